What follows belongs to an exercise in optimizing a design on an open flow for small area, a short achievable clock period and few clock cycles per item; a production flow would make more cautious choices. RTL that was checked went through simulation tests only; none was proved equivalent to the original. Runs are listed by start time; runs that overlapped did not see each other's results, and the first one shown may already differ from the original design. Some runs may be left out. An edit can pass the tests and still lose a function that they never use. The RTL of runs 2 to 4, 6 to 9, 12, 13, 16 to 22 and 25 to 28 was laid out without a check of its function.

==> flow/run.sh <==
#!/bin/bash
# synth_recipe.tcl (not shown) runs the flow's synth.tcl, then flattens the netlist and writes it again
# the make line also repeats each setting of config.mk as NAME=value (left out here)
make -C /OpenROAD-flow-scripts/flow DESIGN_CONFIG=/design/flow/config.mk WORK_HOME=/design/flow/orfs CLKGATE_MAP_FILE= SYNTH_SCRIPT=/design/flow/synth_recipe.tcl finish
==> flow/constraint.sdc <==
create_clock -name core_clock -period 5.0 [get_ports {ap_clk}]
set_input_delay 1.0000 -clock core_clock [delete_from_list [all_inputs] [get_ports {ap_clk}]]
set_output_delay 1.0000 -clock core_clock [all_outputs]
set_load 0.01 [all_outputs]
==> flow/config.mk <==
export PLATFORM = sky130hd
export DESIGN_NAME = join_top
export DESIGN_NICKNAME = join_top
export VERILOG_FILES = /design/flow/design.v
export SDC_FILE = /design/flow/constraint.sdc
export NUM_CORES = 4
export LEC_CHECK = 0
export CAP_MARGIN = 20
export CORE_MARGIN = 2
export CORE_UTILIZATION = 40
export SLEW_MARGIN = 20
==> flow/design.v <==
localparam WINDOW_DEPTH    = 16;   
localparam FIFO_DEPTH      = 8;    
localparam FIFO_AW         = 3;
localparam REG_CTRL        = 8'h00;   
localparam REG_RESULT_BASE = 8'h04;
localparam REG_RESULT_MAX  = 8'h08;
localparam REG_WINDOW      = 8'h0C;   
localparam REG_STREAM      = 8'h10;   
localparam REG_STATUS      = 8'h14;
`timescale 1ns/10ps
module host_slave (
  input  logic        ap_clk,
  input  logic        rst_n,
  input  logic        host_cyc,
  input  logic        host_stb,
  input  logic        host_we,
  input  logic [31:0] host_adr,
  input  logic [31:0] host_dat_w,
  output logic        host_ack,
  output logic [31:0] host_dat_r,
  input  logic        engine_busy,
  input  logic        fifo_empty,
  input  logic        writer_busy,
  input  logic [15:0] count,
  input  logic        over,
  output logic        window_wr,
  output logic        stream_wr,
  output logic [15:0] tuple,
  output logic        clear,
  output logic [31:0] result_base,
  output logic [15:0] result_max
);
localparam WINDOW_DEPTH    = 16;   
localparam FIFO_DEPTH      = 8;    
localparam FIFO_AW         = 3;
localparam REG_CTRL        = 8'h00;   
localparam REG_RESULT_BASE = 8'h04;
localparam REG_RESULT_MAX  = 8'h08;
localparam REG_WINDOW      = 8'h0C;   
localparam REG_STREAM      = 8'h10;   
localparam REG_STATUS      = 8'h14;
  logic        ack_q;
  logic [31:0] rd_dat;
  logic [31:0] rd_mux;
  logic [7:0]  offset;
  logic        req;         
  logic        tuple_acc;   
  logic        stall;
  logic [31:0] status;
  assign offset    = host_adr[7:0];   
  assign req       = host_cyc && host_stb && !ack_q;
  assign tuple_acc = host_we && ((offset == REG_WINDOW) || (offset == REG_STREAM));
  assign stall     = tuple_acc && engine_busy;   
  assign status = {14'h0, engine_busy || writer_busy || !fifo_empty, over, count};
  assign host_ack   = ack_q;
  assign host_dat_r = rd_dat;
  always_ff @(posedge ap_clk or negedge rst_n) begin
    if (!rst_n) begin
      ack_q       <= 1'b0;
      window_wr   <= 1'b0;
      stream_wr   <= 1'b0;
      clear       <= 1'b0;
      result_base <= '0;
      result_max  <= '0;
    end else begin
      ack_q     <= 1'b0;   
      window_wr <= 1'b0;
      stream_wr <= 1'b0;
      clear     <= 1'b0;
      if (req && !stall) begin
        ack_q <= 1'b1;
        if (host_we) begin
          case (offset)
            REG_CTRL:        clear       <= host_dat_w[0];
            REG_RESULT_BASE: result_base <= host_dat_w;
            REG_RESULT_MAX:  result_max  <= host_dat_w[15:0];
            REG_WINDOW:      window_wr   <= 1'b1;
            REG_STREAM:      stream_wr   <= 1'b1;
            default: ;   
          endcase
        end
      end
    end
  end
  always_comb begin
    case (offset)
      REG_RESULT_BASE: rd_mux = result_base;
      REG_RESULT_MAX:  rd_mux = {16'h0, result_max};
      REG_STATUS:      rd_mux = status;
      default:         rd_mux = '0;
    endcase
  end
  always_ff @(posedge ap_clk) begin
    if (req && tuple_acc) begin
      tuple <= host_dat_w[15:0];
    end
    if (req) begin
      rd_dat <= rd_mux;
    end
  end
endmodule
`timescale 1ns/10ps
module join_engine (
  input  logic        ap_clk,
  input  logic        rst_n,
  input  logic        window_wr,
  input  logic        stream_wr,
  input  logic [15:0] tuple,        
  input  logic        clear,
  input  logic        fifo_full,
  output logic        push,
  output logic [31:0] result,       
  output logic        engine_busy
);
localparam WINDOW_DEPTH    = 16;   
localparam FIFO_DEPTH      = 8;    
localparam FIFO_AW         = 3;
localparam REG_CTRL        = 8'h00;   
localparam REG_RESULT_BASE = 8'h04;
localparam REG_RESULT_MAX  = 8'h08;
localparam REG_WINDOW      = 8'h0C;   
localparam REG_STREAM      = 8'h10;   
localparam REG_STATUS      = 8'h14;
  localparam logic ENG_IDLE = 1'b0;
  localparam logic ENG_SCAN = 1'b1;
  logic [15:0]             win_mem [WINDOW_DEPTH];
  logic [WINDOW_DEPTH-1:0] slot_valid;
  logic [3:0]              wr_ptr;     
  logic [3:0]              scan_idx;
  logic [15:0]             probe;      
  logic [15:0]             cur;
  logic                    state;
  logic                    hit;
  logic                    last_slot;
  always_ff @(posedge ap_clk) begin
    if (window_wr) begin
      win_mem[wr_ptr] <= tuple;
    end
  end
  always_ff @(posedge ap_clk or negedge rst_n) begin
    if (!rst_n) begin
      slot_valid <= '0;
      wr_ptr     <= '0;
    end else if (clear) begin
      slot_valid <= '0;
      wr_ptr     <= '0;
    end else if (window_wr) begin
      slot_valid[wr_ptr] <= 1'b1;
      wr_ptr             <= wr_ptr + 1'b1;   
    end
  end
  assign cur         = win_mem[scan_idx];
  assign hit         = slot_valid[scan_idx] && (cur[15:8] == probe[15:8]);
  assign last_slot   = (scan_idx == 4'(WINDOW_DEPTH - 1));
  assign engine_busy = (state == ENG_SCAN);
  assign push        = engine_busy && hit && !fifo_full;
  assign result = {probe[15:8], probe[7:0], cur[7:0], 4'h0, scan_idx};
  always_ff @(posedge ap_clk) begin
    if (stream_wr) begin
      probe <= tuple;
    end
  end
  always_ff @(posedge ap_clk or negedge rst_n) begin
    if (!rst_n) begin
      state    <= ENG_IDLE;
      scan_idx <= '0;
    end else if (clear) begin
      state <= ENG_IDLE;
    end else begin
      case (state)
        ENG_IDLE: begin
          if (stream_wr) begin
            state    <= ENG_SCAN;
            scan_idx <= '0;
          end
        end
        ENG_SCAN: begin
          if (!fifo_full) begin   
            if (last_slot) state <= ENG_IDLE;
            scan_idx <= scan_idx + 1'b1;
          end
        end
        default: state <= ENG_IDLE;
      endcase
    end
  end
endmodule
`timescale 1ns/10ps
module result_fifo (
  input  logic        ap_clk,
  input  logic        rst_n,
  input  logic        push,
  input  logic [31:0] din,
  input  logic        pop,
  output logic [31:0] dout,
  output logic        full,
  output logic        empty
);
localparam WINDOW_DEPTH    = 16;   
localparam FIFO_DEPTH      = 8;    
localparam FIFO_AW         = 3;
localparam REG_CTRL        = 8'h00;   
localparam REG_RESULT_BASE = 8'h04;
localparam REG_RESULT_MAX  = 8'h08;
localparam REG_WINDOW      = 8'h0C;   
localparam REG_STREAM      = 8'h10;   
localparam REG_STATUS      = 8'h14;
  logic [31:0]        mem [FIFO_DEPTH];
  logic [FIFO_AW-1:0] wr_ptr;
  logic [FIFO_AW-1:0] rd_ptr;
  logic [FIFO_AW:0]   used;    
  assign full  = (used == (FIFO_AW + 1)'(FIFO_DEPTH));
  assign empty = (used == '0);
  assign dout  = mem[rd_ptr];   
  always_ff @(posedge ap_clk) begin
    if (push) begin
      mem[wr_ptr] <= din;
    end
  end
  always_ff @(posedge ap_clk or negedge rst_n) begin
    if (!rst_n) begin
      wr_ptr <= '0;
      rd_ptr <= '0;
      used   <= '0;
    end else begin
      if (push) wr_ptr <= wr_ptr + 1'b1;
      if (pop)  rd_ptr <= rd_ptr + 1'b1;
      case ({push, pop})
        2'b10:   used <= used + 1'b1;
        2'b01:   used <= used - 1'b1;
        default: ;   
      endcase
    end
  end
endmodule
`timescale 1ns/10ps
module result_writer (
  input  logic        ap_clk,
  input  logic        rst_n,
  input  logic        clear,
  input  logic        empty,
  input  logic [31:0] head,
  output logic        pop,
  input  logic [31:0] result_base,
  input  logic [15:0] result_max,
  output logic        mem_cyc,
  output logic        mem_stb,
  output logic        mem_we,
  output logic [31:0] mem_adr,
  output logic [31:0] mem_dat_w,
  input  logic        mem_ack,
  output logic [15:0] count,
  output logic        over,
  output logic        writer_busy
);
  localparam logic WR_IDLE  = 1'b0;
  localparam logic WR_WRITE = 1'b1;
  logic        state;
  logic [31:0] adr_q;
  logic [31:0] dat_q;
  logic        active;      
  logic        take;
  logic        under_max;
  assign active      = (state == WR_WRITE);
  assign under_max   = (count < result_max);
  assign take        = (state == WR_IDLE) && !empty && !clear;
  assign pop         = take;   
  assign writer_busy = active;
  assign mem_cyc   = active;
  assign mem_stb   = active;
  assign mem_we    = active;
  assign mem_adr   = adr_q;
  assign mem_dat_w = dat_q;
  always_ff @(posedge ap_clk) begin
    if (take && under_max) begin
      adr_q <= result_base + ({16'h0, count} << 2);   
      dat_q <= head;
    end
  end
  always_ff @(posedge ap_clk or negedge rst_n) begin
    if (!rst_n) begin
      state <= WR_IDLE;
      count <= '0;
      over  <= 1'b0;
    end else if (clear) begin
      state <= WR_IDLE;
      count <= '0;
      over  <= 1'b0;
    end else begin
      case (state)
        WR_IDLE: begin
          if (take) begin
            if (under_max) state <= WR_WRITE;
            else           over  <= 1'b1;   
          end
        end
        WR_WRITE: begin
          if (mem_ack) begin
            count <= count + 1'b1;
            state <= WR_IDLE;
          end
        end
        default: state <= WR_IDLE;
      endcase
    end
  end
endmodule
`timescale 1ns/10ps
module join_top (
  input  logic        ap_clk,
  input  logic        rst_n,
  input  logic        host_cyc,
  input  logic        host_stb,
  input  logic        host_we,
  input  logic [31:0] host_adr,
  input  logic [31:0] host_dat_w,
  output logic        host_ack,
  output logic [31:0] host_dat_r,
  output logic        mem_cyc,
  output logic        mem_stb,
  output logic        mem_we,
  output logic [31:0] mem_adr,
  output logic [31:0] mem_dat_w,
  input  logic        mem_ack,
  input  logic [31:0] mem_dat_r
);
  logic        window_wr;
  logic        stream_wr;
  logic [15:0] tuple;
  logic        clear;
  logic        engine_busy;
  logic        push;
  logic [31:0] push_data;
  logic        fifo_full;
  logic        fifo_empty;
  logic        pop;
  logic [31:0] head;
  logic [31:0] result_base;
  logic [15:0] result_max;
  logic [15:0] count;
  logic        over;
  logic        writer_busy;
  host_slave u_host_slave (
    .ap_clk      (ap_clk),
    .rst_n       (rst_n),
    .host_cyc    (host_cyc),
    .host_stb    (host_stb),
    .host_we     (host_we),
    .host_adr    (host_adr),
    .host_dat_w  (host_dat_w),
    .host_ack    (host_ack),
    .host_dat_r  (host_dat_r),
    .engine_busy (engine_busy),
    .fifo_empty  (fifo_empty),
    .writer_busy (writer_busy),
    .count       (count),
    .over        (over),
    .window_wr   (window_wr),
    .stream_wr   (stream_wr),
    .tuple       (tuple),
    .clear       (clear),
    .result_base (result_base),
    .result_max  (result_max)
  );
  join_engine u_join_engine (
    .ap_clk      (ap_clk),
    .rst_n       (rst_n),
    .window_wr   (window_wr),
    .stream_wr   (stream_wr),
    .tuple       (tuple),
    .clear       (clear),
    .fifo_full   (fifo_full),
    .push        (push),
    .result      (push_data),
    .engine_busy (engine_busy)
  );
  result_fifo u_result_fifo (
    .ap_clk (ap_clk),
    .rst_n  (rst_n),
    .push   (push),
    .din    (push_data),
    .pop    (pop),
    .dout   (head),
    .full   (fifo_full),
    .empty  (fifo_empty)
  );
  result_writer u_result_writer (
    .ap_clk      (ap_clk),
    .rst_n       (rst_n),
    .clear       (clear),
    .empty       (fifo_empty),
    .head        (head),
    .pop         (pop),
    .result_base (result_base),
    .result_max  (result_max),
    .mem_cyc     (mem_cyc),
    .mem_stb     (mem_stb),
    .mem_we      (mem_we),
    .mem_adr     (mem_adr),
    .mem_dat_w   (mem_dat_w),
    .mem_ack     (mem_ack),
    .count       (count),
    .over        (over),
    .writer_busy (writer_busy)
  );
endmodule
==> metrics.yaml, run 1 <==
status: "timing/DRC/antenna clean"
synth_area_mm2: 0.0284
worstSetupPathType: "reg -> reg"
multi_input_area_mm2: 0.00727
most_used_flip_flop_cell_after_synthesis: "sky130_fd_sc_hd__edfxtp_1"
die_h_um: 270
route.detailed.wl_per_inst_um: 22.8
critical_path.reg2reg.startpoint: "u_join_engine.scan_idx[0]$_DFFE_PN0P_"
timing.reg2reg.worst_path_depth: 10
number_of_enable_type_register_cells_in_the_synthesized_netlist: 604
antenna_found_initial: 2
fin_crit_sh_pct: 88.0
cts.root.buffer_cell: "sky130_fd_sc_hd__clkbuf_16"
grt_setup_unrepaired: "no"
cts_max_level: 3
crit_path_launch_type: "flip-flop"
firstDrtPassIters: 6
layout-area-overhead-vs-synth_pct: 18.7
tightestPinTransition_ns: 1.02
globalplace.congestion: 0.799
std_cell_rows: 97
finalWirelength_mm: 62.1
clk_latency_ns: 0.62
rrSetupSlack_ns: 0.60
cts_made_buffers: 74
fillCellCount: 5948
timing.critical_path.max_delay_family: "simple AND/OR/NAND/NOR gates"
endpoint_kind: "flip-flop"
vias: 14465
ys_ff_latch: 709
regArea_mm2: 0.0208
timing_max_transition_violations_final: 0
ant_nets: 0
cts.clk_slew.worst_paths_ns: 0.06
setup-tns-final_ns: 0
largest_net_degree_at_the_start_of_global_routing: 61
drt_iter0_drc: 1194
cell_by_cell_trace_of_the_critical_path: "mux4_2, nor2b_1, a211oi_1, nor3_1, a2111oi_0, or4b_1, buf_4, or2_4, nor3b_4, buf_12"
synth_cells: 1522
slew_headroom_pct: 32.0
fin_worst_skew_ns: 0.0372
cts-root-to-sink-buffers: 3
yosys_warnings: 4
num-nets-final: 1875
post-cts-setup-buffers: 0
grtUsageTotal_pct: 17.1
critPathArrivalTime_ns: 4.70
finalWorstPathRequiredPeriod_ns: 4.40
drive_gt1_share_pct: 21.4
cts.sinks: 709
critPathBufInv: 2
report.final.hold_viol_count: 0
pin_count: 202
ys_seq_area_share_pct: 73.1
dieWidth_um: 270
global_route.overflow_total: 0
cap_violations: 0
yosys.cell_types.count: 58
worst-path-max-fanout: 28
dieArea_mm2: 0.0731
grt_pass1_vias: 15230
synthArstFlopShare_pct: 14.8
io_buffers: 141
critPathSlowestCell: "sky130_fd_sc_hd__dfrtp_4"
route.detailed.drc: 0
cp-startpoint: "u_join_engine.scan_idx[0]$_DFFE_PN0P_"
timing.final.setup_violations: 0
cp_slowest_stage_delay_ns: 0.74
postSynthAreaPerCell_um2: 18.7
reg2reg_to: "u_result_fifo.mem[6][15]$_DFFE_PP_"
detail_route.vias_per_cell: 5.30
cts_repair_resize_count: 0
start_util_pct: 40.5
hold_class: "in -> async"
fp.coreArea_mm2: 0.0701
cts_tree: "built"
cts_hold_repair.buffers: 0
wire_length_of_the_first_global_routing_pass_mm: 94.4
max_freq_mhz: 227
cp.depth: 10
required_time_worst_endpoint_ns: 5.30
setup.worst_path.end: "u_result_fifo.mem[6][15]$_DFFE_PP_"
post-dp-hpwl_mm: 37.7
==> Yosys cell counts, drive strengths merged, types with 23 or more instances <==
| master | number | share of area (%) |
|---|---|---|
| buf | 30 | 0.55 |
| xor2 | 25 | 0.77 |
| edfxtp | 604 | 64 |
| nor2 | 75 | 0.99 |
| nand2 | 42 | 0.56 |
| a21oi | 29 | 0.51 |
| inv | 53 | 0.70 |
| mux4 | 127 | 10 |
| clkbuf | 36 | 0.48 |
| xnor2 | 33 | 1.0 |
| dfrtp | 105 | 9.3 |
| mux2 | 81 | 3.2 |
| ha | 44 | 1.9 |
| mux2i | 23 | 0.81 |
==> stage by stage <==
stage               utilization (%)  instance area, um2  setup slack, ns  std cells  hold slack [ns]
global route                   48.0               33700            0.401       2727            0.316
floorplan                         -               28400           0.0520       1525            0.441
detailed placement             44.7               31300            0.638       2592            0.468
global placement               44.7               31300            0.682       2592            0.471
CTS                            48.0               33700            0.607       2726            0.295
finish                         48.0               33700            0.601       2727            0.315
==> sequential cells by signal, indices dropped and copies added, names as in the netlist <==
register                  count
u_host_slave.result_max      16
u_result_fifo.rd_ptr          3
u_result_writer.over          1
u_join_engine.win_mem       256
u_join_engine.scan_idx        4
u_host_slave.result_base     32
u_host_slave.tuple           16
u_result_fifo.wr_ptr          3
u_result_writer.dat_q        28
u_result_writer.state         1
u_join_engine.slot_valid     16
u_result_writer.adr_q        32
u_host_slave.window_wr        1
u_host_slave.rd_dat          32
u_join_engine.probe          16
u_host_slave.ack_q            1
u_host_slave.clear            1
u_join_engine.state           1
u_join_engine.wr_ptr          4
u_result_fifo.used            4
u_host_slave.stream_wr        1
u_result_fifo.mem           224
u_result_writer.count        16
==> worst min path at each step <==
| stage | start | end | slack (ns) | depth (start not counted) |
|---|---|---|---|---|
| 5_1_grt | rst_n | u_result_writer.count[15]$_DFFE_PN0P_ | 0.32 | 1 |
| 3_3_place_gp | u_result_fifo.rd_ptr[2]$_DFFE_PN0P_ | u_result_fifo.rd_ptr[2]$_DFFE_PN0P_ | 0.47 | 1 |
| 4_1_cts | rst_n | u_result_writer.count[14]$_DFFE_PN0P_ | 0.30 | 1 |
| 6_report | rst_n | u_host_slave.result_max[11]$_DFFE_PN0P_ | 0.31 | 1 |
| 2_1_floorplan | u_host_slave.result_base[0]$_DFFE_PN0P_ | u_result_writer.adr_q[0]$_DFFE_PP_ | 0.44 | 0 |
| 3_5_place_dp | u_result_fifo.rd_ptr[2]$_DFFE_PN0P_ | u_result_fifo.rd_ptr[2]$_DFFE_PN0P_ | 0.47 | 1 |
==> logic make-up after synthesis <==
group,count (synthesis),share of synthesized area [%]
compound gates,135,3.33
xor+xnor,58,1.79
fa+ha+maj,45,2.01
buf+inv,119,1.72
flops,709,73.1
mux,231,14.1
other cells,1,0.0132
simple gates,224,3.91
==> metal layers <==
layer / routed length [um] / vias to the layer above / GRT usage (%)
li1: - / 6457 / -
met5: 0 / - / 0
met1: 27500 / 7554 / 23.4
met2: 30300 / 355 / 28.1
met4: 1350 / 0 / 4.33
met3: 3040 / 99 / 3.26
==> layout make-up <==
class,instances,area share (%)
Antenna cell,1,0.00743
Clock buffer,101,6.01
Clock inverter,33,0.991
Inverter,53,0.590
Multi-Input combinational cell,697,21.6
Sequential cell,709,61.7
Tap cell,940,3.49
Timing Repair Buffer,193,5.67
==> worst reg2reg max path: cells and delay by family (launching register included) <==
family,cells,cell delay (ns)
and+or+nand+nor,5,1.37
AOI/OAI and AO/OA,2,0.87
DFF,1,0.74
muxes,1,0.58
buffers and inverters,2,0.49
==> cells in the final DEF, fill, tap and decap left out, types with 6 or more instances in the layout <==
cell type,count
sky130_fd_sc_hd__nor3_1,6
sky130_fd_sc_hd__dfrtp_1,101
sky130_fd_sc_hd__mux4_2,127
sky130_fd_sc_hd__buf_12,9
sky130_fd_sc_hd__and3_1,11
sky130_fd_sc_hd__a31oi_1,17
sky130_fd_sc_hd__a22o_1,7
sky130_fd_sc_hd__clkbuf_1,21
sky130_fd_sc_hd__clkdlybuf4s50_1,140
sky130_fd_sc_hd__mux2_2,81
sky130_fd_sc_hd__inv_1,52
sky130_fd_sc_hd__and2_1,16
sky130_fd_sc_hd__buf_4,44
sky130_fd_sc_hd__nand2_1,41
sky130_fd_sc_hd__edfxtp_1,604
sky130_fd_sc_hd__nand2b_1,8
sky130_fd_sc_hd__o21ai_0,14
sky130_fd_sc_hd__xor2_1,25
sky130_fd_sc_hd__a21oi_1,29
sky130_fd_sc_hd__ha_1,44
sky130_fd_sc_hd__clkbuf_16,75
sky130_fd_sc_hd__nor2b_1,6
sky130_fd_sc_hd__mux2i_1,23
sky130_fd_sc_hd__clkinv_1,15
sky130_fd_sc_hd__nand3_1,20
sky130_fd_sc_hd__a21o_1,20
sky130_fd_sc_hd__nor2_1,74
sky130_fd_sc_hd__a222oi_1,16
sky130_fd_sc_hd__nand4_1,7
sky130_fd_sc_hd__xnor2_1,33
Testbench counts, summed over its fixed seeds: cycles 27,466, items 1,432.
Power of run 1 is not shown: the default activity estimate is doubtful for this run.
==> inputs of run 2 (changes only) <==
==> flow/design.v (replaced) <==
localparam WINDOW_DEPTH    = 16;   
localparam REG_CTRL        = 8'h00;   
localparam REG_RESULT_BASE = 8'h04;
localparam REG_RESULT_MAX  = 8'h08;
localparam REG_WINDOW      = 8'h0C;   
localparam REG_STREAM      = 8'h10;   
localparam REG_STATUS      = 8'h14;
`timescale 1ns/10ps
module join_top (
  input  logic        ap_clk,
  input  logic        rst_n,
  input  logic        host_cyc,
  input  logic        host_stb,
  input  logic        host_we,
  input  logic [31:0] host_adr,
  input  logic [31:0] host_dat_w,
  output logic        host_ack,
  output logic [31:0] host_dat_r,
  output logic        mem_cyc,
  output logic        mem_stb,
  output logic        mem_we,
  output logic [31:0] mem_adr,
  output logic [31:0] mem_dat_w,
  input  logic        mem_ack,
  input  logic [31:0] mem_dat_r
);
localparam WINDOW_DEPTH    = 16;   
localparam REG_CTRL        = 8'h00;   
localparam REG_RESULT_BASE = 8'h04;
localparam REG_RESULT_MAX  = 8'h08;
localparam REG_WINDOW      = 8'h0C;   
localparam REG_STREAM      = 8'h10;   
localparam REG_STATUS      = 8'h14;
  logic        ack_q;         
  logic        ack_o;         
  logic [7:0]  wkey [WINDOW_DEPTH];
  logic [7:0]  wval [WINDOW_DEPTH];
  logic [15:0] wvalid;
  logic [3:0]  wr_ptr;        
  logic [7:0]  p_key;         
  logic [7:0]  p_sval;
  logic [15:0] p_mask;        
  logic [31:0] result_base;
  logic [15:0] result_max;
  logic [15:0] count;
  logic        over;
  logic        room_q;        
  logic        rc_q;          
  logic        stb_q;         
  logic        stb_o;         
  logic [27:0] dat_q;         
  logic [31:2] adr_q;         
  logic        adr_c;         
  logic [31:0] rd_q;
  logic [15:0] p_below;       
  logic [15:0] p_low;         
  logic [15:0] p_rest;
  logic        p_valid, free, take, issue, pop;
  always_comb begin
    logic acc_or;
    acc_or = 1'b0;
    for (int i = 0; i < 16; i++) begin
      p_below[i] = acc_or;
      acc_or     = acc_or | p_mask[i];
    end
  end
  assign p_low   = p_mask & ~p_below;
  assign p_rest  = p_mask & p_below;
  assign p_valid = |p_mask;
  assign free    = !stb_q || mem_ack;         
  assign take    = free && p_valid;           
  assign issue   = take && room_q;
  assign pop     = take && (!room_q || (p_rest == '0));   
  logic [7:0]  offset;
  logic        req, a_win, a_str, acc_win, acc_str, acc_oth, acc;
  logic        op_base, op_max, op_clr;
  assign offset  = host_adr[7:0];
  assign req     = host_cyc && host_stb && !ack_q;
  assign a_win   = host_we && (offset == REG_WINDOW);
  assign a_str   = host_we && (offset == REG_STREAM);
  assign acc_win = req && a_win && !p_mask[wr_ptr];
  assign acc_str = req && a_str && (!p_valid || pop);
  assign acc_oth = req && !a_win && !a_str;
  assign acc     = acc_win || acc_str || acc_oth;
  assign op_base = acc_oth && host_we && (offset == REG_RESULT_BASE);
  assign op_max  = acc_oth && host_we && (offset == REG_RESULT_MAX);
  assign op_clr  = acc_oth && host_we && (offset == REG_CTRL) && host_dat_w[0];
  always_ff @(posedge ap_clk or negedge rst_n) begin
    if (!rst_n) begin
      ack_q <= 1'b0;
      ack_o <= 1'b0;
    end else begin
      ack_q <= acc;
      ack_o <= acc;
    end
  end
  logic busy;
  assign busy = stb_q || p_valid;
  always_ff @(posedge ap_clk) begin
    case (offset)
      REG_RESULT_BASE: rd_q <= result_base;
      REG_RESULT_MAX:  rd_q <= {16'h0, result_max};
      REG_STATUS:      rd_q <= {14'h0, busy, over, count};
      default:         rd_q <= '0;
    endcase
  end
  assign host_ack   = ack_o;
  assign host_dat_r = rd_q;
  always_ff @(posedge ap_clk or negedge rst_n) begin
    if (!rst_n) begin
      result_base <= '0;
      result_max  <= '0;
    end else begin
      if (op_base) result_base <= host_dat_w;
      if (op_max)  result_max  <= host_dat_w[15:0];
    end
  end
  always_ff @(posedge ap_clk) begin
    if (acc_win) begin
      wkey[wr_ptr] <= host_dat_w[15:8];
      wval[wr_ptr] <= host_dat_w[7:0];
    end
  end
  always_ff @(posedge ap_clk or negedge rst_n) begin
    if (!rst_n) begin
      wvalid <= '0;
      wr_ptr <= '0;
    end else if (op_clr) begin
      wvalid <= '0;
      wr_ptr <= '0;
    end else if (acc_win) begin
      wvalid[wr_ptr] <= 1'b1;
      wr_ptr         <= wr_ptr + 1'b1;
    end
  end
  logic [15:0] match;
  always_comb begin
    for (int i = 0; i < WINDOW_DEPTH; i++)
      match[i] = wvalid[i] && (wkey[i] == host_dat_w[15:8]);
  end
  always_ff @(posedge ap_clk) begin
    if (acc_str) begin
      p_key  <= host_dat_w[15:8];
      p_sval <= host_dat_w[7:0];
    end
  end
  always_ff @(posedge ap_clk or negedge rst_n) begin
    if (!rst_n)       p_mask <= '0;
    else if (acc_str) p_mask <= match;
    else if (take)    p_mask <= room_q ? p_rest : '0;   
  end
  logic [7:0] p_wval;
  logic [3:0] p_slot;
  always_comb begin
    p_wval = '0;
    p_slot = '0;
    for (int i = 0; i < 16; i++) begin
      p_wval = p_wval | ({8{p_low[i]}} & wval[i]);
      p_slot = p_slot | ({4{p_low[i]}} & 4'(i));
    end
  end
  always_ff @(posedge ap_clk) begin
    if (issue) dat_q <= {p_key, p_sval, p_wval, p_slot};
  end
  always_ff @(posedge ap_clk or negedge rst_n) begin
    if (!rst_n) begin
      stb_q <= 1'b0;
      stb_o <= 1'b0;
      count <= '0;
      over  <= 1'b0;
    end else if (op_clr) begin
      stb_q <= 1'b0;
      stb_o <= 1'b0;
      count <= '0;
      over  <= 1'b0;
    end else begin
      if (free) begin
        stb_q <= issue;
        stb_o <= issue;
      end
      if (stb_q && mem_ack) count <= count + 1'b1;
      if (take && !room_q) over <= 1'b1;
    end
  end
  logic [16:0] n_next;
  assign n_next = {1'b0, count} + {16'h0, stb_q} + {16'h0, !rc_q};
  always_ff @(posedge ap_clk or negedge rst_n) begin
    if (!rst_n) begin
      room_q <= 1'b0;
      rc_q   <= 1'b0;
    end else begin
      rc_q <= op_max || op_clr;
      if (rc_q || issue) room_q <= n_next < {1'b0, result_max};
    end
  end
  always_ff @(posedge ap_clk) begin
    if (stb_q && mem_ack) begin
      adr_q <= adr_q + 1'b1;
      adr_c <= adr_c || (&adr_q[17:2]);
    end else begin
      {adr_c, adr_q[17:2]} <= {1'b0, result_base[17:2]} + {1'b0, count};
      adr_q[31:18]         <= result_base[31:18] + {13'h0, adr_c};
    end
  end
  assign mem_cyc   = stb_o;
  assign mem_stb   = stb_o;
  assign mem_we    = stb_o;
  assign mem_adr   = {adr_q, result_base[1:0]};
  assign mem_dat_w = {dat_q[27:4], 4'h0, dat_q[3:0]};
endmodule
--- a/flow/config.mk
+++ b/flow/config.mk
@@ -8,4 +8,5 @@
 export CAP_MARGIN = 20
 export CORE_MARGIN = 2
 export CORE_UTILIZATION = 40
+export SETUP_SLACK_MARGIN = 2.8
 export SLEW_MARGIN = 20
==> metrics.yaml, run 2 <==
drt_iter0_drc: 1396
cell_by_cell_trace_of_the_critical_path: "buf_6, or4_4, or3b_4, nor4b_4, nand3_4, buf_12, nor2_4, and3_4"
most_common_cell_in_the_netlist: "sky130_fd_sc_hd__edfxtp_1"
most_used_flip_flop_cell_after_synthesis: "sky130_fd_sc_hd__edfxtp_1"
firstDrtPassIters: 8
num-nets-final: 2030
postSynthAreaPerCell_um2: 12.8
hold_class: "reg -> reg"
cts.root.buffer_cell: "sky130_fd_sc_hd__clkbuf_16"
route.detailed.drc: 0
wire_length_of_the_first_global_routing_pass_mm: 85.5
antenna_cells: 0
post-synth-top-area-cell: "sky130_fd_sc_hd__edfxtp_1"
cts_tree: "built"
required_time_worst_endpoint_ns: 5.30
report.final.hold_viol_count: 0
fin_crit_sh_pct: 60.5
critPathSlowestCell: "sky130_fd_sc_hd__or4_4"
synth_area_mm2: 0.0206
number_of_enable_type_register_cells_in_the_synthesized_netlist: 300
regArea_mm2: 0.0130
critPathBufInv: 2
drive_gt1_share_pct: 29.6
yosys_warnings: 1
dieArea_mm2: 0.0534
synthArstFlopShare_pct: 22.4
globalplace.congestion: 0.913
std_cell_rows: 83
synth-simple-area-share_pct: 10.7
placed_cells_incl_taps: 2385
cp_slowest_stage_delay_ns: 0.55
final_cell_count_no_fill: 2605
synth-xor-area-share_pct: 8.54
antenna_found_initial: 3
post-dp-hpwl_mm: 34.4
main_combinational_cell_family_by_area_after_synthesis: "simple AND/OR/NAND/NOR gates"
start_util_pct: 40.3
finalWorstPathRequiredPeriod_ns: 3.03
yosys-mux-area-fraction_pct: 3.43
grt_setup_unrepaired: "yes"
fin_worst_skew_ns: 0.0338
synth_cells: 1611
post_synth_fa_ha_maj_area_fraction_pct: 2.84
die_h_um: 231
ys_seq_area_share_pct: 62.6
worst-path-max-fanout: 8
endpoint_kind: "flip-flop"
leading_post_synthesis_cells_by_cell_area: "sky130_fd_sc_hd__edfxtp_1 44%, sky130_fd_sc_hd__dfrtp_1 13%, sky130_fd_sc_hd__xor2_1 6.3%, sky130_fd_sc_hd__dfxtp_1 6.1%, sky130_fd_sc_hd__mux2_2 2.6%"
grt_pass1_vias: 13906
mostFrequentLayoutCell: "sky130_fd_sc_hd__edfxtp_1"
dieWidth_um: 231
detail_route.vias_per_cell: 5.54
cts_max_level: 2
global_route.overflow_total: 0
worstSetupPathType: "in -> reg"
pin_count: 202
cts.sinks: 468
cts-root-to-sink-buffers: 3
crit_path_launch_type: "primary input"
setup-tns-final_ns: 0
registers_with_the_most_flip_flops: "wkey: 128 flops, wval: 128 flops"
tightestPinTransition_ns: 1.18
cts_made_buffers: 51
timing_max_transition_violations_final: 0
synth_compound_gate_area_share_pct: 9.08
multi_input_area_mm2: 0.00828
largest_net_degree_at_the_start_of_global_routing: 72
layout-area-overhead-vs-synth_pct: 30.3
status: "timing/DRC/antenna clean"
critPathArrivalTime_ns: 3.33
route.detailed.wl_per_inst_um: 22.1
vias: 14441
io_buffers: 141
ant_nets: 0
max_freq_mhz: 330
fp.coreArea_mm2: 0.0511
fillCellCount: 4313
yosys.cell_types.count: 82
synth.cells.most_frequent: "300 x sky130_fd_sc_hd__edfxtp_1, 148 x sky130_fd_sc_hd__xor2_1, 105 x sky130_fd_sc_hd__dfrtp_1"
synth_top_area_share_pct: 43.7
cts.clk_slew.worst_paths_ns: 0.06
grtUsageTotal_pct: 21.0
ys_ff_latch: 468
cts_hold_repair.buffers: 0
layout.cells.most_common_list: "300 x sky130_fd_sc_hd__edfxtp_1, 148 x sky130_fd_sc_hd__xor2_1, 85 x sky130_fd_sc_hd__nand2_1, 85 x sky130_fd_sc_hd__nor2_1, 83 x sky130_fd_sc_hd__dfrtp_1"
finalWirelength_mm: 57.6
timing.critical_path.max_delay_family: "simple AND/OR/NAND/NOR gates"
cap_violations: 0
slew_headroom_pct: 20.7
clk_latency_ns: 0.62
timing.final.setup_violations: 0
run 2: cell count changes after synthesis, moves of 31 or more:
cell / previous run / this run
sky130_fd_sc_hd__mux4_2: 127 / 4
sky130_fd_sc_hd__mux2_2: 81 / 48
sky130_fd_sc_hd__xor2_1: 25 / 148
sky130_fd_sc_hd__nand4_1: 7 / 38
sky130_fd_sc_hd__edfxtp_1: 604 / 300
sky130_fd_sc_hd__o21ai_0: 14 / 66
sky130_fd_sc_hd__dfxtp_1: 0 / 63
sky130_fd_sc_hd__nand2_1: 42 / 91
run 2: final timing paths:
kind | slack, ns | to | cells past startpoint | start
setup / recovery | 1.97 | wval[6][1]$_DFFE_PP_ | 8 | host_adr[1]
hold / removal | 0.42 | dat_q[12]$_DFFE_PP_ | 0 | p_sval[0]$_DFFE_PN_
setup reg to reg | 2.13 | wval[6][1]$_DFFE_PP_ | 7 | wr_ptr[0]$_DFFE_PN0P_
hold reg to reg | 0.42 | dat_q[12]$_DFFE_PP_ | 0 | p_sval[0]$_DFFE_PN_
max in group asynchronous | 3.31 | p_mask[0]$_DFFE_PN0P_ | 2 | rst_n
min in group asynchronous | 0.53 | result_base[19]$_DFFE_PN0P_ | 1 | rst_n
run 2: cell families (layout without fill, tap and decap cells):
family | count (synthesis) | count (layout)
AO/OA/AOI/OAI | 271 | 271
XOR/XNOR | 201 | 201
adder cells (fa/ha/maj) | 46 | 46
buffers and inverters | 140 | 442
flip-flops | 468 | 468
multiplexers | 59 | 59
other | 1 | 4
AND/OR/NAND/NOR | 425 | 434
run 2: worst reg2reg max path, stage by stage, from the launching register on:
cell                      delay [ns]
sky130_fd_sc_hd__dfrtp_1        0.73
sky130_fd_sc_hd__mux4_2         0.40
sky130_fd_sc_hd__and3_1         0.25
sky130_fd_sc_hd__nor4b_4        0.34
sky130_fd_sc_hd__nand3_4        0.14
sky130_fd_sc_hd__buf_12         0.17
sky130_fd_sc_hd__nor2_4         0.23
sky130_fd_sc_hd__and3_4         0.32
run 2: final cells by class:
type | instances | share of cell area, %
flip-flops and latches | 468 | 48.4
well taps | 680 | 3.17
multi-input cells | 1015 | 30.8
inverters | 61 | 0.871
repair buffers | 287 | 10.3
clock buffers | 68 | 5.06
clock inverters | 26 | 1.42
run 2: stage by stage:
| step | setup WS [ns] | utilization [%] | area, um2 | hold WS (ns) |
|---|---|---|---|---|
| 2_1_floorplan | 1.26 | - | 21100 | 0.400 |
| 3_3_place_gp | 0.797 | 45.3 | 23100 | 0.403 |
| 3_5_place_dp | 0.769 | 45.3 | 23100 | 0.406 |
| 4_1_cts | 2.00 | 51.2 | 26200 | 0.420 |
| 5_1_grt | 1.93 | 52.6 | 26900 | 0.423 |
| 6_report | 1.97 | 52.6 | 26900 | 0.419 |
run 2: metal layers:
layer / share of wire (%) / vias up / wire length [um] / GRT usage [%]
li1: - / 6548 / - / -
met1: 41 / 7199 / 23900 / 28.0
met2: 49 / 577 / 28100 / 35.2
met3: 6.6 / 117 / 3780 / 3.60
met4: 3.2 / 0 / 1870 / 6.11
met5: 0 / - / 0 / 0
run 2: repair_timing:
action                     CTS  global route
setup endpoints to repair  575           487
gates resized for setup    511           145
setup buffers               72            31
gates cloned                18             5
pin swaps                   37            42
Power of run 2 is not shown: the default activity estimate is doubtful for this run.
==> inputs of run 3 (changes only) <==
--- a/flow/design.v
+++ b/flow/design.v
@@ -35,8 +35,8 @@
   logic        ack_o;         
   logic [7:0]  wkey [WINDOW_DEPTH];
   logic [7:0]  wval [WINDOW_DEPTH];
-  logic [15:0] wvalid;
   logic [3:0]  wr_ptr;        
+  logic        wfull;         
   logic [7:0]  p_key;         
   logic [7:0]  p_sval;
   logic [15:0] p_mask;        
@@ -123,20 +123,22 @@
   end
   always_ff @(posedge ap_clk or negedge rst_n) begin
     if (!rst_n) begin
-      wvalid <= '0;
       wr_ptr <= '0;
+      wfull  <= 1'b0;
     end else if (op_clr) begin
-      wvalid <= '0;
       wr_ptr <= '0;
+      wfull  <= 1'b0;
     end else if (acc_win) begin
-      wvalid[wr_ptr] <= 1'b1;
-      wr_ptr         <= wr_ptr + 1'b1;
-    end
-  end
-  logic [15:0] match;
+      wr_ptr <= wr_ptr + 1'b1;
+      if (wr_ptr == 4'hF) wfull <= 1'b1;
+    end
+  end
+  logic [15:0] wvalid, match;
   always_comb begin
-    for (int i = 0; i < WINDOW_DEPTH; i++)
-      match[i] = wvalid[i] && (wkey[i] == host_dat_w[15:8]);
+    for (int i = 0; i < WINDOW_DEPTH; i++) begin
+      wvalid[i] = wfull || (4'(i) < wr_ptr);
+      match[i]  = wvalid[i] && (wkey[i] == host_dat_w[15:8]);
+    end
   end
   always_ff @(posedge ap_clk) begin
     if (acc_str) begin
@@ -182,15 +184,16 @@
       if (take && !room_q) over <= 1'b1;
     end
   end
-  logic [16:0] n_next;
-  assign n_next = {1'b0, count} + {16'h0, stb_q} + {16'h0, !rc_q};
+  logic [16:0] n_inc;
+  assign n_inc = {1'b0, count} + {16'h0, stb_q} + 17'd1;
   always_ff @(posedge ap_clk or negedge rst_n) begin
     if (!rst_n) begin
       room_q <= 1'b0;
       rc_q   <= 1'b0;
     end else begin
       rc_q <= op_max || op_clr;
-      if (rc_q || issue) room_q <= n_next < {1'b0, result_max};
+      if (rc_q)       room_q <= count < result_max;
+      else if (issue) room_q <= n_inc != {1'b0, result_max};
     end
   end
   always_ff @(posedge ap_clk) begin
==> metrics.yaml, run 3 <==
timing.final.setup_violations: 0
postSynthAreaPerCell_um2: 12.8
setup-tns-final_ns: 0
post-dp-hpwl_mm: 33.5
synth.cells.most_frequent: "300 x sky130_fd_sc_hd__edfxtp_1, 112 x sky130_fd_sc_hd__xnor2_1, 95 x sky130_fd_sc_hd__nand2_1"
post-synth-top-area-cell: "sky130_fd_sc_hd__edfxtp_1"
fin_worst_skew_ns: 0.0186
cts.clk_slew.worst_paths_ns: 0.06
largest_net_degree_at_the_start_of_global_routing: 50
io_buffers: 141
endpoint_kind: "flip-flop"
timing.reg2reg.worst_path_depth: 10
timing_max_transition_violations_final: 0
start_util_pct: 40.2
drive_gt1_share_pct: 29.6
fin_hold_ws_ns: 0.418
hold_class: "reg -> reg"
synth_top_area_share_pct: 44.9
pin_count: 202
placed_cells_incl_taps: 2338
vias: 13980
synth_area_mm2: 0.0201
number_of_enable_type_register_cells_in_the_synthesized_netlist: 300
cp_slowest_stage_delay_ns: 0.53
ant_nets: 0
cell_by_cell_trace_of_the_critical_path: "buf_6, mux4_2, mux4_2, nor4_4, buf_6, buf_12, nand2_8, buf_12, nor2_4, clkbuf_16"
slew_headroom_pct: 24.5
antenna_found_initial: 0
tightestPinTransition_ns: 1.12
fin_crit_sh_pct: 58.0
grt_setup_unrepaired: "yes"
ys_ff_latch: 453
report.final.hold_viol_count: 0
final_cell_count_no_fill: 2563
grt_pass1_vias: 13849
leading_post_synthesis_cells_by_cell_area: "sky130_fd_sc_hd__edfxtp_1 45%, sky130_fd_sc_hd__dfrtp_1 11%, sky130_fd_sc_hd__dfxtp_1 6.3%, sky130_fd_sc_hd__xnor2_1 4.9%, sky130_fd_sc_hd__xor2_1 4.1%"
synthArstFlopShare_pct: 19.9
cts_made_buffers: 47
cts-root-to-sink-buffers: 3
layout-area-overhead-vs-synth_pct: 32.2
cp.depth: 10
post-route-cell-area_mm2: 0.0265
drt_iter0_drc: 1234
die_h_um: 228
synth_cells: 1573
global_route.overflow_total: 0
route.detailed.wl_per_inst_um: 21.7
most_used_flip_flop_cell_after_synthesis: "sky130_fd_sc_hd__edfxtp_1"
timing.critical_path.max_delay_family: "multiplexers"
finalWirelength_mm: 55.7
status: "timing/DRC/antenna clean"
post_dp_cell_area_mm2: 0.0225
yosys.cell_types.count: 73
ys_seq_area_share_pct: 62.4
grtUsageTotal_pct: 20.9
cts_tree: "built"
critPathSlowestCell: "sky130_fd_sc_hd__mux4_2"
firstDrtPassIters: 5
mostFrequentLayoutCell: "sky130_fd_sc_hd__edfxtp_1"
max_freq_mhz: 345
cts_hold_repair.buffers: 0
crit_path_launch_type: "flip-flop"
wire_length_of_the_first_global_routing_pass_mm: 84.0
num-nets-final: 1999
antenna_cells: 0
worstHoldPathCells: 0
route.detailed.drc: 0
cts_max_level: 2
cap_violations: 0
critPathBufInv: 5
finalWorstPathRequiredPeriod_ns: 2.90
required_time_worst_endpoint_ns: 5.30
clk_latency_ns: 0.59
detail_route.vias_per_cell: 5.45
dieArea_mm2: 0.0520
fp.coreArea_mm2: 0.0499
globalplace.congestion: 0.863
worstSetupPathType: "reg -> reg"
registers_with_the_most_flip_flops: "wkey: 128 flops, wval: 128 flops"
layout.cells.most_common_list: "300 x sky130_fd_sc_hd__edfxtp_1, 111 x sky130_fd_sc_hd__xnor2_1, 93 x sky130_fd_sc_hd__xor2_1, 85 x sky130_fd_sc_hd__nand2_1, 76 x sky130_fd_sc_hd__buf_4"
critPathArrivalTime_ns: 3.21
worst-path-max-fanout: 8
most_common_cell_in_the_netlist: "sky130_fd_sc_hd__edfxtp_1"
yosys_warnings: 1
dieWidth_um: 228
cts.root.buffer_cell: "sky130_fd_sc_hd__clkbuf_16"
std_cell_rows: 82
cts.sinks: 453
run 3: cells by family (layout without fill, tap and decap cells):
kind of cell | after synthesis | after routing | share of synthesized area (%)
AO/OA/AOI/OAI | 257 | 258 | 9.04
AND/OR/NAND/NOR | 411 | 416 | 10.5
multiplexers | 57 | 57 | 3.45
adder cells (fa/ha/maj) | 43 | 43 | 2.71
XOR/XNOR | 206 | 206 | 8.99
buffers and inverters | 145 | 454 | 2.91
flip-flops | 453 | 453 | 62.4
other | 1 | 4 | 0.0187
run 3: cell type report:
class	instances	area, um2
Clock inverter	22	176
Timing Repair Buffer	305	3160
Clock buffer	63	1340
Fill cell	4167	23300
Sequential cell	453	12600
Inverter	64	243
Multi-Input combinational cell	984	8180
Tap cell	672	841
run 3: what timing repair did:
item	in CTS	in global routing
setup endpoints to repair	551	453
resized for setup	493	108
setup buffers	88	34
cloned	14	4
pin swaps	72	59
run 3: path summary, 6_finish.rpt:
| path | from | end | slack [ns] |
|---|---|---|---|
| max in group asynchronous | rst_n | p_mask[0]$_DFFE_PN0P_ | 3.44 |
| worst min-delay path | p_key[7]$_DFFE_PN_ | dat_q[27]$_DFFE_PP_ | 0.42 |
| min in group asynchronous | rst_n | result_base[22]$_DFFE_PN0P_ | 0.47 |
| worst max-delay path | p_mask[3]$_DFFE_PN0P_ | wkey[11][6]$_DFFE_PP_ | 2.10 |
| worst max register to register | p_mask[3]$_DFFE_PN0P_ | wkey[11][6]$_DFFE_PP_ | 2.10 |
| worst min register to register | p_key[7]$_DFFE_PN_ | dat_q[27]$_DFFE_PP_ | 0.42 |
run 3: per-layer routing:
layer	track usage [%]	up-vias	share of wire [%]
met5	0	-	0
met3	2.86	123	5.7
met1	27.1	6943	41
met4	7.37	0	3.3
met2	35.8	528	50
li1	-	6386	-
run 3: worst register-to-register path, delay by kind of cell, from the launching register on:
family,cells,cell delay [ns]
buffers and inverters,5,0.77
AND/OR/NAND/NOR,3,0.41
flip-flops,1,0.43
multiplexers,2,1.01
run 3: stage by stage:
step,util (%),worst slack [ns]
after global placement,45.0,0.930
final,53.2,2.10
after global routing,53.2,2.04
after detailed placement,45.0,0.902
after floorplan,-,1.71
after CTS,52.0,2.09
Power of run 3 is not shown: the default activity estimate is doubtful for this run.
==> inputs of run 4 (changes only) <==
--- a/flow/design.v
+++ b/flow/design.v
@@ -47,7 +47,7 @@
   logic        room_q;        
   logic        rc_q;          
   logic        stb_q;         
-  logic        stb_o;         
+  logic [2:0]  stb_o;         
   logic [27:0] dat_q;         
   logic [31:2] adr_q;         
   logic        adr_c;         
@@ -71,27 +71,32 @@
   assign take    = free && p_valid;           
   assign issue   = take && room_q;
   assign pop     = take && (!room_q || (p_rest == '0));   
+  logic [15:0] wvalid, match;    
   logic [7:0]  offset;
-  logic        req, a_win, a_str, acc_win, acc_str, acc_oth, acc;
+  logic        req, a_win, a_str, acc_win, ld_str, acc_str, acc_oth, acc;
   logic        op_base, op_max, op_clr;
   assign offset  = host_adr[7:0];
   assign req     = host_cyc && host_stb && !ack_q;
   assign a_win   = host_we && (offset == REG_WINDOW);
   assign a_str   = host_we && (offset == REG_STREAM);
   assign acc_win = req && a_win && !p_mask[wr_ptr];
-  assign acc_str = req && a_str && (!p_valid || pop);
+  assign ld_str  = req && a_str && (!p_valid || pop);   
+  assign acc_str = ld_str || (req && a_str && !(|match));   
   assign acc_oth = req && !a_win && !a_str;
   assign acc     = acc_win || acc_str || acc_oth;
   assign op_base = acc_oth && host_we && (offset == REG_RESULT_BASE);
   assign op_max  = acc_oth && host_we && (offset == REG_RESULT_MAX);
   assign op_clr  = acc_oth && host_we && (offset == REG_CTRL) && host_dat_w[0];
+  logic win_q;
   always_ff @(posedge ap_clk or negedge rst_n) begin
     if (!rst_n) begin
       ack_q <= 1'b0;
       ack_o <= 1'b0;
+      win_q <= 1'b0;
     end else begin
       ack_q <= acc;
       ack_o <= acc;
+      win_q <= acc_win;
     end
   end
   logic busy;
@@ -116,7 +121,7 @@
     end
   end
   always_ff @(posedge ap_clk) begin
-    if (acc_win) begin
+    if (win_q) begin
       wkey[wr_ptr] <= host_dat_w[15:8];
       wval[wr_ptr] <= host_dat_w[7:0];
     end
@@ -128,12 +133,11 @@
     end else if (op_clr) begin
       wr_ptr <= '0;
       wfull  <= 1'b0;
-    end else if (acc_win) begin
+    end else if (win_q) begin
       wr_ptr <= wr_ptr + 1'b1;
       if (wr_ptr == 4'hF) wfull <= 1'b1;
     end
   end
-  logic [15:0] wvalid, match;
   always_comb begin
     for (int i = 0; i < WINDOW_DEPTH; i++) begin
       wvalid[i] = wfull || (4'(i) < wr_ptr);
@@ -141,14 +145,14 @@
     end
   end
   always_ff @(posedge ap_clk) begin
-    if (acc_str) begin
+    if (ld_str) begin
       p_key  <= host_dat_w[15:8];
       p_sval <= host_dat_w[7:0];
     end
   end
   always_ff @(posedge ap_clk or negedge rst_n) begin
     if (!rst_n)       p_mask <= '0;
-    else if (acc_str) p_mask <= match;
+    else if (ld_str)  p_mask <= match;
     else if (take)    p_mask <= room_q ? p_rest : '0;   
   end
   logic [7:0] p_wval;
@@ -167,18 +171,18 @@
   always_ff @(posedge ap_clk or negedge rst_n) begin
     if (!rst_n) begin
       stb_q <= 1'b0;
-      stb_o <= 1'b0;
+      stb_o <= '0;
       count <= '0;
       over  <= 1'b0;
     end else if (op_clr) begin
       stb_q <= 1'b0;
-      stb_o <= 1'b0;
+      stb_o <= '0;
       count <= '0;
       over  <= 1'b0;
     end else begin
       if (free) begin
         stb_q <= issue;
-        stb_o <= issue;
+        stb_o <= {3{issue}};
       end
       if (stb_q && mem_ack) count <= count + 1'b1;
       if (take && !room_q) over <= 1'b1;
@@ -205,9 +209,9 @@
       adr_q[31:18]         <= result_base[31:18] + {13'h0, adr_c};
     end
   end
-  assign mem_cyc   = stb_o;
-  assign mem_stb   = stb_o;
-  assign mem_we    = stb_o;
+  assign mem_cyc   = stb_o[0];
+  assign mem_stb   = stb_o[1];
+  assign mem_we    = stb_o[2];
   assign mem_adr   = {adr_q, result_base[1:0]};
   assign mem_dat_w = {dat_q[27:4], 4'h0, dat_q[3:0]};
 endmodule
--- a/flow/config.mk
+++ b/flow/config.mk
@@ -10,3 +10,4 @@
 export CORE_UTILIZATION = 40
 export SETUP_SLACK_MARGIN = 2.8
 export SLEW_MARGIN = 20
+export TNS_END_PERCENT = 10
==> metrics.yaml, run 4 <==
status: "timing/DRC/antenna clean"
crit_path_launch_type: "primary input"
synthArstFlopShare_pct: 20.0
worstSetupPathType: "in -> reg"
antenna_found_initial: 0
cts-root-to-sink-buffers: 3
wire_length_of_the_first_global_routing_pass_mm: 77.3
vias: 13249
worst-path-max-fanout: 8
critPathBufInv: 4
synth_cells: 1570
fin_crit_sh_pct: 59.9
cp_slowest_stage_delay_ns: 0.55
finalWirelength_mm: 51.1
grt_setup_unrepaired: "yes"
leading_post_synthesis_cells_by_cell_area: "sky130_fd_sc_hd__edfxtp_1 45%, sky130_fd_sc_hd__dfrtp_1 11%, sky130_fd_sc_hd__dfxtp_1 6.3%, sky130_fd_sc_hd__xnor2_1 4.8%, sky130_fd_sc_hd__xor2_1 4.6%"
mostFrequentLayoutCell: "sky130_fd_sc_hd__edfxtp_1"
cts_max_level: 2
required_time_worst_endpoint_ns: 5.31
layout-area-overhead-vs-synth_pct: 23.3
setup-tns-final_ns: 0
slew_headroom_pct: 25.4
most_used_flip_flop_cell_after_synthesis: "sky130_fd_sc_hd__edfxtp_1"
hold_class: "reg -> reg"
firstDrtPassIters: 5
cts_hold_repair.buffers: 0
endpoint_kind: "flip-flop"
fin_worst_skew_ns: 0.0155
die_h_um: 228
worstHoldPathCells: 0
detail_route.vias_per_cell: 5.39
hold-path-endpoint: "dat_q[13]$_DFFE_PP_"
fp.coreArea_mm2: 0.0492
antenna_cells: 0
timing.final.setup_violations: 0
num-nets-final: 1899
pin_count: 202
fillCellCount: 4319
post-dp-hpwl_mm: 32.3
ant_nets: 0
most_common_cell_in_the_netlist: "sky130_fd_sc_hd__edfxtp_1"
std_cell_rows: 81
timing_max_transition_violations_final: 0
globalplace.congestion: 0.858
critical_path.reg2reg.startpoint: "p_mask[8]$_DFFE_PN0P_"
critPathSlowestCell: "sky130_fd_sc_hd__or4_4"
report.final.hold_viol_count: 0
drive_gt1_share_pct: 16.5
number_of_enable_type_register_cells_in_the_synthesized_netlist: 300
timing.critical_path.max_delay_family: "simple AND/OR/NAND/NOR gates"
cts_made_buffers: 49
dieArea_mm2: 0.0519
rrSetupSlack_ns: 2.11
cts.sinks: 454
synth.cells.most_frequent: "300 x sky130_fd_sc_hd__edfxtp_1, 109 x sky130_fd_sc_hd__xnor2_1, 106 x sky130_fd_sc_hd__xor2_1"
post-synth-top-area-cell: "sky130_fd_sc_hd__edfxtp_1"
drt_iter0_drc: 1097
clk_latency_ns: 0.59
global_route.overflow_total: 0
synth_top_area_share_pct: 45.0
dieWidth_um: 228
reg2reg_to: "p_key[3]$_DFFE_PN_"
max_freq_mhz: 334
route.detailed.drc: 0
cts.clk_slew.worst_paths_ns: 0.06
cts_tree: "built"
grtUsageTotal_pct: 19.1
cap_violations: 0
grt_pass1_vias: 12902
postSynthAreaPerCell_um2: 12.8
start_util_pct: 40.7
route.detailed.wl_per_inst_um: 20.8
path_common_cell: "sky130_fd_sc_hd__or4_4"
finalWorstPathRequiredPeriod_ns: 2.99
postLayoutSetupSlackWorst_ns: 2.01
io_buffers: 141
yosys.cell_types.count: 72
tightestPinTransition_ns: 1.12
cell_by_cell_trace_of_the_critical_path: "buf_6, or4_4, nor2_4, nand4_1, or4_4, o32a_4, clkinvlp_4, buf_12, buf_16"
yosys_warnings: 1
critPathArrivalTime_ns: 3.30
ys_ff_latch: 454
hold_path.startpoint: "p_sval[1]$_DFFE_PN_"
worst_slack_at_placement_ns: 0.965
synth_area_mm2: 0.0200
cts.root.buffer_cell: "sky130_fd_sc_hd__clkbuf_16"
ys_seq_area_share_pct: 62.7
layout.cells.most_common_list: "300 x sky130_fd_sc_hd__edfxtp_1, 119 x sky130_fd_sc_hd__clkdlybuf4s50_1, 109 x sky130_fd_sc_hd__xnor2_1, 106 x sky130_fd_sc_hd__xor2_1, 84 x sky130_fd_sc_hd__nand2_1"
largest_net_degree_at_the_start_of_global_routing: 62
timing.reg2reg.worst_path_depth: 10
registers_with_the_most_flip_flops: "wkey: 128 flops, wval: 128 flops"
==> run 4: cell count changes in the layout (fill, tap and decap cells not counted), sizes merged, moves of 10 or more <==
cell | previous run | this run
clkdlybuf4s50 | 25 | 119
clkdlybuf4s15 | 33 | 1
dlygate4sd2 | 34 | 0
o21ai | 68 | 83
xor2 | 94 | 106
nand3 | 43 | 54
inv | 67 | 51
clkbuf | 74 | 64
and3 | 18 | 31
buf | 202 | 84
nand2 | 97 | 87
mux2 | 48 | 34
==> run 4: worst max path at each step <==
stage / cells after the start / from / end
after floorplan: 8 / host_adr[6] / p_key[0]$_DFFE_PN_
after global placement: 7 / host_adr[6] / p_sval[4]$_DFFE_PN_
after detailed placement: 7 / host_adr[6] / p_sval[4]$_DFFE_PN_
after CTS: 9 / count[4]$_DFFE_PN0P_ / adr_q[17]$_DFF_P_
after global routing: 9 / host_adr[0] / p_key[3]$_DFFE_PN_
final: 9 / host_adr[0] / p_key[3]$_DFFE_PN_
==> run 4: cell families (layout without fill, tap and decap cells) <==
group | Yosys count | after routing | synth area share (%)
xor+xnor | 215 | 215 | 9.40
buf+inv | 139 | 356 | 2.91
simple gates | 413 | 418 | 10.6
flops | 454 | 454 | 62.7
other cells | 1 | 4 | 0.0187
compound gates | 262 | 262 | 9.04
mux | 42 | 42 | 2.62
fa+ha+maj | 44 | 44 | 2.77
==> run 4: area by class of cell <==
type | instances | area (um2) | share of cell area [%]
flip-flops and latches | 454 | 12600 | 50.9
inverters | 51 | 195 | 0.791
clock inverters | 28 | 330 | 1.34
well taps | 664 | 831 | 3.37
repair buffers | 214 | 2070 | 8.38
clock buffers | 63 | 1390 | 5.62
multi-input cells | 985 | 7290 | 29.6
==> run 4: metrics by stage <==
step | hold WS (ns) | util, % | instances | area, um2
finish | 0.422 | 50.2 | 2459 | 24700
global route | 0.438 | 50.2 | 2459 | 24700
CTS | 0.423 | 49.0 | 2419 | 24100
detailed placement | 0.408 | 44.8 | 2307 | 22000
global placement | 0.406 | 44.8 | 2307 | 22000
floorplan | 0.400 | - | 1573 | 20100
==> run 4: repair_timing <==
item,CTS,global route
pin swaps,9,24
resized for setup,57,79
endpoints found under the setup margin,407,479
gates cloned,4,4
setup buffers,17,36
==> run 4: routing by layer <==
| layer | GRT usage, % | part of all wire, % | wire length, um | vias up |
|---|---|---|---|---|
| li1 | - | - | - | 6164 |
| met4 | 6.60 | 3.0 | 1520 | 0 |
| met1 | 25.7 | 44 | 22600 | 6567 |
| met5 | 0 | 0 | 0 | - |
| met3 | 3.51 | 6.2 | 3160 | 97 |
| met2 | 31.0 | 47 | 23700 | 421 |
Power of run 4 is not shown: the default activity estimate is doubtful for this run.
==> inputs of run 5 (changes only) <==
--- a/flow/design.v
+++ b/flow/design.v
@@ -71,17 +71,15 @@
   assign take    = free && p_valid;           
   assign issue   = take && room_q;
   assign pop     = take && (!room_q || (p_rest == '0));   
-  logic [15:0] wvalid, match;    
   logic [7:0]  offset;
-  logic        req, a_win, a_str, acc_win, ld_str, acc_str, acc_oth, acc;
+  logic        req, a_win, a_str, acc_win, acc_str, acc_oth, acc;
   logic        op_base, op_max, op_clr;
   assign offset  = host_adr[7:0];
   assign req     = host_cyc && host_stb && !ack_q;
   assign a_win   = host_we && (offset == REG_WINDOW);
   assign a_str   = host_we && (offset == REG_STREAM);
   assign acc_win = req && a_win && !p_mask[wr_ptr];
-  assign ld_str  = req && a_str && (!p_valid || pop);   
-  assign acc_str = ld_str || (req && a_str && !(|match));   
+  assign acc_str = req && a_str && (!p_valid || pop);
   assign acc_oth = req && !a_win && !a_str;
   assign acc     = acc_win || acc_str || acc_oth;
   assign op_base = acc_oth && host_we && (offset == REG_RESULT_BASE);
@@ -138,6 +136,7 @@
       if (wr_ptr == 4'hF) wfull <= 1'b1;
     end
   end
+  logic [15:0] wvalid, match;
   always_comb begin
     for (int i = 0; i < WINDOW_DEPTH; i++) begin
       wvalid[i] = wfull || (4'(i) < wr_ptr);
@@ -145,14 +144,14 @@
     end
   end
   always_ff @(posedge ap_clk) begin
-    if (ld_str) begin
+    if (acc_str) begin
       p_key  <= host_dat_w[15:8];
       p_sval <= host_dat_w[7:0];
     end
   end
   always_ff @(posedge ap_clk or negedge rst_n) begin
     if (!rst_n)       p_mask <= '0;
-    else if (ld_str)  p_mask <= match;
+    else if (acc_str) p_mask <= match;
     else if (take)    p_mask <= room_q ? p_rest : '0;   
   end
   logic [7:0] p_wval;
==> metrics.yaml, run 5 <==
die_h_um: 228
cts.sinks: 454
layout.cells.most_common_list: "300 x sky130_fd_sc_hd__edfxtp_1, 115 x sky130_fd_sc_hd__xnor2_1, 109 x sky130_fd_sc_hd__clkdlybuf4s50_1, 98 x sky130_fd_sc_hd__xor2_1, 96 x sky130_fd_sc_hd__nor2_1"
tightestPinTransition_ns: 0.952
antenna_cells: 0
ys_seq_area_share_pct: 62.3
max_freq_mhz: 392
final_cell_count_no_fill: 2486
drive_gt1_share_pct: 18.2
yosys_warnings: 1
number_of_enable_type_register_cells_in_the_synthesized_netlist: 300
vias: 13200
mostFrequentLayoutCell: "sky130_fd_sc_hd__edfxtp_1"
status: "timing/DRC/antenna clean"
post-route-cell-area_mm2: 0.0248
firstDrtPassIters: 7
registers_with_the_most_flip_flops: "wkey: 128 flops, wval: 128 flops"
synth_cells: 1590
hold_class: "reg -> reg"
global_route.overflow_total: 0
timing.reg2reg.worst_path_depth: 10
placed_cells_incl_taps: 2337
setup-tns-final_ns: 0
timing.critical_path.max_delay_family: "buffers and inverters"
detail_route.vias_per_cell: 5.31
timing.final.setup_violations: 0
synth.cells.most_frequent: "300 x sky130_fd_sc_hd__edfxtp_1, 115 x sky130_fd_sc_hd__xnor2_1, 104 x sky130_fd_sc_hd__nor2_1"
ys_ff_latch: 454
grt_pass1_vias: 13178
cell_by_cell_trace_of_the_critical_path: "clkdlybuf4s50_1, nor3_4, and2_4, nand3_4, nand4b_1, o31a_1, clkinvlp_4, buf_12, buf_16"
reg2reg_to: "p_key[2]$_DFFE_PN_"
finalWirelength_mm: 48.8
cts_tree: "built"
fin_crit_sh_pct: 51.0
largest_net_degree_at_the_start_of_global_routing: 62
grt_setup_unrepaired: "yes"
std_cell_rows: 82
cp_slowest_stage_delay_ns: 0.44
post-synth-top-area-cell: "sky130_fd_sc_hd__edfxtp_1"
leading_post_synthesis_cells_by_cell_area: "sky130_fd_sc_hd__edfxtp_1 45%, sky130_fd_sc_hd__dfrtp_1 11%, sky130_fd_sc_hd__dfxtp_1 6.3%, sky130_fd_sc_hd__xnor2_1 5.0%, sky130_fd_sc_hd__xor2_1 4.3%"
worst-path-max-fanout: 8
clk_latency_ns: 0.59
critical_path.reg2reg.startpoint: "p_mask[2]$_DFFE_PN0P_"
pin_count: 202
wire_length_of_the_first_global_routing_pass_mm: 75.8
endpoint_kind: "flip-flop"
route.detailed.drc: 0
start_util_pct: 40.4
finalWorstPathRequiredPeriod_ns: 2.55
antenna_found_initial: 0
post_dp_cell_area_mm2: 0.0222
most_common_cell_in_the_netlist: "sky130_fd_sc_hd__edfxtp_1"
synth_area_mm2: 0.0201
crit_path_launch_type: "primary input"
required_time_worst_endpoint_ns: 5.30
drt_iter0_drc: 911
ant_nets: 0
io_buffers: 141
setup.worst_path.end: "p_key[2]$_DFFE_PN_"
fin_worst_skew_ns: 0.0395
synth_top_area_share_pct: 44.8
dieArea_mm2: 0.0521
critPathArrivalTime_ns: 2.85
cts.clk_slew.worst_paths_ns: 0.06
slew_headroom_pct: 36.5
layout-area-overhead-vs-synth_pct: 23.4
cts-root-to-sink-buffers: 3
timing_max_transition_violations_final: 0
rrSetupSlack_ns: 2.45
cp-startpoint: "host_adr[7]"
critPathSlowestCell: "sky130_fd_sc_hd__clkdlybuf4s50_1"
synthArstFlopShare_pct: 20.0
cts_made_buffers: 48
cap_violations: 0
fp.coreArea_mm2: 0.0499
num-nets-final: 1920
cp.depth: 9
globalplace.congestion: 0.884
report.final.hold_viol_count: 0
grtUsageTotal_pct: 18.5
post-dp-hpwl_mm: 31.5
postSynthAreaPerCell_um2: 12.7
cts_max_level: 2
most_used_flip_flop_cell_after_synthesis: "sky130_fd_sc_hd__edfxtp_1"
route.detailed.wl_per_inst_um: 19.6
worstSetupPathType: "in -> reg"
yosys.cell_types.count: 66
cts.root.buffer_cell: "sky130_fd_sc_hd__clkbuf_16"
fin_hold_ws_ns: 0.419
dieWidth_um: 228
critPathBufInv: 4
[run 5: cell count changes after synthesis, sizes merged, moves of 11 or more]
cell | before | now
a21oi | 47 | 58
mux2 | 34 | 50
nand3 | 54 | 37
nor2 | 87 | 104
o211ai | 1 | 16
o21ai | 83 | 60
[run 5: metrics by stage]
| stage | worst slack [ns] | utilization (%) |
|---|---|---|
| 4_1_cts | 2.47 | 48.9 |
| 2_1_floorplan | 2.40 | - |
| 3_3_place_gp | 1.52 | 44.5 |
| 5_1_grt | 2.38 | 49.8 |
| 3_5_place_dp | 1.44 | 44.5 |
| 6_report | 2.45 | 49.8 |
[run 5: how the worst min path moves through the flow]
| stage | to | cells after the start | start | slack, ns |
|---|---|---|---|---|
| final | dat_q[20]$_DFFE_PP_ | 0 | p_key[0]$_DFFE_PN_ | 0.42 |
| after global routing | dat_q[18]$_DFFE_PP_ | 0 | p_sval[6]$_DFFE_PN_ | 0.43 |
| after CTS | dat_q[20]$_DFFE_PP_ | 0 | p_key[0]$_DFFE_PN_ | 0.42 |
| after detailed placement | dat_q[25]$_DFFE_PP_ | 0 | p_key[5]$_DFFE_PN_ | 0.41 |
| after global placement | dat_q[12]$_DFFE_PP_ | 0 | p_sval[0]$_DFFE_PN_ | 0.40 |
| after floorplan | dat_q[12]$_DFFE_PP_ | 0 | p_sval[0]$_DFFE_PN_ | 0.40 |
[run 5: final cells by class]
class,instances,area [um2]
Clock buffer,69,1390
Clock inverter,19,178
Fill cell,4395,25000
Inverter,54,206
Multi-Input combinational cell,998,7570
Sequential cell,454,12600
Tap cell,672,841
Timing Repair Buffer,220,2050
[run 5: repair_timing]
| item | 4_1_cts | 5_1_grt |
|---|---|---|
| endpoints found under the setup margin | 382 | 470 |
| resized for setup | 115 | 54 |
| hold buffers | 0 | 0 |
| setup buffers | 37 | 22 |
| pin swaps | 34 | 19 |
| gates cloned | 2 | 0 |
[run 5: worst reg2reg max path, stage by stage, from the launching register on]
cell	delay, ns
sky130_fd_sc_hd__dfrtp_2	0.43
sky130_fd_sc_hd__nor4_4	0.33
sky130_fd_sc_hd__buf_4	0.19
sky130_fd_sc_hd__nand2_4	0.05
sky130_fd_sc_hd__maj3_2	0.29
sky130_fd_sc_hd__nor3_2	0.12
sky130_fd_sc_hd__nor2_1	0.07
sky130_fd_sc_hd__o31a_1	0.41
sky130_fd_sc_hd__clkinvlp_4	0.15
sky130_fd_sc_hd__buf_12	0.11
sky130_fd_sc_hd__buf_16	0.12
[run 5: cells by family (layout without fill, tap and decap cells)]
group	after synthesis	count (layout)	share of synthesized area [%]
adder cells (fa/ha/maj)	44	44	2.75
AO/OA/AOI/OAI	271	271	9.31
flip-flops	454	454	62.3
XOR/XNOR	213	213	9.27
buffers and inverters	142	362	2.84
multiplexers	57	57	3.46
other	1	4	0.0186
AND/OR/NAND/NOR	408	409	10.0
[run 5: layer usage]
layer  wire, um  track usage (%)  up-vias
met3       2610             2.88       58
met5          0                0        -
li1           -                -     6203
met2      23900             31.7      356
met1      21400             24.5     6583
met4        870             5.02        0
Testbench counts for the RTL of run 5, summed over its fixed seeds: cycles 7,402, items 1,432.
Power of run 5 is not shown: the default activity estimate is doubtful for this run.
==> inputs of run 6 (changes only) <==
--- a/flow/design.v
+++ b/flow/design.v
@@ -40,6 +40,7 @@
   logic [7:0]  p_key;         
   logic [7:0]  p_sval;
   logic [15:0] p_mask;        
+  logic        p_valid;       
   logic [31:0] result_base;
   logic [15:0] result_max;
   logic [15:0] count;
@@ -55,7 +56,7 @@
   logic [15:0] p_below;       
   logic [15:0] p_low;         
   logic [15:0] p_rest;
-  logic        p_valid, free, take, issue, pop;
+  logic        free, take, issue, pop;
   always_comb begin
     logic acc_or;
     acc_or = 1'b0;
@@ -66,20 +67,21 @@
   end
   assign p_low   = p_mask & ~p_below;
   assign p_rest  = p_mask & p_below;
-  assign p_valid = |p_mask;
   assign free    = !stb_q || mem_ack;         
   assign take    = free && p_valid;           
   assign issue   = take && room_q;
   assign pop     = take && (!room_q || (p_rest == '0));   
+  logic [15:0] wvalid, match;    
   logic [7:0]  offset;
-  logic        req, a_win, a_str, acc_win, acc_str, acc_oth, acc;
+  logic        req, a_win, a_str, acc_win, ld_str, acc_str, acc_oth, acc;
   logic        op_base, op_max, op_clr;
   assign offset  = host_adr[7:0];
   assign req     = host_cyc && host_stb && !ack_q;
   assign a_win   = host_we && (offset == REG_WINDOW);
   assign a_str   = host_we && (offset == REG_STREAM);
   assign acc_win = req && a_win && !p_mask[wr_ptr];
-  assign acc_str = req && a_str && (!p_valid || pop);
+  assign ld_str  = req && a_str && (!p_valid || pop);   
+  assign acc_str = ld_str || (req && a_str && !(|match));   
   assign acc_oth = req && !a_win && !a_str;
   assign acc     = acc_win || acc_str || acc_oth;
   assign op_base = acc_oth && host_we && (offset == REG_RESULT_BASE);
@@ -136,7 +138,6 @@
       if (wr_ptr == 4'hF) wfull <= 1'b1;
     end
   end
-  logic [15:0] wvalid, match;
   always_comb begin
     for (int i = 0; i < WINDOW_DEPTH; i++) begin
       wvalid[i] = wfull || (4'(i) < wr_ptr);
@@ -144,15 +145,22 @@
     end
   end
   always_ff @(posedge ap_clk) begin
-    if (acc_str) begin
+    if (ld_str) begin
       p_key  <= host_dat_w[15:8];
       p_sval <= host_dat_w[7:0];
     end
   end
   always_ff @(posedge ap_clk or negedge rst_n) begin
-    if (!rst_n)       p_mask <= '0;
-    else if (acc_str) p_mask <= match;
-    else if (take)    p_mask <= room_q ? p_rest : '0;   
+    if (!rst_n) begin
+      p_mask  <= '0;
+      p_valid <= 1'b0;
+    end else if (ld_str) begin
+      p_mask  <= match;
+      p_valid <= |match;
+    end else if (take) begin
+      p_mask  <= room_q ? p_rest : '0;   
+      p_valid <= !pop;
+    end
   end
   logic [7:0] p_wval;
   logic [3:0] p_slot;
--- a/flow/config.mk
+++ b/flow/config.mk
@@ -5,6 +5,7 @@
 export SDC_FILE = /design/flow/constraint.sdc
 export NUM_CORES = 4
 export LEC_CHECK = 0
+export ABC_CLOCK_PERIOD_IN_PS = 2200
 export CAP_MARGIN = 20
 export CORE_MARGIN = 2
 export CORE_UTILIZATION = 40
==> metrics.yaml, run 6 <==
finalWirelength_mm: 51.4
globalplace.congestion: 0.876
synthArstFlopShare_pct: 20.2
fin_worst_skew_ns: 0.0189
wire_length_of_the_first_global_routing_pass_mm: 78.7
cell_by_cell_trace_of_the_critical_path: "or4_4, or4_4, or3_4, nor3b_4, buf_6, buf_12, a22oi_2, nand4_1, a221o_1"
max_freq_mhz: 341
grtUsageTotal_pct: 19.2
detail_route.vias_per_cell: 5.33
global_route.overflow_total: 0
mostFrequentLayoutCell: "sky130_fd_sc_hd__edfxtp_1"
grt_setup_unrepaired: "yes"
worst-path-max-fanout: 5
grt_most_used_layer: "met2"
std_cell_rows: 82
timing_max_transition_violations_final: 0
cp_slowest_stage_delay_ns: 0.56
path_common_cell: "sky130_fd_sc_hd__or4_4"
cts.root.buffer_cell: "sky130_fd_sc_hd__clkbuf_16"
synth_area_mm2: 0.0203
antenna_found_initial: 0
dieWidth_um: 229
synth_cells: 1581
cts.sinks: 455
fin_crit_sh_pct: 58.6
synth.cells.most_frequent: "300 x sky130_fd_sc_hd__edfxtp_1, 123 x sky130_fd_sc_hd__xor2_1, 107 x sky130_fd_sc_hd__nand2_1"
tightestPinTransition_ns: 1.02
worstSetupPathType: "reg -> reg"
drt_iter0_drc: 906
yosys.cell_types.count: 75
clk_latency_ns: 0.59
dieArea_mm2: 0.0526
groute.layer.met2.usage_pct: 32.8
drive_gt1_share_pct: 19.5
post-dp-hpwl_mm: 33.4
endpoint_kind: "flip-flop"
leading_post_synthesis_cells_by_cell_area: "sky130_fd_sc_hd__edfxtp_1 44%, sky130_fd_sc_hd__dfrtp_1 11%, sky130_fd_sc_hd__dfxtp_1 6.2%, sky130_fd_sc_hd__xor2_1 5.3%, sky130_fd_sc_hd__xnor2_1 4.2%"
postLayoutSetupSlackWorst_ns: 2.07
start_util_pct: 40.5
num-nets-final: 1923
ant_nets: 0
cts-root-to-sink-buffers: 3
layout-area-overhead-vs-synth_pct: 23.7
required_time_worst_endpoint_ns: 5.42
crit_path_launch_type: "flip-flop"
postSynthAreaPerCell_um2: 12.8
pin_count: 202
synth_top_area_share_pct: 44.4
critPathSlowestCell: "sky130_fd_sc_hd__or4_4"
report.final.hold_viol_count: 0
most_used_flip_flop_cell_after_synthesis: "sky130_fd_sc_hd__edfxtp_1"
setup-tns-final_ns: 0
worst_slack_at_placement_ns: 1.28
ys_ff_latch: 455
grt_pass1_vias: 13317
number_of_enable_type_register_cells_in_the_synthesized_netlist: 300
cts.clk_slew.worst_paths_ns: 0.06
antenna_cells: 0
status: "timing/DRC/antenna clean"
layout.cells.most_common_list: "300 x sky130_fd_sc_hd__edfxtp_1, 123 x sky130_fd_sc_hd__xor2_1, 120 x sky130_fd_sc_hd__clkdlybuf4s50_1, 101 x sky130_fd_sc_hd__nand2_1, 98 x sky130_fd_sc_hd__xnor2_1"
largest_net_degree_at_the_start_of_global_routing: 56
critPathArrivalTime_ns: 3.35
route.detailed.drc: 0
timing.final.setup_violations: 0
io_buffers: 141
cts_hold_repair.buffers: 0
yosys_warnings: 1
registers_with_the_most_flip_flops: "wkey: 128 flops, wval: 128 flops"
ys_seq_area_share_pct: 61.9
finalWorstPathRequiredPeriod_ns: 2.93
die_h_um: 229
slew_headroom_pct: 31.9
cts_made_buffers: 48
cts_tree: "built"
post-synth-top-area-cell: "sky130_fd_sc_hd__edfxtp_1"
cap_violations: 0
fp.coreArea_mm2: 0.0502
grt_use_met3_pct: 3.29
vias: 13260
hold_class: "reg -> reg"
cts_max_level: 2
firstDrtPassIters: 5
met1_usage_pct: 25.0
route.detailed.wl_per_inst_um: 20.7
most_common_cell_in_the_netlist: "sky130_fd_sc_hd__edfxtp_1"
-- run 6: cell count changes after synthesis, moves of 18 or more --
| cell | delta |
|---|---|
| sky130_fd_sc_hd__nand4_1 | +19 |
| sky130_fd_sc_hd__xor2_1 | +25 |
| sky130_fd_sc_hd__a21oi_1 | -19 |
| sky130_fd_sc_hd__nor2_1 | -18 |
| sky130_fd_sc_hd__a222oi_1 | -24 |
| sky130_fd_sc_hd__a22oi_1 | +23 |
-- run 6: worst paths after layout --
path / start / endpoint / slack (ns) / cells after the start
setup reg to reg: p_mask[1]$_DFFE_PN0P_ / dat_q[9]$_DFFE_PP_ / 2.07 / 9
hold / removal: p_key[2]$_DFFE_PN_ / dat_q[22]$_DFFE_PP_ / 0.41 / 0
setup / recovery: p_mask[1]$_DFFE_PN0P_ / dat_q[9]$_DFFE_PP_ / 2.07 / 9
min in group asynchronous: rst_n / count[3]$_DFFE_PN0P_ / 0.47 / 1
max in group asynchronous: rst_n / count[10]$_DFFE_PN0P_ / 3.52 / 2
hold reg to reg: p_key[2]$_DFFE_PN_ / dat_q[22]$_DFFE_PP_ / 0.41 / 0
-- run 6: critical path, delay by kind of cell, from the launching register on --
family          cells  cell delay (ns)
compound gates      2             0.24
flops               1             0.49
buf+inv             2             0.25
simple gates        5             1.78
-- run 6: area by class of cell --
class | count | area (um2)
Timing Repair Buffer | 229 | 2280
Tap cell | 672 | 841
Sequential cell | 455 | 12600
Multi-Input combinational cell | 1006 | 7700
Fill cell | 4360 | 25100
Clock inverter | 20 | 178
Clock buffer | 67 | 1350
Inverter | 39 | 149
-- run 6: cells by family (layout without fill, tap and decap cells) --
logic type / Yosys count / after routing / synth area share [%]
flops: 455 / 455 / 61.9
simple gates: 441 / 442 / 11.5
compound gates: 239 / 239 / 8.33
xor+xnor: 221 / 221 / 9.54
buf+inv: 124 / 355 / 2.63
mux: 55 / 55 / 3.32
fa+ha+maj: 45 / 45 / 2.77
other cells: 1 / 4 / 0.0185
-- run 6: routing by layer --
layer,routed length [um],share of wire (%)
met1,22300,43
met2,25500,50
met3,2160,4.2
met4,1420,2.8
met5,0,0
-- run 6: stage by stage --
stage,hold slack (ns),instances,util (%),area (um2)
4_1_cts,0.417,2451,48.7,24400
3_3_place_gp,0.404,2338,44.7,22400
6_report,0.412,2488,50.0,25100
3_5_place_dp,0.407,2338,44.7,22400
2_1_floorplan,0.400,1584,-,20400
5_1_grt,0.425,2488,50.0,25100
-- run 6: timing repair --
action,CTS,global route
setup buffers,23,35
setup endpoints to repair,450,394
gates resized for setup,51,111
pin swaps,21,21
gates cloned,3,2
Power of run 6 is not shown: the default activity estimate is doubtful for this run.
==> inputs of run 7 (changes only) <==
--- a/flow/design.v
+++ b/flow/design.v
@@ -145,7 +145,7 @@
     end
   end
   always_ff @(posedge ap_clk) begin
-    if (ld_str) begin
+    if (!p_valid || pop) begin
       p_key  <= host_dat_w[15:8];
       p_sval <= host_dat_w[7:0];
     end
==> flow/flow/run.sh (new file) <==
#!/bin/bash
# The standard layout, with the port buffers made from sky130_fd_sc_hd__buf_2
# cells instead of the cell buffer_ports picks by default. The make output goes
# to flow_make.log here; ORFS's per-step logs stay under orfs/logs.
set -euo pipefail
export BUFFER_PORTS_ARGS="-buffer_cell sky130_fd_sc_hd__buf_2"
bash standard.sh finish > flow_make.log 2>&1
==> flow/standard.sh (new file) <==
#!/bin/bash
# synth_recipe.tcl (not shown) runs the flow's synth.tcl, then flattens the netlist and writes it again
# the make line also repeats each setting of config.mk as NAME=value (left out here)
make -C /OpenROAD-flow-scripts/flow DESIGN_CONFIG=/design/flow/config.mk WORK_HOME=/design/flow/orfs CLKGATE_MAP_FILE= SYNTH_SCRIPT=/design/flow/synth_recipe.tcl "${@:-finish}"
removed: flow/run.sh
==> metrics.yaml, run 7 <==
critical_path.reg2reg.startpoint: "p_mask[0]$_DFFE_PN0P_"
status: "timing/DRC/antenna clean"
route.detailed.wl_per_inst_um: 20.7
mostFrequentLayoutCell: "sky130_fd_sc_hd__edfxtp_1"
setup-tns-final_ns: 0
synth_cells: 1583
synthArstFlopShare_pct: 20.2
pin_count: 202
cts_tree: "built"
crit_path_launch_type: "primary input"
most_used_flip_flop_cell_after_synthesis: "sky130_fd_sc_hd__edfxtp_1"
cap_violations: 0
cp-startpoint: "host_adr[6]"
drt_iter0_drc: 1196
report.final.hold_viol_count: 0
cts_hold_repair.buffers: 0
synth.cells.most_frequent: "300 x sky130_fd_sc_hd__edfxtp_1, 125 x sky130_fd_sc_hd__xor2_1, 107 x sky130_fd_sc_hd__nor2_1"
worstSetupPathType: "in -> reg"
tightestPinTransition_ns: 1.03
timing.final.setup_violations: 0
leading_post_synthesis_cells_by_cell_area: "sky130_fd_sc_hd__edfxtp_1 45%, sky130_fd_sc_hd__dfrtp_1 11%, sky130_fd_sc_hd__dfxtp_1 6.3%, sky130_fd_sc_hd__xor2_1 5.4%, sky130_fd_sc_hd__xnor2_1 4.0%"
grtUsageTotal_pct: 19.2
cts_made_buffers: 48
start_util_pct: 40.4
yosys_warnings: 1
number_of_enable_type_register_cells_in_the_synthesized_netlist: 300
cts_max_level: 2
hold_class: "reg -> reg"
most_common_cell_in_the_netlist: "sky130_fd_sc_hd__edfxtp_1"
worst-path-max-fanout: 32
std_cell_rows: 82
fin_worst_skew_ns: 0.0165
fillCellCount: 4446
required_time_worst_endpoint_ns: 5.47
dieWidth_um: 228
antenna_found_initial: 1
finalWorstPathRequiredPeriod_ns: 2.78
die_h_um: 228
synth_top_area_share_pct: 44.8
yosys.cell_types.count: 69
cts.sinks: 455
finalWirelength_mm: 50.6
final_core_utilization_pct: 47.5
route.detailed.drc: 0
vias: 13164
grt_setup_unrepaired: "yes"
ys_seq_area_share_pct: 62.5
ant_nets: 0
postSynthAreaPerCell_um2: 12.7
endpoint_kind: "flip-flop"
grt_pass1_vias: 13085
critPathArrivalTime_ns: 3.25
synth_area_mm2: 0.0201
fin_crit_sh_pct: 55.7
layout.cells.most_common_list: "300 x sky130_fd_sc_hd__edfxtp_1, 135 x sky130_fd_sc_hd__buf_2, 125 x sky130_fd_sc_hd__xor2_1, 102 x sky130_fd_sc_hd__nor2_1, 91 x sky130_fd_sc_hd__xnor2_1"
io_buffers: 141
post-dp-hpwl_mm: 33.0
fp.coreArea_mm2: 0.0499
ys_ff_latch: 455
slew_headroom_pct: 31.3
timing_max_transition_violations_final: 0
max_freq_mhz: 359
num-nets-final: 1881
cts-root-to-sink-buffers: 3
largest_net_degree_at_the_start_of_global_routing: 64
drive_gt1_share_pct: 20.4
layout-area-overhead-vs-synth_pct: 17.7
cts.clk_slew.worst_paths_ns: 0.06
clk_latency_ns: 0.59
antenna_cells: 0
wire_length_of_the_first_global_routing_pass_mm: 77.9
dieArea_mm2: 0.0521
cts.root.buffer_cell: "sky130_fd_sc_hd__clkbuf_16"
globalplace.congestion: 0.878
firstDrtPassIters: 7
registers_with_the_most_flip_flops: "wkey: 128 flops, wval: 128 flops"
post-synth-top-area-cell: "sky130_fd_sc_hd__edfxtp_1"
hold_path.startpoint: "p_key[7]$_DFFE_PP_"
global_route.overflow_total: 0
detail_route.vias_per_cell: 5.38
==> run 7: path summary, 6_finish.rpt <==
kind                                          endpoint  slack (ns)  cells past startpoint
max                          result_max[0]$_DFFE_PN0P_        2.22                      8
min                                dat_q[27]$_DFFE_PP_        0.42                      0
max reg2reg                      p_mask[8]$_DFFE_PN0P_        2.25                      9
min reg2reg                        dat_q[27]$_DFFE_PP_        0.42                      0
max in group asynchronous        wr_ptr[1]$_DFFE_PN0P_        3.52                      2
min in group asynchronous  result_base[16]$_DFFE_PN0P_        0.50                      1
==> run 7: cells by family (layout without fill, tap and decap cells) <==
family | after synthesis | count (layout) | synth area share (%)
multiplexers | 58 | 58 | 3.43
adder cells (fa/ha/maj) | 44 | 44 | 2.75
flip-flops | 455 | 455 | 62.5
buffers and inverters | 144 | 332 | 2.97
AND/OR/NAND/NOR | 434 | 435 | 11.0
XOR/XNOR | 216 | 216 | 9.40
other | 1 | 4 | 0.0186
AO/OA/AOI/OAI | 231 | 231 | 7.97
==> run 7: per-layer routing <==
layer | vias up | global-route usage [%] | share of wire, %
li1 | 6136 | - | -
met1 | 6576 | 25.7 | 44
met2 | 383 | 32.1 | 48
met3 | 69 | 2.97 | 5.8
met4 | 0 | 5.94 | 2.2
met5 | - | 0 | 0
==> run 7: area by class of cell <==
cell class,count,area (um2),share of cell area (%)
tap,672,841,3.55
timing repair buffer,188,1140,4.83
multi-input combinational,988,7340,31.0
clock buffer,67,1340,5.67
clock inverter,21,224,0.945
sequential,455,12600,53.1
inverter,56,210,0.887
==> run 7: metrics by stage <==
step | hold WS, ns | cell area, um2 | std cells | setup WS [ns]
6_report | 0.417 | 23700 | 2447 | 2.22
3_5_place_dp | 0.405 | 21600 | 2335 | 1.14
4_1_cts | 0.419 | 23500 | 2443 | 2.28
3_3_place_gp | 0.402 | 21600 | 2335 | 1.25
2_1_floorplan | 0.400 | 20300 | 1586 | 2.04
5_1_grt | 0.423 | 23700 | 2447 | 2.12
==> run 7: critical path, stage by stage <==
cell and delay [ns]:
sky130_fd_sc_hd__buf_2 0.10, sky130_fd_sc_hd__or4_4 0.56, sky130_fd_sc_hd__nor3_2 0.23, sky130_fd_sc_hd__nand2_1 0.13
sky130_fd_sc_hd__nor2_2 0.10, sky130_fd_sc_hd__buf_4 0.37, sky130_fd_sc_hd__and3_2 0.40, sky130_fd_sc_hd__mux2_2 0.36
==> run 7: repair_timing <==
item                                    in CTS  in global routing
endpoints found under the setup margin     396                340
setup buffers                               18                  4
cloned                                       2                  0
pin swaps                                    5                 12
resized for setup                           52                 30
Power of run 7 is not shown: the default activity estimate is doubtful for this run.
==> inputs of run 8 (changes only) <==
--- a/flow/design.v
+++ b/flow/design.v
@@ -57,12 +57,19 @@
   logic [15:0] p_low;         
   logic [15:0] p_rest;
   logic        free, take, issue, pop;
+  logic [3:0] p_grp;          
+  logic [3:0] p_grp_below;    
   always_comb begin
-    logic acc_or;
-    acc_or = 1'b0;
-    for (int i = 0; i < 16; i++) begin
-      p_below[i] = acc_or;
-      acc_or     = acc_or | p_mask[i];
+    for (int g = 0; g < 4; g++) p_grp[g] = |p_mask[4*g +: 4];
+    p_grp_below[0] = 1'b0;
+    p_grp_below[1] = p_grp[0];
+    p_grp_below[2] = p_grp[0] | p_grp[1];
+    p_grp_below[3] = p_grp[0] | p_grp[1] | p_grp[2];
+    for (int g = 0; g < 4; g++) begin
+      p_below[4*g]     = p_grp_below[g];
+      p_below[4*g + 1] = p_grp_below[g] | p_mask[4*g];
+      p_below[4*g + 2] = p_grp_below[g] | p_mask[4*g] | p_mask[4*g + 1];
+      p_below[4*g + 3] = p_grp_below[g] | p_mask[4*g] | p_mask[4*g + 1] | p_mask[4*g + 2];
     end
   end
   assign p_low   = p_mask & ~p_below;
==> flow/run.sh (new file) <==
#!/bin/bash
# synth_recipe.tcl (not shown) runs the flow's synth.tcl, then flattens the netlist and writes it again
# the make line also repeats each setting of config.mk as NAME=value (left out here)
make -C /OpenROAD-flow-scripts/flow DESIGN_CONFIG=/design/flow/config.mk WORK_HOME=/design/flow/orfs CLKGATE_MAP_FILE= SYNTH_SCRIPT=/design/flow/synth_recipe.tcl finish
--- a/flow/config.mk
+++ b/flow/config.mk
@@ -5,7 +5,6 @@
 export SDC_FILE = /design/flow/constraint.sdc
 export NUM_CORES = 4
 export LEC_CHECK = 0
-export ABC_CLOCK_PERIOD_IN_PS = 2200
 export CAP_MARGIN = 20
 export CORE_MARGIN = 2
 export CORE_UTILIZATION = 40
removed: flow/flow/run.sh
removed: flow/standard.sh
==> metrics.yaml, run 8 <==
num-nets-final: 1915
leading_post_synthesis_cells_by_cell_area: "sky130_fd_sc_hd__edfxtp_1 45%, sky130_fd_sc_hd__dfrtp_1 11%, sky130_fd_sc_hd__dfxtp_1 6.3%, sky130_fd_sc_hd__xnor2_1 6.2%, sky130_fd_sc_hd__xor2_1 3.1%"
cts_made_buffers: 49
timing_max_transition_violations_final: 0
cts_tree: "built"
cts.clk_slew.worst_paths_ns: 0.06
synthArstFlopShare_pct: 20.2
io_buffers: 141
antenna_cells: 0
wire_length_of_the_first_global_routing_pass_mm: 77.3
firstDrtPassIters: 9
endpoint_kind: "flip-flop"
start_util_pct: 40.3
postSynthAreaPerCell_um2: 12.8
cts.root.buffer_cell: "sky130_fd_sc_hd__clkbuf_16"
ant_nets: 0
globalplace.congestion: 0.866
synth_cells: 1570
pin_count: 202
registers_with_the_most_flip_flops: "wkey: 128 flops, wval: 128 flops"
largest_net_degree_at_the_start_of_global_routing: 61
worstHoldPathCells: 0
synth_top_area_share_pct: 44.8
grtUsageTotal_pct: 19.0
std_cell_rows: 82
crit_path_launch_type: "flip-flop"
drt_iter0_drc: 1069
synth.cells.most_frequent: "300 x sky130_fd_sc_hd__edfxtp_1, 143 x sky130_fd_sc_hd__xnor2_1, 102 x sky130_fd_sc_hd__nor2_1"
cts-root-to-sink-buffers: 3
cts_hold_repair.buffers: 0
timing.reg2reg.worst_path_depth: 11
timing.final.setup_violations: 0
most_common_cell_in_the_netlist: "sky130_fd_sc_hd__edfxtp_1"
clk_latency_ns: 0.60
max_freq_mhz: 368
setup-tns-final_ns: 0
finalWirelength_mm: 50.2
mostFrequentLayoutCell: "sky130_fd_sc_hd__edfxtp_1"
post-dp-hpwl_mm: 32.8
cts.sinks: 455
layout-area-overhead-vs-synth_pct: 23.8
most_used_flip_flop_cell_after_synthesis: "sky130_fd_sc_hd__edfxtp_1"
cts_max_level: 2
number_of_enable_type_register_cells_in_the_synthesized_netlist: 300
report.final.hold_viol_count: 0
critPathArrivalTime_ns: 3.22
dieWidth_um: 228
yosys.cell_types.count: 73
global_route.overflow_total: 0
tightestPinTransition_ns: 1.00
rrSetupSlack_ns: 2.28
fp.coreArea_mm2: 0.0499
grt_setup_unrepaired: "yes"
status: "timing/DRC/antenna clean"
cap_violations: 0
hold_class: "reg -> reg"
die_h_um: 228
synth_area_mm2: 0.0201
yosys_warnings: 1
antenna_found_initial: 0
fin_worst_skew_ns: 0.0229
fin_crit_sh_pct: 54.3
detail_route.vias_per_cell: 5.31
layout.cells.most_common_list: "300 x sky130_fd_sc_hd__edfxtp_1, 143 x sky130_fd_sc_hd__xnor2_1, 131 x sky130_fd_sc_hd__clkdlybuf4s50_1, 92 x sky130_fd_sc_hd__nor2_1, 78 x sky130_fd_sc_hd__nand2_1"
grt_pass1_vias: 13289
route.detailed.drc: 0
drive_gt1_share_pct: 16.8
placed_cells_incl_taps: 2339
required_time_worst_endpoint_ns: 5.51
dieArea_mm2: 0.0521
ys_seq_area_share_pct: 62.5
worstSetupPathType: "reg -> reg"
finalWorstPathRequiredPeriod_ns: 2.72
route.detailed.wl_per_inst_um: 20.2
post-synth-top-area-cell: "sky130_fd_sc_hd__edfxtp_1"
ys_ff_latch: 455
vias: 13189
final_cell_count_no_fill: 2484
worst-path-max-fanout: 7
slew_headroom_pct: 33.2
## run 8: cell count changes in the layout (fill, tap and decap cells not counted), moves of 11 or more
cell,previous run,this run
sky130_fd_sc_hd__mux2_4,22,0
sky130_fd_sc_hd__mux2_2,15,32
sky130_fd_sc_hd__buf_4,42,68
sky130_fd_sc_hd__clkdlybuf4s50_1,0,131
sky130_fd_sc_hd__buf_2,135,0
sky130_fd_sc_hd__xnor2_1,91,143
sky130_fd_sc_hd__xor2_1,125,71
sky130_fd_sc_hd__a21o_1,5,16
sky130_fd_sc_hd__mux2_1,0,16
sky130_fd_sc_hd__nor4_1,26,10
## run 8: worst paths after layout
path	from	to
setup reg to reg	p_mask[0]$_DFFE_PN0P_	p_mask[1]$_DFFE_PN0P_
hold / removal	p_key[4]$_DFFE_PP_	dat_q[24]$_DFFE_PP_
max in group asynchronous	rst_n	p_mask[0]$_DFFE_PN0P_
hold reg to reg	p_key[4]$_DFFE_PP_	dat_q[24]$_DFFE_PP_
setup / recovery	p_mask[0]$_DFFE_PN0P_	p_mask[1]$_DFFE_PN0P_
min in group asynchronous	rst_n	result_base[27]$_DFFE_PN0P_
## run 8: kinds of logic after synthesis
logic type / count (synthesis) / share of synthesized area, %
AO/OA/AOI/OAI: 237 / 8.30
XOR/XNOR: 214 / 9.32
adder cells (fa/ha/maj): 46 / 2.86
buffers and inverters: 137 / 2.78
flip-flops: 455 / 62.5
multiplexers: 61 / 3.64
other: 1 / 0.0186
AND/OR/NAND/NOR: 419 / 10.6
## run 8: repair_timing
| action | in CTS | in global routing |
|---|---|---|
| pin swaps | 14 | 19 |
| resized for setup | 79 | 55 |
| cloned | 3 | 0 |
| setup endpoints to repair | 373 | 381 |
| endpoints found under the hold margin | 0 | 0 |
| setup buffers | 29 | 21 |
## run 8: stage by stage
stage / instance area, um2 / utilization, % / hold slack [ns] / setup slack (ns)
global route: 24900 / 50.0 / 0.430 / 2.18
floorplan: 20300 / - / 0.400 / 2.21
global placement: 22300 / 44.7 / 0.402 / 1.37
finish: 24900 / 50.0 / 0.417 / 2.28
CTS: 24600 / 49.3 / 0.419 / 2.26
detailed placement: 22300 / 44.7 / 0.405 / 1.34
## run 8: final cells by class
cell class	count	area (um2)
Sequential cell	455	12600
Fill cell	4441	25000
Inverter	63	240
Clock buffer	66	1400
Timing Repair Buffer	220	2160
Multi-Input combinational cell	982	7400
Clock inverter	26	270
Tap cell	672	841
## run 8: critical path, cell delays in order, from the launching register on
cell	delay, ns
sky130_fd_sc_hd__dfrtp_4	0.50
sky130_fd_sc_hd__buf_6	0.14
sky130_fd_sc_hd__nor4_4	0.37
sky130_fd_sc_hd__buf_4	0.18
sky130_fd_sc_hd__nand2_2	0.06
sky130_fd_sc_hd__maj3_2	0.35
sky130_fd_sc_hd__nor3_4	0.17
sky130_fd_sc_hd__nand3_4	0.12
sky130_fd_sc_hd__a211oi_4	0.25
sky130_fd_sc_hd__buf_6	0.17
sky130_fd_sc_hd__buf_12	0.13
sky130_fd_sc_hd__mux2i_1	0.18
## run 8: per-layer routing
layer  up-vias  routed length (um)  GRT usage (%)
li1       6195                   -              -
met1      6541               21800           24.9
met2       373               24500           32.4
met3        80                2490           3.13
met4         0                1350           5.72
met5         -                   0              0
Power of run 8 is not shown: the default activity estimate is doubtful for this run.
==> inputs of run 9 (changes only) <==
--- a/flow/design.v
+++ b/flow/design.v
@@ -81,7 +81,7 @@
   logic [15:0] wvalid, match;    
   logic [7:0]  offset;
   logic        req, a_win, a_str, acc_win, ld_str, acc_str, acc_oth, acc;
-  logic        op_base, op_max, op_clr;
+  logic        op_base, op_max, op_clr;    
   assign offset  = host_adr[7:0];
   assign req     = host_cyc && host_stb && !ack_q;
   assign a_win   = host_we && (offset == REG_WINDOW);
@@ -91,19 +91,22 @@
   assign acc_str = ld_str || (req && a_str && !(|match));   
   assign acc_oth = req && !a_win && !a_str;
   assign acc     = acc_win || acc_str || acc_oth;
-  assign op_base = acc_oth && host_we && (offset == REG_RESULT_BASE);
-  assign op_max  = acc_oth && host_we && (offset == REG_RESULT_MAX);
-  assign op_clr  = acc_oth && host_we && (offset == REG_CTRL) && host_dat_w[0];
   logic win_q;
   always_ff @(posedge ap_clk or negedge rst_n) begin
     if (!rst_n) begin
       ack_q <= 1'b0;
       ack_o <= 1'b0;
-      win_q <= 1'b0;
+      win_q   <= 1'b0;
+      op_base <= 1'b0;
+      op_max  <= 1'b0;
+      op_clr  <= 1'b0;
     end else begin
       ack_q <= acc;
       ack_o <= acc;
-      win_q <= acc_win;
+      win_q   <= acc_win;
+      op_base <= acc_oth && host_we && (offset == REG_RESULT_BASE);
+      op_max  <= acc_oth && host_we && (offset == REG_RESULT_MAX);
+      op_clr  <= acc_oth && host_we && (offset == REG_CTRL) && host_dat_w[0];
     end
   end
   logic busy;
==> flow/flow/run.sh (new file) <==
#!/bin/bash
# The standard layout, with the port buffers made from sky130_fd_sc_hd__buf_2
# cells instead of the cell buffer_ports picks by default. The make output goes
# to flow_make.log here; ORFS's per-step logs stay under orfs/logs.
set -euo pipefail
export BUFFER_PORTS_ARGS="-buffer_cell sky130_fd_sc_hd__buf_2"
bash standard.sh finish > flow_make.log 2>&1
==> flow/standard.sh (new file) <==
#!/bin/bash
# synth_recipe.tcl (not shown) runs the flow's synth.tcl, then flattens the netlist and writes it again
# the make line also repeats each setting of config.mk as NAME=value (left out here)
make -C /OpenROAD-flow-scripts/flow DESIGN_CONFIG=/design/flow/config.mk WORK_HOME=/design/flow/orfs CLKGATE_MAP_FILE= SYNTH_SCRIPT=/design/flow/synth_recipe.tcl "${@:-finish}"
removed: flow/run.sh
==> metrics.yaml, run 9 <==
critPathArrivalTime_ns: 3.12
grt_setup_unrepaired: "yes"
cts_tree: "built"
grtUsageTotal_pct: 18.8
final_core_utilization_pct: 48.3
cts.root.buffer_cell: "sky130_fd_sc_hd__clkbuf_16"
largest_net_degree_at_the_start_of_global_routing: 65
globalplace.congestion: 0.843
report.final.hold_viol_count: 0
max_freq_mhz: 354
cts.clk_slew.worst_paths_ns: 0.06
number_of_enable_type_register_cells_in_the_synthesized_netlist: 300
mostFrequentLayoutCell: "sky130_fd_sc_hd__edfxtp_1"
pin_count: 202
timing.critical_path.max_delay_family: "compound AO/OA/AOI/OAI gates"
fin_worst_skew_ns: 0.0252
postSynthAreaPerCell_um2: 12.6
timing_max_transition_violations_final: 0
status: "timing/DRC/antenna clean"
io_buffers: 141
finalWorstPathRequiredPeriod_ns: 2.82
setup-tns-final_ns: 0
endpoint_kind: "flip-flop"
vias: 13212
antenna_found_initial: 0
start_util_pct: 40.4
std_cell_rows: 82
critPathBufInv: 2
synth_top_area_share_pct: 44.7
cp-startpoint: "p_mask[1]$_DFFE_PN0P_"
fp.coreArea_mm2: 0.0500
wire_length_of_the_first_global_routing_pass_mm: 76.5
yosys_warnings: 1
finalWirelength_mm: 50.7
leading_post_synthesis_cells_by_cell_area: "sky130_fd_sc_hd__edfxtp_1 45%, sky130_fd_sc_hd__dfrtp_1 12%, sky130_fd_sc_hd__dfxtp_1 6.3%, sky130_fd_sc_hd__xnor2_1 5.7%, sky130_fd_sc_hd__xor2_1 3.6%"
slew_headroom_pct: 25.0
layout-area-overhead-vs-synth_pct: 19.6
synth_cells: 1602
worst-path-max-fanout: 5
fillCellCount: 4420
crit_path_launch_type: "flip-flop"
most_common_cell_in_the_netlist: "sky130_fd_sc_hd__edfxtp_1"
tightestPinTransition_ns: 1.12
critical_path.reg2reg.startpoint: "p_mask[1]$_DFFE_PN0P_"
cell_by_cell_trace_of_the_critical_path: "or4_4, o41a_1, o32ai_2, nand4_1, a211o_1, o221ai_4, buf_6, clkbuf_16"
synth.cells.most_frequent: "300 x sky130_fd_sc_hd__edfxtp_1, 132 x sky130_fd_sc_hd__xnor2_1, 115 x sky130_fd_sc_hd__nand2_1"
dieArea_mm2: 0.0522
drive_gt1_share_pct: 22.3
detail_route.vias_per_cell: 5.29
registers_with_the_most_flip_flops: "wkey: 128 flops, wval: 128 flops"
cp_slowest_stage_delay_ns: 0.56
synthArstFlopShare_pct: 20.7
antenna_cells: 0
die_h_um: 229
post-dp-hpwl_mm: 32.7
hold_path.startpoint: "p_key[6]$_DFFE_PP_"
ys_seq_area_share_pct: 62.7
critPathSlowestCell: "sky130_fd_sc_hd__or4_4"
post-synth-top-area-cell: "sky130_fd_sc_hd__edfxtp_1"
cts_made_buffers: 49
global_route.overflow_total: 0
cts_max_level: 2
cts.sinks: 458
layout.cells.most_common_list: "300 x sky130_fd_sc_hd__edfxtp_1, 132 x sky130_fd_sc_hd__buf_2, 131 x sky130_fd_sc_hd__xnor2_1, 113 x sky130_fd_sc_hd__nand2_1, 90 x sky130_fd_sc_hd__nor2_1"
grt_pass1_vias: 13175
clk_latency_ns: 0.60
synth_area_mm2: 0.0202
fin_crit_sh_pct: 56.5
dieWidth_um: 229
num-nets-final: 1928
cts-root-to-sink-buffers: 3
route.detailed.drc: 0
ant_nets: 0
worstSetupPathType: "reg -> reg"
most_used_flip_flop_cell_after_synthesis: "sky130_fd_sc_hd__edfxtp_1"
cap_violations: 0
route.detailed.wl_per_inst_um: 20.3
drt_iter0_drc: 1139
hold_class: "reg -> reg"
ys_ff_latch: 458
firstDrtPassIters: 5
required_time_worst_endpoint_ns: 5.30
timing.final.setup_violations: 0
yosys.cell_types.count: 68
[run 9: cell count changes after synthesis, sizes merged, moves of 8 or more]
cell    previous run  this run
a21o              16         7
a221o              0         8
a222oi            32        24
a22o               9         1
a22oi              8        24
clkbuf            49        63
inv               63        54
mux2              48        32
nand2             87       115
o21ai             51        80
xnor2            143       132
xor2              71        83
[run 9: path summary, 6_finish.rpt]
path | to | slack, ns | depth (start not counted)
setup / recovery | p_key[0]$_DFFE_PP_ | 2.18 | 8
hold / removal | dat_q[26]$_DFFE_PP_ | 0.42 | 0
max in group asynchronous | wr_ptr[1]$_DFFE_PN0P_ | 3.42 | 2
min in group asynchronous | p_mask[4]$_DFFE_PN0P_ | 0.52 | 1
hold reg to reg | dat_q[26]$_DFFE_PP_ | 0.42 | 0
setup reg to reg | p_key[0]$_DFFE_PP_ | 2.18 | 8
[run 9: repair_timing]
action                                  in CTS  in global routing
setup buffers                               27                 24
hold buffers                                 0                  0
gates resized for setup                     76                 47
endpoints found under the setup margin     320                313
pin swaps                                   13                 26
cloned                                       1                  3
[run 9: per-layer routing]
layer	part of all wire, %	global-route usage, %	vias up
met5	0	0	-
met4	3.0	7.09	0
met3	5.0	3.03	74
met2	48	31.0	360
met1	44	25.0	6560
li1	-	-	6218
[run 9: logic make-up after synthesis]
kind of cell,Yosys count,share of synthesized area (%)
flops,458,62.7
simple gates,443,10.9
compound gates,250,8.45
xor+xnor,215,9.34
buf+inv,142,2.90
mux,50,2.99
fa+ha+maj,43,2.69
other cells,1,0.0186
[run 9: stage by stage]
stage	std cells	hold WS [ns]	cell area (um2)	setup WS [ns]
after global placement	2350	0.402	21500	1.36
after CTS	2469	0.416	23700	2.20
final	2496	0.416	24100	2.18
after floorplan	1605	0.400	20200	1.90
after detailed placement	2350	0.405	21500	1.35
after global routing	2496	0.420	24100	2.08
[run 9: area by class of cell]
cell class / instances / area, um2 / area share [%]
clock buffers: 67 / 1360 / 5.62
clock inverters: 24 / 305 / 1.27
inverters: 54 / 203 / 0.840
multi-input cells: 1005 / 7300 / 30.3
flip-flops and latches: 458 / 12700 / 52.5
well taps: 672 / 841 / 3.48
repair buffers: 216 / 1450 / 5.99
Power of run 9 is not shown: the default activity estimate is doubtful for this run.
==> inputs of run 10 (changes only) <==
--- a/flow/design.v
+++ b/flow/design.v
@@ -87,7 +87,7 @@
   assign a_win   = host_we && (offset == REG_WINDOW);
   assign a_str   = host_we && (offset == REG_STREAM);
   assign acc_win = req && a_win && !p_mask[wr_ptr];
-  assign ld_str  = req && a_str && (!p_valid || pop);   
+  assign ld_str  = req && a_str && !p_valid;   
   assign acc_str = ld_str || (req && a_str && !(|match));   
   assign acc_oth = req && !a_win && !a_str;
   assign acc     = acc_win || acc_str || acc_oth;
@@ -155,7 +155,7 @@
     end
   end
   always_ff @(posedge ap_clk) begin
-    if (!p_valid || pop) begin
+    if (!p_valid) begin
       p_key  <= host_dat_w[15:8];
       p_sval <= host_dat_w[7:0];
     end
==> metrics.yaml, run 10 <==
cts.root.buffer_cell: "sky130_fd_sc_hd__clkbuf_16"
cts_tree: "built"
cp-startpoint: "count[0]$_DFFE_PN0P_"
worstSetupPathType: "reg -> reg"
fp.coreArea_mm2: 0.0501
leading_post_synthesis_cells_by_cell_area: "sky130_fd_sc_hd__edfxtp_1 45%, sky130_fd_sc_hd__dfrtp_1 12%, sky130_fd_sc_hd__xnor2_1 6.4%, sky130_fd_sc_hd__dfxtp_1 6.2%, sky130_fd_sc_hd__ha_1 2.6%"
clk_latency_ns: 0.60
die_h_um: 229
cell_by_cell_trace_of_the_critical_path: "ha_4, inv_2, fa_2, nor2b_4, o31ai_4, a211oi_2, o31ai_2, a211oi_2, or3_1, a31o_2"
io_buffers: 141
critical_path.reg2reg.startpoint: "count[0]$_DFFE_PN0P_"
hold_class: "reg -> reg"
synth_top_area_share_pct: 44.5
dieWidth_um: 229
postSynthAreaPerCell_um2: 12.6
number_of_enable_type_register_cells_in_the_synthesized_netlist: 300
yosys.cell_types.count: 72
timing.reg2reg.worst_path_depth: 10
dieArea_mm2: 0.0524
grt_setup_unrepaired: "yes"
cts_made_buffers: 51
largest_net_degree_at_the_start_of_global_routing: 65
worst-path-max-fanout: 4
critPathSlowestCell: "sky130_fd_sc_hd__dfrtp_2"
route.detailed.drc: 0
critPathBufInv: 1
fin_crit_sh_pct: 50.2
ant_nets: 0
layout-area-overhead-vs-synth_pct: 20.6
grt_pass1_vias: 13475
ys_seq_area_share_pct: 62.5
globalplace.congestion: 0.881
cts_hold_repair.buffers: 0
antenna_cells: 0
synth_cells: 1600
start_util_pct: 40.4
placed_cells_incl_taps: 2344
post-synth-top-area-cell: "sky130_fd_sc_hd__edfxtp_1"
drive_gt1_share_pct: 25.0
global_route.overflow_total: 0
reg2reg_to: "adr_q[16]$_DFF_P_"
synth_area_mm2: 0.0202
grtUsageTotal_pct: 19.6
cts-root-to-sink-buffers: 3
timing.final.setup_violations: 0
cap_violations: 0
registers_with_the_most_flip_flops: "wkey: 128 flops, wval: 128 flops"
antenna_found_initial: 0
cp_slowest_stage_delay_ns: 0.45
setup-tns-final_ns: 0
fin_worst_skew_ns: 0.0198
tightestPinTransition_ns: 1.06
post-dp-hpwl_mm: 33.0
cts.clk_slew.worst_paths_ns: 0.06
crit_path_launch_type: "flip-flop"
endpoint_kind: "flip-flop"
firstDrtPassIters: 8
cp.depth: 10
layout.cells.most_common_list: "300 x sky130_fd_sc_hd__edfxtp_1, 148 x sky130_fd_sc_hd__xnor2_1, 132 x sky130_fd_sc_hd__buf_2, 94 x sky130_fd_sc_hd__nand2_1, 88 x sky130_fd_sc_hd__nor2_1"
path_common_cell: "sky130_fd_sc_hd__a211oi_2"
fillCellCount: 4453
report.final.hold_viol_count: 0
route.detailed.wl_per_inst_um: 20.7
setup.worst_path.end: "adr_q[16]$_DFF_P_"
std_cell_rows: 82
pin_count: 202
max_freq_mhz: 398
final_cell_count_no_fill: 2492
slew_headroom_pct: 29.5
wire_length_of_the_first_global_routing_pass_mm: 79.5
rrSetupSlack_ns: 2.49
most_used_flip_flop_cell_after_synthesis: "sky130_fd_sc_hd__edfxtp_1"
critPathArrivalTime_ns: 2.99
drt_iter0_drc: 1270
synth.cells.most_frequent: "300 x sky130_fd_sc_hd__edfxtp_1, 148 x sky130_fd_sc_hd__xnor2_1, 102 x sky130_fd_sc_hd__nand2_1"
finalWorstPathRequiredPeriod_ns: 2.51
timing.critical_path.max_delay_family: "compound AO/OA/AOI/OAI gates"
timing_max_transition_violations_final: 0
synthArstFlopShare_pct: 20.7
finalWirelength_mm: 51.6
vias: 13303
status: "timing/DRC/antenna clean"
yosys_warnings: 1
cts.sinks: 458
most_common_cell_in_the_netlist: "sky130_fd_sc_hd__edfxtp_1"
detail_route.vias_per_cell: 5.34
required_time_worst_endpoint_ns: 5.48
final_core_utilization_pct: 48.7
num-nets-final: 1926
cts_max_level: 2
mostFrequentLayoutCell: "sky130_fd_sc_hd__edfxtp_1"
ys_ff_latch: 458
==> run 10: changes by cell type in the layout (fill, tap and decap cells not counted), moves of 10 or more <==
cell and delta:
sky130_fd_sc_hd__xor2_1 -25, sky130_fd_sc_hd__nand2_1 -19, sky130_fd_sc_hd__xnor2_1 +17, sky130_fd_sc_hd__nand3_1 -14, sky130_fd_sc_hd__a22o_1 +12, sky130_fd_sc_hd__and3_1 -10, sky130_fd_sc_hd__buf_4 -10, sky130_fd_sc_hd__mux2i_1 -10
==> run 10: cells by family (layout without fill, tap and decap cells) <==
kind of cell	Yosys count	count (layout)	share of synthesized area, %
other	1	4	0.0185
AO/OA/AOI/OAI	268	268	9.00
buffers and inverters	145	359	3.06
multiplexers	40	40	2.49
XOR/XNOR	206	206	8.92
adder cells (fa/ha/maj)	44	44	2.75
AND/OR/NAND/NOR	438	441	11.3
flip-flops	458	458	62.5
==> run 10: cell type report <==
type	count	area, um2	share of cell area, %
Clock buffer	65	1350	5.53
Clock inverter	27	309	1.27
Inverter	58	221	0.908
Multi-Input combinational cell	1003	7600	31.1
Sequential cell	458	12700	51.9
Tap cell	672	841	3.45
Timing Repair Buffer	209	1410	5.76
==> run 10: through the flow <==
step,hold WS (ns),cell area [um2],setup slack (ns)
after floorplan,0.400,20300,2.45
after global placement,0.403,21600,1.48
after detailed placement,0.406,21600,1.40
after CTS,0.419,24200,2.54
after global routing,0.425,24400,2.33
final,0.419,24400,2.49
==> run 10: timing repair <==
| item | 4_1_cts | 5_1_grt |
|---|---|---|
| setup buffers | 44 | 9 |
| cloned | 3 | 0 |
| gates resized for setup | 156 | 25 |
| endpoints found under the setup margin | 331 | 158 |
| pin swaps | 39 | 18 |
==> run 10: worst reg2reg max path: cells and delay by family (launching register included) <==
kind / cells / cell delay [ns]
compound gates: 5 / 1.12
flops: 1 / 0.45
fa+ha+maj: 2 / 0.41
simple gates: 2 / 0.39
buf+inv: 1 / 0.05
==> run 10: per-layer routing <==
| metal | vias to the layer above | share of wire (%) | GRT usage [%] | wire length (um) |
|---|---|---|---|---|
| met4 | 0 | 3.3 | 7.49 | 1700 |
| met2 | 403 | 49 | 33.2 | 25400 |
| met1 | 6545 | 43 | 25.4 | 22000 |
| met3 | 107 | 4.9 | 2.71 | 2540 |
| met5 | - | 0 | 0 | 0 |
| li1 | 6248 | - | - | - |
==> run 10: how the worst min path moves through the flow <==
stage                   startpoint                   to  slack (ns)  cells after the start
6_report        p_key[1]$_DFFE_PN_  dat_q[21]$_DFFE_PP_        0.42                      0
5_1_grt         p_key[1]$_DFFE_PN_  dat_q[21]$_DFFE_PP_        0.42                      0
4_1_cts         p_key[3]$_DFFE_PN_  dat_q[23]$_DFFE_PP_        0.42                      0
3_5_place_dp    p_key[2]$_DFFE_PN_  dat_q[22]$_DFFE_PP_        0.41                      0
3_3_place_gp    p_key[1]$_DFFE_PN_  dat_q[21]$_DFFE_PP_        0.40                      0
2_1_floorplan  p_sval[0]$_DFFE_PN_  dat_q[12]$_DFFE_PP_        0.40                      0
Testbench counts for the RTL of run 10, summed over its fixed seeds: cycles 7,272, items 1,432.
Power of run 10 is not shown: the default activity estimate is doubtful for this run.
==> inputs of run 11 (changes only) <==
--- a/flow/config.mk
+++ b/flow/config.mk
@@ -7,7 +7,7 @@
 export LEC_CHECK = 0
 export CAP_MARGIN = 20
 export CORE_MARGIN = 2
-export CORE_UTILIZATION = 40
+export CORE_UTILIZATION = 55
 export SETUP_SLACK_MARGIN = 2.8
 export SLEW_MARGIN = 20
 export TNS_END_PERCENT = 10
==> metrics.yaml, run 11 <==
status: "timing/DRC/antenna clean"
cell_by_cell_trace_of_the_critical_path: "ha_4, inv_2, fa_2, nor2b_4, o31ai_4, a211oi_2, o31ai_2, a211oi_2, or3_1, a31o_2"
post-synth-top-area-cell: "sky130_fd_sc_hd__edfxtp_1"
cp-startpoint: "result_base[2]$_DFFE_PN0P_"
yosys_warnings: 1
cts.sinks: 458
layout-area-overhead-vs-synth_pct: 18.8
largest_net_degree_at_the_start_of_global_routing: 65
met1_usage_pct: 34.4
cts_max_level: 2
path_common_cell: "sky130_fd_sc_hd__a211oi_2"
main_combinational_cell_family_by_area_after_synthesis: "simple AND/OR/NAND/NOR gates"
grtUsageTotal_pct: 25.8
num-nets-final: 1928
slew_headroom_pct: 29.5
post_synth_fa_ha_maj_area_fraction_pct: 2.75
timing.reg2reg.worst_path_depth: 10
finalWirelength_mm: 49.3
clk_latency_ns: 0.58
cts_made_buffers: 47
hold_path.startpoint: "p_key[6]$_DFFE_PN_"
number_of_enable_type_register_cells_in_the_synthesized_netlist: 300
reg2reg_to: "adr_q[16]$_DFF_P_"
timing.final.setup_violations: 0
antenna_found_initial: 0
cp_slowest_stage_delay_ns: 0.43
setup-tns-final_ns: 0
yosys.cell_types.count: 72
grt_use_met3_pct: 4.49
hold-path-endpoint: "dat_q[26]$_DFFE_PP_"
post_dp_cell_area_mm2: 0.0213
ys_seq_area_share_pct: 62.5
cts_tree: "built"
fin_worst_skew_ns: 0.00742
hold_class: "reg -> reg"
rrSetupSlack_ns: 2.55
globalplace.congestion: 0.852
synth_compound_gate_area_share_pct: 9.00
crit_path_launch_type: "flip-flop"
ys_ff_latch: 458
report.final.hold_viol_count: 0
worstHoldPathCells: 0
synth_cells: 1600
detail_route.vias_per_cell: 5.84
final_core_utilization_pct: 66.0
registers_with_the_most_flip_flops: "wkey: 128 flops, wval: 128 flops"
grt_pass1_vias: 13125
synth_area_mm2: 0.0202
synth-xor-area-share_pct: 8.92
dieArea_mm2: 0.0383
firstDrtPassIters: 5
pin_count: 202
dieWidth_um: 196
post-dp-hpwl_mm: 31.5
synth_top_area_share_pct: 44.5
tightestPinTransition_ns: 1.06
route.detailed.drc: 0
wire_length_of_the_first_global_routing_pass_mm: 76.1
ant_nets: 0
drt_iter0_drc: 1088
postSynthAreaPerCell_um2: 12.6
required_time_worst_endpoint_ns: 5.46
endpoint_kind: "flip-flop"
fin_hold_ws_ns: 0.417
critPathArrivalTime_ns: 2.91
io_buffers: 141
groute.layer.met2.usage_pct: 44.4
route.detailed.wl_per_inst_um: 21.6
cts-root-to-sink-buffers: 3
synthArstFlopShare_pct: 20.7
post-route-cell-area_mm2: 0.0240
vias: 13344
grt_most_used_layer: "met2"
critPathSlowestCell: "sky130_fd_sc_hd__dfrtp_1"
start_util_pct: 55.5
mostFrequentLayoutCell: "sky130_fd_sc_hd__edfxtp_1"
cts.clk_slew.worst_paths_ns: 0.06
synth.cells.most_frequent: "300 x sky130_fd_sc_hd__edfxtp_1, 148 x sky130_fd_sc_hd__xnor2_1, 102 x sky130_fd_sc_hd__nand2_1"
global_route.overflow_total: 0
die_h_um: 196
most_common_cell_in_the_netlist: "sky130_fd_sc_hd__edfxtp_1"
worstSetupPathType: "reg -> reg"
fp.coreArea_mm2: 0.0364
cts.root.buffer_cell: "sky130_fd_sc_hd__clkbuf_16"
synth-simple-area-share_pct: 11.3
drive_gt1_share_pct: 25.0
cap_violations: 0
worst-path-max-fanout: 3
critical_path.reg2reg.startpoint: "result_base[2]$_DFFE_PN0P_"
layout.cells.most_common_list: "300 x sky130_fd_sc_hd__edfxtp_1, 148 x sky130_fd_sc_hd__xnor2_1, 132 x sky130_fd_sc_hd__buf_2, 95 x sky130_fd_sc_hd__nand2_1, 87 x sky130_fd_sc_hd__nor2_1"
finalWorstPathRequiredPeriod_ns: 2.45
antenna_cells: 0
grt_setup_unrepaired: "yes"
yosys-mux-area-fraction_pct: 2.49
most_used_flip_flop_cell_after_synthesis: "sky130_fd_sc_hd__edfxtp_1"
leading_post_synthesis_cells_by_cell_area: "sky130_fd_sc_hd__edfxtp_1 45%, sky130_fd_sc_hd__dfrtp_1 12%, sky130_fd_sc_hd__xnor2_1 6.4%, sky130_fd_sc_hd__dfxtp_1 6.2%, sky130_fd_sc_hd__ha_1 2.6%"
fin_crit_sh_pct: 49.0
timing_max_transition_violations_final: 0
std_cell_rows: 70
max_freq_mhz: 408
## run 11: per-layer routing
metal	vias to the layer above	wire length (um)
met2	363	24800
met4	0	918
met5	-	0
met1	6669	21300
met3	67	2410
li1	6245	-
## run 11: worst max path at each step
stage	end	depth (start not counted)	slack, ns
after global routing	adr_q[16]$_DFF_P_	11	2.48
after floorplan	p_mask[9]$_DFFE_PN0P_	8	2.45
after CTS	adr_q[16]$_DFF_P_	10	2.49
final	adr_q[16]$_DFF_P_	10	2.55
after global placement	dat_q[3]$_DFFE_PP_	7	1.54
after detailed placement	dat_q[3]$_DFFE_PP_	7	1.49
## run 11: cells by family (layout without fill, tap and decap cells)
family,count (synthesis),in the layout
and+or+nand+nor,438,442
buffers and inverters,145,355
muxes,40,40
DFF,458,458
other,1,4
xor gates and xnor gates,206,206
adders and majority gates,44,44
AOI/OAI and AO/OA,268,268
## run 11: area by class of cell
type | instances | area, um2
clock inverters | 18 | 200
inverters | 58 | 223
flip-flops and latches | 458 | 12700
repair buffers | 214 | 1420
fillers | 2739 | 12400
well taps | 468 | 586
multi-input cells | 1004 | 7610
clock buffers | 65 | 1320
## run 11: repair_timing
action                                  in CTS  in global routing
setup buffers                               43                 14
resized for setup                          144                 37
endpoints found under the setup margin     275                169
hold buffers                                 0                  0
pin swaps                                   45                 19
gates cloned                                 3                  1
## run 11: per-stage QoR
stage                     setup slack [ns]  instances
final                                 2.55       2285
after global routing                  2.48       2285
after CTS                             2.49       2270
after detailed placement              1.49       2141
after global placement                1.54       2141
after floorplan                       2.45       1603
## run 11: worst max-delay path: cells and delay by family (launching register included)
kind                       cells  cell delay, ns
AOI/OAI and AO/OA              5            1.04
DFF                            1            0.43
and+or+nand+nor                2            0.42
adders and majority gates      2            0.41
buffers and inverters          1            0.05
Power of run 11 is not shown: the default activity estimate is doubtful for this run.
==> inputs of run 12 (changes only) <==
--- a/flow/design.v
+++ b/flow/design.v
@@ -32,7 +32,6 @@
 localparam REG_STREAM      = 8'h10;   
 localparam REG_STATUS      = 8'h14;
   logic        ack_q;         
-  logic        ack_o;         
   logic [7:0]  wkey [WINDOW_DEPTH];
   logic [7:0]  wval [WINDOW_DEPTH];
   logic [3:0]  wr_ptr;        
@@ -48,7 +47,6 @@
   logic        room_q;        
   logic        rc_q;          
   logic        stb_q;         
-  logic [2:0]  stb_o;         
   logic [27:0] dat_q;         
   logic [31:2] adr_q;         
   logic        adr_c;         
@@ -95,14 +93,12 @@
   always_ff @(posedge ap_clk or negedge rst_n) begin
     if (!rst_n) begin
       ack_q <= 1'b0;
-      ack_o <= 1'b0;
       win_q   <= 1'b0;
       op_base <= 1'b0;
       op_max  <= 1'b0;
       op_clr  <= 1'b0;
     end else begin
       ack_q <= acc;
-      ack_o <= acc;
       win_q   <= acc_win;
       op_base <= acc_oth && host_we && (offset == REG_RESULT_BASE);
       op_max  <= acc_oth && host_we && (offset == REG_RESULT_MAX);
@@ -119,7 +115,7 @@
       default:         rd_q <= '0;
     endcase
   end
-  assign host_ack   = ack_o;
+  assign host_ack   = ack_q;
   assign host_dat_r = rd_q;
   always_ff @(posedge ap_clk or negedge rst_n) begin
     if (!rst_n) begin
@@ -188,25 +184,23 @@
   always_ff @(posedge ap_clk or negedge rst_n) begin
     if (!rst_n) begin
       stb_q <= 1'b0;
-      stb_o <= '0;
       count <= '0;
       over  <= 1'b0;
     end else if (op_clr) begin
       stb_q <= 1'b0;
-      stb_o <= '0;
       count <= '0;
       over  <= 1'b0;
     end else begin
       if (free) begin
         stb_q <= issue;
-        stb_o <= {3{issue}};
       end
       if (stb_q && mem_ack) count <= count + 1'b1;
       if (take && !room_q) over <= 1'b1;
     end
   end
-  logic [16:0] n_inc;
-  assign n_inc = {1'b0, count} + {16'h0, stb_q} + 17'd1;
+  logic [16:0] count_p1, count_p2;
+  assign count_p1 = {1'b0, count} + 17'd1;
+  assign count_p2 = {1'b0, count} + 17'd2;
   always_ff @(posedge ap_clk or negedge rst_n) begin
     if (!rst_n) begin
       room_q <= 1'b0;
@@ -214,21 +208,28 @@
     end else begin
       rc_q <= op_max || op_clr;
       if (rc_q)       room_q <= count < result_max;
-      else if (issue) room_q <= n_inc != {1'b0, result_max};
-    end
-  end
+      else if (issue) room_q <= stb_q ? (count_p2 != {1'b0, result_max})
+                                      : (count_p1 != {1'b0, result_max});
+    end
+  end
+  logic [8:0]  lo_sum, hi_sum0, hi_sum1;
+  logic [16:0] adr_lo;
+  assign lo_sum  = {1'b0, result_base[9:2]}   + {1'b0, count[7:0]};
+  assign hi_sum0 = {1'b0, result_base[17:10]} + {1'b0, count[15:8]};
+  assign hi_sum1 = {1'b0, result_base[17:10]} + {1'b0, count[15:8]} + 9'd1;
+  assign adr_lo  = {lo_sum[8] ? hi_sum1 : hi_sum0, lo_sum[7:0]};
   always_ff @(posedge ap_clk) begin
     if (stb_q && mem_ack) begin
       adr_q <= adr_q + 1'b1;
       adr_c <= adr_c || (&adr_q[17:2]);
     end else begin
-      {adr_c, adr_q[17:2]} <= {1'b0, result_base[17:2]} + {1'b0, count};
+      {adr_c, adr_q[17:2]} <= adr_lo;
       adr_q[31:18]         <= result_base[31:18] + {13'h0, adr_c};
     end
   end
-  assign mem_cyc   = stb_o[0];
-  assign mem_stb   = stb_o[1];
-  assign mem_we    = stb_o[2];
+  assign mem_cyc   = stb_q;
+  assign mem_stb   = stb_q;
+  assign mem_we    = stb_q;
   assign mem_adr   = {adr_q, result_base[1:0]};
   assign mem_dat_w = {dat_q[27:4], 4'h0, dat_q[3:0]};
 endmodule
--- a/flow/config.mk
+++ b/flow/config.mk
@@ -8,6 +8,8 @@
 export CAP_MARGIN = 20
 export CORE_MARGIN = 2
 export CORE_UTILIZATION = 55
+export CTS_CLUSTER_DIAMETER = 60
+export CTS_CLUSTER_SIZE = 40
 export SETUP_SLACK_MARGIN = 2.8
 export SLEW_MARGIN = 20
 export TNS_END_PERCENT = 10
==> metrics.yaml, run 12 <==
layout.cells.most_common_list: "300 x sky130_fd_sc_hd__edfxtp_1, 132 x sky130_fd_sc_hd__buf_2, 123 x sky130_fd_sc_hd__xnor2_1, 98 x sky130_fd_sc_hd__xor2_1, 90 x sky130_fd_sc_hd__nor2_1"
most_used_flip_flop_cell_after_synthesis: "sky130_fd_sc_hd__edfxtp_1"
worstSetupPathType: "reg -> reg"
route.detailed.drc: 0
slew_headroom_pct: 31.5
dieWidth_um: 196
cts.clk_slew.worst_paths_ns: 0.07
post-synth-top-area-cell: "sky130_fd_sc_hd__edfxtp_1"
antenna_cells: 0
fin_crit_sh_pct: 52.7
drt_iter0_drc: 1024
synth_top_area_share_pct: 44.5
cts_made_buffers: 36
cts_max_level: 2
ant_nets: 0
cap_violations: 0
critPathArrivalTime_ns: 3.06
detail_route.vias_per_cell: 5.81
yosys.cell_types.count: 63
post-dp-hpwl_mm: 30.9
placed_cells_incl_taps: 2123
final_core_utilization_pct: 64.7
pin_count: 202
antenna_found_initial: 0
grtUsageTotal_pct: 25.0
globalplace.congestion: 0.852
synth_area_mm2: 0.0203
global_route.overflow_total: 0
synth.cells.most_frequent: "300 x sky130_fd_sc_hd__edfxtp_1, 125 x sky130_fd_sc_hd__xnor2_1, 100 x sky130_fd_sc_hd__xor2_1"
ys_seq_area_share_pct: 62.4
cts.root.buffer_cell: "sky130_fd_sc_hd__clkbuf_16"
cts-root-to-sink-buffers: 3
finalWorstPathRequiredPeriod_ns: 2.64
fin_worst_skew_ns: 0.0252
vias: 12958
synthArstFlopShare_pct: 20.7
yosys_warnings: 1
start_util_pct: 55.6
finalWirelength_mm: 47.6
largest_net_degree_at_the_start_of_global_routing: 63
mostFrequentLayoutCell: "sky130_fd_sc_hd__edfxtp_1"
layout-area-overhead-vs-synth_pct: 16.4
grt_setup_unrepaired: "yes"
required_time_worst_endpoint_ns: 5.43
tightestPinTransition_ns: 1.03
drive_gt1_share_pct: 23.2
firstDrtPassIters: 5
met1_usage_pct: 33.5
fp.coreArea_mm2: 0.0364
synth_cells: 1590
clk_latency_ns: 0.55
cts_tree: "built"
io_buffers: 141
number_of_enable_type_register_cells_in_the_synthesized_netlist: 300
report.final.hold_viol_count: 0
leading_post_synthesis_cells_by_cell_area: "sky130_fd_sc_hd__edfxtp_1 44%, sky130_fd_sc_hd__dfrtp_1 12%, sky130_fd_sc_hd__dfxtp_1 6.2%, sky130_fd_sc_hd__xnor2_1 5.4%, sky130_fd_sc_hd__xor2_1 4.3%"
die_h_um: 196
groute.layer.met2.usage_pct: 41.9
timing_max_transition_violations_final: 0
final_cell_count_no_fill: 2232
crit_path_launch_type: "flip-flop"
worst-path-max-fanout: 5
cts_hold_repair.buffers: 0
ys_ff_latch: 458
cts.sinks: 458
std_cell_rows: 70
dieArea_mm2: 0.0384
registers_with_the_most_flip_flops: "wkey: 128 flops, wval: 128 flops"
grt_pass1_vias: 12549
hold_class: "reg -> reg"
most_common_cell_in_the_netlist: "sky130_fd_sc_hd__edfxtp_1"
grt_use_met3_pct: 4.09
status: "timing/DRC/antenna clean"
wire_length_of_the_first_global_routing_pass_mm: 72.9
timing.final.setup_violations: 0
route.detailed.wl_per_inst_um: 21.3
max_freq_mhz: 379
setup-tns-final_ns: 0
endpoint_kind: "flip-flop"
fillCellCount: 2806
num-nets-final: 1884
grt_most_used_layer: "met2"
postSynthAreaPerCell_um2: 12.7
[run 12: changes by cell type after synthesis, sizes merged, moves of 9 or more]
cell    previous run  this run
a22o              13        23
inv               58        49
a211oi            13         4
clkbuf            51        63
xnor2            148       125
xor2              58       100
nand4             52        39
o21ai             75        64
a21oi             50        39
[run 12: logic make-up after synthesis]
kind of cell / share of synthesized area (%)
DFF: 62.4
and+or+nand+nor: 10.9
AOI/OAI and AO/OA: 8.55
xor gates and xnor gates: 9.73
buffers and inverters: 2.84
adders and majority gates: 2.94
muxes: 2.54
other: 0.0185
[run 12: worst paths after layout]
check                                      start                          end  slack, ns  cells after the start
max                        p_mask[6]$_DFFE_PN0P_          p_valid$_DFFE_PN0P_       2.36                     10
min                           p_key[1]$_DFFE_PN_          dat_q[21]$_DFFE_PP_       0.42                      0
max reg2reg                p_mask[6]$_DFFE_PN0P_          p_valid$_DFFE_PN0P_       2.36                     10
min reg2reg                   p_key[1]$_DFFE_PN_          dat_q[21]$_DFFE_PP_       0.42                      0
max in group asynchronous                  rst_n  result_base[29]$_DFFE_PN0P_       3.43                      2
min in group asynchronous                  rst_n   result_base[2]$_DFFE_PN0P_       0.54                      1
[run 12: per-layer routing]
metal  up-vias  part of all wire [%]
li1       6123                     -
met1      6382                    42
met2       369                    49
met3        84                   5.6
met4         0                   2.9
met5         -                     0
[run 12: area by class of cell]
class                   instances  area [um2]  area share (%)
inverters                      49         188           0.796
multi-input cells             996        7610            32.3
repair buffers                196        1250            5.32
repair inverters                1        7.51          0.0319
clock inverters                25         305            1.30
clock buffers                  39         933            3.96
flip-flops and latches        458       12700            53.8
well taps                     468         586            2.48
[run 12: repair_timing]
item                       4_1_cts  5_1_grt
cloned                           2        0
setup buffers                   24       19
pin swaps                       22       25
gates resized for setup         62       99
hold endpoints to repair         0        0
setup endpoints to repair      320      284
[run 12: metrics by stage]
stage | setup slack, ns | hold WS (ns) | area, um2
floorplan | 2.58 | 0.400 | 20400
global placement | 1.62 | 0.401 | 21300
detailed placement | 1.58 | 0.405 | 21300
CTS | 2.33 | 0.422 | 23000
global route | 2.26 | 0.432 | 23600
finish | 2.36 | 0.421 | 23600
[run 12: critical path, stage by stage (launching register included)]
cell	delay (ns)
sky130_fd_sc_hd__dfrtp_4	0.51
sky130_fd_sc_hd__or4_4	0.54
sky130_fd_sc_hd__nor4_4	0.32
sky130_fd_sc_hd__nor3b_4	0.31
sky130_fd_sc_hd__buf_4	0.15
sky130_fd_sc_hd__buf_4	0.09
sky130_fd_sc_hd__buf_6	0.08
sky130_fd_sc_hd__buf_6	0.08
sky130_fd_sc_hd__buf_6	0.08
sky130_fd_sc_hd__o21ai_2	0.04
sky130_fd_sc_hd__a221o_1	0.32
Power of run 12 is not shown: the default activity estimate is doubtful for this run.
==> inputs of run 13 (changes only) <==
--- a/flow/config.mk
+++ b/flow/config.mk
@@ -10,6 +10,6 @@
 export CORE_UTILIZATION = 55
 export CTS_CLUSTER_DIAMETER = 60
 export CTS_CLUSTER_SIZE = 40
-export SETUP_SLACK_MARGIN = 2.8
+export SETUP_SLACK_MARGIN = 3.0
 export SLEW_MARGIN = 20
 export TNS_END_PERCENT = 10
==> metrics.yaml, run 13 <==
antenna_found_initial: 0
pin_count: 202
cts_hold_repair.buffers: 0
max_freq_mhz: 397
route.detailed.drc: 0
cts.clk_slew.worst_paths_ns: 0.08
grtUsageTotal_pct: 25.0
num-nets-final: 1930
synthArstFlopShare_pct: 20.7
report.final.hold_viol_count: 0
synth_area_mm2: 0.0203
cts_max_level: 2
setup-tns-final_ns: 0
postLayoutSetupSlackWorst_ns: 2.48
finalWorstPathRequiredPeriod_ns: 2.52
required_time_worst_endpoint_ns: 5.42
cts.root.buffer_cell: "sky130_fd_sc_hd__clkbuf_16"
cts_tree: "built"
drive_gt1_share_pct: 27.3
largest_net_degree_at_the_start_of_global_routing: 72
globalplace.congestion: 0.856
route.detailed.wl_per_inst_um: 21.8
final_cell_count_no_fill: 2278
ys_seq_area_share_pct: 62.4
dieArea_mm2: 0.0384
hold_class: "reg -> reg"
fp.coreArea_mm2: 0.0364
worst_slack_at_placement_ns: 1.62
layout.cells.most_common_list: "300 x sky130_fd_sc_hd__edfxtp_1, 130 x sky130_fd_sc_hd__buf_2, 119 x sky130_fd_sc_hd__xnor2_1, 97 x sky130_fd_sc_hd__xor2_1, 90 x sky130_fd_sc_hd__nor2_1"
hold_path.startpoint: "p_sval[6]$_DFFE_PN_"
endpoint_kind: "flip-flop"
ant_nets: 0
critical_path.reg2reg.startpoint: "p_mask[0]$_DFFE_PN0P_"
synth_cells: 1590
registers_with_the_most_flip_flops: "wkey: 128 flops, wval: 128 flops"
timing_max_transition_violations_final: 0
worst-path-max-fanout: 3
final_core_utilization_pct: 66.6
clk_latency_ns: 0.55
synth.cells.most_frequent: "300 x sky130_fd_sc_hd__edfxtp_1, 125 x sky130_fd_sc_hd__xnor2_1, 100 x sky130_fd_sc_hd__xor2_1"
grt_pass1_vias: 12610
leading_post_synthesis_cells_by_cell_area: "sky130_fd_sc_hd__edfxtp_1 44%, sky130_fd_sc_hd__dfrtp_1 12%, sky130_fd_sc_hd__dfxtp_1 6.2%, sky130_fd_sc_hd__xnor2_1 5.4%, sky130_fd_sc_hd__xor2_1 4.3%"
cts_made_buffers: 36
worstSetupPathType: "reg -> reg"
post-dp-hpwl_mm: 30.9
grt_setup_unrepaired: "yes"
drt_iter0_drc: 1164
cp-startpoint: "p_mask[0]$_DFFE_PN0P_"
most_used_flip_flop_cell_after_synthesis: "sky130_fd_sc_hd__edfxtp_1"
cts-root-to-sink-buffers: 3
dieWidth_um: 196
wire_length_of_the_first_global_routing_pass_mm: 73.4
io_buffers: 141
placed_cells_incl_taps: 2124
most_common_cell_in_the_netlist: "sky130_fd_sc_hd__edfxtp_1"
status: "timing/DRC/antenna clean"
firstDrtPassIters: 7
postSynthAreaPerCell_um2: 12.7
start_util_pct: 55.6
slew_headroom_pct: 30.9
cap_violations: 0
die_h_um: 196
synth_top_area_share_pct: 44.5
antenna_cells: 0
ys_ff_latch: 458
tightestPinTransition_ns: 1.04
post-synth-top-area-cell: "sky130_fd_sc_hd__edfxtp_1"
global_route.overflow_total: 0
detail_route.vias_per_cell: 5.80
finalWirelength_mm: 49.7
critPathArrivalTime_ns: 2.94
cts.sinks: 458
fin_worst_skew_ns: 0.0187
std_cell_rows: 70
yosys_warnings: 1
yosys.cell_types.count: 63
timing.final.setup_violations: 0
number_of_enable_type_register_cells_in_the_synthesized_netlist: 300
fin_crit_sh_pct: 50.4
layout-area-overhead-vs-synth_pct: 19.8
vias: 13211
crit_path_launch_type: "flip-flop"
mostFrequentLayoutCell: "sky130_fd_sc_hd__edfxtp_1"
## run 13: critical path: stages (launching register included)
cell,delay [ns]
sky130_fd_sc_hd__dfrtp_4,0.50
sky130_fd_sc_hd__or4_4,0.56
sky130_fd_sc_hd__nor4_4,0.29
sky130_fd_sc_hd__nor3b_4,0.24
sky130_fd_sc_hd__nand2b_1,0.12
sky130_fd_sc_hd__a2111oi_4,0.33
sky130_fd_sc_hd__a21oi_2,0.10
sky130_fd_sc_hd__a221o_1,0.28
## run 13: cell families after synthesis
logic type,count (synthesis),share of synthesized area (%)
other,1,0.0185
XOR/XNOR,225,9.73
multiplexers,42,2.54
AO/OA/AOI/OAI,247,8.55
buffers and inverters,140,2.84
adder cells (fa/ha/maj),47,2.94
AND/OR/NAND/NOR,430,10.9
flip-flops,458,62.4
## run 13: final cells by class
class                      instances  area [um2]
sequential                       458       12700
fill                            2717       12200
multi-input combinational        999        7830
timing repair buffer             239        1780
clock buffer                      41         941
tap                              468         586
clock inverter                    23         240
inverter                          49         188
timing repair inverter             1        7.51
## run 13: per-layer routing
metal | vias up | share of wire, % | track usage, %
met5 | - | 0 | 0
met3 | 79 | 4.2 | 2.78
met4 | 0 | 2.5 | 7.18
met1 | 6598 | 43 | 33.9
li1 | 6213 | - | -
met2 | 321 | 50 | 43.0
## run 13: repair_timing
action                                  4_1_cts  5_1_grt
endpoints found under the setup margin      434      452
setup buffers                                44       35
cloned                                        4        7
gates resized for setup                     102      139
pin swaps                                    30       38
## run 13: worst paths after layout
path	end	slack, ns	cells after the start
worst max-delay path	p_valid$_DFFE_PN0P_	2.48	7
worst min-delay path	dat_q[18]$_DFFE_PP_	0.41	0
worst max register to register	p_valid$_DFFE_PN0P_	2.48	7
worst min register to register	dat_q[18]$_DFFE_PP_	0.41	0
max in group asynchronous	op_max$_DFF_PN0_	3.47	2
min in group asynchronous	result_base[0]$_DFFE_PN0P_	0.61	1
## run 13: stage by stage
| stage | hold WS [ns] | area [um2] |
|---|---|---|
| global placement | 0.401 | 21400 |
| detailed placement | 0.405 | 21400 |
| global route | 0.416 | 24300 |
| CTS | 0.415 | 23300 |
| floorplan | 0.400 | 20500 |
| finish | 0.410 | 24300 |
Power of run 13 is not shown: the default activity estimate is doubtful for this run.
==> inputs of run 14 (changes only) <==
==> flow/design.v: back to that of run 10 <==
--- a/flow/config.mk
+++ b/flow/config.mk
@@ -7,9 +7,9 @@
 export LEC_CHECK = 0
 export CAP_MARGIN = 20
 export CORE_MARGIN = 2
-export CORE_UTILIZATION = 55
+export CORE_UTILIZATION = 40
 export CTS_CLUSTER_DIAMETER = 60
 export CTS_CLUSTER_SIZE = 40
-export SETUP_SLACK_MARGIN = 3.0
+export SETUP_SLACK_MARGIN = 2.8
 export SLEW_MARGIN = 20
 export TNS_END_PERCENT = 10
==> metrics.yaml, run 14 <==
route.detailed.wl_per_inst_um: 20.7
critPathArrivalTime_ns: 2.90
timing_max_transition_violations_final: 0
dieArea_mm2: 0.0524
route.top_layer_used: "met4"
finalWorstPathRequiredPeriod_ns: 2.45
dieWidth_um: 229
cts_max_level: 2
finalWirelength_mm: 51.2
mostFrequentLayoutCell: "sky130_fd_sc_hd__edfxtp_1"
cp_slowest_stage_delay_ns: 0.42
fin_worst_skew_ns: 0.0412
grtUsageTotal_pct: 19.3
synth_area_mm2: 0.0202
antenna_cells: 0
critPathSlowestCell: "sky130_fd_sc_hd__dfrtp_1"
drive_gt1_share_pct: 25.3
io_buffers: 141
synthArstFlopShare_pct: 20.7
synth_cells: 1600
cell_by_cell_trace_of_the_critical_path: "ha_4, inv_2, fa_2, nor2b_4, o31ai_4, a211oi_2, o31ai_2, a211oi_2, or3_1, a31o_2"
synth_top_area_share_pct: 44.5
drt_iter0_drc: 1214
post-dp-hpwl_mm: 33.0
fin_crit_sh_pct: 49.1
met2WireLength_mm: 25.4
fin_hold_ws_ns: 0.424
cts_tree: "built"
timing.final.setup_violations: 0
yosys_warnings: 1
tightestPinTransition_ns: 1.07
antenna_found_initial: 0
cap_violations: 0
most_common_cell_in_the_netlist: "sky130_fd_sc_hd__edfxtp_1"
yosys.cell_types.count: 72
layout-area-overhead-vs-synth_pct: 19.3
synth.cells.most_frequent: "300 x sky130_fd_sc_hd__edfxtp_1, 148 x sky130_fd_sc_hd__xnor2_1, 102 x sky130_fd_sc_hd__nand2_1"
cts.clk_slew.worst_paths_ns: 0.08
layout.cells.most_common_list: "300 x sky130_fd_sc_hd__edfxtp_1, 148 x sky130_fd_sc_hd__xnor2_1, 132 x sky130_fd_sc_hd__buf_2, 93 x sky130_fd_sc_hd__nand2_1, 88 x sky130_fd_sc_hd__nor2_1"
registers_with_the_most_flip_flops: "wkey: 128 flops, wval: 128 flops"
path_common_cell: "sky130_fd_sc_hd__a211oi_2"
report.final.hold_viol_count: 0
firstDrtPassIters: 7
post-synth-top-area-cell: "sky130_fd_sc_hd__edfxtp_1"
most_used_flip_flop_cell_after_synthesis: "sky130_fd_sc_hd__edfxtp_1"
cts.root.buffer_cell: "sky130_fd_sc_hd__clkbuf_16"
ys_ff_latch: 458
fillCellCount: 4454
clk_latency_ns: 0.59
wire_length_of_the_first_global_routing_pass_mm: 78.5
ys_seq_area_share_pct: 62.5
grt_setup_unrepaired: "yes"
max_freq_mhz: 407
grt_pass1_vias: 13229
cts-root-to-sink-buffers: 3
critPathBufInv: 1
timing.critical_path.max_delay_family: "compound AO/OA/AOI/OAI gates"
hold_class: "reg -> reg"
postSynthAreaPerCell_um2: 12.6
worstSetupPathType: "reg -> reg"
ant_nets: 0
crit_path_launch_type: "flip-flop"
required_time_worst_endpoint_ns: 5.44
die_h_um: 229
met1_routed_length_mm: 21.8
leading_post_synthesis_cells_by_cell_area: "sky130_fd_sc_hd__edfxtp_1 45%, sky130_fd_sc_hd__dfrtp_1 12%, sky130_fd_sc_hd__xnor2_1 6.4%, sky130_fd_sc_hd__dfxtp_1 6.2%, sky130_fd_sc_hd__ha_1 2.6%"
number_of_enable_type_register_cells_in_the_synthesized_netlist: 300
largest_net_degree_at_the_start_of_global_routing: 65
slew_headroom_pct: 28.9
status: "timing/DRC/antenna clean"
route.detailed.drc: 0
cts_hold_repair.buffers: 0
endpoint_kind: "flip-flop"
std_cell_rows: 82
global_route.overflow_total: 0
cts.sinks: 458
globalplace.congestion: 0.881
setup-tns-final_ns: 0
fp.coreArea_mm2: 0.0501
detailroute.wirelength.met3_mm: 2.60
vias: 13340
worst-path-max-fanout: 3
detail_route.vias_per_cell: 5.40
num-nets-final: 1914
start_util_pct: 40.4
pin_count: 202
cts_made_buffers: 37
==> run 14: layout make-up <==
class / count / area [um2] / share of cell area [%]
multi-input cells: 1003 / 7630 / 31.6
repair buffers: 211 / 1390 / 5.75
inverters: 58 / 226 / 0.938
clock buffers: 42 / 987 / 4.09
clock inverters: 26 / 377 / 1.56
flip-flops and latches: 458 / 12700 / 52.5
well taps: 672 / 841 / 3.48
==> run 14: kinds of logic (layout without fill, tap and decap cells) <==
group | Yosys count | after routing | share of synthesized area [%]
AO/OA/AOI/OAI | 268 | 268 | 9.00
XOR/XNOR | 206 | 206 | 8.92
adder cells (fa/ha/maj) | 44 | 44 | 2.75
buffers and inverters | 145 | 337 | 3.06
flip-flops | 458 | 458 | 62.5
multiplexers | 40 | 40 | 2.49
other | 1 | 4 | 0.0185
AND/OR/NAND/NOR | 438 | 441 | 11.3
==> run 14: worst paths after layout <==
kind	start	end	slack, ns	cells after the start
worst max register to register	result_base[2]$_DFFE_PN0P_	adr_q[16]$_DFF_P_	2.55	10
min in group asynchronous	rst_n	result_base[25]$_DFFE_PN0P_	0.54	1
worst max-delay path	result_base[2]$_DFFE_PN0P_	adr_q[16]$_DFF_P_	2.55	10
worst min-delay path	p_key[2]$_DFFE_PN_	dat_q[22]$_DFFE_PP_	0.42	0
worst min register to register	p_key[2]$_DFFE_PN_	dat_q[22]$_DFFE_PP_	0.42	0
max in group asynchronous	rst_n	wr_ptr[2]$_DFFE_PN0P_	3.44	2
==> run 14: stage by stage <==
step / cells / cell area, um2 / utilization, % / worst slack, ns
after floorplan: 1603 / 20300 / - / 2.45
after global placement: 2344 / 21600 / 43.1 / 1.48
after detailed placement: 2344 / 21600 / 43.1 / 1.40
after CTS: 2461 / 23900 / 47.7 / 2.53
after global routing: 2470 / 24100 / 48.2 / 2.45
final: 2470 / 24100 / 48.2 / 2.55
==> run 14: timing repair <==
action                     in CTS  in global routing
cloned                          1                  2
setup endpoints to repair     304                131
setup buffers                  48                  7
pin swaps                      37                 27
resized for setup             159                 38
==> run 14: layer usage <==
metal / up-vias / track usage (%)
met2: 389 / 33.0
met1: 6662 / 25.5
met4: 0 / 6.49
met5: - / 0
li1: 6209 / -
met3: 80 / 2.59
Testbench counts for the RTL of run 14, summed over its fixed seeds: cycles 7,272, items 1,432.
Power of run 14 is not shown: the default activity estimate is doubtful for this run.
==> inputs of run 15 (changes only) <==
--- a/flow/config.mk
+++ b/flow/config.mk
@@ -7,9 +7,9 @@
 export LEC_CHECK = 0
 export CAP_MARGIN = 20
 export CORE_MARGIN = 2
-export CORE_UTILIZATION = 40
+export CORE_UTILIZATION = 55
 export CTS_CLUSTER_DIAMETER = 60
 export CTS_CLUSTER_SIZE = 40
 export SETUP_SLACK_MARGIN = 2.8
 export SLEW_MARGIN = 20
-export TNS_END_PERCENT = 10
+export TNS_END_PERCENT = 5
==> metrics.yaml, run 15 <==
cts.sinks: 458
finalWirelength_mm: 48.1
antenna_cells: 0
cts.clk_slew.worst_paths_ns: 0.08
synthArstFlopShare_pct: 20.7
ys_ff_latch: 458
dieArea_mm2: 0.0383
endpoint_kind: "flip-flop"
fin_worst_skew_ns: 0.0200
wire_length_of_the_first_global_routing_pass_mm: 73.1
layout-area-overhead-vs-synth_pct: 17.5
ys_seq_area_share_pct: 62.5
timing.final.setup_violations: 0
start_util_pct: 55.5
yosys_warnings: 1
final_cell_count_no_fill: 2269
num-nets-final: 1921
worstHoldPathCells: 0
timing.critical_path.max_delay_family: "compound AO/OA/AOI/OAI gates"
crit_path_launch_type: "flip-flop"
cp_slowest_stage_delay_ns: 0.45
fillCellCount: 2777
report.final.hold_viol_count: 0
drt_iter0_drc: 998
finalWorstPathRequiredPeriod_ns: 2.49
registers_with_the_most_flip_flops: "wkey: 128 flops, wval: 128 flops"
pin_count: 202
critical_path.reg2reg.startpoint: "count[0]$_DFFE_PN0P_"
detail_route.vias_per_cell: 5.82
synth_area_mm2: 0.0202
cts_max_level: 2
fin_crit_sh_pct: 49.8
vias: 13215
synth.cells.most_frequent: "300 x sky130_fd_sc_hd__edfxtp_1, 148 x sky130_fd_sc_hd__xnor2_1, 102 x sky130_fd_sc_hd__nand2_1"
critPathArrivalTime_ns: 2.93
synth_top_area_share_pct: 44.5
path_common_cell: "sky130_fd_sc_hd__a211oi_2"
grt_setup_unrepaired: "yes"
postLayoutSetupSlackWorst_ns: 2.51
mostFrequentLayoutCell: "sky130_fd_sc_hd__edfxtp_1"
leading_post_synthesis_cells_by_cell_area: "sky130_fd_sc_hd__edfxtp_1 45%, sky130_fd_sc_hd__dfrtp_1 12%, sky130_fd_sc_hd__xnor2_1 6.4%, sky130_fd_sc_hd__dfxtp_1 6.2%, sky130_fd_sc_hd__ha_1 2.6%"
ant_nets: 0
clk_latency_ns: 0.55
hold_class: "reg -> reg"
timing.reg2reg.worst_path_depth: 10
grt_pass1_vias: 12544
worst_slack_at_placement_ns: 1.47
critPathSlowestCell: "sky130_fd_sc_hd__dfrtp_2"
drive_gt1_share_pct: 24.8
fp.coreArea_mm2: 0.0364
antenna_found_initial: 0
most_used_flip_flop_cell_after_synthesis: "sky130_fd_sc_hd__edfxtp_1"
firstDrtPassIters: 6
cts.root.buffer_cell: "sky130_fd_sc_hd__clkbuf_16"
rrSetupSlack_ns: 2.51
layout.cells.most_common_list: "300 x sky130_fd_sc_hd__edfxtp_1, 148 x sky130_fd_sc_hd__xnor2_1, 132 x sky130_fd_sc_hd__buf_2, 94 x sky130_fd_sc_hd__nand2_1, 90 x sky130_fd_sc_hd__nor2_1"
cts_hold_repair.buffers: 0
post-synth-top-area-cell: "sky130_fd_sc_hd__edfxtp_1"
critPathBufInv: 1
post-dp-hpwl_mm: 31.3
most_common_cell_in_the_netlist: "sky130_fd_sc_hd__edfxtp_1"
grtUsageTotal_pct: 24.9
status: "timing/DRC/antenna clean"
postSynthAreaPerCell_um2: 12.6
setup-tns-final_ns: 0
tightestPinTransition_ns: 1.00
largest_net_degree_at_the_start_of_global_routing: 74
number_of_enable_type_register_cells_in_the_synthesized_netlist: 300
global_route.overflow_total: 0
max_freq_mhz: 402
reg2reg_to: "adr_q[16]$_DFF_P_"
cts_made_buffers: 35
hold-path-endpoint: "dat_q[22]$_DFFE_PP_"
synth_cells: 1600
required_time_worst_endpoint_ns: 5.44
cell_by_cell_trace_of_the_critical_path: "ha_4, inv_2, fa_2, nor2b_4, o31ai_4, a211oi_2, o31ai_2, a211oi_2, or3_1, a31o_2"
worstSetupPathType: "reg -> reg"
yosys.cell_types.count: 72
timing_max_transition_violations_final: 0
cts-root-to-sink-buffers: 3
dieWidth_um: 196
cts_tree: "built"
hold_path.startpoint: "p_key[2]$_DFFE_PN_"
globalplace.congestion: 0.845
die_h_um: 196
slew_headroom_pct: 33.1
cap_violations: 0
std_cell_rows: 70
route.detailed.wl_per_inst_um: 21.2
io_buffers: 141
placed_cells_incl_taps: 2139
route.detailed.drc: 0
worst-path-max-fanout: 3
-- run 15: cell counts after synthesis --
No cell type changed its count.
-- run 15: cell families (layout without fill, tap and decap cells) --
family,Yosys count,count (layout),synth area share [%]
AO/OA/AOI/OAI,268,268,9.00
XOR/XNOR,206,206,8.92
adder cells (fa/ha/maj),44,44,2.75
buffers and inverters,145,341,3.06
flip-flops,458,458,62.5
multiplexers,40,40,2.49
other,1,4,0.0185
AND/OR/NAND/NOR,438,440,11.3
-- run 15: worst max path at each step --
stage	cells after the start	endpoint	startpoint	slack, ns
after global routing	10	room_q$_DFFE_PN0P_	count[0]$_DFFE_PN0P_	2.35
after detailed placement	7	dat_q[6]$_DFFE_PP_	p_mask[0]$_DFFE_PN0P_	1.47
after CTS	10	adr_q[16]$_DFF_P_	count[0]$_DFFE_PN0P_	2.51
final	10	adr_q[16]$_DFF_P_	count[0]$_DFFE_PN0P_	2.51
after global placement	7	dat_q[6]$_DFFE_PP_	p_mask[0]$_DFFE_PN0P_	1.55
after floorplan	8	p_mask[9]$_DFFE_PN0P_	host_adr[7]	2.45
-- run 15: cell type report --
class	instances	area, um2	area share [%]
sequential	458	12700	53.3
multi-input combinational	1002	7580	31.9
timing repair buffer	221	1500	6.30
clock buffer	37	905	3.80
tap	468	586	2.46
clock inverter	25	305	1.28
inverter	58	221	0.931
-- run 15: metal layers --
layer  vias up  global-route usage (%)  routed length, um
met5         -                       0                  0
met4         0                    6.71               1130
met3        74                    2.82               2160
met2       373                    43.2              24200
met1      6562                    33.5              20700
li1       6206                       -                  -
-- run 15: metrics by stage --
| stage | utilization, % | hold WS (ns) | instance area (um2) |
|---|---|---|---|
| after global placement | 58.4 | 0.401 | 21300 |
| final | 65.3 | 0.421 | 23800 |
| after floorplan | - | 0.400 | 20300 |
| after detailed placement | 58.4 | 0.405 | 21300 |
| after CTS | 63.4 | 0.422 | 23100 |
| after global routing | 65.3 | 0.429 | 23800 |
-- run 15: repair_timing --
item                       in CTS  in global routing
gates resized for setup        95                 85
gates cloned                    2                  0
setup buffers                  32                 34
pin swaps                      20                 26
setup endpoints to repair     257                325
Power of run 15 is not shown: the default activity estimate is doubtful for this run.
==> inputs of run 16 (changes only) <==
--- a/flow/design.v
+++ b/flow/design.v
@@ -32,7 +32,6 @@
 localparam REG_STREAM      = 8'h10;   
 localparam REG_STATUS      = 8'h14;
   logic        ack_q;         
-  logic        ack_o;         
   logic [7:0]  wkey [WINDOW_DEPTH];
   logic [7:0]  wval [WINDOW_DEPTH];
   logic [3:0]  wr_ptr;        
@@ -48,7 +47,6 @@
   logic        room_q;        
   logic        rc_q;          
   logic        stb_q;         
-  logic [2:0]  stb_o;         
   logic [27:0] dat_q;         
   logic [31:2] adr_q;         
   logic        adr_c;         
@@ -77,7 +75,19 @@
   assign free    = !stb_q || mem_ack;         
   assign take    = free && p_valid;           
   assign issue   = take && room_q;
-  assign pop     = take && (!room_q || (p_rest == '0));   
+  logic [3:0] p_grp2;
+  logic       p_multi;
+  always_comb begin
+    for (int g = 0; g < 4; g++)
+      p_grp2[g] = (p_mask[4*g] & (p_mask[4*g+1] | p_mask[4*g+2] | p_mask[4*g+3]))
+                | (p_mask[4*g+1] & (p_mask[4*g+2] | p_mask[4*g+3]))
+                | (p_mask[4*g+2] & p_mask[4*g+3]);
+    p_multi = (|p_grp2)
+            | (p_grp[0] & (p_grp[1] | p_grp[2] | p_grp[3]))
+            | (p_grp[1] & (p_grp[2] | p_grp[3]))
+            | (p_grp[2] & p_grp[3]);
+  end
+  assign pop     = take && (!room_q || !p_multi);   
   logic [15:0] wvalid, match;    
   logic [7:0]  offset;
   logic        req, a_win, a_str, acc_win, ld_str, acc_str, acc_oth, acc;
@@ -95,14 +105,12 @@
   always_ff @(posedge ap_clk or negedge rst_n) begin
     if (!rst_n) begin
       ack_q <= 1'b0;
-      ack_o <= 1'b0;
       win_q   <= 1'b0;
       op_base <= 1'b0;
       op_max  <= 1'b0;
       op_clr  <= 1'b0;
     end else begin
       ack_q <= acc;
-      ack_o <= acc;
       win_q   <= acc_win;
       op_base <= acc_oth && host_we && (offset == REG_RESULT_BASE);
       op_max  <= acc_oth && host_we && (offset == REG_RESULT_MAX);
@@ -119,7 +127,7 @@
       default:         rd_q <= '0;
     endcase
   end
-  assign host_ack   = ack_o;
+  assign host_ack   = ack_q;
   assign host_dat_r = rd_q;
   always_ff @(posedge ap_clk or negedge rst_n) begin
     if (!rst_n) begin
@@ -188,25 +196,23 @@
   always_ff @(posedge ap_clk or negedge rst_n) begin
     if (!rst_n) begin
       stb_q <= 1'b0;
-      stb_o <= '0;
       count <= '0;
       over  <= 1'b0;
     end else if (op_clr) begin
       stb_q <= 1'b0;
-      stb_o <= '0;
       count <= '0;
       over  <= 1'b0;
     end else begin
       if (free) begin
         stb_q <= issue;
-        stb_o <= {3{issue}};
       end
       if (stb_q && mem_ack) count <= count + 1'b1;
       if (take && !room_q) over <= 1'b1;
     end
   end
-  logic [16:0] n_inc;
-  assign n_inc = {1'b0, count} + {16'h0, stb_q} + 17'd1;
+  logic [16:0] count_p1, count_p2;
+  assign count_p1 = {1'b0, count} + 17'd1;
+  assign count_p2 = {1'b0, count} + 17'd2;
   always_ff @(posedge ap_clk or negedge rst_n) begin
     if (!rst_n) begin
       room_q <= 1'b0;
@@ -214,21 +220,28 @@
     end else begin
       rc_q <= op_max || op_clr;
       if (rc_q)       room_q <= count < result_max;
-      else if (issue) room_q <= n_inc != {1'b0, result_max};
-    end
-  end
+      else if (issue) room_q <= stb_q ? (count_p2 != {1'b0, result_max})
+                                      : (count_p1 != {1'b0, result_max});
+    end
+  end
+  logic [8:0]  lo_sum, hi_sum0, hi_sum1;
+  logic [16:0] adr_lo;
+  assign lo_sum  = {1'b0, result_base[9:2]}   + {1'b0, count[7:0]};
+  assign hi_sum0 = {1'b0, result_base[17:10]} + {1'b0, count[15:8]};
+  assign hi_sum1 = {1'b0, result_base[17:10]} + {1'b0, count[15:8]} + 9'd1;
+  assign adr_lo  = {lo_sum[8] ? hi_sum1 : hi_sum0, lo_sum[7:0]};
   always_ff @(posedge ap_clk) begin
     if (stb_q && mem_ack) begin
       adr_q <= adr_q + 1'b1;
       adr_c <= adr_c || (&adr_q[17:2]);
     end else begin
-      {adr_c, adr_q[17:2]} <= {1'b0, result_base[17:2]} + {1'b0, count};
+      {adr_c, adr_q[17:2]} <= adr_lo;
       adr_q[31:18]         <= result_base[31:18] + {13'h0, adr_c};
     end
   end
-  assign mem_cyc   = stb_o[0];
-  assign mem_stb   = stb_o[1];
-  assign mem_we    = stb_o[2];
+  assign mem_cyc   = stb_q;
+  assign mem_stb   = stb_q;
+  assign mem_we    = stb_q;
   assign mem_adr   = {adr_q, result_base[1:0]};
   assign mem_dat_w = {dat_q[27:4], 4'h0, dat_q[3:0]};
 endmodule
--- a/flow/config.mk
+++ b/flow/config.mk
@@ -12,4 +12,4 @@
 export CTS_CLUSTER_SIZE = 40
 export SETUP_SLACK_MARGIN = 2.8
 export SLEW_MARGIN = 20
-export TNS_END_PERCENT = 5
+export TNS_END_PERCENT = 10
==> metrics.yaml, run 16 <==
status: "timing/DRC/antenna clean"
synth-xor-area-share_pct: 9.09
pin_count: 202
placed_cells_incl_taps: 2166
setup-tns-final_ns: 0
worstHoldPathCells: 0
cts_made_buffers: 35
critical_path.reg2reg.startpoint: "result_base[10]$_DFFE_PN0P_"
synthArstFlopShare_pct: 20.7
yosys.cell_types.count: 76
required_time_worst_endpoint_ns: 5.42
post-synth-top-area-cell: "sky130_fd_sc_hd__edfxtp_1"
ys_seq_area_share_pct: 62.2
cts-root-to-sink-buffers: 3
number_of_enable_type_register_cells_in_the_synthesized_netlist: 300
slew_headroom_pct: 29.8
postSynthAreaPerCell_um2: 12.5
mostFrequentLayoutCell: "sky130_fd_sc_hd__edfxtp_1"
post_dp_cell_area_mm2: 0.0215
ys_ff_latch: 458
post_synth_fa_ha_maj_area_fraction_pct: 2.88
main_combinational_cell_family_by_area_after_synthesis: "simple AND/OR/NAND/NOR gates"
cts.root.buffer_cell: "sky130_fd_sc_hd__clkbuf_16"
timing.critical_path.max_delay_family: "simple AND/OR/NAND/NOR gates"
route.detailed.wl_per_inst_um: 21.2
wire_length_of_the_first_global_routing_pass_mm: 74.7
rrSetupSlack_ns: 2.54
antenna_found_initial: 0
finalWorstPathRequiredPeriod_ns: 2.46
cp_slowest_stage_delay_ns: 0.45
reg2reg_to: "adr_q[16]$_DFF_P_"
std_cell_rows: 70
synth-simple-area-share_pct: 11.4
critPathBufInv: 1
yosys-mux-area-fraction_pct: 2.42
dieArea_mm2: 0.0385
report.final.hold_viol_count: 0
ant_nets: 0
fin_crit_sh_pct: 49.2
cap_violations: 0
timing_max_transition_violations_final: 0
cp.depth: 10
cts.sinks: 458
layout-area-overhead-vs-synth_pct: 17.9
antenna_cells: 0
crit_path_launch_type: "flip-flop"
cts_tree: "built"
clk_latency_ns: 0.55
endpoint_kind: "flip-flop"
tightestPinTransition_ns: 1.05
worst-path-max-fanout: 2
synth_compound_gate_area_share_pct: 8.96
final_core_utilization_pct: 65.6
grt_setup_unrepaired: "yes"
start_util_pct: 55.7
post-route-cell-area_mm2: 0.0240
leading_post_synthesis_cells_by_cell_area: "sky130_fd_sc_hd__edfxtp_1 44%, sky130_fd_sc_hd__dfrtp_1 12%, sky130_fd_sc_hd__xnor2_1 6.3%, sky130_fd_sc_hd__dfxtp_1 6.2%, sky130_fd_sc_hd__xor2_1 2.8%"
synth_top_area_share_pct: 44.3
num-nets-final: 1947
finalWirelength_mm: 48.6
hold-path-endpoint: "dat_q[27]$_DFFE_PP_"
max_freq_mhz: 407
cts_hold_repair.buffers: 0
hold_class: "reg -> reg"
critPathSlowestCell: "sky130_fd_sc_hd__dfrtp_2"
drt_iter0_drc: 1040
vias: 13489
post-dp-hpwl_mm: 31.4
synth.cells.most_frequent: "300 x sky130_fd_sc_hd__edfxtp_1, 146 x sky130_fd_sc_hd__xnor2_1, 123 x sky130_fd_sc_hd__nand2_1"
yosys_warnings: 1
grt_pass1_vias: 13030
firstDrtPassIters: 9
io_buffers: 141
detail_route.vias_per_cell: 5.88
final_cell_count_no_fill: 2293
dieWidth_um: 196
fp.coreArea_mm2: 0.0365
synth_cells: 1624
critPathArrivalTime_ns: 2.88
timing.reg2reg.worst_path_depth: 10
most_used_flip_flop_cell_after_synthesis: "sky130_fd_sc_hd__edfxtp_1"
multi_input_area_mm2: 0.00766
fillCellCount: 2828
hold_path.startpoint: "p_key[7]$_DFFE_PN_"
grtUsageTotal_pct: 25.3
synth_area_mm2: 0.0203
layout.cells.most_common_list: "300 x sky130_fd_sc_hd__edfxtp_1, 145 x sky130_fd_sc_hd__xnor2_1, 134 x sky130_fd_sc_hd__buf_2, 123 x sky130_fd_sc_hd__nand2_1, 76 x sky130_fd_sc_hd__nor2_1"
globalplace.congestion: 0.871
route.detailed.drc: 0
fin_worst_skew_ns: 0.0209
largest_net_degree_at_the_start_of_global_routing: 65
die_h_um: 196
worstSetupPathType: "reg -> reg"
cts.clk_slew.worst_paths_ns: 0.09
registers_with_the_most_flip_flops: "wkey: 128 flops, wval: 128 flops"
drive_gt1_share_pct: 25.4
timing.final.setup_violations: 0
most_common_cell_in_the_netlist: "sky130_fd_sc_hd__edfxtp_1"
global_route.overflow_total: 0
cts_max_level: 2
cell_by_cell_trace_of_the_critical_path: "ha_4, fa_2, a211o_1, and3_4, buf_6, nor2_2, nand2b_1, nor3_2, nor2_1, o31a_1"
regArea_mm2: 0.0127
## run 16: changes by cell type after synthesis, sizes merged, moves of 9 or more
cell   before  now
nand3      34   44
and2       37   20
a22o       13    4
nand4      52   43
nor3       25   36
nand2     102  124
nor2       98   85
## run 16: cell type report
type                    count  share of cell area (%)
clock inverters            24                    1.32
multi-input cells        1021                    32.0
flip-flops and latches    458                    53.0
well taps                 468                    2.44
inverters                  56                   0.898
repair buffers            229                    6.56
clock buffers              37                    3.86
## run 16: how the worst max path moves through the flow
stage | startpoint | end
3_5_place_dp | host_dat_w[10] | ack_q$_DFF_PN0_
4_1_cts | host_adr[7] | op_base$_DFF_PN0_
3_3_place_gp | host_dat_w[10] | ack_q$_DFF_PN0_
5_1_grt | result_base[10]$_DFFE_PN0P_ | adr_c$_DFF_P_
6_report | result_base[10]$_DFFE_PN0P_ | adr_q[16]$_DFF_P_
2_1_floorplan | wr_ptr[1]$_DFFE_PN0P_ | wkey[12][0]$_DFFE_PP_
## run 16: per-layer routing
layer / part of all wire (%) / track usage, % / vias up
met5: 0 / 0 / -
met4: 2.3 / 6.34 / 0
met3: 5.2 / 3.15 / 75
met2: 49 / 42.6 / 376
met1: 44 / 35.2 / 6710
li1: - / - / 6328
## run 16: metrics by stage
step / setup WS (ns) / hold slack (ns)
after CTS: 2.48 / 0.424
after floorplan: 2.41 / 0.400
after global routing: 2.44 / 0.433
after global placement: 1.74 / 0.400
final: 2.54 / 0.410
after detailed placement: 1.65 / 0.405
## run 16: kinds of logic after synthesis
| group | after synthesis |
|---|---|
| multiplexers | 39 |
| buffers and inverters | 148 |
| AND/OR/NAND/NOR | 454 |
| AO/OA/AOI/OAI | 267 |
| adder cells (fa/ha/maj) | 46 |
| other | 1 |
| XOR/XNOR | 211 |
| flip-flops | 458 |
## run 16: timing repair
item	in CTS	in global routing
endpoints found under the setup margin	269	251
pin swaps	46	11
setup buffers	59	6
gates cloned	0	1
resized for setup	144	19
Power of run 16 is not shown: the default activity estimate is doubtful for this run.
==> inputs of run 17 (changes only) <==
--- a/flow/config.mk
+++ b/flow/config.mk
@@ -10,6 +10,6 @@
 export CORE_UTILIZATION = 55
 export CTS_CLUSTER_DIAMETER = 60
 export CTS_CLUSTER_SIZE = 40
-export SETUP_SLACK_MARGIN = 2.8
+export SETUP_SLACK_MARGIN = 3.1
 export SLEW_MARGIN = 20
 export TNS_END_PERCENT = 10
==> metrics.yaml, run 17 <==
status: "timing/DRC/antenna clean"
cts.root.buffer_cell: "sky130_fd_sc_hd__clkbuf_16"
cts_max_level: 2
firstDrtPassIters: 7
synthArstFlopShare_pct: 20.7
cts_made_buffers: 36
drive_gt1_share_pct: 29.4
drt_iter0_drc: 1134
most_common_cell_in_the_netlist: "sky130_fd_sc_hd__edfxtp_1"
worst-path-max-fanout: 9
timing_max_transition_violations_final: 0
postSynthAreaPerCell_um2: 12.5
cts-root-to-sink-buffers: 3
num-nets-final: 2006
cp-startpoint: "p_mask[0]$_DFFE_PN0P_"
timing.final.setup_violations: 0
cts.clk_slew.worst_paths_ns: 0.09
pin_count: 202
yosys.cell_types.count: 76
rrSetupSlack_ns: 2.56
fp.coreArea_mm2: 0.0365
global_route.overflow_total: 0
setup.worst_path.end: "dat_q[10]$_DFFE_PP_"
detail_route.vias_per_cell: 5.84
critical_path.reg2reg.startpoint: "p_mask[0]$_DFFE_PN0P_"
cts.sinks: 458
cts_tree: "built"
antenna_cells: 0
die_h_um: 196
grt_pass1_vias: 13231
synth_area_mm2: 0.0203
synth.cells.most_frequent: "300 x sky130_fd_sc_hd__edfxtp_1, 146 x sky130_fd_sc_hd__xnor2_1, 123 x sky130_fd_sc_hd__nand2_1"
start_util_pct: 55.7
leading_post_synthesis_cells_by_cell_area: "sky130_fd_sc_hd__edfxtp_1 44%, sky130_fd_sc_hd__dfrtp_1 12%, sky130_fd_sc_hd__xnor2_1 6.3%, sky130_fd_sc_hd__dfxtp_1 6.2%, sky130_fd_sc_hd__xor2_1 2.8%"
worstSetupPathType: "reg -> reg"
hold_class: "reg -> reg"
fin_crit_sh_pct: 48.8
post-dp-hpwl_mm: 31.2
wire_length_of_the_first_global_routing_pass_mm: 76.7
most_used_flip_flop_cell_after_synthesis: "sky130_fd_sc_hd__edfxtp_1"
tightestPinTransition_ns: 1.03
finalWorstPathRequiredPeriod_ns: 2.44
registers_with_the_most_flip_flops: "wkey: 128 flops, wval: 128 flops"
globalplace.congestion: 0.880
required_time_worst_endpoint_ns: 5.41
layout.cells.most_common_list: "300 x sky130_fd_sc_hd__edfxtp_1, 146 x sky130_fd_sc_hd__xnor2_1, 131 x sky130_fd_sc_hd__buf_2, 120 x sky130_fd_sc_hd__nand2_1, 114 x sky130_fd_sc_hd__buf_4"
regArea_mm2: 0.0127
critPathArrivalTime_ns: 2.85
cts_hold_repair.buffers: 0
std_cell_rows: 70
endpoint_kind: "flip-flop"
synth_top_area_share_pct: 44.3
ys_seq_area_share_pct: 62.2
reg2reg_to: "dat_q[10]$_DFFE_PP_"
grtUsageTotal_pct: 25.8
vias: 13754
dieArea_mm2: 0.0385
timing.reg2reg.worst_path_depth: 9
report.final.hold_viol_count: 0
finalWirelength_mm: 51.1
clk_latency_ns: 0.55
antenna_found_initial: 0
cap_violations: 0
post-synth-top-area-cell: "sky130_fd_sc_hd__edfxtp_1"
mostFrequentLayoutCell: "sky130_fd_sc_hd__edfxtp_1"
synth_cells: 1624
setup-tns-final_ns: 0
grt_setup_unrepaired: "yes"
layout-area-overhead-vs-synth_pct: 22.6
ant_nets: 0
route.detailed.wl_per_inst_um: 21.7
fin_worst_skew_ns: 0.0295
largest_net_degree_at_the_start_of_global_routing: 68
fillCellCount: 2697
dieWidth_um: 196
yosys_warnings: 1
ys_ff_latch: 458
slew_headroom_pct: 30.9
route.detailed.drc: 0
io_buffers: 141
crit_path_launch_type: "flip-flop"
max_freq_mhz: 410
multi_input_area_mm2: 0.00784
number_of_enable_type_register_cells_in_the_synthesized_netlist: 300
-- run 17: cell counts after synthesis --
Identical to the previous run, type by type.
-- run 17: cell families after synthesis --
| logic type | count (synthesis) | share of synthesized area, % |
|---|---|---|
| simple gates | 454 | 11.4 |
| mux | 39 | 2.42 |
| buf+inv | 148 | 3.02 |
| flops | 458 | 62.2 |
| compound gates | 267 | 8.96 |
| other cells | 1 | 0.0184 |
| fa+ha+maj | 46 | 2.88 |
| xor+xnor | 211 | 9.09 |
-- run 17: through the flow --
| step | utilization, % | cell area (um2) | worst slack, ns | instances | hold WS [ns] |
|---|---|---|---|---|---|
| floorplan | - | 20400 | 2.44 | 1627 | 0.400 |
| global placement | 58.7 | 21500 | 1.72 | 2164 | 0.400 |
| detailed placement | 58.7 | 21500 | 1.71 | 2164 | 0.405 |
| CTS | 65.8 | 24000 | 2.48 | 2308 | 0.411 |
| global route | 68.2 | 24900 | 2.46 | 2354 | 0.425 |
| finish | 68.2 | 24900 | 2.56 | 2354 | 0.408 |
-- run 17: area by class of cell --
| type | instances | area share, % |
|---|---|---|
| clock inverter | 25 | 1.35 |
| tap | 468 | 2.35 |
| sequential | 458 | 51.0 |
| timing repair buffer | 287 | 9.11 |
| clock buffer | 39 | 3.83 |
| multi-input combinational | 1021 | 31.5 |
| inverter | 56 | 0.869 |
-- run 17: routing by layer --
| layer | track usage [%] | wire, um | up-vias |
|---|---|---|---|
| met5 | 0 | 0 | - |
| met4 | 5.30 | 767 | 0 |
| met3 | 3.06 | 2440 | 57 |
| met2 | 44.4 | 25600 | 385 |
| met1 | 35.8 | 22300 | 6870 |
| li1 | - | - | 6442 |
-- run 17: worst min path at each step --
stage,from,to,slack (ns),depth (start not counted)
after floorplan,p_sval[0]$_DFFE_PN_,dat_q[12]$_DFFE_PP_,0.40,0
after global placement,p_sval[7]$_DFFE_PN_,dat_q[19]$_DFFE_PP_,0.40,0
after detailed placement,p_key[1]$_DFFE_PN_,dat_q[21]$_DFFE_PP_,0.40,0
after CTS,p_sval[7]$_DFFE_PN_,dat_q[19]$_DFFE_PP_,0.41,0
after global routing,p_key[2]$_DFFE_PN_,dat_q[22]$_DFFE_PP_,0.42,0
final,p_sval[7]$_DFFE_PN_,dat_q[19]$_DFFE_PP_,0.41,0
-- run 17: critical path, cell delays in order (launching register included) --
cell                       delay, ns
sky130_fd_sc_hd__dfrtp_4        0.49
sky130_fd_sc_hd__or4_4          0.56
sky130_fd_sc_hd__buf_4          0.17
sky130_fd_sc_hd__or3_4          0.39
sky130_fd_sc_hd__nor3b_4        0.24
sky130_fd_sc_hd__buf_12         0.16
sky130_fd_sc_hd__a222oi_1       0.08
sky130_fd_sc_hd__nand3_1        0.10
sky130_fd_sc_hd__a21oi_1        0.05
sky130_fd_sc_hd__nand2_1        0.09
-- run 17: what timing repair did --
| action | CTS | global route |
|---|---|---|
| resized for setup | 133 | 115 |
| endpoints found under the setup margin | 442 | 418 |
| endpoints found under the hold margin | 0 | 0 |
| pin swaps | 43 | 35 |
| setup buffers | 75 | 44 |
| cloned | 5 | 2 |
Power of run 17 is not shown: the default activity estimate is doubtful for this run.
==> inputs of run 18 (changes only) <==
--- a/flow/design.v
+++ b/flow/design.v
@@ -180,14 +180,25 @@
       p_valid <= !pop;
     end
   end
-  logic [7:0] p_wval;
+  logic [7:0] p_wval, g_wval [4];
   logic [3:0] p_slot;
-  always_comb begin
+  logic [1:0] g_slot [4];
+  logic [3:0] g_first;        
+  always_comb begin
+    for (int g = 0; g < 4; g++) begin
+      logic [3:0] m;
+      m = p_mask[4*g +: 4];
+      g_wval[g] = m[0] ? wval[4*g]     :
+                  m[1] ? wval[4*g + 1] :
+                  m[2] ? wval[4*g + 2] : wval[4*g + 3];
+      g_slot[g] = m[0] ? 2'd0 : m[1] ? 2'd1 : m[2] ? 2'd2 : 2'd3;
+      g_first[g] = p_grp[g] & !p_grp_below[g];
+    end
     p_wval = '0;
     p_slot = '0;
-    for (int i = 0; i < 16; i++) begin
-      p_wval = p_wval | ({8{p_low[i]}} & wval[i]);
-      p_slot = p_slot | ({4{p_low[i]}} & 4'(i));
+    for (int g = 0; g < 4; g++) begin
+      p_wval = p_wval | ({8{g_first[g]}} & g_wval[g]);
+      p_slot = p_slot | ({4{g_first[g]}} & {2'(g), g_slot[g]});
     end
   end
   always_ff @(posedge ap_clk) begin
--- a/flow/config.mk
+++ b/flow/config.mk
@@ -10,6 +10,6 @@
 export CORE_UTILIZATION = 55
 export CTS_CLUSTER_DIAMETER = 60
 export CTS_CLUSTER_SIZE = 40
-export SETUP_SLACK_MARGIN = 3.1
+export SETUP_SLACK_MARGIN = 2.8
 export SLEW_MARGIN = 20
 export TNS_END_PERCENT = 10
==> metrics.yaml, run 18 <==
number_of_enable_type_register_cells_in_the_synthesized_netlist: 300
finalWorstPathRequiredPeriod_ns: 2.66
fp.coreArea_mm2: 0.0375
route.detailed.drc: 0
layout-area-overhead-vs-synth_pct: 16.8
registers_with_the_most_flip_flops: "wkey: 128 flops, wval: 128 flops"
cts.sinks: 458
synth_top_area_share_pct: 43.2
hold_class: "reg -> reg"
timing_max_transition_violations_final: 0
detail_route.vias_per_cell: 5.72
route.detailed.wl_per_inst_um: 21.0
io_buffers: 141
fillCellCount: 2940
slew_headroom_pct: 29.5
worstSetupPathType: "reg -> reg"
layout.cells.most_common_list: "300 x sky130_fd_sc_hd__edfxtp_1, 143 x sky130_fd_sc_hd__nor2_1, 138 x sky130_fd_sc_hd__xnor2_1, 132 x sky130_fd_sc_hd__buf_2, 106 x sky130_fd_sc_hd__a21oi_1"
synth_area_mm2: 0.0209
fin_crit_sh_pct: 53.3
yosys_warnings: 3
report.final.hold_viol_count: 0
globalplace.congestion: 0.856
crit_path_launch_type: "flip-flop"
std_cell_rows: 71
vias: 13751
cts.root.buffer_cell: "sky130_fd_sc_hd__clkbuf_16"
status: "timing/DRC/antenna clean"
post-synth-top-area-cell: "sky130_fd_sc_hd__edfxtp_1"
pin_count: 202
cts_tree: "built"
tightestPinTransition_ns: 1.06
grt_pass1_vias: 13272
most_common_cell_in_the_netlist: "sky130_fd_sc_hd__edfxtp_1"
firstDrtPassIters: 5
cts_hold_repair.buffers: 0
cts_made_buffers: 36
fin_worst_skew_ns: 0.0161
ys_ff_latch: 458
drt_iter0_drc: 1101
start_util_pct: 55.6
die_h_um: 199
critPathArrivalTime_ns: 3.09
post-dp-hpwl_mm: 32.4
timing.final.setup_violations: 0
worst-path-max-fanout: 4
finalWirelength_mm: 50.6
regArea_mm2: 0.0127
cap_violations: 0
num-nets-final: 2011
max_freq_mhz: 375
yosys.cell_types.count: 84
grt_setup_unrepaired: "yes"
ant_nets: 0
cts.clk_slew.worst_paths_ns: 0.08
cts_max_level: 2
antenna_found_initial: 1
most_used_flip_flop_cell_after_synthesis: "sky130_fd_sc_hd__edfxtp_1"
mostFrequentLayoutCell: "sky130_fd_sc_hd__edfxtp_1"
drive_gt1_share_pct: 24.1
setup-tns-final_ns: 0
grtUsageTotal_pct: 25.7
antenna_cells: 0
largest_net_degree_at_the_start_of_global_routing: 62
wire_length_of_the_first_global_routing_pass_mm: 76.7
synth_cells: 1681
fin_hold_ws_ns: 0.425
postSynthAreaPerCell_um2: 12.4
global_route.overflow_total: 0
leading_post_synthesis_cells_by_cell_area: "sky130_fd_sc_hd__edfxtp_1 43%, sky130_fd_sc_hd__dfrtp_1 11%, sky130_fd_sc_hd__dfxtp_1 6.0%, sky130_fd_sc_hd__xnor2_1 5.8%, sky130_fd_sc_hd__xor2_1 3.4%"
synth.cells.most_frequent: "300 x sky130_fd_sc_hd__edfxtp_1, 146 x sky130_fd_sc_hd__nor2_1, 139 x sky130_fd_sc_hd__xnor2_1"
synthArstFlopShare_pct: 20.7
required_time_worst_endpoint_ns: 5.42
cts-root-to-sink-buffers: 3
endpoint_kind: "flip-flop"
dieArea_mm2: 0.0395
ys_seq_area_share_pct: 60.6
dieWidth_um: 199
multi_input_area_mm2: 0.00795
clk_latency_ns: 0.57
## run 18: cell types whose count changed after synthesis, moves of 16 or more
cell,delta
sky130_fd_sc_hd__a21oi_1,+53
sky130_fd_sc_hd__a22oi_1,-22
sky130_fd_sc_hd__buf_4,+16
sky130_fd_sc_hd__clkbuf_1,-17
sky130_fd_sc_hd__mux2i_1,+37
sky130_fd_sc_hd__nand2_1,-33
sky130_fd_sc_hd__nor2_1,+63
sky130_fd_sc_hd__xor2_1,+17
## run 18: metal layers
metal	part of all wire [%]	up-vias	global-route usage (%)	wire length [um]
li1	-	6470	-	-
met4	2.2	2	6.74	1100
met5	0.15	-	1.40	74
met3	5.5	70	4.22	2760
met2	48	422	42.5	24500
met1	44	6787	35.2	22100
## run 18: stage by stage
stage                     setup slack [ns]  cells  utilization, %  area [um2]
after global routing                  2.23   2402            65.0       24400
after CTS                             2.24   2372            63.9       24000
after detailed placement              1.72   2264            58.5       21900
final                                 2.34   2402            65.0       24400
after floorplan                       2.39   1684               -       20900
after global placement                1.69   2264            58.5       21900
## run 18: cell families (layout without fill, tap and decap cells)
logic type                 Yosys count  count (layout)  synth area share (%)
xor gates and xnor gates           221             221                  9.28
DFF                                458             458                  60.6
muxes                               79              79                  4.24
buffers and inverters              144             349                  3.27
and+or+nand+nor                    456             458                  11.1
AOI/OAI and AO/OA                  277             277                  8.70
adders and majority gates           45              45                  2.77
other                                1               4                0.0180
## run 18: what timing repair did
| item | in CTS | in global routing |
|---|---|---|
| setup buffers | 42 | 29 |
| setup endpoints to repair | 320 | 251 |
| resized for setup | 103 | 42 |
| pin swaps | 35 | 24 |
| cloned | 2 | 1 |
## run 18: final cells by class
cell class,count,share of cell area [%]
Sequential cell,458,52.1
Tap cell,511,2.62
Clock buffer,37,3.80
Timing Repair Buffer,238,6.63
Multi-Input combinational cell,1084,32.6
Inverter,47,0.740
Clock inverter,27,1.42
## run 18: critical path: stages, from the launching register on
cell	delay, ns
sky130_fd_sc_hd__dfrtp_1	0.42
sky130_fd_sc_hd__ha_2	0.20
sky130_fd_sc_hd__fa_2	0.35
sky130_fd_sc_hd__a21o_1	0.21
sky130_fd_sc_hd__a2111oi_4	0.41
sky130_fd_sc_hd__nand3_1	0.19
sky130_fd_sc_hd__a311oi_2	0.36
sky130_fd_sc_hd__xor2_2	0.29
sky130_fd_sc_hd__a22oi_1	0.10
## run 18: worst paths after layout
check | startpoint | to | slack (ns) | cells past startpoint
setup reg to reg | result_base[10]$_DFFE_PN0P_ | adr_c$_DFF_P_ | 2.34 | 8
hold / removal | p_sval[3]$_DFFE_PN_ | dat_q[15]$_DFFE_PP_ | 0.43 | 0
min in group asynchronous | rst_n | result_base[16]$_DFFE_PN0P_ | 0.53 | 1
setup / recovery | result_base[10]$_DFFE_PN0P_ | adr_c$_DFF_P_ | 2.34 | 8
max in group asynchronous | rst_n | p_mask[4]$_DFFE_PN0P_ | 3.42 | 2
hold reg to reg | p_sval[3]$_DFFE_PN_ | dat_q[15]$_DFFE_PP_ | 0.43 | 0
Power of run 18 is not shown: the default activity estimate is doubtful for this run.
==> inputs of run 19 (changes only) <==
--- a/flow/design.v
+++ b/flow/design.v
@@ -97,7 +97,7 @@
   assign a_win   = host_we && (offset == REG_WINDOW);
   assign a_str   = host_we && (offset == REG_STREAM);
   assign acc_win = req && a_win && !p_mask[wr_ptr];
-  assign ld_str  = req && a_str && !p_valid;   
+  assign ld_str  = req && a_str && (!p_valid || pop);   
   assign acc_str = ld_str || (req && a_str && !(|match));   
   assign acc_oth = req && !a_win && !a_str;
   assign acc     = acc_win || acc_str || acc_oth;
@@ -163,7 +163,7 @@
     end
   end
   always_ff @(posedge ap_clk) begin
-    if (!p_valid) begin
+    if (!p_valid || pop) begin
       p_key  <= host_dat_w[15:8];
       p_sval <= host_dat_w[7:0];
     end
@@ -180,25 +180,14 @@
       p_valid <= !pop;
     end
   end
-  logic [7:0] p_wval, g_wval [4];
+  logic [7:0] p_wval;
   logic [3:0] p_slot;
-  logic [1:0] g_slot [4];
-  logic [3:0] g_first;        
-  always_comb begin
-    for (int g = 0; g < 4; g++) begin
-      logic [3:0] m;
-      m = p_mask[4*g +: 4];
-      g_wval[g] = m[0] ? wval[4*g]     :
-                  m[1] ? wval[4*g + 1] :
-                  m[2] ? wval[4*g + 2] : wval[4*g + 3];
-      g_slot[g] = m[0] ? 2'd0 : m[1] ? 2'd1 : m[2] ? 2'd2 : 2'd3;
-      g_first[g] = p_grp[g] & !p_grp_below[g];
-    end
+  always_comb begin
     p_wval = '0;
     p_slot = '0;
-    for (int g = 0; g < 4; g++) begin
-      p_wval = p_wval | ({8{g_first[g]}} & g_wval[g]);
-      p_slot = p_slot | ({4{g_first[g]}} & {2'(g), g_slot[g]});
+    for (int i = 0; i < 16; i++) begin
+      p_wval = p_wval | ({8{p_low[i]}} & wval[i]);
+      p_slot = p_slot | ({4{p_low[i]}} & 4'(i));
     end
   end
   always_ff @(posedge ap_clk) begin
==> metrics.yaml, run 19 <==
dieWidth_um: 197
timing_max_transition_violations_final: 0
wire_length_of_the_first_global_routing_pass_mm: 73.9
critPathArrivalTime_ns: 2.93
antenna_cells: 0
std_cell_rows: 70
post-synth-top-area-cell: "sky130_fd_sc_hd__edfxtp_1"
io_buffers: 141
largest_net_degree_at_the_start_of_global_routing: 69
route.detailed.drc: 0
timing.reg2reg.worst_path_depth: 10
number_of_enable_type_register_cells_in_the_synthesized_netlist: 300
worst-path-max-fanout: 3
timing.final.setup_violations: 0
registers_with_the_most_flip_flops: "wkey: 128 flops, wval: 128 flops"
synth_top_area_share_pct: 44.2
mostFrequentLayoutCell: "sky130_fd_sc_hd__edfxtp_1"
most_used_flip_flop_cell_after_synthesis: "sky130_fd_sc_hd__edfxtp_1"
yosys_warnings: 1
antenna_found_initial: 0
cts_hold_repair.buffers: 0
layout-area-overhead-vs-synth_pct: 17.3
synth_area_mm2: 0.0204
yosys.cell_types.count: 74
cts.sinks: 458
die_h_um: 197
required_time_worst_endpoint_ns: 5.44
finalWirelength_mm: 48.3
cts.clk_slew.worst_paths_ns: 0.08
postSynthAreaPerCell_um2: 12.6
leading_post_synthesis_cells_by_cell_area: "sky130_fd_sc_hd__edfxtp_1 44%, sky130_fd_sc_hd__dfrtp_1 12%, sky130_fd_sc_hd__dfxtp_1 6.2%, sky130_fd_sc_hd__xnor2_1 5.6%, sky130_fd_sc_hd__xor2_1 4.0%"
globalplace.congestion: 0.847
cts_tree: "built"
max_freq_mhz: 401
layout.cells.most_common_list: "300 x sky130_fd_sc_hd__edfxtp_1, 133 x sky130_fd_sc_hd__buf_2, 128 x sky130_fd_sc_hd__xnor2_1, 110 x sky130_fd_sc_hd__nand2_1, 92 x sky130_fd_sc_hd__xor2_1"
synth_cells: 1616
worstHoldPathCells: 0
fin_hold_ws_ns: 0.421
global_route.overflow_total: 0
worstSetupPathType: "reg -> reg"
post-dp-hpwl_mm: 31.4
vias: 13220
slew_headroom_pct: 29.6
post-route-cell-area_mm2: 0.0239
crit_path_launch_type: "flip-flop"
cap_violations: 0
fin_worst_skew_ns: 0.0185
firstDrtPassIters: 6
cts_max_level: 2
pin_count: 202
cts_made_buffers: 35
drive_gt1_share_pct: 24.8
detail_route.vias_per_cell: 5.77
route.detailed.wl_per_inst_um: 21.1
num-nets-final: 1941
most_common_cell_in_the_netlist: "sky130_fd_sc_hd__edfxtp_1"
dieArea_mm2: 0.0386
start_util_pct: 55.8
fp.coreArea_mm2: 0.0365
setup-tns-final_ns: 0
cts.root.buffer_cell: "sky130_fd_sc_hd__clkbuf_16"
fin_crit_sh_pct: 49.9
cts-root-to-sink-buffers: 3
grtUsageTotal_pct: 24.8
synth.cells.most_frequent: "300 x sky130_fd_sc_hd__edfxtp_1, 130 x sky130_fd_sc_hd__xnor2_1, 115 x sky130_fd_sc_hd__nand2_1"
cp_slowest_stage_delay_ns: 0.41
report.final.hold_viol_count: 0
ant_nets: 0
drt_iter0_drc: 1066
cell_by_cell_trace_of_the_critical_path: "ha_2, inv_2, fa_2, nor2b_2, o2111ai_2, a31oi_4, nand4_1, nor4_2, xnor2_1, mux2_2"
critPathSlowestCell: "sky130_fd_sc_hd__dfrtp_2"
synthArstFlopShare_pct: 20.7
status: "timing/DRC/antenna clean"
endpoint_kind: "flip-flop"
grt_pass1_vias: 12886
tightestPinTransition_ns: 1.06
ys_ff_latch: 458
ys_seq_area_share_pct: 62.0
final_cell_count_no_fill: 2290
finalWorstPathRequiredPeriod_ns: 2.50
post_dp_cell_area_mm2: 0.0215
grt_setup_unrepaired: "yes"
hold_class: "reg -> reg"
placed_cells_incl_taps: 2159
clk_latency_ns: 0.56
run 19: changes by cell type in the layout (fill, tap and decap cells not counted), sizes merged, moves of 9 or more:
cell	previous run	this run
a21oi	109	43
mux2i	40	6
nor2	148	97
nand3	42	65
and3	29	17
o221ai	9	0
a22oi	4	24
nand2	90	115
xor2	82	93
buf	235	226
a221oi	1	16
xnor2	139	130
o21ai	59	68
run 19: area by class of cell:
class	instances	area, um2
Clock buffer	38	908
Clock inverter	26	312
Fill cell	2784	12600
Inverter	56	214
Multi-Input combinational cell	1018	7700
Sequential cell	458	12700
Tap cell	468	586
Timing Repair Buffer	226	1520
run 19: final timing paths:
check / from / to / slack, ns
worst min-delay path: p_key[0]$_DFFE_PP_ / dat_q[20]$_DFFE_PP_ / 0.42
max in group asynchronous: rst_n / op_base$_DFF_PN0_ / 3.46
worst max-delay path: count[0]$_DFFE_PN0P_ / adr_q[17]$_DFF_P_ / 2.50
worst max register to register: count[0]$_DFFE_PN0P_ / adr_q[17]$_DFF_P_ / 2.50
worst min register to register: p_key[0]$_DFFE_PP_ / dat_q[20]$_DFFE_PP_ / 0.42
min in group asynchronous: rst_n / result_base[0]$_DFFE_PN0P_ / 0.56
run 19: cells by family after synthesis:
family | after synthesis | share of synthesized area [%]
muxes | 43 | 2.56
other | 1 | 0.0184
DFF | 458 | 62.0
buffers and inverters | 143 | 3.02
adders and majority gates | 45 | 2.82
AOI/OAI and AO/OA | 249 | 8.52
xor gates and xnor gates | 223 | 9.58
and+or+nand+nor | 454 | 11.5
run 19: critical path, delay by kind of cell (launching register included):
family                     cells  cell delay, ns
DFF                            1            0.41
and+or+nand+nor                3            0.61
AOI/OAI and AO/OA              2            0.40
xor gates and xnor gates       1            0.11
adders and majority gates      2            0.54
buffers and inverters          1            0.04
muxes                          1            0.26
run 19: what timing repair did:
action / CTS / global route
endpoints found under the setup margin: 281 / 317
gates resized for setup: 69 / 97
cloned: 1 / 0
setup buffers: 40 / 26
pin swaps: 18 / 26
run 19: stage by stage:
stage	util, %	worst slack, ns
after global routing	65.5	2.43
after detailed placement	58.8	1.65
final	65.5	2.50
after CTS	63.9	2.52
after global placement	58.8	1.67
after floorplan	-	2.52
run 19: layer usage:
layer | share of wire, % | global-route usage, % | vias to the layer above | wire, um
met2 | 49 | 41.3 | 324 | 23600
met1 | 45 | 34.9 | 6557 | 21500
met4 | 2.2 | 6.82 | 0 | 1050
met3 | 4.3 | 3.06 | 71 | 2060
li1 | - | - | 6268 | -
met5 | 0 | 0 | - | 0
Power of run 19 is not shown: the default activity estimate is doubtful for this run.
==> inputs of run 20 (changes only) <==
--- a/flow/design.v
+++ b/flow/design.v
@@ -97,7 +97,7 @@
   assign a_win   = host_we && (offset == REG_WINDOW);
   assign a_str   = host_we && (offset == REG_STREAM);
   assign acc_win = req && a_win && !p_mask[wr_ptr];
-  assign ld_str  = req && a_str && (!p_valid || pop);   
+  assign ld_str  = req && a_str && !p_valid;   
   assign acc_str = ld_str || (req && a_str && !(|match));   
   assign acc_oth = req && !a_win && !a_str;
   assign acc     = acc_win || acc_str || acc_oth;
@@ -163,7 +163,7 @@
     end
   end
   always_ff @(posedge ap_clk) begin
-    if (!p_valid || pop) begin
+    if (!p_valid) begin
       p_key  <= host_dat_w[15:8];
       p_sval <= host_dat_w[7:0];
     end
--- a/flow/config.mk
+++ b/flow/config.mk
@@ -10,6 +10,7 @@
 export CORE_UTILIZATION = 55
 export CTS_CLUSTER_DIAMETER = 60
 export CTS_CLUSTER_SIZE = 40
+export PLACE_DENSITY = 0.75
 export SETUP_SLACK_MARGIN = 2.8
 export SLEW_MARGIN = 20
 export TNS_END_PERCENT = 10
==> metrics.yaml, run 20 <==
mostFrequentLayoutCell: "sky130_fd_sc_hd__edfxtp_1"
worst_slack_at_placement_ns: 1.66
ant_nets: 0
most_used_flip_flop_cell_after_synthesis: "sky130_fd_sc_hd__edfxtp_1"
start_util_pct: 55.7
endpoint_kind: "flip-flop"
grt_setup_unrepaired: "yes"
post-synth-top-area-cell: "sky130_fd_sc_hd__edfxtp_1"
cap_violations: 0
cts_tree: "built"
pin_count: 202
critPathArrivalTime_ns: 2.99
status: "timing/DRC/antenna clean"
cts_made_buffers: 31
reg2reg_to: "adr_q[16]$_DFF_P_"
registers_with_the_most_flip_flops: "wkey: 128 flops, wval: 128 flops"
die_h_um: 196
layout.cells.most_common_list: "300 x sky130_fd_sc_hd__edfxtp_1, 146 x sky130_fd_sc_hd__xnor2_1, 132 x sky130_fd_sc_hd__buf_2, 123 x sky130_fd_sc_hd__nand2_1, 76 x sky130_fd_sc_hd__nor2_1"
required_time_worst_endpoint_ns: 5.49
wire_length_of_the_first_global_routing_pass_mm: 74.4
yosys.cell_types.count: 76
synthArstFlopShare_pct: 20.7
postLayoutSetupSlackWorst_ns: 2.51
io_buffers: 141
cts.sinks: 458
report.final.hold_viol_count: 0
finalWorstPathRequiredPeriod_ns: 2.49
clk_latency_ns: 0.62
cell_by_cell_trace_of_the_critical_path: "ha_2, fa_2, a211o_1, a21oi_1, nor2_1, nand2b_1, nor3_2, buf_4, and2_1, o31a_1"
ys_seq_area_share_pct: 62.2
fp.coreArea_mm2: 0.0365
final_core_utilization_pct: 64.8
largest_net_degree_at_the_start_of_global_routing: 51
layout-area-overhead-vs-synth_pct: 16.5
vias: 13695
timing.reg2reg.worst_path_depth: 10
fin_crit_sh_pct: 49.9
max_freq_mhz: 401
ys_ff_latch: 458
cts-root-to-sink-buffers: 3
synth.cells.most_frequent: "300 x sky130_fd_sc_hd__edfxtp_1, 146 x sky130_fd_sc_hd__xnor2_1, 123 x sky130_fd_sc_hd__nand2_1"
route.detailed.wl_per_inst_um: 21.1
worst-path-max-fanout: 3
fin_worst_skew_ns: 0.0273
drt_iter0_drc: 1231
worstSetupPathType: "reg -> reg"
synth_top_area_share_pct: 44.3
finalWirelength_mm: 48.3
timing.final.setup_violations: 0
antenna_found_initial: 1
crit_path_launch_type: "flip-flop"
dieWidth_um: 196
slew_headroom_pct: 31.2
num-nets-final: 1938
route.detailed.drc: 0
rrSetupSlack_ns: 2.51
most_common_cell_in_the_netlist: "sky130_fd_sc_hd__edfxtp_1"
timing_max_transition_violations_final: 0
cp_slowest_stage_delay_ns: 0.43
std_cell_rows: 70
cts.root.buffer_cell: "sky130_fd_sc_hd__clkbuf_16"
yosys_warnings: 1
number_of_enable_type_register_cells_in_the_synthesized_netlist: 300
tightestPinTransition_ns: 1.03
grt_pass1_vias: 13313
hold_class: "in -> async"
critPathSlowestCell: "sky130_fd_sc_hd__dfrtp_1"
setup-tns-final_ns: 0
leading_post_synthesis_cells_by_cell_area: "sky130_fd_sc_hd__edfxtp_1 44%, sky130_fd_sc_hd__dfrtp_1 12%, sky130_fd_sc_hd__xnor2_1 6.3%, sky130_fd_sc_hd__dfxtp_1 6.2%, sky130_fd_sc_hd__xor2_1 2.8%"
synth_cells: 1624
globalplace.congestion: 0.859
cts_max_level: 1
cts.clk_slew.worst_paths_ns: 0.09
grtUsageTotal_pct: 24.8
firstDrtPassIters: 6
global_route.overflow_total: 0
dieArea_mm2: 0.0385
postSynthAreaPerCell_um2: 12.5
synth_area_mm2: 0.0203
detail_route.vias_per_cell: 5.99
critical_path.reg2reg.startpoint: "result_base[10]$_DFFE_PN0P_"
post-dp-hpwl_mm: 31.0
drive_gt1_share_pct: 24.4
## run 20: cell count changes after synthesis, moves of 8 or more
cell / previous run / this run
sky130_fd_sc_hd__a21oi_1: 43 / 56
sky130_fd_sc_hd__a221o_1: 9 / 0
sky130_fd_sc_hd__a221oi_1: 16 / 8
sky130_fd_sc_hd__and2_1: 28 / 18
sky130_fd_sc_hd__buf_1: 2 / 15
sky130_fd_sc_hd__buf_2: 19 / 9
sky130_fd_sc_hd__nand2_1: 115 / 123
sky130_fd_sc_hd__nand3_1: 60 / 44
sky130_fd_sc_hd__nor2_1: 97 / 83
sky130_fd_sc_hd__nor3_1: 21 / 35
sky130_fd_sc_hd__xnor2_1: 130 / 146
sky130_fd_sc_hd__xor2_1: 93 / 65
## run 20: area by class of cell
type | instances | area [um2]
fillers | 2664 | 12800
clock buffers | 36 | 857
flip-flops and latches | 458 | 12700
inverters | 56 | 211
clock inverters | 22 | 333
well taps | 468 | 586
diodes | 1 | 2.50
repair buffers | 224 | 1470
multi-input cells | 1021 | 7540
## run 20: how the worst max path moves through the flow
stage	start	to
final	result_base[10]$_DFFE_PN0P_	adr_q[16]$_DFF_P_
after global routing	result_base[10]$_DFFE_PN0P_	adr_q[16]$_DFF_P_
after CTS	result_base[10]$_DFFE_PN0P_	adr_q[17]$_DFF_P_
after detailed placement	host_adr[7]	rd_q[12]$_DFF_P_
after global placement	host_adr[7]	rd_q[12]$_DFF_P_
after floorplan	wr_ptr[1]$_DFFE_PN0P_	wkey[12][0]$_DFFE_PP_
## run 20: per-stage QoR
step	hold slack (ns)	instances	cell area [um2]
floorplan	0.400	1627	20400
global placement	0.402	2164	21400
detailed placement	0.405	2164	21400
CTS	0.414	2274	23500
global route	0.429	2285	23700
finish	0.412	2286	23700
## run 20: repair_timing
item                       CTS  global route
resized for setup          108            36
cloned                       0             0
setup buffers               52            11
pin swaps                   37            26
setup endpoints to repair  248           256
hold buffers                 0             0
## run 20: worst max-delay path, delay by kind of cell (launching register included)
kind	cells	cell delay [ns]
AOI/OAI and AO/OA	3	0.82
and+or+nand+nor	4	0.43
adders and majority gates	2	0.54
buffers and inverters	1	0.14
DFF	1	0.43
## run 20: kinds of logic (layout without fill, tap and decap cells)
logic type	count (synthesis)	count (layout)	synth area share, %
xor+xnor	211	211	9.09
simple gates	454	454	11.4
mux	39	39	2.42
other cells	1	5	0.0184
fa+ha+maj	46	46	2.88
flops	458	458	62.2
buf+inv	148	338	3.02
compound gates	267	267	8.96
## run 20: per-layer routing
layer  global-route usage (%)  wire length, um
met2                     41.5            23500
met1                     34.0            20400
met4                     8.11             1310
met3                     2.97             3050
met5                        0                0
Power of run 20 is not shown: the default activity estimate is doubtful for this run.
==> inputs of run 21 (changes only) <==
--- a/flow/design.v
+++ b/flow/design.v
@@ -31,7 +31,12 @@
 localparam REG_WINDOW      = 8'h0C;   
 localparam REG_STREAM      = 8'h10;   
 localparam REG_STATUS      = 8'h14;
-  logic        ack_q;         
+  logic        rd_ack_q;      
+  logic [1:0]  hb_v;          
+  logic [1:0]  hb_s;          
+  logic [15:0] hb_d [2];      
+  logic        hb_wp, hb_rp;  
+  logic [1:0]  hb_n;          
   logic [7:0]  wkey [WINDOW_DEPTH];
   logic [7:0]  wval [WINDOW_DEPTH];
   logic [3:0]  wr_ptr;        
@@ -88,37 +93,21 @@
             | (p_grp[2] & p_grp[3]);
   end
   assign pop     = take && (!room_q || !p_multi);   
-  logic [15:0] wvalid, match;    
   logic [7:0]  offset;
-  logic        req, a_win, a_str, acc_win, ld_str, acc_str, acc_oth, acc;
-  logic        op_base, op_max, op_clr;    
+  logic        wr_ok, wack, w_buf, op_base, op_max, op_clr;
   assign offset  = host_adr[7:0];
-  assign req     = host_cyc && host_stb && !ack_q;
-  assign a_win   = host_we && (offset == REG_WINDOW);
-  assign a_str   = host_we && (offset == REG_STREAM);
-  assign acc_win = req && a_win && !p_mask[wr_ptr];
-  assign ld_str  = req && a_str && !p_valid;   
-  assign acc_str = ld_str || (req && a_str && !(|match));   
-  assign acc_oth = req && !a_win && !a_str;
-  assign acc     = acc_win || acc_str || acc_oth;
-  logic win_q;
-  always_ff @(posedge ap_clk or negedge rst_n) begin
-    if (!rst_n) begin
-      ack_q <= 1'b0;
-      win_q   <= 1'b0;
-      op_base <= 1'b0;
-      op_max  <= 1'b0;
-      op_clr  <= 1'b0;
-    end else begin
-      ack_q <= acc;
-      win_q   <= acc_win;
-      op_base <= acc_oth && host_we && (offset == REG_RESULT_BASE);
-      op_max  <= acc_oth && host_we && (offset == REG_RESULT_MAX);
-      op_clr  <= acc_oth && host_we && (offset == REG_CTRL) && host_dat_w[0];
-    end
+  assign wr_ok   = (hb_n != 2'd2);
+  assign wack    = host_cyc && host_stb && host_we && wr_ok;
+  assign w_buf   = wack && ((offset == REG_WINDOW) || (offset == REG_STREAM));
+  assign op_base = wack && (offset == REG_RESULT_BASE);
+  assign op_max  = wack && (offset == REG_RESULT_MAX);
+  assign op_clr  = wack && (offset == REG_CTRL) && host_dat_w[0];
+  always_ff @(posedge ap_clk or negedge rst_n) begin
+    if (!rst_n) rd_ack_q <= 1'b0;
+    else        rd_ack_q <= host_cyc && host_stb && !host_we && !rd_ack_q;
   end
   logic busy;
-  assign busy = stb_q || p_valid;
+  assign busy = stb_q || p_valid || (|(hb_v & hb_s));
   always_ff @(posedge ap_clk) begin
     case (offset)
       REG_RESULT_BASE: rd_q <= result_base;
@@ -127,7 +116,7 @@
       default:         rd_q <= '0;
     endcase
   end
-  assign host_ack   = ack_q;
+  assign host_ack   = (host_cyc && host_stb && host_we && wr_ok) || rd_ack_q;
   assign host_dat_r = rd_q;
   always_ff @(posedge ap_clk or negedge rst_n) begin
     if (!rst_n) begin
@@ -138,10 +127,55 @@
       if (op_max)  result_max  <= host_dat_w[15:0];
     end
   end
-  always_ff @(posedge ap_clk) begin
-    if (win_q) begin
-      wkey[wr_ptr] <= host_dat_w[15:8];
-      wval[wr_ptr] <= host_dat_w[7:0];
+  logic [15:0] h_d;
+  logic        h_v, h_s, h_go;
+  logic        win_go, ld_str;
+  logic [15:0] wvalid, match;    
+  assign h_v = hb_v[hb_rp];
+  assign h_s = hb_s[hb_rp];
+  assign h_d = hb_d[hb_rp];
+  always_comb begin
+    for (int i = 0; i < WINDOW_DEPTH; i++) begin
+      wvalid[i] = wfull || (4'(i) < wr_ptr);
+      match[i]  = wvalid[i] && (wkey[i] == h_d[15:8]);
+    end
+  end
+  assign win_go = h_v && !h_s && !p_mask[wr_ptr];
+  assign ld_str = h_v && h_s && !p_valid;
+  assign h_go   = win_go || ld_str || (h_v && h_s && !(|match));
+  always_ff @(posedge ap_clk) begin
+    if (w_buf) begin
+      hb_s[hb_wp] <= (offset == REG_STREAM);
+      hb_d[hb_wp] <= host_dat_w[15:0];
+    end
+  end
+  always_ff @(posedge ap_clk or negedge rst_n) begin
+    if (!rst_n) begin
+      hb_v    <= 2'b00;
+      hb_wp   <= 1'b0;
+      hb_rp   <= 1'b0;
+      hb_n    <= 2'd0;
+    end else if (op_clr) begin
+      hb_v    <= 2'b00;
+      hb_wp   <= 1'b0;
+      hb_rp   <= 1'b0;
+      hb_n    <= 2'd0;
+    end else begin
+      if (h_go) begin
+        hb_v[hb_rp] <= 1'b0;
+        hb_rp       <= !hb_rp;
+      end
+      if (w_buf) begin
+        hb_v[hb_wp] <= 1'b1;
+        hb_wp       <= !hb_wp;
+      end
+      hb_n <= hb_n + {1'b0, w_buf} - {1'b0, h_go};
+    end
+  end
+  always_ff @(posedge ap_clk) begin
+    if (win_go) begin
+      wkey[wr_ptr] <= h_d[15:8];
+      wval[wr_ptr] <= h_d[7:0];
     end
   end
   always_ff @(posedge ap_clk or negedge rst_n) begin
@@ -151,21 +185,15 @@
     end else if (op_clr) begin
       wr_ptr <= '0;
       wfull  <= 1'b0;
-    end else if (win_q) begin
+    end else if (win_go) begin
       wr_ptr <= wr_ptr + 1'b1;
       if (wr_ptr == 4'hF) wfull <= 1'b1;
     end
   end
-  always_comb begin
-    for (int i = 0; i < WINDOW_DEPTH; i++) begin
-      wvalid[i] = wfull || (4'(i) < wr_ptr);
-      match[i]  = wvalid[i] && (wkey[i] == host_dat_w[15:8]);
-    end
-  end
   always_ff @(posedge ap_clk) begin
     if (!p_valid) begin
-      p_key  <= host_dat_w[15:8];
-      p_sval <= host_dat_w[7:0];
+      p_key  <= h_d[15:8];
+      p_sval <= h_d[7:0];
     end
   end
   always_ff @(posedge ap_clk or negedge rst_n) begin
--- a/flow/config.mk
+++ b/flow/config.mk
@@ -10,7 +10,6 @@
 export CORE_UTILIZATION = 55
 export CTS_CLUSTER_DIAMETER = 60
 export CTS_CLUSTER_SIZE = 40
-export PLACE_DENSITY = 0.75
 export SETUP_SLACK_MARGIN = 2.8
 export SLEW_MARGIN = 20
 export TNS_END_PERCENT = 10
==> metrics.yaml, run 21 <==
status: "timing/DRC/antenna clean"
cts.root.buffer_cell: "sky130_fd_sc_hd__clkbuf_16"
post-synth-top-area-cell: "sky130_fd_sc_hd__edfxtp_1"
worstSetupPathType: "reg -> reg"
finalWorstPathRequiredPeriod_ns: 3.39
main_combinational_cell_family_by_area_after_synthesis: "simple AND/OR/NAND/NOR gates"
fp.coreArea_mm2: 0.0388
hold_class: "reg -> reg"
detail_route.vias_per_cell: 5.82
regArea_mm2: 0.0137
synthArstFlopShare_pct: 19.6
firstDrtPassIters: 6
cts_tree: "built"
grtUsageTotal_pct: 25.9
most_used_flip_flop_cell_after_synthesis: "sky130_fd_sc_hd__edfxtp_1"
cp_slowest_stage_delay_ns: 0.58
mostFrequentLayoutCell: "sky130_fd_sc_hd__edfxtp_1"
setup.worst_path.end: "hb_n[1]$_DFF_PN0_"
endpoint_kind: "flip-flop"
synth_cells: 1692
route.detailed.wl_per_inst_um: 22.1
rrSetupSlack_ns: 1.61
dieArea_mm2: 0.0411
grt_pass1_vias: 13644
postSynthAreaPerCell_um2: 12.8
ys_seq_area_share_pct: 63.1
report.final.hold_viol_count: 0
timing.final.setup_violations: 0
required_time_worst_endpoint_ns: 5.46
number_of_enable_type_register_cells_in_the_synthesized_netlist: 334
finalWirelength_mm: 54.5
post_synth_fa_ha_maj_area_fraction_pct: 2.76
final_core_utilization_pct: 67.0
multi_input_area_mm2: 0.00790
synth-simple-area-share_pct: 10.4
setup-tns-final_ns: 0
cts-root-to-sink-buffers: 3
fin_worst_skew_ns: 0.0178
ys_ff_latch: 494
start_util_pct: 56.0
fin_hold_ws_ns: 0.427
globalplace.congestion: 0.861
ant_nets: 0
fillCellCount: 2915
cp-startpoint: "hb_rp$_DFFE_PN0P_"
leading_post_synthesis_cells_by_cell_area: "sky130_fd_sc_hd__edfxtp_1 46%, sky130_fd_sc_hd__dfrtp_1 11%, sky130_fd_sc_hd__dfxtp_1 5.8%, sky130_fd_sc_hd__xnor2_1 5.6%, sky130_fd_sc_hd__xor2_1 3.3%"
synth_top_area_share_pct: 46.2
synth_area_mm2: 0.0217
yosys_warnings: 1
num-nets-final: 2065
critPathArrivalTime_ns: 3.86
route.detailed.drc: 0
cts.clk_slew.worst_paths_ns: 0.09
vias: 14344
synth-xor-area-share_pct: 8.91
antenna_found_initial: 1
worst-path-max-fanout: 7
most_common_cell_in_the_netlist: "sky130_fd_sc_hd__edfxtp_1"
yosys.cell_types.count: 76
cts_max_level: 2
critical_path.reg2reg.startpoint: "hb_rp$_DFFE_PN0P_"
drive_gt1_share_pct: 25.5
cell_by_cell_trace_of_the_critical_path: "buf_12, buf_6, mux2i_4, buf_12, xnor2_4, nor3_2, nand4_1, nand4_1, or4b_4, o21ai_4, ha_4, inv_2, ha_4, xor2_2, xnor2_1, nor2_1"
std_cell_rows: 72
global_route.overflow_total: 0
cap_violations: 0
drt_iter0_drc: 1182
crit_path_launch_type: "flip-flop"
pin_count: 202
wire_length_of_the_first_global_routing_pass_mm: 80.7
critPathSlowestCell: "sky130_fd_sc_hd__or4b_4"
cts.sinks: 494
synth.cells.most_frequent: "334 x sky130_fd_sc_hd__edfxtp_1, 140 x sky130_fd_sc_hd__xnor2_1, 108 x sky130_fd_sc_hd__nand2_1"
io_buffers: 141
dieWidth_um: 203
yosys-mux-area-fraction_pct: 3.65
timing_max_transition_violations_final: 0
slew_headroom_pct: 28.4
cts_made_buffers: 37
registers_with_the_most_flip_flops: "wkey: 128 flops, wval: 128 flops"
max_freq_mhz: 295
tightestPinTransition_ns: 1.07
post-dp-hpwl_mm: 34.3
clk_latency_ns: 0.58
die_h_um: 203
grt_setup_unrepaired: "yes"
layout.cells.most_common_list: "334 x sky130_fd_sc_hd__edfxtp_1, 140 x sky130_fd_sc_hd__buf_2, 134 x sky130_fd_sc_hd__xnor2_1, 102 x sky130_fd_sc_hd__nand2_1, 89 x sky130_fd_sc_hd__nor2_1"
reg2reg_to: "hb_n[1]$_DFF_PN0_"
timing.reg2reg.worst_path_depth: 16
fin_crit_sh_pct: 67.9
synth_compound_gate_area_share_pct: 8.05
layout-area-overhead-vs-synth_pct: 19.8
largest_net_degree_at_the_start_of_global_routing: 56
run 21: changes by cell type after synthesis, sizes merged, moves of 16 or more:
cell / change
xor2: +16
nand2: -16
nand3: +19
inv: +19
edfxtp: +34
o21ai: +16
run 21: critical path, delay by kind of cell (launching register included):
family | cells | cell delay (ns)
muxes | 1 | 0.26
DFF | 1 | 0.51
adders and majority gates | 2 | 0.36
AOI/OAI and AO/OA | 1 | 0.24
xor gates and xnor gates | 3 | 0.38
and+or+nand+nor | 5 | 0.98
buffers and inverters | 4 | 0.53
run 21: logic make-up (layout without fill, tap and decap cells):
kind of cell             count (synthesis)  count (layout)
buffers and inverters                  156             406
multiplexers                            59              59
adder cells (fa/ha/maj)                 47              47
AO/OA/AOI/OAI                          263             263
other                                    1               5
AND/OR/NAND/NOR                        451             452
XOR/XNOR                               221             221
flip-flops                             494             494
run 21: timing repair:
item,4_1_cts,5_1_grt
gates resized for setup,32,123
gates cloned,1,8
setup buffers,29,49
endpoints found under the setup margin,604,485
endpoints found under the hold margin,0,0
pin swaps,13,54
hold buffers,0,0
run 21: per-stage QoR:
stage	area, um2	std cells	setup WS, ns
finish	26000	2465	1.61
global route	26000	2464	1.47
CTS	25000	2407	1.61
detailed placement	23100	2309	0.791
global placement	23100	2309	0.843
floorplan	21800	1695	1.79
run 21: cell type report:
class | instances | share of cell area, %
clock inverters | 29 | 1.79
clock buffers | 39 | 3.75
inverters | 74 | 1.07
well taps | 518 | 2.49
diodes | 1 | 0.00961
multi-input cells | 1046 | 30.3
repair buffers | 264 | 7.75
flip-flops and latches | 494 | 52.8
run 21: how the worst min path moves through the flow:
stage,startpoint,to,slack [ns],cells after the start
6_report,p_sval[3]$_DFFE_PN_,dat_q[15]$_DFFE_PP_,0.43,0
5_1_grt,p_sval[6]$_DFFE_PN_,dat_q[18]$_DFFE_PP_,0.43,0
4_1_cts,p_key[2]$_DFFE_PN_,dat_q[22]$_DFFE_PP_,0.43,0
3_5_place_dp,p_sval[3]$_DFFE_PN_,dat_q[15]$_DFFE_PP_,0.40,0
3_3_place_gp,p_key[5]$_DFFE_PN_,dat_q[25]$_DFFE_PP_,0.40,0
2_1_floorplan,rd_ack_q$_DFF_PN0_,rd_ack_q$_DFF_PN0_,0.40,1
run 21: routing by layer:
layer  share of wire (%)  routed length (um)  up-vias  track usage (%)
li1                    -                   -     6643                -
met1                  42               23000     7188             35.5
met2                  50               27100      439             43.4
met3                 5.7                3130       74             3.56
met4                 2.4                1310        0             7.51
met5                   0                   0        -                0
Power of run 21 is not shown: the default activity estimate is doubtful for this run.
==> inputs of run 22 (changes only) <==
--- a/flow/design.v
+++ b/flow/design.v
@@ -32,11 +32,9 @@
 localparam REG_STREAM      = 8'h10;   
 localparam REG_STATUS      = 8'h14;
   logic        rd_ack_q;      
-  logic [1:0]  hb_v;          
-  logic [1:0]  hb_s;          
-  logic [15:0] hb_d [2];      
-  logic        hb_wp, hb_rp;  
-  logic [1:0]  hb_n;          
+  logic        h_v, b_v;      
+  logic        h_s, b_s;      
+  logic [15:0] h_d, b_d;      
   logic [7:0]  wkey [WINDOW_DEPTH];
   logic [7:0]  wval [WINDOW_DEPTH];
   logic [3:0]  wr_ptr;        
@@ -96,7 +94,7 @@
   logic [7:0]  offset;
   logic        wr_ok, wack, w_buf, op_base, op_max, op_clr;
   assign offset  = host_adr[7:0];
-  assign wr_ok   = (hb_n != 2'd2);
+  assign wr_ok   = !b_v;
   assign wack    = host_cyc && host_stb && host_we && wr_ok;
   assign w_buf   = wack && ((offset == REG_WINDOW) || (offset == REG_STREAM));
   assign op_base = wack && (offset == REG_RESULT_BASE);
@@ -107,7 +105,7 @@
     else        rd_ack_q <= host_cyc && host_stb && !host_we && !rd_ack_q;
   end
   logic busy;
-  assign busy = stb_q || p_valid || (|(hb_v & hb_s));
+  assign busy = stb_q || p_valid || (h_v && h_s) || (b_v && b_s);
   always_ff @(posedge ap_clk) begin
     case (offset)
       REG_RESULT_BASE: rd_q <= result_base;
@@ -127,13 +125,8 @@
       if (op_max)  result_max  <= host_dat_w[15:0];
     end
   end
-  logic [15:0] h_d;
-  logic        h_v, h_s, h_go;
-  logic        win_go, ld_str;
+  logic        h_go, win_go, ld_str;
   logic [15:0] wvalid, match;    
-  assign h_v = hb_v[hb_rp];
-  assign h_s = hb_s[hb_rp];
-  assign h_d = hb_d[hb_rp];
   always_comb begin
     for (int i = 0; i < WINDOW_DEPTH; i++) begin
       wvalid[i] = wfull || (4'(i) < wr_ptr);
@@ -143,33 +136,35 @@
   assign win_go = h_v && !h_s && !p_mask[wr_ptr];
   assign ld_str = h_v && h_s && !p_valid;
   assign h_go   = win_go || ld_str || (h_v && h_s && !(|match));
-  always_ff @(posedge ap_clk) begin
-    if (w_buf) begin
-      hb_s[hb_wp] <= (offset == REG_STREAM);
-      hb_d[hb_wp] <= host_dat_w[15:0];
-    end
-  end
-  always_ff @(posedge ap_clk or negedge rst_n) begin
-    if (!rst_n) begin
-      hb_v    <= 2'b00;
-      hb_wp   <= 1'b0;
-      hb_rp   <= 1'b0;
-      hb_n    <= 2'd0;
+  logic h_new, h_up, b_new;
+  assign h_new = w_buf && (h_go || !h_v);
+  assign h_up  = h_go && !w_buf;
+  assign b_new = w_buf && h_v && !h_go;
+  always_ff @(posedge ap_clk) begin
+    if (h_new) begin
+      h_s <= (offset == REG_STREAM);
+      h_d <= host_dat_w[15:0];
+    end else if (h_up) begin
+      h_s <= b_s;
+      h_d <= b_d;
+    end
+    if (b_new) begin
+      b_s <= (offset == REG_STREAM);
+      b_d <= host_dat_w[15:0];
+    end
+  end
+  always_ff @(posedge ap_clk or negedge rst_n) begin
+    if (!rst_n) begin
+      h_v <= 1'b0;
+      b_v <= 1'b0;
     end else if (op_clr) begin
-      hb_v    <= 2'b00;
-      hb_wp   <= 1'b0;
-      hb_rp   <= 1'b0;
-      hb_n    <= 2'd0;
-    end else begin
-      if (h_go) begin
-        hb_v[hb_rp] <= 1'b0;
-        hb_rp       <= !hb_rp;
-      end
-      if (w_buf) begin
-        hb_v[hb_wp] <= 1'b1;
-        hb_wp       <= !hb_wp;
-      end
-      hb_n <= hb_n + {1'b0, w_buf} - {1'b0, h_go};
+      h_v <= 1'b0;
+      b_v <= 1'b0;
+    end else begin
+      if (h_new)     h_v <= 1'b1;
+      else if (h_up) h_v <= b_v;
+      if (b_new)     b_v <= 1'b1;
+      else if (h_go) b_v <= 1'b0;
     end
   end
   always_ff @(posedge ap_clk) begin
==> metrics.yaml, run 22 <==
cts_max_level: 2
timing.final.setup_violations: 0
cts.clk_slew.worst_paths_ns: 0.08
start_util_pct: 55.9
layout-area-overhead-vs-synth_pct: 18.2
synth.cells.most_frequent: "334 x sky130_fd_sc_hd__edfxtp_1, 137 x sky130_fd_sc_hd__xnor2_1, 121 x sky130_fd_sc_hd__nand2_1"
wire_length_of_the_first_global_routing_pass_mm: 80.0
cts_tree: "built"
dieWidth_um: 203
grt_most_used_layer: "met2"
slew_headroom_pct: 38.8
grt_pass1_vias: 13750
cts.root.buffer_cell: "sky130_fd_sc_hd__clkbuf_16"
tightestPinTransition_ns: 0.918
grt_setup_unrepaired: "yes"
route.detailed.wl_per_inst_um: 21.6
worst-path-max-fanout: 8
cts_made_buffers: 36
yosys_warnings: 1
cts_hold_repair.buffers: 0
cap_violations: 0
grt_use_met3_pct: 3.71
setup-tns-final_ns: 0
dieArea_mm2: 0.0410
finalWirelength_mm: 52.8
most_common_cell_in_the_netlist: "sky130_fd_sc_hd__edfxtp_1"
pin_count: 202
vias: 13942
post-synth-top-area-cell: "sky130_fd_sc_hd__edfxtp_1"
fp.coreArea_mm2: 0.0387
number_of_enable_type_register_cells_in_the_synthesized_netlist: 334
postSynthAreaPerCell_um2: 12.8
report.final.hold_viol_count: 0
drive_gt1_share_pct: 23.8
required_time_worst_endpoint_ns: 5.27
worstSetupPathType: "reg -> reg"
mostFrequentLayoutCell: "sky130_fd_sc_hd__edfxtp_1"
max_freq_mhz: 334
layout.cells.most_common_list: "334 x sky130_fd_sc_hd__edfxtp_1, 139 x sky130_fd_sc_hd__buf_2, 135 x sky130_fd_sc_hd__xnor2_1, 114 x sky130_fd_sc_hd__nand2_1, 96 x sky130_fd_sc_hd__nor2_1"
fin_worst_skew_ns: 0.0324
leading_post_synthesis_cells_by_cell_area: "sky130_fd_sc_hd__edfxtp_1 46%, sky130_fd_sc_hd__dfrtp_1 11%, sky130_fd_sc_hd__dfxtp_1 5.8%, sky130_fd_sc_hd__xnor2_1 5.5%, sky130_fd_sc_hd__xor2_1 3.5%"
groute.layer.met2.usage_pct: 42.0
critPathArrivalTime_ns: 3.27
met1_usage_pct: 34.5
cts-root-to-sink-buffers: 3
yosys.cell_types.count: 74
num-nets-final: 2039
largest_net_degree_at_the_start_of_global_routing: 67
synth_cells: 1687
synthArstFlopShare_pct: 19.0
die_h_um: 203
ant_nets: 0
antenna_found_initial: 4
std_cell_rows: 72
endpoint_kind: "flip-flop"
synth_area_mm2: 0.0217
firstDrtPassIters: 8
ys_ff_latch: 490
hold_class: "reg -> reg"
io_buffers: 141
crit_path_launch_type: "flip-flop"
ys_seq_area_share_pct: 62.8
grtUsageTotal_pct: 25.4
fin_crit_sh_pct: 60.0
cts.sinks: 490
finalWorstPathRequiredPeriod_ns: 3.00
synth_top_area_share_pct: 46.3
globalplace.congestion: 0.867
drt_iter0_drc: 1016
post-dp-hpwl_mm: 34.3
clk_latency_ns: 0.58
timing_max_transition_violations_final: 0
detail_route.vias_per_cell: 5.72
most_used_flip_flop_cell_after_synthesis: "sky130_fd_sc_hd__edfxtp_1"
registers_with_the_most_flip_flops: "wkey: 128 flops, wval: 128 flops"
global_route.overflow_total: 0
status: "timing/DRC/antenna clean"
route.detailed.drc: 0
run 22: cell types whose count changed in the layout (fill, tap and decap cells not counted), moves of 8 or more:
cell / delta
sky130_fd_sc_hd__a22oi_1: +16
sky130_fd_sc_hd__a21oi_1: -15
sky130_fd_sc_hd__nand3_1: -9
sky130_fd_sc_hd__o21ai_0: -10
sky130_fd_sc_hd__mux2_4: +39
sky130_fd_sc_hd__nor2_4: +10
sky130_fd_sc_hd__nand2_1: +12
sky130_fd_sc_hd__xor2_1: +8
sky130_fd_sc_hd__mux2_2: -32
sky130_fd_sc_hd__mux2i_4: -8
sky130_fd_sc_hd__buf_4: -9
sky130_fd_sc_hd__a32oi_1: +9
sky130_fd_sc_hd__inv_1: -19
run 22: timing repair:
item,CTS,global route
hold endpoints to repair,0,0
gates cloned,3,6
pin swaps,17,24
resized for setup,63,74
setup buffers,51,28
setup endpoints to repair,478,485
run 22: cell families after synthesis:
logic type                 synth area share (%)
AOI/OAI and AO/OA                          8.32
xor gates and xnor gates                   9.01
adders and majority gates                  2.75
buffers and inverters                      3.16
DFF                                        62.8
muxes                                      3.18
other                                    0.0173
and+or+nand+nor                            10.7
run 22: area by class of cell:
type                       instances  area (um2)
clock buffer                      41         941
sequential                       490       13600
clock inverter                    23         285
multi-input combinational       1057        7950
tap                              518         648
fill                            2913       13100
timing repair buffer             254        1950
inverter                          54         211
antenna                            1        2.50
run 22: worst paths after layout:
path	start	end	slack, ns	cells after the start
max in group asynchronous	rst_n	count[1]$_DFFE_PN0P_	3.45	2
min in group asynchronous	rst_n	result_base[12]$_DFFE_PN0P_	0.56	1
setup / recovery	wr_ptr[0]$_DFFE_PN0P_	h_d[14]$_DFFE_PP_	2.00	9
setup reg to reg	wr_ptr[0]$_DFFE_PN0P_	h_d[14]$_DFFE_PP_	2.00	9
hold / removal	p_key[7]$_DFFE_PN_	dat_q[27]$_DFFE_PP_	0.40	0
hold reg to reg	p_key[7]$_DFFE_PN_	dat_q[27]$_DFFE_PP_	0.40	0
run 22: worst max-delay path, cell delays in order (launching register included):
cell and delay (ns):
sky130_fd_sc_hd__dfrtp_2 0.46, sky130_fd_sc_hd__buf_12 0.15, sky130_fd_sc_hd__ha_4 0.17, sky130_fd_sc_hd__o21a_1 0.17
sky130_fd_sc_hd__o211ai_1 0.19, sky130_fd_sc_hd__nor4_2 0.08, sky130_fd_sc_hd__or4_4 0.54, sky130_fd_sc_hd__or4_4 0.50
sky130_fd_sc_hd__a21oi_4 0.22, sky130_fd_sc_hd__a211o_4 0.22
run 22: per-stage QoR:
step	area [um2]	std cells	util (%)	hold slack (ns)	worst slack (ns)
floorplan	21900	1690	-	0.400	2.17
global placement	22900	2285	59.1	0.402	1.24
detailed placement	22900	2285	59.1	0.405	1.17
CTS	25000	2403	64.4	0.403	1.99
global route	25600	2437	66.2	0.412	1.93
finish	25600	2438	66.2	0.402	2.00
run 22: per-layer routing:
layer	part of all wire (%)	up-vias	routed length (um)
met5	0.093	-	49
met4	3.7	6	1940
met3	4.8	114	2510
met2	49	365	25700
met1	43	6857	22600
li1	-	6600	-
Power of run 22 is not shown: the default activity estimate is doubtful for this run.
==> inputs of run 23 (changes only) <==
--- a/flow/design.v
+++ b/flow/design.v
@@ -135,7 +135,7 @@
   end
   assign win_go = h_v && !h_s && !p_mask[wr_ptr];
   assign ld_str = h_v && h_s && !p_valid;
-  assign h_go   = win_go || ld_str || (h_v && h_s && !(|match));
+  assign h_go   = win_go || ld_str;
   logic h_new, h_up, b_new;
   assign h_new = w_buf && (h_go || !h_v);
   assign h_up  = h_go && !w_buf;
==> metrics.yaml, run 23 <==
cap_violations: 0
most_common_cell_in_the_netlist: "sky130_fd_sc_hd__edfxtp_1"
setup-tns-final_ns: 0
finalWorstPathRequiredPeriod_ns: 2.58
status: "timing/DRC/antenna clean"
cts-root-to-sink-buffers: 3
hold_class: "reg -> reg"
registers_with_the_most_flip_flops: "wkey: 128 flops, wval: 128 flops"
max_freq_mhz: 387
most_used_flip_flop_cell_after_synthesis: "sky130_fd_sc_hd__edfxtp_1"
cts.root.buffer_cell: "sky130_fd_sc_hd__clkbuf_16"
ys_ff_latch: 490
regArea_mm2: 0.0137
yosys_warnings: 1
postLayoutSetupSlackWorst_ns: 2.42
finalWirelength_mm: 52.1
cts_hold_repair.buffers: 0
cts_made_buffers: 36
num-nets-final: 1981
dieWidth_um: 203
cell_by_cell_trace_of_the_critical_path: "buf_6, nor3b_4, or2_4, buf_6"
postSynthAreaPerCell_um2: 13.0
report.final.hold_viol_count: 0
grtUsageTotal_pct: 25.0
timing_max_transition_violations_final: 0
crit_path_launch_type: "primary input"
pin_count: 202
wire_length_of_the_first_global_routing_pass_mm: 79.5
die_h_um: 203
fillCellCount: 3037
antenna_found_initial: 2
tightestPinTransition_ns: 0.989
synth_top_area_share_pct: 46.2
drt_iter0_drc: 1094
fin_crit_sh_pct: 51.6
ys_seq_area_share_pct: 62.7
timing.critical_path.max_delay_family: "simple AND/OR/NAND/NOR gates"
detail_route.vias_per_cell: 5.87
layout-area-overhead-vs-synth_pct: 16.2
std_cell_rows: 72
timing.final.setup_violations: 0
number_of_enable_type_register_cells_in_the_synthesized_netlist: 334
largest_net_degree_at_the_start_of_global_routing: 58
mostFrequentLayoutCell: "sky130_fd_sc_hd__edfxtp_1"
multi_input_area_mm2: 0.00800
drive_gt1_share_pct: 23.8
final_cell_count_no_fill: 2382
critPathSlowestCell: "sky130_fd_sc_hd__or2_4"
worstSetupPathType: "in -> out"
layout.cells.most_common_list: "334 x sky130_fd_sc_hd__edfxtp_1, 135 x sky130_fd_sc_hd__buf_2, 109 x sky130_fd_sc_hd__xnor2_1, 104 x sky130_fd_sc_hd__xor2_1, 101 x sky130_fd_sc_hd__nand2_1"
worst_slack_at_placement_ns: 1.58
fin_worst_skew_ns: 0.0368
ant_nets: 0
start_util_pct: 55.9
critPathArrivalTime_ns: 1.58
dieArea_mm2: 0.0411
leading_post_synthesis_cells_by_cell_area: "sky130_fd_sc_hd__edfxtp_1 46%, sky130_fd_sc_hd__dfrtp_1 11%, sky130_fd_sc_hd__dfxtp_1 5.8%, sky130_fd_sc_hd__xnor2_1 4.4%, sky130_fd_sc_hd__xor2_1 4.2%"
fp.coreArea_mm2: 0.0388
worst-path-max-fanout: 2
route.detailed.drc: 0
synth_cells: 1671
cts_tree: "built"
placed_cells_incl_taps: 2254
clk_latency_ns: 0.57
final_core_utilization_pct: 64.9
io_buffers: 141
post-synth-top-area-cell: "sky130_fd_sc_hd__edfxtp_1"
cts_max_level: 2
route.detailed.wl_per_inst_um: 21.9
critPathBufInv: 2
slew_headroom_pct: 34.1
grt_pass1_vias: 13774
cts.sinks: 490
post-dp-hpwl_mm: 33.6
global_route.overflow_total: 0
cp_slowest_stage_delay_ns: 0.23
grt_setup_unrepaired: "yes"
firstDrtPassIters: 6
globalplace.congestion: 0.854
yosys.cell_types.count: 76
synth.cells.most_frequent: "334 x sky130_fd_sc_hd__edfxtp_1, 109 x sky130_fd_sc_hd__xnor2_1, 104 x sky130_fd_sc_hd__xor2_1"
path_common_cell: "sky130_fd_sc_hd__buf_6"
required_time_worst_endpoint_ns: 4.00
vias: 13984
synthArstFlopShare_pct: 19.0
cts.clk_slew.worst_paths_ns: 0.11
synth_area_mm2: 0.0217
endpoint_kind: "output pin"
-- run 23: cell count changes after synthesis, moves of 12 or more --
cell and delta:
sky130_fd_sc_hd__nor2_1 -41, sky130_fd_sc_hd__clkbuf_1 +16, sky130_fd_sc_hd__and2_1 +13, sky130_fd_sc_hd__nor3_1 -13, sky130_fd_sc_hd__a22o_1 +13, sky130_fd_sc_hd__xnor2_1 -28
sky130_fd_sc_hd__xor2_1 +18, sky130_fd_sc_hd__nand3_1 -12, sky130_fd_sc_hd__nand2_1 -19
-- run 23: through the flow --
step | hold slack (ns) | area, um2
after floorplan | 0.400 | 21800
after global routing | 0.431 | 25200
after CTS | 0.419 | 24600
after detailed placement | 0.405 | 22800
final | 0.419 | 25200
after global placement | 0.402 | 22800
-- run 23: layout make-up --
class	instances	share of cell area [%]
Sequential cell	490	54.1
Multi-Input combinational cell	1039	31.7
Timing Repair Buffer	217	5.82
Clock buffer	39	3.70
Tap cell	518	2.57
Clock inverter	25	1.24
Inverter	52	0.794
Antenna cell	2	0.0198
-- run 23: worst paths after layout --
path                                        from                          end  slack, ns  cells past startpoint
setup / recovery                         host_we                     host_ack       2.42                      4
hold / removal               p_sval[7]$_DFFE_PN_          dat_q[19]$_DFFE_PP_       0.42                      0
setup reg to reg           p_mask[4]$_DFFE_PN0P_         wkey[7][6]$_DFFE_PP_       2.42                      3
hold reg to reg              p_sval[7]$_DFFE_PN_          dat_q[19]$_DFFE_PP_       0.42                      0
max in group asynchronous                  rst_n         count[1]$_DFFE_PN0P_       3.39                      2
min in group asynchronous                  rst_n  result_base[13]$_DFFE_PN0P_       0.55                      1
-- run 23: cell families (layout without fill, tap and decap cells) --
group	count (synthesis)	in the layout	share of synthesized area, %
adder cells (fa/ha/maj)	44	44	2.59
other	1	6	0.0173
AND/OR/NAND/NOR	432	434	10.6
AO/OA/AOI/OAI	277	278	9.03
multiplexers	66	66	3.58
buffers and inverters	148	333	2.85
flip-flops	490	490	62.7
XOR/XNOR	213	213	8.60
-- run 23: metal layers --
metal	part of all wire, %	wire length, um	vias up	track usage, %
met4	3.2	1690	2	8.13
met1	43	22500	6944	33.8
li1	-	-	6548	-
met5	0.019	10	-	0
met3	5.0	2590	99	4.27
met2	49	25300	391	41.5
-- run 23: worst register-to-register path: cells and delay by family (launching register included) --
kind | cells | cell delay [ns]
multiplexers | 1 | 0.54
AND/OR/NAND/NOR | 2 | 1.08
flip-flops | 1 | 0.59
-- run 23: what timing repair did --
| action | 4_1_cts | 5_1_grt |
|---|---|---|
| setup buffers | 32 | 25 |
| gates cloned | 1 | 4 |
| resized for setup | 76 | 90 |
| pin swaps | 28 | 20 |
| endpoints found under the setup margin | 441 | 461 |
Testbench counts for the RTL of run 23, summed over its fixed seeds: cycles 6,408, items 1,432.
Power of run 23 is not shown: the default activity estimate is doubtful for this run.
==> inputs of run 24 (changes only) <==
--- a/flow/config.mk
+++ b/flow/config.mk
@@ -10,6 +10,6 @@
 export CORE_UTILIZATION = 55
 export CTS_CLUSTER_DIAMETER = 60
 export CTS_CLUSTER_SIZE = 40
-export SETUP_SLACK_MARGIN = 2.8
+export SETUP_SLACK_MARGIN = 3.0
 export SLEW_MARGIN = 20
 export TNS_END_PERCENT = 10
==> metrics.yaml, run 24 <==
status: "timing/DRC/antenna clean"
ant_nets: 0
ys_seq_area_share_pct: 62.7
detail_route.vias_per_cell: 5.92
worstSetupPathType: "reg -> reg"
hold_class: "reg -> reg"
cts.clk_slew.worst_paths_ns: 0.10
fp.coreArea_mm2: 0.0388
postSynthAreaPerCell_um2: 13.0
leading_post_synthesis_cells_by_cell_area: "sky130_fd_sc_hd__edfxtp_1 46%, sky130_fd_sc_hd__dfrtp_1 11%, sky130_fd_sc_hd__dfxtp_1 5.8%, sky130_fd_sc_hd__xnor2_1 4.4%, sky130_fd_sc_hd__xor2_1 4.2%"
most_used_flip_flop_cell_after_synthesis: "sky130_fd_sc_hd__edfxtp_1"
grtUsageTotal_pct: 25.0
final_core_utilization_pct: 65.6
worst_slack_at_placement_ns: 1.58
globalplace.congestion: 0.854
antenna_found_initial: 2
reg2reg_to: "wkey[7][6]$_DFFE_PP_"
most_common_cell_in_the_netlist: "sky130_fd_sc_hd__edfxtp_1"
endpoint_kind: "flip-flop"
finalWorstPathRequiredPeriod_ns: 2.60
synth.cells.most_frequent: "334 x sky130_fd_sc_hd__edfxtp_1, 109 x sky130_fd_sc_hd__xnor2_1, 104 x sky130_fd_sc_hd__xor2_1"
required_time_worst_endpoint_ns: 5.20
setup.worst_path.end: "wkey[7][6]$_DFFE_PP_"
die_h_um: 203
synth_area_mm2: 0.0217
cap_violations: 0
report.final.hold_viol_count: 0
cts_hold_repair.buffers: 0
grt_use_met3_pct: 4.32
grt_setup_unrepaired: "yes"
registers_with_the_most_flip_flops: "wkey: 128 flops, wval: 128 flops"
setup-tns-final_ns: 0
dieWidth_um: 203
post-dp-hpwl_mm: 33.6
finalWirelength_mm: 53.2
critical_path.reg2reg.startpoint: "p_mask[4]$_DFFE_PN0P_"
postLayoutSetupSlackWorst_ns: 2.40
vias: 14175
timing_max_transition_violations_final: 0
grt_most_used_layer: "met2"
cts_tree: "built"
route.detailed.drc: 0
yosys.cell_types.count: 76
fin_worst_skew_ns: 0.0352
critPathArrivalTime_ns: 2.80
layout.cells.most_common_list: "334 x sky130_fd_sc_hd__edfxtp_1, 135 x sky130_fd_sc_hd__buf_2, 109 x sky130_fd_sc_hd__xnor2_1, 104 x sky130_fd_sc_hd__xor2_1, 99 x sky130_fd_sc_hd__nand2_1"
fin_crit_sh_pct: 51.9
timing.final.setup_violations: 0
clk_latency_ns: 0.57
wire_length_of_the_first_global_routing_pass_mm: 79.5
io_buffers: 141
global_route.overflow_total: 0
cts_max_level: 2
cts.sinks: 490
slew_headroom_pct: 35.2
dieArea_mm2: 0.0411
mostFrequentLayoutCell: "sky130_fd_sc_hd__edfxtp_1"
synthArstFlopShare_pct: 19.0
largest_net_degree_at_the_start_of_global_routing: 58
met1_usage_pct: 33.7
route.detailed.wl_per_inst_um: 22.2
cts.root.buffer_cell: "sky130_fd_sc_hd__clkbuf_16"
cts-root-to-sink-buffers: 3
drive_gt1_share_pct: 24.7
max_freq_mhz: 385
layout-area-overhead-vs-synth_pct: 17.3
ys_ff_latch: 490
post-synth-top-area-cell: "sky130_fd_sc_hd__edfxtp_1"
cp-startpoint: "p_mask[4]$_DFFE_PN0P_"
rrSetupSlack_ns: 2.40
std_cell_rows: 72
crit_path_launch_type: "flip-flop"
yosys_warnings: 1
tightestPinTransition_ns: 0.972
synth_cells: 1671
grt_pass1_vias: 13788
number_of_enable_type_register_cells_in_the_synthesized_netlist: 334
start_util_pct: 55.9
worst-path-max-fanout: 20
pin_count: 202
cts_made_buffers: 36
num-nets-final: 1995
groute.layer.met2.usage_pct: 41.5
drt_iter0_drc: 1091
synth_top_area_share_pct: 46.2
firstDrtPassIters: 6
timing.reg2reg.worst_path_depth: 3
==> run 24: worst max-delay path, stage by stage, from the launching register on <==
cell and delay, ns:
sky130_fd_sc_hd__dfrtp_2 0.59, sky130_fd_sc_hd__mux4_2 0.54, sky130_fd_sc_hd__nor4_1 0.48, sky130_fd_sc_hd__and2_2 0.62
==> run 24: metal layers <==
layer | wire, um | share of wire, %
met1 | 22800 | 43
met2 | 25900 | 49
met3 | 2680 | 5.0
met4 | 1750 | 3.3
met5 | 10 | 0.019
==> run 24: repair_timing <==
item | 4_1_cts | 5_1_grt
gates resized for setup | 80 | 103
endpoints found under the hold margin | 0 | 0
setup endpoints to repair | 552 | 558
setup buffers | 34 | 32
cloned | 1 | 9
pin swaps | 28 | 28
==> run 24: cell families (layout without fill, tap and decap cells) <==
family          after synthesis  after routing  synth area share (%)
xor+xnor                    213            213                  8.60
simple gates                432            436                  10.6
compound gates              277            278                  9.03
buf+inv                     148            345                  2.85
mux                          66             66                  3.58
fa+ha+maj                    44             44                  2.59
flops                       490            490                  62.7
other cells                   1              6                0.0173
==> run 24: how the worst min path moves through the flow <==
stage	startpoint	to	slack, ns	depth (start not counted)
floorplan	rd_ack_q$_DFF_PN0_	rd_ack_q$_DFF_PN0_	0.40	1
global placement	p_sval[6]$_DFFE_PN_	dat_q[18]$_DFFE_PP_	0.40	0
detailed placement	p_key[0]$_DFFE_PN_	dat_q[20]$_DFFE_PP_	0.40	0
CTS	p_sval[7]$_DFFE_PN_	dat_q[19]$_DFFE_PP_	0.42	0
global route	p_key[6]$_DFFE_PN_	dat_q[26]$_DFFE_PP_	0.43	0
finish	p_sval[7]$_DFFE_PN_	dat_q[19]$_DFFE_PP_	0.42	0
==> run 24: final cells by class <==
cell class / count / area, um2
Multi-Input combinational cell: 1041 / 8050
Clock buffer: 39 / 933
Clock inverter: 25 / 313
Timing Repair Buffer: 229 / 1660
Sequential cell: 490 / 13700
Fill cell: 3002 / 13400
Inverter: 52 / 200
Antenna cell: 2 / 5.00
Tap cell: 518 / 648
==> run 24: through the flow <==
| stage | cell area, um2 | std cells | hold slack (ns) |
|---|---|---|---|
| CTS | 24600 | 2353 | 0.419 |
| detailed placement | 22800 | 2254 | 0.405 |
| finish | 25500 | 2396 | 0.419 |
| global route | 25500 | 2394 | 0.431 |
| global placement | 22800 | 2254 | 0.402 |
| floorplan | 21800 | 1674 | 0.400 |
Power of run 24 is not shown: the default activity estimate is doubtful for this run.
==> inputs of run 25 (changes only) <==
--- a/flow/design.v
+++ b/flow/design.v
@@ -168,9 +168,11 @@
     end
   end
   always_ff @(posedge ap_clk) begin
-    if (win_go) begin
-      wkey[wr_ptr] <= h_d[15:8];
-      wval[wr_ptr] <= h_d[7:0];
+    for (int i = 0; i < WINDOW_DEPTH; i++) begin
+      if (h_v && !h_s && (wr_ptr == 4'(i)) && !p_mask[i]) begin
+        wkey[i] <= h_d[15:8];
+        wval[i] <= h_d[7:0];
+      end
     end
   end
   always_ff @(posedge ap_clk or negedge rst_n) begin
--- a/flow/config.mk
+++ b/flow/config.mk
@@ -10,6 +10,6 @@
 export CORE_UTILIZATION = 55
 export CTS_CLUSTER_DIAMETER = 60
 export CTS_CLUSTER_SIZE = 40
-export SETUP_SLACK_MARGIN = 3.0
+export SETUP_SLACK_MARGIN = 2.8
 export SLEW_MARGIN = 20
 export TNS_END_PERCENT = 10
==> metrics.yaml, run 25 <==
status: "timing/DRC/antenna clean"
synth_area_mm2: 0.0218
rrSetupSlack_ns: 2.48
global_route.overflow_total: 0
critPathBufInv: 2
dieWidth_um: 203
wire_length_of_the_first_global_routing_pass_mm: 80.5
leading_post_synthesis_cells_by_cell_area: "sky130_fd_sc_hd__edfxtp_1 46%, sky130_fd_sc_hd__dfrtp_1 11%, sky130_fd_sc_hd__dfxtp_1 5.8%, sky130_fd_sc_hd__xnor2_1 4.4%, sky130_fd_sc_hd__xor2_1 4.4%"
ys_seq_area_share_pct: 62.4
postSynthAreaPerCell_um2: 12.5
crit_path_launch_type: "primary input"
largest_net_degree_at_the_start_of_global_routing: 63
synthArstFlopShare_pct: 19.0
pin_count: 202
globalplace.congestion: 0.835
drive_gt1_share_pct: 25.5
grt_pass1_vias: 13960
antenna_cells: 0
route.detailed.wl_per_inst_um: 21.3
grtUsageTotal_pct: 25.5
yosys_warnings: 3
synth_top_area_share_pct: 46.0
hold_class: "reg -> reg"
num-nets-final: 2086
timing.critical_path.max_delay_family: "simple AND/OR/NAND/NOR gates"
yosys.cell_types.count: 77
die_h_um: 203
required_time_worst_endpoint_ns: 4.00
cp-startpoint: "host_we"
worstSetupPathType: "in -> out"
cts-root-to-sink-buffers: 3
regArea_mm2: 0.0137
synth.cells.most_frequent: "334 x sky130_fd_sc_hd__edfxtp_1, 172 x sky130_fd_sc_hd__nand2_1, 109 x sky130_fd_sc_hd__xnor2_1, 109 x sky130_fd_sc_hd__xor2_1, 102 x sky130_fd_sc_hd__o21ai_0"
most_common_cell_in_the_netlist: "sky130_fd_sc_hd__edfxtp_1"
drt_iter0_drc: 1028
number_of_enable_type_register_cells_in_the_synthesized_netlist: 334
critPathSlowestCell: "sky130_fd_sc_hd__or2_4"
mostFrequentLayoutCell: "sky130_fd_sc_hd__edfxtp_1"
detail_route.vias_per_cell: 5.77
finalWirelength_mm: 53.1
cts_made_buffers: 36
layout.cells.most_common_list: "334 x sky130_fd_sc_hd__edfxtp_1, 168 x sky130_fd_sc_hd__nand2_1, 135 x sky130_fd_sc_hd__buf_2, 106 x sky130_fd_sc_hd__xor2_1, 106 x sky130_fd_sc_hd__xnor2_1"
ys_ff_latch: 490
dieArea_mm2: 0.0413
critical_path.reg2reg.startpoint: "count[8]$_DFFE_PN0P_"
tightestPinTransition_ns: 0.993
post-synth-top-area-cell: "sky130_fd_sc_hd__edfxtp_1"
post-dp-hpwl_mm: 34.0
layout-area-overhead-vs-synth_pct: 17.7
grt_setup_unrepaired: "yes"
cts_tree: "built"
io_buffers: 141
report.final.hold_viol_count: 0
endpoint_kind: "output pin"
cts.clk_slew.worst_paths_ns: 0.09
fin_worst_skew_ns: 0.0212
cell_by_cell_trace_of_the_critical_path: "buf_6, nor3b_4, or2_4, buf_6"
critPathArrivalTime_ns: 1.63
multi_input_area_mm2: 0.00815
reg2reg_to: "adr_q[17]$_DFF_P_"
fillCellCount: 2982
cp.depth: 4
slew_headroom_pct: 33.7
cts_max_level: 2
setup.worst_path.end: "host_ack"
finalWorstPathRequiredPeriod_ns: 2.63
cp_slowest_stage_delay_ns: 0.27
antenna_found_initial: 2
vias: 14355
cap_violations: 0
route.detailed.drc: 0
fp.coreArea_mm2: 0.0389
most_used_flip_flop_cell_after_synthesis: "sky130_fd_sc_hd__edfxtp_1"
setup-tns-final_ns: 0
cts.root.buffer_cell: "sky130_fd_sc_hd__clkbuf_16"
timing_max_transition_violations_final: 0
start_util_pct: 56.0
timing.final.setup_violations: 0
synth_cells: 1743
path_common_cell: "sky130_fd_sc_hd__buf_6"
std_cell_rows: 72
ant_nets: 0
timing.reg2reg.worst_path_depth: 9
worst-path-max-fanout: 2
fin_crit_sh_pct: 52.7
clk_latency_ns: 0.57
cts.sinks: 490
registers_with_the_most_flip_flops: "wkey: 128 flops, wval: 128 flops"
firstDrtPassIters: 7
max_freq_mhz: 380
[run 25: timing repair]
item	4_1_cts	5_1_grt
cloned	1	4
hold buffers	0	0
setup buffers	47	37
setup endpoints to repair	262	433
resized for setup	95	52
pin swaps	20	22
[run 25: worst register-to-register path: stages, from the launching register on]
cell	delay (ns)
sky130_fd_sc_hd__dfrtp_2	0.45
sky130_fd_sc_hd__ha_4	0.18
sky130_fd_sc_hd__fa_2	0.38
sky130_fd_sc_hd__and3_4	0.17
sky130_fd_sc_hd__o21ai_2	0.18
sky130_fd_sc_hd__a21oi_1	0.13
sky130_fd_sc_hd__xor2_2	0.32
sky130_fd_sc_hd__nand4b_1	0.22
sky130_fd_sc_hd__xor2_2	0.28
sky130_fd_sc_hd__a21oi_1	0.09
[run 25: logic make-up after synthesis]
logic type	after synthesis	share of synthesized area (%)
adder cells (fa/ha/maj)	42	2.48
buffers and inverters	137	2.87
flip-flops	490	62.4
XOR/XNOR	218	8.75
AO/OA/AOI/OAI	304	8.94
other	1	0.0172
AND/OR/NAND/NOR	493	11.1
multiplexers	58	3.42
[run 25: routing by layer]
layer	routed length [um]	vias to the layer above	share of wire (%)	GRT usage [%]
li1	-	6741	-	-
met1	22800	7089	43	35.0
met2	25700	417	48	42.0
met3	3010	104	5.7	3.98
met4	1480	4	2.8	8.50
met5	21	-	0.040	0
[run 25: worst min path at each step]
stage,startpoint,end,slack (ns),depth (start not counted)
CTS,p_sval[0]$_DFFE_PN_,dat_q[12]$_DFFE_PP_,0.42,0
detailed placement,p_key[0]$_DFFE_PN_,dat_q[20]$_DFFE_PP_,0.41,0
floorplan,rd_ack_q$_DFF_PN0_,rd_ack_q$_DFF_PN0_,0.40,1
global placement,p_key[2]$_DFFE_PN_,dat_q[22]$_DFFE_PP_,0.40,0
global route,p_key[0]$_DFFE_PN_,dat_q[20]$_DFFE_PP_,0.43,0
finish,p_sval[0]$_DFFE_PN_,dat_q[12]$_DFFE_PP_,0.42,0
[run 25: cell type report]
cell class                      instances  share of cell area [%]
Clock buffer                           39                    3.71
Multi-Input combinational cell       1121                    31.8
Tap cell                              518                    2.53
Inverter                               31                   0.453
Clock inverter                         25                    1.10
Timing Repair Buffer                  262                    7.17
Sequential cell                       490                    53.3
[run 25: metrics by stage]
step / hold WS [ns] / util [%] / setup slack, ns / cells / instance area (um2)
2_1_floorplan: 0.400 / - / 2.21 / 1746 / 21900
3_3_place_gp: 0.401 / 59.3 / 1.60 / 2332 / 23100
3_5_place_dp: 0.405 / 59.4 / 1.54 / 2333 / 23100
4_1_cts: 0.420 / 64.4 / 2.35 / 2445 / 25100
5_1_grt: 0.433 / 65.9 / 2.36 / 2486 / 25700
6_report: 0.420 / 65.9 / 2.37 / 2486 / 25700
Power of run 25 is not shown: the default activity estimate is doubtful for this run.
==> inputs of run 26 (changes only) <==
--- a/flow/design.v
+++ b/flow/design.v
@@ -135,7 +135,17 @@
   end
   assign win_go = h_v && !h_s && !p_mask[wr_ptr];
   assign ld_str = h_v && h_s && !p_valid;
-  assign h_go   = win_go || ld_str;
+  logic h_nm_q, h_old_q;
+  always_ff @(posedge ap_clk or negedge rst_n) begin
+    if (!rst_n) begin
+      h_nm_q  <= 1'b0;
+      h_old_q <= 1'b0;
+    end else begin
+      h_nm_q  <= !(|match);
+      h_old_q <= !(h_new || h_up);
+    end
+  end
+  assign h_go   = win_go || ld_str || (h_v && h_s && h_nm_q && h_old_q);
   logic h_new, h_up, b_new;
   assign h_new = w_buf && (h_go || !h_v);
   assign h_up  = h_go && !w_buf;
==> metrics.yaml, run 26 <==
dieWidth_um: 202
grtUsageTotal_pct: 25.5
most_used_flip_flop_cell_after_synthesis: "sky130_fd_sc_hd__edfxtp_1"
critPathArrivalTime_ns: 3.11
main_combinational_cell_family_by_area_after_synthesis: "simple AND/OR/NAND/NOR gates"
start_util_pct: 55.9
post-dp-hpwl_mm: 34.8
final_cell_count_no_fill: 2415
cts_hold_repair.buffers: 0
route.detailed.drc: 0
dieArea_mm2: 0.0410
fin_crit_sh_pct: 56.2
slew_headroom_pct: 32.8
endpoint_kind: "flip-flop"
std_cell_rows: 72
synthArstFlopShare_pct: 19.3
globalplace.congestion: 0.844
io_buffers: 141
wire_length_of_the_first_global_routing_pass_mm: 80.7
worst-path-max-fanout: 11
status: "timing/DRC/antenna clean"
registers_with_the_most_flip_flops: "wkey: 128 flops, wval: 128 flops"
synth_compound_gate_area_share_pct: 8.48
grt_setup_unrepaired: "yes"
placed_cells_incl_taps: 2295
cts_max_level: 2
timing_max_transition_violations_final: 0
cts.sinks: 492
worstHoldPathCells: 0
num-nets-final: 2011
cap_violations: 0
cts.root.buffer_cell: "sky130_fd_sc_hd__clkbuf_16"
die_h_um: 202
required_time_worst_endpoint_ns: 5.30
global_route.overflow_total: 0
path_common_cell: "sky130_fd_sc_hd__mux4_2"
largest_net_degree_at_the_start_of_global_routing: 56
layout-area-overhead-vs-synth_pct: 16.1
mostFrequentLayoutCell: "sky130_fd_sc_hd__edfxtp_1"
setup-tns-final_ns: 0
leading_post_synthesis_cells_by_cell_area: "sky130_fd_sc_hd__edfxtp_1 46%, sky130_fd_sc_hd__dfrtp_1 11%, sky130_fd_sc_hd__dfxtp_1 5.8%, sky130_fd_sc_hd__xnor2_1 4.7%, sky130_fd_sc_hd__xor2_1 4.2%"
cp_slowest_stage_delay_ns: 0.54
regArea_mm2: 0.0137
fillCellCount: 3043
fin_hold_ws_ns: 0.418
max_freq_mhz: 356
yosys_warnings: 3
synth_area_mm2: 0.0217
most_common_cell_in_the_netlist: "sky130_fd_sc_hd__edfxtp_1"
cts.clk_slew.worst_paths_ns: 0.10
fin_worst_skew_ns: 0.0302
finalWorstPathRequiredPeriod_ns: 2.81
cp.depth: 7
ant_nets: 0
yosys-mux-area-fraction_pct: 3.48
synth-xor-area-share_pct: 8.89
multi_input_area_mm2: 0.00776
fp.coreArea_mm2: 0.0387
timing.final.setup_violations: 0
drive_gt1_share_pct: 23.3
ys_seq_area_share_pct: 63.1
route.detailed.wl_per_inst_um: 21.6
post-synth-top-area-cell: "sky130_fd_sc_hd__edfxtp_1"
critPathBufInv: 1
cts_tree: "built"
synth.cells.most_frequent: "334 x sky130_fd_sc_hd__edfxtp_1, 117 x sky130_fd_sc_hd__xnor2_1, 116 x sky130_fd_sc_hd__nand2_1"
grt_pass1_vias: 13883
postSynthAreaPerCell_um2: 12.8
timing.reg2reg.worst_path_depth: 7
detail_route.vias_per_cell: 5.80
critPathSlowestCell: "sky130_fd_sc_hd__mux4_2"
clk_latency_ns: 0.56
layout.cells.most_common_list: "334 x sky130_fd_sc_hd__edfxtp_1, 140 x sky130_fd_sc_hd__buf_2, 115 x sky130_fd_sc_hd__xnor2_1, 114 x sky130_fd_sc_hd__nand2_1, 101 x sky130_fd_sc_hd__xor2_1"
number_of_enable_type_register_cells_in_the_synthesized_netlist: 334
ys_ff_latch: 492
crit_path_launch_type: "flip-flop"
pin_count: 202
timing.critical_path.max_delay_family: "multiplexers"
synth_cells: 1693
drt_iter0_drc: 1028
vias: 13996
cell_by_cell_trace_of_the_critical_path: "mux4_2, mux4_2, nor2b_4, a31oi_4, o21ai_4, buf_12, mux2_4"
firstDrtPassIters: 6
yosys.cell_types.count: 75
finalWirelength_mm: 52.2
antenna_found_initial: 4
hold_class: "reg -> reg"
tightestPinTransition_ns: 1.01
synth_top_area_share_pct: 46.3
worstSetupPathType: "reg -> reg"
report.final.hold_viol_count: 0
cts-root-to-sink-buffers: 3
cts_made_buffers: 37
final_core_utilization_pct: 65.0
synth-simple-area-share_pct: 10.5
post_synth_fa_ha_maj_area_fraction_pct: 2.59
## run 26: area by class of cell
class                           instances  share of cell area (%)
Tap cell                              518                    2.58
Antenna cell                            1                 0.00994
Inverter                               59                   0.895
Multi-Input combinational cell       1051                    30.8
Clock inverter                         27                    1.53
Sequential cell                       492                    54.4
Clock buffer                           41                    3.95
Timing Repair Buffer                  225                    5.73
Timing Repair inverter                  1                  0.0298
## run 26: what timing repair did
action | CTS | global route
setup buffers | 30 | 20
setup endpoints to repair | 290 | 338
cloned | 0 | 1
endpoints found under the hold margin | 0 | 0
gates resized for setup | 42 | 36
pin swaps | 4 | 19
## run 26: cells by family (layout without fill, tap and decap cells)
| logic type | after synthesis | in the layout |
|---|---|---|
| AO/OA/AOI/OAI | 273 | 273 |
| XOR/XNOR | 220 | 220 |
| other | 1 | 5 |
| flip-flops | 492 | 492 |
| multiplexers | 58 | 58 |
| adder cells (fa/ha/maj) | 44 | 44 |
| AND/OR/NAND/NOR | 452 | 452 |
| buffers and inverters | 153 | 353 |
## run 26: final timing paths
kind	from	to	slack (ns)
worst max-delay path	wr_ptr[0]$_DFFE_PN0P_	h_d[8]$_DFFE_PN_	2.19
worst max register to register	wr_ptr[0]$_DFFE_PN0P_	h_d[8]$_DFFE_PN_	2.19
worst min-delay path	p_key[5]$_DFFE_PN_	dat_q[25]$_DFFE_PP_	0.42
min in group asynchronous	rst_n	result_base[14]$_DFFE_PN0P_	0.51
worst min register to register	p_key[5]$_DFFE_PN_	dat_q[25]$_DFFE_PP_	0.42
max in group asynchronous	rst_n	count[10]$_DFFE_PN0P_	3.33
## run 26: metrics by stage
step           cell area, um2  setup WS (ns)
6_report                25200           2.19
5_1_grt                 25200           2.14
4_1_cts                 24800           2.17
2_1_floorplan           21800           2.30
3_3_place_gp            23000           1.52
3_5_place_dp            23100           1.47
## run 26: per-layer routing
layer / share of wire [%] / track usage (%)
met1: 43 / 34.3
met2: 49 / 43.5
met3: 5.1 / 3.96
met4: 2.3 / 7.01
met5: 0.079 / 0
Power of run 26 is not shown: the default activity estimate is doubtful for this run.
==> inputs of run 27 (changes only) <==
--- a/flow/design.v
+++ b/flow/design.v
@@ -126,6 +126,7 @@
     end
   end
   logic        h_go, win_go, ld_str;
+  logic        h_new, h_up, b_new;
   logic [15:0] wvalid, match;    
   always_comb begin
     for (int i = 0; i < WINDOW_DEPTH; i++) begin
@@ -146,7 +147,6 @@
     end
   end
   assign h_go   = win_go || ld_str || (h_v && h_s && h_nm_q && h_old_q);
-  logic h_new, h_up, b_new;
   assign h_new = w_buf && (h_go || !h_v);
   assign h_up  = h_go && !w_buf;
   assign b_new = w_buf && h_v && !h_go;
@@ -178,11 +178,9 @@
     end
   end
   always_ff @(posedge ap_clk) begin
-    for (int i = 0; i < WINDOW_DEPTH; i++) begin
-      if (h_v && !h_s && (wr_ptr == 4'(i)) && !p_mask[i]) begin
-        wkey[i] <= h_d[15:8];
-        wval[i] <= h_d[7:0];
-      end
+    if (win_go) begin
+      wkey[wr_ptr] <= h_d[15:8];
+      wval[wr_ptr] <= h_d[7:0];
     end
   end
   always_ff @(posedge ap_clk or negedge rst_n) begin
==> metrics.yaml, run 27 <==
ys_ff_latch: 492
critPathSlowestCell: "sky130_fd_sc_hd__dfrtp_2"
hold_class: "reg -> reg"
max_freq_mhz: 385
leading_post_synthesis_cells_by_cell_area: "sky130_fd_sc_hd__edfxtp_1 46%, sky130_fd_sc_hd__dfrtp_1 11%, sky130_fd_sc_hd__dfxtp_1 5.8%, sky130_fd_sc_hd__xnor2_1 4.7%, sky130_fd_sc_hd__xor2_1 3.9%"
yosys_warnings: 1
setup-tns-final_ns: 0
rrSetupSlack_ns: 2.40
grt_pass1_vias: 14194
route.detailed.wl_per_inst_um: 21.8
cp-startpoint: "p_mask[4]$_DFFE_PN0P_"
required_time_worst_endpoint_ns: 5.28
endpoint_kind: "flip-flop"
vias: 14229
post-synth-top-area-cell: "sky130_fd_sc_hd__edfxtp_1"
synth_top_area_share_pct: 46.1
postSynthAreaPerCell_um2: 12.8
start_util_pct: 56.0
worst-path-max-fanout: 10
dieArea_mm2: 0.0412
largest_net_degree_at_the_start_of_global_routing: 49
drive_gt1_share_pct: 24.2
worstHoldPathCells: 0
cell_by_cell_trace_of_the_critical_path: "mux4_2, mux2_4, nor4_4, a21oi_2, nand3_4, nand2_4, mux2_4"
drt_iter0_drc: 1104
mostFrequentLayoutCell: "sky130_fd_sc_hd__edfxtp_1"
fp.coreArea_mm2: 0.0388
most_used_flip_flop_cell_after_synthesis: "sky130_fd_sc_hd__edfxtp_1"
fin_crit_sh_pct: 52.0
yosys.cell_types.count: 83
finalWorstPathRequiredPeriod_ns: 2.60
synth_area_mm2: 0.0218
synth.cells.most_frequent: "334 x sky130_fd_sc_hd__edfxtp_1, 118 x sky130_fd_sc_hd__xnor2_1, 111 x sky130_fd_sc_hd__nand2_1"
io_buffers: 141
firstDrtPassIters: 6
cts_tree: "built"
cts_max_level: 2
layout.cells.most_common_list: "334 x sky130_fd_sc_hd__edfxtp_1, 140 x sky130_fd_sc_hd__buf_2, 115 x sky130_fd_sc_hd__xnor2_1, 107 x sky130_fd_sc_hd__nand2_1, 96 x sky130_fd_sc_hd__xor2_1"
clk_latency_ns: 0.54
status: "timing/DRC/antenna clean"
timing_max_transition_violations_final: 0
detail_route.vias_per_cell: 5.84
cts.sinks: 492
num-nets-final: 2038
critical_path.reg2reg.startpoint: "p_mask[4]$_DFFE_PN0P_"
reg2reg_to: "h_d[5]$_DFFE_PN_"
critPathBufInv: 0
registers_with_the_most_flip_flops: "wkey: 128 flops, wval: 128 flops"
worstSetupPathType: "reg -> reg"
slew_headroom_pct: 34.4
ys_seq_area_share_pct: 62.8
cts_hold_repair.buffers: 0
cp_slowest_stage_delay_ns: 0.50
crit_path_launch_type: "flip-flop"
layout-area-overhead-vs-synth_pct: 17.2
path_common_cell: "sky130_fd_sc_hd__mux2_4"
cts-root-to-sink-buffers: 3
cts_made_buffers: 37
timing.final.setup_violations: 0
dieWidth_um: 203
synthArstFlopShare_pct: 19.3
critPathArrivalTime_ns: 2.88
cts.root.buffer_cell: "sky130_fd_sc_hd__clkbuf_16"
ant_nets: 0
setup.worst_path.end: "h_d[5]$_DFFE_PN_"
timing.reg2reg.worst_path_depth: 7
std_cell_rows: 72
grtUsageTotal_pct: 25.8
die_h_um: 203
wire_length_of_the_first_global_routing_pass_mm: 82.0
cts.clk_slew.worst_paths_ns: 0.08
post-dp-hpwl_mm: 34.6
fin_worst_skew_ns: 0.0257
tightestPinTransition_ns: 0.981
final_core_utilization_pct: 65.7
most_common_cell_in_the_netlist: "sky130_fd_sc_hd__edfxtp_1"
globalplace.congestion: 0.864
report.final.hold_viol_count: 0
number_of_enable_type_register_cells_in_the_synthesized_netlist: 334
route.detailed.drc: 0
synth_cells: 1700
cap_violations: 0
timing.critical_path.max_delay_family: "multiplexers"
pin_count: 202
grt_setup_unrepaired: "yes"
global_route.overflow_total: 0
cp.depth: 7
antenna_found_initial: 2
finalWirelength_mm: 53.0
[run 27: changes by cell type after synthesis, moves of 7 or more]
cell                      previous run  this run
sky130_fd_sc_hd__and2_1              7        17
sky130_fd_sc_hd__a22oi_1            17        27
sky130_fd_sc_hd__and3_1             24        38
sky130_fd_sc_hd__mux2_1              0         8
sky130_fd_sc_hd__nor2_1             99        85
sky130_fd_sc_hd__nor2b_1             6        13
sky130_fd_sc_hd__nor3b_1             9         2
[run 27: metal layers]
layer,track usage [%],part of all wire [%]
met5,0,0.034
met4,6.05,2.0
met3,3.40,5.2
met1,36.0,44
met2,43.4,49
[run 27: area by class of cell]
cell class,instances,area (um2)
antenna,1,2.50
clock buffer,40,937
clock inverter,25,297
fill,2967,13300
inverter,57,218
multi-input combinational,1067,8060
sequential,492,13700
tap,518,648
timing repair buffer,238,1610
[run 27: through the flow]
step	hold WS [ns]	instances	area (um2)	setup slack (ns)
4_1_cts	0.424	2396	24900	2.39
6_report	0.422	2438	25500	2.40
5_1_grt	0.436	2437	25500	2.29
3_3_place_gp	0.402	2289	23000	1.74
3_5_place_dp	0.405	2289	23000	1.68
2_1_floorplan	0.399	1703	21900	2.47
[run 27: cell families after synthesis]
group | count (synthesis) | synth area share (%)
fa+ha+maj | 43 | 2.54
simple gates | 449 | 10.6
flops | 492 | 62.8
xor+xnor | 215 | 8.65
buf+inv | 146 | 2.83
compound gates | 294 | 9.02
other cells | 1 | 0.0172
mux | 60 | 3.47
[run 27: worst min path at each step]
stage                             start             endpoint  slack [ns]
floorplan            rd_ack_q$_DFF_PN0_   rd_ack_q$_DFF_PN0_        0.40
global placement    p_sval[4]$_DFFE_PN_  dat_q[16]$_DFFE_PP_        0.40
detailed placement   p_key[3]$_DFFE_PN_  dat_q[23]$_DFFE_PP_        0.41
CTS                  p_key[3]$_DFFE_PN_  dat_q[23]$_DFFE_PP_        0.42
global route        p_sval[0]$_DFFE_PN_  dat_q[12]$_DFFE_PP_        0.44
finish               p_key[4]$_DFFE_PN_  dat_q[24]$_DFFE_PP_        0.42
[run 27: timing repair]
action	in CTS	in global routing
endpoints found under the setup margin	461	435
pin swaps	14	28
setup buffers	42	39
gates cloned	0	2
gates resized for setup	71	57
Power of run 27 is not shown: the default activity estimate is doubtful for this run.
==> inputs of run 28 (changes only) <==
--- a/flow/config.mk
+++ b/flow/config.mk
@@ -7,7 +7,7 @@
 export LEC_CHECK = 0
 export CAP_MARGIN = 20
 export CORE_MARGIN = 2
-export CORE_UTILIZATION = 55
+export CORE_UTILIZATION = 40
 export CTS_CLUSTER_DIAMETER = 60
 export CTS_CLUSTER_SIZE = 40
 export SETUP_SLACK_MARGIN = 2.8
==> metrics.yaml, run 28 <==
cts.clk_slew.worst_paths_ns: 0.09
critPathSlowestCell: "sky130_fd_sc_hd__mux4_2"
synth-xor-area-share_pct: 8.65
report.final.hold_viol_count: 0
worstSetupPathType: "reg -> reg"
timing_max_transition_violations_final: 0
postLayoutSetupSlackWorst_ns: 2.40
detail_route.vias_per_cell: 5.45
synth_area_mm2: 0.0218
finalWorstPathRequiredPeriod_ns: 2.60
synth-simple-area-share_pct: 10.6
synth_top_area_share_pct: 46.1
setup-tns-final_ns: 0
dieArea_mm2: 0.0563
route.detailed.wl_per_inst_um: 20.4
synthArstFlopShare_pct: 19.3
antenna_found_initial: 4
required_time_worst_endpoint_ns: 5.32
std_cell_rows: 85
largest_net_degree_at_the_start_of_global_routing: 59
yosys_warnings: 1
slew_headroom_pct: 38.3
timing.final.setup_violations: 0
met2WireLength_mm: 25.9
ys_ff_latch: 492
post_dp_cell_area_mm2: 0.0232
fp.coreArea_mm2: 0.0538
critPathBufInv: 0
drive_gt1_share_pct: 26.0
pin_count: 202
post-route-cell-area_mm2: 0.0260
start_util_pct: 40.4
cts-root-to-sink-buffers: 3
grt_setup_unrepaired: "yes"
cp_slowest_stage_delay_ns: 0.52
endpoint_kind: "flip-flop"
fin_crit_sh_pct: 52.0
die_h_um: 237
path_common_cell: "sky130_fd_sc_hd__mux2_4"
synth.cells.most_frequent: "334 x sky130_fd_sc_hd__edfxtp_1, 118 x sky130_fd_sc_hd__xnor2_1, 111 x sky130_fd_sc_hd__nand2_1"
met1_routed_length_mm: 22.9
critPathArrivalTime_ns: 2.92
tightestPinTransition_ns: 0.914
timing.critical_path.max_delay_family: "multiplexers"
drt_iter0_drc: 1209
post-synth-top-area-cell: "sky130_fd_sc_hd__edfxtp_1"
number_of_enable_type_register_cells_in_the_synthesized_netlist: 334
num-nets-final: 2045
cell_by_cell_trace_of_the_critical_path: "mux4_2, mux2_4, nor4_4, a21oi_4, nand3_4, nand2_8, mux2_4"
synth_cells: 1700
main_combinational_cell_family_by_area_after_synthesis: "simple AND/OR/NAND/NOR gates"
synth_compound_gate_area_share_pct: 9.02
cts_max_level: 2
clk_latency_ns: 0.59
layout-area-overhead-vs-synth_pct: 19.6
post-dp-hpwl_mm: 35.0
max_freq_mhz: 385
postSynthAreaPerCell_um2: 12.8
vias: 14300
crit_path_launch_type: "flip-flop"
most_used_flip_flop_cell_after_synthesis: "sky130_fd_sc_hd__edfxtp_1"
dieWidth_um: 237
post_synth_fa_ha_maj_area_fraction_pct: 2.54
yosys-mux-area-fraction_pct: 3.47
registers_with_the_most_flip_flops: "wkey: 128 flops, wval: 128 flops"
wire_length_of_the_first_global_routing_pass_mm: 81.5
route.top_layer_used: "met5"
leading_post_synthesis_cells_by_cell_area: "sky130_fd_sc_hd__edfxtp_1 46%, sky130_fd_sc_hd__dfrtp_1 11%, sky130_fd_sc_hd__dfxtp_1 5.8%, sky130_fd_sc_hd__xnor2_1 4.7%, sky130_fd_sc_hd__xor2_1 3.9%"
cap_violations: 0
worst_slack_at_placement_ns: 1.73
route.detailed.drc: 0
mostFrequentLayoutCell: "sky130_fd_sc_hd__edfxtp_1"
hold_class: "reg -> reg"
grt_pass1_vias: 13959
cts_made_buffers: 38
fin_worst_skew_ns: 0.0347
finalWirelength_mm: 53.6
cts.root.buffer_cell: "sky130_fd_sc_hd__clkbuf_16"
most_common_cell_in_the_netlist: "sky130_fd_sc_hd__edfxtp_1"
firstDrtPassIters: 7
global_route.overflow_total: 0
detailroute.wirelength.met3_mm: 3.34
ys_seq_area_share_pct: 62.8
grtUsageTotal_pct: 18.5
status: "timing/DRC/antenna clean"
ant_nets: 0
worst-path-max-fanout: 8
yosys.cell_types.count: 83
layout.cells.most_common_list: "334 x sky130_fd_sc_hd__edfxtp_1, 138 x sky130_fd_sc_hd__buf_2, 117 x sky130_fd_sc_hd__xnor2_1, 109 x sky130_fd_sc_hd__nand2_1, 96 x sky130_fd_sc_hd__xor2_1"
io_buffers: 141
cts_hold_repair.buffers: 0
globalplace.congestion: 0.877
cts_tree: "built"
cts.sinks: 492
## run 28: cell counts after synthesis
Identical to the previous run, type by type.
## run 28: what timing repair did
action / 4_1_cts / 5_1_grt
setup buffers: 38 / 44
gates resized for setup: 73 / 99
gates cloned: 0 / 5
endpoints found under the setup margin: 417 / 421
pin swaps: 12 / 43
endpoints found under the hold margin: 0 / 0
## run 28: layer usage
| metal | vias up | track usage (%) |
|---|---|---|
| li1 | 6644 | - |
| met1 | 7102 | 25.0 |
| met2 | 462 | 30.9 |
| met3 | 86 | 3.26 |
| met4 | 6 | 4.97 |
| met5 | - | 0 |
## run 28: per-stage QoR
| stage | util [%] | cells | hold WS [ns] |
|---|---|---|---|
| after global placement | 43.1 | 2469 | 0.402 |
| after detailed placement | 43.1 | 2469 | 0.405 |
| after CTS | 46.9 | 2576 | 0.425 |
| final | 48.4 | 2626 | 0.423 |
| after global routing | 48.4 | 2626 | 0.431 |
| after floorplan | - | 1703 | 0.399 |
## run 28: cells by family (layout without fill, tap and decap cells)
kind of cell / Yosys count / in the layout
DFF: 492 / 492
and+or+nand+nor: 449 / 454
AOI/OAI and AO/OA: 294 / 294
xor gates and xnor gates: 215 / 215
buffers and inverters: 146 / 367
muxes: 60 / 60
adders and majority gates: 43 / 43
other: 1 / 5
## run 28: path summary, 6_finish.rpt
check                                            from                      to  slack (ns)  depth (start not counted)
worst min register to register     p_key[1]$_DFFE_PN_     dat_q[21]$_DFFE_PP_        0.42                          0
worst max-delay path            wr_ptr[0]$_DFFE_PN0P_        h_d[5]$_DFFE_PN_        2.40                          7
min in group asynchronous                       rst_n  p_mask[13]$_DFFE_PN0P_        0.51                          1
worst max register to register  wr_ptr[0]$_DFFE_PN0P_        h_d[5]$_DFFE_PN_        2.40                          7
worst min-delay path               p_key[1]$_DFFE_PN_     dat_q[21]$_DFFE_PP_        0.42                          0
max in group asynchronous                       rst_n   count[10]$_DFFE_PN0P_        3.42                          2
## run 28: final cells by class
| cell class | instances | area [um2] |
|---|---|---|
| timing repair buffer | 241 | 1680 |
| clock buffer | 40 | 980 |
| inverter | 57 | 223 |
| fill | 4740 | 27800 |
| clock inverter | 29 | 377 |
| tap | 696 | 871 |
| multi-input combinational | 1070 | 8190 |
| antenna | 1 | 2.50 |
| sequential | 492 | 13700 |
## run 28: worst reg2reg max path: stages, from the launching register on
cell                      delay, ns
sky130_fd_sc_hd__dfrtp_2       0.45
sky130_fd_sc_hd__mux4_2        0.52
sky130_fd_sc_hd__mux2_4        0.30
sky130_fd_sc_hd__nor4_4        0.31
sky130_fd_sc_hd__a21oi_4       0.09
sky130_fd_sc_hd__nand3_4       0.20
sky130_fd_sc_hd__nand2_8       0.14
sky130_fd_sc_hd__mux2_4        0.34
Power of run 28 is not shown: the default activity estimate is doubtful for this run.
==> inputs of run 29 (changes only) <==
--- a/flow/design.v
+++ b/flow/design.v
@@ -126,7 +126,6 @@
     end
   end
   logic        h_go, win_go, ld_str;
-  logic        h_new, h_up, b_new;
   logic [15:0] wvalid, match;    
   always_comb begin
     for (int i = 0; i < WINDOW_DEPTH; i++) begin
@@ -136,17 +135,8 @@
   end
   assign win_go = h_v && !h_s && !p_mask[wr_ptr];
   assign ld_str = h_v && h_s && !p_valid;
-  logic h_nm_q, h_old_q;
-  always_ff @(posedge ap_clk or negedge rst_n) begin
-    if (!rst_n) begin
-      h_nm_q  <= 1'b0;
-      h_old_q <= 1'b0;
-    end else begin
-      h_nm_q  <= !(|match);
-      h_old_q <= !(h_new || h_up);
-    end
-  end
-  assign h_go   = win_go || ld_str || (h_v && h_s && h_nm_q && h_old_q);
+  assign h_go   = win_go || ld_str;
+  logic h_new, h_up, b_new;
   assign h_new = w_buf && (h_go || !h_v);
   assign h_up  = h_go && !w_buf;
   assign b_new = w_buf && h_v && !h_go;
==> metrics.yaml, run 29 <==
ys_ff_latch: 490
cts-root-to-sink-buffers: 3
slew_headroom_pct: 39.1
ant_nets: 0
ys_seq_area_share_pct: 62.7
cts.clk_slew.worst_paths_ns: 0.08
grt_setup_unrepaired: "yes"
cts_hold_repair.buffers: 0
drive_gt1_share_pct: 23.1
critical_path.reg2reg.startpoint: "wr_ptr[0]$_DFFE_PN0P_"
endpoint_kind: "output pin"
post-synth-top-area-cell: "sky130_fd_sc_hd__edfxtp_1"
firstDrtPassIters: 7
post-dp-hpwl_mm: 35.1
detail_route.vias_per_cell: 5.41
timing.final.setup_violations: 0
drt_iter0_drc: 1077
start_util_pct: 40.4
antenna_found_initial: 1
grtUsageTotal_pct: 18.7
route.detailed.wl_per_inst_um: 20.5
timing.reg2reg.worst_path_depth: 7
synth_area_mm2: 0.0217
num-nets-final: 1983
finalWirelength_mm: 52.6
layout-area-overhead-vs-synth_pct: 15.8
worstSetupPathType: "in -> out"
largest_net_degree_at_the_start_of_global_routing: 63
multi_input_area_mm2: 0.00781
global_route.overflow_total: 0
crit_path_launch_type: "primary input"
timing_max_transition_violations_final: 0
io_buffers: 141
dieWidth_um: 237
yosys.cell_types.count: 76
route.detailed.drc: 0
setup-tns-final_ns: 0
dieArea_mm2: 0.0561
finalWorstPathRequiredPeriod_ns: 2.60
die_h_um: 237
fin_crit_sh_pct: 52.0
reg2reg_to: "h_d[3]$_DFFE_PP_"
most_used_flip_flop_cell_after_synthesis: "sky130_fd_sc_hd__edfxtp_1"
required_time_worst_endpoint_ns: 4.00
fillCellCount: 4769
postSynthAreaPerCell_um2: 13.0
max_freq_mhz: 384
cap_violations: 0
cts_max_level: 2
cts.sinks: 490
number_of_enable_type_register_cells_in_the_synthesized_netlist: 334
globalplace.congestion: 0.844
hold-path-endpoint: "dat_q[16]$_DFFE_PP_"
cts.root.buffer_cell: "sky130_fd_sc_hd__clkbuf_16"
mostFrequentLayoutCell: "sky130_fd_sc_hd__edfxtp_1"
cp-startpoint: "host_we"
worstHoldPathCells: 0
synth_cells: 1671
cts_tree: "built"
wire_length_of_the_first_global_routing_pass_mm: 81.5
leading_post_synthesis_cells_by_cell_area: "sky130_fd_sc_hd__edfxtp_1 46%, sky130_fd_sc_hd__dfrtp_1 11%, sky130_fd_sc_hd__dfxtp_1 5.8%, sky130_fd_sc_hd__xnor2_1 4.4%, sky130_fd_sc_hd__xor2_1 4.2%"
pin_count: 202
synthArstFlopShare_pct: 19.0
report.final.hold_viol_count: 0
fin_worst_skew_ns: 0.0423
tightestPinTransition_ns: 0.906
grt_pass1_vias: 13798
regArea_mm2: 0.0136
rrSetupSlack_ns: 2.45
critPathArrivalTime_ns: 1.60
hold_class: "reg -> reg"
fp.coreArea_mm2: 0.0537
status: "timing/DRC/antenna clean"
worst-path-max-fanout: 2
synth_top_area_share_pct: 46.2
synth.cells.most_frequent: "334 x sky130_fd_sc_hd__edfxtp_1, 109 x sky130_fd_sc_hd__xnor2_1, 104 x sky130_fd_sc_hd__xor2_1"
registers_with_the_most_flip_flops: "wkey: 128 flops, wval: 128 flops"
most_common_cell_in_the_netlist: "sky130_fd_sc_hd__edfxtp_1"
std_cell_rows: 85
vias: 13861
hold_path.startpoint: "p_sval[4]$_DFFE_PN_"
cts_made_buffers: 36
yosys_warnings: 1
antenna_cells: 0
clk_latency_ns: 0.58
layout.cells.most_common_list: "334 x sky130_fd_sc_hd__edfxtp_1, 136 x sky130_fd_sc_hd__buf_2, 109 x sky130_fd_sc_hd__xnor2_1, 104 x sky130_fd_sc_hd__xor2_1, 101 x sky130_fd_sc_hd__nand2_1"
## run 29: cell types whose count changed after synthesis, sizes merged, moves of 8 or more
cell and delta:
a21oi -28, and2 +20, nor2 -15, and3 -13, o21ai -12, nand2 -10, nand4 +10, a22oi -9
xnor2 -9, a32oi +8, nand3 -8, o211ai +8
## run 29: layout make-up
type                       count  share of cell area, %
clock buffer                  41                   3.78
timing repair buffer         219                   5.54
sequential                   490                   54.3
inverter                      52                  0.797
multi-input combinational   1039                   31.1
tap                          696                   3.47
clock inverter                23                   1.05
## run 29: what timing repair did
item / 4_1_cts / 5_1_grt
endpoints found under the setup margin: 446 / 453
setup buffers: 42 / 15
gates resized for setup: 85 / 27
cloned: 3 / 1
pin swaps: 26 / 9
## run 29: stage by stage
stage          area, um2  std cells  worst slack, ns  hold slack [ns]  utilization [%]
6_report           25100       2560             2.40            0.404             46.8
5_1_grt            25100       2560             2.39            0.409             46.8
4_1_cts            24900       2544             2.41            0.413             46.4
3_5_place_dp       23100       2435             1.38            0.405             42.9
3_3_place_gp       23100       2435             1.43            0.401             42.9
2_1_floorplan      21800       1674             2.13            0.400                -
## run 29: cell families after synthesis
kind of cell | Yosys count | synth area share, %
mux | 66 | 3.58
xor+xnor | 213 | 8.60
fa+ha+maj | 44 | 2.59
other cells | 1 | 0.0173
compound gates | 277 | 9.03
simple gates | 432 | 10.6
flops | 490 | 62.7
buf+inv | 148 | 2.85
## run 29: worst max-delay path by stage
stage	endpoint	slack, ns	cells past startpoint
after floorplan	result_base[10]$_DFFE_PN0P_	2.13	8
after global placement	result_max[10]$_DFFE_PN0P_	1.43	8
after detailed placement	result_max[9]$_DFFE_PN0P_	1.38	7
after CTS	host_ack	2.41	4
after global routing	wval[13][5]$_DFFE_PP_	2.39	3
final	host_ack	2.40	4
## run 29: worst max-delay path, cell delays in order
cell and delay [ns]:
sky130_fd_sc_hd__buf_6 0.09, sky130_fd_sc_hd__nor3b_4 0.14, sky130_fd_sc_hd__or2_4 0.25, sky130_fd_sc_hd__buf_6 0.12
## run 29: metal layers
metal / GRT usage (%) / routed length [um]
met3: 3.18 / 2210
met5: 0 / 14
met2: 31.2 / 25600
met1: 25.2 / 23500
met4: 5.26 / 1310
Testbench counts for the RTL of run 29, summed over its fixed seeds: cycles 6,408, items 1,432.
Power of run 29 is not shown: the default activity estimate is doubtful for this run.
==> inputs of run 30 (changes only) <==
--- a/flow/config.mk
+++ b/flow/config.mk
@@ -10,6 +10,6 @@
 export CORE_UTILIZATION = 40
 export CTS_CLUSTER_DIAMETER = 60
 export CTS_CLUSTER_SIZE = 40
-export SETUP_SLACK_MARGIN = 2.8
+export SETUP_SLACK_MARGIN = 2.6
 export SLEW_MARGIN = 20
 export TNS_END_PERCENT = 10
==> metrics.yaml, run 30 <==
start_util_pct: 40.4
tightestPinTransition_ns: 0.862
post-dp-hpwl_mm: 35.4
global_route.overflow_total: 0
grt_pass1_vias: 13909
fin_worst_skew_ns: 0.0324
synth_compound_gate_area_share_pct: 9.03
detail_route.vias_per_cell: 5.41
synth.cells.most_frequent: "334 x sky130_fd_sc_hd__edfxtp_1, 109 x sky130_fd_sc_hd__xnor2_1, 104 x sky130_fd_sc_hd__xor2_1"
yosys_warnings: 1
status: "timing/DRC/antenna clean"
required_time_worst_endpoint_ns: 5.46
drive_gt1_share_pct: 23.8
firstDrtPassIters: 5
drt_iter0_drc: 1024
post_synth_fa_ha_maj_area_fraction_pct: 2.59
cts.root.buffer_cell: "sky130_fd_sc_hd__clkbuf_16"
fp.coreArea_mm2: 0.0537
setup-tns-final_ns: 0
most_common_cell_in_the_netlist: "sky130_fd_sc_hd__edfxtp_1"
globalplace.congestion: 0.876
ys_seq_area_share_pct: 62.7
slew_headroom_pct: 42.0
max_freq_mhz: 384
yosys-mux-area-fraction_pct: 3.58
yosys.cell_types.count: 76
clk_latency_ns: 0.59
synth_area_mm2: 0.0217
grtUsageTotal_pct: 18.7
route.detailed.wl_per_inst_um: 20.5
number_of_enable_type_register_cells_in_the_synthesized_netlist: 334
postLayoutSetupSlackWorst_ns: 2.39
synth-simple-area-share_pct: 10.6
worst_slack_at_placement_ns: 1.57
timing.reg2reg.worst_path_depth: 8
worstSetupPathType: "reg -> reg"
ys_ff_latch: 490
worst-path-max-fanout: 17
grt_setup_unrepaired: "yes"
synth_cells: 1671
synthArstFlopShare_pct: 19.0
postSynthAreaPerCell_um2: 13.0
pin_count: 202
dieArea_mm2: 0.0561
fin_crit_sh_pct: 52.1
finalWirelength_mm: 52.8
layout.cells.most_common_list: "334 x sky130_fd_sc_hd__edfxtp_1, 139 x sky130_fd_sc_hd__buf_2, 108 x sky130_fd_sc_hd__xnor2_1, 103 x sky130_fd_sc_hd__xor2_1, 101 x sky130_fd_sc_hd__nand2_1"
final_cell_count_no_fill: 2573
die_h_um: 237
std_cell_rows: 85
endpoint_kind: "flip-flop"
fillCellCount: 4754
cts.clk_slew.worst_paths_ns: 0.09
leading_post_synthesis_cells_by_cell_area: "sky130_fd_sc_hd__edfxtp_1 46%, sky130_fd_sc_hd__dfrtp_1 11%, sky130_fd_sc_hd__dfxtp_1 5.8%, sky130_fd_sc_hd__xnor2_1 4.4%, sky130_fd_sc_hd__xor2_1 4.2%"
io_buffers: 141
cts_tree: "built"
mostFrequentLayoutCell: "sky130_fd_sc_hd__edfxtp_1"
registers_with_the_most_flip_flops: "wkey: 128 flops, wval: 128 flops"
most_used_flip_flop_cell_after_synthesis: "sky130_fd_sc_hd__edfxtp_1"
dieWidth_um: 237
finalWorstPathRequiredPeriod_ns: 2.61
antenna_found_initial: 5
layout-area-overhead-vs-synth_pct: 17.0
cts-root-to-sink-buffers: 3
post-synth-top-area-cell: "sky130_fd_sc_hd__edfxtp_1"
num-nets-final: 1991
fin_hold_ws_ns: 0.367
route.detailed.drc: 0
ant_nets: 0
cts_made_buffers: 39
synth-xor-area-share_pct: 8.60
synth_top_area_share_pct: 46.2
critPathArrivalTime_ns: 3.06
main_combinational_cell_family_by_area_after_synthesis: "simple AND/OR/NAND/NOR gates"
largest_net_degree_at_the_start_of_global_routing: 38
wire_length_of_the_first_global_routing_pass_mm: 81.9
vias: 13927
timing_max_transition_violations_final: 0
report.final.hold_viol_count: 0
crit_path_launch_type: "flip-flop"
cts.sinks: 490
placed_cells_incl_taps: 2440
cap_violations: 0
cts_max_level: 2
hold_class: "in -> async"
timing.final.setup_violations: 0
[run 30: cell counts after synthesis]
No cell type changed its count.
[run 30: cells by family (layout without fill, tap and decap cells)]
kind of cell,count (synthesis),after routing
compound gates,277,279
xor+xnor,213,213
fa+ha+maj,44,44
buf+inv,148,347
flops,490,490
mux,66,66
other cells,1,5
simple gates,432,433
[run 30: cell type report]
| type | instances | area [um2] | area share, % |
|---|---|---|---|
| Multi-Input combinational cell | 1039 | 7850 | 30.9 |
| Sequential cell | 490 | 13600 | 53.7 |
| Tap cell | 696 | 871 | 3.43 |
| Antenna cell | 1 | 2.50 | 0.00985 |
| Clock inverter | 30 | 394 | 1.55 |
| Clock buffer | 41 | 993 | 3.91 |
| Timing Repair Buffer | 224 | 1450 | 5.71 |
| Inverter | 52 | 196 | 0.773 |
[run 30: metrics by stage]
| stage | util (%) | instance area (um2) |
|---|---|---|
| floorplan | - | 21800 |
| global placement | 43.0 | 23100 |
| detailed placement | 43.0 | 23100 |
| CTS | 46.7 | 25100 |
| global route | 47.3 | 25400 |
| finish | 47.3 | 25400 |
[run 30: critical path, cell delays in order (launching register included)]
cell	delay, ns
sky130_fd_sc_hd__edfxtp_1	0.65
sky130_fd_sc_hd__buf_4	0.27
sky130_fd_sc_hd__buf_4	0.28
sky130_fd_sc_hd__xor2_1	0.17
sky130_fd_sc_hd__a211oi_1	0.07
sky130_fd_sc_hd__nand4_1	0.23
sky130_fd_sc_hd__nand4_1	0.15
sky130_fd_sc_hd__nor4b_1	0.50
sky130_fd_sc_hd__a31oi_1	0.16
[run 30: timing repair]
| action | CTS | global route |
|---|---|---|
| pin swaps | 21 | 12 |
| resized for setup | 74 | 39 |
| setup endpoints to repair | 421 | 423 |
| setup buffers | 33 | 23 |
| gates cloned | 4 | 1 |
| hold buffers | 0 | 0 |
[run 30: routing by layer]
layer,global-route usage (%),wire length [um]
met4,5.04,1110
met5,0,22
met3,3.03,2510
met1,24.9,23200
met2,31.7,25900
[run 30: path summary, 6_finish.rpt]
| path | startpoint | to | slack (ns) |
|---|---|---|---|
| worst max register to register | h_d[10]$_DFFE_PP_ | p_valid$_DFFE_PN0P_ | 2.39 |
| worst max-delay path | h_d[10]$_DFFE_PP_ | p_valid$_DFFE_PN0P_ | 2.39 |
| worst min-delay path | rst_n | result_base[19]$_DFFE_PN0P_ | 0.37 |
| min in group core_clock | p_key[5]$_DFFE_PN_ | dat_q[25]$_DFFE_PP_ | 0.42 |
| max in group asynchronous | rst_n | stb_q$_DFFE_PN0P_ | 3.77 |
| worst min register to register | p_key[5]$_DFFE_PN_ | dat_q[25]$_DFFE_PP_ | 0.42 |
Power of run 30 is not shown: the default activity estimate is doubtful for this run.
==> inputs of run 31 (changes only) <==
--- a/flow/config.mk
+++ b/flow/config.mk
@@ -7,9 +7,9 @@
 export LEC_CHECK = 0
 export CAP_MARGIN = 20
 export CORE_MARGIN = 2
-export CORE_UTILIZATION = 40
+export CORE_UTILIZATION = 45
 export CTS_CLUSTER_DIAMETER = 60
 export CTS_CLUSTER_SIZE = 40
-export SETUP_SLACK_MARGIN = 2.6
+export SETUP_SLACK_MARGIN = 2.8
 export SLEW_MARGIN = 20
 export TNS_END_PERCENT = 10
==> metrics.yaml, run 31 <==
timing.critical_path.max_delay_family: "simple AND/OR/NAND/NOR gates"
die_h_um: 224
final_cell_count_no_fill: 2521
wire_length_of_the_first_global_routing_pass_mm: 82.9
yosys_warnings: 1
synthArstFlopShare_pct: 19.0
path_common_cell: "sky130_fd_sc_hd__buf_6"
global_route.overflow_total: 0
clk_latency_ns: 0.59
cts_tree: "built"
dieWidth_um: 224
slew_headroom_pct: 38.8
cell_by_cell_trace_of_the_critical_path: "buf_6, nor3b_4, or2_4, buf_6"
timing_max_transition_violations_final: 0
hold_class: "reg -> reg"
antenna_cells: 0
setup-tns-final_ns: 0
ys_ff_latch: 490
mostFrequentLayoutCell: "sky130_fd_sc_hd__edfxtp_1"
leading_post_synthesis_cells_by_cell_area: "sky130_fd_sc_hd__edfxtp_1 46%, sky130_fd_sc_hd__dfrtp_1 11%, sky130_fd_sc_hd__dfxtp_1 5.8%, sky130_fd_sc_hd__xnor2_1 4.4%, sky130_fd_sc_hd__xor2_1 4.2%"
most_common_cell_in_the_netlist: "sky130_fd_sc_hd__edfxtp_1"
postSynthAreaPerCell_um2: 13.0
worstSetupPathType: "in -> out"
grtUsageTotal_pct: 21.4
post-dp-hpwl_mm: 34.7
critPathArrivalTime_ns: 1.58
fp.coreArea_mm2: 0.0476
endpoint_kind: "output pin"
detail_route.vias_per_cell: 5.63
pin_count: 202
drt_iter0_drc: 1115
firstDrtPassIters: 5
status: "timing/DRC/antenna clean"
synth_top_area_share_pct: 46.2
cts-root-to-sink-buffers: 3
most_used_flip_flop_cell_after_synthesis: "sky130_fd_sc_hd__edfxtp_1"
globalplace.congestion: 0.871
synth_cells: 1671
yosys.cell_types.count: 76
layout.cells.most_common_list: "334 x sky130_fd_sc_hd__edfxtp_1, 135 x sky130_fd_sc_hd__buf_2, 108 x sky130_fd_sc_hd__xnor2_1, 104 x sky130_fd_sc_hd__xor2_1, 101 x sky130_fd_sc_hd__nand2_1"
tightestPinTransition_ns: 0.918
drive_gt1_share_pct: 25.5
cts.clk_slew.worst_paths_ns: 0.07
cts.sinks: 490
crit_path_launch_type: "primary input"
vias: 14181
fin_crit_sh_pct: 51.6
std_cell_rows: 80
grt_setup_unrepaired: "yes"
timing.final.setup_violations: 0
ant_nets: 0
io_buffers: 141
synth-simple-area-share_pct: 10.6
post-synth-top-area-cell: "sky130_fd_sc_hd__edfxtp_1"
worst-path-max-fanout: 2
registers_with_the_most_flip_flops: "wkey: 128 flops, wval: 128 flops"
ys_seq_area_share_pct: 62.7
start_util_pct: 45.6
cap_violations: 0
cts_made_buffers: 38
largest_net_degree_at_the_start_of_global_routing: 57
synth-xor-area-share_pct: 8.60
post_synth_fa_ha_maj_area_fraction_pct: 2.59
layout-area-overhead-vs-synth_pct: 18.6
route.detailed.drc: 0
num-nets-final: 2022
main_combinational_cell_family_by_area_after_synthesis: "simple AND/OR/NAND/NOR gates"
placed_cells_incl_taps: 2356
number_of_enable_type_register_cells_in_the_synthesized_netlist: 334
critPathBufInv: 2
yosys-mux-area-fraction_pct: 3.58
dieArea_mm2: 0.0500
required_time_worst_endpoint_ns: 4.00
cts_max_level: 2
synth_compound_gate_area_share_pct: 9.03
grt_pass1_vias: 14138
max_freq_mhz: 388
critPathSlowestCell: "sky130_fd_sc_hd__or2_4"
cts_hold_repair.buffers: 0
finalWirelength_mm: 54.2
fin_worst_skew_ns: 0.0265
fillCellCount: 4020
cts.root.buffer_cell: "sky130_fd_sc_hd__clkbuf_16"
finalWorstPathRequiredPeriod_ns: 2.58
synth.cells.most_frequent: "334 x sky130_fd_sc_hd__edfxtp_1, 109 x sky130_fd_sc_hd__xnor2_1, 104 x sky130_fd_sc_hd__xor2_1"
antenna_found_initial: 2
cp_slowest_stage_delay_ns: 0.23
report.final.hold_viol_count: 0
synth_area_mm2: 0.0217
rrSetupSlack_ns: 2.44
route.detailed.wl_per_inst_um: 21.5
run 31: worst paths after layout:
path / start / end / cells past startpoint
max in group asynchronous: rst_n / count[10]$_DFFE_PN0P_ / 2
worst max register to register: p_mask[1]$_DFFE_PN0P_ / wkey[2][6]$_DFFE_PP_ / 4
min in group asynchronous: rst_n / p_mask[13]$_DFFE_PN0P_ / 1
worst min-delay path: p_key[4]$_DFFE_PN_ / dat_q[24]$_DFFE_PP_ / 0
worst min register to register: p_key[4]$_DFFE_PN_ / dat_q[24]$_DFFE_PP_ / 0
worst max-delay path: host_we / host_ack / 4
run 31: final cells by class:
type                            instances  area, um2  area share (%)
Timing Repair Buffer                  257       1800            7.00
Tap cell                              615        769            2.99
Multi-Input combinational cell       1038       8030            31.2
Clock buffer                           44       1020            3.95
Sequential cell                       490      13600            53.0
Inverter                               52        200           0.778
Clock inverter                         25        274            1.06
run 31: logic make-up (layout without fill, tap and decap cells):
kind of cell | count (synthesis) | count (layout)
DFF | 490 | 490
and+or+nand+nor | 432 | 433
AOI/OAI and AO/OA | 277 | 278
xor gates and xnor gates | 213 | 213
buffers and inverters | 148 | 378
muxes | 66 | 66
adders and majority gates | 44 | 44
other | 1 | 4
run 31: what timing repair did:
action,CTS,global route
pin swaps,26,17
cloned,3,2
resized for setup,88,74
endpoints found under the setup margin,439,461
setup buffers,43,48
run 31: per-stage QoR:
stage               hold slack [ns]  setup WS, ns  instance area [um2]  utilization, %
finish                        0.424          2.42                25700            54.0
global route                  0.427          2.37                25700            54.0
CTS                           0.425          2.42                25000            52.4
detailed placement            0.406          1.40                23000            48.2
global placement              0.401          1.46                23000            48.2
floorplan                     0.400          2.13                21800               -
run 31: layer usage:
metal	wire length, um	vias up	GRT usage (%)
met1	23300	7086	28.2
met3	2510	90	3.25
li1	-	6620	-
met5	27	-	0
met2	26800	381	36.4
met4	1540	4	7.42
run 31: worst reg2reg max path: stages (launching register included):
cell and delay (ns):
sky130_fd_sc_hd__dfrtp_4 0.49, sky130_fd_sc_hd__buf_4 0.15, sky130_fd_sc_hd__mux4_2 0.48, sky130_fd_sc_hd__nor4_1 0.48
sky130_fd_sc_hd__and2_2 0.57
Power of run 31 is not shown: the default activity estimate is doubtful for this run.
==> inputs of run 32 (changes only) <==
--- a/flow/config.mk
+++ b/flow/config.mk
@@ -7,9 +7,9 @@
 export LEC_CHECK = 0
 export CAP_MARGIN = 20
 export CORE_MARGIN = 2
-export CORE_UTILIZATION = 45
+export CORE_UTILIZATION = 40
 export CTS_CLUSTER_DIAMETER = 60
 export CTS_CLUSTER_SIZE = 40
 export SETUP_SLACK_MARGIN = 2.8
 export SLEW_MARGIN = 20
-export TNS_END_PERCENT = 10
+export TNS_END_PERCENT = 20
==> metrics.yaml, run 32 <==
grt_setup_unrepaired: "yes"
num-nets-final: 2005
finalWorstPathRequiredPeriod_ns: 2.62
number_of_enable_type_register_cells_in_the_synthesized_netlist: 334
std_cell_rows: 85
worst-path-max-fanout: 2
required_time_worst_endpoint_ns: 4.00
wire_length_of_the_first_global_routing_pass_mm: 80.1
largest_net_degree_at_the_start_of_global_routing: 66
layout.cells.most_common_list: "334 x sky130_fd_sc_hd__edfxtp_1, 135 x sky130_fd_sc_hd__buf_2, 109 x sky130_fd_sc_hd__xnor2_1, 104 x sky130_fd_sc_hd__xor2_1, 101 x sky130_fd_sc_hd__nand2_1"
status: "timing/DRC/antenna clean"
timing_max_transition_violations_final: 0
cell_by_cell_trace_of_the_critical_path: "buf_6, nor3b_4, or2_4, buf_6"
cp_slowest_stage_delay_ns: 0.26
route.detailed.drc: 0
reg2reg_to: "h_d[12]$_DFFE_PP_"
most_common_cell_in_the_netlist: "sky130_fd_sc_hd__edfxtp_1"
drive_gt1_share_pct: 24.5
globalplace.congestion: 0.843
timing.final.setup_violations: 0
cts.root.buffer_cell: "sky130_fd_sc_hd__clkbuf_16"
die_h_um: 237
worst_slack_at_placement_ns: 1.44
global_route.overflow_total: 0
fp.coreArea_mm2: 0.0537
slew_headroom_pct: 41.5
setup-tns-final_ns: 0
cts.sinks: 490
fin_worst_skew_ns: 0.0419
critPathSlowestCell: "sky130_fd_sc_hd__or2_4"
ant_nets: 0
route.detailed.wl_per_inst_um: 20.1
clk_latency_ns: 0.60
cts_made_buffers: 40
vias: 14032
post-synth-top-area-cell: "sky130_fd_sc_hd__edfxtp_1"
endpoint_kind: "output pin"
worstSetupPathType: "in -> out"
registers_with_the_most_flip_flops: "wkey: 128 flops, wval: 128 flops"
pin_count: 202
cts.clk_slew.worst_paths_ns: 0.09
finalWirelength_mm: 52.1
critPathArrivalTime_ns: 1.62
max_freq_mhz: 382
cp-startpoint: "host_we"
post-dp-hpwl_mm: 33.3
critPathBufInv: 2
leading_post_synthesis_cells_by_cell_area: "sky130_fd_sc_hd__edfxtp_1 46%, sky130_fd_sc_hd__dfrtp_1 11%, sky130_fd_sc_hd__dfxtp_1 5.8%, sky130_fd_sc_hd__xnor2_1 4.4%, sky130_fd_sc_hd__xor2_1 4.2%"
dieWidth_um: 237
cts_hold_repair.buffers: 0
start_util_pct: 40.4
timing.reg2reg.worst_path_depth: 7
mostFrequentLayoutCell: "sky130_fd_sc_hd__edfxtp_1"
tightestPinTransition_ns: 0.878
report.final.hold_viol_count: 0
yosys.cell_types.count: 76
most_used_flip_flop_cell_after_synthesis: "sky130_fd_sc_hd__edfxtp_1"
synth.cells.most_frequent: "334 x sky130_fd_sc_hd__edfxtp_1, 109 x sky130_fd_sc_hd__xnor2_1, 104 x sky130_fd_sc_hd__xor2_1"
dieArea_mm2: 0.0561
timing.critical_path.max_delay_family: "simple AND/OR/NAND/NOR gates"
ys_ff_latch: 490
setup.worst_path.end: "host_ack"
synth_area_mm2: 0.0217
cts-root-to-sink-buffers: 3
synth_cells: 1671
antenna_found_initial: 1
crit_path_launch_type: "primary input"
critical_path.reg2reg.startpoint: "wr_ptr[0]$_DFFE_PN0P_"
io_buffers: 141
cts_tree: "built"
postSynthAreaPerCell_um2: 13.0
hold_class: "reg -> reg"
drt_iter0_drc: 1068
synthArstFlopShare_pct: 19.0
fin_hold_ws_ns: 0.405
synth_top_area_share_pct: 46.2
grt_pass1_vias: 13733
path_common_cell: "sky130_fd_sc_hd__buf_6"
cts_max_level: 2
layout-area-overhead-vs-synth_pct: 19.2
rrSetupSlack_ns: 2.45
postLayoutSetupSlackWorst_ns: 2.38
ys_seq_area_share_pct: 62.7
cap_violations: 0
detail_route.vias_per_cell: 5.42
firstDrtPassIters: 7
grtUsageTotal_pct: 18.2
fin_crit_sh_pct: 52.4
cp.depth: 4
yosys_warnings: 1
## run 32: cell types whose count changed in the layout (fill, tap and decap cells not counted), sizes merged
cell,previous run,this run
clkinv,7,13
clkbuf,46,49
bufbuf,1,0
buf,254,231
inv,65,64
and2,40,42
diode,0,1
## run 32: metrics by stage
stage               cells  area [um2]  utilization (%)
finish               2589       25900             48.2
global route         2589       25900             48.2
CTS                  2553       25200             47.0
detailed placement   2435       23100             42.9
global placement     2435       23100             42.9
floorplan            1674       21800                -
## run 32: metal layers
metal  part of all wire [%]  vias up  GRT usage, %  routed length [um]
li1                       -     6593             -                   -
met3                    5.0       88          3.25                2630
met4                    2.8        0          5.91                1470
met5                      0        -             0                   0
met1                     44     6995          24.0               22700
met2                     49      356          30.4               25300
## run 32: repair_timing
item                       CTS  global route
setup buffers               41            29
pin swaps                   25            17
gates resized for setup     72            75
gates cloned                 3             6
setup endpoints to repair  450           456
## run 32: worst min-delay path by stage
stage,startpoint,to,slack [ns],cells after the start
final,p_key[3]$_DFFE_PN_,dat_q[23]$_DFFE_PP_,0.40,0
after global routing,p_key[3]$_DFFE_PN_,dat_q[23]$_DFFE_PP_,0.41,0
after CTS,p_key[3]$_DFFE_PN_,dat_q[23]$_DFFE_PP_,0.41,0
after detailed placement,p_sval[7]$_DFFE_PN_,dat_q[19]$_DFFE_PP_,0.40,0
after global placement,p_sval[3]$_DFFE_PN_,dat_q[15]$_DFFE_PP_,0.40,0
after floorplan,rd_ack_q$_DFF_PN0_,rd_ack_q$_DFF_PN0_,0.40,1
## run 32: worst register-to-register path, cell delays in order (launching register included)
cell and delay, ns:
sky130_fd_sc_hd__dfrtp_2 0.47, sky130_fd_sc_hd__mux4_2 0.58, sky130_fd_sc_hd__mux2_4 0.31, sky130_fd_sc_hd__a21oi_4 0.14
sky130_fd_sc_hd__o21a_4 0.19, sky130_fd_sc_hd__o31ai_4 0.09, sky130_fd_sc_hd__buf_12 0.18, sky130_fd_sc_hd__mux2_1 0.32
## run 32: logic make-up (layout without fill, tap and decap cells)
kind of cell | count (synthesis) | in the layout | share of synthesized area (%)
XOR/XNOR | 213 | 213 | 8.60
adder cells (fa/ha/maj) | 44 | 44 | 2.59
other | 1 | 5 | 0.0173
AND/OR/NAND/NOR | 432 | 435 | 10.6
flip-flops | 490 | 490 | 62.7
buffers and inverters | 148 | 362 | 2.85
multiplexers | 66 | 66 | 3.58
AO/OA/AOI/OAI | 277 | 278 | 9.03
## run 32: layout make-up
cell class              count  area (um2)
clock inverters            30         459
diodes                      1        2.50
fillers                  4712       27800
repair buffers            236        1700
well taps                 696         871
inverters                  52         200
multi-input cells        1040        7940
clock buffers              44        1060
flip-flops and latches    490       13600
Power of run 32 is not shown: the default activity estimate is doubtful for this run.

## static timing again, ports no longer ideal
In the flow no input, the clock included, has a driving cell. The finished layouts below were timed again as built, in two steps. Step 1 assumes that a clkbuf_16 drives the clock port and a buf_2 every other input. Step 2 also shifts input and output timing later by t, the mid clock arrival at the registers, as if the neighbouring blocks saw the same clock. Three values: ideal ports, drivers, drivers and shift; two values: the first two.
| run | t (ns) | setup slack, ns | worst setup path after step 2 | latest minus earliest clock arrival (ns) |
|---|---|---|---|---|
| run 1 | 0.667 | 0.601 / 0.601 / 0.601 | register to register | 0.037 / 0.037 |
| run 2 | 0.657 | 1.973 / 1.996 / 1.339 | input to register | 0.034 / 0.034 |
| run 3 | 0.637 | 2.098 / 2.098 / 1.634 | input to register | 0.020 / 0.021 |
| run 4 | 0.639 | 2.006 / 2.024 / 1.385 | input to register | 0.019 / 0.019 |
| run 5 | 0.625 | 2.449 / 2.441 / 1.854 | input to register | 0.041 / 0.041 |
| run 6 | 0.637 | 2.070 / 2.070 / 1.756 | input to register | 0.019 / 0.019 |
| run 7 | 0.641 | 2.217 / 2.247 / 1.613 | input to register | 0.019 / 0.019 |
| run 8 | 0.647 | 2.285 / 2.228 / 1.687 | input to register | 0.029 / 0.029 |
| run 9 | 0.639 | 2.177 / 2.177 / 1.714 | input to register | 0.028 / 0.028 |
| run 10 | 0.646 | 2.489 / 2.489 / 2.114 | input to register | 0.026 / 0.026 |
| run 11 | 0.622 | 2.552 / 2.552 / 2.010 | input to register | 0.011 / 0.010 |
| run 12 | 0.595 | 2.365 / 2.365 / 1.943 | input to register | 0.029 / 0.029 |
| run 13 | 0.594 | 2.479 / 2.479 / 2.003 | input to register | 0.024 / 0.024 |
| run 14 | 0.623 | 2.546 / 2.546 / 2.084 | input to register | 0.052 / 0.051 |
| run 15 | 0.598 | 2.512 / 2.512 / 2.057 | input to register | 0.022 / 0.022 |
| run 16 | 0.596 | 2.541 / 2.541 / 2.073 | input to register | 0.022 / 0.022 |
| run 17 | 0.587 | 2.562 / 2.562 / 2.115 | input to register | 0.032 / 0.031 |
| run 18 | 0.609 | 2.335 / 2.335 / 2.027 | input to register | 0.026 / 0.027 |
| run 19 | 0.595 | 2.504 / 2.504 / 2.047 | input to register | 0.027 / 0.026 |
| run 20 | 0.657 | 2.507 / 2.507 / 2.101 | input to register | 0.029 / 0.029 |
| run 21 | 0.627 | 1.607 / 1.607 / 1.607 | register to register | 0.023 / 0.023 |
| run 22 | 0.621 | 2.002 / 2.002 / 1.741 | input to register | 0.034 / 0.035 |
| run 23 | 0.611 | 2.418 / 2.384 / 2.044 | input to register | 0.044 / 0.043 |
| run 24 | 0.613 | 2.404 / 2.385 / 1.980 | input to register | 0.039 / 0.039 |
| run 25 | 0.619 | 2.366 / 2.332 / 1.817 | input to register | 0.021 / 0.021 |
| run 26 | 0.609 | 2.189 / 2.189 / 1.765 | input to register | 0.030 / 0.031 |
| run 27 | 0.591 | 2.402 / 2.402 / 1.881 | input to register | 0.027 / 0.027 |
| run 28 | 0.623 | 2.402 / 2.332 / 1.827 | input to register | 0.037 / 0.037 |
| run 29 | 0.615 | 2.399 / 2.369 / 1.942 | input to register | 0.045 / 0.045 |
| run 30 | 0.632 | 2.393 / 2.381 / 1.836 | input to register | 0.033 / 0.034 |
| run 31 | 0.629 | 2.420 / 2.389 / 1.857 | input to register | 0.029 / 0.029 |
| run 32 | 0.633 | 2.381 / 2.348 / 1.846 | input to register | 0.042 / 0.042 |
After both steps every run listed still meets setup and hold. The setup slack of run 2, which loses most, moves by +0.023 ns with the drivers and by -0.634 ns with both steps.
